This is an optimization exercise on Yosys and OpenROAD, whose aim is small area, a short achievable clock period and few clock cycles per item, not a production implementation. RTL that was checked went through simulation tests only; none was proved equivalent to the original. The runs stand in the order in which they began. Some may have run side by side, so a run need not build on the results above it, and the first need not be the original design. The series may have gaps, and a smaller design here may also do less where the tests do not look. Function not checked in runs 1 to 7, 9, 10, 17 and 19: the RTL went through the layout flow alone. Power and IR drop assume default switching activity.

File: flow/constraint.sdc
create_clock -name core_clock -period 7.0 [get_ports {clk}]
set_input_delay 1.4000 -clock core_clock [delete_from_list [all_inputs] [get_ports {clk}]]
set_output_delay 1.4000 -clock core_clock [all_outputs]
set_load 0.01 [all_outputs]
File: flow/config.mk
export PLATFORM = sky130hd
export DESIGN_NAME = mvm_layer
export DESIGN_NICKNAME = mvm_layer
export VERILOG_FILES = /design/flow/design.v
export SDC_FILE = /design/flow/constraint.sdc
export NUM_CORES = 4
export LEC_CHECK = 0
export CAP_MARGIN = 20
export CORE_MARGIN = 2
export CORE_UTILIZATION = 40
export PLACE_DENSITY = 0.6
export SLEW_MARGIN = 20
File: flow/design.v
`timescale 1ns/1ns
`default_nettype none
module layer_rom (
   input  logic [4-1:0]  row,
   output logic [112-1:0]   ctl
);
   always_comb begin
      case (row)
         4'd0: ctl = 112'b0111001000110001001000000000111011010110101010000111010101000110001011010001010101000111000111010000111010000000;
         4'd1: ctl = 112'b0001000110100110001000111011010101011011000000001000111001010110101001011010000001011000111010000110000010000000;
         4'd2: ctl = 112'b1010101011000000001000111000001011000000001010100111000111010110101011011011011000111000111011000111101010000000;
         4'd3: ctl = 112'b0110101010100110100001011000001000111000110000001011011010101010100110100110101011000110000000100111100100000000;
         4'd4: ctl = 112'b1011010000000110000101000001001010000110101001010001011000110000001001010000110000001000001010100111100100000000;
         4'd5: ctl = 112'b1010000101010001001001000001001010000000111011000111011011010001001011001000001000111000000110100101010010000000;
         4'd6: ctl = 112'b0001000001000111000001001000001001000110100110100000110000100001010101001010001000001010001010101100101000000000;
         4'd7: ctl = 112'b0111000111010000000111000000111010000110001000111010100000000110000100110001011000111011000000111010110110000000;
         4'd8: ctl = 112'b0001010000100000000000001000110101011000111000111000001001001000001001000111010000100000001011011110011100000000;
         4'd9: ctl = 112'b1001000111000110001010000000110101000000001001000111000111010111011010101000001011000110100110101001111100000000;
         4'd10: ctl = 112'b0001011011001011000000000001011001001001000111001010000101011011010101010001001000000111000000000010100100000000;
         4'd11: ctl = 112'b0001010000100001010000100000001000001011000000001011010100110001010100000110100000001010101000110101111000000000;
         4'd12: ctl = 112'b0001010100111010000101000000000111011001011010101000001011000111010100111001010100110110101001010001010110000000;
         4'd13: ctl = 112'b1000111000000110101010100110100111011011011011000000000110100000110101000111001000000001011000000101000010000000;
         4'd14: ctl = 112'b1011010101010110000101011000001011010111010001000111010001001001000001000001010001010110101011001110010110000000;
         4'd15: ctl = 112'b0111000001000001011001001000110001011001010101000000111010000000000001000001001010101001000000001000111111111111;
         default: ctl = '0;
      endcase
   end
endmodule
`default_nettype wire
`timescale 1ns/1ns
`default_nettype none
module input_buffer (
   input  logic                              clk,
   input  logic                              x_wr,      
   input  logic                              x_load,    
   input  logic signed [16-1:0]     data_in,
   output logic [8*16-1:0]  x          
);
   logic [(8-1)*16-1:0] sh;    
   always_ff @(posedge clk) begin
      if (x_wr) begin
         sh <= {sh[(8-2)*16-1:0], data_in};
      end
      if (x_load) begin
         for (int k = 0; k < 8-1; k++) begin
            x[k*16 +: 16] <= sh[(8-2-k)*16 +: 16];
         end
         x[(8-1)*16 +: 16] <= data_in;
      end
   end
endmodule
`default_nettype wire
`timescale 1ns/1ns
`default_nettype none
module mac_lane (
   input  logic                          clk,
   input  logic                          adv,
   input  logic [112-1:0]         ctl,
   input  logic [8*16-1:0] x,
   output logic [16-1:0]        result
);
   logic c_one_0_0;
   logic c_two_0_0;
   logic c_neg_0_0;
   logic c_one_0_1;
   logic c_two_0_1;
   logic c_neg_0_1;
   logic c_one_0_2;
   logic c_two_0_2;
   logic c_neg_0_2;
   logic c_one_0_3;
   logic c_two_0_3;
   logic c_neg_0_3;
   logic c_one_1_0;
   logic c_two_1_0;
   logic c_neg_1_0;
   logic c_one_1_1;
   logic c_two_1_1;
   logic c_neg_1_1;
   logic c_one_1_2;
   logic c_two_1_2;
   logic c_neg_1_2;
   logic c_one_1_3;
   logic c_two_1_3;
   logic c_neg_1_3;
   logic c_one_2_0;
   logic c_two_2_0;
   logic c_neg_2_0;
   logic c_one_2_1;
   logic c_two_2_1;
   logic c_neg_2_1;
   logic c_one_2_2;
   logic c_two_2_2;
   logic c_neg_2_2;
   logic c_one_2_3;
   logic c_two_2_3;
   logic c_neg_2_3;
   logic c_one_3_0;
   logic c_two_3_0;
   logic c_neg_3_0;
   logic c_one_3_1;
   logic c_two_3_1;
   logic c_neg_3_1;
   logic c_one_3_2;
   logic c_two_3_2;
   logic c_neg_3_2;
   logic c_one_3_3;
   logic c_two_3_3;
   logic c_neg_3_3;
   logic c_one_4_0;
   logic c_two_4_0;
   logic c_neg_4_0;
   logic c_one_4_1;
   logic c_two_4_1;
   logic c_neg_4_1;
   logic c_one_4_2;
   logic c_two_4_2;
   logic c_neg_4_2;
   logic c_one_4_3;
   logic c_two_4_3;
   logic c_neg_4_3;
   logic c_one_5_0;
   logic c_two_5_0;
   logic c_neg_5_0;
   logic c_one_5_1;
   logic c_two_5_1;
   logic c_neg_5_1;
   logic c_one_5_2;
   logic c_two_5_2;
   logic c_neg_5_2;
   logic c_one_5_3;
   logic c_two_5_3;
   logic c_neg_5_3;
   logic c_one_6_0;
   logic c_two_6_0;
   logic c_neg_6_0;
   logic c_one_6_1;
   logic c_two_6_1;
   logic c_neg_6_1;
   logic c_one_6_2;
   logic c_two_6_2;
   logic c_neg_6_2;
   logic c_one_6_3;
   logic c_two_6_3;
   logic c_neg_6_3;
   logic c_one_7_0;
   logic c_two_7_0;
   logic c_neg_7_0;
   logic c_one_7_1;
   logic c_two_7_1;
   logic c_neg_7_1;
   logic c_one_7_2;
   logic c_two_7_2;
   logic c_neg_7_2;
   logic c_one_7_3;
   logic c_two_7_3;
   logic c_neg_7_3;
   logic c_cst_0;
   logic c_cst_1;
   logic c_cst_2;
   logic c_cst_3;
   logic c_cst_4;
   logic c_cst_5;
   logic c_cst_6;
   logic c_cst_7;
   logic c_cst_8;
   logic c_cst_9;
   logic c_cst_10;
   logic c_cst_11;
   logic c_cst_12;
   logic c_cst_13;
   logic c_cst_14;
   logic c_cst_15;
   assign {c_one_0_0, c_two_0_0, c_neg_0_0, c_one_0_1, c_two_0_1, c_neg_0_1, c_one_0_2, c_two_0_2, c_neg_0_2, c_one_0_3, c_two_0_3, c_neg_0_3, c_one_1_0, c_two_1_0, c_neg_1_0, c_one_1_1, c_two_1_1, c_neg_1_1, c_one_1_2, c_two_1_2, c_neg_1_2, c_one_1_3, c_two_1_3, c_neg_1_3, c_one_2_0, c_two_2_0, c_neg_2_0, c_one_2_1, c_two_2_1, c_neg_2_1, c_one_2_2, c_two_2_2, c_neg_2_2, c_one_2_3, c_two_2_3, c_neg_2_3, c_one_3_0, c_two_3_0, c_neg_3_0, c_one_3_1, c_two_3_1, c_neg_3_1, c_one_3_2, c_two_3_2, c_neg_3_2, c_one_3_3, c_two_3_3, c_neg_3_3, c_one_4_0, c_two_4_0, c_neg_4_0, c_one_4_1, c_two_4_1, c_neg_4_1, c_one_4_2, c_two_4_2, c_neg_4_2, c_one_4_3, c_two_4_3, c_neg_4_3, c_one_5_0, c_two_5_0, c_neg_5_0, c_one_5_1, c_two_5_1, c_neg_5_1, c_one_5_2, c_two_5_2, c_neg_5_2, c_one_5_3, c_two_5_3, c_neg_5_3, c_one_6_0, c_two_6_0, c_neg_6_0, c_one_6_1, c_two_6_1, c_neg_6_1, c_one_6_2, c_two_6_2, c_neg_6_2, c_one_6_3, c_two_6_3, c_neg_6_3, c_one_7_0, c_two_7_0, c_neg_7_0, c_one_7_1, c_two_7_1, c_neg_7_1, c_one_7_2, c_two_7_2, c_neg_7_2, c_one_7_3, c_two_7_3, c_neg_7_3, c_cst_0, c_cst_1, c_cst_2, c_cst_3, c_cst_4, c_cst_5, c_cst_6, c_cst_7, c_cst_8, c_cst_9, c_cst_10, c_cst_11, c_cst_12, c_cst_13, c_cst_14, c_cst_15} = ctl;
   logic [15:0] x0;
   assign x0 = x[0*16 +: 16];
   logic [15:0] x1;
   assign x1 = x[1*16 +: 16];
   logic [15:0] x2;
   assign x2 = x[2*16 +: 16];
   logic [15:0] x3;
   assign x3 = x[3*16 +: 16];
   logic [15:0] x4;
   assign x4 = x[4*16 +: 16];
   logic [15:0] x5;
   assign x5 = x[5*16 +: 16];
   logic [15:0] x6;
   assign x6 = x[6*16 +: 16];
   logic [15:0] x7;
   assign x7 = x[7*16 +: 16];
   logic pp_0_0_0;
   logic pp_0_0_1;
   logic pp_0_0_2;
   logic pp_0_0_3;
   logic pp_0_0_4;
   logic pp_0_0_5;
   logic pp_0_0_6;
   logic pp_0_0_7;
   logic pp_0_0_8;
   logic pp_0_0_9;
   logic pp_0_0_10;
   logic pp_0_0_11;
   logic pp_0_0_12;
   logic pp_0_0_13;
   logic pp_0_0_14;
   logic pp_0_0_15;
   logic pp_0_1_0;
   logic pp_0_1_1;
   logic pp_0_1_2;
   logic pp_0_1_3;
   logic pp_0_1_4;
   logic pp_0_1_5;
   logic pp_0_1_6;
   logic pp_0_1_7;
   logic pp_0_1_8;
   logic pp_0_1_9;
   logic pp_0_1_10;
   logic pp_0_1_11;
   logic pp_0_1_12;
   logic pp_0_1_13;
   logic pp_0_2_0;
   logic pp_0_2_1;
   logic pp_0_2_2;
   logic pp_0_2_3;
   logic pp_0_2_4;
   logic pp_0_2_5;
   logic pp_0_2_6;
   logic pp_0_2_7;
   logic pp_0_2_8;
   logic pp_0_2_9;
   logic pp_0_2_10;
   logic pp_0_2_11;
   logic pp_0_3_0;
   logic pp_0_3_1;
   logic pp_0_3_2;
   logic pp_0_3_3;
   logic pp_0_3_4;
   logic pp_0_3_5;
   logic pp_0_3_6;
   logic pp_0_3_7;
   logic pp_0_3_8;
   logic pp_0_3_9;
   logic pp_1_0_0;
   logic pp_1_0_1;
   logic pp_1_0_2;
   logic pp_1_0_3;
   logic pp_1_0_4;
   logic pp_1_0_5;
   logic pp_1_0_6;
   logic pp_1_0_7;
   logic pp_1_0_8;
   logic pp_1_0_9;
   logic pp_1_0_10;
   logic pp_1_0_11;
   logic pp_1_0_12;
   logic pp_1_0_13;
   logic pp_1_0_14;
   logic pp_1_0_15;
   logic pp_1_1_0;
   logic pp_1_1_1;
   logic pp_1_1_2;
   logic pp_1_1_3;
   logic pp_1_1_4;
   logic pp_1_1_5;
   logic pp_1_1_6;
   logic pp_1_1_7;
   logic pp_1_1_8;
   logic pp_1_1_9;
   logic pp_1_1_10;
   logic pp_1_1_11;
   logic pp_1_1_12;
   logic pp_1_1_13;
   logic pp_1_2_0;
   logic pp_1_2_1;
   logic pp_1_2_2;
   logic pp_1_2_3;
   logic pp_1_2_4;
   logic pp_1_2_5;
   logic pp_1_2_6;
   logic pp_1_2_7;
   logic pp_1_2_8;
   logic pp_1_2_9;
   logic pp_1_2_10;
   logic pp_1_2_11;
   logic pp_1_3_0;
   logic pp_1_3_1;
   logic pp_1_3_2;
   logic pp_1_3_3;
   logic pp_1_3_4;
   logic pp_1_3_5;
   logic pp_1_3_6;
   logic pp_1_3_7;
   logic pp_1_3_8;
   logic pp_1_3_9;
   logic pp_2_0_0;
   logic pp_2_0_1;
   logic pp_2_0_2;
   logic pp_2_0_3;
   logic pp_2_0_4;
   logic pp_2_0_5;
   logic pp_2_0_6;
   logic pp_2_0_7;
   logic pp_2_0_8;
   logic pp_2_0_9;
   logic pp_2_0_10;
   logic pp_2_0_11;
   logic pp_2_0_12;
   logic pp_2_0_13;
   logic pp_2_0_14;
   logic pp_2_0_15;
   logic pp_2_1_0;
   logic pp_2_1_1;
   logic pp_2_1_2;
   logic pp_2_1_3;
   logic pp_2_1_4;
   logic pp_2_1_5;
   logic pp_2_1_6;
   logic pp_2_1_7;
   logic pp_2_1_8;
   logic pp_2_1_9;
   logic pp_2_1_10;
   logic pp_2_1_11;
   logic pp_2_1_12;
   logic pp_2_1_13;
   logic pp_2_2_0;
   logic pp_2_2_1;
   logic pp_2_2_2;
   logic pp_2_2_3;
   logic pp_2_2_4;
   logic pp_2_2_5;
   logic pp_2_2_6;
   logic pp_2_2_7;
   logic pp_2_2_8;
   logic pp_2_2_9;
   logic pp_2_2_10;
   logic pp_2_2_11;
   logic pp_2_3_0;
   logic pp_2_3_1;
   logic pp_2_3_2;
   logic pp_2_3_3;
   logic pp_2_3_4;
   logic pp_2_3_5;
   logic pp_2_3_6;
   logic pp_2_3_7;
   logic pp_2_3_8;
   logic pp_2_3_9;
   logic pp_3_0_0;
   logic pp_3_0_1;
   logic pp_3_0_2;
   logic pp_3_0_3;
   logic pp_3_0_4;
   logic pp_3_0_5;
   logic pp_3_0_6;
   logic pp_3_0_7;
   logic pp_3_0_8;
   logic pp_3_0_9;
   logic pp_3_0_10;
   logic pp_3_0_11;
   logic pp_3_0_12;
   logic pp_3_0_13;
   logic pp_3_0_14;
   logic pp_3_0_15;
   logic pp_3_1_0;
   logic pp_3_1_1;
   logic pp_3_1_2;
   logic pp_3_1_3;
   logic pp_3_1_4;
   logic pp_3_1_5;
   logic pp_3_1_6;
   logic pp_3_1_7;
   logic pp_3_1_8;
   logic pp_3_1_9;
   logic pp_3_1_10;
   logic pp_3_1_11;
   logic pp_3_1_12;
   logic pp_3_1_13;
   logic pp_3_2_0;
   logic pp_3_2_1;
   logic pp_3_2_2;
   logic pp_3_2_3;
   logic pp_3_2_4;
   logic pp_3_2_5;
   logic pp_3_2_6;
   logic pp_3_2_7;
   logic pp_3_2_8;
   logic pp_3_2_9;
   logic pp_3_2_10;
   logic pp_3_2_11;
   logic pp_3_3_0;
   logic pp_3_3_1;
   logic pp_3_3_2;
   logic pp_3_3_3;
   logic pp_3_3_4;
   logic pp_3_3_5;
   logic pp_3_3_6;
   logic pp_3_3_7;
   logic pp_3_3_8;
   logic pp_3_3_9;
   logic pp_4_0_0;
   logic pp_4_0_1;
   logic pp_4_0_2;
   logic pp_4_0_3;
   logic pp_4_0_4;
   logic pp_4_0_5;
   logic pp_4_0_6;
   logic pp_4_0_7;
   logic pp_4_0_8;
   logic pp_4_0_9;
   logic pp_4_0_10;
   logic pp_4_0_11;
   logic pp_4_0_12;
   logic pp_4_0_13;
   logic pp_4_0_14;
   logic pp_4_0_15;
   logic pp_4_1_0;
   logic pp_4_1_1;
   logic pp_4_1_2;
   logic pp_4_1_3;
   logic pp_4_1_4;
   logic pp_4_1_5;
   logic pp_4_1_6;
   logic pp_4_1_7;
   logic pp_4_1_8;
   logic pp_4_1_9;
   logic pp_4_1_10;
   logic pp_4_1_11;
   logic pp_4_1_12;
   logic pp_4_1_13;
   logic pp_4_2_0;
   logic pp_4_2_1;
   logic pp_4_2_2;
   logic pp_4_2_3;
   logic pp_4_2_4;
   logic pp_4_2_5;
   logic pp_4_2_6;
   logic pp_4_2_7;
   logic pp_4_2_8;
   logic pp_4_2_9;
   logic pp_4_2_10;
   logic pp_4_2_11;
   logic pp_4_3_0;
   logic pp_4_3_1;
   logic pp_4_3_2;
   logic pp_4_3_3;
   logic pp_4_3_4;
   logic pp_4_3_5;
   logic pp_4_3_6;
   logic pp_4_3_7;
   logic pp_4_3_8;
   logic pp_4_3_9;
   logic pp_5_0_0;
   logic pp_5_0_1;
   logic pp_5_0_2;
   logic pp_5_0_3;
   logic pp_5_0_4;
   logic pp_5_0_5;
   logic pp_5_0_6;
   logic pp_5_0_7;
   logic pp_5_0_8;
   logic pp_5_0_9;
   logic pp_5_0_10;
   logic pp_5_0_11;
   logic pp_5_0_12;
   logic pp_5_0_13;
   logic pp_5_0_14;
   logic pp_5_0_15;
   logic pp_5_1_0;
   logic pp_5_1_1;
   logic pp_5_1_2;
   logic pp_5_1_3;
   logic pp_5_1_4;
   logic pp_5_1_5;
   logic pp_5_1_6;
   logic pp_5_1_7;
   logic pp_5_1_8;
   logic pp_5_1_9;
   logic pp_5_1_10;
   logic pp_5_1_11;
   logic pp_5_1_12;
   logic pp_5_1_13;
   logic pp_5_2_0;
   logic pp_5_2_1;
   logic pp_5_2_2;
   logic pp_5_2_3;
   logic pp_5_2_4;
   logic pp_5_2_5;
   logic pp_5_2_6;
   logic pp_5_2_7;
   logic pp_5_2_8;
   logic pp_5_2_9;
   logic pp_5_2_10;
   logic pp_5_2_11;
   logic pp_5_3_0;
   logic pp_5_3_1;
   logic pp_5_3_2;
   logic pp_5_3_3;
   logic pp_5_3_4;
   logic pp_5_3_5;
   logic pp_5_3_6;
   logic pp_5_3_7;
   logic pp_5_3_8;
   logic pp_5_3_9;
   logic pp_6_0_0;
   logic pp_6_0_1;
   logic pp_6_0_2;
   logic pp_6_0_3;
   logic pp_6_0_4;
   logic pp_6_0_5;
   logic pp_6_0_6;
   logic pp_6_0_7;
   logic pp_6_0_8;
   logic pp_6_0_9;
   logic pp_6_0_10;
   logic pp_6_0_11;
   logic pp_6_0_12;
   logic pp_6_0_13;
   logic pp_6_0_14;
   logic pp_6_0_15;
   logic pp_6_1_0;
   logic pp_6_1_1;
   logic pp_6_1_2;
   logic pp_6_1_3;
   logic pp_6_1_4;
   logic pp_6_1_5;
   logic pp_6_1_6;
   logic pp_6_1_7;
   logic pp_6_1_8;
   logic pp_6_1_9;
   logic pp_6_1_10;
   logic pp_6_1_11;
   logic pp_6_1_12;
   logic pp_6_1_13;
   logic pp_6_2_0;
   logic pp_6_2_1;
   logic pp_6_2_2;
   logic pp_6_2_3;
   logic pp_6_2_4;
   logic pp_6_2_5;
   logic pp_6_2_6;
   logic pp_6_2_7;
   logic pp_6_2_8;
   logic pp_6_2_9;
   logic pp_6_2_10;
   logic pp_6_2_11;
   logic pp_6_3_0;
   logic pp_6_3_1;
   logic pp_6_3_2;
   logic pp_6_3_3;
   logic pp_6_3_4;
   logic pp_6_3_5;
   logic pp_6_3_6;
   logic pp_6_3_7;
   logic pp_6_3_8;
   logic pp_6_3_9;
   logic pp_7_0_0;
   logic pp_7_0_1;
   logic pp_7_0_2;
   logic pp_7_0_3;
   logic pp_7_0_4;
   logic pp_7_0_5;
   logic pp_7_0_6;
   logic pp_7_0_7;
   logic pp_7_0_8;
   logic pp_7_0_9;
   logic pp_7_0_10;
   logic pp_7_0_11;
   logic pp_7_0_12;
   logic pp_7_0_13;
   logic pp_7_0_14;
   logic pp_7_0_15;
   logic pp_7_1_0;
   logic pp_7_1_1;
   logic pp_7_1_2;
   logic pp_7_1_3;
   logic pp_7_1_4;
   logic pp_7_1_5;
   logic pp_7_1_6;
   logic pp_7_1_7;
   logic pp_7_1_8;
   logic pp_7_1_9;
   logic pp_7_1_10;
   logic pp_7_1_11;
   logic pp_7_1_12;
   logic pp_7_1_13;
   logic pp_7_2_0;
   logic pp_7_2_1;
   logic pp_7_2_2;
   logic pp_7_2_3;
   logic pp_7_2_4;
   logic pp_7_2_5;
   logic pp_7_2_6;
   logic pp_7_2_7;
   logic pp_7_2_8;
   logic pp_7_2_9;
   logic pp_7_2_10;
   logic pp_7_2_11;
   logic pp_7_3_0;
   logic pp_7_3_1;
   logic pp_7_3_2;
   logic pp_7_3_3;
   logic pp_7_3_4;
   logic pp_7_3_5;
   logic pp_7_3_6;
   logic pp_7_3_7;
   logic pp_7_3_8;
   logic pp_7_3_9;
   assign pp_0_0_0 = (((c_one_0_0 & x0[0])) ^ c_neg_0_0);
   assign pp_0_0_1 = (((c_one_0_0 & x0[1]) | (c_two_0_0 & x0[0])) ^ c_neg_0_0);
   assign pp_0_0_2 = (((c_one_0_0 & x0[2]) | (c_two_0_0 & x0[1])) ^ c_neg_0_0);
   assign pp_0_0_3 = (((c_one_0_0 & x0[3]) | (c_two_0_0 & x0[2])) ^ c_neg_0_0);
   assign pp_0_0_4 = (((c_one_0_0 & x0[4]) | (c_two_0_0 & x0[3])) ^ c_neg_0_0);
   assign pp_0_0_5 = (((c_one_0_0 & x0[5]) | (c_two_0_0 & x0[4])) ^ c_neg_0_0);
   assign pp_0_0_6 = (((c_one_0_0 & x0[6]) | (c_two_0_0 & x0[5])) ^ c_neg_0_0);
   assign pp_0_0_7 = (((c_one_0_0 & x0[7]) | (c_two_0_0 & x0[6])) ^ c_neg_0_0);
   assign pp_0_0_8 = (((c_one_0_0 & x0[8]) | (c_two_0_0 & x0[7])) ^ c_neg_0_0);
   assign pp_0_0_9 = (((c_one_0_0 & x0[9]) | (c_two_0_0 & x0[8])) ^ c_neg_0_0);
   assign pp_0_0_10 = (((c_one_0_0 & x0[10]) | (c_two_0_0 & x0[9])) ^ c_neg_0_0);
   assign pp_0_0_11 = (((c_one_0_0 & x0[11]) | (c_two_0_0 & x0[10])) ^ c_neg_0_0);
   assign pp_0_0_12 = (((c_one_0_0 & x0[12]) | (c_two_0_0 & x0[11])) ^ c_neg_0_0);
   assign pp_0_0_13 = (((c_one_0_0 & x0[13]) | (c_two_0_0 & x0[12])) ^ c_neg_0_0);
   assign pp_0_0_14 = (((c_one_0_0 & x0[14]) | (c_two_0_0 & x0[13])) ^ c_neg_0_0);
   assign pp_0_0_15 = (((c_one_0_0 & x0[15]) | (c_two_0_0 & x0[14])) ^ c_neg_0_0);
   assign pp_0_1_0 = (((c_one_0_1 & x0[0])) ^ c_neg_0_1);
   assign pp_0_1_1 = (((c_one_0_1 & x0[1]) | (c_two_0_1 & x0[0])) ^ c_neg_0_1);
   assign pp_0_1_2 = (((c_one_0_1 & x0[2]) | (c_two_0_1 & x0[1])) ^ c_neg_0_1);
   assign pp_0_1_3 = (((c_one_0_1 & x0[3]) | (c_two_0_1 & x0[2])) ^ c_neg_0_1);
   assign pp_0_1_4 = (((c_one_0_1 & x0[4]) | (c_two_0_1 & x0[3])) ^ c_neg_0_1);
   assign pp_0_1_5 = (((c_one_0_1 & x0[5]) | (c_two_0_1 & x0[4])) ^ c_neg_0_1);
   assign pp_0_1_6 = (((c_one_0_1 & x0[6]) | (c_two_0_1 & x0[5])) ^ c_neg_0_1);
   assign pp_0_1_7 = (((c_one_0_1 & x0[7]) | (c_two_0_1 & x0[6])) ^ c_neg_0_1);
   assign pp_0_1_8 = (((c_one_0_1 & x0[8]) | (c_two_0_1 & x0[7])) ^ c_neg_0_1);
   assign pp_0_1_9 = (((c_one_0_1 & x0[9]) | (c_two_0_1 & x0[8])) ^ c_neg_0_1);
   assign pp_0_1_10 = (((c_one_0_1 & x0[10]) | (c_two_0_1 & x0[9])) ^ c_neg_0_1);
   assign pp_0_1_11 = (((c_one_0_1 & x0[11]) | (c_two_0_1 & x0[10])) ^ c_neg_0_1);
   assign pp_0_1_12 = (((c_one_0_1 & x0[12]) | (c_two_0_1 & x0[11])) ^ c_neg_0_1);
   assign pp_0_1_13 = (((c_one_0_1 & x0[13]) | (c_two_0_1 & x0[12])) ^ c_neg_0_1);
   assign pp_0_2_0 = (((c_one_0_2 & x0[0])) ^ c_neg_0_2);
   assign pp_0_2_1 = (((c_one_0_2 & x0[1]) | (c_two_0_2 & x0[0])) ^ c_neg_0_2);
   assign pp_0_2_2 = (((c_one_0_2 & x0[2]) | (c_two_0_2 & x0[1])) ^ c_neg_0_2);
   assign pp_0_2_3 = (((c_one_0_2 & x0[3]) | (c_two_0_2 & x0[2])) ^ c_neg_0_2);
   assign pp_0_2_4 = (((c_one_0_2 & x0[4]) | (c_two_0_2 & x0[3])) ^ c_neg_0_2);
   assign pp_0_2_5 = (((c_one_0_2 & x0[5]) | (c_two_0_2 & x0[4])) ^ c_neg_0_2);
   assign pp_0_2_6 = (((c_one_0_2 & x0[6]) | (c_two_0_2 & x0[5])) ^ c_neg_0_2);
   assign pp_0_2_7 = (((c_one_0_2 & x0[7]) | (c_two_0_2 & x0[6])) ^ c_neg_0_2);
   assign pp_0_2_8 = (((c_one_0_2 & x0[8]) | (c_two_0_2 & x0[7])) ^ c_neg_0_2);
   assign pp_0_2_9 = (((c_one_0_2 & x0[9]) | (c_two_0_2 & x0[8])) ^ c_neg_0_2);
   assign pp_0_2_10 = (((c_one_0_2 & x0[10]) | (c_two_0_2 & x0[9])) ^ c_neg_0_2);
   assign pp_0_2_11 = (((c_one_0_2 & x0[11]) | (c_two_0_2 & x0[10])) ^ c_neg_0_2);
   assign pp_0_3_0 = (((c_one_0_3 & x0[0])) ^ c_neg_0_3);
   assign pp_0_3_1 = (((c_one_0_3 & x0[1]) | (c_two_0_3 & x0[0])) ^ c_neg_0_3);
   assign pp_0_3_2 = (((c_one_0_3 & x0[2]) | (c_two_0_3 & x0[1])) ^ c_neg_0_3);
   assign pp_0_3_3 = (((c_one_0_3 & x0[3]) | (c_two_0_3 & x0[2])) ^ c_neg_0_3);
   assign pp_0_3_4 = (((c_one_0_3 & x0[4]) | (c_two_0_3 & x0[3])) ^ c_neg_0_3);
   assign pp_0_3_5 = (((c_one_0_3 & x0[5]) | (c_two_0_3 & x0[4])) ^ c_neg_0_3);
   assign pp_0_3_6 = (((c_one_0_3 & x0[6]) | (c_two_0_3 & x0[5])) ^ c_neg_0_3);
   assign pp_0_3_7 = (((c_one_0_3 & x0[7]) | (c_two_0_3 & x0[6])) ^ c_neg_0_3);
   assign pp_0_3_8 = (((c_one_0_3 & x0[8]) | (c_two_0_3 & x0[7])) ^ c_neg_0_3);
   assign pp_0_3_9 = (((c_one_0_3 & x0[9]) | (c_two_0_3 & x0[8])) ^ c_neg_0_3);
   assign pp_1_0_0 = (((c_one_1_0 & x1[0])) ^ c_neg_1_0);
   assign pp_1_0_1 = (((c_one_1_0 & x1[1]) | (c_two_1_0 & x1[0])) ^ c_neg_1_0);
   assign pp_1_0_2 = (((c_one_1_0 & x1[2]) | (c_two_1_0 & x1[1])) ^ c_neg_1_0);
   assign pp_1_0_3 = (((c_one_1_0 & x1[3]) | (c_two_1_0 & x1[2])) ^ c_neg_1_0);
   assign pp_1_0_4 = (((c_one_1_0 & x1[4]) | (c_two_1_0 & x1[3])) ^ c_neg_1_0);
   assign pp_1_0_5 = (((c_one_1_0 & x1[5]) | (c_two_1_0 & x1[4])) ^ c_neg_1_0);
   assign pp_1_0_6 = (((c_one_1_0 & x1[6]) | (c_two_1_0 & x1[5])) ^ c_neg_1_0);
   assign pp_1_0_7 = (((c_one_1_0 & x1[7]) | (c_two_1_0 & x1[6])) ^ c_neg_1_0);
   assign pp_1_0_8 = (((c_one_1_0 & x1[8]) | (c_two_1_0 & x1[7])) ^ c_neg_1_0);
   assign pp_1_0_9 = (((c_one_1_0 & x1[9]) | (c_two_1_0 & x1[8])) ^ c_neg_1_0);
   assign pp_1_0_10 = (((c_one_1_0 & x1[10]) | (c_two_1_0 & x1[9])) ^ c_neg_1_0);
   assign pp_1_0_11 = (((c_one_1_0 & x1[11]) | (c_two_1_0 & x1[10])) ^ c_neg_1_0);
   assign pp_1_0_12 = (((c_one_1_0 & x1[12]) | (c_two_1_0 & x1[11])) ^ c_neg_1_0);
   assign pp_1_0_13 = (((c_one_1_0 & x1[13]) | (c_two_1_0 & x1[12])) ^ c_neg_1_0);
   assign pp_1_0_14 = (((c_one_1_0 & x1[14]) | (c_two_1_0 & x1[13])) ^ c_neg_1_0);
   assign pp_1_0_15 = (((c_one_1_0 & x1[15]) | (c_two_1_0 & x1[14])) ^ c_neg_1_0);
   assign pp_1_1_0 = (((c_one_1_1 & x1[0])) ^ c_neg_1_1);
   assign pp_1_1_1 = (((c_one_1_1 & x1[1]) | (c_two_1_1 & x1[0])) ^ c_neg_1_1);
   assign pp_1_1_2 = (((c_one_1_1 & x1[2]) | (c_two_1_1 & x1[1])) ^ c_neg_1_1);
   assign pp_1_1_3 = (((c_one_1_1 & x1[3]) | (c_two_1_1 & x1[2])) ^ c_neg_1_1);
   assign pp_1_1_4 = (((c_one_1_1 & x1[4]) | (c_two_1_1 & x1[3])) ^ c_neg_1_1);
   assign pp_1_1_5 = (((c_one_1_1 & x1[5]) | (c_two_1_1 & x1[4])) ^ c_neg_1_1);
   assign pp_1_1_6 = (((c_one_1_1 & x1[6]) | (c_two_1_1 & x1[5])) ^ c_neg_1_1);
   assign pp_1_1_7 = (((c_one_1_1 & x1[7]) | (c_two_1_1 & x1[6])) ^ c_neg_1_1);
   assign pp_1_1_8 = (((c_one_1_1 & x1[8]) | (c_two_1_1 & x1[7])) ^ c_neg_1_1);
   assign pp_1_1_9 = (((c_one_1_1 & x1[9]) | (c_two_1_1 & x1[8])) ^ c_neg_1_1);
   assign pp_1_1_10 = (((c_one_1_1 & x1[10]) | (c_two_1_1 & x1[9])) ^ c_neg_1_1);
   assign pp_1_1_11 = (((c_one_1_1 & x1[11]) | (c_two_1_1 & x1[10])) ^ c_neg_1_1);
   assign pp_1_1_12 = (((c_one_1_1 & x1[12]) | (c_two_1_1 & x1[11])) ^ c_neg_1_1);
   assign pp_1_1_13 = (((c_one_1_1 & x1[13]) | (c_two_1_1 & x1[12])) ^ c_neg_1_1);
   assign pp_1_2_0 = (((c_one_1_2 & x1[0])) ^ c_neg_1_2);
   assign pp_1_2_1 = (((c_one_1_2 & x1[1]) | (c_two_1_2 & x1[0])) ^ c_neg_1_2);
   assign pp_1_2_2 = (((c_one_1_2 & x1[2]) | (c_two_1_2 & x1[1])) ^ c_neg_1_2);
   assign pp_1_2_3 = (((c_one_1_2 & x1[3]) | (c_two_1_2 & x1[2])) ^ c_neg_1_2);
   assign pp_1_2_4 = (((c_one_1_2 & x1[4]) | (c_two_1_2 & x1[3])) ^ c_neg_1_2);
   assign pp_1_2_5 = (((c_one_1_2 & x1[5]) | (c_two_1_2 & x1[4])) ^ c_neg_1_2);
   assign pp_1_2_6 = (((c_one_1_2 & x1[6]) | (c_two_1_2 & x1[5])) ^ c_neg_1_2);
   assign pp_1_2_7 = (((c_one_1_2 & x1[7]) | (c_two_1_2 & x1[6])) ^ c_neg_1_2);
   assign pp_1_2_8 = (((c_one_1_2 & x1[8]) | (c_two_1_2 & x1[7])) ^ c_neg_1_2);
   assign pp_1_2_9 = (((c_one_1_2 & x1[9]) | (c_two_1_2 & x1[8])) ^ c_neg_1_2);
   assign pp_1_2_10 = (((c_one_1_2 & x1[10]) | (c_two_1_2 & x1[9])) ^ c_neg_1_2);
   assign pp_1_2_11 = (((c_one_1_2 & x1[11]) | (c_two_1_2 & x1[10])) ^ c_neg_1_2);
   assign pp_1_3_0 = (((c_one_1_3 & x1[0])) ^ c_neg_1_3);
   assign pp_1_3_1 = (((c_one_1_3 & x1[1]) | (c_two_1_3 & x1[0])) ^ c_neg_1_3);
   assign pp_1_3_2 = (((c_one_1_3 & x1[2]) | (c_two_1_3 & x1[1])) ^ c_neg_1_3);
   assign pp_1_3_3 = (((c_one_1_3 & x1[3]) | (c_two_1_3 & x1[2])) ^ c_neg_1_3);
   assign pp_1_3_4 = (((c_one_1_3 & x1[4]) | (c_two_1_3 & x1[3])) ^ c_neg_1_3);
   assign pp_1_3_5 = (((c_one_1_3 & x1[5]) | (c_two_1_3 & x1[4])) ^ c_neg_1_3);
   assign pp_1_3_6 = (((c_one_1_3 & x1[6]) | (c_two_1_3 & x1[5])) ^ c_neg_1_3);
   assign pp_1_3_7 = (((c_one_1_3 & x1[7]) | (c_two_1_3 & x1[6])) ^ c_neg_1_3);
   assign pp_1_3_8 = (((c_one_1_3 & x1[8]) | (c_two_1_3 & x1[7])) ^ c_neg_1_3);
   assign pp_1_3_9 = (((c_one_1_3 & x1[9]) | (c_two_1_3 & x1[8])) ^ c_neg_1_3);
   assign pp_2_0_0 = (((c_one_2_0 & x2[0])) ^ c_neg_2_0);
   assign pp_2_0_1 = (((c_one_2_0 & x2[1]) | (c_two_2_0 & x2[0])) ^ c_neg_2_0);
   assign pp_2_0_2 = (((c_one_2_0 & x2[2]) | (c_two_2_0 & x2[1])) ^ c_neg_2_0);
   assign pp_2_0_3 = (((c_one_2_0 & x2[3]) | (c_two_2_0 & x2[2])) ^ c_neg_2_0);
   assign pp_2_0_4 = (((c_one_2_0 & x2[4]) | (c_two_2_0 & x2[3])) ^ c_neg_2_0);
   assign pp_2_0_5 = (((c_one_2_0 & x2[5]) | (c_two_2_0 & x2[4])) ^ c_neg_2_0);
   assign pp_2_0_6 = (((c_one_2_0 & x2[6]) | (c_two_2_0 & x2[5])) ^ c_neg_2_0);
   assign pp_2_0_7 = (((c_one_2_0 & x2[7]) | (c_two_2_0 & x2[6])) ^ c_neg_2_0);
   assign pp_2_0_8 = (((c_one_2_0 & x2[8]) | (c_two_2_0 & x2[7])) ^ c_neg_2_0);
   assign pp_2_0_9 = (((c_one_2_0 & x2[9]) | (c_two_2_0 & x2[8])) ^ c_neg_2_0);
   assign pp_2_0_10 = (((c_one_2_0 & x2[10]) | (c_two_2_0 & x2[9])) ^ c_neg_2_0);
   assign pp_2_0_11 = (((c_one_2_0 & x2[11]) | (c_two_2_0 & x2[10])) ^ c_neg_2_0);
   assign pp_2_0_12 = (((c_one_2_0 & x2[12]) | (c_two_2_0 & x2[11])) ^ c_neg_2_0);
   assign pp_2_0_13 = (((c_one_2_0 & x2[13]) | (c_two_2_0 & x2[12])) ^ c_neg_2_0);
   assign pp_2_0_14 = (((c_one_2_0 & x2[14]) | (c_two_2_0 & x2[13])) ^ c_neg_2_0);
   assign pp_2_0_15 = (((c_one_2_0 & x2[15]) | (c_two_2_0 & x2[14])) ^ c_neg_2_0);
   assign pp_2_1_0 = (((c_one_2_1 & x2[0])) ^ c_neg_2_1);
   assign pp_2_1_1 = (((c_one_2_1 & x2[1]) | (c_two_2_1 & x2[0])) ^ c_neg_2_1);
   assign pp_2_1_2 = (((c_one_2_1 & x2[2]) | (c_two_2_1 & x2[1])) ^ c_neg_2_1);
   assign pp_2_1_3 = (((c_one_2_1 & x2[3]) | (c_two_2_1 & x2[2])) ^ c_neg_2_1);
   assign pp_2_1_4 = (((c_one_2_1 & x2[4]) | (c_two_2_1 & x2[3])) ^ c_neg_2_1);
   assign pp_2_1_5 = (((c_one_2_1 & x2[5]) | (c_two_2_1 & x2[4])) ^ c_neg_2_1);
   assign pp_2_1_6 = (((c_one_2_1 & x2[6]) | (c_two_2_1 & x2[5])) ^ c_neg_2_1);
   assign pp_2_1_7 = (((c_one_2_1 & x2[7]) | (c_two_2_1 & x2[6])) ^ c_neg_2_1);
   assign pp_2_1_8 = (((c_one_2_1 & x2[8]) | (c_two_2_1 & x2[7])) ^ c_neg_2_1);
   assign pp_2_1_9 = (((c_one_2_1 & x2[9]) | (c_two_2_1 & x2[8])) ^ c_neg_2_1);
   assign pp_2_1_10 = (((c_one_2_1 & x2[10]) | (c_two_2_1 & x2[9])) ^ c_neg_2_1);
   assign pp_2_1_11 = (((c_one_2_1 & x2[11]) | (c_two_2_1 & x2[10])) ^ c_neg_2_1);
   assign pp_2_1_12 = (((c_one_2_1 & x2[12]) | (c_two_2_1 & x2[11])) ^ c_neg_2_1);
   assign pp_2_1_13 = (((c_one_2_1 & x2[13]) | (c_two_2_1 & x2[12])) ^ c_neg_2_1);
   assign pp_2_2_0 = (((c_one_2_2 & x2[0])) ^ c_neg_2_2);
   assign pp_2_2_1 = (((c_one_2_2 & x2[1]) | (c_two_2_2 & x2[0])) ^ c_neg_2_2);
   assign pp_2_2_2 = (((c_one_2_2 & x2[2]) | (c_two_2_2 & x2[1])) ^ c_neg_2_2);
   assign pp_2_2_3 = (((c_one_2_2 & x2[3]) | (c_two_2_2 & x2[2])) ^ c_neg_2_2);
   assign pp_2_2_4 = (((c_one_2_2 & x2[4]) | (c_two_2_2 & x2[3])) ^ c_neg_2_2);
   assign pp_2_2_5 = (((c_one_2_2 & x2[5]) | (c_two_2_2 & x2[4])) ^ c_neg_2_2);
   assign pp_2_2_6 = (((c_one_2_2 & x2[6]) | (c_two_2_2 & x2[5])) ^ c_neg_2_2);
   assign pp_2_2_7 = (((c_one_2_2 & x2[7]) | (c_two_2_2 & x2[6])) ^ c_neg_2_2);
   assign pp_2_2_8 = (((c_one_2_2 & x2[8]) | (c_two_2_2 & x2[7])) ^ c_neg_2_2);
   assign pp_2_2_9 = (((c_one_2_2 & x2[9]) | (c_two_2_2 & x2[8])) ^ c_neg_2_2);
   assign pp_2_2_10 = (((c_one_2_2 & x2[10]) | (c_two_2_2 & x2[9])) ^ c_neg_2_2);
   assign pp_2_2_11 = (((c_one_2_2 & x2[11]) | (c_two_2_2 & x2[10])) ^ c_neg_2_2);
   assign pp_2_3_0 = (((c_one_2_3 & x2[0])) ^ c_neg_2_3);
   assign pp_2_3_1 = (((c_one_2_3 & x2[1]) | (c_two_2_3 & x2[0])) ^ c_neg_2_3);
   assign pp_2_3_2 = (((c_one_2_3 & x2[2]) | (c_two_2_3 & x2[1])) ^ c_neg_2_3);
   assign pp_2_3_3 = (((c_one_2_3 & x2[3]) | (c_two_2_3 & x2[2])) ^ c_neg_2_3);
   assign pp_2_3_4 = (((c_one_2_3 & x2[4]) | (c_two_2_3 & x2[3])) ^ c_neg_2_3);
   assign pp_2_3_5 = (((c_one_2_3 & x2[5]) | (c_two_2_3 & x2[4])) ^ c_neg_2_3);
   assign pp_2_3_6 = (((c_one_2_3 & x2[6]) | (c_two_2_3 & x2[5])) ^ c_neg_2_3);
   assign pp_2_3_7 = (((c_one_2_3 & x2[7]) | (c_two_2_3 & x2[6])) ^ c_neg_2_3);
   assign pp_2_3_8 = (((c_one_2_3 & x2[8]) | (c_two_2_3 & x2[7])) ^ c_neg_2_3);
   assign pp_2_3_9 = (((c_one_2_3 & x2[9]) | (c_two_2_3 & x2[8])) ^ c_neg_2_3);
   assign pp_3_0_0 = (((c_one_3_0 & x3[0])) ^ c_neg_3_0);
   assign pp_3_0_1 = (((c_one_3_0 & x3[1]) | (c_two_3_0 & x3[0])) ^ c_neg_3_0);
   assign pp_3_0_2 = (((c_one_3_0 & x3[2]) | (c_two_3_0 & x3[1])) ^ c_neg_3_0);
   assign pp_3_0_3 = (((c_one_3_0 & x3[3]) | (c_two_3_0 & x3[2])) ^ c_neg_3_0);
   assign pp_3_0_4 = (((c_one_3_0 & x3[4]) | (c_two_3_0 & x3[3])) ^ c_neg_3_0);
   assign pp_3_0_5 = (((c_one_3_0 & x3[5]) | (c_two_3_0 & x3[4])) ^ c_neg_3_0);
   assign pp_3_0_6 = (((c_one_3_0 & x3[6]) | (c_two_3_0 & x3[5])) ^ c_neg_3_0);
   assign pp_3_0_7 = (((c_one_3_0 & x3[7]) | (c_two_3_0 & x3[6])) ^ c_neg_3_0);
   assign pp_3_0_8 = (((c_one_3_0 & x3[8]) | (c_two_3_0 & x3[7])) ^ c_neg_3_0);
   assign pp_3_0_9 = (((c_one_3_0 & x3[9]) | (c_two_3_0 & x3[8])) ^ c_neg_3_0);
   assign pp_3_0_10 = (((c_one_3_0 & x3[10]) | (c_two_3_0 & x3[9])) ^ c_neg_3_0);
   assign pp_3_0_11 = (((c_one_3_0 & x3[11]) | (c_two_3_0 & x3[10])) ^ c_neg_3_0);
   assign pp_3_0_12 = (((c_one_3_0 & x3[12]) | (c_two_3_0 & x3[11])) ^ c_neg_3_0);
   assign pp_3_0_13 = (((c_one_3_0 & x3[13]) | (c_two_3_0 & x3[12])) ^ c_neg_3_0);
   assign pp_3_0_14 = (((c_one_3_0 & x3[14]) | (c_two_3_0 & x3[13])) ^ c_neg_3_0);
   assign pp_3_0_15 = (((c_one_3_0 & x3[15]) | (c_two_3_0 & x3[14])) ^ c_neg_3_0);
   assign pp_3_1_0 = (((c_one_3_1 & x3[0])) ^ c_neg_3_1);
   assign pp_3_1_1 = (((c_one_3_1 & x3[1]) | (c_two_3_1 & x3[0])) ^ c_neg_3_1);
   assign pp_3_1_2 = (((c_one_3_1 & x3[2]) | (c_two_3_1 & x3[1])) ^ c_neg_3_1);
   assign pp_3_1_3 = (((c_one_3_1 & x3[3]) | (c_two_3_1 & x3[2])) ^ c_neg_3_1);
   assign pp_3_1_4 = (((c_one_3_1 & x3[4]) | (c_two_3_1 & x3[3])) ^ c_neg_3_1);
   assign pp_3_1_5 = (((c_one_3_1 & x3[5]) | (c_two_3_1 & x3[4])) ^ c_neg_3_1);
   assign pp_3_1_6 = (((c_one_3_1 & x3[6]) | (c_two_3_1 & x3[5])) ^ c_neg_3_1);
   assign pp_3_1_7 = (((c_one_3_1 & x3[7]) | (c_two_3_1 & x3[6])) ^ c_neg_3_1);
   assign pp_3_1_8 = (((c_one_3_1 & x3[8]) | (c_two_3_1 & x3[7])) ^ c_neg_3_1);
   assign pp_3_1_9 = (((c_one_3_1 & x3[9]) | (c_two_3_1 & x3[8])) ^ c_neg_3_1);
   assign pp_3_1_10 = (((c_one_3_1 & x3[10]) | (c_two_3_1 & x3[9])) ^ c_neg_3_1);
   assign pp_3_1_11 = (((c_one_3_1 & x3[11]) | (c_two_3_1 & x3[10])) ^ c_neg_3_1);
   assign pp_3_1_12 = (((c_one_3_1 & x3[12]) | (c_two_3_1 & x3[11])) ^ c_neg_3_1);
   assign pp_3_1_13 = (((c_one_3_1 & x3[13]) | (c_two_3_1 & x3[12])) ^ c_neg_3_1);
   assign pp_3_2_0 = (((c_one_3_2 & x3[0])) ^ c_neg_3_2);
   assign pp_3_2_1 = (((c_one_3_2 & x3[1]) | (c_two_3_2 & x3[0])) ^ c_neg_3_2);
   assign pp_3_2_2 = (((c_one_3_2 & x3[2]) | (c_two_3_2 & x3[1])) ^ c_neg_3_2);
   assign pp_3_2_3 = (((c_one_3_2 & x3[3]) | (c_two_3_2 & x3[2])) ^ c_neg_3_2);
   assign pp_3_2_4 = (((c_one_3_2 & x3[4]) | (c_two_3_2 & x3[3])) ^ c_neg_3_2);
   assign pp_3_2_5 = (((c_one_3_2 & x3[5]) | (c_two_3_2 & x3[4])) ^ c_neg_3_2);
   assign pp_3_2_6 = (((c_one_3_2 & x3[6]) | (c_two_3_2 & x3[5])) ^ c_neg_3_2);
   assign pp_3_2_7 = (((c_one_3_2 & x3[7]) | (c_two_3_2 & x3[6])) ^ c_neg_3_2);
   assign pp_3_2_8 = (((c_one_3_2 & x3[8]) | (c_two_3_2 & x3[7])) ^ c_neg_3_2);
   assign pp_3_2_9 = (((c_one_3_2 & x3[9]) | (c_two_3_2 & x3[8])) ^ c_neg_3_2);
   assign pp_3_2_10 = (((c_one_3_2 & x3[10]) | (c_two_3_2 & x3[9])) ^ c_neg_3_2);
   assign pp_3_2_11 = (((c_one_3_2 & x3[11]) | (c_two_3_2 & x3[10])) ^ c_neg_3_2);
   assign pp_3_3_0 = (((c_one_3_3 & x3[0])) ^ c_neg_3_3);
   assign pp_3_3_1 = (((c_one_3_3 & x3[1]) | (c_two_3_3 & x3[0])) ^ c_neg_3_3);
   assign pp_3_3_2 = (((c_one_3_3 & x3[2]) | (c_two_3_3 & x3[1])) ^ c_neg_3_3);
   assign pp_3_3_3 = (((c_one_3_3 & x3[3]) | (c_two_3_3 & x3[2])) ^ c_neg_3_3);
   assign pp_3_3_4 = (((c_one_3_3 & x3[4]) | (c_two_3_3 & x3[3])) ^ c_neg_3_3);
   assign pp_3_3_5 = (((c_one_3_3 & x3[5]) | (c_two_3_3 & x3[4])) ^ c_neg_3_3);
   assign pp_3_3_6 = (((c_one_3_3 & x3[6]) | (c_two_3_3 & x3[5])) ^ c_neg_3_3);
   assign pp_3_3_7 = (((c_one_3_3 & x3[7]) | (c_two_3_3 & x3[6])) ^ c_neg_3_3);
   assign pp_3_3_8 = (((c_one_3_3 & x3[8]) | (c_two_3_3 & x3[7])) ^ c_neg_3_3);
   assign pp_3_3_9 = (((c_one_3_3 & x3[9]) | (c_two_3_3 & x3[8])) ^ c_neg_3_3);
   assign pp_4_0_0 = (((c_one_4_0 & x4[0])) ^ c_neg_4_0);
   assign pp_4_0_1 = (((c_one_4_0 & x4[1]) | (c_two_4_0 & x4[0])) ^ c_neg_4_0);
   assign pp_4_0_2 = (((c_one_4_0 & x4[2]) | (c_two_4_0 & x4[1])) ^ c_neg_4_0);
   assign pp_4_0_3 = (((c_one_4_0 & x4[3]) | (c_two_4_0 & x4[2])) ^ c_neg_4_0);
   assign pp_4_0_4 = (((c_one_4_0 & x4[4]) | (c_two_4_0 & x4[3])) ^ c_neg_4_0);
   assign pp_4_0_5 = (((c_one_4_0 & x4[5]) | (c_two_4_0 & x4[4])) ^ c_neg_4_0);
   assign pp_4_0_6 = (((c_one_4_0 & x4[6]) | (c_two_4_0 & x4[5])) ^ c_neg_4_0);
   assign pp_4_0_7 = (((c_one_4_0 & x4[7]) | (c_two_4_0 & x4[6])) ^ c_neg_4_0);
   assign pp_4_0_8 = (((c_one_4_0 & x4[8]) | (c_two_4_0 & x4[7])) ^ c_neg_4_0);
   assign pp_4_0_9 = (((c_one_4_0 & x4[9]) | (c_two_4_0 & x4[8])) ^ c_neg_4_0);
   assign pp_4_0_10 = (((c_one_4_0 & x4[10]) | (c_two_4_0 & x4[9])) ^ c_neg_4_0);
   assign pp_4_0_11 = (((c_one_4_0 & x4[11]) | (c_two_4_0 & x4[10])) ^ c_neg_4_0);
   assign pp_4_0_12 = (((c_one_4_0 & x4[12]) | (c_two_4_0 & x4[11])) ^ c_neg_4_0);
   assign pp_4_0_13 = (((c_one_4_0 & x4[13]) | (c_two_4_0 & x4[12])) ^ c_neg_4_0);
   assign pp_4_0_14 = (((c_one_4_0 & x4[14]) | (c_two_4_0 & x4[13])) ^ c_neg_4_0);
   assign pp_4_0_15 = (((c_one_4_0 & x4[15]) | (c_two_4_0 & x4[14])) ^ c_neg_4_0);
   assign pp_4_1_0 = (((c_one_4_1 & x4[0])) ^ c_neg_4_1);
   assign pp_4_1_1 = (((c_one_4_1 & x4[1]) | (c_two_4_1 & x4[0])) ^ c_neg_4_1);
   assign pp_4_1_2 = (((c_one_4_1 & x4[2]) | (c_two_4_1 & x4[1])) ^ c_neg_4_1);
   assign pp_4_1_3 = (((c_one_4_1 & x4[3]) | (c_two_4_1 & x4[2])) ^ c_neg_4_1);
   assign pp_4_1_4 = (((c_one_4_1 & x4[4]) | (c_two_4_1 & x4[3])) ^ c_neg_4_1);
   assign pp_4_1_5 = (((c_one_4_1 & x4[5]) | (c_two_4_1 & x4[4])) ^ c_neg_4_1);
   assign pp_4_1_6 = (((c_one_4_1 & x4[6]) | (c_two_4_1 & x4[5])) ^ c_neg_4_1);
   assign pp_4_1_7 = (((c_one_4_1 & x4[7]) | (c_two_4_1 & x4[6])) ^ c_neg_4_1);
   assign pp_4_1_8 = (((c_one_4_1 & x4[8]) | (c_two_4_1 & x4[7])) ^ c_neg_4_1);
   assign pp_4_1_9 = (((c_one_4_1 & x4[9]) | (c_two_4_1 & x4[8])) ^ c_neg_4_1);
   assign pp_4_1_10 = (((c_one_4_1 & x4[10]) | (c_two_4_1 & x4[9])) ^ c_neg_4_1);
   assign pp_4_1_11 = (((c_one_4_1 & x4[11]) | (c_two_4_1 & x4[10])) ^ c_neg_4_1);
   assign pp_4_1_12 = (((c_one_4_1 & x4[12]) | (c_two_4_1 & x4[11])) ^ c_neg_4_1);
   assign pp_4_1_13 = (((c_one_4_1 & x4[13]) | (c_two_4_1 & x4[12])) ^ c_neg_4_1);
   assign pp_4_2_0 = (((c_one_4_2 & x4[0])) ^ c_neg_4_2);
   assign pp_4_2_1 = (((c_one_4_2 & x4[1]) | (c_two_4_2 & x4[0])) ^ c_neg_4_2);
   assign pp_4_2_2 = (((c_one_4_2 & x4[2]) | (c_two_4_2 & x4[1])) ^ c_neg_4_2);
   assign pp_4_2_3 = (((c_one_4_2 & x4[3]) | (c_two_4_2 & x4[2])) ^ c_neg_4_2);
   assign pp_4_2_4 = (((c_one_4_2 & x4[4]) | (c_two_4_2 & x4[3])) ^ c_neg_4_2);
   assign pp_4_2_5 = (((c_one_4_2 & x4[5]) | (c_two_4_2 & x4[4])) ^ c_neg_4_2);
   assign pp_4_2_6 = (((c_one_4_2 & x4[6]) | (c_two_4_2 & x4[5])) ^ c_neg_4_2);
   assign pp_4_2_7 = (((c_one_4_2 & x4[7]) | (c_two_4_2 & x4[6])) ^ c_neg_4_2);
   assign pp_4_2_8 = (((c_one_4_2 & x4[8]) | (c_two_4_2 & x4[7])) ^ c_neg_4_2);
   assign pp_4_2_9 = (((c_one_4_2 & x4[9]) | (c_two_4_2 & x4[8])) ^ c_neg_4_2);
   assign pp_4_2_10 = (((c_one_4_2 & x4[10]) | (c_two_4_2 & x4[9])) ^ c_neg_4_2);
   assign pp_4_2_11 = (((c_one_4_2 & x4[11]) | (c_two_4_2 & x4[10])) ^ c_neg_4_2);
   assign pp_4_3_0 = (((c_one_4_3 & x4[0])) ^ c_neg_4_3);
   assign pp_4_3_1 = (((c_one_4_3 & x4[1]) | (c_two_4_3 & x4[0])) ^ c_neg_4_3);
   assign pp_4_3_2 = (((c_one_4_3 & x4[2]) | (c_two_4_3 & x4[1])) ^ c_neg_4_3);
   assign pp_4_3_3 = (((c_one_4_3 & x4[3]) | (c_two_4_3 & x4[2])) ^ c_neg_4_3);
   assign pp_4_3_4 = (((c_one_4_3 & x4[4]) | (c_two_4_3 & x4[3])) ^ c_neg_4_3);
   assign pp_4_3_5 = (((c_one_4_3 & x4[5]) | (c_two_4_3 & x4[4])) ^ c_neg_4_3);
   assign pp_4_3_6 = (((c_one_4_3 & x4[6]) | (c_two_4_3 & x4[5])) ^ c_neg_4_3);
   assign pp_4_3_7 = (((c_one_4_3 & x4[7]) | (c_two_4_3 & x4[6])) ^ c_neg_4_3);
   assign pp_4_3_8 = (((c_one_4_3 & x4[8]) | (c_two_4_3 & x4[7])) ^ c_neg_4_3);
   assign pp_4_3_9 = (((c_one_4_3 & x4[9]) | (c_two_4_3 & x4[8])) ^ c_neg_4_3);
   assign pp_5_0_0 = (((c_one_5_0 & x5[0])) ^ c_neg_5_0);
   assign pp_5_0_1 = (((c_one_5_0 & x5[1]) | (c_two_5_0 & x5[0])) ^ c_neg_5_0);
   assign pp_5_0_2 = (((c_one_5_0 & x5[2]) | (c_two_5_0 & x5[1])) ^ c_neg_5_0);
   assign pp_5_0_3 = (((c_one_5_0 & x5[3]) | (c_two_5_0 & x5[2])) ^ c_neg_5_0);
   assign pp_5_0_4 = (((c_one_5_0 & x5[4]) | (c_two_5_0 & x5[3])) ^ c_neg_5_0);
   assign pp_5_0_5 = (((c_one_5_0 & x5[5]) | (c_two_5_0 & x5[4])) ^ c_neg_5_0);
   assign pp_5_0_6 = (((c_one_5_0 & x5[6]) | (c_two_5_0 & x5[5])) ^ c_neg_5_0);
   assign pp_5_0_7 = (((c_one_5_0 & x5[7]) | (c_two_5_0 & x5[6])) ^ c_neg_5_0);
   assign pp_5_0_8 = (((c_one_5_0 & x5[8]) | (c_two_5_0 & x5[7])) ^ c_neg_5_0);
   assign pp_5_0_9 = (((c_one_5_0 & x5[9]) | (c_two_5_0 & x5[8])) ^ c_neg_5_0);
   assign pp_5_0_10 = (((c_one_5_0 & x5[10]) | (c_two_5_0 & x5[9])) ^ c_neg_5_0);
   assign pp_5_0_11 = (((c_one_5_0 & x5[11]) | (c_two_5_0 & x5[10])) ^ c_neg_5_0);
   assign pp_5_0_12 = (((c_one_5_0 & x5[12]) | (c_two_5_0 & x5[11])) ^ c_neg_5_0);
   assign pp_5_0_13 = (((c_one_5_0 & x5[13]) | (c_two_5_0 & x5[12])) ^ c_neg_5_0);
   assign pp_5_0_14 = (((c_one_5_0 & x5[14]) | (c_two_5_0 & x5[13])) ^ c_neg_5_0);
   assign pp_5_0_15 = (((c_one_5_0 & x5[15]) | (c_two_5_0 & x5[14])) ^ c_neg_5_0);
   assign pp_5_1_0 = (((c_one_5_1 & x5[0])) ^ c_neg_5_1);
   assign pp_5_1_1 = (((c_one_5_1 & x5[1]) | (c_two_5_1 & x5[0])) ^ c_neg_5_1);
   assign pp_5_1_2 = (((c_one_5_1 & x5[2]) | (c_two_5_1 & x5[1])) ^ c_neg_5_1);
   assign pp_5_1_3 = (((c_one_5_1 & x5[3]) | (c_two_5_1 & x5[2])) ^ c_neg_5_1);
   assign pp_5_1_4 = (((c_one_5_1 & x5[4]) | (c_two_5_1 & x5[3])) ^ c_neg_5_1);
   assign pp_5_1_5 = (((c_one_5_1 & x5[5]) | (c_two_5_1 & x5[4])) ^ c_neg_5_1);
   assign pp_5_1_6 = (((c_one_5_1 & x5[6]) | (c_two_5_1 & x5[5])) ^ c_neg_5_1);
   assign pp_5_1_7 = (((c_one_5_1 & x5[7]) | (c_two_5_1 & x5[6])) ^ c_neg_5_1);
   assign pp_5_1_8 = (((c_one_5_1 & x5[8]) | (c_two_5_1 & x5[7])) ^ c_neg_5_1);
   assign pp_5_1_9 = (((c_one_5_1 & x5[9]) | (c_two_5_1 & x5[8])) ^ c_neg_5_1);
   assign pp_5_1_10 = (((c_one_5_1 & x5[10]) | (c_two_5_1 & x5[9])) ^ c_neg_5_1);
   assign pp_5_1_11 = (((c_one_5_1 & x5[11]) | (c_two_5_1 & x5[10])) ^ c_neg_5_1);
   assign pp_5_1_12 = (((c_one_5_1 & x5[12]) | (c_two_5_1 & x5[11])) ^ c_neg_5_1);
   assign pp_5_1_13 = (((c_one_5_1 & x5[13]) | (c_two_5_1 & x5[12])) ^ c_neg_5_1);
   assign pp_5_2_0 = (((c_one_5_2 & x5[0])) ^ c_neg_5_2);
   assign pp_5_2_1 = (((c_one_5_2 & x5[1]) | (c_two_5_2 & x5[0])) ^ c_neg_5_2);
   assign pp_5_2_2 = (((c_one_5_2 & x5[2]) | (c_two_5_2 & x5[1])) ^ c_neg_5_2);
   assign pp_5_2_3 = (((c_one_5_2 & x5[3]) | (c_two_5_2 & x5[2])) ^ c_neg_5_2);
   assign pp_5_2_4 = (((c_one_5_2 & x5[4]) | (c_two_5_2 & x5[3])) ^ c_neg_5_2);
   assign pp_5_2_5 = (((c_one_5_2 & x5[5]) | (c_two_5_2 & x5[4])) ^ c_neg_5_2);
   assign pp_5_2_6 = (((c_one_5_2 & x5[6]) | (c_two_5_2 & x5[5])) ^ c_neg_5_2);
   assign pp_5_2_7 = (((c_one_5_2 & x5[7]) | (c_two_5_2 & x5[6])) ^ c_neg_5_2);
   assign pp_5_2_8 = (((c_one_5_2 & x5[8]) | (c_two_5_2 & x5[7])) ^ c_neg_5_2);
   assign pp_5_2_9 = (((c_one_5_2 & x5[9]) | (c_two_5_2 & x5[8])) ^ c_neg_5_2);
   assign pp_5_2_10 = (((c_one_5_2 & x5[10]) | (c_two_5_2 & x5[9])) ^ c_neg_5_2);
   assign pp_5_2_11 = (((c_one_5_2 & x5[11]) | (c_two_5_2 & x5[10])) ^ c_neg_5_2);
   assign pp_5_3_0 = (((c_one_5_3 & x5[0])) ^ c_neg_5_3);
   assign pp_5_3_1 = (((c_one_5_3 & x5[1]) | (c_two_5_3 & x5[0])) ^ c_neg_5_3);
   assign pp_5_3_2 = (((c_one_5_3 & x5[2]) | (c_two_5_3 & x5[1])) ^ c_neg_5_3);
   assign pp_5_3_3 = (((c_one_5_3 & x5[3]) | (c_two_5_3 & x5[2])) ^ c_neg_5_3);
   assign pp_5_3_4 = (((c_one_5_3 & x5[4]) | (c_two_5_3 & x5[3])) ^ c_neg_5_3);
   assign pp_5_3_5 = (((c_one_5_3 & x5[5]) | (c_two_5_3 & x5[4])) ^ c_neg_5_3);
   assign pp_5_3_6 = (((c_one_5_3 & x5[6]) | (c_two_5_3 & x5[5])) ^ c_neg_5_3);
   assign pp_5_3_7 = (((c_one_5_3 & x5[7]) | (c_two_5_3 & x5[6])) ^ c_neg_5_3);
   assign pp_5_3_8 = (((c_one_5_3 & x5[8]) | (c_two_5_3 & x5[7])) ^ c_neg_5_3);
   assign pp_5_3_9 = (((c_one_5_3 & x5[9]) | (c_two_5_3 & x5[8])) ^ c_neg_5_3);
   assign pp_6_0_0 = (((c_one_6_0 & x6[0])) ^ c_neg_6_0);
   assign pp_6_0_1 = (((c_one_6_0 & x6[1]) | (c_two_6_0 & x6[0])) ^ c_neg_6_0);
   assign pp_6_0_2 = (((c_one_6_0 & x6[2]) | (c_two_6_0 & x6[1])) ^ c_neg_6_0);
   assign pp_6_0_3 = (((c_one_6_0 & x6[3]) | (c_two_6_0 & x6[2])) ^ c_neg_6_0);
   assign pp_6_0_4 = (((c_one_6_0 & x6[4]) | (c_two_6_0 & x6[3])) ^ c_neg_6_0);
   assign pp_6_0_5 = (((c_one_6_0 & x6[5]) | (c_two_6_0 & x6[4])) ^ c_neg_6_0);
   assign pp_6_0_6 = (((c_one_6_0 & x6[6]) | (c_two_6_0 & x6[5])) ^ c_neg_6_0);
   assign pp_6_0_7 = (((c_one_6_0 & x6[7]) | (c_two_6_0 & x6[6])) ^ c_neg_6_0);
   assign pp_6_0_8 = (((c_one_6_0 & x6[8]) | (c_two_6_0 & x6[7])) ^ c_neg_6_0);
   assign pp_6_0_9 = (((c_one_6_0 & x6[9]) | (c_two_6_0 & x6[8])) ^ c_neg_6_0);
   assign pp_6_0_10 = (((c_one_6_0 & x6[10]) | (c_two_6_0 & x6[9])) ^ c_neg_6_0);
   assign pp_6_0_11 = (((c_one_6_0 & x6[11]) | (c_two_6_0 & x6[10])) ^ c_neg_6_0);
   assign pp_6_0_12 = (((c_one_6_0 & x6[12]) | (c_two_6_0 & x6[11])) ^ c_neg_6_0);
   assign pp_6_0_13 = (((c_one_6_0 & x6[13]) | (c_two_6_0 & x6[12])) ^ c_neg_6_0);
   assign pp_6_0_14 = (((c_one_6_0 & x6[14]) | (c_two_6_0 & x6[13])) ^ c_neg_6_0);
   assign pp_6_0_15 = (((c_one_6_0 & x6[15]) | (c_two_6_0 & x6[14])) ^ c_neg_6_0);
   assign pp_6_1_0 = (((c_one_6_1 & x6[0])) ^ c_neg_6_1);
   assign pp_6_1_1 = (((c_one_6_1 & x6[1]) | (c_two_6_1 & x6[0])) ^ c_neg_6_1);
   assign pp_6_1_2 = (((c_one_6_1 & x6[2]) | (c_two_6_1 & x6[1])) ^ c_neg_6_1);
   assign pp_6_1_3 = (((c_one_6_1 & x6[3]) | (c_two_6_1 & x6[2])) ^ c_neg_6_1);
   assign pp_6_1_4 = (((c_one_6_1 & x6[4]) | (c_two_6_1 & x6[3])) ^ c_neg_6_1);
   assign pp_6_1_5 = (((c_one_6_1 & x6[5]) | (c_two_6_1 & x6[4])) ^ c_neg_6_1);
   assign pp_6_1_6 = (((c_one_6_1 & x6[6]) | (c_two_6_1 & x6[5])) ^ c_neg_6_1);
   assign pp_6_1_7 = (((c_one_6_1 & x6[7]) | (c_two_6_1 & x6[6])) ^ c_neg_6_1);
   assign pp_6_1_8 = (((c_one_6_1 & x6[8]) | (c_two_6_1 & x6[7])) ^ c_neg_6_1);
   assign pp_6_1_9 = (((c_one_6_1 & x6[9]) | (c_two_6_1 & x6[8])) ^ c_neg_6_1);
   assign pp_6_1_10 = (((c_one_6_1 & x6[10]) | (c_two_6_1 & x6[9])) ^ c_neg_6_1);
   assign pp_6_1_11 = (((c_one_6_1 & x6[11]) | (c_two_6_1 & x6[10])) ^ c_neg_6_1);
   assign pp_6_1_12 = (((c_one_6_1 & x6[12]) | (c_two_6_1 & x6[11])) ^ c_neg_6_1);
   assign pp_6_1_13 = (((c_one_6_1 & x6[13]) | (c_two_6_1 & x6[12])) ^ c_neg_6_1);
   assign pp_6_2_0 = (((c_one_6_2 & x6[0])) ^ c_neg_6_2);
   assign pp_6_2_1 = (((c_one_6_2 & x6[1]) | (c_two_6_2 & x6[0])) ^ c_neg_6_2);
   assign pp_6_2_2 = (((c_one_6_2 & x6[2]) | (c_two_6_2 & x6[1])) ^ c_neg_6_2);
   assign pp_6_2_3 = (((c_one_6_2 & x6[3]) | (c_two_6_2 & x6[2])) ^ c_neg_6_2);
   assign pp_6_2_4 = (((c_one_6_2 & x6[4]) | (c_two_6_2 & x6[3])) ^ c_neg_6_2);
   assign pp_6_2_5 = (((c_one_6_2 & x6[5]) | (c_two_6_2 & x6[4])) ^ c_neg_6_2);
   assign pp_6_2_6 = (((c_one_6_2 & x6[6]) | (c_two_6_2 & x6[5])) ^ c_neg_6_2);
   assign pp_6_2_7 = (((c_one_6_2 & x6[7]) | (c_two_6_2 & x6[6])) ^ c_neg_6_2);
   assign pp_6_2_8 = (((c_one_6_2 & x6[8]) | (c_two_6_2 & x6[7])) ^ c_neg_6_2);
   assign pp_6_2_9 = (((c_one_6_2 & x6[9]) | (c_two_6_2 & x6[8])) ^ c_neg_6_2);
   assign pp_6_2_10 = (((c_one_6_2 & x6[10]) | (c_two_6_2 & x6[9])) ^ c_neg_6_2);
   assign pp_6_2_11 = (((c_one_6_2 & x6[11]) | (c_two_6_2 & x6[10])) ^ c_neg_6_2);
   assign pp_6_3_0 = (((c_one_6_3 & x6[0])) ^ c_neg_6_3);
   assign pp_6_3_1 = (((c_one_6_3 & x6[1]) | (c_two_6_3 & x6[0])) ^ c_neg_6_3);
   assign pp_6_3_2 = (((c_one_6_3 & x6[2]) | (c_two_6_3 & x6[1])) ^ c_neg_6_3);
   assign pp_6_3_3 = (((c_one_6_3 & x6[3]) | (c_two_6_3 & x6[2])) ^ c_neg_6_3);
   assign pp_6_3_4 = (((c_one_6_3 & x6[4]) | (c_two_6_3 & x6[3])) ^ c_neg_6_3);
   assign pp_6_3_5 = (((c_one_6_3 & x6[5]) | (c_two_6_3 & x6[4])) ^ c_neg_6_3);
   assign pp_6_3_6 = (((c_one_6_3 & x6[6]) | (c_two_6_3 & x6[5])) ^ c_neg_6_3);
   assign pp_6_3_7 = (((c_one_6_3 & x6[7]) | (c_two_6_3 & x6[6])) ^ c_neg_6_3);
   assign pp_6_3_8 = (((c_one_6_3 & x6[8]) | (c_two_6_3 & x6[7])) ^ c_neg_6_3);
   assign pp_6_3_9 = (((c_one_6_3 & x6[9]) | (c_two_6_3 & x6[8])) ^ c_neg_6_3);
   assign pp_7_0_0 = (((c_one_7_0 & x7[0])) ^ c_neg_7_0);
   assign pp_7_0_1 = (((c_one_7_0 & x7[1]) | (c_two_7_0 & x7[0])) ^ c_neg_7_0);
   assign pp_7_0_2 = (((c_one_7_0 & x7[2]) | (c_two_7_0 & x7[1])) ^ c_neg_7_0);
   assign pp_7_0_3 = (((c_one_7_0 & x7[3]) | (c_two_7_0 & x7[2])) ^ c_neg_7_0);
   assign pp_7_0_4 = (((c_one_7_0 & x7[4]) | (c_two_7_0 & x7[3])) ^ c_neg_7_0);
   assign pp_7_0_5 = (((c_one_7_0 & x7[5]) | (c_two_7_0 & x7[4])) ^ c_neg_7_0);
   assign pp_7_0_6 = (((c_one_7_0 & x7[6]) | (c_two_7_0 & x7[5])) ^ c_neg_7_0);
   assign pp_7_0_7 = (((c_one_7_0 & x7[7]) | (c_two_7_0 & x7[6])) ^ c_neg_7_0);
   assign pp_7_0_8 = (((c_one_7_0 & x7[8]) | (c_two_7_0 & x7[7])) ^ c_neg_7_0);
   assign pp_7_0_9 = (((c_one_7_0 & x7[9]) | (c_two_7_0 & x7[8])) ^ c_neg_7_0);
   assign pp_7_0_10 = (((c_one_7_0 & x7[10]) | (c_two_7_0 & x7[9])) ^ c_neg_7_0);
   assign pp_7_0_11 = (((c_one_7_0 & x7[11]) | (c_two_7_0 & x7[10])) ^ c_neg_7_0);
   assign pp_7_0_12 = (((c_one_7_0 & x7[12]) | (c_two_7_0 & x7[11])) ^ c_neg_7_0);
   assign pp_7_0_13 = (((c_one_7_0 & x7[13]) | (c_two_7_0 & x7[12])) ^ c_neg_7_0);
   assign pp_7_0_14 = (((c_one_7_0 & x7[14]) | (c_two_7_0 & x7[13])) ^ c_neg_7_0);
   assign pp_7_0_15 = (((c_one_7_0 & x7[15]) | (c_two_7_0 & x7[14])) ^ c_neg_7_0);
   assign pp_7_1_0 = (((c_one_7_1 & x7[0])) ^ c_neg_7_1);
   assign pp_7_1_1 = (((c_one_7_1 & x7[1]) | (c_two_7_1 & x7[0])) ^ c_neg_7_1);
   assign pp_7_1_2 = (((c_one_7_1 & x7[2]) | (c_two_7_1 & x7[1])) ^ c_neg_7_1);
   assign pp_7_1_3 = (((c_one_7_1 & x7[3]) | (c_two_7_1 & x7[2])) ^ c_neg_7_1);
   assign pp_7_1_4 = (((c_one_7_1 & x7[4]) | (c_two_7_1 & x7[3])) ^ c_neg_7_1);
   assign pp_7_1_5 = (((c_one_7_1 & x7[5]) | (c_two_7_1 & x7[4])) ^ c_neg_7_1);
   assign pp_7_1_6 = (((c_one_7_1 & x7[6]) | (c_two_7_1 & x7[5])) ^ c_neg_7_1);
   assign pp_7_1_7 = (((c_one_7_1 & x7[7]) | (c_two_7_1 & x7[6])) ^ c_neg_7_1);
   assign pp_7_1_8 = (((c_one_7_1 & x7[8]) | (c_two_7_1 & x7[7])) ^ c_neg_7_1);
   assign pp_7_1_9 = (((c_one_7_1 & x7[9]) | (c_two_7_1 & x7[8])) ^ c_neg_7_1);
   assign pp_7_1_10 = (((c_one_7_1 & x7[10]) | (c_two_7_1 & x7[9])) ^ c_neg_7_1);
   assign pp_7_1_11 = (((c_one_7_1 & x7[11]) | (c_two_7_1 & x7[10])) ^ c_neg_7_1);
   assign pp_7_1_12 = (((c_one_7_1 & x7[12]) | (c_two_7_1 & x7[11])) ^ c_neg_7_1);
   assign pp_7_1_13 = (((c_one_7_1 & x7[13]) | (c_two_7_1 & x7[12])) ^ c_neg_7_1);
   assign pp_7_2_0 = (((c_one_7_2 & x7[0])) ^ c_neg_7_2);
   assign pp_7_2_1 = (((c_one_7_2 & x7[1]) | (c_two_7_2 & x7[0])) ^ c_neg_7_2);
   assign pp_7_2_2 = (((c_one_7_2 & x7[2]) | (c_two_7_2 & x7[1])) ^ c_neg_7_2);
   assign pp_7_2_3 = (((c_one_7_2 & x7[3]) | (c_two_7_2 & x7[2])) ^ c_neg_7_2);
   assign pp_7_2_4 = (((c_one_7_2 & x7[4]) | (c_two_7_2 & x7[3])) ^ c_neg_7_2);
   assign pp_7_2_5 = (((c_one_7_2 & x7[5]) | (c_two_7_2 & x7[4])) ^ c_neg_7_2);
   assign pp_7_2_6 = (((c_one_7_2 & x7[6]) | (c_two_7_2 & x7[5])) ^ c_neg_7_2);
   assign pp_7_2_7 = (((c_one_7_2 & x7[7]) | (c_two_7_2 & x7[6])) ^ c_neg_7_2);
   assign pp_7_2_8 = (((c_one_7_2 & x7[8]) | (c_two_7_2 & x7[7])) ^ c_neg_7_2);
   assign pp_7_2_9 = (((c_one_7_2 & x7[9]) | (c_two_7_2 & x7[8])) ^ c_neg_7_2);
   assign pp_7_2_10 = (((c_one_7_2 & x7[10]) | (c_two_7_2 & x7[9])) ^ c_neg_7_2);
   assign pp_7_2_11 = (((c_one_7_2 & x7[11]) | (c_two_7_2 & x7[10])) ^ c_neg_7_2);
   assign pp_7_3_0 = (((c_one_7_3 & x7[0])) ^ c_neg_7_3);
   assign pp_7_3_1 = (((c_one_7_3 & x7[1]) | (c_two_7_3 & x7[0])) ^ c_neg_7_3);
   assign pp_7_3_2 = (((c_one_7_3 & x7[2]) | (c_two_7_3 & x7[1])) ^ c_neg_7_3);
   assign pp_7_3_3 = (((c_one_7_3 & x7[3]) | (c_two_7_3 & x7[2])) ^ c_neg_7_3);
   assign pp_7_3_4 = (((c_one_7_3 & x7[4]) | (c_two_7_3 & x7[3])) ^ c_neg_7_3);
   assign pp_7_3_5 = (((c_one_7_3 & x7[5]) | (c_two_7_3 & x7[4])) ^ c_neg_7_3);
   assign pp_7_3_6 = (((c_one_7_3 & x7[6]) | (c_two_7_3 & x7[5])) ^ c_neg_7_3);
   assign pp_7_3_7 = (((c_one_7_3 & x7[7]) | (c_two_7_3 & x7[6])) ^ c_neg_7_3);
   assign pp_7_3_8 = (((c_one_7_3 & x7[8]) | (c_two_7_3 & x7[7])) ^ c_neg_7_3);
   assign pp_7_3_9 = (((c_one_7_3 & x7[9]) | (c_two_7_3 & x7[8])) ^ c_neg_7_3);
   logic s1_6_0;
   logic c1_6_0;
   logic s1_6_1;
   logic c1_6_1;
   logic s1_6_2;
   logic c1_6_2;
   logic s1_7_0;
   logic c1_7_0;
   logic s1_7_1;
   logic c1_7_1;
   logic s1_7_2;
   logic c1_7_2;
   logic s1_7_3;
   logic c1_7_3;
   logic s1_8_0;
   logic c1_8_0;
   logic s1_8_1;
   logic c1_8_1;
   logic s1_8_2;
   logic c1_8_2;
   logic s1_8_3;
   logic c1_8_3;
   logic s1_8_4;
   logic c1_8_4;
   logic s1_9_0;
   logic c1_9_0;
   logic s1_9_1;
   logic c1_9_1;
   logic s1_9_2;
   logic c1_9_2;
   logic s1_9_3;
   logic c1_9_3;
   logic s1_9_4;
   logic c1_9_4;
   logic s1_10_0;
   logic c1_10_0;
   logic s1_10_1;
   logic c1_10_1;
   logic s1_10_2;
   logic c1_10_2;
   logic s1_10_3;
   logic c1_10_3;
   logic s1_10_4;
   logic c1_10_4;
   logic s1_11_0;
   logic c1_11_0;
   logic s1_11_1;
   logic c1_11_1;
   logic s1_11_2;
   logic c1_11_2;
   logic s1_11_3;
   logic c1_11_3;
   logic s1_11_4;
   logic c1_11_4;
   logic s1_12_0;
   logic c1_12_0;
   logic s1_12_1;
   logic c1_12_1;
   logic s1_12_2;
   logic c1_12_2;
   logic s1_12_3;
   logic c1_12_3;
   logic s1_12_4;
   logic c1_12_4;
   logic s1_13_0;
   logic c1_13_0;
   logic s1_13_1;
   logic c1_13_1;
   logic s1_13_2;
   logic c1_13_2;
   logic s1_13_3;
   logic c1_13_3;
   logic s1_13_4;
   logic c1_13_4;
   logic s1_14_0;
   logic c1_14_0;
   logic s1_14_1;
   logic c1_14_1;
   logic s1_14_2;
   logic c1_14_2;
   logic s1_14_3;
   logic c1_14_3;
   logic s1_14_4;
   logic c1_14_4;
   logic s1_15_0;
   logic s1_15_1;
   logic s1_15_2;
   logic s1_15_3;
   logic s1_15_4;
   assign s1_6_0 = pp_0_0_6 ^ pp_0_1_4 ^ pp_0_2_2;
   assign c1_6_0 = (pp_0_0_6 & pp_0_1_4) | (pp_0_0_6 & pp_0_2_2) | (pp_0_1_4 & pp_0_2_2);
   assign s1_6_1 = pp_0_3_0 ^ pp_1_0_6 ^ pp_1_1_4;
   assign c1_6_1 = (pp_0_3_0 & pp_1_0_6) | (pp_0_3_0 & pp_1_1_4) | (pp_1_0_6 & pp_1_1_4);
   assign s1_6_2 = pp_1_2_2 ^ pp_1_3_0;
   assign c1_6_2 = pp_1_2_2 & pp_1_3_0;
   assign s1_7_0 = pp_0_0_7 ^ pp_0_1_5 ^ pp_0_2_3;
   assign c1_7_0 = (pp_0_0_7 & pp_0_1_5) | (pp_0_0_7 & pp_0_2_3) | (pp_0_1_5 & pp_0_2_3);
   assign s1_7_1 = pp_0_3_1 ^ pp_1_0_7 ^ pp_1_1_5;
   assign c1_7_1 = (pp_0_3_1 & pp_1_0_7) | (pp_0_3_1 & pp_1_1_5) | (pp_1_0_7 & pp_1_1_5);
   assign s1_7_2 = pp_1_2_3 ^ pp_1_3_1 ^ pp_2_0_7;
   assign c1_7_2 = (pp_1_2_3 & pp_1_3_1) | (pp_1_2_3 & pp_2_0_7) | (pp_1_3_1 & pp_2_0_7);
   assign s1_7_3 = pp_2_1_5 ^ pp_2_2_3 ^ pp_2_3_1;
   assign c1_7_3 = (pp_2_1_5 & pp_2_2_3) | (pp_2_1_5 & pp_2_3_1) | (pp_2_2_3 & pp_2_3_1);
   assign s1_8_0 = pp_0_0_8 ^ pp_0_1_6 ^ pp_0_2_4;
   assign c1_8_0 = (pp_0_0_8 & pp_0_1_6) | (pp_0_0_8 & pp_0_2_4) | (pp_0_1_6 & pp_0_2_4);
   assign s1_8_1 = pp_0_3_2 ^ pp_1_0_8 ^ pp_1_1_6;
   assign c1_8_1 = (pp_0_3_2 & pp_1_0_8) | (pp_0_3_2 & pp_1_1_6) | (pp_1_0_8 & pp_1_1_6);
   assign s1_8_2 = pp_1_2_4 ^ pp_1_3_2 ^ pp_2_0_8;
   assign c1_8_2 = (pp_1_2_4 & pp_1_3_2) | (pp_1_2_4 & pp_2_0_8) | (pp_1_3_2 & pp_2_0_8);
   assign s1_8_3 = pp_2_1_6 ^ pp_2_2_4 ^ pp_2_3_2;
   assign c1_8_3 = (pp_2_1_6 & pp_2_2_4) | (pp_2_1_6 & pp_2_3_2) | (pp_2_2_4 & pp_2_3_2);
   assign s1_8_4 = pp_3_0_8 ^ pp_3_1_6;
   assign c1_8_4 = pp_3_0_8 & pp_3_1_6;
   assign s1_9_0 = pp_0_0_9 ^ pp_0_1_7 ^ pp_0_2_5;
   assign c1_9_0 = (pp_0_0_9 & pp_0_1_7) | (pp_0_0_9 & pp_0_2_5) | (pp_0_1_7 & pp_0_2_5);
   assign s1_9_1 = pp_0_3_3 ^ pp_1_0_9 ^ pp_1_1_7;
   assign c1_9_1 = (pp_0_3_3 & pp_1_0_9) | (pp_0_3_3 & pp_1_1_7) | (pp_1_0_9 & pp_1_1_7);
   assign s1_9_2 = pp_1_2_5 ^ pp_1_3_3 ^ pp_2_0_9;
   assign c1_9_2 = (pp_1_2_5 & pp_1_3_3) | (pp_1_2_5 & pp_2_0_9) | (pp_1_3_3 & pp_2_0_9);
   assign s1_9_3 = pp_2_1_7 ^ pp_2_2_5 ^ pp_2_3_3;
   assign c1_9_3 = (pp_2_1_7 & pp_2_2_5) | (pp_2_1_7 & pp_2_3_3) | (pp_2_2_5 & pp_2_3_3);
   assign s1_9_4 = pp_3_0_9 ^ pp_3_1_7 ^ pp_3_2_5;
   assign c1_9_4 = (pp_3_0_9 & pp_3_1_7) | (pp_3_0_9 & pp_3_2_5) | (pp_3_1_7 & pp_3_2_5);
   assign s1_10_0 = pp_0_0_10 ^ pp_0_1_8 ^ pp_0_2_6;
   assign c1_10_0 = (pp_0_0_10 & pp_0_1_8) | (pp_0_0_10 & pp_0_2_6) | (pp_0_1_8 & pp_0_2_6);
   assign s1_10_1 = pp_0_3_4 ^ pp_1_0_10 ^ pp_1_1_8;
   assign c1_10_1 = (pp_0_3_4 & pp_1_0_10) | (pp_0_3_4 & pp_1_1_8) | (pp_1_0_10 & pp_1_1_8);
   assign s1_10_2 = pp_1_2_6 ^ pp_1_3_4 ^ pp_2_0_10;
   assign c1_10_2 = (pp_1_2_6 & pp_1_3_4) | (pp_1_2_6 & pp_2_0_10) | (pp_1_3_4 & pp_2_0_10);
   assign s1_10_3 = pp_2_1_8 ^ pp_2_2_6 ^ pp_2_3_4;
   assign c1_10_3 = (pp_2_1_8 & pp_2_2_6) | (pp_2_1_8 & pp_2_3_4) | (pp_2_2_6 & pp_2_3_4);
   assign s1_10_4 = pp_3_0_10 ^ pp_3_1_8 ^ pp_3_2_6;
   assign c1_10_4 = (pp_3_0_10 & pp_3_1_8) | (pp_3_0_10 & pp_3_2_6) | (pp_3_1_8 & pp_3_2_6);
   assign s1_11_0 = pp_0_0_11 ^ pp_0_1_9 ^ pp_0_2_7;
   assign c1_11_0 = (pp_0_0_11 & pp_0_1_9) | (pp_0_0_11 & pp_0_2_7) | (pp_0_1_9 & pp_0_2_7);
   assign s1_11_1 = pp_0_3_5 ^ pp_1_0_11 ^ pp_1_1_9;
   assign c1_11_1 = (pp_0_3_5 & pp_1_0_11) | (pp_0_3_5 & pp_1_1_9) | (pp_1_0_11 & pp_1_1_9);
   assign s1_11_2 = pp_1_2_7 ^ pp_1_3_5 ^ pp_2_0_11;
   assign c1_11_2 = (pp_1_2_7 & pp_1_3_5) | (pp_1_2_7 & pp_2_0_11) | (pp_1_3_5 & pp_2_0_11);
   assign s1_11_3 = pp_2_1_9 ^ pp_2_2_7 ^ pp_2_3_5;
   assign c1_11_3 = (pp_2_1_9 & pp_2_2_7) | (pp_2_1_9 & pp_2_3_5) | (pp_2_2_7 & pp_2_3_5);
   assign s1_11_4 = pp_3_0_11 ^ pp_3_1_9 ^ pp_3_2_7;
   assign c1_11_4 = (pp_3_0_11 & pp_3_1_9) | (pp_3_0_11 & pp_3_2_7) | (pp_3_1_9 & pp_3_2_7);
   assign s1_12_0 = pp_0_0_12 ^ pp_0_1_10 ^ pp_0_2_8;
   assign c1_12_0 = (pp_0_0_12 & pp_0_1_10) | (pp_0_0_12 & pp_0_2_8) | (pp_0_1_10 & pp_0_2_8);
   assign s1_12_1 = pp_0_3_6 ^ pp_1_0_12 ^ pp_1_1_10;
   assign c1_12_1 = (pp_0_3_6 & pp_1_0_12) | (pp_0_3_6 & pp_1_1_10) | (pp_1_0_12 & pp_1_1_10);
   assign s1_12_2 = pp_1_2_8 ^ pp_1_3_6 ^ pp_2_0_12;
   assign c1_12_2 = (pp_1_2_8 & pp_1_3_6) | (pp_1_2_8 & pp_2_0_12) | (pp_1_3_6 & pp_2_0_12);
   assign s1_12_3 = pp_2_1_10 ^ pp_2_2_8 ^ pp_2_3_6;
   assign c1_12_3 = (pp_2_1_10 & pp_2_2_8) | (pp_2_1_10 & pp_2_3_6) | (pp_2_2_8 & pp_2_3_6);
   assign s1_12_4 = pp_3_0_12 ^ pp_3_1_10 ^ pp_3_2_8;
   assign c1_12_4 = (pp_3_0_12 & pp_3_1_10) | (pp_3_0_12 & pp_3_2_8) | (pp_3_1_10 & pp_3_2_8);
   assign s1_13_0 = pp_0_0_13 ^ pp_0_1_11 ^ pp_0_2_9;
   assign c1_13_0 = (pp_0_0_13 & pp_0_1_11) | (pp_0_0_13 & pp_0_2_9) | (pp_0_1_11 & pp_0_2_9);
   assign s1_13_1 = pp_0_3_7 ^ pp_1_0_13 ^ pp_1_1_11;
   assign c1_13_1 = (pp_0_3_7 & pp_1_0_13) | (pp_0_3_7 & pp_1_1_11) | (pp_1_0_13 & pp_1_1_11);
   assign s1_13_2 = pp_1_2_9 ^ pp_1_3_7 ^ pp_2_0_13;
   assign c1_13_2 = (pp_1_2_9 & pp_1_3_7) | (pp_1_2_9 & pp_2_0_13) | (pp_1_3_7 & pp_2_0_13);
   assign s1_13_3 = pp_2_1_11 ^ pp_2_2_9 ^ pp_2_3_7;
   assign c1_13_3 = (pp_2_1_11 & pp_2_2_9) | (pp_2_1_11 & pp_2_3_7) | (pp_2_2_9 & pp_2_3_7);
   assign s1_13_4 = pp_3_0_13 ^ pp_3_1_11 ^ pp_3_2_9;
   assign c1_13_4 = (pp_3_0_13 & pp_3_1_11) | (pp_3_0_13 & pp_3_2_9) | (pp_3_1_11 & pp_3_2_9);
   assign s1_14_0 = pp_0_0_14 ^ pp_0_1_12 ^ pp_0_2_10;
   assign c1_14_0 = (pp_0_0_14 & pp_0_1_12) | (pp_0_0_14 & pp_0_2_10) | (pp_0_1_12 & pp_0_2_10);
   assign s1_14_1 = pp_0_3_8 ^ pp_1_0_14 ^ pp_1_1_12;
   assign c1_14_1 = (pp_0_3_8 & pp_1_0_14) | (pp_0_3_8 & pp_1_1_12) | (pp_1_0_14 & pp_1_1_12);
   assign s1_14_2 = pp_1_2_10 ^ pp_1_3_8 ^ pp_2_0_14;
   assign c1_14_2 = (pp_1_2_10 & pp_1_3_8) | (pp_1_2_10 & pp_2_0_14) | (pp_1_3_8 & pp_2_0_14);
   assign s1_14_3 = pp_2_1_12 ^ pp_2_2_10 ^ pp_2_3_8;
   assign c1_14_3 = (pp_2_1_12 & pp_2_2_10) | (pp_2_1_12 & pp_2_3_8) | (pp_2_2_10 & pp_2_3_8);
   assign s1_14_4 = pp_3_0_14 ^ pp_3_1_12 ^ pp_3_2_10;
   assign c1_14_4 = (pp_3_0_14 & pp_3_1_12) | (pp_3_0_14 & pp_3_2_10) | (pp_3_1_12 & pp_3_2_10);
   assign s1_15_0 = pp_0_0_15 ^ pp_0_1_13 ^ pp_0_2_11;
   assign s1_15_1 = pp_0_3_9 ^ pp_1_0_15 ^ pp_1_1_13;
   assign s1_15_2 = pp_1_2_11 ^ pp_1_3_9 ^ pp_2_0_15;
   assign s1_15_3 = pp_2_1_13 ^ pp_2_2_11 ^ pp_2_3_9;
   assign s1_15_4 = pp_3_0_15 ^ pp_3_1_13 ^ pp_3_2_11;
   logic s2_4_0;
   logic c2_4_0;
   logic s2_4_1;
   logic c2_4_1;
   logic s2_4_2;
   logic c2_4_2;
   logic s2_5_0;
   logic c2_5_0;
   logic s2_5_1;
   logic c2_5_1;
   logic s2_5_2;
   logic c2_5_2;
   logic s2_5_3;
   logic c2_5_3;
   logic s2_5_4;
   logic c2_5_4;
   logic s2_6_0;
   logic c2_6_0;
   logic s2_6_1;
   logic c2_6_1;
   logic s2_6_2;
   logic c2_6_2;
   logic s2_6_3;
   logic c2_6_3;
   logic s2_6_4;
   logic c2_6_4;
   logic s2_6_5;
   logic c2_6_5;
   logic s2_6_6;
   logic c2_6_6;
   logic s2_7_0;
   logic c2_7_0;
   logic s2_7_1;
   logic c2_7_1;
   logic s2_7_2;
   logic c2_7_2;
   logic s2_7_3;
   logic c2_7_3;
   logic s2_7_4;
   logic c2_7_4;
   logic s2_7_5;
   logic c2_7_5;
   logic s2_7_6;
   logic c2_7_6;
   logic s2_7_7;
   logic c2_7_7;
   logic s2_8_0;
   logic c2_8_0;
   logic s2_8_1;
   logic c2_8_1;
   logic s2_8_2;
   logic c2_8_2;
   logic s2_8_3;
   logic c2_8_3;
   logic s2_8_4;
   logic c2_8_4;
   logic s2_8_5;
   logic c2_8_5;
   logic s2_8_6;
   logic c2_8_6;
   logic s2_8_7;
   logic c2_8_7;
   logic s2_8_8;
   logic c2_8_8;
   logic s2_9_0;
   logic c2_9_0;
   logic s2_9_1;
   logic c2_9_1;
   logic s2_9_2;
   logic c2_9_2;
   logic s2_9_3;
   logic c2_9_3;
   logic s2_9_4;
   logic c2_9_4;
   logic s2_9_5;
   logic c2_9_5;
   logic s2_9_6;
   logic c2_9_6;
   logic s2_9_7;
   logic c2_9_7;
   logic s2_9_8;
   logic c2_9_8;
   logic s2_10_0;
   logic c2_10_0;
   logic s2_10_1;
   logic c2_10_1;
   logic s2_10_2;
   logic c2_10_2;
   logic s2_10_3;
   logic c2_10_3;
   logic s2_10_4;
   logic c2_10_4;
   logic s2_10_5;
   logic c2_10_5;
   logic s2_10_6;
   logic c2_10_6;
   logic s2_10_7;
   logic c2_10_7;
   logic s2_10_8;
   logic c2_10_8;
   logic s2_11_0;
   logic c2_11_0;
   logic s2_11_1;
   logic c2_11_1;
   logic s2_11_2;
   logic c2_11_2;
   logic s2_11_3;
   logic c2_11_3;
   logic s2_11_4;
   logic c2_11_4;
   logic s2_11_5;
   logic c2_11_5;
   logic s2_11_6;
   logic c2_11_6;
   logic s2_11_7;
   logic c2_11_7;
   logic s2_11_8;
   logic c2_11_8;
   logic s2_12_0;
   logic c2_12_0;
   logic s2_12_1;
   logic c2_12_1;
   logic s2_12_2;
   logic c2_12_2;
   logic s2_12_3;
   logic c2_12_3;
   logic s2_12_4;
   logic c2_12_4;
   logic s2_12_5;
   logic c2_12_5;
   logic s2_12_6;
   logic c2_12_6;
   logic s2_12_7;
   logic c2_12_7;
   logic s2_12_8;
   logic c2_12_8;
   logic s2_13_0;
   logic c2_13_0;
   logic s2_13_1;
   logic c2_13_1;
   logic s2_13_2;
   logic c2_13_2;
   logic s2_13_3;
   logic c2_13_3;
   logic s2_13_4;
   logic c2_13_4;
   logic s2_13_5;
   logic c2_13_5;
   logic s2_13_6;
   logic c2_13_6;
   logic s2_13_7;
   logic c2_13_7;
   logic s2_13_8;
   logic c2_13_8;
   logic s2_14_0;
   logic c2_14_0;
   logic s2_14_1;
   logic c2_14_1;
   logic s2_14_2;
   logic c2_14_2;
   logic s2_14_3;
   logic c2_14_3;
   logic s2_14_4;
   logic c2_14_4;
   logic s2_14_5;
   logic c2_14_5;
   logic s2_14_6;
   logic c2_14_6;
   logic s2_14_7;
   logic c2_14_7;
   logic s2_14_8;
   logic c2_14_8;
   logic s2_15_0;
   logic s2_15_1;
   logic s2_15_2;
   logic s2_15_3;
   logic s2_15_4;
   logic s2_15_5;
   logic s2_15_6;
   logic s2_15_7;
   logic s2_15_8;
   assign s2_4_0 = pp_0_0_4 ^ pp_0_1_2 ^ pp_0_2_0;
   assign c2_4_0 = (pp_0_0_4 & pp_0_1_2) | (pp_0_0_4 & pp_0_2_0) | (pp_0_1_2 & pp_0_2_0);
   assign s2_4_1 = pp_1_0_4 ^ pp_1_1_2 ^ pp_1_2_0;
   assign c2_4_1 = (pp_1_0_4 & pp_1_1_2) | (pp_1_0_4 & pp_1_2_0) | (pp_1_1_2 & pp_1_2_0);
   assign s2_4_2 = pp_2_0_4 ^ pp_2_1_2 ^ pp_2_2_0;
   assign c2_4_2 = (pp_2_0_4 & pp_2_1_2) | (pp_2_0_4 & pp_2_2_0) | (pp_2_1_2 & pp_2_2_0);
   assign s2_5_0 = pp_0_0_5 ^ pp_0_1_3 ^ pp_0_2_1;
   assign c2_5_0 = (pp_0_0_5 & pp_0_1_3) | (pp_0_0_5 & pp_0_2_1) | (pp_0_1_3 & pp_0_2_1);
   assign s2_5_1 = pp_1_0_5 ^ pp_1_1_3 ^ pp_1_2_1;
   assign c2_5_1 = (pp_1_0_5 & pp_1_1_3) | (pp_1_0_5 & pp_1_2_1) | (pp_1_1_3 & pp_1_2_1);
   assign s2_5_2 = pp_2_0_5 ^ pp_2_1_3 ^ pp_2_2_1;
   assign c2_5_2 = (pp_2_0_5 & pp_2_1_3) | (pp_2_0_5 & pp_2_2_1) | (pp_2_1_3 & pp_2_2_1);
   assign s2_5_3 = pp_3_0_5 ^ pp_3_1_3 ^ pp_3_2_1;
   assign c2_5_3 = (pp_3_0_5 & pp_3_1_3) | (pp_3_0_5 & pp_3_2_1) | (pp_3_1_3 & pp_3_2_1);
   assign s2_5_4 = pp_4_0_5 ^ pp_4_1_3;
   assign c2_5_4 = pp_4_0_5 & pp_4_1_3;
   assign s2_6_0 = s1_6_0 ^ s1_6_1 ^ s1_6_2;
   assign c2_6_0 = (s1_6_0 & s1_6_1) | (s1_6_0 & s1_6_2) | (s1_6_1 & s1_6_2);
   assign s2_6_1 = pp_2_0_6 ^ pp_2_1_4 ^ pp_2_2_2;
   assign c2_6_1 = (pp_2_0_6 & pp_2_1_4) | (pp_2_0_6 & pp_2_2_2) | (pp_2_1_4 & pp_2_2_2);
   assign s2_6_2 = pp_2_3_0 ^ pp_3_0_6 ^ pp_3_1_4;
   assign c2_6_2 = (pp_2_3_0 & pp_3_0_6) | (pp_2_3_0 & pp_3_1_4) | (pp_3_0_6 & pp_3_1_4);
   assign s2_6_3 = pp_3_2_2 ^ pp_3_3_0 ^ pp_4_0_6;
   assign c2_6_3 = (pp_3_2_2 & pp_3_3_0) | (pp_3_2_2 & pp_4_0_6) | (pp_3_3_0 & pp_4_0_6);
   assign s2_6_4 = pp_4_1_4 ^ pp_4_2_2 ^ pp_4_3_0;
   assign c2_6_4 = (pp_4_1_4 & pp_4_2_2) | (pp_4_1_4 & pp_4_3_0) | (pp_4_2_2 & pp_4_3_0);
   assign s2_6_5 = pp_5_0_6 ^ pp_5_1_4 ^ pp_5_2_2;
   assign c2_6_5 = (pp_5_0_6 & pp_5_1_4) | (pp_5_0_6 & pp_5_2_2) | (pp_5_1_4 & pp_5_2_2);
   assign s2_6_6 = pp_5_3_0 ^ pp_6_0_6 ^ pp_6_1_4;
   assign c2_6_6 = (pp_5_3_0 & pp_6_0_6) | (pp_5_3_0 & pp_6_1_4) | (pp_6_0_6 & pp_6_1_4);
   assign s2_7_0 = c1_6_0 ^ c1_6_1 ^ c1_6_2;
   assign c2_7_0 = (c1_6_0 & c1_6_1) | (c1_6_0 & c1_6_2) | (c1_6_1 & c1_6_2);
   assign s2_7_1 = s1_7_0 ^ s1_7_1 ^ s1_7_2;
   assign c2_7_1 = (s1_7_0 & s1_7_1) | (s1_7_0 & s1_7_2) | (s1_7_1 & s1_7_2);
   assign s2_7_2 = s1_7_3 ^ pp_3_0_7 ^ pp_3_1_5;
   assign c2_7_2 = (s1_7_3 & pp_3_0_7) | (s1_7_3 & pp_3_1_5) | (pp_3_0_7 & pp_3_1_5);
   assign s2_7_3 = pp_3_2_3 ^ pp_3_3_1 ^ pp_4_0_7;
   assign c2_7_3 = (pp_3_2_3 & pp_3_3_1) | (pp_3_2_3 & pp_4_0_7) | (pp_3_3_1 & pp_4_0_7);
   assign s2_7_4 = pp_4_1_5 ^ pp_4_2_3 ^ pp_4_3_1;
   assign c2_7_4 = (pp_4_1_5 & pp_4_2_3) | (pp_4_1_5 & pp_4_3_1) | (pp_4_2_3 & pp_4_3_1);
   assign s2_7_5 = pp_5_0_7 ^ pp_5_1_5 ^ pp_5_2_3;
   assign c2_7_5 = (pp_5_0_7 & pp_5_1_5) | (pp_5_0_7 & pp_5_2_3) | (pp_5_1_5 & pp_5_2_3);
   assign s2_7_6 = pp_5_3_1 ^ pp_6_0_7 ^ pp_6_1_5;
   assign c2_7_6 = (pp_5_3_1 & pp_6_0_7) | (pp_5_3_1 & pp_6_1_5) | (pp_6_0_7 & pp_6_1_5);
   assign s2_7_7 = pp_6_2_3 ^ pp_6_3_1 ^ pp_7_0_7;
   assign c2_7_7 = (pp_6_2_3 & pp_6_3_1) | (pp_6_2_3 & pp_7_0_7) | (pp_6_3_1 & pp_7_0_7);
   assign s2_8_0 = c1_7_0 ^ c1_7_1 ^ c1_7_2;
   assign c2_8_0 = (c1_7_0 & c1_7_1) | (c1_7_0 & c1_7_2) | (c1_7_1 & c1_7_2);
   assign s2_8_1 = c1_7_3 ^ s1_8_0 ^ s1_8_1;
   assign c2_8_1 = (c1_7_3 & s1_8_0) | (c1_7_3 & s1_8_1) | (s1_8_0 & s1_8_1);
   assign s2_8_2 = s1_8_2 ^ s1_8_3 ^ s1_8_4;
   assign c2_8_2 = (s1_8_2 & s1_8_3) | (s1_8_2 & s1_8_4) | (s1_8_3 & s1_8_4);
   assign s2_8_3 = pp_3_2_4 ^ pp_3_3_2 ^ pp_4_0_8;
   assign c2_8_3 = (pp_3_2_4 & pp_3_3_2) | (pp_3_2_4 & pp_4_0_8) | (pp_3_3_2 & pp_4_0_8);
   assign s2_8_4 = pp_4_1_6 ^ pp_4_2_4 ^ pp_4_3_2;
   assign c2_8_4 = (pp_4_1_6 & pp_4_2_4) | (pp_4_1_6 & pp_4_3_2) | (pp_4_2_4 & pp_4_3_2);
   assign s2_8_5 = pp_5_0_8 ^ pp_5_1_6 ^ pp_5_2_4;
   assign c2_8_5 = (pp_5_0_8 & pp_5_1_6) | (pp_5_0_8 & pp_5_2_4) | (pp_5_1_6 & pp_5_2_4);
   assign s2_8_6 = pp_5_3_2 ^ pp_6_0_8 ^ pp_6_1_6;
   assign c2_8_6 = (pp_5_3_2 & pp_6_0_8) | (pp_5_3_2 & pp_6_1_6) | (pp_6_0_8 & pp_6_1_6);
   assign s2_8_7 = pp_6_2_4 ^ pp_6_3_2 ^ pp_7_0_8;
   assign c2_8_7 = (pp_6_2_4 & pp_6_3_2) | (pp_6_2_4 & pp_7_0_8) | (pp_6_3_2 & pp_7_0_8);
   assign s2_8_8 = pp_7_1_6 ^ pp_7_2_4;
   assign c2_8_8 = pp_7_1_6 & pp_7_2_4;
   assign s2_9_0 = c1_8_0 ^ c1_8_1 ^ c1_8_2;
   assign c2_9_0 = (c1_8_0 & c1_8_1) | (c1_8_0 & c1_8_2) | (c1_8_1 & c1_8_2);
   assign s2_9_1 = c1_8_3 ^ c1_8_4 ^ s1_9_0;
   assign c2_9_1 = (c1_8_3 & c1_8_4) | (c1_8_3 & s1_9_0) | (c1_8_4 & s1_9_0);
   assign s2_9_2 = s1_9_1 ^ s1_9_2 ^ s1_9_3;
   assign c2_9_2 = (s1_9_1 & s1_9_2) | (s1_9_1 & s1_9_3) | (s1_9_2 & s1_9_3);
   assign s2_9_3 = s1_9_4 ^ pp_3_3_3 ^ pp_4_0_9;
   assign c2_9_3 = (s1_9_4 & pp_3_3_3) | (s1_9_4 & pp_4_0_9) | (pp_3_3_3 & pp_4_0_9);
   assign s2_9_4 = pp_4_1_7 ^ pp_4_2_5 ^ pp_4_3_3;
   assign c2_9_4 = (pp_4_1_7 & pp_4_2_5) | (pp_4_1_7 & pp_4_3_3) | (pp_4_2_5 & pp_4_3_3);
   assign s2_9_5 = pp_5_0_9 ^ pp_5_1_7 ^ pp_5_2_5;
   assign c2_9_5 = (pp_5_0_9 & pp_5_1_7) | (pp_5_0_9 & pp_5_2_5) | (pp_5_1_7 & pp_5_2_5);
   assign s2_9_6 = pp_5_3_3 ^ pp_6_0_9 ^ pp_6_1_7;
   assign c2_9_6 = (pp_5_3_3 & pp_6_0_9) | (pp_5_3_3 & pp_6_1_7) | (pp_6_0_9 & pp_6_1_7);
   assign s2_9_7 = pp_6_2_5 ^ pp_6_3_3 ^ pp_7_0_9;
   assign c2_9_7 = (pp_6_2_5 & pp_6_3_3) | (pp_6_2_5 & pp_7_0_9) | (pp_6_3_3 & pp_7_0_9);
   assign s2_9_8 = pp_7_1_7 ^ pp_7_2_5 ^ pp_7_3_3;
   assign c2_9_8 = (pp_7_1_7 & pp_7_2_5) | (pp_7_1_7 & pp_7_3_3) | (pp_7_2_5 & pp_7_3_3);
   assign s2_10_0 = c1_9_0 ^ c1_9_1 ^ c1_9_2;
   assign c2_10_0 = (c1_9_0 & c1_9_1) | (c1_9_0 & c1_9_2) | (c1_9_1 & c1_9_2);
   assign s2_10_1 = c1_9_3 ^ c1_9_4 ^ s1_10_0;
   assign c2_10_1 = (c1_9_3 & c1_9_4) | (c1_9_3 & s1_10_0) | (c1_9_4 & s1_10_0);
   assign s2_10_2 = s1_10_1 ^ s1_10_2 ^ s1_10_3;
   assign c2_10_2 = (s1_10_1 & s1_10_2) | (s1_10_1 & s1_10_3) | (s1_10_2 & s1_10_3);
   assign s2_10_3 = s1_10_4 ^ pp_3_3_4 ^ pp_4_0_10;
   assign c2_10_3 = (s1_10_4 & pp_3_3_4) | (s1_10_4 & pp_4_0_10) | (pp_3_3_4 & pp_4_0_10);
   assign s2_10_4 = pp_4_1_8 ^ pp_4_2_6 ^ pp_4_3_4;
   assign c2_10_4 = (pp_4_1_8 & pp_4_2_6) | (pp_4_1_8 & pp_4_3_4) | (pp_4_2_6 & pp_4_3_4);
   assign s2_10_5 = pp_5_0_10 ^ pp_5_1_8 ^ pp_5_2_6;
   assign c2_10_5 = (pp_5_0_10 & pp_5_1_8) | (pp_5_0_10 & pp_5_2_6) | (pp_5_1_8 & pp_5_2_6);
   assign s2_10_6 = pp_5_3_4 ^ pp_6_0_10 ^ pp_6_1_8;
   assign c2_10_6 = (pp_5_3_4 & pp_6_0_10) | (pp_5_3_4 & pp_6_1_8) | (pp_6_0_10 & pp_6_1_8);
   assign s2_10_7 = pp_6_2_6 ^ pp_6_3_4 ^ pp_7_0_10;
   assign c2_10_7 = (pp_6_2_6 & pp_6_3_4) | (pp_6_2_6 & pp_7_0_10) | (pp_6_3_4 & pp_7_0_10);
   assign s2_10_8 = pp_7_1_8 ^ pp_7_2_6 ^ pp_7_3_4;
   assign c2_10_8 = (pp_7_1_8 & pp_7_2_6) | (pp_7_1_8 & pp_7_3_4) | (pp_7_2_6 & pp_7_3_4);
   assign s2_11_0 = c1_10_0 ^ c1_10_1 ^ c1_10_2;
   assign c2_11_0 = (c1_10_0 & c1_10_1) | (c1_10_0 & c1_10_2) | (c1_10_1 & c1_10_2);
   assign s2_11_1 = c1_10_3 ^ c1_10_4 ^ s1_11_0;
   assign c2_11_1 = (c1_10_3 & c1_10_4) | (c1_10_3 & s1_11_0) | (c1_10_4 & s1_11_0);
   assign s2_11_2 = s1_11_1 ^ s1_11_2 ^ s1_11_3;
   assign c2_11_2 = (s1_11_1 & s1_11_2) | (s1_11_1 & s1_11_3) | (s1_11_2 & s1_11_3);
   assign s2_11_3 = s1_11_4 ^ pp_3_3_5 ^ pp_4_0_11;
   assign c2_11_3 = (s1_11_4 & pp_3_3_5) | (s1_11_4 & pp_4_0_11) | (pp_3_3_5 & pp_4_0_11);
   assign s2_11_4 = pp_4_1_9 ^ pp_4_2_7 ^ pp_4_3_5;
   assign c2_11_4 = (pp_4_1_9 & pp_4_2_7) | (pp_4_1_9 & pp_4_3_5) | (pp_4_2_7 & pp_4_3_5);
   assign s2_11_5 = pp_5_0_11 ^ pp_5_1_9 ^ pp_5_2_7;
   assign c2_11_5 = (pp_5_0_11 & pp_5_1_9) | (pp_5_0_11 & pp_5_2_7) | (pp_5_1_9 & pp_5_2_7);
   assign s2_11_6 = pp_5_3_5 ^ pp_6_0_11 ^ pp_6_1_9;
   assign c2_11_6 = (pp_5_3_5 & pp_6_0_11) | (pp_5_3_5 & pp_6_1_9) | (pp_6_0_11 & pp_6_1_9);
   assign s2_11_7 = pp_6_2_7 ^ pp_6_3_5 ^ pp_7_0_11;
   assign c2_11_7 = (pp_6_2_7 & pp_6_3_5) | (pp_6_2_7 & pp_7_0_11) | (pp_6_3_5 & pp_7_0_11);
   assign s2_11_8 = pp_7_1_9 ^ pp_7_2_7 ^ pp_7_3_5;
   assign c2_11_8 = (pp_7_1_9 & pp_7_2_7) | (pp_7_1_9 & pp_7_3_5) | (pp_7_2_7 & pp_7_3_5);
   assign s2_12_0 = c1_11_0 ^ c1_11_1 ^ c1_11_2;
   assign c2_12_0 = (c1_11_0 & c1_11_1) | (c1_11_0 & c1_11_2) | (c1_11_1 & c1_11_2);
   assign s2_12_1 = c1_11_3 ^ c1_11_4 ^ s1_12_0;
   assign c2_12_1 = (c1_11_3 & c1_11_4) | (c1_11_3 & s1_12_0) | (c1_11_4 & s1_12_0);
   assign s2_12_2 = s1_12_1 ^ s1_12_2 ^ s1_12_3;
   assign c2_12_2 = (s1_12_1 & s1_12_2) | (s1_12_1 & s1_12_3) | (s1_12_2 & s1_12_3);
   assign s2_12_3 = s1_12_4 ^ pp_3_3_6 ^ pp_4_0_12;
   assign c2_12_3 = (s1_12_4 & pp_3_3_6) | (s1_12_4 & pp_4_0_12) | (pp_3_3_6 & pp_4_0_12);
   assign s2_12_4 = pp_4_1_10 ^ pp_4_2_8 ^ pp_4_3_6;
   assign c2_12_4 = (pp_4_1_10 & pp_4_2_8) | (pp_4_1_10 & pp_4_3_6) | (pp_4_2_8 & pp_4_3_6);
   assign s2_12_5 = pp_5_0_12 ^ pp_5_1_10 ^ pp_5_2_8;
   assign c2_12_5 = (pp_5_0_12 & pp_5_1_10) | (pp_5_0_12 & pp_5_2_8) | (pp_5_1_10 & pp_5_2_8);
   assign s2_12_6 = pp_5_3_6 ^ pp_6_0_12 ^ pp_6_1_10;
   assign c2_12_6 = (pp_5_3_6 & pp_6_0_12) | (pp_5_3_6 & pp_6_1_10) | (pp_6_0_12 & pp_6_1_10);
   assign s2_12_7 = pp_6_2_8 ^ pp_6_3_6 ^ pp_7_0_12;
   assign c2_12_7 = (pp_6_2_8 & pp_6_3_6) | (pp_6_2_8 & pp_7_0_12) | (pp_6_3_6 & pp_7_0_12);
   assign s2_12_8 = pp_7_1_10 ^ pp_7_2_8 ^ pp_7_3_6;
   assign c2_12_8 = (pp_7_1_10 & pp_7_2_8) | (pp_7_1_10 & pp_7_3_6) | (pp_7_2_8 & pp_7_3_6);
   assign s2_13_0 = c1_12_0 ^ c1_12_1 ^ c1_12_2;
   assign c2_13_0 = (c1_12_0 & c1_12_1) | (c1_12_0 & c1_12_2) | (c1_12_1 & c1_12_2);
   assign s2_13_1 = c1_12_3 ^ c1_12_4 ^ s1_13_0;
   assign c2_13_1 = (c1_12_3 & c1_12_4) | (c1_12_3 & s1_13_0) | (c1_12_4 & s1_13_0);
   assign s2_13_2 = s1_13_1 ^ s1_13_2 ^ s1_13_3;
   assign c2_13_2 = (s1_13_1 & s1_13_2) | (s1_13_1 & s1_13_3) | (s1_13_2 & s1_13_3);
   assign s2_13_3 = s1_13_4 ^ pp_3_3_7 ^ pp_4_0_13;
   assign c2_13_3 = (s1_13_4 & pp_3_3_7) | (s1_13_4 & pp_4_0_13) | (pp_3_3_7 & pp_4_0_13);
   assign s2_13_4 = pp_4_1_11 ^ pp_4_2_9 ^ pp_4_3_7;
   assign c2_13_4 = (pp_4_1_11 & pp_4_2_9) | (pp_4_1_11 & pp_4_3_7) | (pp_4_2_9 & pp_4_3_7);
   assign s2_13_5 = pp_5_0_13 ^ pp_5_1_11 ^ pp_5_2_9;
   assign c2_13_5 = (pp_5_0_13 & pp_5_1_11) | (pp_5_0_13 & pp_5_2_9) | (pp_5_1_11 & pp_5_2_9);
   assign s2_13_6 = pp_5_3_7 ^ pp_6_0_13 ^ pp_6_1_11;
   assign c2_13_6 = (pp_5_3_7 & pp_6_0_13) | (pp_5_3_7 & pp_6_1_11) | (pp_6_0_13 & pp_6_1_11);
   assign s2_13_7 = pp_6_2_9 ^ pp_6_3_7 ^ pp_7_0_13;
   assign c2_13_7 = (pp_6_2_9 & pp_6_3_7) | (pp_6_2_9 & pp_7_0_13) | (pp_6_3_7 & pp_7_0_13);
   assign s2_13_8 = pp_7_1_11 ^ pp_7_2_9 ^ pp_7_3_7;
   assign c2_13_8 = (pp_7_1_11 & pp_7_2_9) | (pp_7_1_11 & pp_7_3_7) | (pp_7_2_9 & pp_7_3_7);
   assign s2_14_0 = c1_13_0 ^ c1_13_1 ^ c1_13_2;
   assign c2_14_0 = (c1_13_0 & c1_13_1) | (c1_13_0 & c1_13_2) | (c1_13_1 & c1_13_2);
   assign s2_14_1 = c1_13_3 ^ c1_13_4 ^ s1_14_0;
   assign c2_14_1 = (c1_13_3 & c1_13_4) | (c1_13_3 & s1_14_0) | (c1_13_4 & s1_14_0);
   assign s2_14_2 = s1_14_1 ^ s1_14_2 ^ s1_14_3;
   assign c2_14_2 = (s1_14_1 & s1_14_2) | (s1_14_1 & s1_14_3) | (s1_14_2 & s1_14_3);
   assign s2_14_3 = s1_14_4 ^ pp_3_3_8 ^ pp_4_0_14;
   assign c2_14_3 = (s1_14_4 & pp_3_3_8) | (s1_14_4 & pp_4_0_14) | (pp_3_3_8 & pp_4_0_14);
   assign s2_14_4 = pp_4_1_12 ^ pp_4_2_10 ^ pp_4_3_8;
   assign c2_14_4 = (pp_4_1_12 & pp_4_2_10) | (pp_4_1_12 & pp_4_3_8) | (pp_4_2_10 & pp_4_3_8);
   assign s2_14_5 = pp_5_0_14 ^ pp_5_1_12 ^ pp_5_2_10;
   assign c2_14_5 = (pp_5_0_14 & pp_5_1_12) | (pp_5_0_14 & pp_5_2_10) | (pp_5_1_12 & pp_5_2_10);
   assign s2_14_6 = pp_5_3_8 ^ pp_6_0_14 ^ pp_6_1_12;
   assign c2_14_6 = (pp_5_3_8 & pp_6_0_14) | (pp_5_3_8 & pp_6_1_12) | (pp_6_0_14 & pp_6_1_12);
   assign s2_14_7 = pp_6_2_10 ^ pp_6_3_8 ^ pp_7_0_14;
   assign c2_14_7 = (pp_6_2_10 & pp_6_3_8) | (pp_6_2_10 & pp_7_0_14) | (pp_6_3_8 & pp_7_0_14);
   assign s2_14_8 = pp_7_1_12 ^ pp_7_2_10 ^ pp_7_3_8;
   assign c2_14_8 = (pp_7_1_12 & pp_7_2_10) | (pp_7_1_12 & pp_7_3_8) | (pp_7_2_10 & pp_7_3_8);
   assign s2_15_0 = c1_14_0 ^ c1_14_1 ^ c1_14_2;
   assign s2_15_1 = c1_14_3 ^ c1_14_4 ^ s1_15_0;
   assign s2_15_2 = s1_15_1 ^ s1_15_2 ^ s1_15_3;
   assign s2_15_3 = s1_15_4 ^ pp_3_3_9 ^ pp_4_0_15;
   assign s2_15_4 = pp_4_1_13 ^ pp_4_2_11 ^ pp_4_3_9;
   assign s2_15_5 = pp_5_0_15 ^ pp_5_1_13 ^ pp_5_2_11;
   assign s2_15_6 = pp_5_3_9 ^ pp_6_0_15 ^ pp_6_1_13;
   assign s2_15_7 = pp_6_2_11 ^ pp_6_3_9 ^ pp_7_0_15;
   assign s2_15_8 = pp_7_1_13 ^ pp_7_2_11 ^ pp_7_3_9;
   logic s3_2_0;
   logic c3_2_0;
   logic s3_2_1;
   logic c3_2_1;
   logic s3_3_0;
   logic c3_3_0;
   logic s3_3_1;
   logic c3_3_1;
   logic s3_3_2;
   logic c3_3_2;
   logic s3_4_0;
   logic c3_4_0;
   logic s3_4_1;
   logic c3_4_1;
   logic s3_4_2;
   logic c3_4_2;
   logic s3_4_3;
   logic c3_4_3;
   logic s3_4_4;
   logic c3_4_4;
   logic s3_5_0;
   logic c3_5_0;
   logic s3_5_1;
   logic c3_5_1;
   logic s3_5_2;
   logic c3_5_2;
   logic s3_5_3;
   logic c3_5_3;
   logic s3_5_4;
   logic c3_5_4;
   logic s3_5_5;
   logic c3_5_5;
   logic s3_6_0;
   logic c3_6_0;
   logic s3_6_1;
   logic c3_6_1;
   logic s3_6_2;
   logic c3_6_2;
   logic s3_6_3;
   logic c3_6_3;
   logic s3_6_4;
   logic c3_6_4;
   logic s3_6_5;
   logic c3_6_5;
   logic s3_7_0;
   logic c3_7_0;
   logic s3_7_1;
   logic c3_7_1;
   logic s3_7_2;
   logic c3_7_2;
   logic s3_7_3;
   logic c3_7_3;
   logic s3_7_4;
   logic c3_7_4;
   logic s3_7_5;
   logic c3_7_5;
   logic s3_8_0;
   logic c3_8_0;
   logic s3_8_1;
   logic c3_8_1;
   logic s3_8_2;
   logic c3_8_2;
   logic s3_8_3;
   logic c3_8_3;
   logic s3_8_4;
   logic c3_8_4;
   logic s3_8_5;
   logic c3_8_5;
   logic s3_9_0;
   logic c3_9_0;
   logic s3_9_1;
   logic c3_9_1;
   logic s3_9_2;
   logic c3_9_2;
   logic s3_9_3;
   logic c3_9_3;
   logic s3_9_4;
   logic c3_9_4;
   logic s3_9_5;
   logic c3_9_5;
   logic s3_10_0;
   logic c3_10_0;
   logic s3_10_1;
   logic c3_10_1;
   logic s3_10_2;
   logic c3_10_2;
   logic s3_10_3;
   logic c3_10_3;
   logic s3_10_4;
   logic c3_10_4;
   logic s3_10_5;
   logic c3_10_5;
   logic s3_11_0;
   logic c3_11_0;
   logic s3_11_1;
   logic c3_11_1;
   logic s3_11_2;
   logic c3_11_2;
   logic s3_11_3;
   logic c3_11_3;
   logic s3_11_4;
   logic c3_11_4;
   logic s3_11_5;
   logic c3_11_5;
   logic s3_12_0;
   logic c3_12_0;
   logic s3_12_1;
   logic c3_12_1;
   logic s3_12_2;
   logic c3_12_2;
   logic s3_12_3;
   logic c3_12_3;
   logic s3_12_4;
   logic c3_12_4;
   logic s3_12_5;
   logic c3_12_5;
   logic s3_13_0;
   logic c3_13_0;
   logic s3_13_1;
   logic c3_13_1;
   logic s3_13_2;
   logic c3_13_2;
   logic s3_13_3;
   logic c3_13_3;
   logic s3_13_4;
   logic c3_13_4;
   logic s3_13_5;
   logic c3_13_5;
   logic s3_14_0;
   logic c3_14_0;
   logic s3_14_1;
   logic c3_14_1;
   logic s3_14_2;
   logic c3_14_2;
   logic s3_14_3;
   logic c3_14_3;
   logic s3_14_4;
   logic c3_14_4;
   logic s3_14_5;
   logic c3_14_5;
   logic s3_15_0;
   logic s3_15_1;
   logic s3_15_2;
   logic s3_15_3;
   logic s3_15_4;
   logic s3_15_5;
   assign s3_2_0 = pp_0_0_2 ^ pp_0_1_0 ^ pp_1_0_2;
   assign c3_2_0 = (pp_0_0_2 & pp_0_1_0) | (pp_0_0_2 & pp_1_0_2) | (pp_0_1_0 & pp_1_0_2);
   assign s3_2_1 = pp_1_1_0 ^ pp_2_0_2 ^ pp_2_1_0;
   assign c3_2_1 = (pp_1_1_0 & pp_2_0_2) | (pp_1_1_0 & pp_2_1_0) | (pp_2_0_2 & pp_2_1_0);
   assign s3_3_0 = pp_0_0_3 ^ pp_0_1_1 ^ pp_1_0_3;
   assign c3_3_0 = (pp_0_0_3 & pp_0_1_1) | (pp_0_0_3 & pp_1_0_3) | (pp_0_1_1 & pp_1_0_3);
   assign s3_3_1 = pp_1_1_1 ^ pp_2_0_3 ^ pp_2_1_1;
   assign c3_3_1 = (pp_1_1_1 & pp_2_0_3) | (pp_1_1_1 & pp_2_1_1) | (pp_2_0_3 & pp_2_1_1);
   assign s3_3_2 = pp_3_0_3 ^ pp_3_1_1 ^ pp_4_0_3;
   assign c3_3_2 = (pp_3_0_3 & pp_3_1_1) | (pp_3_0_3 & pp_4_0_3) | (pp_3_1_1 & pp_4_0_3);
   assign s3_4_0 = s2_4_0 ^ s2_4_1 ^ s2_4_2;
   assign c3_4_0 = (s2_4_0 & s2_4_1) | (s2_4_0 & s2_4_2) | (s2_4_1 & s2_4_2);
   assign s3_4_1 = pp_3_0_4 ^ pp_3_1_2 ^ pp_3_2_0;
   assign c3_4_1 = (pp_3_0_4 & pp_3_1_2) | (pp_3_0_4 & pp_3_2_0) | (pp_3_1_2 & pp_3_2_0);
   assign s3_4_2 = pp_4_0_4 ^ pp_4_1_2 ^ pp_4_2_0;
   assign c3_4_2 = (pp_4_0_4 & pp_4_1_2) | (pp_4_0_4 & pp_4_2_0) | (pp_4_1_2 & pp_4_2_0);
   assign s3_4_3 = pp_5_0_4 ^ pp_5_1_2 ^ pp_5_2_0;
   assign c3_4_3 = (pp_5_0_4 & pp_5_1_2) | (pp_5_0_4 & pp_5_2_0) | (pp_5_1_2 & pp_5_2_0);
   assign s3_4_4 = pp_6_0_4 ^ pp_6_1_2;
   assign c3_4_4 = pp_6_0_4 & pp_6_1_2;
   assign s3_5_0 = c2_4_0 ^ c2_4_1 ^ c2_4_2;
   assign c3_5_0 = (c2_4_0 & c2_4_1) | (c2_4_0 & c2_4_2) | (c2_4_1 & c2_4_2);
   assign s3_5_1 = s2_5_0 ^ s2_5_1 ^ s2_5_2;
   assign c3_5_1 = (s2_5_0 & s2_5_1) | (s2_5_0 & s2_5_2) | (s2_5_1 & s2_5_2);
   assign s3_5_2 = s2_5_3 ^ s2_5_4 ^ pp_4_2_1;
   assign c3_5_2 = (s2_5_3 & s2_5_4) | (s2_5_3 & pp_4_2_1) | (s2_5_4 & pp_4_2_1);
   assign s3_5_3 = pp_5_0_5 ^ pp_5_1_3 ^ pp_5_2_1;
   assign c3_5_3 = (pp_5_0_5 & pp_5_1_3) | (pp_5_0_5 & pp_5_2_1) | (pp_5_1_3 & pp_5_2_1);
   assign s3_5_4 = pp_6_0_5 ^ pp_6_1_3 ^ pp_6_2_1;
   assign c3_5_4 = (pp_6_0_5 & pp_6_1_3) | (pp_6_0_5 & pp_6_2_1) | (pp_6_1_3 & pp_6_2_1);
   assign s3_5_5 = pp_7_0_5 ^ pp_7_1_3;
   assign c3_5_5 = pp_7_0_5 & pp_7_1_3;
   assign s3_6_0 = c2_5_0 ^ c2_5_1 ^ c2_5_2;
   assign c3_6_0 = (c2_5_0 & c2_5_1) | (c2_5_0 & c2_5_2) | (c2_5_1 & c2_5_2);
   assign s3_6_1 = c2_5_3 ^ c2_5_4 ^ s2_6_0;
   assign c3_6_1 = (c2_5_3 & c2_5_4) | (c2_5_3 & s2_6_0) | (c2_5_4 & s2_6_0);
   assign s3_6_2 = s2_6_1 ^ s2_6_2 ^ s2_6_3;
   assign c3_6_2 = (s2_6_1 & s2_6_2) | (s2_6_1 & s2_6_3) | (s2_6_2 & s2_6_3);
   assign s3_6_3 = s2_6_4 ^ s2_6_5 ^ s2_6_6;
   assign c3_6_3 = (s2_6_4 & s2_6_5) | (s2_6_4 & s2_6_6) | (s2_6_5 & s2_6_6);
   assign s3_6_4 = pp_6_2_2 ^ pp_6_3_0 ^ pp_7_0_6;
   assign c3_6_4 = (pp_6_2_2 & pp_6_3_0) | (pp_6_2_2 & pp_7_0_6) | (pp_6_3_0 & pp_7_0_6);
   assign s3_6_5 = pp_7_1_4 ^ pp_7_2_2 ^ pp_7_3_0;
   assign c3_6_5 = (pp_7_1_4 & pp_7_2_2) | (pp_7_1_4 & pp_7_3_0) | (pp_7_2_2 & pp_7_3_0);
   assign s3_7_0 = c2_6_0 ^ c2_6_1 ^ c2_6_2;
   assign c3_7_0 = (c2_6_0 & c2_6_1) | (c2_6_0 & c2_6_2) | (c2_6_1 & c2_6_2);
   assign s3_7_1 = c2_6_3 ^ c2_6_4 ^ c2_6_5;
   assign c3_7_1 = (c2_6_3 & c2_6_4) | (c2_6_3 & c2_6_5) | (c2_6_4 & c2_6_5);
   assign s3_7_2 = c2_6_6 ^ s2_7_0 ^ s2_7_1;
   assign c3_7_2 = (c2_6_6 & s2_7_0) | (c2_6_6 & s2_7_1) | (s2_7_0 & s2_7_1);
   assign s3_7_3 = s2_7_2 ^ s2_7_3 ^ s2_7_4;
   assign c3_7_3 = (s2_7_2 & s2_7_3) | (s2_7_2 & s2_7_4) | (s2_7_3 & s2_7_4);
   assign s3_7_4 = s2_7_5 ^ s2_7_6 ^ s2_7_7;
   assign c3_7_4 = (s2_7_5 & s2_7_6) | (s2_7_5 & s2_7_7) | (s2_7_6 & s2_7_7);
   assign s3_7_5 = pp_7_1_5 ^ pp_7_2_3 ^ pp_7_3_1;
   assign c3_7_5 = (pp_7_1_5 & pp_7_2_3) | (pp_7_1_5 & pp_7_3_1) | (pp_7_2_3 & pp_7_3_1);
   assign s3_8_0 = c2_7_0 ^ c2_7_1 ^ c2_7_2;
   assign c3_8_0 = (c2_7_0 & c2_7_1) | (c2_7_0 & c2_7_2) | (c2_7_1 & c2_7_2);
   assign s3_8_1 = c2_7_3 ^ c2_7_4 ^ c2_7_5;
   assign c3_8_1 = (c2_7_3 & c2_7_4) | (c2_7_3 & c2_7_5) | (c2_7_4 & c2_7_5);
   assign s3_8_2 = c2_7_6 ^ c2_7_7 ^ s2_8_0;
   assign c3_8_2 = (c2_7_6 & c2_7_7) | (c2_7_6 & s2_8_0) | (c2_7_7 & s2_8_0);
   assign s3_8_3 = s2_8_1 ^ s2_8_2 ^ s2_8_3;
   assign c3_8_3 = (s2_8_1 & s2_8_2) | (s2_8_1 & s2_8_3) | (s2_8_2 & s2_8_3);
   assign s3_8_4 = s2_8_4 ^ s2_8_5 ^ s2_8_6;
   assign c3_8_4 = (s2_8_4 & s2_8_5) | (s2_8_4 & s2_8_6) | (s2_8_5 & s2_8_6);
   assign s3_8_5 = s2_8_7 ^ s2_8_8 ^ pp_7_3_2;
   assign c3_8_5 = (s2_8_7 & s2_8_8) | (s2_8_7 & pp_7_3_2) | (s2_8_8 & pp_7_3_2);
   assign s3_9_0 = c2_8_0 ^ c2_8_1 ^ c2_8_2;
   assign c3_9_0 = (c2_8_0 & c2_8_1) | (c2_8_0 & c2_8_2) | (c2_8_1 & c2_8_2);
   assign s3_9_1 = c2_8_3 ^ c2_8_4 ^ c2_8_5;
   assign c3_9_1 = (c2_8_3 & c2_8_4) | (c2_8_3 & c2_8_5) | (c2_8_4 & c2_8_5);
   assign s3_9_2 = c2_8_6 ^ c2_8_7 ^ c2_8_8;
   assign c3_9_2 = (c2_8_6 & c2_8_7) | (c2_8_6 & c2_8_8) | (c2_8_7 & c2_8_8);
   assign s3_9_3 = s2_9_0 ^ s2_9_1 ^ s2_9_2;
   assign c3_9_3 = (s2_9_0 & s2_9_1) | (s2_9_0 & s2_9_2) | (s2_9_1 & s2_9_2);
   assign s3_9_4 = s2_9_3 ^ s2_9_4 ^ s2_9_5;
   assign c3_9_4 = (s2_9_3 & s2_9_4) | (s2_9_3 & s2_9_5) | (s2_9_4 & s2_9_5);
   assign s3_9_5 = s2_9_6 ^ s2_9_7 ^ s2_9_8;
   assign c3_9_5 = (s2_9_6 & s2_9_7) | (s2_9_6 & s2_9_8) | (s2_9_7 & s2_9_8);
   assign s3_10_0 = c2_9_0 ^ c2_9_1 ^ c2_9_2;
   assign c3_10_0 = (c2_9_0 & c2_9_1) | (c2_9_0 & c2_9_2) | (c2_9_1 & c2_9_2);
   assign s3_10_1 = c2_9_3 ^ c2_9_4 ^ c2_9_5;
   assign c3_10_1 = (c2_9_3 & c2_9_4) | (c2_9_3 & c2_9_5) | (c2_9_4 & c2_9_5);
   assign s3_10_2 = c2_9_6 ^ c2_9_7 ^ c2_9_8;
   assign c3_10_2 = (c2_9_6 & c2_9_7) | (c2_9_6 & c2_9_8) | (c2_9_7 & c2_9_8);
   assign s3_10_3 = s2_10_0 ^ s2_10_1 ^ s2_10_2;
   assign c3_10_3 = (s2_10_0 & s2_10_1) | (s2_10_0 & s2_10_2) | (s2_10_1 & s2_10_2);
   assign s3_10_4 = s2_10_3 ^ s2_10_4 ^ s2_10_5;
   assign c3_10_4 = (s2_10_3 & s2_10_4) | (s2_10_3 & s2_10_5) | (s2_10_4 & s2_10_5);
   assign s3_10_5 = s2_10_6 ^ s2_10_7 ^ s2_10_8;
   assign c3_10_5 = (s2_10_6 & s2_10_7) | (s2_10_6 & s2_10_8) | (s2_10_7 & s2_10_8);
   assign s3_11_0 = c2_10_0 ^ c2_10_1 ^ c2_10_2;
   assign c3_11_0 = (c2_10_0 & c2_10_1) | (c2_10_0 & c2_10_2) | (c2_10_1 & c2_10_2);
   assign s3_11_1 = c2_10_3 ^ c2_10_4 ^ c2_10_5;
   assign c3_11_1 = (c2_10_3 & c2_10_4) | (c2_10_3 & c2_10_5) | (c2_10_4 & c2_10_5);
   assign s3_11_2 = c2_10_6 ^ c2_10_7 ^ c2_10_8;
   assign c3_11_2 = (c2_10_6 & c2_10_7) | (c2_10_6 & c2_10_8) | (c2_10_7 & c2_10_8);
   assign s3_11_3 = s2_11_0 ^ s2_11_1 ^ s2_11_2;
   assign c3_11_3 = (s2_11_0 & s2_11_1) | (s2_11_0 & s2_11_2) | (s2_11_1 & s2_11_2);
   assign s3_11_4 = s2_11_3 ^ s2_11_4 ^ s2_11_5;
   assign c3_11_4 = (s2_11_3 & s2_11_4) | (s2_11_3 & s2_11_5) | (s2_11_4 & s2_11_5);
   assign s3_11_5 = s2_11_6 ^ s2_11_7 ^ s2_11_8;
   assign c3_11_5 = (s2_11_6 & s2_11_7) | (s2_11_6 & s2_11_8) | (s2_11_7 & s2_11_8);
   assign s3_12_0 = c2_11_0 ^ c2_11_1 ^ c2_11_2;
   assign c3_12_0 = (c2_11_0 & c2_11_1) | (c2_11_0 & c2_11_2) | (c2_11_1 & c2_11_2);
   assign s3_12_1 = c2_11_3 ^ c2_11_4 ^ c2_11_5;
   assign c3_12_1 = (c2_11_3 & c2_11_4) | (c2_11_3 & c2_11_5) | (c2_11_4 & c2_11_5);
   assign s3_12_2 = c2_11_6 ^ c2_11_7 ^ c2_11_8;
   assign c3_12_2 = (c2_11_6 & c2_11_7) | (c2_11_6 & c2_11_8) | (c2_11_7 & c2_11_8);
   assign s3_12_3 = s2_12_0 ^ s2_12_1 ^ s2_12_2;
   assign c3_12_3 = (s2_12_0 & s2_12_1) | (s2_12_0 & s2_12_2) | (s2_12_1 & s2_12_2);
   assign s3_12_4 = s2_12_3 ^ s2_12_4 ^ s2_12_5;
   assign c3_12_4 = (s2_12_3 & s2_12_4) | (s2_12_3 & s2_12_5) | (s2_12_4 & s2_12_5);
   assign s3_12_5 = s2_12_6 ^ s2_12_7 ^ s2_12_8;
   assign c3_12_5 = (s2_12_6 & s2_12_7) | (s2_12_6 & s2_12_8) | (s2_12_7 & s2_12_8);
   assign s3_13_0 = c2_12_0 ^ c2_12_1 ^ c2_12_2;
   assign c3_13_0 = (c2_12_0 & c2_12_1) | (c2_12_0 & c2_12_2) | (c2_12_1 & c2_12_2);
   assign s3_13_1 = c2_12_3 ^ c2_12_4 ^ c2_12_5;
   assign c3_13_1 = (c2_12_3 & c2_12_4) | (c2_12_3 & c2_12_5) | (c2_12_4 & c2_12_5);
   assign s3_13_2 = c2_12_6 ^ c2_12_7 ^ c2_12_8;
   assign c3_13_2 = (c2_12_6 & c2_12_7) | (c2_12_6 & c2_12_8) | (c2_12_7 & c2_12_8);
   assign s3_13_3 = s2_13_0 ^ s2_13_1 ^ s2_13_2;
   assign c3_13_3 = (s2_13_0 & s2_13_1) | (s2_13_0 & s2_13_2) | (s2_13_1 & s2_13_2);
   assign s3_13_4 = s2_13_3 ^ s2_13_4 ^ s2_13_5;
   assign c3_13_4 = (s2_13_3 & s2_13_4) | (s2_13_3 & s2_13_5) | (s2_13_4 & s2_13_5);
   assign s3_13_5 = s2_13_6 ^ s2_13_7 ^ s2_13_8;
   assign c3_13_5 = (s2_13_6 & s2_13_7) | (s2_13_6 & s2_13_8) | (s2_13_7 & s2_13_8);
   assign s3_14_0 = c2_13_0 ^ c2_13_1 ^ c2_13_2;
   assign c3_14_0 = (c2_13_0 & c2_13_1) | (c2_13_0 & c2_13_2) | (c2_13_1 & c2_13_2);
   assign s3_14_1 = c2_13_3 ^ c2_13_4 ^ c2_13_5;
   assign c3_14_1 = (c2_13_3 & c2_13_4) | (c2_13_3 & c2_13_5) | (c2_13_4 & c2_13_5);
   assign s3_14_2 = c2_13_6 ^ c2_13_7 ^ c2_13_8;
   assign c3_14_2 = (c2_13_6 & c2_13_7) | (c2_13_6 & c2_13_8) | (c2_13_7 & c2_13_8);
   assign s3_14_3 = s2_14_0 ^ s2_14_1 ^ s2_14_2;
   assign c3_14_3 = (s2_14_0 & s2_14_1) | (s2_14_0 & s2_14_2) | (s2_14_1 & s2_14_2);
   assign s3_14_4 = s2_14_3 ^ s2_14_4 ^ s2_14_5;
   assign c3_14_4 = (s2_14_3 & s2_14_4) | (s2_14_3 & s2_14_5) | (s2_14_4 & s2_14_5);
   assign s3_14_5 = s2_14_6 ^ s2_14_7 ^ s2_14_8;
   assign c3_14_5 = (s2_14_6 & s2_14_7) | (s2_14_6 & s2_14_8) | (s2_14_7 & s2_14_8);
   assign s3_15_0 = c2_14_0 ^ c2_14_1 ^ c2_14_2;
   assign s3_15_1 = c2_14_3 ^ c2_14_4 ^ c2_14_5;
   assign s3_15_2 = c2_14_6 ^ c2_14_7 ^ c2_14_8;
   assign s3_15_3 = s2_15_0 ^ s2_15_1 ^ s2_15_2;
   assign s3_15_4 = s2_15_3 ^ s2_15_4 ^ s2_15_5;
   assign s3_15_5 = s2_15_6 ^ s2_15_7 ^ s2_15_8;
   logic s4_2_0;
   logic c4_2_0;
   logic s4_2_1;
   logic c4_2_1;
   logic s4_3_0;
   logic c4_3_0;
   logic s4_3_1;
   logic c4_3_1;
   logic s4_3_2;
   logic c4_3_2;
   logic s4_4_0;
   logic c4_4_0;
   logic s4_4_1;
   logic c4_4_1;
   logic s4_4_2;
   logic c4_4_2;
   logic s4_4_3;
   logic c4_4_3;
   logic s4_5_0;
   logic c4_5_0;
   logic s4_5_1;
   logic c4_5_1;
   logic s4_5_2;
   logic c4_5_2;
   logic s4_5_3;
   logic c4_5_3;
   logic s4_6_0;
   logic c4_6_0;
   logic s4_6_1;
   logic c4_6_1;
   logic s4_6_2;
   logic c4_6_2;
   logic s4_6_3;
   logic c4_6_3;
   logic s4_7_0;
   logic c4_7_0;
   logic s4_7_1;
   logic c4_7_1;
   logic s4_7_2;
   logic c4_7_2;
   logic s4_7_3;
   logic c4_7_3;
   logic s4_8_0;
   logic c4_8_0;
   logic s4_8_1;
   logic c4_8_1;
   logic s4_8_2;
   logic c4_8_2;
   logic s4_8_3;
   logic c4_8_3;
   logic s4_9_0;
   logic c4_9_0;
   logic s4_9_1;
   logic c4_9_1;
   logic s4_9_2;
   logic c4_9_2;
   logic s4_9_3;
   logic c4_9_3;
   logic s4_10_0;
   logic c4_10_0;
   logic s4_10_1;
   logic c4_10_1;
   logic s4_10_2;
   logic c4_10_2;
   logic s4_10_3;
   logic c4_10_3;
   logic s4_11_0;
   logic c4_11_0;
   logic s4_11_1;
   logic c4_11_1;
   logic s4_11_2;
   logic c4_11_2;
   logic s4_11_3;
   logic c4_11_3;
   logic s4_12_0;
   logic c4_12_0;
   logic s4_12_1;
   logic c4_12_1;
   logic s4_12_2;
   logic c4_12_2;
   logic s4_12_3;
   logic c4_12_3;
   logic s4_13_0;
   logic c4_13_0;
   logic s4_13_1;
   logic c4_13_1;
   logic s4_13_2;
   logic c4_13_2;
   logic s4_13_3;
   logic c4_13_3;
   logic s4_14_0;
   logic c4_14_0;
   logic s4_14_1;
   logic c4_14_1;
   logic s4_14_2;
   logic c4_14_2;
   logic s4_14_3;
   logic c4_14_3;
   logic s4_15_0;
   logic s4_15_1;
   logic s4_15_2;
   logic s4_15_3;
   assign s4_2_0 = s3_2_0 ^ s3_2_1 ^ pp_3_0_2;
   assign c4_2_0 = (s3_2_0 & s3_2_1) | (s3_2_0 & pp_3_0_2) | (s3_2_1 & pp_3_0_2);
   assign s4_2_1 = pp_3_1_0 ^ pp_4_0_2 ^ pp_4_1_0;
   assign c4_2_1 = (pp_3_1_0 & pp_4_0_2) | (pp_3_1_0 & pp_4_1_0) | (pp_4_0_2 & pp_4_1_0);
   assign s4_3_0 = c3_2_0 ^ c3_2_1 ^ s3_3_0;
   assign c4_3_0 = (c3_2_0 & c3_2_1) | (c3_2_0 & s3_3_0) | (c3_2_1 & s3_3_0);
   assign s4_3_1 = s3_3_1 ^ s3_3_2 ^ pp_4_1_1;
   assign c4_3_1 = (s3_3_1 & s3_3_2) | (s3_3_1 & pp_4_1_1) | (s3_3_2 & pp_4_1_1);
   assign s4_3_2 = pp_5_0_3 ^ pp_5_1_1 ^ pp_6_0_3;
   assign c4_3_2 = (pp_5_0_3 & pp_5_1_1) | (pp_5_0_3 & pp_6_0_3) | (pp_5_1_1 & pp_6_0_3);
   assign s4_4_0 = c3_3_0 ^ c3_3_1 ^ c3_3_2;
   assign c4_4_0 = (c3_3_0 & c3_3_1) | (c3_3_0 & c3_3_2) | (c3_3_1 & c3_3_2);
   assign s4_4_1 = s3_4_0 ^ s3_4_1 ^ s3_4_2;
   assign c4_4_1 = (s3_4_0 & s3_4_1) | (s3_4_0 & s3_4_2) | (s3_4_1 & s3_4_2);
   assign s4_4_2 = s3_4_3 ^ s3_4_4 ^ pp_6_2_0;
   assign c4_4_2 = (s3_4_3 & s3_4_4) | (s3_4_3 & pp_6_2_0) | (s3_4_4 & pp_6_2_0);
   assign s4_4_3 = pp_7_0_4 ^ pp_7_1_2;
   assign c4_4_3 = pp_7_0_4 & pp_7_1_2;
   assign s4_5_0 = c3_4_0 ^ c3_4_1 ^ c3_4_2;
   assign c4_5_0 = (c3_4_0 & c3_4_1) | (c3_4_0 & c3_4_2) | (c3_4_1 & c3_4_2);
   assign s4_5_1 = c3_4_3 ^ c3_4_4 ^ s3_5_0;
   assign c4_5_1 = (c3_4_3 & c3_4_4) | (c3_4_3 & s3_5_0) | (c3_4_4 & s3_5_0);
   assign s4_5_2 = s3_5_1 ^ s3_5_2 ^ s3_5_3;
   assign c4_5_2 = (s3_5_1 & s3_5_2) | (s3_5_1 & s3_5_3) | (s3_5_2 & s3_5_3);
   assign s4_5_3 = s3_5_4 ^ s3_5_5 ^ pp_7_2_1;
   assign c4_5_3 = (s3_5_4 & s3_5_5) | (s3_5_4 & pp_7_2_1) | (s3_5_5 & pp_7_2_1);
   assign s4_6_0 = c3_5_0 ^ c3_5_1 ^ c3_5_2;
   assign c4_6_0 = (c3_5_0 & c3_5_1) | (c3_5_0 & c3_5_2) | (c3_5_1 & c3_5_2);
   assign s4_6_1 = c3_5_3 ^ c3_5_4 ^ c3_5_5;
   assign c4_6_1 = (c3_5_3 & c3_5_4) | (c3_5_3 & c3_5_5) | (c3_5_4 & c3_5_5);
   assign s4_6_2 = s3_6_0 ^ s3_6_1 ^ s3_6_2;
   assign c4_6_2 = (s3_6_0 & s3_6_1) | (s3_6_0 & s3_6_2) | (s3_6_1 & s3_6_2);
   assign s4_6_3 = s3_6_3 ^ s3_6_4 ^ s3_6_5;
   assign c4_6_3 = (s3_6_3 & s3_6_4) | (s3_6_3 & s3_6_5) | (s3_6_4 & s3_6_5);
   assign s4_7_0 = c3_6_0 ^ c3_6_1 ^ c3_6_2;
   assign c4_7_0 = (c3_6_0 & c3_6_1) | (c3_6_0 & c3_6_2) | (c3_6_1 & c3_6_2);
   assign s4_7_1 = c3_6_3 ^ c3_6_4 ^ c3_6_5;
   assign c4_7_1 = (c3_6_3 & c3_6_4) | (c3_6_3 & c3_6_5) | (c3_6_4 & c3_6_5);
   assign s4_7_2 = s3_7_0 ^ s3_7_1 ^ s3_7_2;
   assign c4_7_2 = (s3_7_0 & s3_7_1) | (s3_7_0 & s3_7_2) | (s3_7_1 & s3_7_2);
   assign s4_7_3 = s3_7_3 ^ s3_7_4 ^ s3_7_5;
   assign c4_7_3 = (s3_7_3 & s3_7_4) | (s3_7_3 & s3_7_5) | (s3_7_4 & s3_7_5);
   assign s4_8_0 = c3_7_0 ^ c3_7_1 ^ c3_7_2;
   assign c4_8_0 = (c3_7_0 & c3_7_1) | (c3_7_0 & c3_7_2) | (c3_7_1 & c3_7_2);
   assign s4_8_1 = c3_7_3 ^ c3_7_4 ^ c3_7_5;
   assign c4_8_1 = (c3_7_3 & c3_7_4) | (c3_7_3 & c3_7_5) | (c3_7_4 & c3_7_5);
   assign s4_8_2 = s3_8_0 ^ s3_8_1 ^ s3_8_2;
   assign c4_8_2 = (s3_8_0 & s3_8_1) | (s3_8_0 & s3_8_2) | (s3_8_1 & s3_8_2);
   assign s4_8_3 = s3_8_3 ^ s3_8_4 ^ s3_8_5;
   assign c4_8_3 = (s3_8_3 & s3_8_4) | (s3_8_3 & s3_8_5) | (s3_8_4 & s3_8_5);
   assign s4_9_0 = c3_8_0 ^ c3_8_1 ^ c3_8_2;
   assign c4_9_0 = (c3_8_0 & c3_8_1) | (c3_8_0 & c3_8_2) | (c3_8_1 & c3_8_2);
   assign s4_9_1 = c3_8_3 ^ c3_8_4 ^ c3_8_5;
   assign c4_9_1 = (c3_8_3 & c3_8_4) | (c3_8_3 & c3_8_5) | (c3_8_4 & c3_8_5);
   assign s4_9_2 = s3_9_0 ^ s3_9_1 ^ s3_9_2;
   assign c4_9_2 = (s3_9_0 & s3_9_1) | (s3_9_0 & s3_9_2) | (s3_9_1 & s3_9_2);
   assign s4_9_3 = s3_9_3 ^ s3_9_4 ^ s3_9_5;
   assign c4_9_3 = (s3_9_3 & s3_9_4) | (s3_9_3 & s3_9_5) | (s3_9_4 & s3_9_5);
   assign s4_10_0 = c3_9_0 ^ c3_9_1 ^ c3_9_2;
   assign c4_10_0 = (c3_9_0 & c3_9_1) | (c3_9_0 & c3_9_2) | (c3_9_1 & c3_9_2);
   assign s4_10_1 = c3_9_3 ^ c3_9_4 ^ c3_9_5;
   assign c4_10_1 = (c3_9_3 & c3_9_4) | (c3_9_3 & c3_9_5) | (c3_9_4 & c3_9_5);
   assign s4_10_2 = s3_10_0 ^ s3_10_1 ^ s3_10_2;
   assign c4_10_2 = (s3_10_0 & s3_10_1) | (s3_10_0 & s3_10_2) | (s3_10_1 & s3_10_2);
   assign s4_10_3 = s3_10_3 ^ s3_10_4 ^ s3_10_5;
   assign c4_10_3 = (s3_10_3 & s3_10_4) | (s3_10_3 & s3_10_5) | (s3_10_4 & s3_10_5);
   assign s4_11_0 = c3_10_0 ^ c3_10_1 ^ c3_10_2;
   assign c4_11_0 = (c3_10_0 & c3_10_1) | (c3_10_0 & c3_10_2) | (c3_10_1 & c3_10_2);
   assign s4_11_1 = c3_10_3 ^ c3_10_4 ^ c3_10_5;
   assign c4_11_1 = (c3_10_3 & c3_10_4) | (c3_10_3 & c3_10_5) | (c3_10_4 & c3_10_5);
   assign s4_11_2 = s3_11_0 ^ s3_11_1 ^ s3_11_2;
   assign c4_11_2 = (s3_11_0 & s3_11_1) | (s3_11_0 & s3_11_2) | (s3_11_1 & s3_11_2);
   assign s4_11_3 = s3_11_3 ^ s3_11_4 ^ s3_11_5;
   assign c4_11_3 = (s3_11_3 & s3_11_4) | (s3_11_3 & s3_11_5) | (s3_11_4 & s3_11_5);
   assign s4_12_0 = c3_11_0 ^ c3_11_1 ^ c3_11_2;
   assign c4_12_0 = (c3_11_0 & c3_11_1) | (c3_11_0 & c3_11_2) | (c3_11_1 & c3_11_2);
   assign s4_12_1 = c3_11_3 ^ c3_11_4 ^ c3_11_5;
   assign c4_12_1 = (c3_11_3 & c3_11_4) | (c3_11_3 & c3_11_5) | (c3_11_4 & c3_11_5);
   assign s4_12_2 = s3_12_0 ^ s3_12_1 ^ s3_12_2;
   assign c4_12_2 = (s3_12_0 & s3_12_1) | (s3_12_0 & s3_12_2) | (s3_12_1 & s3_12_2);
   assign s4_12_3 = s3_12_3 ^ s3_12_4 ^ s3_12_5;
   assign c4_12_3 = (s3_12_3 & s3_12_4) | (s3_12_3 & s3_12_5) | (s3_12_4 & s3_12_5);
   assign s4_13_0 = c3_12_0 ^ c3_12_1 ^ c3_12_2;
   assign c4_13_0 = (c3_12_0 & c3_12_1) | (c3_12_0 & c3_12_2) | (c3_12_1 & c3_12_2);
   assign s4_13_1 = c3_12_3 ^ c3_12_4 ^ c3_12_5;
   assign c4_13_1 = (c3_12_3 & c3_12_4) | (c3_12_3 & c3_12_5) | (c3_12_4 & c3_12_5);
   assign s4_13_2 = s3_13_0 ^ s3_13_1 ^ s3_13_2;
   assign c4_13_2 = (s3_13_0 & s3_13_1) | (s3_13_0 & s3_13_2) | (s3_13_1 & s3_13_2);
   assign s4_13_3 = s3_13_3 ^ s3_13_4 ^ s3_13_5;
   assign c4_13_3 = (s3_13_3 & s3_13_4) | (s3_13_3 & s3_13_5) | (s3_13_4 & s3_13_5);
   assign s4_14_0 = c3_13_0 ^ c3_13_1 ^ c3_13_2;
   assign c4_14_0 = (c3_13_0 & c3_13_1) | (c3_13_0 & c3_13_2) | (c3_13_1 & c3_13_2);
   assign s4_14_1 = c3_13_3 ^ c3_13_4 ^ c3_13_5;
   assign c4_14_1 = (c3_13_3 & c3_13_4) | (c3_13_3 & c3_13_5) | (c3_13_4 & c3_13_5);
   assign s4_14_2 = s3_14_0 ^ s3_14_1 ^ s3_14_2;
   assign c4_14_2 = (s3_14_0 & s3_14_1) | (s3_14_0 & s3_14_2) | (s3_14_1 & s3_14_2);
   assign s4_14_3 = s3_14_3 ^ s3_14_4 ^ s3_14_5;
   assign c4_14_3 = (s3_14_3 & s3_14_4) | (s3_14_3 & s3_14_5) | (s3_14_4 & s3_14_5);
   assign s4_15_0 = c3_14_0 ^ c3_14_1 ^ c3_14_2;
   assign s4_15_1 = c3_14_3 ^ c3_14_4 ^ c3_14_5;
   assign s4_15_2 = s3_15_0 ^ s3_15_1 ^ s3_15_2;
   assign s4_15_3 = s3_15_3 ^ s3_15_4 ^ s3_15_5;
   logic q4_pp_0_0_0;
   logic q4_pp_1_0_0;
   logic q4_pp_2_0_0;
   logic q4_pp_3_0_0;
   logic q4_pp_4_0_0;
   logic q4_pp_5_0_0;
   logic q4_pp_6_0_0;
   logic q4_pp_7_0_0;
   logic q4_c_cst_0;
   logic q4_pp_0_0_1;
   logic q4_pp_1_0_1;
   logic q4_pp_2_0_1;
   logic q4_pp_3_0_1;
   logic q4_pp_4_0_1;
   logic q4_pp_5_0_1;
   logic q4_pp_6_0_1;
   logic q4_pp_7_0_1;
   logic q4_c_cst_1;
   logic q4_s4_2_0;
   logic q4_s4_2_1;
   logic q4_pp_5_0_2;
   logic q4_pp_5_1_0;
   logic q4_pp_6_0_2;
   logic q4_pp_6_1_0;
   logic q4_pp_7_0_2;
   logic q4_pp_7_1_0;
   logic q4_c_cst_2;
   logic q4_c4_2_0;
   logic q4_c4_2_1;
   logic q4_s4_3_0;
   logic q4_s4_3_1;
   logic q4_s4_3_2;
   logic q4_pp_6_1_1;
   logic q4_pp_7_0_3;
   logic q4_pp_7_1_1;
   logic q4_c_cst_3;
   logic q4_c4_3_0;
   logic q4_c4_3_1;
   logic q4_c4_3_2;
   logic q4_s4_4_0;
   logic q4_s4_4_1;
   logic q4_s4_4_2;
   logic q4_s4_4_3;
   logic q4_pp_7_2_0;
   logic q4_c_cst_4;
   logic q4_c4_4_0;
   logic q4_c4_4_1;
   logic q4_c4_4_2;
   logic q4_c4_4_3;
   logic q4_s4_5_0;
   logic q4_s4_5_1;
   logic q4_s4_5_2;
   logic q4_s4_5_3;
   logic q4_c_cst_5;
   logic q4_c4_5_0;
   logic q4_c4_5_1;
   logic q4_c4_5_2;
   logic q4_c4_5_3;
   logic q4_s4_6_0;
   logic q4_s4_6_1;
   logic q4_s4_6_2;
   logic q4_s4_6_3;
   logic q4_c_cst_6;
   logic q4_c4_6_0;
   logic q4_c4_6_1;
   logic q4_c4_6_2;
   logic q4_c4_6_3;
   logic q4_s4_7_0;
   logic q4_s4_7_1;
   logic q4_s4_7_2;
   logic q4_s4_7_3;
   logic q4_c_cst_7;
   logic q4_c4_7_0;
   logic q4_c4_7_1;
   logic q4_c4_7_2;
   logic q4_c4_7_3;
   logic q4_s4_8_0;
   logic q4_s4_8_1;
   logic q4_s4_8_2;
   logic q4_s4_8_3;
   logic q4_c_cst_8;
   logic q4_c4_8_0;
   logic q4_c4_8_1;
   logic q4_c4_8_2;
   logic q4_c4_8_3;
   logic q4_s4_9_0;
   logic q4_s4_9_1;
   logic q4_s4_9_2;
   logic q4_s4_9_3;
   logic q4_c_cst_9;
   logic q4_c4_9_0;
   logic q4_c4_9_1;
   logic q4_c4_9_2;
   logic q4_c4_9_3;
   logic q4_s4_10_0;
   logic q4_s4_10_1;
   logic q4_s4_10_2;
   logic q4_s4_10_3;
   logic q4_c_cst_10;
   logic q4_c4_10_0;
   logic q4_c4_10_1;
   logic q4_c4_10_2;
   logic q4_c4_10_3;
   logic q4_s4_11_0;
   logic q4_s4_11_1;
   logic q4_s4_11_2;
   logic q4_s4_11_3;
   logic q4_c_cst_11;
   logic q4_c4_11_0;
   logic q4_c4_11_1;
   logic q4_c4_11_2;
   logic q4_c4_11_3;
   logic q4_s4_12_0;
   logic q4_s4_12_1;
   logic q4_s4_12_2;
   logic q4_s4_12_3;
   logic q4_c_cst_12;
   logic q4_c4_12_0;
   logic q4_c4_12_1;
   logic q4_c4_12_2;
   logic q4_c4_12_3;
   logic q4_s4_13_0;
   logic q4_s4_13_1;
   logic q4_s4_13_2;
   logic q4_s4_13_3;
   logic q4_c_cst_13;
   logic q4_c4_13_0;
   logic q4_c4_13_1;
   logic q4_c4_13_2;
   logic q4_c4_13_3;
   logic q4_s4_14_0;
   logic q4_s4_14_1;
   logic q4_s4_14_2;
   logic q4_s4_14_3;
   logic q4_c_cst_14;
   logic q4_c4_14_0;
   logic q4_c4_14_1;
   logic q4_c4_14_2;
   logic q4_c4_14_3;
   logic q4_s4_15_0;
   logic q4_s4_15_1;
   logic q4_s4_15_2;
   logic q4_s4_15_3;
   logic q4_c_cst_15;
   always_ff @(posedge clk) begin
      if (adv) begin
         q4_pp_0_0_0 <= pp_0_0_0;
         q4_pp_1_0_0 <= pp_1_0_0;
         q4_pp_2_0_0 <= pp_2_0_0;
         q4_pp_3_0_0 <= pp_3_0_0;
         q4_pp_4_0_0 <= pp_4_0_0;
         q4_pp_5_0_0 <= pp_5_0_0;
         q4_pp_6_0_0 <= pp_6_0_0;
         q4_pp_7_0_0 <= pp_7_0_0;
         q4_c_cst_0 <= c_cst_0;
         q4_pp_0_0_1 <= pp_0_0_1;
         q4_pp_1_0_1 <= pp_1_0_1;
         q4_pp_2_0_1 <= pp_2_0_1;
         q4_pp_3_0_1 <= pp_3_0_1;
         q4_pp_4_0_1 <= pp_4_0_1;
         q4_pp_5_0_1 <= pp_5_0_1;
         q4_pp_6_0_1 <= pp_6_0_1;
         q4_pp_7_0_1 <= pp_7_0_1;
         q4_c_cst_1 <= c_cst_1;
         q4_s4_2_0 <= s4_2_0;
         q4_s4_2_1 <= s4_2_1;
         q4_pp_5_0_2 <= pp_5_0_2;
         q4_pp_5_1_0 <= pp_5_1_0;
         q4_pp_6_0_2 <= pp_6_0_2;
         q4_pp_6_1_0 <= pp_6_1_0;
         q4_pp_7_0_2 <= pp_7_0_2;
         q4_pp_7_1_0 <= pp_7_1_0;
         q4_c_cst_2 <= c_cst_2;
         q4_c4_2_0 <= c4_2_0;
         q4_c4_2_1 <= c4_2_1;
         q4_s4_3_0 <= s4_3_0;
         q4_s4_3_1 <= s4_3_1;
         q4_s4_3_2 <= s4_3_2;
         q4_pp_6_1_1 <= pp_6_1_1;
         q4_pp_7_0_3 <= pp_7_0_3;
         q4_pp_7_1_1 <= pp_7_1_1;
         q4_c_cst_3 <= c_cst_3;
         q4_c4_3_0 <= c4_3_0;
         q4_c4_3_1 <= c4_3_1;
         q4_c4_3_2 <= c4_3_2;
         q4_s4_4_0 <= s4_4_0;
         q4_s4_4_1 <= s4_4_1;
         q4_s4_4_2 <= s4_4_2;
         q4_s4_4_3 <= s4_4_3;
         q4_pp_7_2_0 <= pp_7_2_0;
         q4_c_cst_4 <= c_cst_4;
         q4_c4_4_0 <= c4_4_0;
         q4_c4_4_1 <= c4_4_1;
         q4_c4_4_2 <= c4_4_2;
         q4_c4_4_3 <= c4_4_3;
         q4_s4_5_0 <= s4_5_0;
         q4_s4_5_1 <= s4_5_1;
         q4_s4_5_2 <= s4_5_2;
         q4_s4_5_3 <= s4_5_3;
         q4_c_cst_5 <= c_cst_5;
         q4_c4_5_0 <= c4_5_0;
         q4_c4_5_1 <= c4_5_1;
         q4_c4_5_2 <= c4_5_2;
         q4_c4_5_3 <= c4_5_3;
         q4_s4_6_0 <= s4_6_0;
         q4_s4_6_1 <= s4_6_1;
         q4_s4_6_2 <= s4_6_2;
         q4_s4_6_3 <= s4_6_3;
         q4_c_cst_6 <= c_cst_6;
         q4_c4_6_0 <= c4_6_0;
         q4_c4_6_1 <= c4_6_1;
         q4_c4_6_2 <= c4_6_2;
         q4_c4_6_3 <= c4_6_3;
         q4_s4_7_0 <= s4_7_0;
         q4_s4_7_1 <= s4_7_1;
         q4_s4_7_2 <= s4_7_2;
         q4_s4_7_3 <= s4_7_3;
         q4_c_cst_7 <= c_cst_7;
         q4_c4_7_0 <= c4_7_0;
         q4_c4_7_1 <= c4_7_1;
         q4_c4_7_2 <= c4_7_2;
         q4_c4_7_3 <= c4_7_3;
         q4_s4_8_0 <= s4_8_0;
         q4_s4_8_1 <= s4_8_1;
         q4_s4_8_2 <= s4_8_2;
         q4_s4_8_3 <= s4_8_3;
         q4_c_cst_8 <= c_cst_8;
         q4_c4_8_0 <= c4_8_0;
         q4_c4_8_1 <= c4_8_1;
         q4_c4_8_2 <= c4_8_2;
         q4_c4_8_3 <= c4_8_3;
         q4_s4_9_0 <= s4_9_0;
         q4_s4_9_1 <= s4_9_1;
         q4_s4_9_2 <= s4_9_2;
         q4_s4_9_3 <= s4_9_3;
         q4_c_cst_9 <= c_cst_9;
         q4_c4_9_0 <= c4_9_0;
         q4_c4_9_1 <= c4_9_1;
         q4_c4_9_2 <= c4_9_2;
         q4_c4_9_3 <= c4_9_3;
         q4_s4_10_0 <= s4_10_0;
         q4_s4_10_1 <= s4_10_1;
         q4_s4_10_2 <= s4_10_2;
         q4_s4_10_3 <= s4_10_3;
         q4_c_cst_10 <= c_cst_10;
         q4_c4_10_0 <= c4_10_0;
         q4_c4_10_1 <= c4_10_1;
         q4_c4_10_2 <= c4_10_2;
         q4_c4_10_3 <= c4_10_3;
         q4_s4_11_0 <= s4_11_0;
         q4_s4_11_1 <= s4_11_1;
         q4_s4_11_2 <= s4_11_2;
         q4_s4_11_3 <= s4_11_3;
         q4_c_cst_11 <= c_cst_11;
         q4_c4_11_0 <= c4_11_0;
         q4_c4_11_1 <= c4_11_1;
         q4_c4_11_2 <= c4_11_2;
         q4_c4_11_3 <= c4_11_3;
         q4_s4_12_0 <= s4_12_0;
         q4_s4_12_1 <= s4_12_1;
         q4_s4_12_2 <= s4_12_2;
         q4_s4_12_3 <= s4_12_3;
         q4_c_cst_12 <= c_cst_12;
         q4_c4_12_0 <= c4_12_0;
         q4_c4_12_1 <= c4_12_1;
         q4_c4_12_2 <= c4_12_2;
         q4_c4_12_3 <= c4_12_3;
         q4_s4_13_0 <= s4_13_0;
         q4_s4_13_1 <= s4_13_1;
         q4_s4_13_2 <= s4_13_2;
         q4_s4_13_3 <= s4_13_3;
         q4_c_cst_13 <= c_cst_13;
         q4_c4_13_0 <= c4_13_0;
         q4_c4_13_1 <= c4_13_1;
         q4_c4_13_2 <= c4_13_2;
         q4_c4_13_3 <= c4_13_3;
         q4_s4_14_0 <= s4_14_0;
         q4_s4_14_1 <= s4_14_1;
         q4_s4_14_2 <= s4_14_2;
         q4_s4_14_3 <= s4_14_3;
         q4_c_cst_14 <= c_cst_14;
         q4_c4_14_0 <= c4_14_0;
         q4_c4_14_1 <= c4_14_1;
         q4_c4_14_2 <= c4_14_2;
         q4_c4_14_3 <= c4_14_3;
         q4_s4_15_0 <= s4_15_0;
         q4_s4_15_1 <= s4_15_1;
         q4_s4_15_2 <= s4_15_2;
         q4_s4_15_3 <= s4_15_3;
         q4_c_cst_15 <= c_cst_15;
      end
   end
   logic s5_0_0;
   logic c5_0_0;
   logic s5_0_1;
   logic c5_0_1;
   logic s5_1_0;
   logic c5_1_0;
   logic s5_1_1;
   logic c5_1_1;
   logic s5_1_2;
   logic c5_1_2;
   logic s5_2_0;
   logic c5_2_0;
   logic s5_2_1;
   logic c5_2_1;
   logic s5_2_2;
   logic c5_2_2;
   logic s5_3_0;
   logic c5_3_0;
   logic s5_3_1;
   logic c5_3_1;
   logic s5_3_2;
   logic c5_3_2;
   logic s5_4_0;
   logic c5_4_0;
   logic s5_4_1;
   logic c5_4_1;
   logic s5_4_2;
   logic c5_4_2;
   logic s5_5_0;
   logic c5_5_0;
   logic s5_5_1;
   logic c5_5_1;
   logic s5_5_2;
   logic c5_5_2;
   logic s5_6_0;
   logic c5_6_0;
   logic s5_6_1;
   logic c5_6_1;
   logic s5_6_2;
   logic c5_6_2;
   logic s5_7_0;
   logic c5_7_0;
   logic s5_7_1;
   logic c5_7_1;
   logic s5_7_2;
   logic c5_7_2;
   logic s5_8_0;
   logic c5_8_0;
   logic s5_8_1;
   logic c5_8_1;
   logic s5_8_2;
   logic c5_8_2;
   logic s5_9_0;
   logic c5_9_0;
   logic s5_9_1;
   logic c5_9_1;
   logic s5_9_2;
   logic c5_9_2;
   logic s5_10_0;
   logic c5_10_0;
   logic s5_10_1;
   logic c5_10_1;
   logic s5_10_2;
   logic c5_10_2;
   logic s5_11_0;
   logic c5_11_0;
   logic s5_11_1;
   logic c5_11_1;
   logic s5_11_2;
   logic c5_11_2;
   logic s5_12_0;
   logic c5_12_0;
   logic s5_12_1;
   logic c5_12_1;
   logic s5_12_2;
   logic c5_12_2;
   logic s5_13_0;
   logic c5_13_0;
   logic s5_13_1;
   logic c5_13_1;
   logic s5_13_2;
   logic c5_13_2;
   logic s5_14_0;
   logic c5_14_0;
   logic s5_14_1;
   logic c5_14_1;
   logic s5_14_2;
   logic c5_14_2;
   logic s5_15_0;
   logic s5_15_1;
   logic s5_15_2;
   assign s5_0_0 = q4_pp_0_0_0 ^ q4_pp_1_0_0 ^ q4_pp_2_0_0;
   assign c5_0_0 = (q4_pp_0_0_0 & q4_pp_1_0_0) | (q4_pp_0_0_0 & q4_pp_2_0_0) | (q4_pp_1_0_0 & q4_pp_2_0_0);
   assign s5_0_1 = q4_pp_3_0_0 ^ q4_pp_4_0_0;
   assign c5_0_1 = q4_pp_3_0_0 & q4_pp_4_0_0;
   assign s5_1_0 = q4_pp_0_0_1 ^ q4_pp_1_0_1 ^ q4_pp_2_0_1;
   assign c5_1_0 = (q4_pp_0_0_1 & q4_pp_1_0_1) | (q4_pp_0_0_1 & q4_pp_2_0_1) | (q4_pp_1_0_1 & q4_pp_2_0_1);
   assign s5_1_1 = q4_pp_3_0_1 ^ q4_pp_4_0_1 ^ q4_pp_5_0_1;
   assign c5_1_1 = (q4_pp_3_0_1 & q4_pp_4_0_1) | (q4_pp_3_0_1 & q4_pp_5_0_1) | (q4_pp_4_0_1 & q4_pp_5_0_1);
   assign s5_1_2 = q4_pp_6_0_1 ^ q4_pp_7_0_1;
   assign c5_1_2 = q4_pp_6_0_1 & q4_pp_7_0_1;
   assign s5_2_0 = q4_s4_2_0 ^ q4_s4_2_1 ^ q4_pp_5_0_2;
   assign c5_2_0 = (q4_s4_2_0 & q4_s4_2_1) | (q4_s4_2_0 & q4_pp_5_0_2) | (q4_s4_2_1 & q4_pp_5_0_2);
   assign s5_2_1 = q4_pp_5_1_0 ^ q4_pp_6_0_2 ^ q4_pp_6_1_0;
   assign c5_2_1 = (q4_pp_5_1_0 & q4_pp_6_0_2) | (q4_pp_5_1_0 & q4_pp_6_1_0) | (q4_pp_6_0_2 & q4_pp_6_1_0);
   assign s5_2_2 = q4_pp_7_0_2 ^ q4_pp_7_1_0 ^ q4_c_cst_2;
   assign c5_2_2 = (q4_pp_7_0_2 & q4_pp_7_1_0) | (q4_pp_7_0_2 & q4_c_cst_2) | (q4_pp_7_1_0 & q4_c_cst_2);
   assign s5_3_0 = q4_c4_2_0 ^ q4_c4_2_1 ^ q4_s4_3_0;
   assign c5_3_0 = (q4_c4_2_0 & q4_c4_2_1) | (q4_c4_2_0 & q4_s4_3_0) | (q4_c4_2_1 & q4_s4_3_0);
   assign s5_3_1 = q4_s4_3_1 ^ q4_s4_3_2 ^ q4_pp_6_1_1;
   assign c5_3_1 = (q4_s4_3_1 & q4_s4_3_2) | (q4_s4_3_1 & q4_pp_6_1_1) | (q4_s4_3_2 & q4_pp_6_1_1);
   assign s5_3_2 = q4_pp_7_0_3 ^ q4_pp_7_1_1 ^ q4_c_cst_3;
   assign c5_3_2 = (q4_pp_7_0_3 & q4_pp_7_1_1) | (q4_pp_7_0_3 & q4_c_cst_3) | (q4_pp_7_1_1 & q4_c_cst_3);
   assign s5_4_0 = q4_c4_3_0 ^ q4_c4_3_1 ^ q4_c4_3_2;
   assign c5_4_0 = (q4_c4_3_0 & q4_c4_3_1) | (q4_c4_3_0 & q4_c4_3_2) | (q4_c4_3_1 & q4_c4_3_2);
   assign s5_4_1 = q4_s4_4_0 ^ q4_s4_4_1 ^ q4_s4_4_2;
   assign c5_4_1 = (q4_s4_4_0 & q4_s4_4_1) | (q4_s4_4_0 & q4_s4_4_2) | (q4_s4_4_1 & q4_s4_4_2);
   assign s5_4_2 = q4_s4_4_3 ^ q4_pp_7_2_0 ^ q4_c_cst_4;
   assign c5_4_2 = (q4_s4_4_3 & q4_pp_7_2_0) | (q4_s4_4_3 & q4_c_cst_4) | (q4_pp_7_2_0 & q4_c_cst_4);
   assign s5_5_0 = q4_c4_4_0 ^ q4_c4_4_1 ^ q4_c4_4_2;
   assign c5_5_0 = (q4_c4_4_0 & q4_c4_4_1) | (q4_c4_4_0 & q4_c4_4_2) | (q4_c4_4_1 & q4_c4_4_2);
   assign s5_5_1 = q4_c4_4_3 ^ q4_s4_5_0 ^ q4_s4_5_1;
   assign c5_5_1 = (q4_c4_4_3 & q4_s4_5_0) | (q4_c4_4_3 & q4_s4_5_1) | (q4_s4_5_0 & q4_s4_5_1);
   assign s5_5_2 = q4_s4_5_2 ^ q4_s4_5_3 ^ q4_c_cst_5;
   assign c5_5_2 = (q4_s4_5_2 & q4_s4_5_3) | (q4_s4_5_2 & q4_c_cst_5) | (q4_s4_5_3 & q4_c_cst_5);
   assign s5_6_0 = q4_c4_5_0 ^ q4_c4_5_1 ^ q4_c4_5_2;
   assign c5_6_0 = (q4_c4_5_0 & q4_c4_5_1) | (q4_c4_5_0 & q4_c4_5_2) | (q4_c4_5_1 & q4_c4_5_2);
   assign s5_6_1 = q4_c4_5_3 ^ q4_s4_6_0 ^ q4_s4_6_1;
   assign c5_6_1 = (q4_c4_5_3 & q4_s4_6_0) | (q4_c4_5_3 & q4_s4_6_1) | (q4_s4_6_0 & q4_s4_6_1);
   assign s5_6_2 = q4_s4_6_2 ^ q4_s4_6_3 ^ q4_c_cst_6;
   assign c5_6_2 = (q4_s4_6_2 & q4_s4_6_3) | (q4_s4_6_2 & q4_c_cst_6) | (q4_s4_6_3 & q4_c_cst_6);
   assign s5_7_0 = q4_c4_6_0 ^ q4_c4_6_1 ^ q4_c4_6_2;
   assign c5_7_0 = (q4_c4_6_0 & q4_c4_6_1) | (q4_c4_6_0 & q4_c4_6_2) | (q4_c4_6_1 & q4_c4_6_2);
   assign s5_7_1 = q4_c4_6_3 ^ q4_s4_7_0 ^ q4_s4_7_1;
   assign c5_7_1 = (q4_c4_6_3 & q4_s4_7_0) | (q4_c4_6_3 & q4_s4_7_1) | (q4_s4_7_0 & q4_s4_7_1);
   assign s5_7_2 = q4_s4_7_2 ^ q4_s4_7_3 ^ q4_c_cst_7;
   assign c5_7_2 = (q4_s4_7_2 & q4_s4_7_3) | (q4_s4_7_2 & q4_c_cst_7) | (q4_s4_7_3 & q4_c_cst_7);
   assign s5_8_0 = q4_c4_7_0 ^ q4_c4_7_1 ^ q4_c4_7_2;
   assign c5_8_0 = (q4_c4_7_0 & q4_c4_7_1) | (q4_c4_7_0 & q4_c4_7_2) | (q4_c4_7_1 & q4_c4_7_2);
   assign s5_8_1 = q4_c4_7_3 ^ q4_s4_8_0 ^ q4_s4_8_1;
   assign c5_8_1 = (q4_c4_7_3 & q4_s4_8_0) | (q4_c4_7_3 & q4_s4_8_1) | (q4_s4_8_0 & q4_s4_8_1);
   assign s5_8_2 = q4_s4_8_2 ^ q4_s4_8_3 ^ q4_c_cst_8;
   assign c5_8_2 = (q4_s4_8_2 & q4_s4_8_3) | (q4_s4_8_2 & q4_c_cst_8) | (q4_s4_8_3 & q4_c_cst_8);
   assign s5_9_0 = q4_c4_8_0 ^ q4_c4_8_1 ^ q4_c4_8_2;
   assign c5_9_0 = (q4_c4_8_0 & q4_c4_8_1) | (q4_c4_8_0 & q4_c4_8_2) | (q4_c4_8_1 & q4_c4_8_2);
   assign s5_9_1 = q4_c4_8_3 ^ q4_s4_9_0 ^ q4_s4_9_1;
   assign c5_9_1 = (q4_c4_8_3 & q4_s4_9_0) | (q4_c4_8_3 & q4_s4_9_1) | (q4_s4_9_0 & q4_s4_9_1);
   assign s5_9_2 = q4_s4_9_2 ^ q4_s4_9_3 ^ q4_c_cst_9;
   assign c5_9_2 = (q4_s4_9_2 & q4_s4_9_3) | (q4_s4_9_2 & q4_c_cst_9) | (q4_s4_9_3 & q4_c_cst_9);
   assign s5_10_0 = q4_c4_9_0 ^ q4_c4_9_1 ^ q4_c4_9_2;
   assign c5_10_0 = (q4_c4_9_0 & q4_c4_9_1) | (q4_c4_9_0 & q4_c4_9_2) | (q4_c4_9_1 & q4_c4_9_2);
   assign s5_10_1 = q4_c4_9_3 ^ q4_s4_10_0 ^ q4_s4_10_1;
   assign c5_10_1 = (q4_c4_9_3 & q4_s4_10_0) | (q4_c4_9_3 & q4_s4_10_1) | (q4_s4_10_0 & q4_s4_10_1);
   assign s5_10_2 = q4_s4_10_2 ^ q4_s4_10_3 ^ q4_c_cst_10;
   assign c5_10_2 = (q4_s4_10_2 & q4_s4_10_3) | (q4_s4_10_2 & q4_c_cst_10) | (q4_s4_10_3 & q4_c_cst_10);
   assign s5_11_0 = q4_c4_10_0 ^ q4_c4_10_1 ^ q4_c4_10_2;
   assign c5_11_0 = (q4_c4_10_0 & q4_c4_10_1) | (q4_c4_10_0 & q4_c4_10_2) | (q4_c4_10_1 & q4_c4_10_2);
   assign s5_11_1 = q4_c4_10_3 ^ q4_s4_11_0 ^ q4_s4_11_1;
   assign c5_11_1 = (q4_c4_10_3 & q4_s4_11_0) | (q4_c4_10_3 & q4_s4_11_1) | (q4_s4_11_0 & q4_s4_11_1);
   assign s5_11_2 = q4_s4_11_2 ^ q4_s4_11_3 ^ q4_c_cst_11;
   assign c5_11_2 = (q4_s4_11_2 & q4_s4_11_3) | (q4_s4_11_2 & q4_c_cst_11) | (q4_s4_11_3 & q4_c_cst_11);
   assign s5_12_0 = q4_c4_11_0 ^ q4_c4_11_1 ^ q4_c4_11_2;
   assign c5_12_0 = (q4_c4_11_0 & q4_c4_11_1) | (q4_c4_11_0 & q4_c4_11_2) | (q4_c4_11_1 & q4_c4_11_2);
   assign s5_12_1 = q4_c4_11_3 ^ q4_s4_12_0 ^ q4_s4_12_1;
   assign c5_12_1 = (q4_c4_11_3 & q4_s4_12_0) | (q4_c4_11_3 & q4_s4_12_1) | (q4_s4_12_0 & q4_s4_12_1);
   assign s5_12_2 = q4_s4_12_2 ^ q4_s4_12_3 ^ q4_c_cst_12;
   assign c5_12_2 = (q4_s4_12_2 & q4_s4_12_3) | (q4_s4_12_2 & q4_c_cst_12) | (q4_s4_12_3 & q4_c_cst_12);
   assign s5_13_0 = q4_c4_12_0 ^ q4_c4_12_1 ^ q4_c4_12_2;
   assign c5_13_0 = (q4_c4_12_0 & q4_c4_12_1) | (q4_c4_12_0 & q4_c4_12_2) | (q4_c4_12_1 & q4_c4_12_2);
   assign s5_13_1 = q4_c4_12_3 ^ q4_s4_13_0 ^ q4_s4_13_1;
   assign c5_13_1 = (q4_c4_12_3 & q4_s4_13_0) | (q4_c4_12_3 & q4_s4_13_1) | (q4_s4_13_0 & q4_s4_13_1);
   assign s5_13_2 = q4_s4_13_2 ^ q4_s4_13_3 ^ q4_c_cst_13;
   assign c5_13_2 = (q4_s4_13_2 & q4_s4_13_3) | (q4_s4_13_2 & q4_c_cst_13) | (q4_s4_13_3 & q4_c_cst_13);
   assign s5_14_0 = q4_c4_13_0 ^ q4_c4_13_1 ^ q4_c4_13_2;
   assign c5_14_0 = (q4_c4_13_0 & q4_c4_13_1) | (q4_c4_13_0 & q4_c4_13_2) | (q4_c4_13_1 & q4_c4_13_2);
   assign s5_14_1 = q4_c4_13_3 ^ q4_s4_14_0 ^ q4_s4_14_1;
   assign c5_14_1 = (q4_c4_13_3 & q4_s4_14_0) | (q4_c4_13_3 & q4_s4_14_1) | (q4_s4_14_0 & q4_s4_14_1);
   assign s5_14_2 = q4_s4_14_2 ^ q4_s4_14_3 ^ q4_c_cst_14;
   assign c5_14_2 = (q4_s4_14_2 & q4_s4_14_3) | (q4_s4_14_2 & q4_c_cst_14) | (q4_s4_14_3 & q4_c_cst_14);
   assign s5_15_0 = q4_c4_14_0 ^ q4_c4_14_1 ^ q4_c4_14_2;
   assign s5_15_1 = q4_c4_14_3 ^ q4_s4_15_0 ^ q4_s4_15_1;
   assign s5_15_2 = q4_s4_15_2 ^ q4_s4_15_3 ^ q4_c_cst_15;
   logic s6_0_0;
   logic c6_0_0;
   logic s6_1_0;
   logic c6_1_0;
   logic s6_1_1;
   logic c6_1_1;
   logic s6_2_0;
   logic c6_2_0;
   logic s6_2_1;
   logic c6_2_1;
   logic s6_3_0;
   logic c6_3_0;
   logic s6_3_1;
   logic c6_3_1;
   logic s6_4_0;
   logic c6_4_0;
   logic s6_4_1;
   logic c6_4_1;
   logic s6_5_0;
   logic c6_5_0;
   logic s6_5_1;
   logic c6_5_1;
   logic s6_6_0;
   logic c6_6_0;
   logic s6_6_1;
   logic c6_6_1;
   logic s6_7_0;
   logic c6_7_0;
   logic s6_7_1;
   logic c6_7_1;
   logic s6_8_0;
   logic c6_8_0;
   logic s6_8_1;
   logic c6_8_1;
   logic s6_9_0;
   logic c6_9_0;
   logic s6_9_1;
   logic c6_9_1;
   logic s6_10_0;
   logic c6_10_0;
   logic s6_10_1;
   logic c6_10_1;
   logic s6_11_0;
   logic c6_11_0;
   logic s6_11_1;
   logic c6_11_1;
   logic s6_12_0;
   logic c6_12_0;
   logic s6_12_1;
   logic c6_12_1;
   logic s6_13_0;
   logic c6_13_0;
   logic s6_13_1;
   logic c6_13_1;
   logic s6_14_0;
   logic c6_14_0;
   logic s6_14_1;
   logic c6_14_1;
   logic s6_15_0;
   logic s6_15_1;
   assign s6_0_0 = s5_0_0 ^ s5_0_1 ^ q4_pp_5_0_0;
   assign c6_0_0 = (s5_0_0 & s5_0_1) | (s5_0_0 & q4_pp_5_0_0) | (s5_0_1 & q4_pp_5_0_0);
   assign s6_1_0 = c5_0_0 ^ c5_0_1 ^ s5_1_0;
   assign c6_1_0 = (c5_0_0 & c5_0_1) | (c5_0_0 & s5_1_0) | (c5_0_1 & s5_1_0);
   assign s6_1_1 = s5_1_1 ^ s5_1_2;
   assign c6_1_1 = s5_1_1 & s5_1_2;
   assign s6_2_0 = c5_1_0 ^ c5_1_1 ^ c5_1_2;
   assign c6_2_0 = (c5_1_0 & c5_1_1) | (c5_1_0 & c5_1_2) | (c5_1_1 & c5_1_2);
   assign s6_2_1 = s5_2_0 ^ s5_2_1 ^ s5_2_2;
   assign c6_2_1 = (s5_2_0 & s5_2_1) | (s5_2_0 & s5_2_2) | (s5_2_1 & s5_2_2);
   assign s6_3_0 = c5_2_0 ^ c5_2_1 ^ c5_2_2;
   assign c6_3_0 = (c5_2_0 & c5_2_1) | (c5_2_0 & c5_2_2) | (c5_2_1 & c5_2_2);
   assign s6_3_1 = s5_3_0 ^ s5_3_1 ^ s5_3_2;
   assign c6_3_1 = (s5_3_0 & s5_3_1) | (s5_3_0 & s5_3_2) | (s5_3_1 & s5_3_2);
   assign s6_4_0 = c5_3_0 ^ c5_3_1 ^ c5_3_2;
   assign c6_4_0 = (c5_3_0 & c5_3_1) | (c5_3_0 & c5_3_2) | (c5_3_1 & c5_3_2);
   assign s6_4_1 = s5_4_0 ^ s5_4_1 ^ s5_4_2;
   assign c6_4_1 = (s5_4_0 & s5_4_1) | (s5_4_0 & s5_4_2) | (s5_4_1 & s5_4_2);
   assign s6_5_0 = c5_4_0 ^ c5_4_1 ^ c5_4_2;
   assign c6_5_0 = (c5_4_0 & c5_4_1) | (c5_4_0 & c5_4_2) | (c5_4_1 & c5_4_2);
   assign s6_5_1 = s5_5_0 ^ s5_5_1 ^ s5_5_2;
   assign c6_5_1 = (s5_5_0 & s5_5_1) | (s5_5_0 & s5_5_2) | (s5_5_1 & s5_5_2);
   assign s6_6_0 = c5_5_0 ^ c5_5_1 ^ c5_5_2;
   assign c6_6_0 = (c5_5_0 & c5_5_1) | (c5_5_0 & c5_5_2) | (c5_5_1 & c5_5_2);
   assign s6_6_1 = s5_6_0 ^ s5_6_1 ^ s5_6_2;
   assign c6_6_1 = (s5_6_0 & s5_6_1) | (s5_6_0 & s5_6_2) | (s5_6_1 & s5_6_2);
   assign s6_7_0 = c5_6_0 ^ c5_6_1 ^ c5_6_2;
   assign c6_7_0 = (c5_6_0 & c5_6_1) | (c5_6_0 & c5_6_2) | (c5_6_1 & c5_6_2);
   assign s6_7_1 = s5_7_0 ^ s5_7_1 ^ s5_7_2;
   assign c6_7_1 = (s5_7_0 & s5_7_1) | (s5_7_0 & s5_7_2) | (s5_7_1 & s5_7_2);
   assign s6_8_0 = c5_7_0 ^ c5_7_1 ^ c5_7_2;
   assign c6_8_0 = (c5_7_0 & c5_7_1) | (c5_7_0 & c5_7_2) | (c5_7_1 & c5_7_2);
   assign s6_8_1 = s5_8_0 ^ s5_8_1 ^ s5_8_2;
   assign c6_8_1 = (s5_8_0 & s5_8_1) | (s5_8_0 & s5_8_2) | (s5_8_1 & s5_8_2);
   assign s6_9_0 = c5_8_0 ^ c5_8_1 ^ c5_8_2;
   assign c6_9_0 = (c5_8_0 & c5_8_1) | (c5_8_0 & c5_8_2) | (c5_8_1 & c5_8_2);
   assign s6_9_1 = s5_9_0 ^ s5_9_1 ^ s5_9_2;
   assign c6_9_1 = (s5_9_0 & s5_9_1) | (s5_9_0 & s5_9_2) | (s5_9_1 & s5_9_2);
   assign s6_10_0 = c5_9_0 ^ c5_9_1 ^ c5_9_2;
   assign c6_10_0 = (c5_9_0 & c5_9_1) | (c5_9_0 & c5_9_2) | (c5_9_1 & c5_9_2);
   assign s6_10_1 = s5_10_0 ^ s5_10_1 ^ s5_10_2;
   assign c6_10_1 = (s5_10_0 & s5_10_1) | (s5_10_0 & s5_10_2) | (s5_10_1 & s5_10_2);
   assign s6_11_0 = c5_10_0 ^ c5_10_1 ^ c5_10_2;
   assign c6_11_0 = (c5_10_0 & c5_10_1) | (c5_10_0 & c5_10_2) | (c5_10_1 & c5_10_2);
   assign s6_11_1 = s5_11_0 ^ s5_11_1 ^ s5_11_2;
   assign c6_11_1 = (s5_11_0 & s5_11_1) | (s5_11_0 & s5_11_2) | (s5_11_1 & s5_11_2);
   assign s6_12_0 = c5_11_0 ^ c5_11_1 ^ c5_11_2;
   assign c6_12_0 = (c5_11_0 & c5_11_1) | (c5_11_0 & c5_11_2) | (c5_11_1 & c5_11_2);
   assign s6_12_1 = s5_12_0 ^ s5_12_1 ^ s5_12_2;
   assign c6_12_1 = (s5_12_0 & s5_12_1) | (s5_12_0 & s5_12_2) | (s5_12_1 & s5_12_2);
   assign s6_13_0 = c5_12_0 ^ c5_12_1 ^ c5_12_2;
   assign c6_13_0 = (c5_12_0 & c5_12_1) | (c5_12_0 & c5_12_2) | (c5_12_1 & c5_12_2);
   assign s6_13_1 = s5_13_0 ^ s5_13_1 ^ s5_13_2;
   assign c6_13_1 = (s5_13_0 & s5_13_1) | (s5_13_0 & s5_13_2) | (s5_13_1 & s5_13_2);
   assign s6_14_0 = c5_13_0 ^ c5_13_1 ^ c5_13_2;
   assign c6_14_0 = (c5_13_0 & c5_13_1) | (c5_13_0 & c5_13_2) | (c5_13_1 & c5_13_2);
   assign s6_14_1 = s5_14_0 ^ s5_14_1 ^ s5_14_2;
   assign c6_14_1 = (s5_14_0 & s5_14_1) | (s5_14_0 & s5_14_2) | (s5_14_1 & s5_14_2);
   assign s6_15_0 = c5_14_0 ^ c5_14_1 ^ c5_14_2;
   assign s6_15_1 = s5_15_0 ^ s5_15_1 ^ s5_15_2;
   logic s7_0_0;
   logic c7_0_0;
   logic s7_1_0;
   logic c7_1_0;
   logic s7_2_0;
   logic c7_2_0;
   logic s7_3_0;
   logic c7_3_0;
   logic s7_4_0;
   logic c7_4_0;
   logic s7_5_0;
   logic c7_5_0;
   logic s7_6_0;
   logic c7_6_0;
   logic s7_7_0;
   logic c7_7_0;
   logic s7_8_0;
   logic c7_8_0;
   logic s7_9_0;
   logic c7_9_0;
   logic s7_10_0;
   logic c7_10_0;
   logic s7_11_0;
   logic c7_11_0;
   logic s7_12_0;
   logic c7_12_0;
   logic s7_13_0;
   logic c7_13_0;
   logic s7_14_0;
   logic c7_14_0;
   logic s7_15_0;
   assign s7_0_0 = s6_0_0 ^ q4_pp_6_0_0;
   assign c7_0_0 = s6_0_0 & q4_pp_6_0_0;
   assign s7_1_0 = c6_0_0 ^ s6_1_0 ^ s6_1_1;
   assign c7_1_0 = (c6_0_0 & s6_1_0) | (c6_0_0 & s6_1_1) | (s6_1_0 & s6_1_1);
   assign s7_2_0 = c6_1_0 ^ c6_1_1 ^ s6_2_0;
   assign c7_2_0 = (c6_1_0 & c6_1_1) | (c6_1_0 & s6_2_0) | (c6_1_1 & s6_2_0);
   assign s7_3_0 = c6_2_0 ^ c6_2_1 ^ s6_3_0;
   assign c7_3_0 = (c6_2_0 & c6_2_1) | (c6_2_0 & s6_3_0) | (c6_2_1 & s6_3_0);
   assign s7_4_0 = c6_3_0 ^ c6_3_1 ^ s6_4_0;
   assign c7_4_0 = (c6_3_0 & c6_3_1) | (c6_3_0 & s6_4_0) | (c6_3_1 & s6_4_0);
   assign s7_5_0 = c6_4_0 ^ c6_4_1 ^ s6_5_0;
   assign c7_5_0 = (c6_4_0 & c6_4_1) | (c6_4_0 & s6_5_0) | (c6_4_1 & s6_5_0);
   assign s7_6_0 = c6_5_0 ^ c6_5_1 ^ s6_6_0;
   assign c7_6_0 = (c6_5_0 & c6_5_1) | (c6_5_0 & s6_6_0) | (c6_5_1 & s6_6_0);
   assign s7_7_0 = c6_6_0 ^ c6_6_1 ^ s6_7_0;
   assign c7_7_0 = (c6_6_0 & c6_6_1) | (c6_6_0 & s6_7_0) | (c6_6_1 & s6_7_0);
   assign s7_8_0 = c6_7_0 ^ c6_7_1 ^ s6_8_0;
   assign c7_8_0 = (c6_7_0 & c6_7_1) | (c6_7_0 & s6_8_0) | (c6_7_1 & s6_8_0);
   assign s7_9_0 = c6_8_0 ^ c6_8_1 ^ s6_9_0;
   assign c7_9_0 = (c6_8_0 & c6_8_1) | (c6_8_0 & s6_9_0) | (c6_8_1 & s6_9_0);
   assign s7_10_0 = c6_9_0 ^ c6_9_1 ^ s6_10_0;
   assign c7_10_0 = (c6_9_0 & c6_9_1) | (c6_9_0 & s6_10_0) | (c6_9_1 & s6_10_0);
   assign s7_11_0 = c6_10_0 ^ c6_10_1 ^ s6_11_0;
   assign c7_11_0 = (c6_10_0 & c6_10_1) | (c6_10_0 & s6_11_0) | (c6_10_1 & s6_11_0);
   assign s7_12_0 = c6_11_0 ^ c6_11_1 ^ s6_12_0;
   assign c7_12_0 = (c6_11_0 & c6_11_1) | (c6_11_0 & s6_12_0) | (c6_11_1 & s6_12_0);
   assign s7_13_0 = c6_12_0 ^ c6_12_1 ^ s6_13_0;
   assign c7_13_0 = (c6_12_0 & c6_12_1) | (c6_12_0 & s6_13_0) | (c6_12_1 & s6_13_0);
   assign s7_14_0 = c6_13_0 ^ c6_13_1 ^ s6_14_0;
   assign c7_14_0 = (c6_13_0 & c6_13_1) | (c6_13_0 & s6_14_0) | (c6_13_1 & s6_14_0);
   assign s7_15_0 = c6_14_0 ^ c6_14_1 ^ s6_15_0;
   logic s8_0_0;
   logic c8_0_0;
   logic s8_1_0;
   logic c8_1_0;
   logic s8_2_0;
   logic c8_2_0;
   logic s8_3_0;
   logic c8_3_0;
   logic s8_4_0;
   logic c8_4_0;
   logic s8_5_0;
   logic c8_5_0;
   logic s8_6_0;
   logic c8_6_0;
   logic s8_7_0;
   logic c8_7_0;
   logic s8_8_0;
   logic c8_8_0;
   logic s8_9_0;
   logic c8_9_0;
   logic s8_10_0;
   logic c8_10_0;
   logic s8_11_0;
   logic c8_11_0;
   logic s8_12_0;
   logic c8_12_0;
   logic s8_13_0;
   logic c8_13_0;
   logic s8_14_0;
   logic c8_14_0;
   logic s8_15_0;
   assign s8_0_0 = s7_0_0 ^ q4_pp_7_0_0;
   assign c8_0_0 = s7_0_0 & q4_pp_7_0_0;
   assign s8_1_0 = c7_0_0 ^ s7_1_0 ^ q4_c_cst_1;
   assign c8_1_0 = (c7_0_0 & s7_1_0) | (c7_0_0 & q4_c_cst_1) | (s7_1_0 & q4_c_cst_1);
   assign s8_2_0 = c7_1_0 ^ s7_2_0 ^ s6_2_1;
   assign c8_2_0 = (c7_1_0 & s7_2_0) | (c7_1_0 & s6_2_1) | (s7_2_0 & s6_2_1);
   assign s8_3_0 = c7_2_0 ^ s7_3_0 ^ s6_3_1;
   assign c8_3_0 = (c7_2_0 & s7_3_0) | (c7_2_0 & s6_3_1) | (s7_3_0 & s6_3_1);
   assign s8_4_0 = c7_3_0 ^ s7_4_0 ^ s6_4_1;
   assign c8_4_0 = (c7_3_0 & s7_4_0) | (c7_3_0 & s6_4_1) | (s7_4_0 & s6_4_1);
   assign s8_5_0 = c7_4_0 ^ s7_5_0 ^ s6_5_1;
   assign c8_5_0 = (c7_4_0 & s7_5_0) | (c7_4_0 & s6_5_1) | (s7_5_0 & s6_5_1);
   assign s8_6_0 = c7_5_0 ^ s7_6_0 ^ s6_6_1;
   assign c8_6_0 = (c7_5_0 & s7_6_0) | (c7_5_0 & s6_6_1) | (s7_6_0 & s6_6_1);
   assign s8_7_0 = c7_6_0 ^ s7_7_0 ^ s6_7_1;
   assign c8_7_0 = (c7_6_0 & s7_7_0) | (c7_6_0 & s6_7_1) | (s7_7_0 & s6_7_1);
   assign s8_8_0 = c7_7_0 ^ s7_8_0 ^ s6_8_1;
   assign c8_8_0 = (c7_7_0 & s7_8_0) | (c7_7_0 & s6_8_1) | (s7_8_0 & s6_8_1);
   assign s8_9_0 = c7_8_0 ^ s7_9_0 ^ s6_9_1;
   assign c8_9_0 = (c7_8_0 & s7_9_0) | (c7_8_0 & s6_9_1) | (s7_9_0 & s6_9_1);
   assign s8_10_0 = c7_9_0 ^ s7_10_0 ^ s6_10_1;
   assign c8_10_0 = (c7_9_0 & s7_10_0) | (c7_9_0 & s6_10_1) | (s7_10_0 & s6_10_1);
   assign s8_11_0 = c7_10_0 ^ s7_11_0 ^ s6_11_1;
   assign c8_11_0 = (c7_10_0 & s7_11_0) | (c7_10_0 & s6_11_1) | (s7_11_0 & s6_11_1);
   assign s8_12_0 = c7_11_0 ^ s7_12_0 ^ s6_12_1;
   assign c8_12_0 = (c7_11_0 & s7_12_0) | (c7_11_0 & s6_12_1) | (s7_12_0 & s6_12_1);
   assign s8_13_0 = c7_12_0 ^ s7_13_0 ^ s6_13_1;
   assign c8_13_0 = (c7_12_0 & s7_13_0) | (c7_12_0 & s6_13_1) | (s7_13_0 & s6_13_1);
   assign s8_14_0 = c7_13_0 ^ s7_14_0 ^ s6_14_1;
   assign c8_14_0 = (c7_13_0 & s7_14_0) | (c7_13_0 & s6_14_1) | (s7_14_0 & s6_14_1);
   assign s8_15_0 = c7_14_0 ^ s7_15_0 ^ s6_15_1;
   logic q8_s8_0_0;
   logic q8_q4_c_cst_0;
   logic q8_c8_0_0;
   logic q8_s8_1_0;
   logic q8_c8_1_0;
   logic q8_s8_2_0;
   logic q8_c8_2_0;
   logic q8_s8_3_0;
   logic q8_c8_3_0;
   logic q8_s8_4_0;
   logic q8_c8_4_0;
   logic q8_s8_5_0;
   logic q8_c8_5_0;
   logic q8_s8_6_0;
   logic q8_c8_6_0;
   logic q8_s8_7_0;
   logic q8_c8_7_0;
   logic q8_s8_8_0;
   logic q8_c8_8_0;
   logic q8_s8_9_0;
   logic q8_c8_9_0;
   logic q8_s8_10_0;
   logic q8_c8_10_0;
   logic q8_s8_11_0;
   logic q8_c8_11_0;
   logic q8_s8_12_0;
   logic q8_c8_12_0;
   logic q8_s8_13_0;
   logic q8_c8_13_0;
   logic q8_s8_14_0;
   logic q8_c8_14_0;
   logic q8_s8_15_0;
   always_ff @(posedge clk) begin
      if (adv) begin
         q8_s8_0_0 <= s8_0_0;
         q8_q4_c_cst_0 <= q4_c_cst_0;
         q8_c8_0_0 <= c8_0_0;
         q8_s8_1_0 <= s8_1_0;
         q8_c8_1_0 <= c8_1_0;
         q8_s8_2_0 <= s8_2_0;
         q8_c8_2_0 <= c8_2_0;
         q8_s8_3_0 <= s8_3_0;
         q8_c8_3_0 <= c8_3_0;
         q8_s8_4_0 <= s8_4_0;
         q8_c8_4_0 <= c8_4_0;
         q8_s8_5_0 <= s8_5_0;
         q8_c8_5_0 <= c8_5_0;
         q8_s8_6_0 <= s8_6_0;
         q8_c8_6_0 <= c8_6_0;
         q8_s8_7_0 <= s8_7_0;
         q8_c8_7_0 <= c8_7_0;
         q8_s8_8_0 <= s8_8_0;
         q8_c8_8_0 <= c8_8_0;
         q8_s8_9_0 <= s8_9_0;
         q8_c8_9_0 <= c8_9_0;
         q8_s8_10_0 <= s8_10_0;
         q8_c8_10_0 <= c8_10_0;
         q8_s8_11_0 <= s8_11_0;
         q8_c8_11_0 <= c8_11_0;
         q8_s8_12_0 <= s8_12_0;
         q8_c8_12_0 <= c8_12_0;
         q8_s8_13_0 <= s8_13_0;
         q8_c8_13_0 <= c8_13_0;
         q8_s8_14_0 <= s8_14_0;
         q8_c8_14_0 <= c8_14_0;
         q8_s8_15_0 <= s8_15_0;
      end
   end
   logic [15:0] ra, rb, sum;
   assign ra = {q8_c8_14_0, q8_c8_13_0, q8_c8_12_0, q8_c8_11_0, q8_c8_10_0, q8_c8_9_0, q8_c8_8_0, q8_c8_7_0, q8_c8_6_0, q8_c8_5_0, q8_c8_4_0, q8_c8_3_0, q8_c8_2_0, q8_c8_1_0, q8_c8_0_0, q8_s8_0_0};
   assign rb = {q8_s8_15_0, q8_s8_14_0, q8_s8_13_0, q8_s8_12_0, q8_s8_11_0, q8_s8_10_0, q8_s8_9_0, q8_s8_8_0, q8_s8_7_0, q8_s8_6_0, q8_s8_5_0, q8_s8_4_0, q8_s8_3_0, q8_s8_2_0, q8_s8_1_0, q8_q4_c_cst_0};
   assign sum = ra + rb;
   assign result = sum[15] ? '0 : sum;
endmodule
`default_nettype wire
`timescale 1ns/1ns
`default_nettype none
module mvm_control (
   input  logic                   clk,
   input  logic                   reset,
   input  logic                   s_valid,
   input  logic                   m_ready,
   output logic                   s_ready,
   output logic                   x_wr,
   output logic                   x_load,
   output logic                   adv,
   output logic [4-1:0] row,         
   output logic [4-1:0] row_next,    
   output logic                   out_valid,
   output logic                   skid_valid,
   output logic                   take_new,     
   output logic                   take_skid,    
   output logic                   skid_load     
);
   logic [3-1:0]  in_cnt;      
   logic                   row_v;       
   logic [1:0]             v_pipe;      
   logic                   res_v;       
   logic                   start_ok;    
   logic                   free;        
   assign adv      = !skid_valid;
   assign start_ok = adv && (!row_v || row == 4'(16 - 1));
   assign x_wr     = s_valid && s_ready;
   assign x_load   = x_wr && (in_cnt == 3'(8 - 1));
   assign row_next = (adv && row_v) ? row + 1'b1 : row;    
   assign res_v    = v_pipe[1] && adv;
   always_ff @(posedge clk) begin
      if (reset) begin
         in_cnt <= '0;
         row    <= '0;
         row_v  <= 1'b0;
         v_pipe <= '0;
      end else begin
         if (x_wr) begin
            in_cnt <= in_cnt + 1'b1;    
         end
         row <= row_next;
         if (adv) begin
            row_v  <= (row_v && row != 4'(16 - 1)) || x_load;
            v_pipe <= {v_pipe[0:0], row_v};
         end
      end
   end
   logic [3-1:0]  in_cnt_n;
   logic                   row_v_n;
   logic                   skid_n;
   assign in_cnt_n = x_wr ? in_cnt + 1'b1 : in_cnt;
   assign row_v_n  = adv ? ((row_v && row != 4'(16 - 1)) || x_load) : row_v;
   always_ff @(posedge clk) begin
      if (reset) begin
         s_ready <= 1'b1;    
      end else begin
         s_ready <= (in_cnt_n != 3'(8 - 1)) ||
                    (!skid_n && (!row_v_n || row_next == 4'(16 - 1)));
      end
   end
   assign free      = !out_valid || m_ready;
   assign take_skid = free && skid_valid;
   assign take_new  = free && !skid_valid && res_v;
   assign skid_load = !free && res_v;
   assign skid_n    = skid_valid ? !free : skid_load;
   always_ff @(posedge clk) begin
      if (reset) begin
         out_valid  <= 1'b0;
         skid_valid <= 1'b0;
      end else begin
         if (free) begin
            out_valid <= skid_valid || res_v;
         end
         skid_valid <= skid_n;
      end
   end
endmodule
`default_nettype wire
`timescale 1ns/1ns
`default_nettype none
module mvm_layer (
   input  logic  clk,
   input  logic  reset,
   input  logic  s_valid,
   output logic  s_ready,
   input  logic signed [16-1:0] data_in,
   output logic  m_valid,
   input  logic  m_ready,
   output logic signed [16-1:0] data_out
);
   logic                   x_wr;
   logic                   x_load;
   logic                   adv;
   logic [4-1:0] row;
   logic [4-1:0] row_next;
   logic                   out_valid;
   logic                   skid_valid;
   logic                   take_new;
   logic                   take_skid;
   logic                   skid_load;
   logic [112-1:0]  rom_ctl;
   logic [112-1:0]  ctl;
   logic [8*16-1:0] x;
   logic [16-1:0] result;
   logic [16-1:0] skid;
   mvm_control u_control (
      .clk        (clk),
      .reset      (reset),
      .s_valid    (s_valid),
      .m_ready    (m_ready),
      .s_ready    (s_ready),
      .x_wr       (x_wr),
      .x_load     (x_load),
      .adv        (adv),
      .row        (row),
      .row_next   (row_next),
      .out_valid  (out_valid),
      .skid_valid (skid_valid),
      .take_new   (take_new),
      .take_skid  (take_skid),
      .skid_load  (skid_load)
   );
   input_buffer u_input_buffer (
      .clk     (clk),
      .x_wr    (x_wr),
      .x_load  (x_load),
      .data_in (data_in),
      .x       (x)
   );
   layer_rom u_layer_rom (
      .row (row_next),
      .ctl (rom_ctl)
   );
   always_ff @(posedge clk) begin
      ctl <= rom_ctl;
   end
   mac_lane u_lane (
      .clk    (clk),
      .adv    (adv),
      .ctl    (ctl),
      .x      (x),
      .result (result)
   );
   always_ff @(posedge clk) begin
      if (take_skid) begin
         data_out <= skid;
      end else if (take_new) begin
         data_out <= result;
      end
      if (skid_load) begin
         skid <= result;
      end
   end
   assign m_valid = out_valid;
endmodule
`default_nettype wire
File: flow/run.sh
#!/bin/bash
# synth_recipe.tcl (not shown) runs the flow's synth.tcl, then flattens the netlist and writes it again
# the make line also repeats each setting of config.mk as NAME=value (left out here)
make -C /OpenROAD-flow-scripts/flow DESIGN_CONFIG=/design/flow/config.mk WORK_HOME=/design/flow/orfs CLKGATE_MAP_FILE= SYNTH_SCRIPT=/design/flow/synth_recipe.tcl finish
==> flow_summary.yaml, run 1 <==
status:
  status: "complete, no violations"
clock_tree:
  cts_inserted_buffers: 67
  clkLatencyLatePin_ps: 620
  cts_resized: 0
  root_buffer: "clkbuf_16"
  clkSlewWorstSetupHoldPaths_ps: 60
  postCtsSetupBuffers: 0
  cts_htree_levels: 3
  cts.sinks: 559
  tritoncts: "built"
  hold_buffers: 0
  cts_max_path_buffers: 3
logic_synthesis:
  yosys.area.top_type_share_pct: 38.1
  synth_edf_count: 440
  yosysTopAreaCell: "edfxtp_1"
  syn_avg_cell_area_um2: 12.2
  syn_nets: 3240
  synthTopCellsByArea: "edfxtp_1, fa_1, a22oi_1"
  ys.flop_type: "edfxtp_1"
  ys_types: 65
  ys_seq_elements: 559
  ys_seq_area_share_pct: 45.0
  ys_warn_count: 5
  async_reset_ff_share_pct: 0
  netlist_area_um2: 34700
  syn_inst: 2833
power_and_ir_drop:
  pwr-share-seq_pct: 47.1
  internal-power_mw: 6.13
  power.share.clock_pct: 45.6
  power.leakage_nw: 14.8
  switchingPower_mw: 1.87
  p_per_area_nw_per_um2: 210
  p_comb_share_pct: 7.4
  swShare_pct: 23.4
  peakVddDrop_uv: 161
drt:
  dr.pass1.iters: 8
  drtIter0Drc: 2561
  vias: 21736
  drcViolationCount: 0
  totalWireLength_mm: 103
  wire_per_inst_um: 26.3
  ant_nets: 0
  vias_per_cell: 5.54
sta:
  min_period_over_period_pct: 52.7
  max_freq_mhz: 271
  final.setup_skew_ps: 29.2
  fin_setup_tns_ps: 0
  worstMarginPinSlew_ps: 1240
  period_minus_slack_ps: 3690
  hold_viol: 0
  rsz0062_at_grt: "no"
  setup_viol: 0
  whs_ps: 411
  slew_headroom_pct: 17.3
  slew_viol_final: 0
floorplanning:
  initial_core_util_pct: 40.5
  fp.dieArea_um2: 89100
  die-width_um: 298
  rows: 107
  core_um2: 85500
  chipHeight_um: 298
  io_pins: 38
setup_path:
  crit_required_ps: 7420
  crit_path_max_fanout: 77
  path_cells: "nor2b_4 > nand2_1 > xnor2_2 > buf_4 > inv_2 > ha_1 > a21oi_1"
  crit_path_start_kind: "register"
  setup.worst_path.class: "reg2reg"
  crit_slowest_cell: "buf_4"
  max_stage_delay_ps: 640
  worstSetupEndpointType: "register"
  cp.arrival_ps: 4110
job:
  drv_cap: 0
global_route:
  first_global_vias: 22272
  grt_usage_pct: 23.2
  grt_first_pass_wirelength_mm: 152
  grt_start_max_net_pins: 78
  grt-ovfl-total: 0
  antenna_found_initial: 5
cells_and_area:
  area_growth_pct: 9.70
  drive_above_1_share_pct: 5.19
  multiInputGateArea_um2: 16900
  mostFrequentLayoutCell: "edfxtp_1"
  fillers: 7755
  seqCellArea_um2: 15600
  final_cell_mix: "edfxtp_1, a22oi_1, fa_1"
  final_nets: 3129
placement:
  port_buffers: 36
  dp_hpwl_mm: 81.9
  gp_congestion: 0.957
worst_hold_path:
  min_path_type: "reg2reg"
==> Yosys cell counts (2+ instances only) <==
master,number
o31ai_1,18
nor2b_1,4
clkbuf_2,3
dfxtp_1,119
ha_1,48
nor2_1,80
a21oi_1,41
o22a_1,2
nand3_1,7
edfxtp_1,440
o21bai_1,5
nand2_1,131
buf_4,2
a31o_2,3
buf_1,42
mux2i_1,2
a211oi_1,7
a22oi_1,386
and3_1,6
a21o_1,9
o22ai_1,6
buf_2,30
fa_1,339
clkbuf_1,152
or2_2,2
xor2_1,255
o31a_1,2
inv_1,340
o21a_1,5
a31oi_1,12
o211ai_1,5
xnor2_1,241
nor3_1,9
o21ai_0,47
nand2b_1,3
==> critical path, delay by kind of cell (launching register included) <==
family / cells / cell delay (ps)
AOI/OAI and AO/OA: 1 / 640
xor gates and xnor gates: 1 / 150
adders and majority gates: 1 / 460
buffers and inverters: 2 / 1210
DFF: 1 / 430
and+or+nand+nor: 2 / 550
==> through the flow <==
step | setup slack, ps | util [%] | power [mW] | cell area [µm²] | cells
final | 3310 | 44.5 | 8.00 | 38000 | 3922
after global routing | 3260 | 44.5 | 8.26 | 38000 | 3921
after CTS | 3340 | 44.5 | 8.07 | 38000 | 3921
after detailed placement | 3270 | 41.7 | 4.42 | 35700 | 3797
after global placement | 3320 | 41.7 | 4.39 | 35700 | 3797
after floorplan | 1490 | - | 4.27 | 34700 | 2833
==> power groups by stage <==
stage	clock (mW)	combinational, mW	sequential, mW
floorplan	0	0.464	3.80
global placement	0	0.564	3.83
detailed placement	0	0.589	3.83
CTS	3.71	0.590	3.76
global route	3.83	0.660	3.77
finish	3.64	0.590	3.76
==> path summary, 6_finish.rpt <==
check | slack (ps) | end | cells past startpoint | start
setup / recovery | 3310 | ctl[15]$_DFF_P_ | 7 | u_control.skid_valid$_SDFF_PP0_
hold / removal | 410 | u_lane.q4_c_cst_0$_DFFE_PN_ | 0 | ctl[15]$_DFF_P_
setup reg to reg | 3310 | ctl[15]$_DFF_P_ | 7 | u_control.skid_valid$_SDFF_PP0_
hold reg to reg | 410 | u_lane.q4_c_cst_0$_DFFE_PN_ | 0 | ctl[15]$_DFF_P_
==> cell type report <==
cell class | instances | area share (%)
diodes | 1 | 0.00658
inverters | 341 | 3.38
repair buffers | 51 | 1.24
multi-input cells | 1702 | 44.5
clock buffers | 89 | 5.07
clock inverters | 35 | 1.07
flip-flops and latches | 559 | 41.0
well taps | 1144 | 3.76
==> cells by family (layout without fill, tap and decap cells) <==
group / after synthesis / after routing / share of synthesized area (%)
buffers and inverters: 572 / 516 / 6.37
AOI/OAI and AO/OA: 559 / 559 / 11.5
DFF: 559 / 559 / 45.0
xor gates and xnor gates: 498 / 498 / 12.6
adders and majority gates: 387 / 387 / 21.3
and+or+nand+nor: 253 / 253 / 3.07
muxes: 4 / 4 / 0.133
other: 1 / 2 / 0.0108
==> flip-flops by register name, summed over array words and instances, names as in the netlist, 2 cells and up <==
signal             flops
ctl                  106
skid                  15
u_control.in_cnt       3
data_out              15
u_input_buffer.x     128
u_control.row          4
u_control.v_pipe       2
u_input_buffer.sh    112
==> routing by layer <==
| metal | routed length, µm | part of all wire [%] | vias up | GRT usage, % |
|---|---|---|---|---|
| met5 | 0 | 0 | - | 0 |
| met2 | 49500 | 48 | 1178 | 37.8 |
| li1 | - | - | 9346 | - |
| met3 | 8710 | 8.4 | 189 | 4.29 |
| met4 | 5260 | 5.1 | 0 | 10.8 |
| met1 | 39600 | 38 | 11023 | 30.1 |
==> inputs of run 2 (changes only) <==
--- a/flow/config.mk
+++ b/flow/config.mk
@@ -9,4 +9,5 @@
 export CORE_MARGIN = 2
 export CORE_UTILIZATION = 40
 export PLACE_DENSITY = 0.6
+export SETUP_SLACK_MARGIN = 4.0
 export SLEW_MARGIN = 20
==> flow_summary.yaml, run 2 <==
floorplanning:
  initial_core_util_pct: 40.5
  core_um2: 85500
  chipHeight_um: 298
  io_pins: 38
  die-width_um: 298
  rows: 107
  fp.dieArea_um2: 89100
global_route:
  antenna_found_initial: 4
  grt-ovfl-total: 0
  first_global_vias: 22774
  grt_start_max_net_pins: 83
  grt_first_pass_wirelength_mm: 154
  grt_usage_pct: 23.5
sta:
  slew_viol_final: 0
  min_period_over_period_pct: 48.6
  rsz0062_at_grt: "yes"
  max_freq_mhz: 294
  fin_setup_tns_ps: 0
  worstMarginPinSlew_ps: 1040
  layout_setup_ws_ps: 3600
  slew_headroom_pct: 30.8
  hold_viol: 0
  period_minus_slack_ps: 3400
  final.setup_skew_ps: 60.3
  setup_viol: 0
logic_synthesis:
  ys_types: 65
  async_reset_ff_share_pct: 0
  synth_edf_count: 440
  synth_common_cells: "edfxtp_1, a22oi_1, inv_1"
  ys_seq_area_share_pct: 45.0
  yosys.area.top_type_share_pct: 38.1
  syn_inst: 2833
  syn_avg_cell_area_um2: 12.2
  syn_nets: 3240
  synthTopCellsByArea: "edfxtp_1, fa_1, a22oi_1"
  netlist_area_um2: 34700
  ys_seq_elements: 559
  ys_warn_count: 5
  ys.flop_type: "edfxtp_1"
  synth.most_common_cell: "edfxtp_1"
  yosysTopAreaCell: "edfxtp_1"
worst_hold_path:
  min_path_type: "reg2reg"
setup_path:
  setup.worst_path.class: "reg2reg"
  crit_required_ps: 7390
  crit_path_max_fanout: 8
  worstSetupEndpointType: "register"
  cp.arrival_ps: 3790
  crit_path_start_kind: "register"
clock_tree:
  cts_inserted_buffers: 60
  clkSlewWorstSetupHoldPaths_ps: 60
  cts_htree_levels: 2
  cts_max_path_buffers: 3
  hold_buffers: 0
  tritoncts: "built"
  clkLatencyLatePin_ps: 670
  root_buffer: "clkbuf_16"
  cts.sinks: 559
drt:
  vias: 21997
  drcViolationCount: 0
  totalWireLength_mm: 106
  ant_nets: 0
  wire_per_inst_um: 26.5
  drtIter0Drc: 2619
  dr.pass1.iters: 6
  vias_per_cell: 5.52
placement:
  pre_cts_ws_ps: 2870
  gp_congestion: 0.921
  port_buffers: 36
  dp_hpwl_mm: 82.4
power_and_ir_drop:
  pwr-share-seq_pct: 48.4
  p_per_area_nw_per_um2: 195
  internal-power_mw: 5.96
  swShare_pct: 23.1
  power.leakage_nw: 15.2
  peakVddDrop_uv: 220
  switchingPower_mw: 1.79
  power.share.clock_pct: 44.2
  power_mw: 7.75
  p_comb_share_pct: 7.5
cells_and_area:
  multiInputGateArea_um2: 18000
  final_nets: 3196
  drive_above_1_share_pct: 19.4
  mostFrequentLayoutCell: "edfxtp_1"
  registers.top_by_ff_count: "u_input_buffer.x"
  final_cell_mix: "edfxtp_1, inv_1, a22oi_1"
  fillers: 7679
  largest_registers: "u_input_buffer.x (128), u_input_buffer.sh (112), ctl (106)"
  area_growth_pct: 14.9
  largest_reg_flops: 128
  seqCellArea_um2: 15700
job:
  drv_cap: 0
status:
  status: "complete, no violations"
## run 2: cell counts after synthesis
Identical to the previous run, type by type.
## run 2: power by group through the flow
stage               logic (mW)  clock network (mW)  registers (mW)
floorplan                0.466                   0            3.80
finish                   0.578                3.42            3.75
CTS                      0.581                3.48            3.76
global placement         0.553                   0            3.83
global route             0.660                3.61            3.75
detailed placement       0.576                   0            3.83
## run 2: cells by family after synthesis
| kind of cell | Yosys count | synth area share, % |
|---|---|---|
| AOI/OAI and AO/OA | 559 | 11.5 |
| xor gates and xnor gates | 498 | 12.6 |
| adders and majority gates | 387 | 21.3 |
| buffers and inverters | 572 | 6.37 |
| DFF | 559 | 45.0 |
| muxes | 4 | 0.133 |
| other | 1 | 0.0108 |
| and+or+nand+nor | 253 | 3.07 |
## run 2: metal layers
layer	vias up	GRT usage [%]	routed length, µm
met4	2	11.3	5700
met1	11148	30.3	40600
met3	212	4.04	9080
li1	9475	-	-
met2	1160	38.5	50200
met5	-	0	10
## run 2: final cells by class
class	count	area share, %
inverter	341	3.25
antenna	2	0.0126
tap	1144	3.59
timing repair buffer	124	3.11
multi-input combinational	1703	45.1
clock inverter	39	1.22
clock buffer	74	4.19
sequential	559	39.5
## run 2: worst max-delay path, stage by stage, from the launching register on
cell and delay (ps):
edfxtp_1 410, buf_12 170, a22oi_2 170, xor2_1 240
fa_2 530, fa_2 590, inv_2 40, fa_2 570
fa_1 420
## run 2: timing repair
action,in CTS,in global routing
pin swaps,70,81
gates resized for setup,181,127
setup buffers,58,14
gates cloned,0,1
endpoints found under the setup margin,264,182
## run 2: worst paths after layout
kind,start,end,slack [ps],cells past startpoint
min reg2reg,ctl[6]$_SDFF_PP0_,u_lane.q4_c_cst_15$_DFFE_PN_,400,0
min,ctl[6]$_SDFF_PP0_,u_lane.q4_c_cst_15$_DFFE_PN_,400,0
max,u_input_buffer.x[40]$_DFFE_PP_,u_lane.q4_s4_8_3$_DFFE_PN_,3600,8
max reg2reg,u_input_buffer.x[40]$_DFFE_PP_,u_lane.q4_s4_8_3$_DFFE_PN_,3600,8
## run 2: per-stage QoR
step	hold slack, ps	instance area, µm²	utilization [%]	std cells
final	401	39900	46.6	3986
after global routing	419	39800	46.6	3984
after CTS	403	39200	45.9	3968
after detailed placement	401	36100	42.2	3797
after global placement	394	36100	42.2	3797
after floorplan	386	35500	-	2833
==> inputs of run 3 (changes only) <==
--- a/flow/config.mk
+++ b/flow/config.mk
@@ -9,5 +9,5 @@
 export CORE_MARGIN = 2
 export CORE_UTILIZATION = 40
 export PLACE_DENSITY = 0.6
-export SETUP_SLACK_MARGIN = 4.0
+export SETUP_SLACK_MARGIN = 4.5
 export SLEW_MARGIN = 20
==> flow_summary.yaml, run 3 <==
status:
  status: "complete, no violations"
power_and_ir_drop:
  power.leakage_nw: 15.5
  power_mw: 7.98
  peakVddDrop_uv: 207
  p_per_area_nw_per_um2: 193
cells_and_area:
  final_nets: 3266
  area_growth_pct: 19.2
  largest_reg_flops: 128
  final_cell_mix: "edfxtp_1, a22oi_1, inv_1"
  drive_above_1_share_pct: 30.3
  mostFrequentLayoutCell: "edfxtp_1"
  largest_registers: "u_input_buffer.x (128), u_input_buffer.sh (112), ctl (106)"
  registers.top_by_ff_count: "u_input_buffer.x"
  stdcell_count: 4056
drt:
  drcViolationCount: 0
  ant_nets: 0
  vias: 22516
  dr.pass1.iters: 7
  totalWireLength_mm: 110
  wire_per_inst_um: 27.1
  drtIter0Drc: 2559
  vias_per_cell: 5.55
floorplanning:
  io_pins: 38
  fp.dieArea_um2: 89100
  core_um2: 85500
  chipHeight_um: 298
  initial_core_util_pct: 40.5
  die-width_um: 298
  rows: 107
logic_synthesis:
  async_reset_ff_share_pct: 0
  netlist_area_um2: 34700
  ys_warn_count: 5
  yosys.area.top_type_share_pct: 38.1
  synth_common_cells: "edfxtp_1, a22oi_1, inv_1"
  syn_avg_cell_area_um2: 12.2
  synth.most_common_cell: "edfxtp_1"
  synth_edf_count: 440
  yosysTopAreaCell: "edfxtp_1"
  synthTopCellsByArea: "edfxtp_1, fa_1, a22oi_1"
  ys_types: 65
  ys.flop_type: "edfxtp_1"
  ys_seq_elements: 559
  ys_seq_area_share_pct: 45.0
  syn_nets: 3240
  syn_inst: 2833
placement:
  dp_hpwl_mm: 82.9
  pre_cts_ws_ps: 3200
  port_buffers: 36
  dp.cells: 3793
  gp_congestion: 0.972
setup_path:
  path_cells: "xnor2_1 > fa_2 > inv_2 > fa_2 > inv_2 > fa_2 > fa_2"
  crit_path_max_fanout: 14
  cp.arrival_ps: 3780
  crit_slowest_cell: "dfxtp_2"
  crit_buf_inv: 2
  cp_top_family: "adder cells"
  crit_path_start_kind: "register"
  setup.worst_path.class: "reg2reg"
  max_stage_delay_ps: 710
  worstSetupEndpointType: "register"
  crit_required_ps: 7360
  cpMostUsedCell: "fa_2"
clock_tree:
  clkLatencyLatePin_ps: 630
  cts_inserted_buffers: 66
  clkSlewWorstSetupHoldPaths_ps: 60
  tritoncts: "built"
  cts.sinks: 559
  cts_htree_levels: 3
  root_buffer: "clkbuf_16"
  hold_buffers: 0
  cts_max_path_buffers: 3
sta:
  slew_viol_final: 0
  setup_viol: 0
  layout_setup_ws_ps: 3590
  slew_headroom_pct: 39.2
  hold_viol: 0
  min_period_over_period_pct: 48.8
  max_freq_mhz: 293
  final.setup_skew_ps: 43.8
  fin_setup_tns_ps: 0
  rsz0062_at_grt: "yes"
  worstMarginPinSlew_ps: 909
  period_minus_slack_ps: 3410
global_route:
  grt_first_pass_wirelength_mm: 160
  grt_usage_pct: 24.7
  grt_start_max_net_pins: 141
  antenna_found_initial: 10
  grt-ovfl-total: 0
  first_global_vias: 23180
job:
  drv_cap: 0
worst_hold_path:
  min_path_type: "reg2reg"
## run 3: cell counts after synthesis
No cell type changed its count.
## run 3: routing by layer
metal,GRT usage (%),wire length [µm],vias up
li1,-,-,9612
met2,39.9,51600,1183
met5,1.16,168,-
met4,11.6,6140,4
met1,32.4,43300,11461
met3,4.11,8580,256
## run 3: power breakdown
group,internal (mW),switching [mW]
combinational,0.319,0.430
clock,2.00,1.48
sequential,3.70,0.0490
total,6.02,1.96
## run 3: area by class of cell
type	instances	area (µm²)
multi-input combinational	1706	18800
clock inverter	38	470
tap	1144	1430
clock buffer	81	1740
fill	7397	44200
sequential	559	15800
timing repair buffer	185	1800
inverter	341	1310
antenna	2	5.00
## run 3: path summary, 6_finish.rpt
path / start / endpoint / slack, ps / cells after the start
worst max-delay path: ctl[106]$_DFF_P_ / u_lane.q4_s4_8_3$_DFFE_PN_ / 3590 / 7
worst min-delay path: u_lane.q4_c_cst_0$_DFFE_PN_ / u_lane.q8_q4_c_cst_0$_DFFE_PN_ / 400 / 0
worst max register to register: ctl[106]$_DFF_P_ / u_lane.q4_s4_8_3$_DFFE_PN_ / 3590 / 7
worst min register to register: u_lane.q4_c_cst_0$_DFFE_PN_ / u_lane.q8_q4_c_cst_0$_DFFE_PN_ / 400 / 0
## run 3: cells by family after synthesis
family                   after synthesis  share of synthesized area [%]
adder cells (fa/ha/maj)              387                           21.3
flip-flops                           559                           45.0
buffers and inverters                572                           6.37
AO/OA/AOI/OAI                        559                           11.5
XOR/XNOR                             498                           12.6
multiplexers                           4                          0.133
other                                  1                         0.0108
AND/OR/NAND/NOR                      253                           3.07
## run 3: timing repair
action,CTS,global route
setup endpoints to repair,473,274
hold endpoints to repair,0,0
cloned,5,2
setup buffers,110,25
resized for setup,387,146
pin swaps,121,119
## run 3: through the flow
step	util [%]	hold slack [ps]	area, µm²
5_1_grt	48.3	411	41300
6_report	48.3	397	41300
3_5_place_dp	42.7	391	36500
4_1_cts	47.4	391	40600
2_1_floorplan	-	386	36200
3_3_place_gp	42.7	397	36500
==> run 4: too many edits to list; what changed since run 3 <==
flow/design.v: 3008 -> 3172 lines; modules unchanged: 2
  mac_lane: edited, 2796 -> 2957 lines, shown in part
  mvm_control: edited, 76 -> 80 lines, not shown
  mvm_layer: edited, 75 -> 74 lines, not shown
==> module mac_lane, changes in run 4, first 81 of 2819 lines <==
@@ -1,6 +1,5 @@
 module mac_lane (
    input  logic                          clk,
-   input  logic                          adv,
    input  logic [112-1:0]         ctl,
    input  logic [8*16-1:0] x,
    output logic [16-1:0]        result
@@ -966,12 +965,30 @@
    assign pp_7_3_7 = (((c_one_7_3 & x7[7]) | (c_two_7_3 & x7[6])) ^ c_neg_7_3);
    assign pp_7_3_8 = (((c_one_7_3 & x7[8]) | (c_two_7_3 & x7[7])) ^ c_neg_7_3);
    assign pp_7_3_9 = (((c_one_7_3 & x7[9]) | (c_two_7_3 & x7[8])) ^ c_neg_7_3);
+   logic s1_4_0;
+   logic c1_4_0;
+   logic s1_4_1;
+   logic c1_4_1;
+   logic s1_5_0;
+   logic c1_5_0;
+   logic s1_5_1;
+   logic c1_5_1;
+   logic s1_5_2;
+   logic c1_5_2;
    logic s1_6_0;
    logic c1_6_0;
    logic s1_6_1;
    logic c1_6_1;
    logic s1_6_2;
    logic c1_6_2;
+   logic s1_6_3;
+   logic c1_6_3;
+   logic s1_6_4;
+   logic c1_6_4;
+   logic s1_6_5;
+   logic c1_6_5;
+   logic s1_6_6;
+   logic c1_6_6;
    logic s1_7_0;
    logic c1_7_0;
    logic s1_7_1;
@@ -980,6 +997,16 @@
    logic c1_7_2;
    logic s1_7_3;
    logic c1_7_3;
+   logic s1_7_4;
+   logic c1_7_4;
+   logic s1_7_5;
+   logic c1_7_5;
+   logic s1_7_6;
+   logic c1_7_6;
+   logic s1_7_7;
+   logic c1_7_7;
+   logic s1_7_8;
+   logic c1_7_8;
    logic s1_8_0;
    logic c1_8_0;
    logic s1_8_1;
@@ -990,6 +1017,16 @@
    logic c1_8_3;
    logic s1_8_4;
    logic c1_8_4;
+   logic s1_8_5;
+   logic c1_8_5;
+   logic s1_8_6;
+   logic c1_8_6;
+   logic s1_8_7;
+   logic c1_8_7;
+   logic s1_8_8;
+   logic c1_8_8;
+   logic s1_8_9;
+   logic c1_8_9;
    logic s1_9_0;
    logic c1_9_0;
    logic s1_9_1;
@@ -1000,6 +1037,18 @@
    logic c1_9_3;
    logic s1_9_4;
    logic c1_9_4;
+   logic s1_9_5;
+   logic c1_9_5;
+   logic s1_9_6;
+   logic c1_9_6;
+   logic s1_9_7;
--- a/flow/config.mk
+++ b/flow/config.mk
@@ -5,9 +5,10 @@
 export SDC_FILE = /design/flow/constraint.sdc
 export NUM_CORES = 4
 export LEC_CHECK = 0
+export ABC_CLOCK_PERIOD_IN_PS = 2600
 export CAP_MARGIN = 20
 export CORE_MARGIN = 2
 export CORE_UTILIZATION = 40
 export PLACE_DENSITY = 0.6
-export SETUP_SLACK_MARGIN = 4.5
+export SETUP_SLACK_MARGIN = 4.4
 export SLEW_MARGIN = 20
==> flow_summary.yaml, run 4 <==
logic_synthesis:
  ys_warn_count: 6
  ys_seq_elements: 716
  synth.most_common_cell: "a22oi_1"
  ys_seq_area_share_pct: 46.9
  synth_xor_xnor_area_share_pct: 11.5
  syn_avg_cell_area_um2: 12.1
  netlist_area_um2: 37600
  synth_common_cells: "a22oi_1, dfxtp_1, fa_1"
  ys_types: 59
  muxShareOfSynthArea_pct: 0.216
  synth-simple-area-share_pct: 3.57
  synthTopCellsByArea: "edfxtp_1, dfxtp_1, fa_1"
  synth_edf_count: 330
  synth_fa_ha_area_share_pct: 20.4
  syn_inst: 3109
  yosysTopAreaCell: "edfxtp_1"
  synth_comb_area_leader: "adder cells"
  async_reset_ff_share_pct: 0
  synth-compound-area-share_pct: 11.8
  syn_nets: 3537
  yosys.area.top_type_share_pct: 26.3
  ys.flop_type: "dfxtp_1"
worst_hold_path:
  min_path_type: "reg2reg"
cells_and_area:
  final_nets: 3585
  largest_reg_flops: 128
  mostFrequentLayoutCell: "edfxtp_1"
  largest_registers: "u_input_buffer.x (128), u_input_buffer.sh (112), ctl (106)"
  final_cell_mix: "edfxtp_1, dfxtp_1, xnor2_1"
  drive_above_1_share_pct: 25.0
  registers.top_by_ff_count: "u_input_buffer.x"
  area_growth_pct: 17.9
floorplanning:
  initial_core_util_pct: 40.3
  rows: 112
  io_pins: 38
  fp.dieArea_um2: 96500
  chipHeight_um: 311
  die-width_um: 311
  core_um2: 93300
clock_tree:
  clkSlewWorstSetupHoldPaths_ps: 60
  cts.sinks: 716
  tritoncts: "built"
  root_buffer: "clkbuf_16"
  cts_inserted_buffers: 75
  cts_htree_levels: 3
  clkLatencyLatePin_ps: 640
  hold_buffers: 0
  cts_max_path_buffers: 3
placement:
  gp_congestion: 0.966
  dp_hpwl_mm: 81.7
  port_buffers: 36
power_and_ir_drop:
  peakVddDrop_uv: 193
  power.leakage_nw: 16.9
  p_per_area_nw_per_um2: 228
  power_mw: 10.1
sta:
  setup_viol: 0
  period_minus_slack_ps: 2830
  slew_headroom_pct: 34.7
  min_period_over_period_pct: 40.4
  max_freq_mhz: 354
  rsz0062_at_grt: "yes"
  final.setup_skew_ps: 32.2
  worstMarginPinSlew_ps: 969
  slew_viol_final: 0
  hold_viol: 0
  fin_setup_tns_ps: 0
setup_path:
  setup.worst_path.class: "reg2reg"
  crit_path_start_kind: "register"
  max_stage_delay_ps: 630
  crit_buf_inv: 3
  worstSetupEndpointType: "register"
  crit_required_ps: 7500
  cpMostUsedCell: "fa_2"
  cp_top_family: "adder cells"
  crit_slowest_cell: "fa_2"
  cp.arrival_ps: 3320
  path_cells: "buf_6 > buf_4 > a22oi_2 > xor2_2 > fa_2 > inv_2 > fa_2 > fa_2"
  crit_path_max_fanout: 4
drt:
  dr.pass1.iters: 6
  drtIter0Drc: 2824
  wire_per_inst_um: 24.4
  drcViolationCount: 0
  ant_nets: 0
  totalWireLength_mm: 109
  vias: 24014
  vias_per_cell: 5.37
global_route:
  grt-ovfl-total: 0
  grt_start_max_net_pins: 99
  first_global_vias: 24481
  grt_usage_pct: 22.4
  grt_first_pass_wirelength_mm: 160
  antenna_found_initial: 4
job:
  drv_cap: 0
status:
  status: "complete, no violations"
run 4: power by group:
| part | leakage, nW | switching, mW | internal [mW] |
|---|---|---|---|
| Clock | 1.21 | 1.68 | 2.28 |
| Sequential | 6.30 | 0.0815 | 4.69 |
| Combinational | 9.39 | 0.863 | 0.514 |
| Total | 16.9 | 2.63 | 7.48 |
run 4: worst paths after layout:
check / start / end / slack, ps / depth (start not counted)
max: u_input_buffer.x[4]$_DFFE_PP_ / u_lane.q3_s3_8_3$_DFF_P_ / 4170 / 8
max reg2reg: u_input_buffer.x[4]$_DFFE_PP_ / u_lane.q3_s3_8_3$_DFF_P_ / 4170 / 8
min reg2reg: ctl[13]$_DFF_P_ / u_lane.q3_c_cst_2$_DFF_P_ / 320 / 0
min: ctl[13]$_DFF_P_ / u_lane.q3_c_cst_2$_DFF_P_ / 320 / 0
run 4: stage by stage:
| stage | utilization (%) | hold slack, ps | instance area (µm²) | setup slack [ps] | std cells |
|---|---|---|---|---|---|
| after detailed placement | 41.6 | 312 | 38800 | 2980 | 4167 |
| after global placement | 41.6 | 310 | 38800 | 3000 | 4167 |
| final | 47.5 | 322 | 44400 | 4170 | 4474 |
| after global routing | 47.5 | 327 | 44400 | 4120 | 4472 |
| after CTS | 46.4 | 324 | 43300 | 4190 | 4436 |
| after floorplan | - | 310 | 37900 | 3170 | 3109 |
run 4: worst reg2reg max path, stage by stage, from the launching register on:
cell      delay, ps
edfxtp_1        420
buf_6           150
buf_4           130
a22oi_2         220
xor2_2          100
fa_2            550
inv_2            50
fa_2            630
fa_2            460
run 4: repair_timing:
action                                  4_1_cts  5_1_grt
gates cloned                                  2        1
pin swaps                                   130      109
gates resized for setup                     446      193
setup buffers                               129       35
endpoints found under the setup margin      470      158
run 4: layout make-up:
type,count,area (µm²)
fill,8376,49000
inverter,307,1180
timing repair buffer,213,1820
multi-input combinational,1844,19400
clock inverter,34,289
sequential,716,17900
tap,1254,1570
antenna,2,5.00
clock buffer,104,2180
run 4: logic make-up (layout without fill, tap and decap cells):
kind of cell | Yosys count | after routing
AOI/OAI and AO/OA | 631 | 631
xor gates and xnor gates | 494 | 494
adders and majority gates | 408 | 408
buffers and inverters | 552 | 658
DFF | 716 | 716
muxes | 8 | 8
other | 1 | 3
and+or+nand+nor | 299 | 302
run 4: per-layer routing:
metal  global-route usage (%)  vias to the layer above  share of wire (%)
met5                        0                        -              0.024
met4                     13.9                        4                7.3
met3                     4.00                      286                7.8
met2                     34.9                     1202                 45
met1                     29.2                    11970                 40
li1                         -                    10552                  -
==> inputs of run 5 (changes only) <==
--- a/flow/design.v
+++ b/flow/design.v
@@ -2683,136 +2683,6 @@
    assign s6_14_0 = c5_13_0 ^ c5_13_1 ^ s5_14_0;
    assign c6_14_0 = (c5_13_0 & c5_13_1) | (c5_13_0 & s5_14_0) | (c5_13_1 & s5_14_0);
    assign s6_15_0 = c5_14_0 ^ c5_14_1 ^ s5_15_0;
-   logic q6_s6_0_0;
-   logic q6_q3_pp_6_0_0;
-   logic q6_q3_pp_7_0_0;
-   logic q6_q3_c_cst_0;
-   logic q6_c6_0_0;
-   logic q6_s6_1_0;
-   logic q6_q3_pp_7_0_1;
-   logic q6_q3_c_cst_1;
-   logic q6_c6_1_0;
-   logic q6_s6_2_0;
-   logic q6_s5_2_1;
-   logic q6_q3_c_cst_2;
-   logic q6_c6_2_0;
-   logic q6_s6_3_0;
-   logic q6_s5_3_1;
-   logic q6_q3_c_cst_3;
-   logic q6_c6_3_0;
-   logic q6_s6_4_0;
-   logic q6_s5_4_1;
-   logic q6_q3_c_cst_4;
-   logic q6_c6_4_0;
-   logic q6_s6_5_0;
-   logic q6_s5_5_1;
-   logic q6_q3_s3_5_4;
-   logic q6_c6_5_0;
-   logic q6_s6_6_0;
-   logic q6_s5_6_1;
-   logic q6_q3_s3_6_4;
-   logic q6_c6_6_0;
-   logic q6_s6_7_0;
-   logic q6_s5_7_1;
-   logic q6_q3_s3_7_4;
-   logic q6_c6_7_0;
-   logic q6_s6_8_0;
-   logic q6_s5_8_1;
-   logic q6_q3_s3_8_4;
-   logic q6_c6_8_0;
-   logic q6_s6_9_0;
-   logic q6_s5_9_1;
-   logic q6_q3_s3_9_4;
-   logic q6_c6_9_0;
-   logic q6_s6_10_0;
-   logic q6_s5_10_1;
-   logic q6_q3_s3_10_4;
-   logic q6_c6_10_0;
-   logic q6_s6_11_0;
-   logic q6_s5_11_1;
-   logic q6_q3_s3_11_4;
-   logic q6_c6_11_0;
-   logic q6_s6_12_0;
-   logic q6_s5_12_1;
-   logic q6_q3_s3_12_4;
-   logic q6_c6_12_0;
-   logic q6_s6_13_0;
-   logic q6_s5_13_1;
-   logic q6_q3_s3_13_4;
-   logic q6_c6_13_0;
-   logic q6_s6_14_0;
-   logic q6_s5_14_1;
-   logic q6_q3_s3_14_4;
-   logic q6_c6_14_0;
-   logic q6_s6_15_0;
-   logic q6_s5_15_1;
-   logic q6_q3_s3_15_4;
-   always_ff @(posedge clk) begin
-      q6_s6_0_0 <= s6_0_0;
-      q6_q3_pp_6_0_0 <= q3_pp_6_0_0;
-      q6_q3_pp_7_0_0 <= q3_pp_7_0_0;
-      q6_q3_c_cst_0 <= q3_c_cst_0;
-      q6_c6_0_0 <= c6_0_0;
-      q6_s6_1_0 <= s6_1_0;
-      q6_q3_pp_7_0_1 <= q3_pp_7_0_1;
-      q6_q3_c_cst_1 <= q3_c_cst_1;
-      q6_c6_1_0 <= c6_1_0;
-      q6_s6_2_0 <= s6_2_0;
-      q6_s5_2_1 <= s5_2_1;
-      q6_q3_c_cst_2 <= q3_c_cst_2;
-      q6_c6_2_0 <= c6_2_0;
-      q6_s6_3_0 <= s6_3_0;
-      q6_s5_3_1 <= s5_3_1;
-      q6_q3_c_cst_3 <= q3_c_cst_3;
-      q6_c6_3_0 <= c6_3_0;
-      q6_s6_4_0 <= s6_4_0;
-      q6_s5_4_1 <= s5_4_1;
-      q6_q3_c_cst_4 <= q3_c_cst_4;
-      q6_c6_4_0 <= c6_4_0;
-      q6_s6_5_0 <= s6_5_0;
-      q6_s5_5_1 <= s5_5_1;
-      q6_q3_s3_5_4 <= q3_s3_5_4;
-      q6_c6_5_0 <= c6_5_0;
-      q6_s6_6_0 <= s6_6_0;
-      q6_s5_6_1 <= s5_6_1;
-      q6_q3_s3_6_4 <= q3_s3_6_4;
-      q6_c6_6_0 <= c6_6_0;
-      q6_s6_7_0 <= s6_7_0;
-      q6_s5_7_1 <= s5_7_1;
-      q6_q3_s3_7_4 <= q3_s3_7_4;
-      q6_c6_7_0 <= c6_7_0;
-      q6_s6_8_0 <= s6_8_0;
-      q6_s5_8_1 <= s5_8_1;
-      q6_q3_s3_8_4 <= q3_s3_8_4;
-      q6_c6_8_0 <= c6_8_0;
-      q6_s6_9_0 <= s6_9_0;
-      q6_s5_9_1 <= s5_9_1;
-      q6_q3_s3_9_4 <= q3_s3_9_4;
-      q6_c6_9_0 <= c6_9_0;
-      q6_s6_10_0 <= s6_10_0;
-      q6_s5_10_1 <= s5_10_1;
-      q6_q3_s3_10_4 <= q3_s3_10_4;
-      q6_c6_10_0 <= c6_10_0;
-      q6_s6_11_0 <= s6_11_0;
-      q6_s5_11_1 <= s5_11_1;
-      q6_q3_s3_11_4 <= q3_s3_11_4;
-      q6_c6_11_0 <= c6_11_0;
-      q6_s6_12_0 <= s6_12_0;
-      q6_s5_12_1 <= s5_12_1;
-      q6_q3_s3_12_4 <= q3_s3_12_4;
-      q6_c6_12_0 <= c6_12_0;
-      q6_s6_13_0 <= s6_13_0;
-      q6_s5_13_1 <= s5_13_1;
-      q6_q3_s3_13_4 <= q3_s3_13_4;
-      q6_c6_13_0 <= c6_13_0;
-      q6_s6_14_0 <= s6_14_0;
-      q6_s5_14_1 <= s5_14_1;
-      q6_q3_s3_14_4 <= q3_s3_14_4;
-      q6_c6_14_0 <= c6_14_0;
-      q6_s6_15_0 <= s6_15_0;
-      q6_s5_15_1 <= s5_15_1;
-      q6_q3_s3_15_4 <= q3_s3_15_4;
-   end
    logic s7_0_0;
    logic c7_0_0;
    logic s7_1_0;
@@ -2844,37 +2714,135 @@
    logic s7_14_0;
    logic c7_14_0;
    logic s7_15_0;
-   assign s7_0_0 = q6_s6_0_0 ^ q6_q3_pp_6_0_0;
-   assign c7_0_0 = q6_s6_0_0 & q6_q3_pp_6_0_0;
-   assign s7_1_0 = q6_c6_0_0 ^ q6_s6_1_0 ^ q6_q3_pp_7_0_1;
-   assign c7_1_0 = (q6_c6_0_0 & q6_s6_1_0) | (q6_c6_0_0 & q6_q3_pp_7_0_1) | (q6_s6_1_0 & q6_q3_pp_7_0_1);
-   assign s7_2_0 = q6_c6_1_0 ^ q6_s6_2_0 ^ q6_s5_2_1;
-   assign c7_2_0 = (q6_c6_1_0 & q6_s6_2_0) | (q6_c6_1_0 & q6_s5_2_1) | (q6_s6_2_0 & q6_s5_2_1);
-   assign s7_3_0 = q6_c6_2_0 ^ q6_s6_3_0 ^ q6_s5_3_1;
-   assign c7_3_0 = (q6_c6_2_0 & q6_s6_3_0) | (q6_c6_2_0 & q6_s5_3_1) | (q6_s6_3_0 & q6_s5_3_1);
-   assign s7_4_0 = q6_c6_3_0 ^ q6_s6_4_0 ^ q6_s5_4_1;
-   assign c7_4_0 = (q6_c6_3_0 & q6_s6_4_0) | (q6_c6_3_0 & q6_s5_4_1) | (q6_s6_4_0 & q6_s5_4_1);
-   assign s7_5_0 = q6_c6_4_0 ^ q6_s6_5_0 ^ q6_s5_5_1;
-   assign c7_5_0 = (q6_c6_4_0 & q6_s6_5_0) | (q6_c6_4_0 & q6_s5_5_1) | (q6_s6_5_0 & q6_s5_5_1);
-   assign s7_6_0 = q6_c6_5_0 ^ q6_s6_6_0 ^ q6_s5_6_1;
-   assign c7_6_0 = (q6_c6_5_0 & q6_s6_6_0) | (q6_c6_5_0 & q6_s5_6_1) | (q6_s6_6_0 & q6_s5_6_1);
-   assign s7_7_0 = q6_c6_6_0 ^ q6_s6_7_0 ^ q6_s5_7_1;
-   assign c7_7_0 = (q6_c6_6_0 & q6_s6_7_0) | (q6_c6_6_0 & q6_s5_7_1) | (q6_s6_7_0 & q6_s5_7_1);
-   assign s7_8_0 = q6_c6_7_0 ^ q6_s6_8_0 ^ q6_s5_8_1;
-   assign c7_8_0 = (q6_c6_7_0 & q6_s6_8_0) | (q6_c6_7_0 & q6_s5_8_1) | (q6_s6_8_0 & q6_s5_8_1);
-   assign s7_9_0 = q6_c6_8_0 ^ q6_s6_9_0 ^ q6_s5_9_1;
-   assign c7_9_0 = (q6_c6_8_0 & q6_s6_9_0) | (q6_c6_8_0 & q6_s5_9_1) | (q6_s6_9_0 & q6_s5_9_1);
-   assign s7_10_0 = q6_c6_9_0 ^ q6_s6_10_0 ^ q6_s5_10_1;
-   assign c7_10_0 = (q6_c6_9_0 & q6_s6_10_0) | (q6_c6_9_0 & q6_s5_10_1) | (q6_s6_10_0 & q6_s5_10_1);
-   assign s7_11_0 = q6_c6_10_0 ^ q6_s6_11_0 ^ q6_s5_11_1;
-   assign c7_11_0 = (q6_c6_10_0 & q6_s6_11_0) | (q6_c6_10_0 & q6_s5_11_1) | (q6_s6_11_0 & q6_s5_11_1);
-   assign s7_12_0 = q6_c6_11_0 ^ q6_s6_12_0 ^ q6_s5_12_1;
-   assign c7_12_0 = (q6_c6_11_0 & q6_s6_12_0) | (q6_c6_11_0 & q6_s5_12_1) | (q6_s6_12_0 & q6_s5_12_1);
-   assign s7_13_0 = q6_c6_12_0 ^ q6_s6_13_0 ^ q6_s5_13_1;
-   assign c7_13_0 = (q6_c6_12_0 & q6_s6_13_0) | (q6_c6_12_0 & q6_s5_13_1) | (q6_s6_13_0 & q6_s5_13_1);
-   assign s7_14_0 = q6_c6_13_0 ^ q6_s6_14_0 ^ q6_s5_14_1;
-   assign c7_14_0 = (q6_c6_13_0 & q6_s6_14_0) | (q6_c6_13_0 & q6_s5_14_1) | (q6_s6_14_0 & q6_s5_14_1);
-   assign s7_15_0 = q6_c6_14_0 ^ q6_s6_15_0 ^ q6_s5_15_1;
+   assign s7_0_0 = s6_0_0 ^ q3_pp_6_0_0;
+   assign c7_0_0 = s6_0_0 & q3_pp_6_0_0;
+   assign s7_1_0 = c6_0_0 ^ s6_1_0 ^ q3_pp_7_0_1;
+   assign c7_1_0 = (c6_0_0 & s6_1_0) | (c6_0_0 & q3_pp_7_0_1) | (s6_1_0 & q3_pp_7_0_1);
+   assign s7_2_0 = c6_1_0 ^ s6_2_0 ^ s5_2_1;
+   assign c7_2_0 = (c6_1_0 & s6_2_0) | (c6_1_0 & s5_2_1) | (s6_2_0 & s5_2_1);
+   assign s7_3_0 = c6_2_0 ^ s6_3_0 ^ s5_3_1;
+   assign c7_3_0 = (c6_2_0 & s6_3_0) | (c6_2_0 & s5_3_1) | (s6_3_0 & s5_3_1);
+   assign s7_4_0 = c6_3_0 ^ s6_4_0 ^ s5_4_1;
+   assign c7_4_0 = (c6_3_0 & s6_4_0) | (c6_3_0 & s5_4_1) | (s6_4_0 & s5_4_1);
+   assign s7_5_0 = c6_4_0 ^ s6_5_0 ^ s5_5_1;
+   assign c7_5_0 = (c6_4_0 & s6_5_0) | (c6_4_0 & s5_5_1) | (s6_5_0 & s5_5_1);
+   assign s7_6_0 = c6_5_0 ^ s6_6_0 ^ s5_6_1;
+   assign c7_6_0 = (c6_5_0 & s6_6_0) | (c6_5_0 & s5_6_1) | (s6_6_0 & s5_6_1);
+   assign s7_7_0 = c6_6_0 ^ s6_7_0 ^ s5_7_1;
+   assign c7_7_0 = (c6_6_0 & s6_7_0) | (c6_6_0 & s5_7_1) | (s6_7_0 & s5_7_1);
+   assign s7_8_0 = c6_7_0 ^ s6_8_0 ^ s5_8_1;
+   assign c7_8_0 = (c6_7_0 & s6_8_0) | (c6_7_0 & s5_8_1) | (s6_8_0 & s5_8_1);
+   assign s7_9_0 = c6_8_0 ^ s6_9_0 ^ s5_9_1;
+   assign c7_9_0 = (c6_8_0 & s6_9_0) | (c6_8_0 & s5_9_1) | (s6_9_0 & s5_9_1);
+   assign s7_10_0 = c6_9_0 ^ s6_10_0 ^ s5_10_1;
+   assign c7_10_0 = (c6_9_0 & s6_10_0) | (c6_9_0 & s5_10_1) | (s6_10_0 & s5_10_1);
+   assign s7_11_0 = c6_10_0 ^ s6_11_0 ^ s5_11_1;
+   assign c7_11_0 = (c6_10_0 & s6_11_0) | (c6_10_0 & s5_11_1) | (s6_11_0 & s5_11_1);
+   assign s7_12_0 = c6_11_0 ^ s6_12_0 ^ s5_12_1;
+   assign c7_12_0 = (c6_11_0 & s6_12_0) | (c6_11_0 & s5_12_1) | (s6_12_0 & s5_12_1);
+   assign s7_13_0 = c6_12_0 ^ s6_13_0 ^ s5_13_1;
+   assign c7_13_0 = (c6_12_0 & s6_13_0) | (c6_12_0 & s5_13_1) | (s6_13_0 & s5_13_1);
+   assign s7_14_0 = c6_13_0 ^ s6_14_0 ^ s5_14_1;
+   assign c7_14_0 = (c6_13_0 & s6_14_0) | (c6_13_0 & s5_14_1) | (s6_14_0 & s5_14_1);
+   assign s7_15_0 = c6_14_0 ^ s6_15_0 ^ s5_15_1;
+   logic q7_s7_0_0;
+   logic q7_q3_pp_7_0_0;
+   logic q7_q3_c_cst_0;
+   logic q7_c7_0_0;
+   logic q7_s7_1_0;
+   logic q7_q3_c_cst_1;
+   logic q7_c7_1_0;
+   logic q7_s7_2_0;
+   logic q7_q3_c_cst_2;
+   logic q7_c7_2_0;
+   logic q7_s7_3_0;
+   logic q7_q3_c_cst_3;
+   logic q7_c7_3_0;
+   logic q7_s7_4_0;
+   logic q7_q3_c_cst_4;
+   logic q7_c7_4_0;
+   logic q7_s7_5_0;
+   logic q7_q3_s3_5_4;
+   logic q7_c7_5_0;
+   logic q7_s7_6_0;
+   logic q7_q3_s3_6_4;
+   logic q7_c7_6_0;
+   logic q7_s7_7_0;
+   logic q7_q3_s3_7_4;
+   logic q7_c7_7_0;
+   logic q7_s7_8_0;
+   logic q7_q3_s3_8_4;
+   logic q7_c7_8_0;
+   logic q7_s7_9_0;
+   logic q7_q3_s3_9_4;
+   logic q7_c7_9_0;
+   logic q7_s7_10_0;
+   logic q7_q3_s3_10_4;
+   logic q7_c7_10_0;
+   logic q7_s7_11_0;
+   logic q7_q3_s3_11_4;
+   logic q7_c7_11_0;
+   logic q7_s7_12_0;
+   logic q7_q3_s3_12_4;
+   logic q7_c7_12_0;
+   logic q7_s7_13_0;
+   logic q7_q3_s3_13_4;
+   logic q7_c7_13_0;
+   logic q7_s7_14_0;
+   logic q7_q3_s3_14_4;
+   logic q7_c7_14_0;
+   logic q7_s7_15_0;
+   logic q7_q3_s3_15_4;
+   always_ff @(posedge clk) begin
+      q7_s7_0_0 <= s7_0_0;
+      q7_q3_pp_7_0_0 <= q3_pp_7_0_0;
+      q7_q3_c_cst_0 <= q3_c_cst_0;
+      q7_c7_0_0 <= c7_0_0;
+      q7_s7_1_0 <= s7_1_0;
+      q7_q3_c_cst_1 <= q3_c_cst_1;
+      q7_c7_1_0 <= c7_1_0;
+      q7_s7_2_0 <= s7_2_0;
+      q7_q3_c_cst_2 <= q3_c_cst_2;
+      q7_c7_2_0 <= c7_2_0;
+      q7_s7_3_0 <= s7_3_0;
+      q7_q3_c_cst_3 <= q3_c_cst_3;
+      q7_c7_3_0 <= c7_3_0;
+      q7_s7_4_0 <= s7_4_0;
+      q7_q3_c_cst_4 <= q3_c_cst_4;
+      q7_c7_4_0 <= c7_4_0;
+      q7_s7_5_0 <= s7_5_0;
+      q7_q3_s3_5_4 <= q3_s3_5_4;
+      q7_c7_5_0 <= c7_5_0;
+      q7_s7_6_0 <= s7_6_0;
+      q7_q3_s3_6_4 <= q3_s3_6_4;
+      q7_c7_6_0 <= c7_6_0;
+      q7_s7_7_0 <= s7_7_0;
+      q7_q3_s3_7_4 <= q3_s3_7_4;
+      q7_c7_7_0 <= c7_7_0;
+      q7_s7_8_0 <= s7_8_0;
+      q7_q3_s3_8_4 <= q3_s3_8_4;
+      q7_c7_8_0 <= c7_8_0;
+      q7_s7_9_0 <= s7_9_0;
+      q7_q3_s3_9_4 <= q3_s3_9_4;
+      q7_c7_9_0 <= c7_9_0;
+      q7_s7_10_0 <= s7_10_0;
+      q7_q3_s3_10_4 <= q3_s3_10_4;
+      q7_c7_10_0 <= c7_10_0;
+      q7_s7_11_0 <= s7_11_0;
+      q7_q3_s3_11_4 <= q3_s3_11_4;
+      q7_c7_11_0 <= c7_11_0;
+      q7_s7_12_0 <= s7_12_0;
+      q7_q3_s3_12_4 <= q3_s3_12_4;
+      q7_c7_12_0 <= c7_12_0;
+      q7_s7_13_0 <= s7_13_0;
+      q7_q3_s3_13_4 <= q3_s3_13_4;
+      q7_c7_13_0 <= c7_13_0;
+      q7_s7_14_0 <= s7_14_0;
+      q7_q3_s3_14_4 <= q3_s3_14_4;
+      q7_c7_14_0 <= c7_14_0;
+      q7_s7_15_0 <= s7_15_0;
+      q7_q3_s3_15_4 <= q3_s3_15_4;
+   end
    logic s8_0_0;
    logic c8_0_0;
    logic s8_1_0;
@@ -2906,106 +2874,40 @@
    logic s8_14_0;
    logic c8_14_0;
    logic s8_15_0;
-   assign s8_0_0 = s7_0_0 ^ q6_q3_pp_7_0_0;
-   assign c8_0_0 = s7_0_0 & q6_q3_pp_7_0_0;
-   assign s8_1_0 = c7_0_0 ^ s7_1_0 ^ q6_q3_c_cst_1;
-   assign c8_1_0 = (c7_0_0 & s7_1_0) | (c7_0_0 & q6_q3_c_cst_1) | (s7_1_0 & q6_q3_c_cst_1);
-   assign s8_2_0 = c7_1_0 ^ s7_2_0 ^ q6_q3_c_cst_2;
-   assign c8_2_0 = (c7_1_0 & s7_2_0) | (c7_1_0 & q6_q3_c_cst_2) | (s7_2_0 & q6_q3_c_cst_2);
-   assign s8_3_0 = c7_2_0 ^ s7_3_0 ^ q6_q3_c_cst_3;
-   assign c8_3_0 = (c7_2_0 & s7_3_0) | (c7_2_0 & q6_q3_c_cst_3) | (s7_3_0 & q6_q3_c_cst_3);
-   assign s8_4_0 = c7_3_0 ^ s7_4_0 ^ q6_q3_c_cst_4;
-   assign c8_4_0 = (c7_3_0 & s7_4_0) | (c7_3_0 & q6_q3_c_cst_4) | (s7_4_0 & q6_q3_c_cst_4);
-   assign s8_5_0 = c7_4_0 ^ s7_5_0 ^ q6_q3_s3_5_4;
-   assign c8_5_0 = (c7_4_0 & s7_5_0) | (c7_4_0 & q6_q3_s3_5_4) | (s7_5_0 & q6_q3_s3_5_4);
-   assign s8_6_0 = c7_5_0 ^ s7_6_0 ^ q6_q3_s3_6_4;
-   assign c8_6_0 = (c7_5_0 & s7_6_0) | (c7_5_0 & q6_q3_s3_6_4) | (s7_6_0 & q6_q3_s3_6_4);
-   assign s8_7_0 = c7_6_0 ^ s7_7_0 ^ q6_q3_s3_7_4;
-   assign c8_7_0 = (c7_6_0 & s7_7_0) | (c7_6_0 & q6_q3_s3_7_4) | (s7_7_0 & q6_q3_s3_7_4);
-   assign s8_8_0 = c7_7_0 ^ s7_8_0 ^ q6_q3_s3_8_4;
-   assign c8_8_0 = (c7_7_0 & s7_8_0) | (c7_7_0 & q6_q3_s3_8_4) | (s7_8_0 & q6_q3_s3_8_4);
-   assign s8_9_0 = c7_8_0 ^ s7_9_0 ^ q6_q3_s3_9_4;
-   assign c8_9_0 = (c7_8_0 & s7_9_0) | (c7_8_0 & q6_q3_s3_9_4) | (s7_9_0 & q6_q3_s3_9_4);
-   assign s8_10_0 = c7_9_0 ^ s7_10_0 ^ q6_q3_s3_10_4;
-   assign c8_10_0 = (c7_9_0 & s7_10_0) | (c7_9_0 & q6_q3_s3_10_4) | (s7_10_0 & q6_q3_s3_10_4);
-   assign s8_11_0 = c7_10_0 ^ s7_11_0 ^ q6_q3_s3_11_4;
-   assign c8_11_0 = (c7_10_0 & s7_11_0) | (c7_10_0 & q6_q3_s3_11_4) | (s7_11_0 & q6_q3_s3_11_4);
-   assign s8_12_0 = c7_11_0 ^ s7_12_0 ^ q6_q3_s3_12_4;
-   assign c8_12_0 = (c7_11_0 & s7_12_0) | (c7_11_0 & q6_q3_s3_12_4) | (s7_12_0 & q6_q3_s3_12_4);
-   assign s8_13_0 = c7_12_0 ^ s7_13_0 ^ q6_q3_s3_13_4;
-   assign c8_13_0 = (c7_12_0 & s7_13_0) | (c7_12_0 & q6_q3_s3_13_4) | (s7_13_0 & q6_q3_s3_13_4);
-   assign s8_14_0 = c7_13_0 ^ s7_14_0 ^ q6_q3_s3_14_4;
-   assign c8_14_0 = (c7_13_0 & s7_14_0) | (c7_13_0 & q6_q3_s3_14_4) | (s7_14_0 & q6_q3_s3_14_4);
-   assign s8_15_0 = c7_14_0 ^ s7_15_0 ^ q6_q3_s3_15_4;
-   logic q8_s8_0_0;
-   logic q8_q6_q3_c_cst_0;
-   logic q8_c8_0_0;
-   logic q8_s8_1_0;
-   logic q8_c8_1_0;
-   logic q8_s8_2_0;
-   logic q8_c8_2_0;
-   logic q8_s8_3_0;
-   logic q8_c8_3_0;
-   logic q8_s8_4_0;
-   logic q8_c8_4_0;
-   logic q8_s8_5_0;
-   logic q8_c8_5_0;
-   logic q8_s8_6_0;
-   logic q8_c8_6_0;
-   logic q8_s8_7_0;
-   logic q8_c8_7_0;
-   logic q8_s8_8_0;
-   logic q8_c8_8_0;
-   logic q8_s8_9_0;
-   logic q8_c8_9_0;
-   logic q8_s8_10_0;
-   logic q8_c8_10_0;
-   logic q8_s8_11_0;
-   logic q8_c8_11_0;
-   logic q8_s8_12_0;
-   logic q8_c8_12_0;
-   logic q8_s8_13_0;
-   logic q8_c8_13_0;
-   logic q8_s8_14_0;
-   logic q8_c8_14_0;
-   logic q8_s8_15_0;
-   always_ff @(posedge clk) begin
-      q8_s8_0_0 <= s8_0_0;
-      q8_q6_q3_c_cst_0 <= q6_q3_c_cst_0;
-      q8_c8_0_0 <= c8_0_0;
-      q8_s8_1_0 <= s8_1_0;
-      q8_c8_1_0 <= c8_1_0;
-      q8_s8_2_0 <= s8_2_0;
-      q8_c8_2_0 <= c8_2_0;
-      q8_s8_3_0 <= s8_3_0;
-      q8_c8_3_0 <= c8_3_0;
-      q8_s8_4_0 <= s8_4_0;
-      q8_c8_4_0 <= c8_4_0;
-      q8_s8_5_0 <= s8_5_0;
-      q8_c8_5_0 <= c8_5_0;
-      q8_s8_6_0 <= s8_6_0;
-      q8_c8_6_0 <= c8_6_0;
-      q8_s8_7_0 <= s8_7_0;
-      q8_c8_7_0 <= c8_7_0;
-      q8_s8_8_0 <= s8_8_0;
-      q8_c8_8_0 <= c8_8_0;
-      q8_s8_9_0 <= s8_9_0;
-      q8_c8_9_0 <= c8_9_0;
-      q8_s8_10_0 <= s8_10_0;
-      q8_c8_10_0 <= c8_10_0;
-      q8_s8_11_0 <= s8_11_0;
-      q8_c8_11_0 <= c8_11_0;
-      q8_s8_12_0 <= s8_12_0;
-      q8_c8_12_0 <= c8_12_0;
-      q8_s8_13_0 <= s8_13_0;
-      q8_c8_13_0 <= c8_13_0;
-      q8_s8_14_0 <= s8_14_0;
-      q8_c8_14_0 <= c8_14_0;
-      q8_s8_15_0 <= s8_15_0;
-   end
+   assign s8_0_0 = q7_s7_0_0 ^ q7_q3_pp_7_0_0;
+   assign c8_0_0 = q7_s7_0_0 & q7_q3_pp_7_0_0;
+   assign s8_1_0 = q7_c7_0_0 ^ q7_s7_1_0 ^ q7_q3_c_cst_1;
+   assign c8_1_0 = (q7_c7_0_0 & q7_s7_1_0) | (q7_c7_0_0 & q7_q3_c_cst_1) | (q7_s7_1_0 & q7_q3_c_cst_1);
+   assign s8_2_0 = q7_c7_1_0 ^ q7_s7_2_0 ^ q7_q3_c_cst_2;
+   assign c8_2_0 = (q7_c7_1_0 & q7_s7_2_0) | (q7_c7_1_0 & q7_q3_c_cst_2) | (q7_s7_2_0 & q7_q3_c_cst_2);
+   assign s8_3_0 = q7_c7_2_0 ^ q7_s7_3_0 ^ q7_q3_c_cst_3;
+   assign c8_3_0 = (q7_c7_2_0 & q7_s7_3_0) | (q7_c7_2_0 & q7_q3_c_cst_3) | (q7_s7_3_0 & q7_q3_c_cst_3);
+   assign s8_4_0 = q7_c7_3_0 ^ q7_s7_4_0 ^ q7_q3_c_cst_4;
+   assign c8_4_0 = (q7_c7_3_0 & q7_s7_4_0) | (q7_c7_3_0 & q7_q3_c_cst_4) | (q7_s7_4_0 & q7_q3_c_cst_4);
+   assign s8_5_0 = q7_c7_4_0 ^ q7_s7_5_0 ^ q7_q3_s3_5_4;
+   assign c8_5_0 = (q7_c7_4_0 & q7_s7_5_0) | (q7_c7_4_0 & q7_q3_s3_5_4) | (q7_s7_5_0 & q7_q3_s3_5_4);
+   assign s8_6_0 = q7_c7_5_0 ^ q7_s7_6_0 ^ q7_q3_s3_6_4;
+   assign c8_6_0 = (q7_c7_5_0 & q7_s7_6_0) | (q7_c7_5_0 & q7_q3_s3_6_4) | (q7_s7_6_0 & q7_q3_s3_6_4);
+   assign s8_7_0 = q7_c7_6_0 ^ q7_s7_7_0 ^ q7_q3_s3_7_4;
+   assign c8_7_0 = (q7_c7_6_0 & q7_s7_7_0) | (q7_c7_6_0 & q7_q3_s3_7_4) | (q7_s7_7_0 & q7_q3_s3_7_4);
+   assign s8_8_0 = q7_c7_7_0 ^ q7_s7_8_0 ^ q7_q3_s3_8_4;
+   assign c8_8_0 = (q7_c7_7_0 & q7_s7_8_0) | (q7_c7_7_0 & q7_q3_s3_8_4) | (q7_s7_8_0 & q7_q3_s3_8_4);
+   assign s8_9_0 = q7_c7_8_0 ^ q7_s7_9_0 ^ q7_q3_s3_9_4;
+   assign c8_9_0 = (q7_c7_8_0 & q7_s7_9_0) | (q7_c7_8_0 & q7_q3_s3_9_4) | (q7_s7_9_0 & q7_q3_s3_9_4);
+   assign s8_10_0 = q7_c7_9_0 ^ q7_s7_10_0 ^ q7_q3_s3_10_4;
+   assign c8_10_0 = (q7_c7_9_0 & q7_s7_10_0) | (q7_c7_9_0 & q7_q3_s3_10_4) | (q7_s7_10_0 & q7_q3_s3_10_4);
+   assign s8_11_0 = q7_c7_10_0 ^ q7_s7_11_0 ^ q7_q3_s3_11_4;
+   assign c8_11_0 = (q7_c7_10_0 & q7_s7_11_0) | (q7_c7_10_0 & q7_q3_s3_11_4) | (q7_s7_11_0 & q7_q3_s3_11_4);
+   assign s8_12_0 = q7_c7_11_0 ^ q7_s7_12_0 ^ q7_q3_s3_12_4;
+   assign c8_12_0 = (q7_c7_11_0 & q7_s7_12_0) | (q7_c7_11_0 & q7_q3_s3_12_4) | (q7_s7_12_0 & q7_q3_s3_12_4);
+   assign s8_13_0 = q7_c7_12_0 ^ q7_s7_13_0 ^ q7_q3_s3_13_4;
+   assign c8_13_0 = (q7_c7_12_0 & q7_s7_13_0) | (q7_c7_12_0 & q7_q3_s3_13_4) | (q7_s7_13_0 & q7_q3_s3_13_4);
+   assign s8_14_0 = q7_c7_13_0 ^ q7_s7_14_0 ^ q7_q3_s3_14_4;
+   assign c8_14_0 = (q7_c7_13_0 & q7_s7_14_0) | (q7_c7_13_0 & q7_q3_s3_14_4) | (q7_s7_14_0 & q7_q3_s3_14_4);
+   assign s8_15_0 = q7_c7_14_0 ^ q7_s7_15_0 ^ q7_q3_s3_15_4;
    logic [15:0] ra, rb, sum;
-   assign ra = {q8_c8_14_0, q8_c8_13_0, q8_c8_12_0, q8_c8_11_0, q8_c8_10_0, q8_c8_9_0, q8_c8_8_0, q8_c8_7_0, q8_c8_6_0, q8_c8_5_0, q8_c8_4_0, q8_c8_3_0, q8_c8_2_0, q8_c8_1_0, q8_c8_0_0, q8_s8_0_0};
-   assign rb = {q8_s8_15_0, q8_s8_14_0, q8_s8_13_0, q8_s8_12_0, q8_s8_11_0, q8_s8_10_0, q8_s8_9_0, q8_s8_8_0, q8_s8_7_0, q8_s8_6_0, q8_s8_5_0, q8_s8_4_0, q8_s8_3_0, q8_s8_2_0, q8_s8_1_0, q8_q6_q3_c_cst_0};
+   assign ra = {c8_14_0, c8_13_0, c8_12_0, c8_11_0, c8_10_0, c8_9_0, c8_8_0, c8_7_0, c8_6_0, c8_5_0, c8_4_0, c8_3_0, c8_2_0, c8_1_0, c8_0_0, s8_0_0};
+   assign rb = {s8_15_0, s8_14_0, s8_13_0, s8_12_0, s8_11_0, s8_10_0, s8_9_0, s8_8_0, s8_7_0, s8_6_0, s8_5_0, s8_4_0, s8_3_0, s8_2_0, s8_1_0, q7_q3_c_cst_0};
    assign sum = ra + rb;
    assign result = sum[15] ? '0 : sum;
 endmodule
@@ -3025,14 +2927,14 @@
    output logic                   take_buf,    
    output logic                   take_new,    
    output logic                   buf_wr,      
-   output logic [2:0]             wp,
-   output logic [2:0]             rp
+   output logic [1:0]             wp,
+   output logic [1:0]             rp
 );
    logic [3-1:0]  in_cnt;      
    logic                   act;         
    logic                   issue;       
    logic                   iv;          
-   logic [2:0]             v_pipe;      
+   logic [1:0]             v_pipe;      
    logic                   res_v;       
    logic [2:0]             cnt;         
    logic [2:0]             bcnt;        
@@ -3040,8 +2942,8 @@
    logic                   deliver;
    assign x_wr    = s_valid && s_ready;
    assign x_load  = x_wr && (in_cnt == 3'(8 - 1));
-   assign issue   = (act || x_load) && (cnt < 3'd6);
-   assign res_v   = v_pipe[2];
+   assign issue   = (act || x_load) && ((cnt < 3'd4) || deliver);
+   assign res_v   = v_pipe[1];
    assign deliver = out_valid && m_ready;
    logic                   act_n;
    logic [3-1:0]  in_cnt_n;
@@ -3063,7 +2965,7 @@
             row <= row + 1'b1;    
          end
          iv     <= issue;
-            v_pipe <= {v_pipe[1:0], iv};
+            v_pipe <= {v_pipe[0:0], iv};
          cnt    <= cnt + 3'(issue) - 3'(deliver);
          s_ready <= (in_cnt_n != 3'(8 - 1)) || !act_n;
       end
@@ -3084,10 +2986,10 @@
          end
          bcnt <= bcnt + 3'(buf_wr) - 3'(take_buf);
          if (buf_wr) begin
-            wp <= (wp == 3'd4) ? '0 : wp + 1'b1;
+            wp <= (wp == 2'd2) ? '0 : wp + 1'b1;
          end
          if (take_buf) begin
-            rp <= (rp == 3'd4) ? '0 : rp + 1'b1;
+            rp <= (rp == 2'd2) ? '0 : rp + 1'b1;
          end
       end
    end
@@ -3111,13 +3013,13 @@
    logic                   take_buf;
    logic                   take_new;
    logic                   buf_wr;
-   logic [2:0]             wp;
-   logic [2:0]             rp;
+   logic [1:0]             wp;
+   logic [1:0]             rp;
    logic [112-1:0]  rom_ctl;
    logic [112-1:0]  ctl;
    logic [8*16-1:0] x;
    logic [16-1:0] result;
-   logic [16-2:0] queue [5];    
+   logic [16-2:0] queue [3];    
    logic [16-2:0] dout;
    mvm_control u_control (
       .clk       (clk),
@@ -3161,8 +3063,8 @@
       end else if (take_new) begin
          dout <= result[16-2:0];
       end
-      for (int i = 0; i < 5; i++) begin
-         if (buf_wr && wp == 3'(i)) begin
+      for (int i = 0; i < 3; i++) begin
+         if (buf_wr && wp == 2'(i)) begin
             queue[i] <= result[16-2:0];
          end
       end
==> flow/config.mk (replaced) <==
export PLATFORM = sky130hd
export DESIGN_NAME = mvm_layer
export DESIGN_NICKNAME = mvm_layer
export VERILOG_FILES = /design/flow/design.v
export SDC_FILE = /design/flow/constraint.sdc
export NUM_CORES = 4
export LEC_CHECK = 0
export CAP_MARGIN = 20
export CORE_MARGIN = 2
export CORE_UTILIZATION = 55
export PLACE_DENSITY = 0.7
export SETUP_SLACK_MARGIN = 4.3
export SLEW_MARGIN = 20
==> flow_summary.yaml, run 5 <==
logic_synthesis:
  ys_seq_area_share_pct: 44.0
  ys_warn_count: 6
  syn_inst: 3058
  syn_nets: 3479
  ys_seq_elements: 635
  synth_edf_count: 300
  synth_common_cells: "a22oi_1, inv_1, fa_1"
  async_reset_ff_share_pct: 0
  yosys.area.top_type_share_pct: 25.2
  syn_avg_cell_area_um2: 11.7
  synth.most_common_cell: "a22oi_1"
  ys.flop_type: "dfxtp_1"
  synthTopCellsByArea: "edfxtp_1, fa_1, dfxtp_1"
  ys_types: 61
  yosysTopAreaCell: "edfxtp_1"
  netlist_area_um2: 35700
cells_and_area:
  fillers: 4742
  final_cell_mix: "inv_1, edfxtp_1, a22oi_1"
  diodes: 0
  mostFrequentLayoutCell: "inv_1"
  area_growth_pct: 17.2
  drive_above_1_share_pct: 23.6
  registers.top_by_ff_count: "u_input_buffer.x"
  largest_registers: "u_input_buffer.x (128), u_input_buffer.sh (112), ctl (106)"
  final_nets: 3545
  largest_reg_flops: 128
clock_tree:
  cts.sinks: 635
  cts_inserted_buffers: 67
  root_buffer: "clkbuf_16"
  clkLatencyLatePin_ps: 620
  clkSlewWorstSetupHoldPaths_ps: 60
  cts_htree_levels: 3
  tritoncts: "built"
  cts_max_path_buffers: 3
global_route:
  grt_start_max_net_pins: 98
  first_global_vias: 24807
  grt_first_pass_wirelength_mm: 159
  antenna_found_initial: 2
  grt_usage_pct: 32.4
  grt-ovfl-total: 0
worst_hold_path:
  hold_depth: 0
  worstHoldEndpoint: "u_lane.q7_q3_c_cst_3$_DFF_P_"
  hp-start: "u_lane.q3_c_cst_3$_DFF_P_"
  min_path_type: "reg2reg"
drt:
  vias: 23978
  drtIter0Drc: 2958
  dr.pass1.iters: 6
  vias_per_cell: 5.95
  wire_per_inst_um: 27.0
  drcViolationCount: 0
  ant_nets: 0
  totalWireLength_mm: 109
setup_path:
  reg2reg_depth: 10
  rr_startpoint: "u_lane.q7_q3_s3_7_4$_DFF_P_"
  crit_path_start_kind: "register"
  cp.arrival_ps: 3340
  setup.worst_path.class: "reg2reg"
  worstSetupEndpointType: "register"
  crit_required_ps: 7400
  r2r_slack_ps: 4060
  crit_path_max_fanout: 8
  regToRegEndpoint: "dout[8]$_DFFE_PP_"
floorplanning:
  io_pins: 38
  core_um2: 64300
  fp.dieArea_um2: 66900
  initial_core_util_pct: 55.5
  die-width_um: 259
  chipHeight_um: 259
  rows: 93
power_and_ir_drop:
  power.share.clock_pct: 37.9
  peakVddDrop_uv: 176
  pwr-share-seq_pct: 45.1
  power.leakage_nw: 16.4
  swShare_pct: 26.9
  internal-power_mw: 6.80
  p_comb_share_pct: 17.0
  p_per_area_nw_per_um2: 222
  switchingPower_mw: 2.50
placement:
  gp_congestion: 0.939
  dp_hpwl_mm: 80.1
  pre_cts_ws_ps: 2750
  port_buffers: 36
sta:
  slew_viol_final: 0
  rsz0062_at_grt: "yes"
  period_minus_slack_ps: 2940
  fin_setup_tns_ps: 0
  setup_viol: 0
  max_freq_mhz: 340
  min_period_over_period_pct: 42.0
  hold_viol: 0
  final.setup_skew_ps: 31.6
  slew_headroom_pct: 27.5
  worstMarginPinSlew_ps: 1080
  whs_ps: 320
  layout_setup_ws_ps: 4060
job:
  drv_cap: 0
status:
  status: "complete, no violations"
==> run 5: timing repair <==
item,in CTS,in global routing
setup buffers,137,48
resized for setup,342,210
hold buffers,0,0
cloned,5,3
setup endpoints to repair,410,164
pin swaps,130,126
==> run 5: worst max-delay path by stage <==
stage | startpoint | to | slack (ps) | cells after the start
after detailed placement | s_valid | u_input_buffer.sh[9]$_DFFE_PP_ | 2750 | 4
after global routing | u_lane.q7_c7_11_0$_DFF_P_ | dout[8]$_DFFE_PP_ | 4000 | 10
final | u_lane.q7_q3_s3_7_4$_DFF_P_ | dout[8]$_DFFE_PP_ | 4060 | 10
after global placement | s_valid | u_control.cnt[2]$_SDFF_PP0_ | 2830 | 10
after floorplan | s_valid | u_control.cnt[1]$_SDFF_PP0_ | 3130 | 8
after CTS | u_input_buffer.x[56]$_DFFE_PP_ | u_lane.q3_s3_13_4$_DFF_P_ | 4130 | 7
==> run 5: critical path, cell delays in order (launching register included) <==
cell and delay [ps]:
dfxtp_1 350, fa_1 490, ha_1 290, a21oi_4 200, o21ai_2 80, a2111o_1 430
nor3_2 200, nor3b_4 70, buf_6 150, buf_12 150, o31ai_1 320
==> run 5: cell families (layout without fill, tap and decap cells) <==
logic type,after synthesis,count (layout),share of synthesized area (%)
adder cells (fa/ha/maj),401,401,21.2
AND/OR/NAND/NOR,270,273,3.26
XOR/XNOR,497,497,12.2
buffers and inverters,639,752,6.87
AO/OA/AOI/OAI,610,610,12.3
flip-flops,635,635,44.0
multiplexers,5,5,0.147
other,1,1,0.0105
==> run 5: final cells by class <==
class                   count  area [µm²]  share of cell area, %
repair inverters            3        17.5                 0.0419
flip-flops and latches    635       15900                   38.1
well taps                 855        1070                   2.56
multi-input cells        1787       19100                   45.7
clock inverters            19         188                  0.449
repair buffers            235        2070                   4.95
clock buffers             100        1960                   4.70
inverters                 395        1500                   3.58
==> run 5: metal layers <==
metal  global-route usage, %  wire [µm]  vias to the layer above
met5                       0          0                        -
met1                    41.1      40100                    12024
met3                    6.39      10200                      282
met4                    16.4       6370                        0
li1                        -          -                    10266
met2                    53.2      52200                     1406
==> run 5: power groups by stage <==
stage               clock (mW)  combinational, mW  sequential [mW]
global route              3.70               1.69             4.21
global placement             0               1.12             4.29
CTS                       3.55               1.32             4.20
finish                    3.52               1.58             4.20
floorplan                    0              0.779             4.28
detailed placement           0               1.16             4.29
==> run 5: metrics by stage <==
| step | std cells | util [%] | cell area (µm²) | power, mW |
|---|---|---|---|---|
| floorplan | 3058 | - | 35900 | 5.06 |
| global placement | 3717 | 56.5 | 36400 | 5.40 |
| detailed placement | 3717 | 56.5 | 36400 | 5.45 |
| CTS | 3978 | 63.1 | 40600 | 9.07 |
| global route | 4029 | 65.0 | 41800 | 9.60 |
| finish | 4029 | 65.0 | 41800 | 9.30 |
==> inputs of run 6 (changes only) <==
--- a/flow/design.v
+++ b/flow/design.v
@@ -2683,6 +2683,136 @@
    assign s6_14_0 = c5_13_0 ^ c5_13_1 ^ s5_14_0;
    assign c6_14_0 = (c5_13_0 & c5_13_1) | (c5_13_0 & s5_14_0) | (c5_13_1 & s5_14_0);
    assign s6_15_0 = c5_14_0 ^ c5_14_1 ^ s5_15_0;
+   logic q6_s6_0_0;
+   logic q6_q3_pp_6_0_0;
+   logic q6_q3_pp_7_0_0;
+   logic q6_q3_c_cst_0;
+   logic q6_c6_0_0;
+   logic q6_s6_1_0;
+   logic q6_q3_pp_7_0_1;
+   logic q6_q3_c_cst_1;
+   logic q6_c6_1_0;
+   logic q6_s6_2_0;
+   logic q6_s5_2_1;
+   logic q6_q3_c_cst_2;
+   logic q6_c6_2_0;
+   logic q6_s6_3_0;
+   logic q6_s5_3_1;
+   logic q6_q3_c_cst_3;
+   logic q6_c6_3_0;
+   logic q6_s6_4_0;
+   logic q6_s5_4_1;
+   logic q6_q3_c_cst_4;
+   logic q6_c6_4_0;
+   logic q6_s6_5_0;
+   logic q6_s5_5_1;
+   logic q6_q3_s3_5_4;
+   logic q6_c6_5_0;
+   logic q6_s6_6_0;
+   logic q6_s5_6_1;
+   logic q6_q3_s3_6_4;
+   logic q6_c6_6_0;
+   logic q6_s6_7_0;
+   logic q6_s5_7_1;
+   logic q6_q3_s3_7_4;
+   logic q6_c6_7_0;
+   logic q6_s6_8_0;
+   logic q6_s5_8_1;
+   logic q6_q3_s3_8_4;
+   logic q6_c6_8_0;
+   logic q6_s6_9_0;
+   logic q6_s5_9_1;
+   logic q6_q3_s3_9_4;
+   logic q6_c6_9_0;
+   logic q6_s6_10_0;
+   logic q6_s5_10_1;
+   logic q6_q3_s3_10_4;
+   logic q6_c6_10_0;
+   logic q6_s6_11_0;
+   logic q6_s5_11_1;
+   logic q6_q3_s3_11_4;
+   logic q6_c6_11_0;
+   logic q6_s6_12_0;
+   logic q6_s5_12_1;
+   logic q6_q3_s3_12_4;
+   logic q6_c6_12_0;
+   logic q6_s6_13_0;
+   logic q6_s5_13_1;
+   logic q6_q3_s3_13_4;
+   logic q6_c6_13_0;
+   logic q6_s6_14_0;
+   logic q6_s5_14_1;
+   logic q6_q3_s3_14_4;
+   logic q6_c6_14_0;
+   logic q6_s6_15_0;
+   logic q6_s5_15_1;
+   logic q6_q3_s3_15_4;
+   always_ff @(posedge clk) begin
+      q6_s6_0_0 <= s6_0_0;
+      q6_q3_pp_6_0_0 <= q3_pp_6_0_0;
+      q6_q3_pp_7_0_0 <= q3_pp_7_0_0;
+      q6_q3_c_cst_0 <= q3_c_cst_0;
+      q6_c6_0_0 <= c6_0_0;
+      q6_s6_1_0 <= s6_1_0;
+      q6_q3_pp_7_0_1 <= q3_pp_7_0_1;
+      q6_q3_c_cst_1 <= q3_c_cst_1;
+      q6_c6_1_0 <= c6_1_0;
+      q6_s6_2_0 <= s6_2_0;
+      q6_s5_2_1 <= s5_2_1;
+      q6_q3_c_cst_2 <= q3_c_cst_2;
+      q6_c6_2_0 <= c6_2_0;
+      q6_s6_3_0 <= s6_3_0;
+      q6_s5_3_1 <= s5_3_1;
+      q6_q3_c_cst_3 <= q3_c_cst_3;
+      q6_c6_3_0 <= c6_3_0;
+      q6_s6_4_0 <= s6_4_0;
+      q6_s5_4_1 <= s5_4_1;
+      q6_q3_c_cst_4 <= q3_c_cst_4;
+      q6_c6_4_0 <= c6_4_0;
+      q6_s6_5_0 <= s6_5_0;
+      q6_s5_5_1 <= s5_5_1;
+      q6_q3_s3_5_4 <= q3_s3_5_4;
+      q6_c6_5_0 <= c6_5_0;
+      q6_s6_6_0 <= s6_6_0;
+      q6_s5_6_1 <= s5_6_1;
+      q6_q3_s3_6_4 <= q3_s3_6_4;
+      q6_c6_6_0 <= c6_6_0;
+      q6_s6_7_0 <= s6_7_0;
+      q6_s5_7_1 <= s5_7_1;
+      q6_q3_s3_7_4 <= q3_s3_7_4;
+      q6_c6_7_0 <= c6_7_0;
+      q6_s6_8_0 <= s6_8_0;
+      q6_s5_8_1 <= s5_8_1;
+      q6_q3_s3_8_4 <= q3_s3_8_4;
+      q6_c6_8_0 <= c6_8_0;
+      q6_s6_9_0 <= s6_9_0;
+      q6_s5_9_1 <= s5_9_1;
+      q6_q3_s3_9_4 <= q3_s3_9_4;
+      q6_c6_9_0 <= c6_9_0;
+      q6_s6_10_0 <= s6_10_0;
+      q6_s5_10_1 <= s5_10_1;
+      q6_q3_s3_10_4 <= q3_s3_10_4;
+      q6_c6_10_0 <= c6_10_0;
+      q6_s6_11_0 <= s6_11_0;
+      q6_s5_11_1 <= s5_11_1;
+      q6_q3_s3_11_4 <= q3_s3_11_4;
+      q6_c6_11_0 <= c6_11_0;
+      q6_s6_12_0 <= s6_12_0;
+      q6_s5_12_1 <= s5_12_1;
+      q6_q3_s3_12_4 <= q3_s3_12_4;
+      q6_c6_12_0 <= c6_12_0;
+      q6_s6_13_0 <= s6_13_0;
+      q6_s5_13_1 <= s5_13_1;
+      q6_q3_s3_13_4 <= q3_s3_13_4;
+      q6_c6_13_0 <= c6_13_0;
+      q6_s6_14_0 <= s6_14_0;
+      q6_s5_14_1 <= s5_14_1;
+      q6_q3_s3_14_4 <= q3_s3_14_4;
+      q6_c6_14_0 <= c6_14_0;
+      q6_s6_15_0 <= s6_15_0;
+      q6_s5_15_1 <= s5_15_1;
+      q6_q3_s3_15_4 <= q3_s3_15_4;
+   end
    logic s7_0_0;
    logic c7_0_0;
    logic s7_1_0;
@@ -2714,135 +2844,37 @@
    logic s7_14_0;
    logic c7_14_0;
    logic s7_15_0;
-   assign s7_0_0 = s6_0_0 ^ q3_pp_6_0_0;
-   assign c7_0_0 = s6_0_0 & q3_pp_6_0_0;
-   assign s7_1_0 = c6_0_0 ^ s6_1_0 ^ q3_pp_7_0_1;
-   assign c7_1_0 = (c6_0_0 & s6_1_0) | (c6_0_0 & q3_pp_7_0_1) | (s6_1_0 & q3_pp_7_0_1);
-   assign s7_2_0 = c6_1_0 ^ s6_2_0 ^ s5_2_1;
-   assign c7_2_0 = (c6_1_0 & s6_2_0) | (c6_1_0 & s5_2_1) | (s6_2_0 & s5_2_1);
-   assign s7_3_0 = c6_2_0 ^ s6_3_0 ^ s5_3_1;
-   assign c7_3_0 = (c6_2_0 & s6_3_0) | (c6_2_0 & s5_3_1) | (s6_3_0 & s5_3_1);
-   assign s7_4_0 = c6_3_0 ^ s6_4_0 ^ s5_4_1;
-   assign c7_4_0 = (c6_3_0 & s6_4_0) | (c6_3_0 & s5_4_1) | (s6_4_0 & s5_4_1);
-   assign s7_5_0 = c6_4_0 ^ s6_5_0 ^ s5_5_1;
-   assign c7_5_0 = (c6_4_0 & s6_5_0) | (c6_4_0 & s5_5_1) | (s6_5_0 & s5_5_1);
-   assign s7_6_0 = c6_5_0 ^ s6_6_0 ^ s5_6_1;
-   assign c7_6_0 = (c6_5_0 & s6_6_0) | (c6_5_0 & s5_6_1) | (s6_6_0 & s5_6_1);
-   assign s7_7_0 = c6_6_0 ^ s6_7_0 ^ s5_7_1;
-   assign c7_7_0 = (c6_6_0 & s6_7_0) | (c6_6_0 & s5_7_1) | (s6_7_0 & s5_7_1);
-   assign s7_8_0 = c6_7_0 ^ s6_8_0 ^ s5_8_1;
-   assign c7_8_0 = (c6_7_0 & s6_8_0) | (c6_7_0 & s5_8_1) | (s6_8_0 & s5_8_1);
-   assign s7_9_0 = c6_8_0 ^ s6_9_0 ^ s5_9_1;
-   assign c7_9_0 = (c6_8_0 & s6_9_0) | (c6_8_0 & s5_9_1) | (s6_9_0 & s5_9_1);
-   assign s7_10_0 = c6_9_0 ^ s6_10_0 ^ s5_10_1;
-   assign c7_10_0 = (c6_9_0 & s6_10_0) | (c6_9_0 & s5_10_1) | (s6_10_0 & s5_10_1);
-   assign s7_11_0 = c6_10_0 ^ s6_11_0 ^ s5_11_1;
-   assign c7_11_0 = (c6_10_0 & s6_11_0) | (c6_10_0 & s5_11_1) | (s6_11_0 & s5_11_1);
-   assign s7_12_0 = c6_11_0 ^ s6_12_0 ^ s5_12_1;
-   assign c7_12_0 = (c6_11_0 & s6_12_0) | (c6_11_0 & s5_12_1) | (s6_12_0 & s5_12_1);
-   assign s7_13_0 = c6_12_0 ^ s6_13_0 ^ s5_13_1;
-   assign c7_13_0 = (c6_12_0 & s6_13_0) | (c6_12_0 & s5_13_1) | (s6_13_0 & s5_13_1);
-   assign s7_14_0 = c6_13_0 ^ s6_14_0 ^ s5_14_1;
-   assign c7_14_0 = (c6_13_0 & s6_14_0) | (c6_13_0 & s5_14_1) | (s6_14_0 & s5_14_1);
-   assign s7_15_0 = c6_14_0 ^ s6_15_0 ^ s5_15_1;
-   logic q7_s7_0_0;
-   logic q7_q3_pp_7_0_0;
-   logic q7_q3_c_cst_0;
-   logic q7_c7_0_0;
-   logic q7_s7_1_0;
-   logic q7_q3_c_cst_1;
-   logic q7_c7_1_0;
-   logic q7_s7_2_0;
-   logic q7_q3_c_cst_2;
-   logic q7_c7_2_0;
-   logic q7_s7_3_0;
-   logic q7_q3_c_cst_3;
-   logic q7_c7_3_0;
-   logic q7_s7_4_0;
-   logic q7_q3_c_cst_4;
-   logic q7_c7_4_0;
-   logic q7_s7_5_0;
-   logic q7_q3_s3_5_4;
-   logic q7_c7_5_0;
-   logic q7_s7_6_0;
-   logic q7_q3_s3_6_4;
-   logic q7_c7_6_0;
-   logic q7_s7_7_0;
-   logic q7_q3_s3_7_4;
-   logic q7_c7_7_0;
-   logic q7_s7_8_0;
-   logic q7_q3_s3_8_4;
-   logic q7_c7_8_0;
-   logic q7_s7_9_0;
-   logic q7_q3_s3_9_4;
-   logic q7_c7_9_0;
-   logic q7_s7_10_0;
-   logic q7_q3_s3_10_4;
-   logic q7_c7_10_0;
-   logic q7_s7_11_0;
-   logic q7_q3_s3_11_4;
-   logic q7_c7_11_0;
-   logic q7_s7_12_0;
-   logic q7_q3_s3_12_4;
-   logic q7_c7_12_0;
-   logic q7_s7_13_0;
-   logic q7_q3_s3_13_4;
-   logic q7_c7_13_0;
-   logic q7_s7_14_0;
-   logic q7_q3_s3_14_4;
-   logic q7_c7_14_0;
-   logic q7_s7_15_0;
-   logic q7_q3_s3_15_4;
-   always_ff @(posedge clk) begin
-      q7_s7_0_0 <= s7_0_0;
-      q7_q3_pp_7_0_0 <= q3_pp_7_0_0;
-      q7_q3_c_cst_0 <= q3_c_cst_0;
-      q7_c7_0_0 <= c7_0_0;
-      q7_s7_1_0 <= s7_1_0;
-      q7_q3_c_cst_1 <= q3_c_cst_1;
-      q7_c7_1_0 <= c7_1_0;
-      q7_s7_2_0 <= s7_2_0;
-      q7_q3_c_cst_2 <= q3_c_cst_2;
-      q7_c7_2_0 <= c7_2_0;
-      q7_s7_3_0 <= s7_3_0;
-      q7_q3_c_cst_3 <= q3_c_cst_3;
-      q7_c7_3_0 <= c7_3_0;
-      q7_s7_4_0 <= s7_4_0;
-      q7_q3_c_cst_4 <= q3_c_cst_4;
-      q7_c7_4_0 <= c7_4_0;
-      q7_s7_5_0 <= s7_5_0;
-      q7_q3_s3_5_4 <= q3_s3_5_4;
-      q7_c7_5_0 <= c7_5_0;
-      q7_s7_6_0 <= s7_6_0;
-      q7_q3_s3_6_4 <= q3_s3_6_4;
-      q7_c7_6_0 <= c7_6_0;
-      q7_s7_7_0 <= s7_7_0;
-      q7_q3_s3_7_4 <= q3_s3_7_4;
-      q7_c7_7_0 <= c7_7_0;
-      q7_s7_8_0 <= s7_8_0;
-      q7_q3_s3_8_4 <= q3_s3_8_4;
-      q7_c7_8_0 <= c7_8_0;
-      q7_s7_9_0 <= s7_9_0;
-      q7_q3_s3_9_4 <= q3_s3_9_4;
-      q7_c7_9_0 <= c7_9_0;
-      q7_s7_10_0 <= s7_10_0;
-      q7_q3_s3_10_4 <= q3_s3_10_4;
-      q7_c7_10_0 <= c7_10_0;
-      q7_s7_11_0 <= s7_11_0;
-      q7_q3_s3_11_4 <= q3_s3_11_4;
-      q7_c7_11_0 <= c7_11_0;
-      q7_s7_12_0 <= s7_12_0;
-      q7_q3_s3_12_4 <= q3_s3_12_4;
-      q7_c7_12_0 <= c7_12_0;
-      q7_s7_13_0 <= s7_13_0;
-      q7_q3_s3_13_4 <= q3_s3_13_4;
-      q7_c7_13_0 <= c7_13_0;
-      q7_s7_14_0 <= s7_14_0;
-      q7_q3_s3_14_4 <= q3_s3_14_4;
-      q7_c7_14_0 <= c7_14_0;
-      q7_s7_15_0 <= s7_15_0;
-      q7_q3_s3_15_4 <= q3_s3_15_4;
-   end
+   assign s7_0_0 = q6_s6_0_0 ^ q6_q3_pp_6_0_0;
+   assign c7_0_0 = q6_s6_0_0 & q6_q3_pp_6_0_0;
+   assign s7_1_0 = q6_c6_0_0 ^ q6_s6_1_0 ^ q6_q3_pp_7_0_1;
+   assign c7_1_0 = (q6_c6_0_0 & q6_s6_1_0) | (q6_c6_0_0 & q6_q3_pp_7_0_1) | (q6_s6_1_0 & q6_q3_pp_7_0_1);
+   assign s7_2_0 = q6_c6_1_0 ^ q6_s6_2_0 ^ q6_s5_2_1;
+   assign c7_2_0 = (q6_c6_1_0 & q6_s6_2_0) | (q6_c6_1_0 & q6_s5_2_1) | (q6_s6_2_0 & q6_s5_2_1);
+   assign s7_3_0 = q6_c6_2_0 ^ q6_s6_3_0 ^ q6_s5_3_1;
+   assign c7_3_0 = (q6_c6_2_0 & q6_s6_3_0) | (q6_c6_2_0 & q6_s5_3_1) | (q6_s6_3_0 & q6_s5_3_1);
+   assign s7_4_0 = q6_c6_3_0 ^ q6_s6_4_0 ^ q6_s5_4_1;
+   assign c7_4_0 = (q6_c6_3_0 & q6_s6_4_0) | (q6_c6_3_0 & q6_s5_4_1) | (q6_s6_4_0 & q6_s5_4_1);
+   assign s7_5_0 = q6_c6_4_0 ^ q6_s6_5_0 ^ q6_s5_5_1;
+   assign c7_5_0 = (q6_c6_4_0 & q6_s6_5_0) | (q6_c6_4_0 & q6_s5_5_1) | (q6_s6_5_0 & q6_s5_5_1);
+   assign s7_6_0 = q6_c6_5_0 ^ q6_s6_6_0 ^ q6_s5_6_1;
+   assign c7_6_0 = (q6_c6_5_0 & q6_s6_6_0) | (q6_c6_5_0 & q6_s5_6_1) | (q6_s6_6_0 & q6_s5_6_1);
+   assign s7_7_0 = q6_c6_6_0 ^ q6_s6_7_0 ^ q6_s5_7_1;
+   assign c7_7_0 = (q6_c6_6_0 & q6_s6_7_0) | (q6_c6_6_0 & q6_s5_7_1) | (q6_s6_7_0 & q6_s5_7_1);
+   assign s7_8_0 = q6_c6_7_0 ^ q6_s6_8_0 ^ q6_s5_8_1;
+   assign c7_8_0 = (q6_c6_7_0 & q6_s6_8_0) | (q6_c6_7_0 & q6_s5_8_1) | (q6_s6_8_0 & q6_s5_8_1);
+   assign s7_9_0 = q6_c6_8_0 ^ q6_s6_9_0 ^ q6_s5_9_1;
+   assign c7_9_0 = (q6_c6_8_0 & q6_s6_9_0) | (q6_c6_8_0 & q6_s5_9_1) | (q6_s6_9_0 & q6_s5_9_1);
+   assign s7_10_0 = q6_c6_9_0 ^ q6_s6_10_0 ^ q6_s5_10_1;
+   assign c7_10_0 = (q6_c6_9_0 & q6_s6_10_0) | (q6_c6_9_0 & q6_s5_10_1) | (q6_s6_10_0 & q6_s5_10_1);
+   assign s7_11_0 = q6_c6_10_0 ^ q6_s6_11_0 ^ q6_s5_11_1;
+   assign c7_11_0 = (q6_c6_10_0 & q6_s6_11_0) | (q6_c6_10_0 & q6_s5_11_1) | (q6_s6_11_0 & q6_s5_11_1);
+   assign s7_12_0 = q6_c6_11_0 ^ q6_s6_12_0 ^ q6_s5_12_1;
+   assign c7_12_0 = (q6_c6_11_0 & q6_s6_12_0) | (q6_c6_11_0 & q6_s5_12_1) | (q6_s6_12_0 & q6_s5_12_1);
+   assign s7_13_0 = q6_c6_12_0 ^ q6_s6_13_0 ^ q6_s5_13_1;
+   assign c7_13_0 = (q6_c6_12_0 & q6_s6_13_0) | (q6_c6_12_0 & q6_s5_13_1) | (q6_s6_13_0 & q6_s5_13_1);
+   assign s7_14_0 = q6_c6_13_0 ^ q6_s6_14_0 ^ q6_s5_14_1;
+   assign c7_14_0 = (q6_c6_13_0 & q6_s6_14_0) | (q6_c6_13_0 & q6_s5_14_1) | (q6_s6_14_0 & q6_s5_14_1);
+   assign s7_15_0 = q6_c6_14_0 ^ q6_s6_15_0 ^ q6_s5_15_1;
    logic s8_0_0;
    logic c8_0_0;
    logic s8_1_0;
@@ -2874,40 +2906,106 @@
    logic s8_14_0;
    logic c8_14_0;
    logic s8_15_0;
-   assign s8_0_0 = q7_s7_0_0 ^ q7_q3_pp_7_0_0;
-   assign c8_0_0 = q7_s7_0_0 & q7_q3_pp_7_0_0;
-   assign s8_1_0 = q7_c7_0_0 ^ q7_s7_1_0 ^ q7_q3_c_cst_1;
-   assign c8_1_0 = (q7_c7_0_0 & q7_s7_1_0) | (q7_c7_0_0 & q7_q3_c_cst_1) | (q7_s7_1_0 & q7_q3_c_cst_1);
-   assign s8_2_0 = q7_c7_1_0 ^ q7_s7_2_0 ^ q7_q3_c_cst_2;
-   assign c8_2_0 = (q7_c7_1_0 & q7_s7_2_0) | (q7_c7_1_0 & q7_q3_c_cst_2) | (q7_s7_2_0 & q7_q3_c_cst_2);
-   assign s8_3_0 = q7_c7_2_0 ^ q7_s7_3_0 ^ q7_q3_c_cst_3;
-   assign c8_3_0 = (q7_c7_2_0 & q7_s7_3_0) | (q7_c7_2_0 & q7_q3_c_cst_3) | (q7_s7_3_0 & q7_q3_c_cst_3);
-   assign s8_4_0 = q7_c7_3_0 ^ q7_s7_4_0 ^ q7_q3_c_cst_4;
-   assign c8_4_0 = (q7_c7_3_0 & q7_s7_4_0) | (q7_c7_3_0 & q7_q3_c_cst_4) | (q7_s7_4_0 & q7_q3_c_cst_4);
-   assign s8_5_0 = q7_c7_4_0 ^ q7_s7_5_0 ^ q7_q3_s3_5_4;
-   assign c8_5_0 = (q7_c7_4_0 & q7_s7_5_0) | (q7_c7_4_0 & q7_q3_s3_5_4) | (q7_s7_5_0 & q7_q3_s3_5_4);
-   assign s8_6_0 = q7_c7_5_0 ^ q7_s7_6_0 ^ q7_q3_s3_6_4;
-   assign c8_6_0 = (q7_c7_5_0 & q7_s7_6_0) | (q7_c7_5_0 & q7_q3_s3_6_4) | (q7_s7_6_0 & q7_q3_s3_6_4);
-   assign s8_7_0 = q7_c7_6_0 ^ q7_s7_7_0 ^ q7_q3_s3_7_4;
-   assign c8_7_0 = (q7_c7_6_0 & q7_s7_7_0) | (q7_c7_6_0 & q7_q3_s3_7_4) | (q7_s7_7_0 & q7_q3_s3_7_4);
-   assign s8_8_0 = q7_c7_7_0 ^ q7_s7_8_0 ^ q7_q3_s3_8_4;
-   assign c8_8_0 = (q7_c7_7_0 & q7_s7_8_0) | (q7_c7_7_0 & q7_q3_s3_8_4) | (q7_s7_8_0 & q7_q3_s3_8_4);
-   assign s8_9_0 = q7_c7_8_0 ^ q7_s7_9_0 ^ q7_q3_s3_9_4;
-   assign c8_9_0 = (q7_c7_8_0 & q7_s7_9_0) | (q7_c7_8_0 & q7_q3_s3_9_4) | (q7_s7_9_0 & q7_q3_s3_9_4);
-   assign s8_10_0 = q7_c7_9_0 ^ q7_s7_10_0 ^ q7_q3_s3_10_4;
-   assign c8_10_0 = (q7_c7_9_0 & q7_s7_10_0) | (q7_c7_9_0 & q7_q3_s3_10_4) | (q7_s7_10_0 & q7_q3_s3_10_4);
-   assign s8_11_0 = q7_c7_10_0 ^ q7_s7_11_0 ^ q7_q3_s3_11_4;
-   assign c8_11_0 = (q7_c7_10_0 & q7_s7_11_0) | (q7_c7_10_0 & q7_q3_s3_11_4) | (q7_s7_11_0 & q7_q3_s3_11_4);
-   assign s8_12_0 = q7_c7_11_0 ^ q7_s7_12_0 ^ q7_q3_s3_12_4;
-   assign c8_12_0 = (q7_c7_11_0 & q7_s7_12_0) | (q7_c7_11_0 & q7_q3_s3_12_4) | (q7_s7_12_0 & q7_q3_s3_12_4);
-   assign s8_13_0 = q7_c7_12_0 ^ q7_s7_13_0 ^ q7_q3_s3_13_4;
-   assign c8_13_0 = (q7_c7_12_0 & q7_s7_13_0) | (q7_c7_12_0 & q7_q3_s3_13_4) | (q7_s7_13_0 & q7_q3_s3_13_4);
-   assign s8_14_0 = q7_c7_13_0 ^ q7_s7_14_0 ^ q7_q3_s3_14_4;
-   assign c8_14_0 = (q7_c7_13_0 & q7_s7_14_0) | (q7_c7_13_0 & q7_q3_s3_14_4) | (q7_s7_14_0 & q7_q3_s3_14_4);
-   assign s8_15_0 = q7_c7_14_0 ^ q7_s7_15_0 ^ q7_q3_s3_15_4;
+   assign s8_0_0 = s7_0_0 ^ q6_q3_pp_7_0_0;
+   assign c8_0_0 = s7_0_0 & q6_q3_pp_7_0_0;
+   assign s8_1_0 = c7_0_0 ^ s7_1_0 ^ q6_q3_c_cst_1;
+   assign c8_1_0 = (c7_0_0 & s7_1_0) | (c7_0_0 & q6_q3_c_cst_1) | (s7_1_0 & q6_q3_c_cst_1);
+   assign s8_2_0 = c7_1_0 ^ s7_2_0 ^ q6_q3_c_cst_2;
+   assign c8_2_0 = (c7_1_0 & s7_2_0) | (c7_1_0 & q6_q3_c_cst_2) | (s7_2_0 & q6_q3_c_cst_2);
+   assign s8_3_0 = c7_2_0 ^ s7_3_0 ^ q6_q3_c_cst_3;
+   assign c8_3_0 = (c7_2_0 & s7_3_0) | (c7_2_0 & q6_q3_c_cst_3) | (s7_3_0 & q6_q3_c_cst_3);
+   assign s8_4_0 = c7_3_0 ^ s7_4_0 ^ q6_q3_c_cst_4;
+   assign c8_4_0 = (c7_3_0 & s7_4_0) | (c7_3_0 & q6_q3_c_cst_4) | (s7_4_0 & q6_q3_c_cst_4);
+   assign s8_5_0 = c7_4_0 ^ s7_5_0 ^ q6_q3_s3_5_4;
+   assign c8_5_0 = (c7_4_0 & s7_5_0) | (c7_4_0 & q6_q3_s3_5_4) | (s7_5_0 & q6_q3_s3_5_4);
+   assign s8_6_0 = c7_5_0 ^ s7_6_0 ^ q6_q3_s3_6_4;
+   assign c8_6_0 = (c7_5_0 & s7_6_0) | (c7_5_0 & q6_q3_s3_6_4) | (s7_6_0 & q6_q3_s3_6_4);
+   assign s8_7_0 = c7_6_0 ^ s7_7_0 ^ q6_q3_s3_7_4;
+   assign c8_7_0 = (c7_6_0 & s7_7_0) | (c7_6_0 & q6_q3_s3_7_4) | (s7_7_0 & q6_q3_s3_7_4);
+   assign s8_8_0 = c7_7_0 ^ s7_8_0 ^ q6_q3_s3_8_4;
+   assign c8_8_0 = (c7_7_0 & s7_8_0) | (c7_7_0 & q6_q3_s3_8_4) | (s7_8_0 & q6_q3_s3_8_4);
+   assign s8_9_0 = c7_8_0 ^ s7_9_0 ^ q6_q3_s3_9_4;
+   assign c8_9_0 = (c7_8_0 & s7_9_0) | (c7_8_0 & q6_q3_s3_9_4) | (s7_9_0 & q6_q3_s3_9_4);
+   assign s8_10_0 = c7_9_0 ^ s7_10_0 ^ q6_q3_s3_10_4;
+   assign c8_10_0 = (c7_9_0 & s7_10_0) | (c7_9_0 & q6_q3_s3_10_4) | (s7_10_0 & q6_q3_s3_10_4);
+   assign s8_11_0 = c7_10_0 ^ s7_11_0 ^ q6_q3_s3_11_4;
+   assign c8_11_0 = (c7_10_0 & s7_11_0) | (c7_10_0 & q6_q3_s3_11_4) | (s7_11_0 & q6_q3_s3_11_4);
+   assign s8_12_0 = c7_11_0 ^ s7_12_0 ^ q6_q3_s3_12_4;
+   assign c8_12_0 = (c7_11_0 & s7_12_0) | (c7_11_0 & q6_q3_s3_12_4) | (s7_12_0 & q6_q3_s3_12_4);
+   assign s8_13_0 = c7_12_0 ^ s7_13_0 ^ q6_q3_s3_13_4;
+   assign c8_13_0 = (c7_12_0 & s7_13_0) | (c7_12_0 & q6_q3_s3_13_4) | (s7_13_0 & q6_q3_s3_13_4);
+   assign s8_14_0 = c7_13_0 ^ s7_14_0 ^ q6_q3_s3_14_4;
+   assign c8_14_0 = (c7_13_0 & s7_14_0) | (c7_13_0 & q6_q3_s3_14_4) | (s7_14_0 & q6_q3_s3_14_4);
+   assign s8_15_0 = c7_14_0 ^ s7_15_0 ^ q6_q3_s3_15_4;
+   logic q8_s8_0_0;
+   logic q8_q6_q3_c_cst_0;
+   logic q8_c8_0_0;
+   logic q8_s8_1_0;
+   logic q8_c8_1_0;
+   logic q8_s8_2_0;
+   logic q8_c8_2_0;
+   logic q8_s8_3_0;
+   logic q8_c8_3_0;
+   logic q8_s8_4_0;
+   logic q8_c8_4_0;
+   logic q8_s8_5_0;
+   logic q8_c8_5_0;
+   logic q8_s8_6_0;
+   logic q8_c8_6_0;
+   logic q8_s8_7_0;
+   logic q8_c8_7_0;
+   logic q8_s8_8_0;
+   logic q8_c8_8_0;
+   logic q8_s8_9_0;
+   logic q8_c8_9_0;
+   logic q8_s8_10_0;
+   logic q8_c8_10_0;
+   logic q8_s8_11_0;
+   logic q8_c8_11_0;
+   logic q8_s8_12_0;
+   logic q8_c8_12_0;
+   logic q8_s8_13_0;
+   logic q8_c8_13_0;
+   logic q8_s8_14_0;
+   logic q8_c8_14_0;
+   logic q8_s8_15_0;
+   always_ff @(posedge clk) begin
+      q8_s8_0_0 <= s8_0_0;
+      q8_q6_q3_c_cst_0 <= q6_q3_c_cst_0;
+      q8_c8_0_0 <= c8_0_0;
+      q8_s8_1_0 <= s8_1_0;
+      q8_c8_1_0 <= c8_1_0;
+      q8_s8_2_0 <= s8_2_0;
+      q8_c8_2_0 <= c8_2_0;
+      q8_s8_3_0 <= s8_3_0;
+      q8_c8_3_0 <= c8_3_0;
+      q8_s8_4_0 <= s8_4_0;
+      q8_c8_4_0 <= c8_4_0;
+      q8_s8_5_0 <= s8_5_0;
+      q8_c8_5_0 <= c8_5_0;
+      q8_s8_6_0 <= s8_6_0;
+      q8_c8_6_0 <= c8_6_0;
+      q8_s8_7_0 <= s8_7_0;
+      q8_c8_7_0 <= c8_7_0;
+      q8_s8_8_0 <= s8_8_0;
+      q8_c8_8_0 <= c8_8_0;
+      q8_s8_9_0 <= s8_9_0;
+      q8_c8_9_0 <= c8_9_0;
+      q8_s8_10_0 <= s8_10_0;
+      q8_c8_10_0 <= c8_10_0;
+      q8_s8_11_0 <= s8_11_0;
+      q8_c8_11_0 <= c8_11_0;
+      q8_s8_12_0 <= s8_12_0;
+      q8_c8_12_0 <= c8_12_0;
+      q8_s8_13_0 <= s8_13_0;
+      q8_c8_13_0 <= c8_13_0;
+      q8_s8_14_0 <= s8_14_0;
+      q8_c8_14_0 <= c8_14_0;
+      q8_s8_15_0 <= s8_15_0;
+   end
    logic [15:0] ra, rb, sum;
-   assign ra = {c8_14_0, c8_13_0, c8_12_0, c8_11_0, c8_10_0, c8_9_0, c8_8_0, c8_7_0, c8_6_0, c8_5_0, c8_4_0, c8_3_0, c8_2_0, c8_1_0, c8_0_0, s8_0_0};
-   assign rb = {s8_15_0, s8_14_0, s8_13_0, s8_12_0, s8_11_0, s8_10_0, s8_9_0, s8_8_0, s8_7_0, s8_6_0, s8_5_0, s8_4_0, s8_3_0, s8_2_0, s8_1_0, q7_q3_c_cst_0};
+   assign ra = {q8_c8_14_0, q8_c8_13_0, q8_c8_12_0, q8_c8_11_0, q8_c8_10_0, q8_c8_9_0, q8_c8_8_0, q8_c8_7_0, q8_c8_6_0, q8_c8_5_0, q8_c8_4_0, q8_c8_3_0, q8_c8_2_0, q8_c8_1_0, q8_c8_0_0, q8_s8_0_0};
+   assign rb = {q8_s8_15_0, q8_s8_14_0, q8_s8_13_0, q8_s8_12_0, q8_s8_11_0, q8_s8_10_0, q8_s8_9_0, q8_s8_8_0, q8_s8_7_0, q8_s8_6_0, q8_s8_5_0, q8_s8_4_0, q8_s8_3_0, q8_s8_2_0, q8_s8_1_0, q8_q6_q3_c_cst_0};
    assign sum = ra + rb;
    assign result = sum[15] ? '0 : sum;
 endmodule
@@ -2934,7 +3032,7 @@
    logic                   act;         
    logic                   issue;       
    logic                   iv;          
-   logic [1:0]             v_pipe;      
+   logic [2:0]             v_pipe;      
    logic                   res_v;       
    logic [2:0]             cnt;         
    logic [2:0]             bcnt;        
@@ -2942,8 +3040,8 @@
    logic                   deliver;
    assign x_wr    = s_valid && s_ready;
    assign x_load  = x_wr && (in_cnt == 3'(8 - 1));
-   assign issue   = (act || x_load) && ((cnt < 3'd4) || deliver);
-   assign res_v   = v_pipe[1];
+   assign issue   = (act || x_load) && ((cnt < 3'd5) || deliver);
+   assign res_v   = v_pipe[2];
    assign deliver = out_valid && m_ready;
    logic                   act_n;
    logic [3-1:0]  in_cnt_n;
@@ -2965,7 +3063,7 @@
             row <= row + 1'b1;    
          end
          iv     <= issue;
-            v_pipe <= {v_pipe[0:0], iv};
+            v_pipe <= {v_pipe[1:0], iv};
          cnt    <= cnt + 3'(issue) - 3'(deliver);
          s_ready <= (in_cnt_n != 3'(8 - 1)) || !act_n;
       end
@@ -2986,10 +3084,10 @@
          end
          bcnt <= bcnt + 3'(buf_wr) - 3'(take_buf);
          if (buf_wr) begin
-            wp <= (wp == 2'd2) ? '0 : wp + 1'b1;
+            wp <= (wp == 2'd3) ? '0 : wp + 1'b1;
          end
          if (take_buf) begin
-            rp <= (rp == 2'd2) ? '0 : rp + 1'b1;
+            rp <= (rp == 2'd3) ? '0 : rp + 1'b1;
          end
       end
    end
@@ -3019,7 +3117,7 @@
    logic [112-1:0]  ctl;
    logic [8*16-1:0] x;
    logic [16-1:0] result;
-   logic [16-2:0] queue [3];    
+   logic [16-2:0] queue [4];    
    logic [16-2:0] dout;
    mvm_control u_control (
       .clk       (clk),
@@ -3063,7 +3161,7 @@
       end else if (take_new) begin
          dout <= result[16-2:0];
       end
-      for (int i = 0; i < 3; i++) begin
+      for (int i = 0; i < 4; i++) begin
          if (buf_wr && wp == 2'(i)) begin
             queue[i] <= result[16-2:0];
          end
==> flow/flow/run.sh (new file) <==
#!/bin/bash
# Layout flow: the standard synthesis, then a polarity pass on the full
# adders of the synthesized netlist (flow/polfix.py: a full adder is
# self-dual, so complementing its inputs complements its outputs; choosing
# each adder's polarity removes most inverters between adders), checked
# against the synthesized netlist on random vectors (flow/neteq.py), then the
# standard flow from floorplan to the final layout.
set -euo pipefail
R=orfs/results/${FLOW_PLATFORM}/mvm_layer/base

bash standard.sh synth > synth.log 2>&1

cp $R/1_2_yosys.v $R/1_2_yosys_std.v
python3 flow/polfix.py $R/1_2_yosys_std.v $R/1_2_yosys_pol.v > polfix.log 2>&1
python3 flow/neteq.py $R/1_2_yosys_std.v $R/1_2_yosys_pol.v 40 > neteq.log 2>&1
cp $R/1_2_yosys_pol.v $R/1_2_yosys.v
rm -f $R/1_synth.odb $R/1_synth.sdc

bash standard.sh > layout.log 2>&1
==> flow/flow/neteq.py (new file) <==
#!/usr/bin/env python3
"""Random-vector comparison of two gate netlists with the same registers:
register outputs and primary inputs are driven with random words, register
inputs and primary outputs are compared.  usage: neteq.py A.v B.v [rounds]"""
import re, sys, random

LIB = '/OpenROAD-flow-scripts/flow/platforms/sky130hd/lib/sky130_fd_sc_hd__tt_025C_1v80.lib'
lib = open(LIB).read()
funcs = {}
seq = set()
for m in re.finditer(r'cell \("?(\w+)"?\)\s*\{', lib):
    name = m.group(1)
    start = m.end()
    # find the end of this cell (next 'cell (' )
    nxt = lib.find('\n    cell (', start)
    body = lib[start:nxt if nxt > 0 else len(lib)]
    if re.search(r'\bff\s*\(|\blatch\s*\(', body):
        seq.add(name)
    f = {}
    for pm in re.finditer(r'pin \("?(\w+)"?\)\s*\{(.*?)\n\s{8}\}', body, re.S):
        fm = re.search(r'function\s*:\s*"([^"]*)"', pm.group(2))
        if fm:
            f[pm.group(1)] = fm.group(1)
    funcs[name] = f

W = 64
MASK = (1 << W) - 1


def pyexpr(e):
    e = e.replace('!', ' ~').replace('*', ' & ').replace('+', ' | ')
    # implicit AND by juxtaposition (e.g. "A B") is not used in this library
    return e


def parse(path):
    src = open(path).read()
    cells = []
    for m in re.finditer(r'(sky130_fd_sc_hd__\w+)\s+(\S+)\s*\((.*?)\);', src, re.S):
        typ, name, pins = m.groups()
        pl = {p: n.strip() for p, n in re.findall(r'\.(\w+)\((.*?)\)\s*(?:,|$)', pins.strip(), re.S)}
        cells.append((typ, name, pl))
    assigns = re.findall(r'assign\s+(.*?)\s*=\s*(.*?);', src)
    ins = []
    for hi, lo, nm in re.findall(r'^\s*input\s+(?:\[(\d+):(\d+)\]\s+)?(\S+);', src, re.M):
        ins += [f'{nm}[{i}]' for i in range(int(lo), int(hi) + 1)] if hi else [nm]
    outs = []
    for hi, lo, nm in re.findall(r'^\s*output\s+(?:\[(\d+):(\d+)\]\s+)?(\S+);', src, re.M):
        outs += [f'{nm}[{i}]' for i in range(int(lo), int(hi) + 1)] if hi else [nm]
    return cells, assigns, ins, outs


def norm(n):
    n = n.strip()
    m = re.match(r'^(\\?\S+?)\s*\[(\d+)\]$', n)
    if m and not n.startswith('\\') or (m and ' ' in n):
        return f'{m.group(1).strip()}[{m.group(2)}]'
    return n


def evaluate(net, vals):
    cells, assigns, ins, outs = net
    drv = {}
    for typ, name, pl in cells:
        c = typ.replace('sky130_fd_sc_hd__', '')
        if typ in seq_full:
            continue
        for p, n in pl.items():
            if p in funcs[typ]:
                drv[norm(n)] = (typ, pl, p)
    for l, r in assigns:
        drv[norm(l)] = ('assign', r, None)
    memo = dict(vals)
    sys.setrecursionlimit(100000)

    def get(n):
        n = norm(n)
        if n in memo:
            return memo[n]
        if re.match(r"^1'h?b?0$|^1'b0$|^1'h0$", n):
            return 0
        if re.match(r"^1'h?b?1$|^1'b1$|^1'h1$", n):
            return MASK
        if n not in drv:
            raise KeyError(n)
        typ, pl, p = drv[n]
        if typ == 'assign':
            v = get(pl)
        else:
            f = funcs[typ][p]
            env = {}
            for pin in set(re.findall(r'[A-Za-z_]\w*', f)):
                env[pin] = get(pl[pin])
            v = eval(pyexpr(f), {}, env) & MASK
        memo[n] = v
        return v
    return get


seq_full = set(seq)


def regs(net):
    cells = net[0]
    r = {}
    for typ, name, pl in cells:
        if typ in seq_full:
            r[name] = (typ, pl)
    return r


A = parse(sys.argv[1])
B = parse(sys.argv[2])
rounds = int(sys.argv[3]) if len(sys.argv) > 3 else 20
ra, rb = regs(A), regs(B)
assert set(ra) == set(rb), 'register sets differ'
assert all(ra[k][0] == rb[k][0] for k in ra), 'register types differ'
rng = random.Random(1)
bad = 0
for r in range(rounds):
    vals_a, vals_b = {}, {}
    for i in A[2]:
        v = rng.getrandbits(W)
        vals_a[norm(i)] = v
        vals_b[norm(i)] = v
    for k, (typ, pl) in ra.items():
        v = rng.getrandbits(W)
        for p in ('Q',):
            if p in pl:
                vals_a[norm(pl[p])] = v
        if 'Q_N' in pl:
            vals_a[norm(pl['Q_N'])] = ~v & MASK
        plb = rb[k][1]
        if 'Q' in plb:
            vals_b[norm(plb['Q'])] = v
        if 'Q_N' in plb:
            vals_b[norm(plb['Q_N'])] = ~v & MASK
    ga, gb = evaluate(A, vals_a), evaluate(B, vals_b)
    for k, (typ, pl) in ra.items():
        for p, n in pl.items():
            if p in ('Q', 'Q_N', 'CLK'):
                continue
            if ga(n) != gb(rb[k][1][p]):
                bad += 1
                if bad < 10:
                    print('mismatch', k, p)
    for o in A[3]:
        if ga(o) != gb(o):
            bad += 1
            if bad < 10:
                print('mismatch out', o)
print('rounds', rounds, 'vectors', rounds * W, 'mismatches', bad)
sys.exit(1 if bad else 0)
==> flow/flow/polfix.py (new file) <==
#!/usr/bin/env python3
"""Remove inverters around full-adder cells by choosing each full adder's
polarity.  A full adder is self-dual: complementing its three inputs
complements both outputs.  Reads a Yosys-written gate netlist, writes one
with the same registers and the same function.

usage: polfix.py IN.v OUT.v
"""
import re, sys, random
from collections import defaultdict

src = open(sys.argv[1]).read()
m = re.search(r'^module\s.*?;\n', src, re.M | re.S)
head_end = m.end()
endm = src.rindex('endmodule')
body = src[head_end:endm]

# split body into statements
stmts = re.findall(r'\s*(.*?;)\n', body, re.S)
cell_re = re.compile(r'(sky130_fd_sc_hd__\w+)\s+(\S+)\s*\((.*)\)\s*;', re.S)
pin_re = re.compile(r'\.(\w+)\((.*?)\)\s*(?:,|$)', re.S)

OUTS = {'X', 'Y', 'Q', 'Q_N', 'SUM', 'COUT', 'HI', 'LO'}
INV = {'sky130_fd_sc_hd__inv_1'}
FA = {'sky130_fd_sc_hd__fa_1'}
XORS = {'sky130_fd_sc_hd__xor2_1': 0, 'sky130_fd_sc_hd__xnor2_1': 1}

decls, cells, others = [], [], []
for s in stmts:
    s = s.strip()
    c = cell_re.match(s)
    if c:
        typ, name, pins = c.groups()
        pl = [(p, n.strip()) for p, n in pin_re.findall(pins.strip())]
        cells.append([typ, name, pl])
    elif s.startswith(('wire', 'input', 'output', 'reg')):
        decls.append(s)
    else:
        others.append(s)
if others:
    # assigns etc: nets they read are fixed loads
    pass

driver = {}
loads = defaultdict(list)
for ci, (typ, name, pl) in enumerate(cells):
    for p, n in pl:
        if p in OUTS:
            driver[n] = (ci, p)
        else:
            loads[n].append((ci, p))
# nets read by assigns / ports are fixed loads
fixed_nets = set()
for s in others:
    for tok in re.findall(r'\\\S+ |[A-Za-z_][\w$]*(?:\s*\[\d+\])?', s):
        fixed_nets.add(tok.strip())
portdecl = re.findall(r'^\s*output\s+(?:\[(\d+):(\d+)\]\s+)?(\S+);', src[:endm], re.M)
for hi, lo, nm in portdecl:
    if hi:
        for i in range(int(lo), int(hi) + 1):
            fixed_nets.add(f'{nm}[{i}]')
    else:
        fixed_nets.add(nm)


def is_inv(ci):
    return cells[ci][0] in INV


def inv_in(ci):
    return dict(cells[ci][2])['A']


def base(n):
    """(base net, polarity) through chains of inverters"""
    pol = 0
    seen = 0
    while n in driver and is_inv(driver[n][0]):
        n = inv_in(driver[n][0])
        pol ^= 1
        seen += 1
        assert seen < 100
    return n, pol


fa_ids = [ci for ci, c in enumerate(cells) if c[0] in FA or c[0] in XORS]
fa_index = {ci: i for i, ci in enumerate(fa_ids)}

# load requirements: list of (base, pol, fa_or_None)
# every non-inverter load pin
reqs = defaultdict(list)   # base -> list of (pol, fa index or -1)
pin_base = {}
for ci, (typ, name, pl) in enumerate(cells):
    if typ in INV:
        continue
    for p, n in pl:
        if p in OUTS:
            continue
        if n.startswith(("1'", "0'")) or re.match(r"^\d+'", n):
            continue
        b, pol = base(n)
        pin_base[(ci, p)] = (b, pol)
        if typ in XORS:
            reqs[b]   # any polarity will do
            continue
        reqs[b].append((pol, fa_index.get(ci, -1)))
# inverter outputs that reach fixed nets (ports / assigns)
for n in fixed_nets:
    if n in driver:
        b, pol = base(n)
        if pol or b != n:
            reqs[b].append((pol, -2))

# physical polarity of a base net: flip of its driving FA, else 0
def drv_fa(b):
    if b in driver:
        ci = driver[b][0]
        if ci in fa_index:
            return fa_index[ci]
    return -1


frozen = set()
for n in fixed_nets:
    if n in driver and driver[n][0] in fa_index:
        frozen.add(fa_index[driver[n][0]])
bases = list(reqs.keys())
bdrv = {b: drv_fa(b) for b in bases}
flip = [0] * len(fa_ids)


def cost_of(b):
    d = bdrv[b]
    ph = flip[d] if d >= 0 else 0
    need = set()
    for pol, f in reqs[b]:
        r = pol ^ (flip[f] if f >= 0 else 0)
        need.add(r)
    return 1 if (ph ^ 1) in need else 0


# bases touched by each FA
touch = defaultdict(set)
for b in bases:
    if bdrv[b] >= 0:
        touch[bdrv[b]].add(b)
    for pol, f in reqs[b]:
        if f >= 0:
            touch[f].add(b)

total = sum(cost_of(b) for b in bases)
start = total
improved = True
rounds = 0
while improved and rounds < 50:
    improved = False
    rounds += 1
    order = list(range(len(fa_ids)))
    random.Random(rounds).shuffle(order)
    for f in order:
        if f in frozen:
            continue
        before = sum(cost_of(b) for b in touch[f])
        flip[f] ^= 1
        after = sum(cost_of(b) for b in touch[f])
        if after < before:
            total += after - before
            improved = True
        else:
            flip[f] ^= 1
# also try pairs: flip a FA and its neighbours greedily (simple annealing)
rng = random.Random(7)
T = 1.0
for it in range(200000):
    f = rng.randrange(len(fa_ids))
    if f in frozen:
        continue
    before = sum(cost_of(b) for b in touch[f])
    flip[f] ^= 1
    after = sum(cost_of(b) for b in touch[f])
    d = after - before
    if d <= 0 or rng.random() < pow(2.718, -d / T):
        total += d
    else:
        flip[f] ^= 1
    T = max(0.02, T * 0.99997)
# final greedy
improved = True
while improved:
    improved = False
    for f in range(len(fa_ids)):
        if f in frozen:
            continue
        before = sum(cost_of(b) for b in touch[f])
        flip[f] ^= 1
        after = sum(cost_of(b) for b in touch[f])
        if after < before:
            total += after - before
            improved = True
        else:
            flip[f] ^= 1

n_inv_old = sum(1 for c in cells if c[0] in INV)
sys.stderr.write(f'inverters before {n_inv_old}, needed before opt {start}, after {total}, '
                 f'flipped {sum(flip)} of {len(fa_ids)}\n')

# ------------------------------------------------------------- rewrite
inv_names = [c[1] for c in cells if c[0] in INV]
new_inv = {}       # base -> inverted net name
new_cells = []
new_wires = []
cnt = [0]


def phys(b):
    d = bdrv.get(b, drv_fa(b))
    return flip[d] if d >= 0 else 0


def net_for(b, want):
    """net carrying value (b ^ want) where b is the logical base value"""
    if phys(b) == want:
        return b
    if b not in new_inv:
        nm = f'_polinv{cnt[0]}_'
        cnt[0] += 1
        new_inv[b] = nm
        new_wires.append(nm)
        iname = inv_names.pop() if inv_names else f'_polinvc{cnt[0]}_'
        new_cells.append(['sky130_fd_sc_hd__inv_1', iname, [('A', b), ('Y', nm)]])
    return new_inv[b]


out_cells = []
for ci, (typ, name, pl) in enumerate(cells):
    if typ in INV:
        continue
    f = fa_index.get(ci, -1)
    fl = flip[f] if f >= 0 else 0
    npl = []
    if typ in XORS:
        t = XORS[typ] ^ fl
        for p, n in pl:
            if p in OUTS or (ci, p) not in pin_base:
                npl.append((p, n))
                continue
            b, pol = pin_base[(ci, p)]
            t ^= pol ^ phys(b)
            npl.append((p, b))
        typ = 'sky130_fd_sc_hd__xnor2_1' if t else 'sky130_fd_sc_hd__xor2_1'
        npl = [(('Y' if t else 'X') if p in ('X', 'Y') else p, n) for p, n in npl]
        out_cells.append([typ, name, npl])
        continue
    for p, n in pl:
        if p in OUTS or (ci, p) not in pin_base:
            npl.append((p, n))
            continue
        b, pol = pin_base[(ci, p)]
        npl.append((p, net_for(b, pol ^ fl)))
    out_cells.append([typ, name, npl])
# fixed nets driven (originally) by inverters must still carry their value
for n in sorted(fixed_nets):
    if n in driver and is_inv(driver[n][0]):
        b, pol = base(n)
        ph = phys(b)
        # drive n from b (pol^ph == 1 -> inverter, else buffer)
        iname = inv_names.pop() if inv_names else f'_polinvd{cnt[0]}_'
        cnt[0] += 1
        if pol ^ ph:
            new_cells.append(['sky130_fd_sc_hd__inv_1', iname, [('A', b), ('Y', n)]])
        else:
            new_cells.append(['sky130_fd_sc_hd__buf_1', iname, [('A', b), ('X', n)]])
# any FA-output base net with flip whose original name is a fixed net: unsupported
for n in fixed_nets:
    if n in driver and driver[n][0] in fa_index and flip[fa_index[driver[n][0]]] and n in reqs:
        raise SystemExit('flipped FA drives a port net: ' + n)

def esc(n):
    return n + ' ' if n.startswith('\\') and ' ' not in n else n


out = [src[:head_end]]
for d in decls:
    out.append('  ' + d + '\n')
for w in new_wires:
    out.append(f'  wire {w};\n')
for s in others:
    out.append('  ' + s + '\n')
for typ, name, pl in out_cells + new_cells:
    out.append(f'  {typ} {name} (\n')
    out.append(',\n'.join(f'    .{p}({esc(n)})' for p, n in pl))
    out.append('\n  );\n')
out.append('endmodule\n')
open(sys.argv[2], 'w').write(''.join(out))
sys.stderr.write(f'inverters now {sum(1 for c in out_cells + new_cells if c[0] in INV)}\n')
==> flow/standard.sh (new file) <==
#!/bin/bash
# synth_recipe.tcl (not shown) runs the flow's synth.tcl, then flattens the netlist and writes it again
# the make line also repeats each setting of config.mk as NAME=value (left out here)
make -C /OpenROAD-flow-scripts/flow DESIGN_CONFIG=/design/flow/config.mk WORK_HOME=/design/flow/orfs CLKGATE_MAP_FILE= SYNTH_SCRIPT=/design/flow/synth_recipe.tcl "${@:-finish}"
--- a/flow/config.mk
+++ b/flow/config.mk
@@ -7,7 +7,7 @@
 export LEC_CHECK = 0
 export CAP_MARGIN = 20
 export CORE_MARGIN = 2
-export CORE_UTILIZATION = 55
-export PLACE_DENSITY = 0.7
-export SETUP_SLACK_MARGIN = 4.3
+export CORE_UTILIZATION = 40
+export PLACE_DENSITY = 0.6
+export SETUP_SLACK_MARGIN = 4.5
 export SLEW_MARGIN = 20
removed: flow/run.sh
==> flow_summary.yaml, run 6 <==
status:
  status: "complete, no violations"
setup_path:
  crit_path_max_fanout: 7
  crit_path_start_kind: "register"
  crit_buf_inv: 1
  path_cells: "buf_4 > a22oi_2 > xnor2_2 > fa_2 > fa_2 > fa_2"
  crit_required_ps: 7500
  worstSetupEndpointType: "register"
  cp.arrival_ps: 3350
  max_stage_delay_ps: 590
  setup.worst_path.class: "reg2reg"
  cp_top_family: "adder cells"
  cpMostUsedCell: "fa_2"
  crit_slowest_cell: "fa_2"
  r2r_slack_ps: 4150
clock_tree:
  tritoncts: "built"
  cts_max_path_buffers: 3
  root_buffer: "clkbuf_16"
  clkSlewWorstSetupHoldPaths_ps: 60
  clkLatencyLatePin_ps: 660
  cts_inserted_buffers: 77
  cts_htree_levels: 3
  cts.sinks: 699
  hold_buffers: 0
floorplanning:
  io_pins: 38
  initial_core_util_pct: 40.5
  fp.dieArea_um2: 92200
  rows: 109
  core_um2: 88600
  chipHeight_um: 304
  die-width_um: 304
cells_and_area:
  area_growth_pct: 19.4
  largest_registers: "u_input_buffer.x (128), u_input_buffer.sh (112), ctl (106)"
  drive_above_1_share_pct: 27.7
  registers.top_by_ff_count: "u_input_buffer.x"
  final_nets: 3256
  fillers: 7631
  mostFrequentLayoutCell: "xnor2_1"
  largest_reg_flops: 128
  final_cell_mix: "xnor2_1, edfxtp_1, dfxtp_1"
logic_synthesis:
  netlist_area_um2: 35900
  syn_inst: 2783
  syn_nets: 3209
  ys_warn_count: 6
  syn_avg_cell_area_um2: 12.9
global_route:
  grt-ovfl-total: 0
  grt_first_pass_wirelength_mm: 166
  grt_start_max_net_pins: 129
  first_global_vias: 23667
  grt_usage_pct: 25.0
  antenna_found_initial: 6
worst_hold_path:
  min_path_type: "reg2reg"
sta:
  worstMarginPinSlew_ps: 1060
  fin_setup_tns_ps: 0
  rsz0062_at_grt: "yes"
  slew_headroom_pct: 29.5
  min_period_over_period_pct: 40.7
  final.setup_skew_ps: 31.2
  whs_ps: 325
  max_freq_mhz: 351
  setup_viol: 0
  period_minus_slack_ps: 2850
  hold_viol: 0
  slew_viol_final: 0
placement:
  port_buffers: 36
  dp_hpwl_mm: 85.5
  gp_congestion: 0.950
drt:
  wire_per_inst_um: 28.4
  ant_nets: 0
  totalWireLength_mm: 115
  dr.pass1.iters: 8
  drtIter0Drc: 2593
  vias: 23258
  vias_per_cell: 5.73
  drcViolationCount: 0
power_and_ir_drop:
  peakVddDrop_uv: 192
  p_per_area_nw_per_um2: 245
  power.leakage_nw: 15.3
job:
  drv_cap: 0
==> run 6: worst paths after layout <==
path / from / cells after the start / end
max reg2reg: u_input_buffer.x[73]$_DFFE_PP_ / 6 / u_lane.q3_s3_9_4$_DFF_P_
min reg2reg: u_lane.q3_c_cst_2$_DFF_P_ / 0 / u_lane.q6_q3_c_cst_2$_DFF_P_
max: u_input_buffer.x[73]$_DFFE_PP_ / 6 / u_lane.q3_s3_9_4$_DFF_P_
min: u_lane.q3_c_cst_2$_DFF_P_ / 0 / u_lane.q6_q3_c_cst_2$_DFF_P_
==> run 6: what timing repair did <==
action	CTS	global route
setup buffers	91	56
pin swaps	138	154
resized for setup	496	159
setup endpoints to repair	489	251
cloned	4	0
==> run 6: per-stage QoR <==
stage	setup WS, ps	util (%)	power (mW)	instance area [µm²]	instances
2_1_floorplan	278	-	5.64	36100	2783
3_3_place_gp	2950	41.8	5.96	37000	3765
3_5_place_dp	2940	41.8	6.01	37000	3765
4_1_cts	4230	47.0	10.5	41700	4001
5_1_grt	4140	48.4	10.9	42900	4057
6_report	4150	48.4	10.5	42900	4059
==> run 6: cell type report <==
type                       count  area [µm²]  area share, %
tap                         1165        1460           3.40
inverter                      31         131          0.306
multi-input combinational   1806       19400           45.3
timing repair buffer         215        1930           4.49
clock buffer                  90        2000           4.66
clock inverter                51         562           1.31
sequential                   699       17400           40.5
antenna                        2        5.00         0.0117
==> run 6: layer usage <==
metal,global-route usage (%),vias up,share of wire [%]
met3,5.74,273,8.8
met2,38.6,1183,45
met1,33.7,11975,40
li1,-,9821,-
met5,0,-,0.14
met4,11.4,6,5.5
==> run 6: report_power, final <==
part / switching (mW) / internal [mW]
registers: 0.0859 / 4.58
clock network: 1.75 / 2.37
logic: 0.981 / 0.726
==> inputs of run 7 (changes only) <==
==> flow/design.v: back to that of run 5 <==
--- a/flow/config.mk
+++ b/flow/config.mk
@@ -9,5 +9,5 @@
 export CORE_MARGIN = 2
 export CORE_UTILIZATION = 40
 export PLACE_DENSITY = 0.6
-export SETUP_SLACK_MARGIN = 4.5
+export SETUP_SLACK_MARGIN = 4.3
 export SLEW_MARGIN = 20
==> flow_summary.yaml, run 7 <==
sta:
  whs_ps: 324
  worstMarginPinSlew_ps: 978
  layout_setup_ws_ps: 4010
  rsz0062_at_grt: "yes"
  setup_viol: 0
  max_freq_mhz: 334
  min_period_over_period_pct: 42.7
  period_minus_slack_ps: 2990
  fin_setup_tns_ps: 0
  final.setup_skew_ps: 36.4
  hold_viol: 0
  slew_viol_final: 0
  slew_headroom_pct: 34.8
cells_and_area:
  mostFrequentLayoutCell: "xnor2_1"
  final_nets: 3177
  registers.top_by_ff_count: "u_input_buffer.x"
  drive_above_1_share_pct: 24.0
  area_growth_pct: 19.2
  final_core_util_pct: 48.1
  final_cell_mix: "xnor2_1, a22oi_1, edfxtp_1"
  fin_area_um2: 40900
  fillers: 7326
  largest_registers: "u_input_buffer.x (128), u_input_buffer.sh (112), ctl (106)"
  diodes: 0
  largest_reg_flops: 128
global_route:
  grt_start_max_net_pins: 100
  grt-ovfl-total: 0
  grt_usage_pct: 25.6
  met1_usage_pct: 33.0
  busiest_layer: "met2"
  antenna_found_initial: 1
  grt_first_pass_wirelength_mm: 164
  first_global_vias: 23389
  globalRouteMet2Util_pct: 39.4
  use_met3_pct: 4.84
floorplanning:
  die-width_um: 297
  io_pins: 38
  core_um2: 85100
  fp.dieArea_um2: 88200
  rows: 107
  chipHeight_um: 297
  initial_core_util_pct: 40.3
placement:
  gp_congestion: 1.00
  pre_cts_ws_ps: 2860
  port_buffers: 36
  dpl_cell_area_um2: 35500
  dp_hpwl_mm: 85.6
clock_tree:
  cts_max_path_buffers: 3
  cts_htree_levels: 3
  cts.sinks: 635
  tritoncts: "built"
  clkLatencyLatePin_ps: 660
  root_buffer: "clkbuf_16"
  cts_inserted_buffers: 69
  clkSlewWorstSetupHoldPaths_ps: 60
drt:
  vias: 22652
  totalWireLength_mm: 114
  drtIter0Drc: 2764
  wire_per_inst_um: 28.7
  drcViolationCount: 0
  ant_nets: 0
  dr.pass1.iters: 6
  vias_per_cell: 5.73
worst_hold_path:
  hp-start: "u_lane.q3_s3_13_4$_DFF_P_"
  min_path_type: "reg2reg"
logic_synthesis:
  syn_inst: 2695
  netlist_area_um2: 34300
  syn_avg_cell_area_um2: 12.7
  ys_warn_count: 6
  syn_nets: 3116
job:
  drv_cap: 0
setup_path:
  crit_path_start_kind: "register"
  cp.arrival_ps: 3350
  max_stage_delay_ps: 520
  crit_path_max_fanout: 7
  setup.worst_path.class: "reg2reg"
  crit_required_ps: 7360
  crit_slowest_cell: "fa_1"
  path_cells: "fa_1 > ha_4 > and3_4 > nand4_1 > a211oi_4 > nor3_2 > nor3b_4 > buf_6 > buf_12 > buf_16 > nor2_1"
  crit_buf_inv: 3
  cp_top_family: "adder cells"
  rr_startpoint: "u_lane.q7_q3_s3_12_4$_DFF_P_"
  worstSetupEndpointType: "register"
  setup.worst_path.start: "u_lane.q7_q3_s3_12_4$_DFF_P_"
power_and_ir_drop:
  peakVddDrop_uv: 226
  power.leakage_nw: 14.7
  p_per_area_nw_per_um2: 239
status:
  status: "complete, no violations"
==> run 7: cell count changes in the layout (fill, tap and decap cells not counted), moves of 14 or more <==
cell | before | now
dfxtp_1 | 297 | 254
buf_2 | 16 | 2
o211ai_1 | 6 | 23
a222oi_1 | 15 | 0
o21ai_0 | 70 | 50
buf_4 | 130 | 147
a22oi_2 | 124 | 94
xnor2_2 | 53 | 24
fa_2 | 140 | 73
a22oi_1 | 262 | 306
xor2_1 | 52 | 71
edfxtp_1 | 315 | 300
fa_1 | 201 | 268
==> run 7: area by class of cell <==
class / instances / area, µm² / area share, %
clock buffer: 87 / 1860 / 4.54
clock inverter: 39 / 512 / 1.25
inverter: 32 / 134 / 0.327
multi-input combinational: 1785 / 19000 / 46.4
sequential: 635 / 15900 / 38.9
tap: 1144 / 1430 / 3.50
timing repair buffer: 232 / 2080 / 5.09
timing repair inverter: 1 / 7.51 / 0.0183
==> run 7: per-stage QoR <==
step                      instances  power (mW)
after detailed placement       3666        5.43
after floorplan                2695        5.06
after global placement         3666        5.40
after CTS                      3928        9.76
after global routing           3955        10.1
final                          3955        9.77
==> run 7: path summary, 6_finish.rpt <==
kind	to	slack, ps	cells after the start
max	queue[1][14]$_DFFE_PP_	4010	11
min	u_lane.q7_q3_s3_13_4$_DFF_P_	320	0
max reg2reg	queue[1][14]$_DFFE_PP_	4010	11
min reg2reg	u_lane.q7_q3_s3_13_4$_DFF_P_	320	0
==> run 7: what timing repair did <==
action / CTS / global route
setup buffers: 131 / 27
hold buffers: 0 / 0
setup endpoints to repair: 408 / 160
pin swaps: 128 / 139
endpoints found under the hold margin: 0 / 0
cloned: 5 / 0
resized for setup: 330 / 167
==> run 7: layer usage <==
metal | up-vias | wire, µm
met2 | 1254 | 50900
met4 | 2 | 9060
met5 | - | 13
met3 | 343 | 9280
li1 | 9553 | -
met1 | 11500 | 44400
==> run 7: report_power, final <==
group / switching (mW) / internal [mW]
clock network: 1.60 / 2.18
logic: 1.00 / 0.796
registers: 0.0733 / 4.12
total: 2.67 / 7.10
==> inputs of run 8 (changes only) <==
--- a/flow/design.v
+++ b/flow/design.v
@@ -2942,7 +2942,7 @@
    logic                   deliver;
    assign x_wr    = s_valid && s_ready;
    assign x_load  = x_wr && (in_cnt == 3'(8 - 1));
-   assign issue   = (act || x_load) && ((cnt < 3'd4) || deliver);
+   assign issue   = (act || x_load) && (cnt < 3'd5);
    assign res_v   = v_pipe[1];
    assign deliver = out_valid && m_ready;
    logic                   act_n;
@@ -2986,10 +2986,10 @@
          end
          bcnt <= bcnt + 3'(buf_wr) - 3'(take_buf);
          if (buf_wr) begin
-            wp <= (wp == 2'd2) ? '0 : wp + 1'b1;
+            wp <= (wp == 2'd3) ? '0 : wp + 1'b1;
          end
          if (take_buf) begin
-            rp <= (rp == 2'd2) ? '0 : rp + 1'b1;
+            rp <= (rp == 2'd3) ? '0 : rp + 1'b1;
          end
       end
    end
@@ -3019,7 +3019,7 @@
    logic [112-1:0]  ctl;
    logic [8*16-1:0] x;
    logic [16-1:0] result;
-   logic [16-2:0] queue [3];    
+   logic [16-2:0] queue [4];    
    logic [16-2:0] dout;
    mvm_control u_control (
       .clk       (clk),
@@ -3063,7 +3063,7 @@
       end else if (take_new) begin
          dout <= result[16-2:0];
       end
-      for (int i = 0; i < 3; i++) begin
+      for (int i = 0; i < 4; i++) begin
          if (buf_wr && wp == 2'(i)) begin
             queue[i] <= result[16-2:0];
          end
==> flow/run.sh (new file) <==
#!/bin/bash
# synth_recipe.tcl (not shown) runs the flow's synth.tcl, then flattens the netlist and writes it again
# the make line also repeats each setting of config.mk as NAME=value (left out here)
make -C /OpenROAD-flow-scripts/flow DESIGN_CONFIG=/design/flow/config.mk WORK_HOME=/design/flow/orfs CLKGATE_MAP_FILE= SYNTH_SCRIPT=/design/flow/synth_recipe.tcl finish
--- a/flow/config.mk
+++ b/flow/config.mk
@@ -9,5 +9,5 @@
 export CORE_MARGIN = 2
 export CORE_UTILIZATION = 40
 export PLACE_DENSITY = 0.6
-export SETUP_SLACK_MARGIN = 4.3
+export SETUP_SLACK_MARGIN = 4.2
 export SLEW_MARGIN = 20
removed: flow/flow/run.sh
removed: flow/flow/neteq.py
removed: flow/flow/polfix.py
removed: flow/standard.sh
==> flow_summary.yaml, run 8 <==
sta:
  slew_viol_final: 0
  setup_viol: 0
  hold_viol: 0
  min_period_over_period_pct: 41.0
  worstMarginPinSlew_ps: 1050
  rsz0062_at_grt: "yes"
  slew_headroom_pct: 29.5
  max_freq_mhz: 349
  period_minus_slack_ps: 2870
  whs_ps: 323
  final.setup_skew_ps: 25.3
clock_tree:
  root_buffer: "clkbuf_16"
  tritoncts: "built"
  clkLatencyLatePin_ps: 630
  cts_max_path_buffers: 3
  clkSlewWorstSetupHoldPaths_ps: 60
  cts_htree_levels: 3
  cts_inserted_buffers: 71
  cts.sinks: 650
logic_synthesis:
  yosys.area.top_type_share_pct: 26.1
  ys_warn_count: 6
  synth_fa_ha_area_share_pct: 21.1
  synth.most_common_cell: "inv_1"
  ys_types: 58
  ys_seq_area_share_pct: 44.6
  muxShareOfSynthArea_pct: 0.141
  synthTopCellsByArea: "edfxtp_1, fa_1, dfxtp_1"
  yosysTopAreaCell: "edfxtp_1"
  synth_comb_area_leader: "adder cells"
  ys_seq_elements: 650
  syn_nets: 3531
  syn_inst: 3104
  async_reset_ff_share_pct: 0
  synth-simple-area-share_pct: 3.40
  synth-compound-area-share_pct: 12.1
  netlist_area_um2: 36300
  synth_common_cells: "inv_1, a22oi_1, fa_1"
  synth_edf_count: 315
  ys.flop_type: "dfxtp_1"
  synth_xor_xnor_area_share_pct: 12.0
  syn_avg_cell_area_um2: 11.7
cells_and_area:
  final_nets: 3535
  registers.top_by_ff_count: "u_input_buffer.x"
  final_cell_mix: "inv_1, fa_1, a22oi_1"
  largest_registers: "u_input_buffer.x (128), u_input_buffer.sh (112), ctl (106)"
  drive_above_1_share_pct: 16.1
  stdcell_count: 4343
  area_growth_pct: 15.0
  final_core_util_pct: 46.4
  fin_area_um2: 41700
  mostFrequentLayoutCell: "inv_1"
  largest_reg_flops: 128
placement:
  gp_congestion: 0.918
  dp_hpwl_mm: 79.4
  dpl_cell_area_um2: 37300
  port_buffers: 36
  dp.cells: 4082
power_and_ir_drop:
  power.leakage_nw: 16.3
  pwr-share-seq_pct: 45.1
  switchingPower_mw: 2.52
  swShare_pct: 26.3
  p_per_area_nw_per_um2: 230
  power.share.clock_pct: 40.0
  internal-power_mw: 7.07
  p_comb_share_pct: 14.9
  peakVddDrop_uv: 202
  power_mw: 9.59
global_route:
  antenna_found_initial: 3
  busiest_layer: "met2"
  grt_first_pass_wirelength_mm: 153
  first_global_vias: 23193
  grt_usage_pct: 22.2
  use_met3_pct: 4.05
  grt_start_max_net_pins: 97
  globalRouteMet2Util_pct: 35.0
  grt-ovfl-total: 0
  met1_usage_pct: 29.8
floorplanning:
  io_pins: 38
  core_um2: 89900
  rows: 110
  chipHeight_um: 305
  fp.dieArea_um2: 93100
  die-width_um: 305
  initial_core_util_pct: 40.4
job:
  drv_cap: 0
setup_path:
  setup.worst_path.start: "u_lane.q7_c7_8_0$_DFF_P_"
  rr_startpoint: "u_lane.q7_c7_8_0$_DFF_P_"
  crit_required_ps: 7420
  crit_path_max_fanout: 7
  setup.worst_path.class: "reg2reg"
  worstSetupEndpointType: "register"
  cp.arrival_ps: 3290
  reg2reg_depth: 9
  crit_path_start_kind: "register"
drt:
  vias: 23534
  dr.pass1.iters: 6
  totalWireLength_mm: 105
  vias_per_cell: 5.42
  drtIter0Drc: 2717
  ant_nets: 0
  drcViolationCount: 0
  wire_per_inst_um: 24.2
status:
  status: "complete, no violations"
worst_hold_path:
  min_path_type: "reg2reg"
  hold_depth: 0
  hp-start: "u_lane.q3_c_cst_2$_DFF_P_"
## run 8: kinds of logic after synthesis
| family | Yosys count |
|---|---|
| fa+ha+maj | 407 |
| flops | 650 |
| mux | 5 |
| xor+xnor | 497 |
| simple gates | 285 |
| buf+inv | 638 |
| compound gates | 621 |
| other cells | 1 |
## run 8: layer usage
layer	wire length, µm	vias up
met5	0	-
met4	5320	0
met3	9040	210
met2	49000	1229
met1	41800	11772
li1	-	10323
## run 8: repair_timing
action,4_1_cts,5_1_grt
endpoints found under the setup margin,360,118
cloned,2,3
gates resized for setup,191,144
hold buffers,0,0
setup buffers,64,60
pin swaps,21,101
## run 8: worst max-delay path: stages (launching register included)
cell and delay [ps]:
dfxtp_1 320, fa_1 600, ha_4 240, buf_4 150, a211o_1 280, a21oi_1 250
a211oi_4 130, nor4b_2 330, a311oi_2 100, o31ai_1 280
## run 8: power groups by stage
stage	Combinational, mW	Sequential, mW	Clock [mW]
finish	1.43	4.32	3.84
global route	1.57	4.33	4.06
CTS	1.25	4.33	3.90
detailed placement	1.18	4.42	0
global placement	1.16	4.41	0
floorplan	0.798	4.42	0
## run 8: path summary, 6_finish.rpt
| path | endpoint | slack [ps] |
|---|---|---|
| max | dout[14]$_DFFE_PP_ | 4130 |
| min | u_lane.q7_q3_c_cst_2$_DFF_P_ | 320 |
| max reg2reg | dout[14]$_DFFE_PP_ | 4130 |
| min reg2reg | u_lane.q7_q3_c_cst_2$_DFF_P_ | 320 |
## run 8: cell type report
class	count	area, µm²
antenna	1	2.50
clock buffer	102	2130
clock inverter	29	270
fill	8094	48100
inverter	391	1490
multi-input combinational	1820	18500
sequential	650	16400
tap	1176	1470
timing repair buffer	174	1530
## run 8: metrics by stage
stage	setup WS (ps)	TNS [ps]
final	4130	0
after global routing	4060	0
after CTS	4120	0
after detailed placement	2630	0
after global placement	2660	0
after floorplan	-116	-191
Testbench counts for the RTL of run 8, summed over its fixed seeds: cycles 5,208, frames 320.
## Run 9: large edit since run 8, in outline
flow/design.v: 3074 -> 3407 lines; modules unchanged: 1
  layer_rom: edited, 26 -> 117 lines, not shown
  mac_lane: edited, 2859 -> 3097 lines, not shown
  mvm_control: edited, 80 -> 80 lines, not shown
  mvm_layer: edited, 74 -> 78 lines, not shown
removed: flow/run.sh
==> flow/flow/run.sh (new file) <==
#!/bin/bash
# Layout flow: the standard synthesis, then a polarity pass on the full
# adders of the synthesized netlist (flow/polfix.py: a full adder is
# self-dual, so complementing its inputs complements its outputs; choosing
# each adder's polarity removes most inverters between adders), checked
# against the synthesized netlist on random vectors (flow/neteq.py), then the
# standard flow from floorplan to the final layout.
set -euo pipefail
R=orfs/results/${FLOW_PLATFORM}/mvm_layer/base

bash standard.sh synth > synth.log 2>&1

cp $R/1_2_yosys.v $R/1_2_yosys_std.v
python3 flow/polfix.py $R/1_2_yosys_std.v $R/1_2_yosys_pol.v > polfix.log 2>&1
python3 flow/neteq.py $R/1_2_yosys_std.v $R/1_2_yosys_pol.v 40 > neteq.log 2>&1
cp $R/1_2_yosys_pol.v $R/1_2_yosys.v
rm -f $R/1_synth.odb $R/1_synth.sdc

bash standard.sh > layout.log 2>&1
==> flow/flow/neteq.py: back to that of run 6 <==
==> flow/flow/polfix.py: back to that of run 6 <==
==> flow/standard.sh (new file) <==
#!/bin/bash
# synth_recipe.tcl (not shown) runs the flow's synth.tcl, then flattens the netlist and writes it again
# the make line also repeats each setting of config.mk as NAME=value (left out here)
make -C /OpenROAD-flow-scripts/flow DESIGN_CONFIG=/design/flow/config.mk WORK_HOME=/design/flow/orfs CLKGATE_MAP_FILE= SYNTH_SCRIPT=/design/flow/synth_recipe.tcl "${@:-finish}"
--- a/flow/config.mk
+++ b/flow/config.mk
@@ -9,5 +9,5 @@
 export CORE_MARGIN = 2
 export CORE_UTILIZATION = 40
 export PLACE_DENSITY = 0.6
-export SETUP_SLACK_MARGIN = 4.2
+export SETUP_SLACK_MARGIN = 4.4
 export SLEW_MARGIN = 20
==> flow_summary.yaml, run 9 <==
drt:
  totalWireLength_mm: 122
  drtIter0Drc: 3354
  dr.pass1.iters: 6
  ant_nets: 0
  wire_per_inst_um: 29.3
  vias_per_cell: 5.84
  vias: 24247
  drcViolationCount: 0
cells_and_area:
  diodes: 0
  drive_above_1_share_pct: 33.4
  final_nets: 3352
  largest_reg_flops: 128
  final_cell_mix: "dfxtp_1, edfxtp_1, a22oi_1"
  registers.top_by_ff_count: "u_input_buffer.x"
  largest_registers: "u_input_buffer.x (128), u_input_buffer.sh (112), queue (60)"
  mostFrequentLayoutCell: "dfxtp_1"
  area_growth_pct: 28.0
  final_core_util_pct: 51.9
power_and_ir_drop:
  p_per_area_nw_per_um2: 221
  power.leakage_nw: 17.1
  p_comb_share_pct: 15.2
  internal-power_mw: 7.34
  power.share.clock_pct: 38.9
  peakVddDrop_uv: 394
  power_mw: 9.99
  pwr-share-seq_pct: 45.9
  switchingPower_mw: 2.65
  swShare_pct: 26.5
global_route:
  grt_start_max_net_pins: 76
  antenna_found_initial: 1
  grt-ovfl-total: 0
  grt_first_pass_wirelength_mm: 172
  grt_usage_pct: 26.4
  first_global_vias: 24543
floorplanning:
  fp.dieArea_um2: 90600
  initial_core_util_pct: 40.5
  chipHeight_um: 301
  die-width_um: 301
  core_um2: 87000
  io_pins: 38
  rows: 108
sta:
  setup_viol: 0
  hold_viol: 0
  min_period_over_period_pct: 44.5
  max_freq_mhz: 321
  fin_setup_tns_ps: 0
  layout_setup_ws_ps: 3880
  worstMarginPinSlew_ps: 1240
  rsz0062_at_grt: "yes"
  final.setup_skew_ps: 22.9
  slew_viol_final: 0
  slew_headroom_pct: 16.6
  whs_ps: 321
  period_minus_slack_ps: 3120
clock_tree:
  tritoncts: "built"
  hold_buffers: 0
  root_buffer: "clkbuf_16"
  cts_htree_levels: 3
  cts_inserted_buffers: 74
  cts.sinks: 679
  clkSlewWorstSetupHoldPaths_ps: 60
  cts_max_path_buffers: 3
  clkLatencyLatePin_ps: 630
worst_hold_path:
  min_path_type: "reg2reg"
setup_path:
  setup.worst_path.class: "reg2reg"
  reg2reg_depth: 7
  cp-endpoint: "u_lane.q2_s2_12_5$_DFF_P_"
  crit_path_start_kind: "register"
  worstSetupEndpointType: "register"
  crit_path_max_fanout: 5
  cp.arrival_ps: 3610
  r2r_slack_ps: 3880
  rr_startpoint: "row_oh[5]$_DFF_P_"
  regToRegEndpoint: "u_lane.q2_s2_12_5$_DFF_P_"
  crit_required_ps: 7490
  setup.worst_path.start: "row_oh[5]$_DFF_P_"
placement:
  gp_congestion: 0.952
  dp_hpwl_mm: 80.0
  port_buffers: 36
  pre_cts_ws_ps: 2180
logic_synthesis:
  syn_nets: 3160
  ys_warn_count: 5
  syn_avg_cell_area_um2: 12.8
  syn_inst: 2751
  netlist_area_um2: 35300
job:
  drv_cap: 0
status:
  status: "complete, no violations"
[run 9: worst min-delay path by stage]
stage                                            start                              end  slack, ps  cells after the start
after floorplan              u_lane.q2_c_cst_0$_DFF_P_     u_lane.q6_q2_c_cst_0$_DFF_P_        310                      0
after global placement    u_lane.q6_q2_c_cst_0$_DFF_P_  u_lane.q8_q6_q2_c_cst_0$_DFF_P_        310                      0
after detailed placement  u_lane.q6_q2_c_cst_0$_DFF_P_  u_lane.q8_q6_q2_c_cst_0$_DFF_P_        310                      0
after CTS                 u_lane.q6_q2_c_cst_0$_DFF_P_  u_lane.q8_q6_q2_c_cst_0$_DFF_P_        320                      0
after global routing      u_lane.q6_q2_c_cst_0$_DFF_P_  u_lane.q8_q6_q2_c_cst_0$_DFF_P_        330                      0
final                     u_lane.q6_q2_c_cst_0$_DFF_P_  u_lane.q8_q6_q2_c_cst_0$_DFF_P_        320                      0
[run 9: layout make-up]
type,instances,area [µm²]
Sequential cell,679,16800
Timing Repair Buffer,329,3510
Multi-Input combinational cell,1818,20800
Clock buffer,90,2020
Fill cell,7186,41900
Tap cell,1155,1450
Clock inverter,43,387
Inverter,41,178
[run 9: metal layers]
metal	share of wire, %	track usage, %	up-vias
met4	6.9	13.8	0
li1	-	-	10018
met2	45	41.4	1518
met3	10	5.95	404
met5	0	0	-
met1	38	34.3	12307
[run 9: what timing repair did]
item | CTS | global route
setup buffers | 168 | 83
cloned | 21 | 6
endpoints found under the setup margin | 454 | 327
pin swaps | 118 | 147
resized for setup | 461 | 195
[run 9: power by group through the flow]
| stage | registers, mW | logic [mW] | clock network [mW] |
|---|---|---|---|
| finish | 4.58 | 1.52 | 3.89 |
| floorplan | 4.67 | 0.851 | 0 |
| global placement | 4.67 | 1.29 | 0 |
| detailed placement | 4.68 | 1.32 | 0 |
| global route | 4.60 | 1.66 | 4.11 |
| CTS | 4.59 | 1.42 | 3.95 |
[run 9: critical path: stages (launching register included)]
cell and delay, ps:
dfxtp_4 370, buf_12 140, or4_4 510, or4_4 600
buf_12 180, xnor2_4 150, fa_2 570, fa_2 440
[run 9: per-stage QoR]
stage               instance area, µm²  std cells
floorplan                        36600       2751
global placement                 37300       3743
detailed placement               37300       3744
CTS                              43300       4066
global route                     45100       4155
finish                           45100       4155
==> inputs of run 10 (changes only) <==
--- a/flow/config.mk
+++ b/flow/config.mk
@@ -8,6 +8,7 @@
 export CAP_MARGIN = 20
 export CORE_MARGIN = 2
 export CORE_UTILIZATION = 40
+export CTS_BUF_LIST = sky130_fd_sc_hd__clkbuf_4 sky130_fd_sc_hd__clkbuf_8
 export PLACE_DENSITY = 0.6
 export SETUP_SLACK_MARGIN = 4.4
 export SLEW_MARGIN = 20
==> flow_summary.yaml, run 10 <==
floorplanning:
  core_um2: 87000
  rows: 108
  initial_core_util_pct: 40.5
  die-width_um: 301
  io_pins: 38
  chipHeight_um: 301
  fp.dieArea_um2: 90600
clock_tree:
  cts_htree_levels: 3
  tritoncts: "built"
  clkLatencyLatePin_ps: 750
  cts_max_path_buffers: 3
  hold_buffers: 0
  cts.sinks: 679
  cts_inserted_buffers: 111
  root_buffer: "clkbuf_8"
  clkSlewWorstSetupHoldPaths_ps: 60
drt:
  vias_per_cell: 5.82
  totalWireLength_mm: 124
  met3_length_mm: 13.2
  drt-met1-wl_mm: 46.3
  drtIter0Drc: 3170
  ant_nets: 0
  dr.pass1.iters: 9
  route.met2.wl_mm: 55.2
  wire_per_inst_um: 29.2
  drcViolationCount: 0
  vias: 24621
  top_layer: "met5"
status:
  status: "complete, no violations"
logic_synthesis:
  syn_nets: 3160
  ys_warn_count: 5
  syn_inst: 2751
  netlist_area_um2: 35300
  syn_avg_cell_area_um2: 12.8
placement:
  dp_hpwl_mm: 80.0
  dp.cells: 3744
  port_buffers: 36
  gp_congestion: 0.952
setup_path:
  crit_required_ps: 7610
  crit_buf_inv: 4
  max_stage_delay_ps: 580
  worstSetupEndpointType: "register"
  path_cells: "buf_12 > buf_4 > nor4_4 > buf_4 > nor3b_4 > buf_12 > nand2_1 > xnor2_4 > fa_2 > fa_2"
  cp.arrival_ps: 3720
  crit_path_start_kind: "register"
  setup.worst_path.class: "reg2reg"
  crit_path_max_fanout: 10
  cp_top_family: "adder cells"
  crit_slowest_cell: "fa_2"
cells_and_area:
  fillers: 7207
  mostFrequentLayoutCell: "dfxtp_1"
  area_growth_pct: 28.4
  stdcell_count: 4232
  drive_above_1_share_pct: 35.4
  final_nets: 3388
  largest_reg_flops: 128
  multiInputGateArea_um2: 20900
  seqCellArea_um2: 16800
  largest_registers: "u_input_buffer.x (128), u_input_buffer.sh (112), queue (60)"
  final_cell_mix: "dfxtp_1, edfxtp_1, a22oi_1"
  registers.top_by_ff_count: "u_input_buffer.x"
power_and_ir_drop:
  p_per_area_nw_per_um2: 218
  power.leakage_nw: 17.3
  peakVddDrop_uv: 269
worst_hold_path:
  min_path_type: "reg2reg"
sta:
  final.setup_skew_ps: 61.8
  slew_headroom_pct: 30.0
  hold_viol: 0
  worstMarginPinSlew_ps: 1050
  slew_viol_final: 0
  max_freq_mhz: 322
  period_minus_slack_ps: 3110
  setup_viol: 0
  rsz0062_at_grt: "yes"
  min_period_over_period_pct: 44.4
  fin_setup_tns_ps: 0
global_route:
  grt-ovfl-total: 0
  grt_usage_pct: 26.3
  first_global_vias: 24667
  antenna_found_initial: 7
  grt_first_pass_wirelength_mm: 172
  grt_start_max_net_pins: 76
job:
  drv_cap: 0
-- run 10: what timing repair did --
action	CTS	global route
pin swaps	98	132
setup endpoints to repair	459	340
setup buffers	153	93
gates cloned	22	8
gates resized for setup	428	250
-- run 10: per-layer routing --
| layer | up-vias | global-route usage [%] |
|---|---|---|
| li1 | 10145 | - |
| met4 | 4 | 14.2 |
| met2 | 1625 | 40.9 |
| met5 | - | 0 |
| met1 | 12420 | 33.9 |
| met3 | 427 | 6.44 |
-- run 10: worst paths after layout --
path | startpoint | end | slack, ps | cells past startpoint
min reg2reg | u_lane.q6_q2_c_cst_0$_DFF_P_ | u_lane.q8_q6_q2_c_cst_0$_DFF_P_ | 310 | 0
min | u_lane.q6_q2_c_cst_0$_DFF_P_ | u_lane.q8_q6_q2_c_cst_0$_DFF_P_ | 310 | 0
max | row_oh[15]$_DFF_P_ | u_lane.q2_s2_6_3$_DFF_P_ | 3890 | 10
max reg2reg | row_oh[15]$_DFF_P_ | u_lane.q2_s2_6_3$_DFF_P_ | 3890 | 10
-- run 10: power breakdown --
part	switching [mW]	internal [mW]	total [mW]
clock	1.68	2.14	3.82
combinational	0.894	0.563	1.46
sequential	0.0862	4.49	4.58
total	2.66	7.20	9.86
-- run 10: area by class of cell --
type,count,share of cell area (%)
diodes,5,0.0276
clock buffers,155,4.21
clock inverters,51,1.20
inverters,41,0.392
multi-input cells,1821,46.2
flip-flops and latches,679,37.1
well taps,1155,3.19
repair buffers,325,7.63
-- run 10: metrics by stage --
step	area (µm²)	total power [mW]	utilization, %	hold WS [ps]	worst slack, ps
floorplan	36600	5.52	-	310	130
global placement	37300	5.96	42.9	312	2170
detailed placement	37300	6.00	42.9	312	2180
CTS	43100	9.84	49.5	327	3870
global route	45300	10.2	52.0	313	3840
finish	45300	9.86	52.0	305	3890
==> inputs of run 11 (changes only) <==
--- a/flow/design.v
+++ b/flow/design.v
@@ -1,121 +1,30 @@
 `timescale 1ns/1ns
 `default_nettype none
 module layer_rom (
-   input  logic [16-1:0]   row_oh,
+   input  logic [4-1:0]  row,
    output logic [112-1:0]   ctl
 );
-   assign ctl[111] = |(row_oh & 16'h6234);    
-   assign ctl[110] = |(row_oh & 16'h8089);    
-   assign ctl[109] = |(row_oh & 16'hc0bd);    
-   assign ctl[108] = ~|(row_oh & 16'h202c);    
-   assign ctl[107] = |(row_oh & 16'h200c);    
-   assign ctl[106] = |(row_oh & 16'h7d10);    
-   assign ctl[105] = |(row_oh & 16'h240d);    
-   assign ctl[104] = |(row_oh & 16'h52a2);    
-   assign ctl[103] = |(row_oh & 16'h068e);    
-   assign ctl[102] = |(row_oh & 16'hc6e4);    
-   assign ctl[101] = |(row_oh & 16'h190b);    
-   assign ctl[100] = |(row_oh & 16'h50a1);    
-   assign ctl[99] = |(row_oh & 16'h1400);    
-   assign ctl[98] = |(row_oh & 16'h625a);    
-   assign ctl[97] = ~|(row_oh & 16'h89a5);    
-   assign ctl[96] = |(row_oh & 16'h8c61);    
-   assign ctl[95] = |(row_oh & 16'h2008);    
-   assign ctl[94] = |(row_oh & 16'h8800);    
-   assign ctl[93] = |(row_oh & 16'ha227);    
-   assign ctl[92] = |(row_oh & 16'h5090);    
-   assign ctl[91] = |(row_oh & 16'h2280);    
-   assign ctl[90] = |(row_oh & 16'hd0f8);    
-   assign ctl[89] = |(row_oh & 16'h2806);    
-   assign ctl[88] = |(row_oh & 16'h400e);    
-   assign ctl[87] = |(row_oh & 16'hc14e);    
-   assign ctl[86] = |(row_oh & 16'h2000);    
-   assign ctl[85] = |(row_oh & 16'h2002);    
-   assign ctl[84] = |(row_oh & 16'h0432);    
-   assign ctl[83] = |(row_oh & 16'ha381);    
-   assign ctl[82] = |(row_oh & 16'h8783);    
-   assign ctl[81] = ~|(row_oh & 16'hb302);    
-   assign ctl[80] = |(row_oh & 16'h3302);    
-   assign ctl[79] = |(row_oh & 16'h70b5);    
-   assign ctl[78] = ~|(row_oh & 16'h08b8);    
-   assign ctl[77] = |(row_oh & 16'h0008);    
-   assign ctl[76] = |(row_oh & 16'hf10b);    
-   assign ctl[75] = |(row_oh & 16'hbd0a);    
-   assign ctl[74] = |(row_oh & 16'h40d1);    
-   assign ctl[73] = |(row_oh & 16'h68d3);    
-   assign ctl[72] = |(row_oh & 16'hfc02);    
-   assign ctl[71] = |(row_oh & 16'h0179);    
-   assign ctl[70] = |(row_oh & 16'hf128);    
-   assign ctl[69] = ~|(row_oh & 16'hcc4a);    
-   assign ctl[68] = |(row_oh & 16'h8440);    
-   assign ctl[67] = |(row_oh & 16'h3465);    
-   assign ctl[66] = |(row_oh & 16'he630);    
-   assign ctl[65] = |(row_oh & 16'h11c4);    
-   assign ctl[64] = |(row_oh & 16'h0190);    
-   assign ctl[63] = |(row_oh & 16'h1d8a);    
-   assign ctl[62] = |(row_oh & 16'h4225);    
-   assign ctl[61] = ~|(row_oh & 16'hb152);    
-   assign ctl[60] = |(row_oh & 16'h4a3d);    
-   assign ctl[59] = |(row_oh & 16'h80c2);    
-   assign ctl[58] = ~|(row_oh & 16'h3784);    
-   assign ctl[57] = |(row_oh & 16'h913a);    
-   assign ctl[56] = |(row_oh & 16'h2e05);    
-   assign ctl[55] = |(row_oh & 16'hb22c);    
-   assign ctl[54] = ~|(row_oh & 16'ha8d8);    
-   assign ctl[53] = |(row_oh & 16'h2858);    
-   assign ctl[52] = |(row_oh & 16'h0e36);    
-   assign ctl[51] = |(row_oh & 16'h4508);    
-   assign ctl[50] = |(row_oh & 16'h1287);    
-   assign ctl[49] = |(row_oh & 16'h168f);    
-   assign ctl[48] = |(row_oh & 16'h5e60);    
-   assign ctl[47] = |(row_oh & 16'h200e);    
-   assign ctl[46] = |(row_oh & 16'h3e40);    
-   assign ctl[45] = |(row_oh & 16'h0337);    
-   assign ctl[44] = |(row_oh & 16'h3cc8);    
-   assign ctl[43] = |(row_oh & 16'h022d);    
-   assign ctl[42] = ~|(row_oh & 16'h1a88);    
-   assign ctl[41] = |(row_oh & 16'h1288);    
-   assign ctl[40] = |(row_oh & 16'h1497);    
-   assign ctl[39] = |(row_oh & 16'h1266);    
-   assign ctl[38] = |(row_oh & 16'h2908);    
-   assign ctl[37] = |(row_oh & 16'h294e);    
-   assign ctl[36] = ~|(row_oh & 16'h0a7a);    
-   assign ctl[35] = |(row_oh & 16'h0818);    
-   assign ctl[34] = |(row_oh & 16'h5195);    
-   assign ctl[33] = ~|(row_oh & 16'h5913);    
-   assign ctl[32] = |(row_oh & 16'h1001);    
-   assign ctl[31] = |(row_oh & 16'h8208);    
-   assign ctl[30] = |(row_oh & 16'h420b);    
-   assign ctl[29] = |(row_oh & 16'h91a4);    
-   assign ctl[28] = |(row_oh & 16'h50a6);    
-   assign ctl[27] = |(row_oh & 16'h88f6);    
-   assign ctl[26] = |(row_oh & 16'h5609);    
-   assign ctl[25] = ~|(row_oh & 16'ha136);    
-   assign ctl[24] = |(row_oh & 16'ha481);    
-   assign ctl[23] = |(row_oh & 16'h5a06);    
-   assign ctl[22] = |(row_oh & 16'h2006);    
-   assign ctl[21] = ~|(row_oh & 16'h86a9);    
-   assign ctl[20] = |(row_oh & 16'h0221);    
-   assign ctl[19] = ~|(row_oh & 16'hbc88);    
-   assign ctl[18] = |(row_oh & 16'h5105);    
-   assign ctl[17] = |(row_oh & 16'h0af8);    
-   assign ctl[16] = |(row_oh & 16'h1981);    
-   assign ctl[15] = |(row_oh & 16'hc3c0);    
-   assign ctl[14] = ~|(row_oh & 16'h9681);    
-   assign ctl[13] = |(row_oh & 16'h459e);    
-   assign ctl[12] = |(row_oh & 16'h3a3c);    
-   assign ctl[11] = ~|(row_oh & 16'h7122);    
-   assign ctl[10] = ~|(row_oh & 16'h245e);    
-   assign ctl[9] = |(row_oh & 16'h8b45);    
-   assign ctl[8] = ~|(row_oh & 16'h2867);    
-   assign ctl[7] = ~|(row_oh & 16'h0f58);    
-   assign ctl[6] = |(row_oh & 16'h8000);    
-   assign ctl[5] = |(row_oh & 16'h8000);    
-   assign ctl[4] = |(row_oh & 16'h8000);    
-   assign ctl[3] = |(row_oh & 16'h8000);    
-   assign ctl[2] = |(row_oh & 16'h8000);    
-   assign ctl[1] = |(row_oh & 16'h8000);    
-   assign ctl[0] = |(row_oh & 16'h8000);    
+   always_comb begin
+      case (row)
+         4'd0: ctl = 112'b0111001000110001001000000000111011010110101010000111010101000110001011010001010101000111000111010000111010000000;
+         4'd1: ctl = 112'b0001000110100110001000111011010101011011000000001000111001010110101001011010000001011000111010000110000010000000;
+         4'd2: ctl = 112'b1010101011000000001000111000001011000000001010100111000111010110101011011011011000111000111011000111101010000000;
+         4'd3: ctl = 112'b0110101010100110100001011000001000111000110000001011011010101010100110100110101011000110000000100111100100000000;
+         4'd4: ctl = 112'b1011010000000110000101000001001010000110101001010001011000110000001001010000110000001000001010100111100100000000;
+         4'd5: ctl = 112'b1010000101010001001001000001001010000000111011000111011011010001001011001000001000111000000110100101010010000000;
+         4'd6: ctl = 112'b0001000001000111000001001000001001000110100110100000110000100001010101001010001000001010001010101100101000000000;
+         4'd7: ctl = 112'b0111000111010000000111000000111010000110001000111010100000000110000100110001011000111011000000111010110110000000;
+         4'd8: ctl = 112'b0001010000100000000000001000110101011000111000111000001001001000001001000111010000100000001011011110011100000000;
+         4'd9: ctl = 112'b1001000111000110001010000000110101000000001001000111000111010111011010101000001011000110100110101001111100000000;
+         4'd10: ctl = 112'b0001011011001011000000000001011001001001000111001010000101011011010101010001001000000111000000000010100100000000;
+         4'd11: ctl = 112'b0001010000100001010000100000001000001011000000001011010100110001010100000110100000001010101000110101111000000000;
+         4'd12: ctl = 112'b0001010100111010000101000000000111011001011010101000001011000111010100111001010100110110101001010001010110000000;
+         4'd13: ctl = 112'b1000111000000110101010100110100111011011011011000000000110100000110101000111001000000001011000000101000010000000;
+         4'd14: ctl = 112'b1011010101010110000101011000001011010111010001000111010001001001000001000001010001010110101011001110010110000000;
+         4'd15: ctl = 112'b0111000001000001011001001000110001011001010101000000111010000000000001000001001010101001000000001000111111111111;
+         default: ctl = '0;
+      endcase
+   end
 endmodule
 `default_nettype wire
 `timescale 1ns/1ns
@@ -3373,17 +3282,13 @@
       .data_in (data_in),
       .x       (x)
    );
-   logic [16-1:0]  row_oh;
-   always_ff @(posedge clk) begin
-      for (int j = 0; j < 16; j++) begin
-         row_oh[j] <= (row == 4'(j));
-      end
-   end
-   assign ctl = rom_ctl;
    layer_rom u_layer_rom (
-      .row_oh (row_oh),
-      .ctl    (rom_ctl)
+      .row (row),
+      .ctl (rom_ctl)
    );
+   always_ff @(posedge clk) begin
+      ctl <= rom_ctl;
+   end
    mac_lane u_lane (
       .clk    (clk),
       .ctl    (ctl),
--- a/flow/config.mk
+++ b/flow/config.mk
@@ -8,7 +8,6 @@
 export CAP_MARGIN = 20
 export CORE_MARGIN = 2
 export CORE_UTILIZATION = 40
-export CTS_BUF_LIST = sky130_fd_sc_hd__clkbuf_4 sky130_fd_sc_hd__clkbuf_8
 export PLACE_DENSITY = 0.6
-export SETUP_SLACK_MARGIN = 4.4
+export SETUP_SLACK_MARGIN = 4.3
 export SLEW_MARGIN = 20
==> flow_summary.yaml, run 11 <==
drt:
  totalWireLength_mm: 112
  vias_per_cell: 5.58
  drcViolationCount: 0
  dr.pass1.iters: 8
  ant_nets: 0
  vias: 22759
  drtIter0Drc: 2917
  wire_per_inst_um: 27.4
worst_hold_path:
  min_path_type: "reg2reg"
  worstHoldEndpoint: "u_lane.q6_q2_c_cst_0$_DFF_P_"
  hp-start: "u_lane.q2_c_cst_0$_DFF_P_"
  hold_depth: 0
clock_tree:
  cts_inserted_buffers: 83
  cts.sinks: 769
  clkSlewWorstSetupHoldPaths_ps: 60
  tritoncts: "built"
  hold_buffers: 0
  cts_max_path_buffers: 3
  cts_htree_levels: 3
  clkLatencyLatePin_ps: 640
  root_buffer: "clkbuf_16"
setup_path:
  crit_required_ps: 7290
  cpMostUsedCell: "inv_1"
  setup.worst_path.class: "reg2reg"
  crit_slowest_cell: "o21ai_0"
  rr_startpoint: "u_control.row[0]$_SDFFE_PP0P_"
  crit_path_max_fanout: 27
  reg2reg_depth: 7
  crit_path_start_kind: "register"
  cp.arrival_ps: 3000
  cp_top_family: "buffers and inverters"
  max_stage_delay_ps: 490
  regToRegEndpoint: "ctl[9]$_DFF_P_"
  path_cells: "buf_4 > inv_1 > ha_1 > inv_1 > nor2_1 > a22oi_1 > o21ai_0"
  worstSetupEndpointType: "register"
  r2r_slack_ps: 4280
  crit_buf_inv: 3
cells_and_area:
  final_nets: 3173
  drive_above_1_share_pct: 7.56
  stdcell_count: 4077
  area_growth_pct: 11.5
  largest_reg_flops: 128
  mostFrequentLayoutCell: "dfxtp_1"
  final_cell_mix: "dfxtp_1, xnor2_1, a22oi_1"
  largest_registers: "u_input_buffer.x (128), u_input_buffer.sh (112), ctl (106)"
  fin_area_um2: 41600
  registers.top_by_ff_count: "u_input_buffer.x"
floorplanning:
  die-width_um: 309
  rows: 112
  io_pins: 38
  initial_core_util_pct: 40.2
  chipHeight_um: 309
  core_um2: 92900
  fp.dieArea_um2: 95800
sta:
  min_period_over_period_pct: 38.8
  max_freq_mhz: 368
  layout_setup_ws_ps: 4280
  period_minus_slack_ps: 2720
  fin_setup_tns_ps: 0
  worstMarginPinSlew_ps: 1280
  setup_viol: 0
  slew_headroom_pct: 13.9
  hold_viol: 0
  final.setup_skew_ps: 27.0
  rsz0062_at_grt: "yes"
  slew_viol_final: 0
global_route:
  antenna_found_initial: 7
  globalRouteMet2Util_pct: 37.4
  grt_first_pass_wirelength_mm: 161
  grt_usage_pct: 23.4
  first_global_vias: 22885
  grt_start_max_net_pins: 129
  use_met3_pct: 3.19
  met1_usage_pct: 31.1
  grt-ovfl-total: 0
  busiest_layer: "met2"
power_and_ir_drop:
  peakVddDrop_uv: 172
  p_per_area_nw_per_um2: 264
  power.leakage_nw: 15.0
logic_synthesis:
  ys_warn_count: 6
  syn_inst: 2850
  syn_nets: 3276
  syn_avg_cell_area_um2: 13.1
  netlist_area_um2: 37300
placement:
  port_buffers: 36
  dpl_cell_area_um2: 38500
  pre_cts_ws_ps: 2790
  dp_hpwl_mm: 85.8
  gp_congestion: 0.915
  dp.cells: 3906
job:
  drv_cap: 0
status:
  status: "complete, no violations"
[run 11: worst max-delay path by stage]
stage | start | end | slack (ps) | cells past startpoint
2_1_floorplan | s_valid | u_control.cnt[2]$_SDFF_PP0_ | 280 | 11
3_3_place_gp | s_valid | u_control.cnt[2]$_SDFF_PP0_ | 2720 | 13
3_5_place_dp | s_valid | u_control.cnt[2]$_SDFF_PP0_ | 2790 | 13
4_1_cts | dout[8]$_DFFE_PP_ | data_out[8] | 4300 | 1
5_1_grt | u_lane.q8_s8_10_0$_DFF_P_ | queue[2][4]$_DFFE_PP_ | 4170 | 7
6_report | u_control.row[0]$_SDFFE_PP0P_ | ctl[9]$_DFF_P_ | 4280 | 7
[run 11: what timing repair did]
item	CTS	global route
cloned	1	0
setup buffers	4	4
setup endpoints to repair	222	93
pin swaps	3	4
gates resized for setup	63	17
[run 11: report_power, final]
part           leakage (nW)  switching, mW  internal, mW
Sequential             6.71         0.0950          4.98
Combinational          6.83          0.789         0.477
Clock                  1.44           1.84          2.79
[run 11: layer usage]
layer,wire (µm),vias up
li1,-,9733
met1,45500,11631
met2,52300,1176
met3,7450,215
met4,6280,4
met5,23,-
[run 11: layout make-up]
cell class                 instances  area (µm²)
multi-input combinational       1808       17900
clock buffer                     127        2550
antenna                            5        12.5
inverter                          28         115
tap                             1254        1570
fill                            8251       51300
sequential                       769       18600
timing repair buffer              57         534
clock inverter                    29         388
[run 11: through the flow]
step	utilization (%)	total power [mW]	hold slack, ps
2_1_floorplan	-	6.00	310
3_3_place_gp	41.4	6.38	312
3_5_place_dp	41.4	6.41	312
4_1_cts	44.7	11.1	324
5_1_grt	44.8	11.4	329
6_report	44.8	11.0	324
[run 11: worst reg2reg max path, stage by stage (launching register included)]
cell and delay (ps):
dfxtp_1 300, buf_4 330, inv_1 360, ha_1 460, inv_1 160, nor2_1 80, a22oi_1 200, o21ai_0 490
Testbench counts for the RTL of run 11, summed over its fixed seeds: cycles 5,216, frames 320.
==> inputs of run 12 (changes only) <==
--- a/flow/config.mk
+++ b/flow/config.mk
@@ -9,5 +9,5 @@
 export CORE_MARGIN = 2
 export CORE_UTILIZATION = 40
 export PLACE_DENSITY = 0.6
-export SETUP_SLACK_MARGIN = 4.3
+export SETUP_SLACK_MARGIN = 4.5
 export SLEW_MARGIN = 20
==> flow_summary.yaml, run 12 <==
status:
  status: "complete, no violations"
sta:
  min_period_over_period_pct: 37.2
  period_minus_slack_ps: 2600
  setup_viol: 0
  final.setup_skew_ps: 30.3
  rsz0062_at_grt: "yes"
  worstMarginPinSlew_ps: 1070
  slew_headroom_pct: 28.5
  max_freq_mhz: 384
  slew_viol_final: 0
  hold_viol: 0
  fin_setup_tns_ps: 0
  layout_setup_ws_ps: 4400
clock_tree:
  clkLatencyLatePin_ps: 640
  cts_htree_levels: 3
  cts_max_path_buffers: 3
  cts_inserted_buffers: 82
  clkSlewWorstSetupHoldPaths_ps: 60
  cts.sinks: 769
  hold_buffers: 0
  root_buffer: "clkbuf_16"
  tritoncts: "built"
floorplanning:
  io_pins: 38
  chipHeight_um: 309
  rows: 112
  core_um2: 92900
  die-width_um: 309
  fp.dieArea_um2: 95800
  initial_core_util_pct: 40.2
placement:
  pre_cts_ws_ps: 2690
  dp_hpwl_mm: 88.5
  gp_congestion: 0.943
  port_buffers: 36
setup_path:
  regToRegEndpoint: "u_lane.q6_s6_15_0$_DFF_P_"
  worstSetupEndpointType: "primary output"
  crit_required_ps: 5600
  setup.worst_path.class: "reg2out"
  crit_buf_inv: 1
  crit_slowest_cell: "edfxtp_1"
  cp_top_family: "flip-flops"
  path_cells: "buf_2"
  r2r_slack_ps: 4510
  crit_path_max_fanout: 1
  cp.arrival_ps: 1200
  reg2reg_depth: 6
  max_stage_delay_ps: 410
  rr_startpoint: "u_lane.q2_s1_13_10$_DFF_P_"
  crit_path_start_kind: "register"
cells_and_area:
  largest_reg_flops: 128
  drive_above_1_share_pct: 11.6
  fillers: 8254
  registers.top_by_ff_count: "u_input_buffer.x"
  final_core_util_pct: 45.2
  final_nets: 3203
  seqCellArea_um2: 18600
  area_growth_pct: 12.5
  multiInputGateArea_um2: 18100
  final_cell_mix: "xnor2_1, dfxtp_1, a22oi_1"
  mostFrequentLayoutCell: "xnor2_1"
  largest_registers: "u_input_buffer.x (128), u_input_buffer.sh (112), ctl (106)"
power_and_ir_drop:
  power.leakage_nw: 15.1
  p_comb_share_pct: 13.9
  internal-power_mw: 8.19
  switchingPower_mw: 2.87
  p_per_area_nw_per_um2: 263
  pwr-share-seq_pct: 45.9
  peakVddDrop_uv: 159
  swShare_pct: 25.9
  power_mw: 11.1
  power.share.clock_pct: 40.1
global_route:
  first_global_vias: 23358
  antenna_found_initial: 9
  grt_first_pass_wirelength_mm: 168
  grt-ovfl-total: 0
  grt_usage_pct: 24.7
  grt_start_max_net_pins: 99
worst_hold_path:
  hold_depth: 0
  min_path_type: "reg2reg"
  worstHoldEndpoint: "u_lane.q6_q2_c_cst_4$_DFF_P_"
  hp-start: "u_lane.q2_c_cst_4$_DFF_P_"
job:
  drv_cap: 0
logic_synthesis:
  syn_inst: 2850
  syn_avg_cell_area_um2: 13.1
  syn_nets: 3276
  ys_warn_count: 6
  netlist_area_um2: 37300
drt:
  dr.pass1.iters: 6
  ant_nets: 0
  drtIter0Drc: 3045
  totalWireLength_mm: 118
  vias: 22889
  drcViolationCount: 0
  wire_per_inst_um: 28.7
  vias_per_cell: 5.58
[run 12: per-layer routing]
layer	wire, µm	track usage [%]	up-vias
met3	8620	3.72	208
met2	54200	38.9	1151
li1	-	-	9782
met5	16	0	-
met4	6840	12.7	2
met1	48200	33.1	11746
[run 12: power by group through the flow]
stage / Sequential (mW) / Clock (mW) / Combinational (mW)
3_5_place_dp: 5.18 / 0 / 1.25
4_1_cts: 5.08 / 4.52 / 1.45
6_report: 5.08 / 4.44 / 1.54
2_1_floorplan: 5.15 / 0 / 0.845
5_1_grt: 5.09 / 4.70 / 1.67
3_3_place_gp: 5.17 / 0 / 1.22
[run 12: how the worst max path moves through the flow]
stage	startpoint	endpoint	slack (ps)	cells after the start
detailed placement	s_valid	u_control.cnt[1]$_SDFF_PP0_	2690	12
global placement	s_valid	u_control.cnt[2]$_SDFF_PP0_	2690	13
finish	dout[13]$_DFFE_PP_	data_out[13]	4400	1
global route	dout[13]$_DFFE_PP_	data_out[13]	4360	1
CTS	dout[13]$_DFFE_PP_	data_out[13]	4350	1
floorplan	s_valid	u_control.cnt[2]$_SDFF_PP0_	280	11
[run 12: through the flow]
step	cells	cell area [µm²]	hold WS, ps
global placement	3907	38500	314
CTS	4089	41800	326
detailed placement	3907	38500	312
global route	4101	42000	336
floorplan	2850	37400	310
finish	4102	42000	322
[run 12: worst reg2reg max path: cells and delay by family, from the launching register on]
family                   cells  cell delay [ps]
XOR/XNOR                     3              590
adder cells (fa/ha/maj)      3             1490
flip-flops                   1              340
[run 12: what timing repair did]
| action | CTS | global route |
|---|---|---|
| hold endpoints to repair | 0 | 0 |
| gates resized for setup | 161 | 45 |
| pin swaps | 18 | 15 |
| gates cloned | 8 | 1 |
| setup buffers | 20 | 10 |
| setup endpoints to repair | 445 | 217 |
[run 12: cell type report]
cell class	count	share of cell area (%)
clock inverters	47	1.22
repair buffers	85	1.98
flip-flops and latches	769	44.3
repair inverters	1	0.0119
multi-input cells	1810	43.0
inverters	28	0.301
well taps	1254	3.74
diodes	1	0.00596
clock buffers	107	5.42
==> inputs of run 13 (changes only) <==
--- a/flow/config.mk
+++ b/flow/config.mk
@@ -8,6 +8,8 @@
 export CAP_MARGIN = 20
 export CORE_MARGIN = 2
 export CORE_UTILIZATION = 40
+export CTS_CLUSTER_DIAMETER = 80
+export CTS_CLUSTER_SIZE = 25
 export PLACE_DENSITY = 0.6
-export SETUP_SLACK_MARGIN = 4.5
+export SETUP_SLACK_MARGIN = 4.4
 export SLEW_MARGIN = 20
==> flow_summary.yaml, run 13 <==
cells_and_area:
  final_nets: 3141
  largest_registers: "u_input_buffer.x (128), u_input_buffer.sh (112), ctl (106)"
  drive_above_1_share_pct: 6.85
  largest_reg_flops: 128
  final_core_util_pct: 43.2
  final_cell_mix: "xnor2_1, dfxtp_1, a22oi_1"
  area_growth_pct: 7.50
  fin_area_um2: 40100
  stdcell_count: 4003
  mostFrequentLayoutCell: "xnor2_1"
  registers.top_by_ff_count: "u_input_buffer.x"
sta:
  worstMarginPinSlew_ps: 1410
  rsz0062_at_grt: "yes"
  hold_viol: 0
  whs_ps: 328
  setup_viol: 0
  period_minus_slack_ps: 2670
  final.setup_skew_ps: 24.6
  slew_viol_final: 0
  max_freq_mhz: 375
  fin_setup_tns_ps: 0
  min_period_over_period_pct: 38.1
  slew_headroom_pct: 5.26
clock_tree:
  root_buffer: "clkbuf_16"
  cts_max_path_buffers: 3
  tritoncts: "built"
  clkLatencyLatePin_ps: 610
  cts_inserted_buffers: 43
  clkSlewWorstSetupHoldPaths_ps: 100
  cts.sinks: 769
  cts_htree_levels: 2
logic_synthesis:
  netlist_area_um2: 37300
  syn_nets: 3276
  syn_inst: 2850
  syn_avg_cell_area_um2: 13.1
  ys_warn_count: 6
setup_path:
  rr_startpoint: "ctl[74]$_DFF_P_"
  reg2reg_depth: 4
  crit_required_ps: 7530
  setup.worst_path.class: "reg2reg"
  crit_path_max_fanout: 15
  cp.arrival_ps: 3200
  regToRegEndpoint: "u_lane.q2_s2_11_5$_DFF_P_"
  crit_path_start_kind: "register"
  worstSetupEndpointType: "register"
  r2r_slack_ps: 4330
floorplanning:
  die-width_um: 309
  chipHeight_um: 309
  rows: 112
  io_pins: 38
  core_um2: 92900
  fp.dieArea_um2: 95800
  initial_core_util_pct: 40.2
global_route:
  antenna_found_initial: 6
  grt-ovfl-total: 0
  first_global_vias: 22636
  grt_usage_pct: 22.7
  grt_start_max_net_pins: 129
  grt_first_pass_wirelength_mm: 157
drt:
  dr.pass1.iters: 7
  vias_per_cell: 5.56
  vias: 22243
  drcViolationCount: 0
  totalWireLength_mm: 109
  drtIter0Drc: 3041
  ant_nets: 0
  wire_per_inst_um: 27.3
worst_hold_path:
  worstHoldEndpoint: "u_lane.q6_q2_c_cst_0$_DFF_P_"
  hp-start: "u_lane.q2_c_cst_0$_DFF_P_"
  hold_depth: 0
  min_path_type: "reg2reg"
placement:
  dp_hpwl_mm: 85.1
  port_buffers: 36
  dpl_cell_area_um2: 38500
  gp_congestion: 0.917
  dp.cells: 3905
status:
  status: "complete, no violations"
power_and_ir_drop:
  p_per_area_nw_per_um2: 231
  peakVddDrop_uv: 147
  power.leakage_nw: 14.2
job:
  drv_cap: 0
run 13: layer usage:
| metal | vias up | wire [µm] | track usage, % | part of all wire, % |
|---|---|---|---|---|
| met5 | - | 21 | 0 | 0.019 |
| li1 | 9628 | - | - | - |
| met2 | 1046 | 52200 | 37.4 | 48 |
| met3 | 177 | 7530 | 2.95 | 6.9 |
| met4 | 4 | 5290 | 9.70 | 4.8 |
| met1 | 11388 | 44100 | 30.2 | 40 |
run 13: through the flow:
stage	power [mW]	setup slack, ps
after global routing	9.62	4370
final	9.27	4330
after detailed placement	6.43	2670
after global placement	6.39	2650
after CTS	9.26	4360
after floorplan	6.00	278
run 13: report_power, final:
group	total, mW	internal [mW]	switching [mW]
registers	5.07	4.97	0.0938
clock network	2.82	1.25	1.58
logic	1.38	0.542	0.838
run 13: worst max-delay path by stage:
| stage | start | end | slack (ps) | cells past startpoint |
|---|---|---|---|---|
| after floorplan | s_valid | u_control.cnt[2]$_SDFF_PP0_ | 280 | 11 |
| after global placement | s_valid | u_control.cnt[2]$_SDFF_PP0_ | 2650 | 13 |
| after detailed placement | s_valid | u_control.cnt[2]$_SDFF_PP0_ | 2670 | 13 |
| after CTS | dout[13]$_DFFE_PP_ | data_out[13] | 4360 | 1 |
| after global routing | dout[13]$_DFFE_PP_ | data_out[13] | 4370 | 1 |
| final | ctl[74]$_DFF_P_ | u_lane.q2_s2_11_5$_DFF_P_ | 4330 | 4 |
run 13: what timing repair did:
item / 4_1_cts / 5_1_grt
hold buffers: 0 / 0
gates cloned: 1 / 1
pin swaps: 9 / 11
gates resized for setup: 112 / 28
setup endpoints to repair: 260 / 95
setup buffers: 9 / 8
run 13: final cells by class:
class                           instances  area [µm²]
Fill cell                            8425       52800
Sequential cell                       769       18600
Multi-Input combinational cell       1809       17900
Tap cell                             1254        1570
Clock buffer                           56        1170
Timing Repair Buffer                   64         534
Clock inverter                         19         229
Inverter                               28         115
Antenna cell                            4        10.0
run 13: critical path, cell delays in order, from the launching register on:
cell and delay [ps]:
dfxtp_1 890, a22oi_1 290, xnor2_1 210, fa_1 550, fa_1 660
==> inputs of run 14 (changes only) <==
--- a/flow/config.mk
+++ b/flow/config.mk
@@ -8,8 +8,6 @@
 export CAP_MARGIN = 20
 export CORE_MARGIN = 2
 export CORE_UTILIZATION = 40
-export CTS_CLUSTER_DIAMETER = 80
-export CTS_CLUSTER_SIZE = 25
 export PLACE_DENSITY = 0.6
 export SETUP_SLACK_MARGIN = 4.4
 export SLEW_MARGIN = 20
==> flow_summary.yaml, run 14 <==
global_route:
  antenna_found_initial: 7
  grt-ovfl-total: 0
  first_global_vias: 23138
  grt_start_max_net_pins: 129
  grt_first_pass_wirelength_mm: 159
  grt_usage_pct: 23.1
sta:
  min_period_over_period_pct: 37.3
  layout_setup_ws_ps: 4390
  worstMarginPinSlew_ps: 1430
  rsz0062_at_grt: "yes"
  hold_viol: 0
  slew_viol_final: 0
  fin_setup_tns_ps: 0
  slew_headroom_pct: 4.17
  final.setup_skew_ps: 32.2
  period_minus_slack_ps: 2610
  max_freq_mhz: 383
  setup_viol: 0
drt:
  ant_nets: 0
  dr.pass1.iters: 6
  drcViolationCount: 0
  drtIter0Drc: 2953
  totalWireLength_mm: 110
  vias: 22518
  wire_per_inst_um: 27.0
  vias_per_cell: 5.52
setup_path:
  crit_path_start_kind: "register"
  setup.worst_path.start: "ctl[75]$_DFF_P_"
  rr_startpoint: "ctl[75]$_DFF_P_"
  crit_required_ps: 7530
  setup.worst_path.class: "reg2reg"
  reg2reg_depth: 4
  cp.arrival_ps: 3140
  cp-endpoint: "u_lane.q2_s2_11_5$_DFF_P_"
  crit_path_max_fanout: 16
  regToRegEndpoint: "u_lane.q2_s2_11_5$_DFF_P_"
  worstSetupEndpointType: "register"
  r2r_slack_ps: 4390
clock_tree:
  tritoncts: "built"
  clkSlewWorstSetupHoldPaths_ps: 60
  root_buffer: "clkbuf_16"
  clkLatencyLatePin_ps: 640
  cts_htree_levels: 3
  cts.sinks: 769
  cts_inserted_buffers: 84
  cts_max_path_buffers: 3
placement:
  pre_cts_ws_ps: 2670
  dp_hpwl_mm: 85.1
  port_buffers: 36
  gp_congestion: 0.917
cells_and_area:
  fillers: 8286
  final_nets: 3179
  registers.top_by_ff_count: "u_input_buffer.x"
  largest_registers: "u_input_buffer.x (128), u_input_buffer.sh (112), ctl (106)"
  drive_above_1_share_pct: 9.81
  mostFrequentLayoutCell: "xnor2_1"
  final_cell_mix: "xnor2_1, dfxtp_1, a22oi_1"
  largest_reg_flops: 128
  area_growth_pct: 11.7
worst_hold_path:
  min_path_type: "reg2reg"
floorplanning:
  core_um2: 92900
  fp.dieArea_um2: 95800
  chipHeight_um: 309
  io_pins: 38
  initial_core_util_pct: 40.2
  rows: 112
  die-width_um: 309
logic_synthesis:
  syn_avg_cell_area_um2: 13.1
  ys_warn_count: 6
  syn_nets: 3276
  syn_inst: 2850
  netlist_area_um2: 37300
power_and_ir_drop:
  peakVddDrop_uv: 178
  power.leakage_nw: 15.0
  p_per_area_nw_per_um2: 266
status:
  status: "complete, no violations"
job:
  drv_cap: 0
run 14: where the power goes:
group / switching, mW / total, mW / internal (mW)
registers: 0.0915 / 5.07 / 4.98
clock network: 1.91 / 4.63 / 2.72
logic: 0.846 / 1.39 / 0.545
total: 2.85 / 11.1 / 8.25
run 14: area by class of cell:
type	count	area, µm²	area share (%)
Sequential cell	769	18600	44.6
Multi-Input combinational cell	1809	17900	43.0
Clock buffer	108	2440	5.86
Tap cell	1254	1570	3.76
Clock inverter	50	533	1.28
Timing Repair Buffer	61	499	1.20
Inverter	28	115	0.276
Antenna cell	3	7.51	0.0180
run 14: critical path, cell delays in order, from the launching register on:
cell,delay (ps)
dfxtp_1,870
a22oi_1,230
xnor2_1,200
fa_1,550
fa_1,680
run 14: worst min-delay path by stage:
stage,startpoint,end,cells after the start
2_1_floorplan,ctl[15]$_DFF_P_,u_lane.q2_c_cst_0$_DFF_P_,0
3_3_place_gp,ctl[11]$_DFF_P_,u_lane.q2_c_cst_4$_DFF_P_,0
3_5_place_dp,ctl[11]$_DFF_P_,u_lane.q2_c_cst_4$_DFF_P_,0
4_1_cts,ctl[11]$_DFF_P_,u_lane.q2_c_cst_4$_DFF_P_,0
5_1_grt,ctl[11]$_DFF_P_,u_lane.q2_c_cst_4$_DFF_P_,0
6_report,u_lane.q2_c_cst_0$_DFF_P_,u_lane.q6_q2_c_cst_0$_DFF_P_,0
run 14: repair_timing:
action | CTS | global route
setup endpoints to repair | 255 | 116
hold buffers | 0 | 0
cloned | 1 | 1
setup buffers | 6 | 8
resized for setup | 111 | 33
pin swaps | 7 | 9
run 14: through the flow:
stage / total power [mW] / util [%] / hold WS (ps) / cells / instance area (µm²)
2_1_floorplan: 6.00 / - / 310 / 2850 / 37400
3_3_place_gp: 6.39 / 41.4 / 316 / 3905 / 38500
3_5_place_dp: 6.43 / 41.4 / 312 / 3905 / 38500
4_1_cts: 11.1 / 44.7 / 325 / 4070 / 41500
5_1_grt: 11.5 / 44.9 / 329 / 4079 / 41700
6_report: 11.1 / 44.9 / 327 / 4082 / 41700
run 14: per-layer routing:
| metal | routed length, µm | global-route usage (%) |
|---|---|---|
| met1 | 43800 | 30.2 |
| met2 | 52100 | 37.3 |
| met3 | 8510 | 4.18 |
| met4 | 5720 | 10.7 |
| met5 | 41 | 0 |
==> inputs of run 15 (changes only) <==
--- a/flow/config.mk
+++ b/flow/config.mk
@@ -8,6 +8,8 @@
 export CAP_MARGIN = 20
 export CORE_MARGIN = 2
 export CORE_UTILIZATION = 40
+export CTS_CLUSTER_DIAMETER = 80
+export CTS_CLUSTER_SIZE = 25
 export PLACE_DENSITY = 0.6
-export SETUP_SLACK_MARGIN = 4.4
+export SETUP_SLACK_MARGIN = 4.5
 export SLEW_MARGIN = 20
==> flow_summary.yaml, run 15 <==
status:
  status: "complete, no violations"
drt:
  totalWireLength_mm: 117
  drtIter0Drc: 3102
  ant_nets: 0
  dr.pass1.iters: 6
  vias_per_cell: 5.60
  wire_per_inst_um: 29.1
  drcViolationCount: 0
  vias: 22551
logic_synthesis:
  ys_warn_count: 6
  netlist_area_um2: 37300
  syn_nets: 3276
  syn_avg_cell_area_um2: 13.1
  syn_inst: 2850
worst_hold_path:
  min_path_type: "reg2reg"
clock_tree:
  tritoncts: "built"
  cts.sinks: 769
  root_buffer: "clkbuf_16"
  cts_htree_levels: 2
  cts_max_path_buffers: 3
  clkSlewWorstSetupHoldPaths_ps: 100
  clkLatencyLatePin_ps: 630
  cts_inserted_buffers: 43
  hold_buffers: 0
cells_and_area:
  drive_above_1_share_pct: 9.46
  fillers: 8359
  mostFrequentLayoutCell: "xnor2_1"
  multiInputGateArea_um2: 18100
  fin_area_um2: 40700
  area_growth_pct: 8.99
  final_core_util_pct: 43.8
  final_cell_mix: "xnor2_1, dfxtp_1, a22oi_1"
  largest_registers: "u_input_buffer.x (128), u_input_buffer.sh (112), ctl (106)"
  seqCellArea_um2: 18600
  registers.top_by_ff_count: "u_input_buffer.x"
  stdcell_count: 4027
  largest_reg_flops: 128
  final_nets: 3165
placement:
  port_buffers: 36
  gp_congestion: 0.943
  dpl_cell_area_um2: 38500
  dp.cells: 3907
  dp_hpwl_mm: 88.5
  pre_cts_ws_ps: 2690
global_route:
  grt-ovfl-total: 0
  grt_usage_pct: 24.5
  grt_start_max_net_pins: 99
  first_global_vias: 22949
  antenna_found_initial: 8
  grt_first_pass_wirelength_mm: 167
sta:
  final.setup_skew_ps: 33.6
  min_period_over_period_pct: 37.2
  slew_headroom_pct: 26.3
  hold_viol: 0
  fin_setup_tns_ps: 0
  rsz0062_at_grt: "yes"
  period_minus_slack_ps: 2600
  whs_ps: 334
  max_freq_mhz: 384
  setup_viol: 0
  worstMarginPinSlew_ps: 1090
  slew_viol_final: 0
  layout_setup_ws_ps: 4400
setup_path:
  path_cells: "buf_2"
  max_stage_delay_ps: 430
  cp_top_family: "flip-flops"
  cp.arrival_ps: 1200
  crit_slowest_cell: "edfxtp_1"
  crit_required_ps: 5600
  crit_path_max_fanout: 1
  crit_path_start_kind: "register"
  crit_buf_inv: 1
  worstSetupEndpointType: "primary output"
  setup.worst_path.class: "reg2out"
floorplanning:
  initial_core_util_pct: 40.2
  core_um2: 92900
  io_pins: 38
  rows: 112
  chipHeight_um: 309
  fp.dieArea_um2: 95800
  die-width_um: 309
job:
  drv_cap: 0
power_and_ir_drop:
  power.leakage_nw: 14.5
  power_mw: 9.43
  p_per_area_nw_per_um2: 232
  peakVddDrop_uv: 161
[run 15: worst paths after layout]
| check | slack, ps | cells after the start | startpoint | to |
|---|---|---|---|---|
| min reg2reg | 330 | 0 | u_lane.q2_pp_7_0_0$_DFF_P_ | u_lane.q6_q2_pp_7_0_0$_DFF_P_ |
| max | 4400 | 1 | dout[13]$_DFFE_PP_ | data_out[13] |
| min | 330 | 0 | u_lane.q2_pp_7_0_0$_DFF_P_ | u_lane.q6_q2_pp_7_0_0$_DFF_P_ |
| max reg2reg | 4460 | 7 | u_control.row[0]$_SDFFE_PP0P_ | ctl[9]$_DFF_P_ |
[run 15: repair_timing]
item                                    CTS  global route
gates resized for setup                 163            53
endpoints found under the setup margin  444           250
pin swaps                                18            17
setup buffers                            20            11
gates cloned                              8             2
[run 15: where the power goes]
group | internal, mW | switching (mW) | total (mW)
Combinational | 0.588 | 0.910 | 1.50
Sequential | 4.97 | 0.0979 | 5.07
Clock | 1.28 | 1.59 | 2.87
[run 15: layout make-up]
cell class	count	area share [%]
sequential	769	45.7
multi-input combinational	1810	44.5
tap	1254	3.86
clock buffer	60	2.96
timing repair buffer	86	2.12
clock inverter	16	0.510
inverter	28	0.317
antenna	3	0.0185
timing repair inverter	1	0.0123
[run 15: layer usage]
| metal | track usage (%) | share of wire [%] | vias to the layer above |
|---|---|---|---|
| li1 | - | - | 9662 |
| met1 | 33.1 | 41 | 11582 |
| met2 | 39.0 | 46 | 1100 |
| met3 | 3.20 | 7.1 | 205 |
| met4 | 11.9 | 5.9 | 2 |
| met5 | 0 | 0.012 | - |
==> inputs of run 16 (changes only) <==
--- a/flow/config.mk
+++ b/flow/config.mk
@@ -7,9 +7,9 @@
 export LEC_CHECK = 0
 export CAP_MARGIN = 20
 export CORE_MARGIN = 2
-export CORE_UTILIZATION = 40
+export CORE_UTILIZATION = 65
 export CTS_CLUSTER_DIAMETER = 80
 export CTS_CLUSTER_SIZE = 25
-export PLACE_DENSITY = 0.6
+export PLACE_DENSITY = 0.75
 export SETUP_SLACK_MARGIN = 4.5
 export SLEW_MARGIN = 20
==> flow_summary.yaml, run 16 <==
status:
  status: "complete, no violations"
setup_path:
  max_stage_delay_ps: 470
  setup.worst_path.start: "dout[12]$_DFFE_PP_"
  cp.arrival_ps: 1260
  cp_top_family: "flip-flops"
  path_cells: "buf_2"
  crit_path_max_fanout: 1
  rr_startpoint: "u_control.row[0]$_SDFFE_PP0P_"
  crit_buf_inv: 1
  crit_required_ps: 5600
  setup.worst_path.class: "reg2out"
  crit_path_start_kind: "register"
  crit_slowest_cell: "edfxtp_1"
  worstSetupEndpointType: "primary output"
cells_and_area:
  final_core_util_pct: 70.7
  largest_reg_flops: 128
  registers.top_by_ff_count: "u_input_buffer.x"
  area_growth_pct: 7.19
  largest_registers: "u_input_buffer.x (128), u_input_buffer.sh (112), ctl (106)"
  final_cell_mix: "xnor2_1, dfxtp_1, a22oi_1"
  mostFrequentLayoutCell: "xnor2_1"
  drive_above_1_share_pct: 9.57
  diodes: 0
  final_nets: 3167
floorplanning:
  core_um2: 56600
  die-width_um: 244
  initial_core_util_pct: 66.0
  rows: 87
  chipHeight_um: 244
  io_pins: 38
  fp.dieArea_um2: 59400
worst_hold_path:
  hp-start: "u_lane.q2_c_cst_2$_DFF_P_"
  min_path_type: "reg2reg"
sta:
  fin_setup_tns_ps: 0
  hold_viol: 0
  whs_ps: 334
  period_minus_slack_ps: 2660
  setup_viol: 0
  worstMarginPinSlew_ps: 1080
  slew_headroom_pct: 27.7
  slew_viol_final: 0
  rsz0062_at_grt: "yes"
  max_freq_mhz: 376
  min_period_over_period_pct: 37.9
  final.setup_skew_ps: 23.4
drt:
  vias: 22980
  vias_per_cell: 6.52
  wire_per_inst_um: 30.3
  totalWireLength_mm: 107
  drcViolationCount: 0
  dr.pass1.iters: 6
  ant_nets: 0
  drtIter0Drc: 3255
global_route:
  grt-ovfl-total: 0
  grt_first_pass_wirelength_mm: 155
  grt_usage_pct: 36.2
  antenna_found_initial: 12
  grt_start_max_net_pins: 98
  first_global_vias: 23170
placement:
  dp_hpwl_mm: 80.7
  gp_congestion: 0.958
  port_buffers: 36
power_and_ir_drop:
  peakVddDrop_uv: 304
  p_per_area_nw_per_um2: 233
  power.leakage_nw: 14.4
  power_mw: 9.32
clock_tree:
  cts.sinks: 769
  cts_max_path_buffers: 3
  root_buffer: "clkbuf_16"
  clkLatencyLatePin_ps: 600
  cts_inserted_buffers: 40
  tritoncts: "built"
  clkSlewWorstSetupHoldPaths_ps: 100
  cts_htree_levels: 2
logic_synthesis:
  syn_avg_cell_area_um2: 13.1
  ys_warn_count: 6
  netlist_area_um2: 37300
  syn_nets: 3276
  syn_inst: 2850
job:
  drv_cap: 0
-- run 16: cell count changes in the layout (fill, tap and decap cells not counted), moves of 4 or more --
cell and change:
and2_1 +5, and2_4 -4, buf_12 +8, buf_4 +6, buf_6 -5, clkbuf_1 +4, clkbuf_16 -6, dfxtp_1 -6
dfxtp_2 +5, fa_1 -5, fa_2 +5, ha_1 -5, ha_2 +4
-- run 16: what timing repair did --
item | in CTS | in global routing
hold buffers | 0 | 0
gates resized for setup | 163 | 65
pin swaps | 24 | 23
endpoints found under the setup margin | 416 | 212
cloned | 5 | 2
setup buffers | 22 | 18
-- run 16: final timing paths --
| check | to | slack, ps | depth (start not counted) |
|---|---|---|---|
| worst max-delay path | data_out[12] | 4340 | 1 |
| worst min-delay path | u_lane.q6_q2_c_cst_2$_DFF_P_ | 330 | 0 |
| worst max register to register | ctl[17]$_DFF_P_ | 4440 | 5 |
| worst min register to register | u_lane.q6_q2_c_cst_2$_DFF_P_ | 330 | 0 |
-- run 16: area by class of cell --
cell class,instances,area [µm²]
Multi-Input combinational cell,1809,18100
Tap cell,756,946
Sequential cell,769,18600
Fill cell,3923,16600
Clock buffer,60,1110
Timing Repair Buffer,93,973
Inverter,28,121
Clock inverter,9,153
-- run 16: power by group --
part | internal [mW] | switching, mW | total (mW)
Clock | 1.18 | 1.49 | 2.67
Sequential | 4.97 | 0.0940 | 5.07
Combinational | 0.641 | 0.944 | 1.58
Total | 6.79 | 2.52 | 9.32
-- run 16: routing by layer --
| layer | vias up | global-route usage, % | wire length (µm) |
|---|---|---|---|
| met4 | 10 | 22.4 | 7990 |
| met2 | 1456 | 57.2 | 49800 |
| met5 | - | 0 | 70 |
| met3 | 267 | 6.70 | 10100 |
| met1 | 11584 | 46.6 | 38700 |
| li1 | 9663 | - | - |
-- run 16: metrics by stage --
step / instance area, µm² / setup WS, ps / instances
6_report: 40000 / 4340 / 3524
5_1_grt: 40000 / 4320 / 3524
4_1_cts: 39600 / 4310 / 3503
3_5_place_dp: 37800 / 1860 / 3407
3_3_place_gp: 37800 / 1980 / 3407
2_1_floorplan: 37400 / 278 / 2850
==> run 17: too many edits to list; what changed since run 16 <==
flow/design.v: 3312 -> 3158 lines; modules unchanged: 1
  layer_rom: edited, 26 -> 26 lines, not shown
  mac_lane: edited, 3097 -> 2930 lines, shown in part
  mvm_control: edited, 80 -> 93 lines, not shown
  mvm_layer: edited, 74 -> 74 lines
==> module mac_lane, changes in run 17, first 20 of 1531 lines <==
@@ -1,6 +1,6 @@
 module mac_lane (
    input  logic                          clk,
-   input  logic [112-1:0]         ctl,
+   input  logic [111-1:0]         ctl,
    input  logic [8*16-1:0] x,
    output logic [16-1:0]        result
 );
@@ -74,7 +74,6 @@
    logic c_two_5_2;
    logic c_neg_5_2;
    logic c_one_5_3;
-   logic c_two_5_3;
    logic c_neg_5_3;
    logic c_one_6_0;
    logic c_two_6_0;
@@ -116,7 +115,7 @@
    logic c_cst_13;
    logic c_cst_14;
    logic c_cst_15;
==> module mvm_layer, changes in run 17 <==
@@ -16,8 +16,8 @@
    logic                   buf_wr;
    logic [1:0]             wp;
    logic [1:0]             rp;
-   logic [112-1:0]  rom_ctl;
-   logic [112-1:0]  ctl;
+   logic [111-1:0]  rom_ctl;
+   logic [111-1:0]  ctl;
    logic [8*16-1:0] x;
    logic [16-1:0] result;
    logic [16-2:0] queue [4];    
@@ -46,8 +46,8 @@
       .x       (x)
    );
    layer_rom u_layer_rom (
-      .row (row),
-      .ctl (rom_ctl)
+      .row    (row),
+      .ctl    (rom_ctl)
    );
    always_ff @(posedge clk) begin
       ctl <= rom_ctl;
--- a/flow/config.mk
+++ b/flow/config.mk
@@ -7,9 +7,9 @@
 export LEC_CHECK = 0
 export CAP_MARGIN = 20
 export CORE_MARGIN = 2
-export CORE_UTILIZATION = 65
+export CORE_UTILIZATION = 40
 export CTS_CLUSTER_DIAMETER = 80
 export CTS_CLUSTER_SIZE = 25
-export PLACE_DENSITY = 0.75
+export PLACE_DENSITY = 0.6
 export SETUP_SLACK_MARGIN = 4.5
 export SLEW_MARGIN = 20
==> flow_summary.yaml, run 17 <==
sta:
  hold_viol: 0
  final.setup_skew_ps: 27.6
  slew_viol_final: 0
  setup_viol: 0
  min_period_over_period_pct: 36.6
  max_freq_mhz: 391
  fin_setup_tns_ps: 0
  period_minus_slack_ps: 2560
  whs_ps: 333
  rsz0062_at_grt: "yes"
  slew_headroom_pct: 34.4
  worstMarginPinSlew_ps: 985
global_route:
  antenna_found_initial: 4
  grt_first_pass_wirelength_mm: 157
  grt_start_max_net_pins: 115
  first_global_vias: 22468
  grt_usage_pct: 24.0
  grt-ovfl-total: 0
floorplanning:
  chipHeight_um: 302
  fp.dieArea_um2: 91200
  initial_core_util_pct: 40.2
  io_pins: 38
  core_um2: 88200
  rows: 109
  die-width_um: 302
cells_and_area:
  mostFrequentLayoutCell: "xnor2_1"
  final_cell_mix: "xnor2_1, a22oi_1, fa_1"
  registers.top_by_ff_count: "u_input_buffer.x"
  final_nets: 3009
  final_core_util_pct: 43.3
  largest_reg_flops: 128
  largest_registers: "u_input_buffer.x (128), u_input_buffer.sh (112), ctl (105)"
  drive_above_1_share_pct: 8.52
  area_growth_pct: 7.70
  stdcell_count: 3794
clock_tree:
  cts_max_path_buffers: 3
  cts_htree_levels: 2
  clkLatencyLatePin_ps: 610
  cts.sinks: 700
  tritoncts: "built"
  clkSlewWorstSetupHoldPaths_ps: 100
  cts_inserted_buffers: 40
  root_buffer: "clkbuf_16"
logic_synthesis:
  syn_nets: 3130
  netlist_area_um2: 35500
  syn_inst: 2720
  ys_warn_count: 6
  syn_avg_cell_area_um2: 13.1
placement:
  port_buffers: 36
  gp_congestion: 0.963
  dp.cells: 3705
  dp_hpwl_mm: 81.4
worst_hold_path:
  min_path_type: "reg2reg"
  worstHoldEndpoint: "u_lane.q8_q6_s6_5_0$_DFF_P_"
  hold_depth: 0
  hp-start: "u_lane.q6_s6_5_0$_DFF_P_"
drt:
  drcViolationCount: 0
  totalWireLength_mm: 110
  drtIter0Drc: 2624
  vias_per_cell: 5.72
  ant_nets: 0
  dr.pass1.iters: 6
  vias: 21714
  wire_per_inst_um: 28.9
setup_path:
  crit_buf_inv: 1
  max_stage_delay_ps: 400
  crit_path_max_fanout: 1
  crit_required_ps: 5600
  crit_slowest_cell: "edfxtp_1"
  rr_startpoint: "u_control.in_cnt[0]$_SDFF_PP0_"
  crit_path_start_kind: "register"
  cp.arrival_ps: 1160
  path_cells: "buf_2"
  setup.worst_path.class: "reg2out"
  reg2reg_depth: 10
  regToRegEndpoint: "u_control.cnt[2]$_SDFFE_PP0P_"
  cp_top_family: "flip-flops"
  worstSetupEndpointType: "primary output"
  r2r_slack_ps: 4480
status:
  status: "complete, no violations"
power_and_ir_drop:
  peakVddDrop_uv: 383
  power.leakage_nw: 13.5
  p_per_area_nw_per_um2: 210
job:
  drv_cap: 0
-- run 17: worst max-delay path by stage --
| stage | startpoint | end | slack (ps) | cells after the start |
|---|---|---|---|---|
| finish | dout[2]$_DFFE_PP_ | data_out[2] | 4440 | 1 |
| floorplan | s_valid | u_control.cnt[2]$_SDFFE_PP0P_ | 3070 | 9 |
| global route | dout[2]$_DFFE_PP_ | data_out[2] | 4390 | 1 |
| CTS | m_ready | u_control.cnt[2]$_SDFFE_PP0P_ | 4390 | 10 |
| detailed placement | s_valid | u_control.cnt[2]$_SDFFE_PP0P_ | 2620 | 9 |
| global placement | s_valid | u_control.cnt[2]$_SDFFE_PP0P_ | 2630 | 9 |
-- run 17: cell type report --
cell class	instances	area (µm²)
Antenna cell	1	2.50
Clock buffer	52	1090
Clock inverter	19	246
Fill cell	7981	50000
Inverter	21	82.6
Multi-Input combinational cell	1768	17500
Sequential cell	700	17300
Tap cell	1165	1460
Timing Repair Buffer	68	587
-- run 17: metal layers --
| metal | up-vias | GRT usage [%] | part of all wire (%) |
|---|---|---|---|
| met4 | 6 | 13.2 | 6.3 |
| met1 | 11184 | 30.3 | 39 |
| met5 | - | 0.932 | 0.14 |
| met3 | 228 | 4.86 | 8.1 |
| met2 | 1088 | 38.6 | 47 |
| li1 | 9208 | - | - |
-- run 17: stage by stage --
stage	setup WS, ps	instance area, µm²	total power [mW]
after floorplan	3070	35600	5.14
after global placement	2630	36600	5.35
after detailed placement	2620	36600	5.37
after CTS	4390	38000	8.07
after global routing	4390	38200	8.33
final	4440	38200	8.04
-- run 17: what timing repair did --
action                     4_1_cts  5_1_grt
gates resized for setup        137       37
setup buffers                    6        7
cloned                           2        1
setup endpoints to repair      378      123
pin swaps                        5       17
hold buffers                     0        0
-- run 17: where the power goes --
part           switching [mW]  total (mW)  leakage, nW  internal (mW)
registers              0.0621        4.57         6.13           4.51
clock network            1.48        2.69        0.648           1.21
logic                   0.466       0.786         6.74          0.320
==> inputs of run 18 (changes only) <==
--- a/flow/design.v
+++ b/flow/design.v
@@ -3013,12 +3013,7 @@
    logic                   deliver;
    assign x_wr    = s_valid && s_ready;
    assign x_load  = x_wr && (in_cnt == 3'(8 - 1));
-   assign issue   = (act || x_load) && ((cnt != 3'd5) || deliver);
-   logic [2:0]             cnt_inc, cnt_dec, bcnt_inc, bcnt_dec;
-   assign cnt_inc  = cnt + 1'b1;
-   assign cnt_dec  = cnt - 1'b1;
-   assign bcnt_inc = bcnt + 1'b1;
-   assign bcnt_dec = bcnt - 1'b1;
+   assign issue   = (act || x_load) && ((cnt < 3'd5) || deliver);
    assign res_v   = v_pipe[2];
    assign deliver = out_valid && m_ready;
    logic                   act_n;
@@ -3042,11 +3037,7 @@
          end
          iv     <= issue;
             v_pipe <= {v_pipe[1:0], iv};
-         if (issue && !deliver) begin
-            cnt <= cnt_inc;
-         end else if (deliver && !issue) begin
-            cnt <= cnt_dec;
-         end
+         cnt    <= cnt + 3'(issue) - 3'(deliver);
          s_ready <= (in_cnt_n != 3'(8 - 1)) || !act_n;
       end
    end
@@ -3064,11 +3055,7 @@
          if (free) begin
             out_valid <= (bcnt != '0) || res_v;
          end
-         if (buf_wr && !take_buf) begin
-            bcnt <= bcnt_inc;
-         end else if (take_buf && !buf_wr) begin
-            bcnt <= bcnt_dec;
-         end
+         bcnt <= bcnt + 3'(buf_wr) - 3'(take_buf);
          if (buf_wr) begin
             wp <= (wp == 2'd3) ? '0 : wp + 1'b1;
          end
==> flow_summary.yaml, run 18 <==
clock_tree:
  clkLatencyLatePin_ps: 620
  cts_inserted_buffers: 40
  cts_htree_levels: 2
  root_buffer: "clkbuf_16"
  cts.sinks: 700
  clkSlewWorstSetupHoldPaths_ps: 90
  hold_buffers: 0
  tritoncts: "built"
  cts_max_path_buffers: 3
floorplanning:
  rows: 109
  die-width_um: 302
  initial_core_util_pct: 40.3
  fp.dieArea_um2: 91100
  io_pins: 38
  core_um2: 88100
  chipHeight_um: 302
setup_path:
  rr_startpoint: "ctl[31]$_DFF_P_"
  crit_path_max_fanout: 1
  crit_required_ps: 5600
  crit_buf_inv: 1
  reg2reg_depth: 3
  crit_path_start_kind: "register"
  worstSetupEndpointType: "primary output"
  regToRegEndpoint: "u_lane.q2_s2_7_6$_DFF_P_"
  r2r_slack_ps: 4530
  crit_slowest_cell: "edfxtp_1"
  setup.worst_path.start: "dout[6]$_DFFE_PP_"
  setup.worst_path.class: "reg2out"
  max_stage_delay_ps: 430
  cp.arrival_ps: 1190
  cp_top_family: "flip-flops"
  path_cells: "buf_2"
drt:
  drtIter0Drc: 2964
  ant_nets: 0
  vias: 21804
  wire_per_inst_um: 28.7
  totalWireLength_mm: 109
  vias_per_cell: 5.72
  dr.pass1.iters: 6
  drcViolationCount: 0
cells_and_area:
  final_cell_mix: "xnor2_1, a22oi_1, fa_1"
  drive_above_1_share_pct: 9.00
  largest_registers: "u_input_buffer.x (128), u_input_buffer.sh (112), ctl (105)"
  seqCellArea_um2: 17300
  mostFrequentLayoutCell: "xnor2_1"
  area_growth_pct: 8.23
  stdcell_count: 3812
  registers.top_by_ff_count: "u_input_buffer.x"
  fillers: 7988
  final_nets: 3029
  largest_reg_flops: 128
  multiInputGateArea_um2: 17600
power_and_ir_drop:
  power.leakage_nw: 13.6
  power_mw: 8.70
  peakVddDrop_uv: 317
  p_per_area_nw_per_um2: 226
placement:
  gp_congestion: 0.981
  pre_cts_ws_ps: 2740
  dp.cells: 3709
  port_buffers: 36
  dp_hpwl_mm: 81.7
worst_hold_path:
  hold_depth: 0
  hp-start: "u_lane.q6_c5_3_0$_DFF_P_"
  min_path_type: "reg2reg"
  worstHoldEndpoint: "u_lane.q8_q6_c5_3_0$_DFF_P_"
sta:
  period_minus_slack_ps: 2590
  min_period_over_period_pct: 37.0
  max_freq_mhz: 386
  fin_setup_tns_ps: 0
  hold_viol: 0
  setup_viol: 0
  worstMarginPinSlew_ps: 1110
  slew_headroom_pct: 25.7
  final.setup_skew_ps: 47.7
  slew_viol_final: 0
  rsz0062_at_grt: "yes"
  layout_setup_ws_ps: 4410
global_route:
  antenna_found_initial: 1
  met1_usage_pct: 30.7
  grt_start_max_net_pins: 98
  use_met3_pct: 3.88
  grt-ovfl-total: 0
  grt_usage_pct: 24.1
  first_global_vias: 22421
  busiest_layer: "met2"
  grt_first_pass_wirelength_mm: 157
  globalRouteMet2Util_pct: 39.5
logic_synthesis:
  netlist_area_um2: 35500
  syn_nets: 3139
  ys_warn_count: 6
  syn_inst: 2725
  syn_avg_cell_area_um2: 13.0
status:
  status: "complete, no violations"
job:
  drv_cap: 0
==> run 18: worst max path at each step <==
stage,endpoint,slack (ps),cells after the start
after global routing,data_out[14],4380,1
after floorplan,u_control.cnt[1]$_SDFF_PP0_,3340,8
after detailed placement,u_control.cnt[1]$_SDFF_PP0_,2740,9
after global placement,u_control.cnt[2]$_SDFF_PP0_,2750,10
final,data_out[6],4410,1
after CTS,data_out[6],4370,1
==> run 18: layer usage <==
metal | routed length (µm) | vias to the layer above | part of all wire (%)
met1 | 42300 | 11181 | 39
li1 | - | 9243 | -
met2 | 51200 | 1146 | 47
met5 | 0 | - | 0
met4 | 7230 | 0 | 6.6
met3 | 8530 | 234 | 7.8
==> run 18: layout make-up <==
| type | count | share of cell area (%) |
|---|---|---|
| timing repair buffer | 74 | 1.64 |
| antenna | 3 | 0.0195 |
| clock buffer | 54 | 2.82 |
| timing repair inverter | 1 | 0.0130 |
| clock inverter | 17 | 0.596 |
| sequential | 700 | 44.9 |
| inverter | 27 | 0.306 |
| multi-input combinational | 1771 | 45.9 |
| tap | 1165 | 3.80 |
==> run 18: timing repair <==
| action | CTS | global route |
|---|---|---|
| setup buffers | 17 | 7 |
| hold endpoints to repair | 0 | 0 |
| pin swaps | 11 | 16 |
| cloned | 5 | 0 |
| endpoints found under the setup margin | 559 | 205 |
| gates resized for setup | 141 | 50 |
==> run 18: power breakdown <==
group | internal, mW | total (mW) | switching (mW)
combinational | 0.549 | 1.39 | 0.840
sequential | 4.59 | 4.68 | 0.0919
clock | 1.16 | 2.63 | 1.46
total | 6.30 | 8.70 | 2.39
==> run 18: through the flow <==
| stage | hold slack (ps) | util, % | cell area [µm²] |
|---|---|---|---|
| floorplan | 310 | - | 35600 |
| global placement | 311 | 41.6 | 36600 |
| detailed placement | 312 | 41.6 | 36600 |
| CTS | 330 | 43.4 | 38200 |
| global route | 338 | 43.6 | 38400 |
| finish | 328 | 43.6 | 38400 |
Testbench counts for the RTL of run 18, summed over its fixed seeds: cycles 5,216, frames 320.
==> inputs of run 19 (changes only) <==
--- a/flow/design.v
+++ b/flow/design.v
@@ -3007,13 +3007,19 @@
    logic                   iv;          
    logic [2:0]             v_pipe;      
    logic                   res_v;       
-   logic [2:0]             cnt;         
-   logic [2:0]             bcnt;        
+   logic [4:0]             cnt;         
+   logic [3:0]             bcnt;        
    logic                   free;        
    logic                   deliver;
    assign x_wr    = s_valid && s_ready;
    assign x_load  = x_wr && (in_cnt == 3'(8 - 1));
-   assign issue   = (act || x_load) && ((cnt < 3'd5) || deliver);
+   assign issue   = (act || x_load) && (!cnt[4] || deliver);
+   logic [4:0]             cnt_inc, cnt_dec;
+   logic [3:0]             bcnt_inc, bcnt_dec;
+   assign cnt_inc  = {cnt[3:0], 1'b1};
+   assign cnt_dec  = {1'b0, cnt[4:1]};
+   assign bcnt_inc = {bcnt[2:0], 1'b1};
+   assign bcnt_dec = {1'b0, bcnt[3:1]};
    assign res_v   = v_pipe[2];
    assign deliver = out_valid && m_ready;
    logic                   act_n;
@@ -3037,13 +3043,17 @@
          end
          iv     <= issue;
             v_pipe <= {v_pipe[1:0], iv};
-         cnt    <= cnt + 3'(issue) - 3'(deliver);
+         if (issue && !deliver) begin
+            cnt <= cnt_inc;
+         end else if (deliver && !issue) begin
+            cnt <= cnt_dec;
+         end
          s_ready <= (in_cnt_n != 3'(8 - 1)) || !act_n;
       end
    end
    assign free     = !out_valid || m_ready;
-   assign take_buf = free && (bcnt != '0);
-   assign take_new = free && (bcnt == '0) && res_v;
+   assign take_buf = free && bcnt[0];
+   assign take_new = free && !bcnt[0] && res_v;
    assign buf_wr   = res_v && !take_new;
    always_ff @(posedge clk) begin
       if (reset) begin
@@ -3053,9 +3063,13 @@
          rp        <= '0;
       end else begin
          if (free) begin
-            out_valid <= (bcnt != '0) || res_v;
+            out_valid <= bcnt[0] || res_v;
+         end
+         if (buf_wr && !take_buf) begin
+            bcnt <= bcnt_inc;
+         end else if (take_buf && !buf_wr) begin
+            bcnt <= bcnt_dec;
          end
-         bcnt <= bcnt + 3'(buf_wr) - 3'(take_buf);
          if (buf_wr) begin
             wp <= (wp == 2'd3) ? '0 : wp + 1'b1;
          end
==> flow_summary.yaml, run 19 <==
status:
  status: "complete, no violations"
cells_and_area:
  fillers: 7942
  fin_area_um2: 38600
  seqCellArea_um2: 17300
  largest_reg_flops: 128
  final_nets: 3040
  drive_above_1_share_pct: 9.05
  final_core_util_pct: 43.8
  final_cell_mix: "xnor2_1, a22oi_1, fa_1"
  mostFrequentLayoutCell: "xnor2_1"
  diodes: 0
  registers.top_by_ff_count: "u_input_buffer.x"
  multiInputGateArea_um2: 17600
  largest_registers: "u_input_buffer.x (128), u_input_buffer.sh (112), ctl (105)"
  stdcell_count: 3827
  area_growth_pct: 8.56
global_route:
  first_global_vias: 22681
  antenna_found_initial: 6
  grt_first_pass_wirelength_mm: 158
  busiest_layer: "met2"
  met1_usage_pct: 29.8
  grt_usage_pct: 24.0
  grt_start_max_net_pins: 116
  use_met3_pct: 5.36
  globalRouteMet2Util_pct: 38.4
  grt-ovfl-total: 0
sta:
  hold_viol: 0
  period_minus_slack_ps: 2600
  slew_headroom_pct: 26.4
  slew_viol_final: 0
  final.setup_skew_ps: 38.5
  rsz0062_at_grt: "yes"
  max_freq_mhz: 385
  setup_viol: 0
  min_period_over_period_pct: 37.1
  worstMarginPinSlew_ps: 1100
  fin_setup_tns_ps: 0
clock_tree:
  cts_max_path_buffers: 3
  cts_inserted_buffers: 41
  tritoncts: "built"
  clkLatencyLatePin_ps: 620
  cts_htree_levels: 2
  clkSlewWorstSetupHoldPaths_ps: 90
  hold_buffers: 0
  cts.sinks: 703
  root_buffer: "clkbuf_16"
logic_synthesis:
  syn_avg_cell_area_um2: 13.0
  ys_warn_count: 6
  syn_inst: 2745
  syn_nets: 3154
  netlist_area_um2: 35600
floorplanning:
  fp.dieArea_um2: 91300
  io_pins: 38
  die-width_um: 302
  rows: 109
  initial_core_util_pct: 40.3
  core_um2: 88200
  chipHeight_um: 302
drt:
  vias: 21848
  dr.pass1.iters: 6
  totalWireLength_mm: 109
  ant_nets: 0
  drcViolationCount: 0
  wire_per_inst_um: 28.6
  drtIter0Drc: 2690
  vias_per_cell: 5.71
setup_path:
  max_stage_delay_ps: 430
  worstSetupEndpointType: "primary output"
  crit_required_ps: 5600
  crit_path_start_kind: "register"
  crit_path_max_fanout: 1
  path_cells: "buf_2"
  crit_slowest_cell: "edfxtp_1"
  cp.arrival_ps: 1200
  r2r_slack_ps: 4470
  crit_buf_inv: 1
  cp_top_family: "flip-flops"
  setup.worst_path.class: "reg2out"
placement:
  gp_congestion: 0.929
  dpl_cell_area_um2: 36700
  port_buffers: 36
  dp_hpwl_mm: 80.9
  dp.cells: 3725
power_and_ir_drop:
  swShare_pct: 25.3
  power.share.clock_pct: 33.2
  p_per_area_nw_per_um2: 212
  power_mw: 8.18
  power.leakage_nw: 13.6
  peakVddDrop_uv: 206
  pwr-share-seq_pct: 56.0
  p_comb_share_pct: 10.8
  switchingPower_mw: 2.07
  internal-power_mw: 6.12
job:
  drv_cap: 0
worst_hold_path:
  min_path_type: "reg2reg"
## run 19: cell count changes in the layout (fill, tap and decap cells not counted), sizes merged, moves of 4 or more
| cell | delta |
|---|---|
| nor2 | +17 |
| clkbuf | +4 |
| xnor2 | -4 |
| nand2 | +4 |
| mux2i | +5 |
## run 19: per-layer routing
layer | part of all wire (%) | wire, µm
met5 | 0.021 | 23
met4 | 7.1 | 7780
met3 | 8.7 | 9530
met2 | 46 | 50600
met1 | 38 | 41400
## run 19: what timing repair did
action | in CTS | in global routing
endpoints found under the hold margin | 0 | 0
setup buffers | 9 | 14
cloned | 5 | 0
pin swaps | 6 | 15
gates resized for setup | 140 | 37
setup endpoints to repair | 481 | 218
## run 19: area by class of cell
| class | count | area share (%) |
|---|---|---|
| Clock inverter | 17 | 0.628 |
| Clock buffer | 57 | 2.96 |
| Timing Repair inverter | 1 | 0.0162 |
| Timing Repair Buffer | 77 | 1.94 |
| Sequential cell | 703 | 44.9 |
| Tap cell | 1165 | 3.77 |
| Multi-Input combinational cell | 1785 | 45.6 |
| Inverter | 22 | 0.259 |
## run 19: per-stage QoR
| stage | hold slack, ps | setup slack (ps) |
|---|---|---|
| 2_1_floorplan | 310 | 3470 |
| 3_3_place_gp | 311 | 3030 |
| 4_1_cts | 335 | 4350 |
| 6_report | 334 | 4400 |
| 3_5_place_dp | 312 | 3020 |
| 5_1_grt | 344 | 4350 |
## run 19: path summary, 6_finish.rpt
path | start | end | depth (start not counted)
worst max-delay path | dout[7]$_DFFE_PP_ | data_out[7] | 1
worst min-delay path | u_lane.q6_s6_5_0$_DFF_P_ | u_lane.q8_q6_s6_5_0$_DFF_P_ | 0
worst max register to register | ctl[103]$_DFF_P_ | u_lane.q2_s2_14_3$_DFF_P_ | 4
worst min register to register | u_lane.q6_s6_5_0$_DFF_P_ | u_lane.q8_q6_s6_5_0$_DFF_P_ | 0
## run 19: power by group through the flow
stage | Clock, mW | Combinational, mW | Sequential (mW)
after global placement | 0 | 0.678 | 4.68
final | 2.72 | 0.882 | 4.58
after CTS | 2.78 | 0.841 | 4.58
after global routing | 2.94 | 0.956 | 4.59
after floorplan | 0 | 0.509 | 4.65
after detailed placement | 0 | 0.705 | 4.68
==> inputs of run 20 (changes only) <==
--- a/flow/design.v
+++ b/flow/design.v
@@ -3142,12 +3142,12 @@
       .x      (x),
       .result (result)
    );
+   logic [16-2:0] dout_n;
+   assign dout_n = ({(16-1){take_buf}} & queue[rp]) |
+                   ({(16-1){take_new}} & result[16-2:0]) |
+                   ({(16-1){!take_buf && !take_new}} & dout);
    always_ff @(posedge clk) begin
-      if (take_buf) begin
-         dout <= queue[rp];
-      end else if (take_new) begin
-         dout <= result[16-2:0];
-      end
+      dout <= dout_n;
       for (int i = 0; i < 4; i++) begin
          if (buf_wr && wp == 2'(i)) begin
             queue[i] <= result[16-2:0];
==> flow_summary.yaml, run 20 <==
placement:
  dp_hpwl_mm: 81.1
  gp_congestion: 0.976
  pre_cts_ws_ps: 3050
  dpl_cell_area_um2: 36600
  port_buffers: 36
global_route:
  grt-ovfl-total: 0
  grt_usage_pct: 23.7
  grt_start_max_net_pins: 98
  antenna_found_initial: 3
  first_global_vias: 22524
  grt_first_pass_wirelength_mm: 156
clock_tree:
  cts_htree_levels: 2
  cts.sinks: 703
  cts_inserted_buffers: 38
  clkLatencyLatePin_ps: 620
  clkSlewWorstSetupHoldPaths_ps: 100
  hold_buffers: 0
  tritoncts: "built"
  cts_max_path_buffers: 3
  root_buffer: "clkbuf_16"
cells_and_area:
  final_cell_mix: "xnor2_1, a22oi_1, fa_1"
  final_nets: 3050
  drive_above_1_share_pct: 9.90
  largest_reg_flops: 128
  registers.top_by_ff_count: "u_input_buffer.x"
  fin_area_um2: 38300
  final_core_util_pct: 43.5
  largest_registers: "u_input_buffer.x (128), u_input_buffer.sh (112), ctl (105)"
  area_growth_pct: 8.05
  mostFrequentLayoutCell: "xnor2_1"
drt:
  ant_nets: 0
  vias: 21862
  wire_per_inst_um: 28.2
  drcViolationCount: 0
  drtIter0Drc: 2680
  totalWireLength_mm: 108
  vias_per_cell: 5.70
  dr.pass1.iters: 6
job:
  drv_cap: 0
floorplanning:
  initial_core_util_pct: 40.2
  fp.dieArea_um2: 91000
  die-width_um: 302
  io_pins: 38
  chipHeight_um: 302
  core_um2: 88100
  rows: 109
sta:
  layout_setup_ws_ps: 4450
  final.setup_skew_ps: 45.1
  period_minus_slack_ps: 2550
  setup_viol: 0
  worstMarginPinSlew_ps: 1200
  hold_viol: 0
  rsz0062_at_grt: "yes"
  fin_setup_tns_ps: 0
  min_period_over_period_pct: 36.5
  max_freq_mhz: 392
  slew_headroom_pct: 20.0
  slew_viol_final: 0
setup_path:
  cp.arrival_ps: 3040
  reg2reg_depth: 5
  crit_path_start_kind: "register"
  regToRegEndpoint: "u_lane.q2_s2_15_3$_DFF_P_"
  crit_required_ps: 7480
  worstSetupEndpointType: "register"
  setup.worst_path.start: "ctl[16]$_DFF_P_"
  rr_startpoint: "ctl[16]$_DFF_P_"
  crit_path_max_fanout: 10
  r2r_slack_ps: 4450
  setup.worst_path.class: "reg2reg"
logic_synthesis:
  ys_warn_count: 6
  syn_inst: 2749
  syn_avg_cell_area_um2: 12.9
  syn_nets: 3158
  netlist_area_um2: 35500
power_and_ir_drop:
  power_mw: 7.75
  power.leakage_nw: 13.6
  p_per_area_nw_per_um2: 202
  peakVddDrop_uv: 178
worst_hold_path:
  worstHoldEndpoint: "u_lane.q8_q6_s3_9_4$_DFF_P_"
  hold_depth: 0
  min_path_type: "reg2reg"
  hp-start: "u_lane.q6_s3_9_4$_DFF_P_"
status:
  status: "complete, no violations"
==> run 20: timing repair <==
item,CTS,global route
pin swaps,14,23
setup buffers,23,6
cloned,6,1
resized for setup,161,48
setup endpoints to repair,533,128
==> run 20: per-stage QoR <==
stage,hold WS (ps),cells
2_1_floorplan,310,2749
3_3_place_gp,310,3729
3_5_place_dp,312,3729
4_1_cts,334,3825
5_1_grt,335,3833
6_report,333,3836
==> run 20: worst max path at each step <==
stage	to	cells past startpoint
2_1_floorplan	u_input_buffer.sh[0]$_DFFE_PP_	2
3_3_place_gp	u_control.cnt[1]$_SDFFE_PP0P_	9
3_5_place_dp	u_control.cnt[3]$_SDFFE_PP0P_	9
4_1_cts	u_lane.q6_s6_5_0$_DFF_P_	4
5_1_grt	u_control.bcnt[2]$_SDFFE_PP0P_	9
6_report	u_lane.q2_s2_15_3$_DFF_P_	5
==> run 20: per-layer routing <==
layer  global-route usage, %  part of all wire (%)  vias to the layer above  routed length [µm]
met4                    13.1                   6.6                        0                7120
li1                        -                     -                     9339                   -
met3                    4.47                   7.9                      247                8530
met2                    38.3                    46                     1144               50100
met5                       0                     0                        -                   0
met1                    30.2                    39                    11132               42400
==> run 20: power by group <==
group / total [mW] / switching, mW / internal, mW
clock: 2.50 / 1.40 / 1.11
combinational: 0.719 / 0.451 / 0.268
sequential: 4.53 / 0.0553 / 4.47
==> run 20: cell type report <==
cell class	instances	area (µm²)
fillers	8031	49800
flip-flops and latches	703	17200
multi-input cells	1797	17700
well taps	1165	1460
repair inverters	1	5.00
repair buffers	78	636
clock buffers	53	1050
clock inverters	14	181
diodes	3	7.51
inverters	22	87.6
==> run 20: worst max-delay path: stages (launching register included) <==
cell and delay (ps):
dfxtp_1 1130, xnor2_1 230, fa_1 470, xor2_1 320
xnor2_1 120, xor2_1 160
Testbench counts for the RTL of run 20, summed over its fixed seeds: cycles 5,216, frames 320.
==> inputs of run 21 (changes only) <==
--- a/flow/config.mk
+++ b/flow/config.mk
@@ -11,5 +11,5 @@
 export CTS_CLUSTER_DIAMETER = 80
 export CTS_CLUSTER_SIZE = 25
 export PLACE_DENSITY = 0.6
-export SETUP_SLACK_MARGIN = 4.5
+export SETUP_SLACK_MARGIN = 4.6
 export SLEW_MARGIN = 20
==> flow_summary.yaml, run 21 <==
clock_tree:
  cts.sinks: 703
  cts_htree_levels: 2
  clkSlewWorstSetupHoldPaths_ps: 90
  cts_max_path_buffers: 3
  cts_inserted_buffers: 40
  clkLatencyLatePin_ps: 620
  root_buffer: "clkbuf_16"
  tritoncts: "built"
drt:
  ant_nets: 0
  wire_per_inst_um: 28.4
  drcViolationCount: 0
  vias: 21911
  totalWireLength_mm: 109
  dr.pass1.iters: 6
  drtIter0Drc: 2952
  vias_per_cell: 5.70
setup_path:
  crit_path_max_fanout: 6
  cp.arrival_ps: 3030
  crit_slowest_cell: "a221o_1"
  crit_buf_inv: 1
  max_stage_delay_ps: 390
  worstSetupEndpointType: "register"
  setup.worst_path.class: "reg2reg"
  path_cells: "ha_4 > fa_2 > nand3_2 > a221o_1 > o21a_1 > o211ai_4 > buf_6 > nand3_4 > o221ai_2"
  crit_path_start_kind: "register"
  crit_required_ps: 7530
  cp_top_family: "compound AO/OA/AOI/OAI gates"
sta:
  slew_headroom_pct: 28.6
  final.setup_skew_ps: 36.5
  max_freq_mhz: 400
  min_period_over_period_pct: 35.7
  hold_viol: 0
  worstMarginPinSlew_ps: 1070
  setup_viol: 0
  fin_setup_tns_ps: 0
  period_minus_slack_ps: 2500
  rsz0062_at_grt: "yes"
  slew_viol_final: 0
logic_synthesis:
  netlist_area_um2: 35500
  syn_avg_cell_area_um2: 12.9
  ys_warn_count: 6
  syn_nets: 3158
  syn_inst: 2749
placement:
  port_buffers: 36
  gp_congestion: 0.968
  dp_hpwl_mm: 81.4
floorplanning:
  fp.dieArea_um2: 91000
  chipHeight_um: 302
  rows: 109
  io_pins: 38
  core_um2: 88100
  die-width_um: 302
  initial_core_util_pct: 40.2
cells_and_area:
  fillers: 7903
  largest_reg_flops: 128
  drive_above_1_share_pct: 12.9
  multiInputGateArea_um2: 17900
  registers.top_by_ff_count: "u_input_buffer.x"
  seqCellArea_um2: 17200
  mostFrequentLayoutCell: "xnor2_1"
  final_cell_mix: "xnor2_1, a22oi_1, fa_1"
  area_growth_pct: 9.57
  final_nets: 3058
  largest_registers: "u_input_buffer.x (128), u_input_buffer.sh (112), ctl (105)"
global_route:
  grt-ovfl-total: 0
  grt_start_max_net_pins: 96
  grt_usage_pct: 24.0
  first_global_vias: 22583
  grt_first_pass_wirelength_mm: 158
  antenna_found_initial: 4
worst_hold_path:
  min_path_type: "reg2reg"
status:
  status: "complete, no violations"
power_and_ir_drop:
  power.leakage_nw: 13.7
  power_mw: 7.93
  p_per_area_nw_per_um2: 204
  peakVddDrop_uv: 196
job:
  drv_cap: 0
run 21: path summary, 6_finish.rpt:
check / endpoint / cells after the start / slack (ps) / start
setup / recovery: dout[6]$_DFF_P_ / 9 / 4500 / u_lane.q8_q6_s5_3_0$_DFF_P_
setup reg to reg: dout[6]$_DFF_P_ / 9 / 4500 / u_lane.q8_q6_s5_3_0$_DFF_P_
hold / removal: u_lane.q8_q6_q2_s2_3_3$_DFF_P_ / 0 / 330 / u_lane.q6_q2_s2_3_3$_DFF_P_
hold reg to reg: u_lane.q8_q6_q2_s2_3_3$_DFF_P_ / 0 / 330 / u_lane.q6_q2_s2_3_3$_DFF_P_
run 21: routing by layer:
layer | share of wire (%) | GRT usage (%) | vias to the layer above
met5 | 0.017 | 0 | -
met4 | 7.2 | 14.5 | 2
met3 | 8.0 | 4.01 | 234
met2 | 46 | 38.6 | 1143
met1 | 38 | 30.6 | 11158
li1 | - | - | 9374
run 21: area by class of cell:
type	count	share of cell area, %
Tap cell	1165	3.75
Sequential cell	703	44.3
Timing Repair Buffer	87	2.12
Clock buffer	56	2.92
Multi-Input combinational cell	1794	46.0
Clock inverter	14	0.567
Antenna cell	2	0.0129
Timing Repair inverter	1	0.0193
Inverter	22	0.245
run 21: through the flow:
| step | utilization (%) | setup slack, ps | instances | hold WS [ps] | cell area, µm² |
|---|---|---|---|---|---|
| floorplan | - | 3470 | 2749 | 310 | 35600 |
| global placement | 41.6 | 2950 | 3733 | 312 | 36600 |
| detailed placement | 41.6 | 2900 | 3733 | 312 | 36600 |
| CTS | 43.8 | 4480 | 3830 | 330 | 38600 |
| global route | 44.1 | 4410 | 3843 | 336 | 38800 |
| finish | 44.1 | 4500 | 3844 | 331 | 38900 |
run 21: power breakdown:
group	internal, mW	switching [mW]	total [mW]
clock network	1.21	1.46	2.67
registers	4.47	0.0579	4.53
logic	0.293	0.441	0.734
total	5.97	1.96	7.93
run 21: what timing repair did:
action,in CTS,in global routing
gates cloned,4,0
hold buffers,0,0
setup buffers,23,12
pin swaps,30,15
gates resized for setup,237,68
endpoints found under the setup margin,642,199
run 21: worst register-to-register path, delay by kind of cell, from the launching register on:
| family | cells | cell delay (ps) |
|---|---|---|
| AO/OA/AOI/OAI | 4 | 1240 |
| adder cells (fa/ha/maj) | 2 | 420 |
| buffers and inverters | 1 | 170 |
| flip-flops | 1 | 350 |
| AND/OR/NAND/NOR | 2 | 270 |
==> inputs of run 22 (changes only) <==
--- a/flow/config.mk
+++ b/flow/config.mk
@@ -11,5 +11,5 @@
 export CTS_CLUSTER_DIAMETER = 80
 export CTS_CLUSTER_SIZE = 25
 export PLACE_DENSITY = 0.6
-export SETUP_SLACK_MARGIN = 4.6
+export SETUP_SLACK_MARGIN = 4.7
 export SLEW_MARGIN = 20
==> flow_summary.yaml, run 22 <==
placement:
  gp_congestion: 0.958
  port_buffers: 36
  dpl_cell_area_um2: 36600
  pre_cts_ws_ps: 2900
  dp_hpwl_mm: 82.0
job:
  drv_cap: 0
global_route:
  grt_first_pass_wirelength_mm: 158
  grt_usage_pct: 24.0
  grt-ovfl-total: 0
  busiest_layer: "met2"
  first_global_vias: 22830
  antenna_found_initial: 3
  grt_start_max_net_pins: 98
  globalRouteMet2Util_pct: 38.9
  met1_usage_pct: 30.4
  use_met3_pct: 3.62
setup_path:
  path_cells: "ha_4 > fa_2 > nand3_4 > a221o_1 > buf_6 > or3b_4 > a21o_1 > xnor2_4 > buf_4 > o221ai_2"
  worstSetupEndpointType: "register"
  crit_slowest_cell: "fa_2"
  cp-endpoint: "dout[13]$_DFF_P_"
  reg2reg_depth: 10
  crit_path_max_fanout: 3
  crit_buf_inv: 2
  r2r_slack_ps: 4530
  cp.arrival_ps: 2940
  rr_startpoint: "u_lane.q8_q6_q2_s2_3_3$_DFF_P_"
  cp_top_family: "adder cells"
  crit_cells: 10
  setup.worst_path.class: "reg2reg"
  setup.worst_path.start: "u_lane.q8_q6_q2_s2_3_3$_DFF_P_"
  max_stage_delay_ps: 370
  regToRegEndpoint: "dout[13]$_DFF_P_"
  crit_path_start_kind: "register"
  crit_required_ps: 7470
clock_tree:
  clkSlewWorstSetupHoldPaths_ps: 100
  clkLatencyLatePin_ps: 600
  cts.sinks: 703
  root_buffer: "clkbuf_16"
  cts_inserted_buffers: 38
  cts_max_path_buffers: 3
  cts_htree_levels: 2
  tritoncts: "built"
cells_and_area:
  drive_above_1_share_pct: 16.7
  final_cell_mix: "xnor2_1, a22oi_1, edfxtp_1"
  mostFrequentLayoutCell: "xnor2_1"
  area_growth_pct: 11.2
  largest_reg_flops: 128
  largest_registers: "u_input_buffer.x (128), u_input_buffer.sh (112), ctl (105)"
  registers.top_by_ff_count: "u_input_buffer.x"
  fillers: 7904
  final_nets: 3092
  diodes: 0
  fin_area_um2: 39400
sta:
  worstMarginPinSlew_ps: 837
  period_minus_slack_ps: 2470
  hold_viol: 0
  fin_setup_tns_ps: 0
  rsz0062_at_grt: "yes"
  setup_viol: 0
  min_period_over_period_pct: 35.3
  slew_headroom_pct: 44.2
  layout_setup_ws_ps: 4530
  slew_viol_final: 0
  max_freq_mhz: 404
  final.setup_skew_ps: 32.9
logic_synthesis:
  syn_avg_cell_area_um2: 12.9
  netlist_area_um2: 35500
  syn_inst: 2749
  syn_nets: 3158
  ys_warn_count: 6
floorplanning:
  io_pins: 38
  initial_core_util_pct: 40.2
  chipHeight_um: 302
  fp.dieArea_um2: 91000
  core_um2: 88100
  die-width_um: 302
  rows: 109
power_and_ir_drop:
  pwr-share-seq_pct: 57.2
  swShare_pct: 24.8
  internal-power_mw: 5.94
  p_per_area_nw_per_um2: 200
  switchingPower_mw: 1.96
  power.leakage_nw: 13.9
  power.share.clock_pct: 31.6
  peakVddDrop_uv: 170
  p_comb_share_pct: 11.2
drt:
  ant_nets: 0
  totalWireLength_mm: 109
  wire_per_inst_um: 28.0
  drtIter0Drc: 2681
  vias_per_cell: 5.72
  dr.pass1.iters: 6
  vias: 22166
  drcViolationCount: 0
status:
  status: "complete, no violations"
worst_hold_path:
  hold_depth: 0
  min_path_type: "reg2reg"
## run 22: per-layer routing
| metal | vias up | wire length, µm | part of all wire [%] |
|---|---|---|---|
| met5 | - | 27 | 0.025 |
| met4 | 4 | 8180 | 7.5 |
| met3 | 270 | 7690 | 7.1 |
| met2 | 1054 | 50900 | 47 |
| met1 | 11420 | 41800 | 38 |
| li1 | 9418 | - | - |
## run 22: how the worst min path moves through the flow
stage                                            from                              to  slack, ps
final                     u_lane.q6_q2_s2_3_3$_DFF_P_  u_lane.q8_q6_q2_s2_3_3$_DFF_P_        330
after global placement    u_lane.q6_q2_s2_0_0$_DFF_P_  u_lane.q8_q6_q2_s2_0_0$_DFF_P_        310
after CTS                 u_lane.q6_q2_s2_3_3$_DFF_P_  u_lane.q8_q6_q2_s2_3_3$_DFF_P_        330
after detailed placement     u_lane.q6_s3_6_3$_DFF_P_     u_lane.q8_q6_s3_6_3$_DFF_P_        310
after global routing         u_lane.q6_s6_7_0$_DFF_P_     u_lane.q8_q6_s6_7_0$_DFF_P_        340
after floorplan                       ctl[13]$_DFF_P_       u_lane.q2_c_cst_2$_DFF_P_        310
## run 22: metrics by stage
stage | hold WS (ps) | util, % | power, mW | cells
5_1_grt | 340 | 44.8 | 8.18 | 3874
6_report | 332 | 44.8 | 7.90 | 3874
3_3_place_gp | 312 | 41.6 | 5.19 | 3730
2_1_floorplan | 310 | - | 4.98 | 2749
3_5_place_dp | 312 | 41.6 | 5.22 | 3730
4_1_cts | 331 | 44.2 | 7.88 | 3848
## run 22: area by class of cell
class | count | area, µm² | area share [%]
timing repair inverter | 1 | 7.51 | 0.0190
clock inverter | 14 | 155 | 0.393
tap | 1165 | 1460 | 3.70
timing repair buffer | 124 | 1220 | 3.10
sequential | 703 | 17300 | 43.8
clock buffer | 52 | 1050 | 2.67
multi-input combinational | 1793 | 18200 | 46.0
inverter | 22 | 97.6 | 0.248
## run 22: power by group through the flow
| stage | clock network [mW] | registers (mW) | logic [mW] |
|---|---|---|---|
| CTS | 2.55 | 4.53 | 0.804 |
| floorplan | 0 | 4.60 | 0.382 |
| finish | 2.50 | 4.52 | 0.886 |
| global placement | 0 | 4.62 | 0.570 |
| global route | 2.70 | 4.53 | 0.953 |
| detailed placement | 0 | 4.62 | 0.591 |
## run 22: timing repair
action	4_1_cts	5_1_grt
gates cloned	4	0
hold buffers	0	0
setup buffers	48	26
gates resized for setup	317	95
pin swaps	38	45
setup endpoints to repair	672	238
==> inputs of run 23 (changes only) <==
--- a/flow/config.mk
+++ b/flow/config.mk
@@ -5,11 +5,12 @@
 export SDC_FILE = /design/flow/constraint.sdc
 export NUM_CORES = 4
 export LEC_CHECK = 0
+export ABC_AREA = 1
 export CAP_MARGIN = 20
 export CORE_MARGIN = 2
 export CORE_UTILIZATION = 40
 export CTS_CLUSTER_DIAMETER = 80
 export CTS_CLUSTER_SIZE = 25
 export PLACE_DENSITY = 0.6
-export SETUP_SLACK_MARGIN = 4.7
+export SETUP_SLACK_MARGIN = 4.6
 export SLEW_MARGIN = 20
==> flow_summary.yaml, run 23 <==
status:
  status: "complete, no violations"
floorplanning:
  initial_core_util_pct: 40.5
  rows: 109
  fp.dieArea_um2: 91900
  die-width_um: 303
  core_um2: 88500
  io_pins: 38
  chipHeight_um: 303
cells_and_area:
  mostFrequentLayoutCell: "nand2_1"
  multiInputGateArea_um2: 17400
  area_growth_pct: 13.0
  registers.top_by_ff_count: "u_input_buffer.x"
  drive_above_1_share_pct: 14.5
  fillers: 8092
  final_nets: 3592
  fin_area_um2: 40500
  largest_registers: "u_input_buffer.x (128), u_input_buffer.sh (112), ctl (105)"
  largest_reg_flops: 128
  stdcell_count: 4378
  final_cell_mix: "nand2_1, dfxtp_1, o22ai_1"
  seqCellArea_um2: 17200
power_and_ir_drop:
  peakVddDrop_uv: 167
  p_per_area_nw_per_um2: 221
  power.leakage_nw: 15.7
sta:
  setup_viol: 0
  period_minus_slack_ps: 2490
  rsz0062_at_grt: "yes"
  slew_viol_final: 0
  whs_ps: 333
  max_freq_mhz: 402
  layout_setup_ws_ps: 4510
  min_period_over_period_pct: 35.6
  final.setup_skew_ps: 45.9
  fin_setup_tns_ps: 0
  hold_viol: 0
  slew_headroom_pct: 47.5
  worstMarginPinSlew_ps: 788
logic_synthesis:
  netlist_area_um2: 35800
  syn_inst: 3084
  syn_nets: 3493
  ys_warn_count: 6
  syn_avg_cell_area_um2: 11.6
placement:
  gp_congestion: 1.00
  dp.cells: 4190
  dp_hpwl_mm: 85.0
  dpl_cell_area_um2: 37300
  pre_cts_ws_ps: 2490
  port_buffers: 36
global_route:
  grt_first_pass_wirelength_mm: 158
  grt_usage_pct: 23.9
  grt_start_max_net_pins: 66
  antenna_found_initial: 8
  grt-ovfl-total: 0
  first_global_vias: 23126
clock_tree:
  root_buffer: "clkbuf_16"
  cts.sinks: 703
  clkSlewWorstSetupHoldPaths_ps: 90
  cts_htree_levels: 2
  hold_buffers: 0
  cts_inserted_buffers: 41
  cts_max_path_buffers: 3
  clkLatencyLatePin_ps: 620
  tritoncts: "built"
setup_path:
  path_cells: "buf_6"
  reg2reg_depth: 4
  crit_required_ps: 5600
  rr_startpoint: "u_lane.q2_s2_7_3$_DFF_P_"
  setup.worst_path.class: "reg2out"
  crit_buf_inv: 1
  max_stage_delay_ps: 370
  r2r_slack_ps: 4510
  cp_top_family: "flip-flops"
  crit_cells: 1
  worstSetupEndpointType: "primary output"
  cp.arrival_ps: 1090
  crit_path_start_kind: "register"
  crit_path_max_fanout: 2
  setup.worst_path.start: "dout[14]$_DFF_P_"
  regToRegEndpoint: "u_lane.q6_s6_7_0$_DFF_P_"
  crit_slowest_cell: "dfxtp_4"
worst_hold_path:
  min_path_type: "reg2reg"
  hp-start: "ctl[10]$_DFF_P_"
  hold_depth: 0
  worstHoldEndpoint: "u_lane.q2_c_cst_5$_DFF_P_"
drt:
  vias_per_cell: 5.37
  dr.pass1.iters: 6
  drcViolationCount: 0
  ant_nets: 0
  totalWireLength_mm: 110
  wire_per_inst_um: 25.1
  vias: 23529
  drtIter0Drc: 2838
job:
  drv_cap: 0
## run 23: cell count changes in the layout (fill, tap and decap cells not counted), moves of 59 or more
cell / change
a22oi_1: -363
dfxtp_1: +59
inv_1: +227
nand2_1: +255
nand3_1: +71
o22ai_1: +330
xnor2_1: -163
xor2_1: +112
## run 23: metal layers
metal | up-vias | wire length [µm] | GRT usage (%)
met3 | 214 | 8020 | 3.00
li1 | 10493 | - | -
met4 | 4 | 6990 | 13.0
met2 | 1118 | 50000 | 37.5
met5 | - | 23 | 0
met1 | 11700 | 45100 | 32.5
## run 23: report_power, final
group | leakage (nW) | switching, mW | internal (mW) | total, mW
logic | 8.90 | 0.876 | 0.588 | 1.46
clock network | 0.669 | 1.46 | 1.23 | 2.70
registers | 6.15 | 0.130 | 4.65 | 4.79
total | 15.7 | 2.47 | 6.48 | 8.95
## run 23: how the worst max path moves through the flow
stage / end / slack, ps
final: data_out[14] / 4510
after detailed placement: u_input_buffer.x[114]$_DFFE_PP_ / 2490
after global placement: u_input_buffer.x[117]$_DFFE_PP_ / 2460
after global routing: u_lane.q6_s6_7_0$_DFF_P_ / 4460
after floorplan: u_input_buffer.x[0]$_DFFE_PP_ / 1220
after CTS: m_valid / 4480
## run 23: timing repair
| action | 4_1_cts | 5_1_grt |
|---|---|---|
| gates cloned | 4 | 8 |
| pin swaps | 11 | 23 |
| resized for setup | 187 | 123 |
| setup endpoints to repair | 503 | 198 |
| setup buffers | 53 | 50 |
## run 23: cell type report
cell class	count	share of cell area (%)
multi-input cells	1948	43.1
clock inverters	19	0.705
well taps	1165	3.60
flip-flops and latches	703	42.5
repair buffers	149	3.77
diodes	3	0.0186
clock buffers	51	2.68
inverters	331	3.56
repair inverters	9	0.130
## run 23: through the flow
step | utilization (%) | power (mW)
after floorplan | - | 5.81
after global placement | 42.2 | 6.20
after detailed placement | 42.2 | 6.22
after CTS | 44.7 | 8.93
after global routing | 45.7 | 9.36
final | 45.7 | 8.95
==> inputs of run 24 (changes only) <==
==> flow/config.mk (replaced) <==
export PLATFORM = sky130hd
export DESIGN_NAME = mvm_layer
export DESIGN_NICKNAME = mvm_layer
export VERILOG_FILES = /design/flow/design.v
export SDC_FILE = /design/flow/constraint.sdc
export NUM_CORES = 4
export LEC_CHECK = 0
export CAP_MARGIN = 20
export CORE_MARGIN = 2
export CORE_UTILIZATION = 50
export CTS_CLUSTER_DIAMETER = 80
export CTS_CLUSTER_SIZE = 25
export PLACE_DENSITY = 0.7
export SETUP_SLACK_MARGIN = 4.6
export SLEW_MARGIN = 20
==> flow_summary.yaml, run 24 <==
status:
  status: "complete, no violations"
cells_and_area:
  final_core_util_pct: 54.9
  drive_above_1_share_pct: 12.9
  final_nets: 3054
  mostFrequentLayoutCell: "xnor2_1"
  area_growth_pct: 8.59
  registers.top_by_ff_count: "u_input_buffer.x"
  fin_area_um2: 38500
  multiInputGateArea_um2: 18000
  largest_registers: "u_input_buffer.x (128), u_input_buffer.sh (112), ctl (105)"
  largest_reg_flops: 128
  seqCellArea_um2: 17200
  stdcell_count: 3612
  fillers: 5826
  final_cell_mix: "xnor2_1, a22oi_1, fa_1"
setup_path:
  setup.worst_path.class: "reg2out"
  worstSetupEndpointType: "primary output"
  path_cells: "buf_6"
  crit_slowest_cell: "dfxtp_4"
  max_stage_delay_ps: 380
  r2r_slack_ps: 4520
  rr_startpoint: "u_lane.q2_s2_5_4$_DFF_P_"
  reg2reg_depth: 4
  cp.arrival_ps: 1090
  crit_path_max_fanout: 2
  crit_required_ps: 5600
  cp_top_family: "flip-flops"
  regToRegEndpoint: "u_lane.q6_s6_5_0$_DFF_P_"
  crit_path_start_kind: "register"
  crit_buf_inv: 1
power_and_ir_drop:
  peakVddDrop_uv: 191
  power.leakage_nw: 13.7
  p_per_area_nw_per_um2: 205
  power_mw: 7.88
drt:
  drtIter0Drc: 2926
  drcViolationCount: 0
  vias: 22094
  dr.pass1.iters: 6
  vias_per_cell: 6.12
  wire_per_inst_um: 30.0
  ant_nets: 0
  totalWireLength_mm: 108
floorplanning:
  rows: 97
  fp.dieArea_um2: 73100
  chipHeight_um: 270
  core_um2: 70100
  io_pins: 38
  die-width_um: 270
  initial_core_util_pct: 50.5
sta:
  final.setup_skew_ps: 35.5
  hold_viol: 0
  slew_headroom_pct: 28.6
  period_minus_slack_ps: 2490
  worstMarginPinSlew_ps: 1070
  whs_ps: 335
  slew_viol_final: 0
  max_freq_mhz: 402
  min_period_over_period_pct: 35.6
  layout_setup_ws_ps: 4510
  fin_setup_tns_ps: 0
  rsz0062_at_grt: "yes"
  setup_viol: 0
clock_tree:
  root_buffer: "clkbuf_16"
  clkLatencyLatePin_ps: 610
  cts_htree_levels: 2
  cts_inserted_buffers: 38
  tritoncts: "built"
  cts_max_path_buffers: 3
  clkSlewWorstSetupHoldPaths_ps: 100
  cts.sinks: 703
placement:
  dp.cells: 3507
  pre_cts_ws_ps: 3180
  dpl_cell_area_um2: 36400
  dp_hpwl_mm: 80.6
  gp_congestion: 0.991
  port_buffers: 36
global_route:
  grt_usage_pct: 29.4
  antenna_found_initial: 1
  first_global_vias: 22639
  grt-ovfl-total: 0
  grt_first_pass_wirelength_mm: 155
  grt_start_max_net_pins: 113
logic_synthesis:
  ys_warn_count: 6
  netlist_area_um2: 35500
  syn_inst: 2749
  syn_nets: 3158
  syn_avg_cell_area_um2: 12.9
worst_hold_path:
  worstHoldEndpoint: "u_lane.q8_q6_s6_7_0$_DFF_P_"
  hp-start: "u_lane.q6_s6_7_0$_DFF_P_"
  hold_depth: 0
  min_path_type: "reg2reg"
job:
  drv_cap: 0
run 24: cell types whose count changed in the layout (fill, tap and decap cells not counted), moves of 39 or more:
cell	before	now
xor2_1	162	49
clkinvlp_4	49	2
buf_4	89	44
dfxtp_2	52	91
nand3_1	84	13
a22oi_1	0	372
xnor2_1	269	433
nand2_1	370	116
o22ai_1	334	4
inv_1	245	18
run 24: per-layer routing:
metal	vias to the layer above	track usage (%)	share of wire [%]
met5	-	0.526	0.062
met4	4	16.2	6.5
met3	256	5.50	8.6
met2	1198	46.3	46
met1	11282	38.6	39
li1	9354	-	-
run 24: worst register-to-register path, cell delays in order, from the launching register on:
cell and delay (ps):
dfxtp_1 330, fa_1 520, fa_2 590, fa_2 450
fa_2 530
run 24: worst max path at each step:
stage / to / cells after the start / start
global route: u_lane.q6_s6_5_0$_DFF_P_ / 4 / u_lane.q2_s2_5_1$_DFF_P_
finish: data_out[1] / 1 / dout[1]$_DFF_P_
floorplan: u_input_buffer.sh[0]$_DFFE_PP_ / 2 / s_valid
CTS: data_out[12] / 1 / dout[12]$_DFF_P_
detailed placement: u_input_buffer.x[83]$_DFFE_PP_ / 3 / s_valid
global placement: u_input_buffer.x[54]$_DFFE_PP_ / 3 / s_valid
run 24: where the power goes:
| part | total, mW | switching (mW) | internal, mW |
|---|---|---|---|
| Combinational | 0.811 | 0.501 | 0.310 |
| Sequential | 4.53 | 0.0585 | 4.47 |
| Clock | 2.54 | 1.40 | 1.14 |
| Total | 7.88 | 1.96 | 5.92 |
run 24: final cells by class:
| cell class | count | area share [%] |
|---|---|---|
| Antenna cell | 1 | 0.00650 |
| Inverter | 22 | 0.244 |
| Clock buffer | 53 | 2.78 |
| Sequential cell | 703 | 44.7 |
| Timing Repair Buffer | 86 | 2.08 |
| Tap cell | 940 | 3.05 |
| Clock inverter | 13 | 0.406 |
| Multi-Input combinational cell | 1794 | 46.7 |
run 24: repair_timing:
action                                  CTS  global route
gates resized for setup                 230            74
endpoints found under the setup margin  643           144
hold buffers                              0             0
pin swaps                                26            17
setup buffers                            20            15
cloned                                    3             0
==> inputs of run 25 (changes only) <==
--- a/flow/config.mk
+++ b/flow/config.mk
@@ -7,9 +7,9 @@
 export LEC_CHECK = 0
 export CAP_MARGIN = 20
 export CORE_MARGIN = 2
-export CORE_UTILIZATION = 50
+export CORE_UTILIZATION = 55
 export CTS_CLUSTER_DIAMETER = 80
 export CTS_CLUSTER_SIZE = 25
-export PLACE_DENSITY = 0.7
+export PLACE_DENSITY = 0.75
 export SETUP_SLACK_MARGIN = 4.6
 export SLEW_MARGIN = 20
==> flow_summary.yaml, run 25 <==
setup_path:
  crit_buf_inv: 0
  worstSetupEndpointType: "register"
  cp.arrival_ps: 3050
  path_cells: "fa_1 > fa_1 > fa_2 > xor2_2 > xor2_2 > xnor2_1"
  crit_required_ps: 7500
  setup.worst_path.class: "reg2reg"
  crit_path_max_fanout: 1
  crit_path_start_kind: "register"
  crit_slowest_cell: "fa_1"
  cp_top_family: "adder cells"
  max_stage_delay_ps: 550
floorplanning:
  io_pins: 38
  core_um2: 64100
  rows: 93
  chipHeight_um: 258
  fp.dieArea_um2: 66500
  initial_core_util_pct: 55.3
  die-width_um: 258
status:
  status: "complete, no violations"
power_and_ir_drop:
  p_per_area_nw_per_um2: 204
  peakVddDrop_uv: 140
  power.leakage_nw: 13.6
global_route:
  grt_first_pass_wirelength_mm: 151
  grt_usage_pct: 31.4
  antenna_found_initial: 4
  first_global_vias: 22933
  grt-ovfl-total: 0
  grt_start_max_net_pins: 104
clock_tree:
  cts.sinks: 703
  root_buffer: "clkbuf_16"
  clkLatencyLatePin_ps: 610
  cts_inserted_buffers: 37
  cts_htree_levels: 2
  clkSlewWorstSetupHoldPaths_ps: 100
  cts_max_path_buffers: 3
  tritoncts: "built"
  hold_buffers: 0
sta:
  worstMarginPinSlew_ps: 1050
  layout_setup_ws_ps: 4450
  fin_setup_tns_ps: 0
  slew_viol_final: 0
  hold_viol: 0
  period_minus_slack_ps: 2550
  max_freq_mhz: 393
  setup_viol: 0
  slew_headroom_pct: 29.7
  min_period_over_period_pct: 36.4
  final.setup_skew_ps: 39.5
  whs_ps: 332
  rsz0062_at_grt: "yes"
drt:
  ant_nets: 0
  drcViolationCount: 0
  wire_per_inst_um: 29.8
  totalWireLength_mm: 105
  vias_per_cell: 6.38
  dr.pass1.iters: 9
  vias: 22491
  drtIter0Drc: 3255
placement:
  pre_cts_ws_ps: 2780
  port_buffers: 36
  gp_congestion: 1.02
  dp_hpwl_mm: 77.6
cells_and_area:
  largest_registers: "u_input_buffer.x (128), u_input_buffer.sh (112), ctl (105)"
  mostFrequentLayoutCell: "xnor2_1"
  final_nets: 3051
  drive_above_1_share_pct: 12.0
  registers.top_by_ff_count: "u_input_buffer.x"
  largest_reg_flops: 128
  area_growth_pct: 7.89
  final_cell_mix: "xnor2_1, a22oi_1, dfxtp_1"
  final_core_util_pct: 59.7
logic_synthesis:
  syn_inst: 2749
  syn_avg_cell_area_um2: 12.9
  ys_warn_count: 6
  netlist_area_um2: 35500
  syn_nets: 3158
worst_hold_path:
  min_path_type: "reg2reg"
job:
  drv_cap: 0
## run 25: what timing repair did
item / in CTS / in global routing
gates cloned: 2 / 2
endpoints found under the setup margin: 627 / 217
pin swaps: 26 / 15
resized for setup: 208 / 70
setup buffers: 16 / 15
## run 25: worst register-to-register path, stage by stage, from the launching register on
cell and delay, ps:
dfxtp_1 340, fa_1 510, fa_1 550, fa_2 400
xor2_2 210, xor2_2 240, xnor2_1 180
## run 25: power by group
group	switching (mW)	total (mW)	leakage, nW	internal, mW
registers	0.0569	4.53	6.15	4.47
clock network	1.35	2.46	0.574	1.11
logic	0.485	0.800	6.85	0.315
total	1.89	7.79	13.6	5.89
## run 25: area by class of cell
cell class	instances	area, µm²
antenna	4	10.0
timing repair buffer	84	818
sequential	703	17200
clock inverter	13	164
multi-input combinational	1794	17900
inverter	22	93.8
tap	855	1070
clock buffer	50	1030
fill	4881	25900
## run 25: path summary, 6_finish.rpt
check | start | slack, ps | to | depth (start not counted)
min reg2reg | u_lane.q6_s5_3_0$_DFF_P_ | 330 | u_lane.q8_q6_s5_3_0$_DFF_P_ | 0
min | u_lane.q6_s5_3_0$_DFF_P_ | 330 | u_lane.q8_q6_s5_3_0$_DFF_P_ | 0
max | u_lane.q2_s2_14_1$_DFF_P_ | 4450 | u_lane.q6_s6_15_0$_DFF_P_ | 6
max reg2reg | u_lane.q2_s2_14_1$_DFF_P_ | 4450 | u_lane.q6_s6_15_0$_DFF_P_ | 6
## run 25: through the flow
step,instances,power (mW),instance area (µm²)
floorplan,2749,4.98,35600
global placement,3423,5.19,36300
detailed placement,3423,5.22,36300
finish,3525,7.79,38300
CTS,3504,7.76,37900
global route,3521,8.02,38200
## run 25: metal layers
layer | vias to the layer above | routed length, µm | global-route usage [%]
met5 | - | 13 | 0
met4 | 2 | 8190 | 19.9
met3 | 324 | 11000 | 6.84
met2 | 1482 | 47200 | 48.7
met1 | 11348 | 38700 | 40.5
li1 | 9335 | - | -

## separate check: timing with driven ports
The flow's constraints put no driver on any port. The routed layouts listed below were extracted and timed again, unchanged, in two steps. Step 1 (the two cells are an assumption about what drives the block):
set clk [get_ports {clk}]
set_driving_cell -lib_cell sky130_fd_sc_hd__clkbuf_16 $clk
set_driving_cell -lib_cell sky130_fd_sc_hd__buf_2 [delete_from_list [all_inputs] $clk]
Step 2 moves the port delays by t, midway between the first and last clock arrival at a register: inputs arrive t later, outputs are due t later. That takes back most of the time a late clock gives input paths. Slacks: ideal / step 1 / step 2; pairs: ideal / step 1.
run | shift t [ns] | setup WS [ns] | cell pins on the clock port's net
run 1 | 0.678 | 3.308 / 3.308 / 3.257 | 1
run 2 | 0.698 | 3.597 / 3.597 / 3.532 | 1
run 3 | 0.666 | 3.587 / 3.587 / 3.587 | 1
run 4 | 0.698 | 4.174 / 4.174 / 3.764 | 1
run 5 | 0.664 | 4.061 / 4.061 / 3.692 | 1
run 6 | 0.709 | 4.151 / 4.151 / 3.751 | 1
run 7 | 0.706 | 4.008 / 4.008 / 3.694 | 1
run 8 | 0.685 | 4.132 / 4.132 / 3.648 | 1
run 9 | 0.690 | 3.885 / 3.885 / 3.664 | 1
run 10 | 0.784 | 3.890 / 3.890 / 3.683 | 1
run 11 | 0.697 | 4.284 / 4.279 / 3.711 | 1
run 12 | 0.703 | 4.399 / 4.326 / 3.777 | 1
run 13 | 0.673 | 4.333 / 4.333 / 3.789 | 1
run 14 | 0.700 | 4.386 / 4.332 / 3.778 | 1
run 15 | 0.680 | 4.397 / 4.323 / 3.768 | 1
run 16 | 0.656 | 4.344 / 4.280 / 3.777 | 1
run 17 | 0.667 | 4.441 / 4.369 / 3.819 | 1
run 18 | 0.663 | 4.408 / 4.343 / 3.910 | 1
run 19 | 0.661 | 4.404 / 4.341 / 4.010 | 1
run 20 | 0.669 | 4.446 / 4.438 / 3.926 | 1
run 21 | 0.671 | 4.498 / 4.440 / 4.117 | 1
run 22 | 0.651 | 4.526 / 4.463 / 4.205 | 1
run 23 | 0.663 | 4.511 / 4.443 / 4.046 | 1
run 24 | 0.657 | 4.511 / 4.448 / 4.032 | 1
run 25 | 0.655 | 4.455 / 4.455 / 4.004 | 1
After both steps setup and hold are still met in every run listed. For run 15, which loses most, drivers alone change the setup slack by -0.074 ns; drivers and shift together by -0.629 ns.
